This is an optimization exercise on Yosys and OpenROAD, whose aim is small area and a short achievable clock period, not a production implementation.
At most, simulation tests tie the RTL to the original design; equivalence was not proved.
Runs are listed by start time; runs that overlapped did not see each other's results, and the first one shown may already differ from the original design.
Some runs may be left out. An edit can pass the tests and still lose a function that they never use.
For runs 2 to 5, 7, 10 to 12, 14 to 19 and 30, only the layout was checked, not whether the RTL still works.
Power is estimated from default activity; no workload was simulated.

File: flow/design.v
package dense2_pkg;
  localparam int unsigned N_IN      = 120;
  localparam int unsigned N_OUT     = 10;
  localparam int unsigned DW        = 16;
  localparam int unsigned FRAC_BITS = 8;
  localparam int unsigned ACC_W     = 32;
  localparam int unsigned AW        = 7;
  localparam int unsigned IDX_W     = 4;
  localparam int unsigned PW        = 2 * DW;
  localparam logic [DW-1:0] SAT_MAX = {1'b0, {(DW-1){1'b1}}};
  localparam logic [DW-1:0] SAT_MIN = {1'b1, {(DW-1){1'b0}}};
  typedef enum logic [2:0] {
    S_IDLE,
    S_ACCUM,
    S_BIAS_RD,
    S_BIAS_ADD,
    S_OUT,
    S_CLASS
  } state_t;
endpackage
module dense2_neuron_acc
(
  input  logic          clk,
  input  logic          rst,
  input  logic          clear,
  input  logic          mac_en,
  input  logic          bias_en,
  input  logic [dense2_pkg::DW-1:0] sample,
  input  logic [dense2_pkg::DW-1:0] weight,
  input  logic [dense2_pkg::DW-1:0] bias,
  output logic [dense2_pkg::DW-1:0] logit
);
  logic signed [dense2_pkg::PW-1:0] sample_x;
  logic signed [dense2_pkg::PW-1:0] weight_x;
  logic signed [dense2_pkg::PW-1:0] prod;
  logic signed [dense2_pkg::PW-1:0] prod_sh;
  logic [dense2_pkg::ACC_W-1:0]     acc;
  logic [dense2_pkg::ACC_W-1:0]     mac_term;
  logic [dense2_pkg::ACC_W-1:0]     bias_sum;
  logic [dense2_pkg::DW-1:0]        bias_sat;
  assign sample_x = dense2_pkg::PW'($signed(sample));
  assign weight_x = dense2_pkg::PW'($signed(weight));
  assign prod     = sample_x * weight_x;
  assign prod_sh  = prod >>> dense2_pkg::FRAC_BITS;
  assign mac_term = dense2_pkg::ACC_W'(prod_sh);
  assign bias_sum = acc + dense2_pkg::ACC_W'($signed(bias));
  assign bias_sat = (bias_sum[dense2_pkg::ACC_W-1:dense2_pkg::DW-1] == {(dense2_pkg::ACC_W-dense2_pkg::DW+1){bias_sum[dense2_pkg::ACC_W-1]}})
                  ? bias_sum[dense2_pkg::DW-1:0]
                  : (bias_sum[dense2_pkg::ACC_W-1] ? dense2_pkg::SAT_MIN : dense2_pkg::SAT_MAX);
  always_ff @(posedge clk) begin
    if (rst || clear) begin
      acc <= '0;
    end else if (mac_en) begin
      acc <= acc + mac_term;
    end else if (bias_en) begin
      acc <= bias_sum;
    end
  end
  always_ff @(posedge clk) begin
    if (rst) begin
      logit <= '0;
    end else if (bias_en) begin
      logit <= bias_sat;
    end
  end
endmodule
module dense2_argmax
(
  input  logic                clk,
  input  logic                rst,
  input  logic                in_valid,
  input  logic                frame_start_in,
  input  logic                frame_end_in,
  input  logic [dense2_pkg::DW-1:0]       dense_input,
  output logic                rom_en,
  output logic [dense2_pkg::AW-1:0]       rom_addr,
  input  logic [dense2_pkg::N_OUT*dense2_pkg::DW-1:0] rom_data,
  output logic                out_valid,
  output logic                frame_start_out,
  output logic                frame_end_out,
  output logic [dense2_pkg::DW-1:0]       logit_out,
  output logic                class_valid,
  output logic [dense2_pkg::IDX_W-1:0]    class_idx,
  output logic                err
);
  dense2_pkg::state_t state;
  dense2_pkg::state_t state_n;
  logic [dense2_pkg::AW-1:0]     cnt;
  logic [dense2_pkg::AW-1:0]     cnt_n;
  logic              clear;
  logic              take;
  logic              err_c;
  logic              bias_en;
  logic              mac_q;
  logic [dense2_pkg::DW-1:0]     sample_q;
  logic [dense2_pkg::IDX_W-1:0]  out_k;
  logic [dense2_pkg::DW-1:0]     best_val;
  logic [dense2_pkg::IDX_W-1:0]  best_idx;
  logic [dense2_pkg::DW-1:0]     logits [dense2_pkg::N_OUT];
  assign bias_en = (state == dense2_pkg::S_BIAS_ADD);
  for (genvar k = 0; k < dense2_pkg::N_OUT; k++) begin : g_neuron
    dense2_neuron_acc u_acc (
      .clk     (clk),
      .rst     (rst),
      .clear   (clear),
      .mac_en  (mac_q),
      .bias_en (bias_en),
      .sample  (sample_q),
      .weight  (rom_data[k*dense2_pkg::DW +: dense2_pkg::DW]),
      .bias    (rom_data[k*dense2_pkg::DW +: dense2_pkg::DW]),
      .logit   (logits[k])
    );
  end
  always_ff @(posedge clk) begin
    if (rst) begin
      state <= dense2_pkg::S_IDLE;
    end else begin
      state <= state_n;
    end
  end
  always_comb begin
    state_n  = state;
    cnt_n    = cnt;
    rom_en   = 1'b0;
    rom_addr = '0;
    clear    = 1'b0;
    take     = 1'b0;
    err_c    = 1'b0;
    case (state)
      dense2_pkg::S_IDLE: begin
        if (in_valid && frame_start_in) begin
          if (frame_end_in) begin
            err_c = 1'b1;
          end else begin
            clear    = 1'b1;
            take     = 1'b1;
            rom_en   = 1'b1;
            cnt_n    = dense2_pkg::AW'(1);
            state_n  = dense2_pkg::S_ACCUM;
          end
        end
      end
      dense2_pkg::S_ACCUM: begin
        if (in_valid) begin
          take   = 1'b1;
          rom_en = 1'b1;
          if (frame_start_in) begin
            err_c = 1'b1;
            clear = 1'b1;
            cnt_n = dense2_pkg::AW'(1);
          end else begin
            rom_addr = cnt;
            if (frame_end_in) begin
              if (cnt == dense2_pkg::AW'(dense2_pkg::N_IN - 1)) begin
                state_n = dense2_pkg::S_BIAS_RD;
              end else begin
                err_c   = 1'b1;
                state_n = dense2_pkg::S_IDLE;
              end
            end else if (cnt == dense2_pkg::AW'(dense2_pkg::N_IN - 1)) begin
              err_c   = 1'b1;
              state_n = dense2_pkg::S_IDLE;
            end else begin
              cnt_n = cnt + dense2_pkg::AW'(1);
            end
          end
        end
      end
      dense2_pkg::S_BIAS_RD: begin
        rom_en   = 1'b1;
        rom_addr = dense2_pkg::AW'(dense2_pkg::N_IN);
        err_c    = in_valid;
        state_n  = dense2_pkg::S_BIAS_ADD;
      end
      dense2_pkg::S_BIAS_ADD: begin
        err_c   = in_valid;
        state_n = dense2_pkg::S_OUT;
      end
      dense2_pkg::S_OUT: begin
        err_c = in_valid;
        if (out_k == dense2_pkg::IDX_W'(dense2_pkg::N_OUT - 1)) begin
          state_n = dense2_pkg::S_CLASS;
        end
      end
      dense2_pkg::S_CLASS: begin
        err_c   = in_valid;
        state_n = dense2_pkg::S_IDLE;
      end
      default: begin
        state_n = dense2_pkg::S_IDLE;
      end
    endcase
    if (rst) begin
      rom_en   = 1'b0;
      rom_addr = '0;
    end
  end
  always_ff @(posedge clk) begin
    if (rst) begin
      cnt             <= '0;
      mac_q           <= 1'b0;
      sample_q        <= '0;
      out_k           <= '0;
      best_val        <= '0;
      best_idx        <= '0;
      out_valid       <= 1'b0;
      frame_start_out <= 1'b0;
      frame_end_out   <= 1'b0;
      logit_out       <= '0;
      class_valid     <= 1'b0;
      class_idx       <= '0;
      err             <= 1'b0;
    end else begin
      cnt             <= cnt_n;
      mac_q           <= take;
      err             <= err_c;
      out_valid       <= 1'b0;
      frame_start_out <= 1'b0;
      frame_end_out   <= 1'b0;
      class_valid     <= 1'b0;
      if (take) begin
        sample_q <= dense_input;
      end
      case (state)
        dense2_pkg::S_BIAS_ADD: begin
          out_k <= '0;
        end
        dense2_pkg::S_OUT: begin
          out_valid       <= 1'b1;
          logit_out       <= logits[out_k];
          frame_start_out <= (out_k == '0);
          frame_end_out   <= (out_k == dense2_pkg::IDX_W'(dense2_pkg::N_OUT - 1));
          out_k           <= out_k + dense2_pkg::IDX_W'(1);
          if ((out_k == '0) || ($signed(logits[out_k]) > $signed(best_val))) begin
            best_val <= logits[out_k];
            best_idx <= out_k;
          end
        end
        dense2_pkg::S_CLASS: begin
          class_valid <= 1'b1;
          class_idx   <= best_idx;
        end
        default: begin
        end
      endcase
    end
  end
endmodule
File: flow/run.sh
#!/bin/bash
# synth_recipe.tcl (not shown) runs the flow's synth.tcl, then flattens the netlist and writes it again
# the make line also repeats each setting of config.mk as NAME=value (left out here)
make -C /OpenROAD-flow-scripts/flow DESIGN_CONFIG=/design/flow/config.mk WORK_HOME=/design/flow/orfs CLKGATE_MAP_FILE= SYNTH_SCRIPT=/design/flow/synth_recipe.tcl finish
File: flow/config.mk
export PLATFORM = sky130hd
export DESIGN_NAME = dense2_argmax
export DESIGN_NICKNAME = dense2_argmax
export VERILOG_FILES = /design/flow/design.v
export SDC_FILE = /design/flow/constraint.sdc
export NUM_CORES = 4
export LEC_CHECK = 0
export CAP_MARGIN = 20
export CORE_MARGIN = 2
export CORE_UTILIZATION = 40
export PLACE_DENSITY = 0.6
export SLEW_MARGIN = 20
File: flow/constraint.sdc
create_clock -name core_clock -period 11.0 [get_ports {clk}]
set_input_delay 2.2000 -clock core_clock [delete_from_list [all_inputs] [get_ports {clk}]]
set_output_delay 2.2000 -clock core_clock [all_outputs]
set_load 0.01 [all_outputs]
==> flow_summary.ini, run 1 <==
[worst_setup_path]
cp-end-kind = register
cpMaxStageDelayCell = clkdlybuf4s50_1
cp_max_fo = 4
startpoint_type = input port
ff2ff_setup_slack_ps = 1380
worst_ep_required_time_ps = 11630
criticalPathCategory = input port to register
r2r_cells = 37
worstPathArrival_ps = 11150
slowest_delay_ps = 560
reg2reg_to = g_neuron[8].u_acc.acc[31]
crit_start = rom_data[33]
reg2reg_from = sample_q[7]
crit_top_cell = fa_1

[sta]
fin_hold_ws_ps = 462
clock_skew_ps = 92.1
max_freq_mhz = 95.1
setup_violations = 0
fin_crit_sh = 0.956
drv_slew = 0
rsz0062_at_grt = false
worst_slack_ps = 480
relSlewSlack = 0.240
hold_viol = 0
setup_tns_ps = 0
worst_pin_slew_ps = 1130
fin_crit_ps = 10520

[placed_design]
placedInstanceArea_um2 = 162000
pre_cts_slack_ps = -439
dpl.cell_count = 22578
routabilityCongestion = 0.926
io_buffers = 213
hpwl_um = 358000

[floorplan]
dieWidth_um = 611
fp.dieH_um = 611
rows = 222
ioPinCount = 214
die_area_um2 = 373000
coreArea_um2 = 366000
start_util = 0.402

[drt]
drt_first_pass_iters = 6
dr_total_vias = 119385
routed_wl_um = 438000
viasPerCell = 5.25
drcViolationCount = 0
drtIter0Drc = 7538
postRouteAntennaNets = 0
routedWlPerCell_um = 19.3

[synth]
async_flop_share = 0
yosysTopAreaCellShare = 0.357
syn_area_um2 = 147000
yosys_most_used_dff = dfxtp_1
yosys-top-cells-area = fa_1 (36%), ha_1 (12%), inv_1 (7.7%), dfxtp_1 (7.6%), and2_1 (5.4%)
yosys_register_bits = 556
netlist_instances = 17225
synth_cell_type_count = 106
syn_nets = 21481
yosysTopAreaCell = fa_1
synth.avg_cell_area_um2 = 8.55
seq_area_frac_synth = 0.0756
synth_edf_count = 0
yosysWarnings = 3

[clock_network]
insertion_delay_ps = 780
cts-root-buf = clkbuf_16
cts_tree = done
htree_levels = 3
holdBufCountCts = 0
cts_buffer_depth = 3
path_clk_slew_ps = 60
cts_made_buffers = 77
clock_sinks = 556

[grt]
grt_antenna_before_repair = 42
grt_pass1_vias = 123266
grt_max_degree = 161
grt_pass1_wl_um = 701000
grt-ovfl-total = 0
grt_use_total = 0.238

[status]
status = timing/DRC/antenna clean

[power]
p_int_uw = 11600
combinationalPowerShare = 0.774
power_frac_seq = 0.101
p_clk_frac = 0.125
powerDensity_nw_per_um2 = 134
power_switching_share = 0.476
peakVddDrop_mv = 0.136
p_leak_uw = 0.0821
p_sw_uw = 10500

[layout]
areaGrowthSynthToFinish_pct = 11.8
final_common_cell = inv_1
drive_gt1_frac = 0.0733
final_nets = 22100
final_cell_mix = inv_1 (3,020), fa_1 (2,630), nand2_1 (1,807)
fin_area_um2 = 165000
stdcell_count = 22738

[hold_path]
min_to = class_idx[3]
min_path_type = register to register
worstHoldStart = class_idx[3]
holdPathStages = 2

[flow_run]
max_cap_violations = 0
## cell usage after synthesis, types with 165 or more instances
cell type  number
nand3_1       165
nor3_1        219
a21o_1        290
ha_1         1445
clkbuf_1      688
o21ai_0       350
dfxtp_1       556
xor2_1        262
inv_1        3020
a211oi_1      374
and2_1       1262
a21oi_1       765
nand2b_1      167
nand2_1      1811
xnor2_1       554
fa_1         2630
nor2_1       1073
## power by group through the flow
stage	Sequential, µW	Clock (µW)	Combinational, µW
after global routing	2240	2910	19300
final	2220	2780	17100
after detailed placement	2270	0	17000
after floorplan	2200	0	11900
after global placement	2270	0	16900
after CTS	2230	2850	17200
## worst max-delay path: cells and delay by family
| kind | cells | cell delay, ps |
|---|---|---|
| adders and majority gates | 8 | 3550 |
| buffers and inverters | 6 | 1030 |
| muxes | 1 | 200 |
| xor gates and xnor gates | 1 | 130 |
| and+or+nand+nor | 9 | 1480 |
| AOI/OAI and AO/OA | 11 | 2550 |
## per-layer routing
| layer | part of all wire | vias up | global-route usage |
|---|---|---|---|
| li1 | - | 56298 | - |
| met1 | 0.45 | 59718 | 0.325 |
| met2 | 0.47 | 2780 | 0.394 |
| met3 | 0.057 | 565 | 0.0338 |
| met4 | 0.030 | 24 | 0.0618 |
| met5 | 0.00055 | - | 0 |
## worst max path at each step
| stage | end | slack [ps] |
|---|---|---|
| final | g_neuron[2].u_acc.acc[30] | 480 |
| after detailed placement | g_neuron[9].u_acc.acc[31] | -440 |
| after global placement | g_neuron[9].u_acc.acc[31] | -620 |
| after global routing | g_neuron[2].u_acc.acc[30] | 4 |
| after CTS | g_neuron[9].u_acc.acc[31] | 280 |
| after floorplan | g_neuron[4].u_acc.acc[31] | 490 |
## metrics by stage
step                 util  total power [µW]
global placement    0.442             19200
floorplan               -             14100
detailed placement  0.442             19300
CTS                 0.449             22300
finish              0.450             22100
global route        0.450             24500
## sequential cells by signal, indices dropped and copies added (netlist names)
signal and count:
best_idx 4, best_val 16, class_idx 4, class_valid 1
cnt 7, err 1, frame_end_out 1, frame_start_out 1
g_neuron.u_acc.acc 320, g_neuron.u_acc.logit 160, logit_out 16, mac_q 1
out_k 4, out_valid 1, sample_q 16, state 3
## timing repair
item	CTS	global route
setup endpoints to repair	0	9
setup buffers	0	3
gates resized for setup	0	20
## cell families after synthesis
| logic type | share of synthesized area |
|---|---|
| AND/OR/NAND/NOR | 0.172 |
| XOR/XNOR | 0.0488 |
| multiplexers | 0.00270 |
| buffers and inverters | 0.0958 |
| adder cells (fa/ha/maj) | 0.480 |
| flip-flops | 0.0756 |
| AO/OA/AOI/OAI | 0.125 |
## final cells by class
type,count,area (µm²)
Sequential cell,556,11200
Fill cell,35875,201000
Inverter,3022,11300
Tap cell,4816,6030
Multi-Input combinational cell,12917,122000
Antenna cell,18,45.0
Clock inverter,44,614
Timing Repair Buffer,1270,11100
Clock buffer,95,2110
==> run 2, diff against run 1 <==
--- a/flow/design.v
+++ b/flow/design.v
@@ -5,6 +5,5 @@
   localparam int unsigned FRAC_BITS = 8;
-  localparam int unsigned ACC_W     = 32;
+  localparam int unsigned ACC_W     = 30;
   localparam int unsigned AW        = 7;
   localparam int unsigned IDX_W     = 4;
-  localparam int unsigned PW        = 2 * DW;
   localparam logic [DW-1:0] SAT_MAX = {1'b0, {(DW-1){1'b1}}};
@@ -23,43 +22,480 @@
   input  logic          clk,
-  input  logic          rst,
   input  logic          clear,
-  input  logic          mac_en,
-  input  logic          bias_en,
-  input  logic [dense2_pkg::DW-1:0] sample,
-  input  logic [dense2_pkg::DW-1:0] weight,
-  input  logic [dense2_pkg::DW-1:0] bias,
-  output logic [dense2_pkg::DW-1:0] logit
+  input  logic [7:0]    one,
+  input  logic [7:0]    two,
+  input  logic [7:0]    neg,
+  input  logic [15:0]   w,
+  output logic [29:0]   s,
+  output logic [29:0]   c
 );
-  logic signed [dense2_pkg::PW-1:0] sample_x;
-  logic signed [dense2_pkg::PW-1:0] weight_x;
-  logic signed [dense2_pkg::PW-1:0] prod;
-  logic signed [dense2_pkg::PW-1:0] prod_sh;
-  logic [dense2_pkg::ACC_W-1:0]     acc;
-  logic [dense2_pkg::ACC_W-1:0]     mac_term;
-  logic [dense2_pkg::ACC_W-1:0]     bias_sum;
-  logic [dense2_pkg::DW-1:0]        bias_sat;
-  assign sample_x = dense2_pkg::PW'($signed(sample));
-  assign weight_x = dense2_pkg::PW'($signed(weight));
-  assign prod     = sample_x * weight_x;
-  assign prod_sh  = prod >>> dense2_pkg::FRAC_BITS;
-  assign mac_term = dense2_pkg::ACC_W'(prod_sh);
-  assign bias_sum = acc + dense2_pkg::ACC_W'($signed(bias));
-  assign bias_sat = (bias_sum[dense2_pkg::ACC_W-1:dense2_pkg::DW-1] == {(dense2_pkg::ACC_W-dense2_pkg::DW+1){bias_sum[dense2_pkg::ACC_W-1]}})
-                  ? bias_sum[dense2_pkg::DW-1:0]
-                  : (bias_sum[dense2_pkg::ACC_W-1] ? dense2_pkg::SAT_MIN : dense2_pkg::SAT_MAX);
+  wire [29:0] sm = s & {30{~clear}};
+  wire [29:0] cm = c & {30{~clear}};
+  wire p1 = ((one[0] & w[0]) ^ neg[0]);
+  wire p2 = (((one[0] & w[1]) | (two[0] & w[0])) ^ neg[0]);
+  wire p3 = (((one[0] & w[2]) | (two[0] & w[1])) ^ neg[0]);
+  wire p4 = (((one[0] & w[3]) | (two[0] & w[2])) ^ neg[0]);
+  wire p5 = (((one[0] & w[4]) | (two[0] & w[3])) ^ neg[0]);
+  wire p6 = (((one[0] & w[5]) | (two[0] & w[4])) ^ neg[0]);
+  wire p7 = (((one[0] & w[6]) | (two[0] & w[5])) ^ neg[0]);
+  wire p8 = (((one[0] & w[7]) | (two[0] & w[6])) ^ neg[0]);
+  wire p9 = (((one[0] & w[8]) | (two[0] & w[7])) ^ neg[0]);
+  wire p10 = (((one[0] & w[9]) | (two[0] & w[8])) ^ neg[0]);
+  wire p11 = (((one[0] & w[10]) | (two[0] & w[9])) ^ neg[0]);
+  wire p12 = (((one[0] & w[11]) | (two[0] & w[10])) ^ neg[0]);
+  wire p13 = (((one[0] & w[12]) | (two[0] & w[11])) ^ neg[0]);
+  wire p14 = (((one[0] & w[13]) | (two[0] & w[12])) ^ neg[0]);
+  wire p15 = (((one[0] & w[14]) | (two[0] & w[13])) ^ neg[0]);
+  wire p16 = (((one[0] & w[15]) | (two[0] & w[14])) ^ neg[0]);
+  wire p17 = ~(((one[0] & w[15]) | (two[0] & w[15])) ^ neg[0]);
+  wire p18 = ((one[1] & w[0]) ^ neg[1]);
+  wire p19 = (((one[1] & w[1]) | (two[1] & w[0])) ^ neg[1]);
+  wire p20 = (((one[1] & w[2]) | (two[1] & w[1])) ^ neg[1]);
+  wire p21 = (((one[1] & w[3]) | (two[1] & w[2])) ^ neg[1]);
+  wire p22 = (((one[1] & w[4]) | (two[1] & w[3])) ^ neg[1]);
+  wire p23 = (((one[1] & w[5]) | (two[1] & w[4])) ^ neg[1]);
+  wire p24 = (((one[1] & w[6]) | (two[1] & w[5])) ^ neg[1]);
+  wire p25 = (((one[1] & w[7]) | (two[1] & w[6])) ^ neg[1]);
+  wire p26 = (((one[1] & w[8]) | (two[1] & w[7])) ^ neg[1]);
+  wire p27 = (((one[1] & w[9]) | (two[1] & w[8])) ^ neg[1]);
+  wire p28 = (((one[1] & w[10]) | (two[1] & w[9])) ^ neg[1]);
+  wire p29 = (((one[1] & w[11]) | (two[1] & w[10])) ^ neg[1]);
+  wire p30 = (((one[1] & w[12]) | (two[1] & w[11])) ^ neg[1]);
+  wire p31 = (((one[1] & w[13]) | (two[1] & w[12])) ^ neg[1]);
+  wire p32 = (((one[1] & w[14]) | (two[1] & w[13])) ^ neg[1]);
+  wire p33 = (((one[1] & w[15]) | (two[1] & w[14])) ^ neg[1]);
+  wire p34 = ~(((one[1] & w[15]) | (two[1] & w[15])) ^ neg[1]);
+  wire p35 = ((one[2] & w[0]) ^ neg[2]);
+  wire p36 = (((one[2] & w[1]) | (two[2] & w[0])) ^ neg[2]);
+  wire p37 = (((one[2] & w[2]) | (two[2] & w[1])) ^ neg[2]);
+  wire p38 = (((one[2] & w[3]) | (two[2] & w[2])) ^ neg[2]);
+  wire p39 = (((one[2] & w[4]) | (two[2] & w[3])) ^ neg[2]);
+  wire p40 = (((one[2] & w[5]) | (two[2] & w[4])) ^ neg[2]);
+  wire p41 = (((one[2] & w[6]) | (two[2] & w[5])) ^ neg[2]);
+  wire p42 = (((one[2] & w[7]) | (two[2] & w[6])) ^ neg[2]);
+  wire p43 = (((one[2] & w[8]) | (two[2] & w[7])) ^ neg[2]);
+  wire p44 = (((one[2] & w[9]) | (two[2] & w[8])) ^ neg[2]);
+  wire p45 = (((one[2] & w[10]) | (two[2] & w[9])) ^ neg[2]);
+  wire p46 = (((one[2] & w[11]) | (two[2] & w[10])) ^ neg[2]);
+  wire p47 = (((one[2] & w[12]) | (two[2] & w[11])) ^ neg[2]);
+  wire p48 = (((one[2] & w[13]) | (two[2] & w[12])) ^ neg[2]);
+  wire p49 = (((one[2] & w[14]) | (two[2] & w[13])) ^ neg[2]);
+  wire p50 = (((one[2] & w[15]) | (two[2] & w[14])) ^ neg[2]);
+  wire p51 = ~(((one[2] & w[15]) | (two[2] & w[15])) ^ neg[2]);
+  wire p52 = ((one[3] & w[0]) ^ neg[3]);
+  wire p53 = (((one[3] & w[1]) | (two[3] & w[0])) ^ neg[3]);
+  wire p54 = (((one[3] & w[2]) | (two[3] & w[1])) ^ neg[3]);
+  wire p55 = (((one[3] & w[3]) | (two[3] & w[2])) ^ neg[3]);
+  wire p56 = (((one[3] & w[4]) | (two[3] & w[3])) ^ neg[3]);
+  wire p57 = (((one[3] & w[5]) | (two[3] & w[4])) ^ neg[3]);
+  wire p58 = (((one[3] & w[6]) | (two[3] & w[5])) ^ neg[3]);
+  wire p59 = (((one[3] & w[7]) | (two[3] & w[6])) ^ neg[3]);
+  wire p60 = (((one[3] & w[8]) | (two[3] & w[7])) ^ neg[3]);
+  wire p61 = (((one[3] & w[9]) | (two[3] & w[8])) ^ neg[3]);
+  wire p62 = (((one[3] & w[10]) | (two[3] & w[9])) ^ neg[3]);
+  wire p63 = (((one[3] & w[11]) | (two[3] & w[10])) ^ neg[3]);
+  wire p64 = (((one[3] & w[12]) | (two[3] & w[11])) ^ neg[3]);
+  wire p65 = (((one[3] & w[13]) | (two[3] & w[12])) ^ neg[3]);
+  wire p66 = (((one[3] & w[14]) | (two[3] & w[13])) ^ neg[3]);
+  wire p67 = (((one[3] & w[15]) | (two[3] & w[14])) ^ neg[3]);
+  wire p68 = ~(((one[3] & w[15]) | (two[3] & w[15])) ^ neg[3]);
+  wire p69 = ((one[4] & w[0]) ^ neg[4]);
+  wire p70 = (((one[4] & w[1]) | (two[4] & w[0])) ^ neg[4]);
+  wire p71 = (((one[4] & w[2]) | (two[4] & w[1])) ^ neg[4]);
+  wire p72 = (((one[4] & w[3]) | (two[4] & w[2])) ^ neg[4]);
+  wire p73 = (((one[4] & w[4]) | (two[4] & w[3])) ^ neg[4]);
+  wire p74 = (((one[4] & w[5]) | (two[4] & w[4])) ^ neg[4]);
+  wire p75 = (((one[4] & w[6]) | (two[4] & w[5])) ^ neg[4]);
+  wire p76 = (((one[4] & w[7]) | (two[4] & w[6])) ^ neg[4]);
+  wire p77 = (((one[4] & w[8]) | (two[4] & w[7])) ^ neg[4]);
+  wire p78 = (((one[4] & w[9]) | (two[4] & w[8])) ^ neg[4]);
+  wire p79 = (((one[4] & w[10]) | (two[4] & w[9])) ^ neg[4]);
+  wire p80 = (((one[4] & w[11]) | (two[4] & w[10])) ^ neg[4]);
+  wire p81 = (((one[4] & w[12]) | (two[4] & w[11])) ^ neg[4]);
+  wire p82 = (((one[4] & w[13]) | (two[4] & w[12])) ^ neg[4]);
+  wire p83 = (((one[4] & w[14]) | (two[4] & w[13])) ^ neg[4]);
+  wire p84 = (((one[4] & w[15]) | (two[4] & w[14])) ^ neg[4]);
+  wire p85 = ~(((one[4] & w[15]) | (two[4] & w[15])) ^ neg[4]);
+  wire p86 = ((one[5] & w[0]) ^ neg[5]);
+  wire p87 = (((one[5] & w[1]) | (two[5] & w[0])) ^ neg[5]);
+  wire p88 = (((one[5] & w[2]) | (two[5] & w[1])) ^ neg[5]);
+  wire p89 = (((one[5] & w[3]) | (two[5] & w[2])) ^ neg[5]);
+  wire p90 = (((one[5] & w[4]) | (two[5] & w[3])) ^ neg[5]);
+  wire p91 = (((one[5] & w[5]) | (two[5] & w[4])) ^ neg[5]);
+  wire p92 = (((one[5] & w[6]) | (two[5] & w[5])) ^ neg[5]);
+  wire p93 = (((one[5] & w[7]) | (two[5] & w[6])) ^ neg[5]);
+  wire p94 = (((one[5] & w[8]) | (two[5] & w[7])) ^ neg[5]);
+  wire p95 = (((one[5] & w[9]) | (two[5] & w[8])) ^ neg[5]);
+  wire p96 = (((one[5] & w[10]) | (two[5] & w[9])) ^ neg[5]);
+  wire p97 = (((one[5] & w[11]) | (two[5] & w[10])) ^ neg[5]);
+  wire p98 = (((one[5] & w[12]) | (two[5] & w[11])) ^ neg[5]);
+  wire p99 = (((one[5] & w[13]) | (two[5] & w[12])) ^ neg[5]);
+  wire p100 = (((one[5] & w[14]) | (two[5] & w[13])) ^ neg[5]);
+  wire p101 = (((one[5] & w[15]) | (two[5] & w[14])) ^ neg[5]);
+  wire p102 = ~(((one[5] & w[15]) | (two[5] & w[15])) ^ neg[5]);
+  wire p103 = ((one[6] & w[0]) ^ neg[6]);
+  wire p104 = (((one[6] & w[1]) | (two[6] & w[0])) ^ neg[6]);
+  wire p105 = (((one[6] & w[2]) | (two[6] & w[1])) ^ neg[6]);
+  wire p106 = (((one[6] & w[3]) | (two[6] & w[2])) ^ neg[6]);
+  wire p107 = (((one[6] & w[4]) | (two[6] & w[3])) ^ neg[6]);
+  wire p108 = (((one[6] & w[5]) | (two[6] & w[4])) ^ neg[6]);
+  wire p109 = (((one[6] & w[6]) | (two[6] & w[5])) ^ neg[6]);
+  wire p110 = (((one[6] & w[7]) | (two[6] & w[6])) ^ neg[6]);
+  wire p111 = (((one[6] & w[8]) | (two[6] & w[7])) ^ neg[6]);
+  wire p112 = (((one[6] & w[9]) | (two[6] & w[8])) ^ neg[6]);
+  wire p113 = (((one[6] & w[10]) | (two[6] & w[9])) ^ neg[6]);
+  wire p114 = (((one[6] & w[11]) | (two[6] & w[10])) ^ neg[6]);
+  wire p115 = (((one[6] & w[12]) | (two[6] & w[11])) ^ neg[6]);
+  wire p116 = (((one[6] & w[13]) | (two[6] & w[12])) ^ neg[6]);
+  wire p117 = (((one[6] & w[14]) | (two[6] & w[13])) ^ neg[6]);
+  wire p118 = (((one[6] & w[15]) | (two[6] & w[14])) ^ neg[6]);
+  wire p119 = ~(((one[6] & w[15]) | (two[6] & w[15])) ^ neg[6]);
+  wire p120 = ((one[7] & w[0]) ^ neg[7]);
+  wire p121 = (((one[7] & w[1]) | (two[7] & w[0])) ^ neg[7]);
+  wire p122 = (((one[7] & w[2]) | (two[7] & w[1])) ^ neg[7]);
+  wire p123 = (((one[7] & w[3]) | (two[7] & w[2])) ^ neg[7]);
+  wire p124 = (((one[7] & w[4]) | (two[7] & w[3])) ^ neg[7]);
+  wire p125 = (((one[7] & w[5]) | (two[7] & w[4])) ^ neg[7]);
+  wire p126 = (((one[7] & w[6]) | (two[7] & w[5])) ^ neg[7]);
+  wire p127 = (((one[7] & w[7]) | (two[7] & w[6])) ^ neg[7]);
+  wire p128 = (((one[7] & w[8]) | (two[7] & w[7])) ^ neg[7]);
+  wire p129 = (((one[7] & w[9]) | (two[7] & w[8])) ^ neg[7]);
+  wire p130 = (((one[7] & w[10]) | (two[7] & w[9])) ^ neg[7]);
+  wire p131 = (((one[7] & w[11]) | (two[7] & w[10])) ^ neg[7]);
+  wire p132 = (((one[7] & w[12]) | (two[7] & w[11])) ^ neg[7]);
+  wire p133 = (((one[7] & w[13]) | (two[7] & w[12])) ^ neg[7]);
+  wire p134 = (((one[7] & w[14]) | (two[7] & w[13])) ^ neg[7]);
+  wire p135 = (((one[7] & w[15]) | (two[7] & w[14])) ^ neg[7]);
+  wire p136 = ~(((one[7] & w[15]) | (two[7] & w[15])) ^ neg[7]);
+  wire s137 = neg[1] ^ p3 ^ p18;
+  wire c138 = (neg[1] & p3) | (neg[1] & p18) | (p3 & p18);
+  wire s139 = p4 ^ p19 ^ c138;
+  wire c140 = (p4 & p19) | (p4 & c138) | (p19 & c138);
+  wire s141 = neg[2] ^ p5 ^ p20;
+  wire c142 = (neg[2] & p5) | (neg[2] & p20) | (p5 & p20);
+  wire s143 = p35 ^ s141 ^ c140;
+  wire c144 = (p35 & s141) | (p35 & c140) | (s141 & c140);
+  wire s145 = p6 ^ p21 ^ p36;
+  wire c146 = (p6 & p21) | (p6 & p36) | (p21 & p36);
+  wire s147 = c142 ^ s145 ^ c144;
+  wire c148 = (c142 & s145) | (c142 & c144) | (s145 & c144);
+  wire s149 = neg[3] ^ p7 ^ p22;
+  wire c150 = (neg[3] & p7) | (neg[3] & p22) | (p7 & p22);
+  wire s151 = p37 ^ p52 ^ c146;
+  wire c152 = (p37 & p52) | (p37 & c146) | (p52 & c146);
+  wire s153 = s149 ^ s151 ^ c148;
+  wire c154 = (s149 & s151) | (s149 & c148) | (s151 & c148);
+  wire s155 = p8 ^ p23 ^ p38;
+  wire c156 = (p8 & p23) | (p8 & p38) | (p23 & p38);
+  wire s157 = p53 ^ c150 ^ s155;
+  wire c158 = (p53 & c150) | (p53 & s155) | (c150 & s155);
+  wire s159 = c152 ^ s157 ^ c154;
+  wire c160 = (c152 & s157) | (c152 & c154) | (s157 & c154);
+  wire s161 = sm[0] ^ cm[0] ^ neg[4];
+  wire c162 = (sm[0] & cm[0]) | (sm[0] & neg[4]) | (cm[0] & neg[4]);
+  wire s163 = s161 ^ p9 ^ p24;
+  wire c164 = (s161 & p9) | (s161 & p24) | (p9 & p24);
+  wire s165 = p39 ^ p54 ^ p69;
+  wire c166 = (p39 & p54) | (p39 & p69) | (p54 & p69);
+  wire s167 = c156 ^ s163 ^ s165;
+  wire c168 = (c156 & s163) | (c156 & s165) | (s163 & s165);
+  wire s169 = c158 ^ s167 ^ c160;
+  wire c170 = (c158 & s167) | (c158 & c160) | (s167 & c160);
+  wire s171 = sm[1] ^ cm[1] ^ c162;
+  wire c172 = (sm[1] & cm[1]) | (sm[1] & c162) | (cm[1] & c162);
+  wire s173 = p10 ^ p25 ^ p40;
+  wire c174 = (p10 & p25) | (p10 & p40) | (p25 & p40);
+  wire s175 = p55 ^ p70 ^ s171;
+  wire c176 = (p55 & p70) | (p55 & s171) | (p70 & s171);
+  wire s177 = c164 ^ c166 ^ s173;
+  wire c178 = (c164 & c166) | (c164 & s173) | (c166 & s173);
+  wire s179 = s175 ^ c168 ^ s177;
+  wire c180 = (s175 & c168) | (s175 & s177) | (c168 & s177);
+  wire s181 = sm[2] ^ cm[2] ^ neg[5];
+  wire c182 = (sm[2] & cm[2]) | (sm[2] & neg[5]) | (cm[2] & neg[5]);
+  wire s183 = s181 ^ p11 ^ p26;
+  wire c184 = (s181 & p11) | (s181 & p26) | (p11 & p26);
+  wire s185 = p41 ^ p56 ^ p71;
+  wire c186 = (p41 & p56) | (p41 & p71) | (p56 & p71);
+  wire s187 = p86 ^ c172 ^ c174;
+  wire c188 = (p86 & c172) | (p86 & c174) | (c172 & c174);
+  wire s189 = s183 ^ s185 ^ c176;
+  wire c190 = (s183 & s185) | (s183 & c176) | (s185 & c176);
+  wire s191 = s187 ^ c178 ^ s189;
+  wire c192 = (s187 & c178) | (s187 & s189) | (c178 & s189);
+  wire s193 = sm[3] ^ cm[3] ^ c182;
+  wire c194 = (sm[3] & cm[3]) | (sm[3] & c182) | (cm[3] & c182);
+  wire s195 = p12 ^ p27 ^ p42;
+  wire c196 = (p12 & p27) | (p12 & p42) | (p27 & p42);
+  wire s197 = p57 ^ p72 ^ p87;
+  wire c198 = (p57 & p72) | (p57 & p87) | (p72 & p87);
+  wire s199 = s193 ^ c184 ^ c186;
+  wire c200 = (s193 & c184) | (s193 & c186) | (c184 & c186);
+  wire s201 = s195 ^ s197 ^ c188;
+  wire c202 = (s195 & s197) | (s195 & c188) | (s197 & c188);
+  wire s203 = s199 ^ c190 ^ s201;
+  wire c204 = (s199 & c190) | (s199 & s201) | (c190 & s201);
+  wire s205 = sm[4] ^ cm[4] ^ neg[6];
+  wire c206 = (sm[4] & cm[4]) | (sm[4] & neg[6]) | (cm[4] & neg[6]);
+  wire s207 = s205 ^ p13 ^ p28;
+  wire c208 = (s205 & p13) | (s205 & p28) | (p13 & p28);
+  wire s209 = p43 ^ p58 ^ p73;
+  wire c210 = (p43 & p58) | (p43 & p73) | (p58 & p73);
+  wire s211 = p88 ^ p103 ^ c194;
+  wire c212 = (p88 & p103) | (p88 & c194) | (p103 & c194);
+  wire s213 = c196 ^ c198 ^ s207;
+  wire c214 = (c196 & c198) | (c196 & s207) | (c198 & s207);
+  wire s215 = s209 ^ s211 ^ c200;
+  wire c216 = (s209 & s211) | (s209 & c200) | (s211 & c200);
+  wire s217 = s213 ^ c202 ^ s215;
+  wire c218 = (s213 & c202) | (s213 & s215) | (c202 & s215);
+  wire s219 = sm[5] ^ cm[5] ^ c206;
+  wire c220 = (sm[5] & cm[5]) | (sm[5] & c206) | (cm[5] & c206);
+  wire s221 = p14 ^ p29 ^ p44;
+  wire c222 = (p14 & p29) | (p14 & p44) | (p29 & p44);
+  wire s223 = p59 ^ p74 ^ p89;
+  wire c224 = (p59 & p74) | (p59 & p89) | (p74 & p89);
+  wire s225 = p104 ^ s219 ^ c208;
+  wire c226 = (p104 & s219) | (p104 & c208) | (s219 & c208);
+  wire s227 = c210 ^ s221 ^ s223;
+  wire c228 = (c210 & s221) | (c210 & s223) | (s221 & s223);
+  wire s229 = c212 ^ s225 ^ c214;
+  wire c230 = (c212 & s225) | (c212 & c214) | (s225 & c214);
+  wire s231 = s227 ^ c216 ^ s229;
+  wire c232 = (s227 & c216) | (s227 & s229) | (c216 & s229);
+  wire s233 = sm[6] ^ cm[6] ^ neg[7];
+  wire c234 = (sm[6] & cm[6]) | (sm[6] & neg[7]) | (cm[6] & neg[7]);
+  wire s235 = s233 ^ p15 ^ p30;
+  wire c236 = (s233 & p15) | (s233 & p30) | (p15 & p30);
+  wire s237 = p45 ^ p60 ^ p75;
+  wire c238 = (p45 & p60) | (p45 & p75) | (p60 & p75);
+  wire s239 = p90 ^ p105 ^ p120;
+  wire c240 = (p90 & p105) | (p90 & p120) | (p105 & p120);
+  wire s241 = c220 ^ c222 ^ c224;
+  wire c242 = (c220 & c222) | (c220 & c224) | (c222 & c224);
+  wire s243 = s235 ^ s237 ^ s239;
+  wire c244 = (s235 & s237) | (s235 & s239) | (s237 & s239);
+  wire s245 = c226 ^ s241 ^ c228;
+  wire c246 = (c226 & s241) | (c226 & c228) | (s241 & c228);
+  wire s247 = s243 ^ c230 ^ s245;
+  wire c248 = (s243 & c230) | (s243 & s245) | (c230 & s245);
+  wire s249 = sm[7] ^ cm[7] ^ c234;
+  wire c250 = (sm[7] & cm[7]) | (sm[7] & c234) | (cm[7] & c234);
+  wire s251 = p16 ^ p31 ^ p46;
+  wire c252 = (p16 & p31) | (p16 & p46) | (p31 & p46);
+  wire s253 = p61 ^ p76 ^ p91;
+  wire c254 = (p61 & p76) | (p61 & p91) | (p76 & p91);
+  wire s255 = p106 ^ p121 ^ s249;
+  wire c256 = (p106 & p121) | (p106 & s249) | (p121 & s249);
+  wire s257 = c236 ^ c238 ^ c240;
+  wire c258 = (c236 & c238) | (c236 & c240) | (c238 & c240);
+  wire s259 = s251 ^ s253 ^ c242;
+  wire c260 = (s251 & s253) | (s251 & c242) | (s253 & c242);
+  wire s261 = s255 ^ s257 ^ c244;
+  wire c262 = (s255 & s257) | (s255 & c244) | (s257 & c244);
+  wire s263 = c246 ^ s259 ^ s261;
+  wire c264 = (c246 & s259) | (c246 & s261) | (s259 & s261);
+  wire s265 = 1'b1 ^ sm[8] ^ cm[8];
+  wire c266 = (1'b1 & sm[8]) | (1'b1 & cm[8]) | (sm[8] & cm[8]);
+  wire s267 = s265 ^ p17 ^ p32;
+  wire c268 = (s265 & p17) | (s265 & p32) | (p17 & p32);
+  wire s269 = p47 ^ p62 ^ p77;
+  wire c270 = (p47 & p62) | (p47 & p77) | (p62 & p77);
+  wire s271 = p92 ^ p107 ^ p122;
+  wire c272 = (p92 & p107) | (p92 & p122) | (p107 & p122);
+  wire s273 = c250 ^ c252 ^ c254;
+  wire c274 = (c250 & c252) | (c250 & c254) | (c252 & c254);
+  wire s275 = s267 ^ s269 ^ s271;
+  wire c276 = (s267 & s269) | (s267 & s271) | (s269 & s271);
+  wire s277 = c256 ^ c258 ^ s273;
+  wire c278 = (c256 & c258) | (c256 & s273) | (c258 & s273);
+  wire s279 = s275 ^ c260 ^ c262;
+  wire c280 = (s275 & c260) | (s275 & c262) | (c260 & c262);
+  wire s281 = s277 ^ c264 ^ s279;
+  wire c282 = (s277 & c264) | (s277 & s279) | (c264 & s279);
+  wire s283 = 1'b1 ^ sm[9] ^ cm[9];
+  wire c284 = (1'b1 & sm[9]) | (1'b1 & cm[9]) | (sm[9] & cm[9]);
+  wire s285 = c266 ^ s283 ^ p33;
+  wire c286 = (c266 & s283) | (c266 & p33) | (s283 & p33);
+  wire s287 = p48 ^ p63 ^ p78;
+  wire c288 = (p48 & p63) | (p48 & p78) | (p63 & p78);
+  wire s289 = p93 ^ p108 ^ p123;
+  wire c290 = (p93 & p108) | (p93 & p123) | (p108 & p123);
+  wire s291 = c268 ^ c270 ^ c272;
+  wire c292 = (c268 & c270) | (c268 & c272) | (c270 & c272);
+  wire s293 = s285 ^ s287 ^ s289;
+  wire c294 = (s285 & s287) | (s285 & s289) | (s287 & s289);
+  wire s295 = c274 ^ s291 ^ c276;
+  wire c296 = (c274 & s291) | (c274 & c276) | (s291 & c276);
+  wire s297 = s293 ^ c278 ^ s295;
+  wire c298 = (s293 & c278) | (s293 & s295) | (c278 & s295);
+  wire s299 = c280 ^ s297 ^ c282;
+  wire c300 = (c280 & s297) | (c280 & c282) | (s297 & c282);
+  wire s301 = sm[10] ^ cm[10] ^ c284;
+  wire c302 = (sm[10] & cm[10]) | (sm[10] & c284) | (cm[10] & c284);
+  wire s303 = p34 ^ p49 ^ p64;
+  wire c304 = (p34 & p49) | (p34 & p64) | (p49 & p64);
+  wire s305 = p79 ^ p94 ^ p109;
+  wire c306 = (p79 & p94) | (p79 & p109) | (p94 & p109);
+  wire s307 = p124 ^ s301 ^ c286;
+  wire c308 = (p124 & s301) | (p124 & c286) | (s301 & c286);
+  wire s309 = c288 ^ c290 ^ s303;
+  wire c310 = (c288 & c290) | (c288 & s303) | (c290 & s303);
+  wire s311 = s305 ^ c292 ^ s307;
+  wire c312 = (s305 & c292) | (s305 & s307) | (c292 & s307);
+  wire s313 = c294 ^ s309 ^ c296;
+  wire c314 = (c294 & s309) | (c294 & c296) | (s309 & c296);
+  wire s315 = s311 ^ c298 ^ s313;
+  wire c316 = (s311 & c298) | (s311 & s313) | (c298 & s313);
+  wire s317 = 1'b1 ^ sm[11] ^ cm[11];
+  wire c318 = (1'b1 & sm[11]) | (1'b1 & cm[11]) | (sm[11] & cm[11]);
+  wire s319 = s317 ^ p50 ^ p65;
+  wire c320 = (s317 & p50) | (s317 & p65) | (p50 & p65);
+  wire s321 = p80 ^ p95 ^ p110;
+  wire c322 = (p80 & p95) | (p80 & p110) | (p95 & p110);
+  wire s323 = p125 ^ c302 ^ c304;
+  wire c324 = (p125 & c302) | (p125 & c304) | (c302 & c304);
+  wire s325 = c306 ^ s319 ^ s321;
+  wire c326 = (c306 & s319) | (c306 & s321) | (s319 & s321);
+  wire s327 = c308 ^ s323 ^ c310;
+  wire c328 = (c308 & s323) | (c308 & c310) | (s323 & c310);
+  wire s329 = s325 ^ c312 ^ s327;
+  wire c330 = (s325 & c312) | (s325 & s327) | (c312 & s327);
+  wire s331 = c314 ^ s329 ^ c316;
+  wire c332 = (c314 & s329) | (c314 & c316) | (s329 & c316);
+  wire s333 = sm[12] ^ cm[12] ^ c318;
+  wire c334 = (sm[12] & cm[12]) | (sm[12] & c318) | (cm[12] & c318);
+  wire s335 = p51 ^ p66 ^ p81;
+  wire c336 = (p51 & p66) | (p51 & p81) | (p66 & p81);
+  wire s337 = p96 ^ p111 ^ p126;
+  wire c338 = (p96 & p111) | (p96 & p126) | (p111 & p126);
+  wire s339 = s333 ^ c320 ^ c322;
+  wire c340 = (s333 & c320) | (s333 & c322) | (c320 & c322);
+  wire s341 = s335 ^ s337 ^ c324;
+  wire c342 = (s335 & s337) | (s335 & c324) | (s337 & c324);
+  wire s343 = s339 ^ c326 ^ c328;
+  wire c344 = (s339 & c326) | (s339 & c328) | (c326 & c328);
+  wire s345 = s341 ^ c330 ^ s343;
+  wire c346 = (s341 & c330) | (s341 & s343) | (c330 & s343);
+  wire s347 = 1'b1 ^ sm[13] ^ cm[13];
+  wire c348 = (1'b1 & sm[13]) | (1'b1 & cm[13]) | (sm[13] & cm[13]);
+  wire s349 = s347 ^ p67 ^ p82;
+  wire c350 = (s347 & p67) | (s347 & p82) | (p67 & p82);
+  wire s351 = p97 ^ p112 ^ p127;
+  wire c352 = (p97 & p112) | (p97 & p127) | (p112 & p127);
+  wire s353 = c334 ^ c336 ^ c338;
+  wire c354 = (c334 & c336) | (c334 & c338) | (c336 & c338);
+  wire s355 = s349 ^ s351 ^ c340;
+  wire c356 = (s349 & s351) | (s349 & c340) | (s351 & c340);
+  wire s357 = s353 ^ c342 ^ s355;
+  wire c358 = (s353 & c342) | (s353 & s355) | (c342 & s355);
+  wire s359 = c344 ^ s357 ^ c346;
+  wire c360 = (c344 & s357) | (c344 & c346) | (s357 & c346);
+  wire s361 = sm[14] ^ cm[14] ^ c348;
+  wire c362 = (sm[14] & cm[14]) | (sm[14] & c348) | (cm[14] & c348);
+  wire s363 = p68 ^ p83 ^ p98;
+  wire c364 = (p68 & p83) | (p68 & p98) | (p83 & p98);
+  wire s365 = p113 ^ p128 ^ s361;
+  wire c366 = (p113 & p128) | (p113 & s361) | (p128 & s361);
+  wire s367 = c350 ^ c352 ^ s363;
+  wire c368 = (c350 & c352) | (c350 & s363) | (c352 & s363);
+  wire s369 = s365 ^ c354 ^ s367;
+  wire c370 = (s365 & c354) | (s365 & s367) | (c354 & s367);
+  wire s371 = c356 ^ s369 ^ c358;
+  wire c372 = (c356 & s369) | (c356 & c358) | (s369 & c358);
+  wire s373 = 1'b1 ^ sm[15] ^ cm[15];
+  wire c374 = (1'b1 & sm[15]) | (1'b1 & cm[15]) | (sm[15] & cm[15]);
+  wire s375 = s373 ^ p84 ^ p99;
+  wire c376 = (s373 & p84) | (s373 & p99) | (p84 & p99);
+  wire s377 = p114 ^ p129 ^ c362;
+  wire c378 = (p114 & p129) | (p114 & c362) | (p129 & c362);
+  wire s379 = c364 ^ s375 ^ c366;
+  wire c380 = (c364 & s375) | (c364 & c366) | (s375 & c366);
+  wire s381 = s377 ^ c368 ^ s379;
+  wire c382 = (s377 & c368) | (s377 & s379) | (c368 & s379);
+  wire s383 = c370 ^ s381 ^ c372;
+  wire c384 = (c370 & s381) | (c370 & c372) | (s381 & c372);
+  wire s385 = sm[16] ^ cm[16] ^ c374;
+  wire c386 = (sm[16] & cm[16]) | (sm[16] & c374) | (cm[16] & c374);
+  wire s387 = p85 ^ p100 ^ p115;
+  wire c388 = (p85 & p100) | (p85 & p115) | (p100 & p115);
+  wire s389 = p130 ^ s385 ^ c376;
+  wire c390 = (p130 & s385) | (p130 & c376) | (s385 & c376);
+  wire s391 = s387 ^ c378 ^ s389;
+  wire c392 = (s387 & c378) | (s387 & s389) | (c378 & s389);
+  wire s393 = c380 ^ s391 ^ c382;
+  wire c394 = (c380 & s391) | (c380 & c382) | (s391 & c382);
+  wire s395 = 1'b1 ^ sm[17] ^ cm[17];
+  wire c396 = (1'b1 & sm[17]) | (1'b1 & cm[17]) | (sm[17] & cm[17]);
+  wire s397 = s395 ^ p101 ^ p116;
+  wire c398 = (s395 & p101) | (s395 & p116) | (p101 & p116);
+  wire s399 = p131 ^ c386 ^ c388;
+  wire c400 = (p131 & c386) | (p131 & c388) | (c386 & c388);
+  wire s401 = s397 ^ c390 ^ s399;
+  wire c402 = (s397 & c390) | (s397 & s399) | (c390 & s399);
+  wire s403 = c392 ^ s401 ^ c394;
+  wire c404 = (c392 & s401) | (c392 & c394) | (s401 & c394);
+  wire s405 = sm[18] ^ cm[18] ^ c396;
+  wire c406 = (sm[18] & cm[18]) | (sm[18] & c396) | (cm[18] & c396);
+  wire s407 = p102 ^ p117 ^ p132;
+  wire c408 = (p102 & p117) | (p102 & p132) | (p117 & p132);
+  wire s409 = s405 ^ c398 ^ s407;
+  wire c410 = (s405 & c398) | (s405 & s407) | (c398 & s407);
+  wire s411 = c400 ^ s409 ^ c402;
+  wire c412 = (c400 & s409) | (c400 & c402) | (s409 & c402);
+  wire s413 = 1'b1 ^ sm[19] ^ cm[19];
+  wire c414 = (1'b1 & sm[19]) | (1'b1 & cm[19]) | (sm[19] & cm[19]);
+  wire s415 = s413 ^ p118 ^ p133;
+  wire c416 = (s413 & p118) | (s413 & p133) | (p118 & p133);
+  wire s417 = c406 ^ c408 ^ s415;
+  wire c418 = (c406 & c408) | (c406 & s415) | (c408 & s415);
+  wire s419 = c410 ^ s417 ^ c412;
+  wire c420 = (c410 & s417) | (c410 & c412) | (s417 & c412);
+  wire s421 = sm[20] ^ cm[20] ^ c414;
+  wire c422 = (sm[20] & cm[20]) | (sm[20] & c414) | (cm[20] & c414);
+  wire s423 = p119 ^ p134 ^ s421;
+  wire c424 = (p119 & p134) | (p119 & s421) | (p134 & s421);
+  wire s425 = c416 ^ s423 ^ c418;
+  wire c426 = (c416 & s423) | (c416 & c418) | (s423 & c418);
+  wire s427 = 1'b1 ^ sm[21] ^ cm[21];
+  wire c428 = (1'b1 & sm[21]) | (1'b1 & cm[21]) | (sm[21] & cm[21]);
+  wire s429 = s427 ^ p135 ^ c422;
+  wire c430 = (s427 & p135) | (s427 & c422) | (p135 & c422);
+  wire s431 = c424 ^ s429 ^ c426;
+  wire c432 = (c424 & s429) | (c424 & c426) | (s429 & c426);
+  wire s433 = sm[22] ^ cm[22] ^ c428;
+  wire c434 = (sm[22] & cm[22]) | (sm[22] & c428) | (cm[22] & c428);
+  wire s435 = p136 ^ s433 ^ c430;
+  wire c436 = (p136 & s433) | (p136 & c430) | (s433 & c430);
+  wire s437 = 1'b1 ^ sm[23] ^ cm[23];
+  wire c438 = (1'b1 & sm[23]) | (1'b1 & cm[23]) | (sm[23] & cm[23]);
+  wire s439 = s437 ^ c434 ^ c436;
+  wire c440 = (s437 & c434) | (s437 & c436) | (c434 & c436);
+  wire s441 = 1'b1 ^ sm[24] ^ cm[24];
+  wire c442 = (1'b1 & sm[24]) | (1'b1 & cm[24]) | (sm[24] & cm[24]);
+  wire s443 = c438 ^ s441 ^ c440;
+  wire c444 = (c438 & s441) | (c438 & c440) | (s441 & c440);
+  wire s445 = 1'b1 ^ sm[25] ^ cm[25];
+  wire c446 = (1'b1 & sm[25]) | (1'b1 & cm[25]) | (sm[25] & cm[25]);
+  wire s447 = c442 ^ s445 ^ c444;
+  wire c448 = (c442 & s445) | (c442 & c444) | (s445 & c444);
+  wire s449 = 1'b1 ^ sm[26] ^ cm[26];
+  wire c450 = (1'b1 & sm[26]) | (1'b1 & cm[26]) | (sm[26] & cm[26]);
+  wire s451 = c446 ^ s449 ^ c448;
+  wire c452 = (c446 & s449) | (c446 & c448) | (s449 & c448);
+  wire s453 = 1'b1 ^ sm[27] ^ cm[27];
+  wire c454 = (1'b1 & sm[27]) | (1'b1 & cm[27]) | (sm[27] & cm[27]);
+  wire s455 = c450 ^ s453 ^ c452;
+  wire c456 = (c450 & s453) | (c450 & c452) | (s453 & c452);
+  wire s457 = 1'b1 ^ sm[28] ^ cm[28];
+  wire c458 = (1'b1 & sm[28]) | (1'b1 & cm[28]) | (sm[28] & cm[28]);
+  wire s459 = c454 ^ s457 ^ c456;
+  wire c460 = (c454 & s457) | (c454 & c456) | (s457 & c456);
+  wire s461 = 1'b1 ^ sm[29] ^ cm[29];
+  wire c462 = (1'b1 & sm[29]) | (1'b1 & cm[29]) | (sm[29] & cm[29]);
+  wire s463 = c458 ^ s461 ^ c460;
+  wire c464 = (c458 & s461) | (c458 & c460) | (s461 & c460);
+  wire [8:0] low_sum = {1'b0, s159, s153, s147, s143, s139, s137, p2, p1} + {1'b0, 1'b0, 1'b0, 1'b0, 1'b0, 1'b0, 1'b0, 1'b0, neg[0]};
   always_ff @(posedge clk) begin
-    if (rst || clear) begin
-      acc <= '0;
-    end else if (mac_en) begin
-      acc <= acc + mac_term;
-    end else if (bias_en) begin
-      acc <= bias_sum;
-    end
-  end
-  always_ff @(posedge clk) begin
-    if (rst) begin
-      logit <= '0;
-    end else if (bias_en) begin
-      logit <= bias_sat;
-    end
+    s <= {s463, s459, s455, s451, s447, s443, s439, c432, s431, c420, s419, c404, s403, c384, s383, c360, s359, c332, s331, c300, s299, s281, c248, c232, c218, c204, c192, c180, c170, s169};
+    c <= {1'b0, 1'b0, 1'b0, 1'b0, 1'b0, 1'b0, 1'b0, s435, 1'b0, s425, 1'b0, s411, 1'b0, s393, 1'b0, s371, 1'b0, s345, 1'b0, s315, 1'b0, 1'b0, s263, s247, s231, s217, s203, s191, s179, low_sum[8]};
   end
@@ -85,2 +521,3 @@
 );
+  localparam int unsigned W = dense2_pkg::ACC_W;
   dense2_pkg::state_t state;
@@ -92,4 +529,3 @@
   logic              err_c;
-  logic              bias_en;
-  logic              mac_q;
+  logic              clr_q;
   logic [dense2_pkg::DW-1:0]     sample_q;
@@ -98,4 +534,16 @@
   logic [dense2_pkg::IDX_W-1:0]  best_idx;
-  logic [dense2_pkg::DW-1:0]     logits [dense2_pkg::N_OUT];
-  assign bias_en = (state == dense2_pkg::S_BIAS_ADD);
+  logic [W-1:0]      acc_s [dense2_pkg::N_OUT];
+  logic [W-1:0]      acc_c [dense2_pkg::N_OUT];
+  logic [7:0] b_one, b_two, b_neg;
+  always_comb begin
+    for (int k = 0; k < 8; k++) begin
+      logic x0, x1, x2;
+      x0 = (k == 0) ? 1'b0 : sample_q[2*k-1];
+      x1 = sample_q[2*k];
+      x2 = sample_q[2*k+1];
+      b_one[k] = x1 ^ x0;
+      b_two[k] = (x2 & ~x1 & ~x0) | (~x2 & x1 & x0);
+      b_neg[k] = x2;
+    end
+  end
   for (genvar k = 0; k < dense2_pkg::N_OUT; k++) begin : g_neuron
@@ -103,10 +551,9 @@
       .clk     (clk),
-      .rst     (rst),
-      .clear   (clear),
-      .mac_en  (mac_q),
-      .bias_en (bias_en),
-      .sample  (sample_q),
-      .weight  (rom_data[k*dense2_pkg::DW +: dense2_pkg::DW]),
-      .bias    (rom_data[k*dense2_pkg::DW +: dense2_pkg::DW]),
-      .logit   (logits[k])
+      .clear   (clr_q),
+      .one     (b_one),
+      .two     (b_two),
+      .neg     (b_neg),
+      .w       (rom_data[k*dense2_pkg::DW +: dense2_pkg::DW]),
+      .s       (acc_s[k]),
+      .c       (acc_c[k])
     );
@@ -197,2 +644,22 @@
   end
+  logic [W-1:0]  sel_s, sel_c, sel_sum;
+  logic [dense2_pkg::DW-1:0] logit_c;
+  always_comb begin
+    sel_s = '0;
+    sel_c = '0;
+    for (int k = 0; k < dense2_pkg::N_OUT; k++) begin
+      if (out_k == dense2_pkg::IDX_W'(k)) begin
+        sel_s = acc_s[k];
+        sel_c = acc_c[k];
+      end
+    end
+    sel_sum = sel_s + sel_c;
+    logit_c = (sel_sum[W-1:dense2_pkg::DW-1] == {(W-dense2_pkg::DW+1){sel_sum[W-1]}})
+            ? sel_sum[dense2_pkg::DW-1:0]
+            : (sel_sum[W-1] ? dense2_pkg::SAT_MIN : dense2_pkg::SAT_MAX);
+  end
+  logic              better;
+  logic [dense2_pkg::IDX_W-1:0]  cur_idx;
+  assign better  = frame_start_out || ($signed(logit_out) > $signed(best_val));
+  assign cur_idx = out_k - dense2_pkg::IDX_W'(1);
   always_ff @(posedge clk) begin
@@ -200,3 +667,3 @@
       cnt             <= '0;
-      mac_q           <= 1'b0;
+      clr_q           <= 1'b0;
       sample_q        <= '0;
@@ -214,3 +681,3 @@
       cnt             <= cnt_n;
-      mac_q           <= take;
+      clr_q           <= clear;
       err             <= err_c;
@@ -222,2 +689,10 @@
         sample_q <= dense_input;
+      end else if (state == dense2_pkg::S_BIAS_RD) begin
+        sample_q <= dense2_pkg::DW'(1 << dense2_pkg::FRAC_BITS);
+      end else begin
+        sample_q <= '0;
+      end
+      if (out_valid && better) begin
+        best_val <= logit_out;
+        best_idx <= cur_idx;
       end
@@ -229,3 +704,3 @@
           out_valid       <= 1'b1;
-          logit_out       <= logits[out_k];
+          logit_out       <= logit_c;
           frame_start_out <= (out_k == '0);
@@ -233,6 +708,2 @@
           out_k           <= out_k + dense2_pkg::IDX_W'(1);
-          if ((out_k == '0) || ($signed(logits[out_k]) > $signed(best_val))) begin
-            best_val <= logits[out_k];
-            best_idx <= out_k;
-          end
         end
@@ -240,3 +711,3 @@
           class_valid <= 1'b1;
-          class_idx   <= best_idx;
+          class_idx   <= better ? cur_idx : best_idx;
         end
--- a/flow/config.mk
+++ b/flow/config.mk
@@ -7,2 +7,3 @@
 export LEC_CHECK = 0
+export ABC_AREA = 1
 export CAP_MARGIN = 20
==> run 2 against run 1 <==
Via count down 42%. Routed wire length down 26%. Clock skew down 47 ps. Sequential power up 79%. Largest cell class unchanged. Clock power down 3%. Maximum frequency up 32%.
==> flow_summary.ini, run 2 <==
[status]
status = timing/DRC/antenna clean

[drt]
dr_total_vias = 68660
routedWlPerCell_um = 27.4
drt_first_pass_iters = 7
routed_wl_um = 323000
viasPerCell = 5.83
drtIter0Drc = 8269
postRouteAntennaNets = 0
drcViolationCount = 0

[power]
p_leak_uw = 0.0399
powerDensity_nw_per_um2 = 261
peakVddDrop_mv = 0.125

[clock_network]
clock_sinks = 526
cts-root-buf = clkbuf_16
insertion_delay_ps = 750
post_cts_resized = 0
cts_buffer_depth = 3
path_clk_slew_ps = 60
cts_tree = done
holdBufCountCts = 0
htree_levels = 3
post-cts-setup-buffer-count = 0
cts_made_buffers = 74

[layout]
regMostFlops = g_neuron.u_acc.s
reg_top3 = g_neuron.u_acc.s: 300 flops, g_neuron.u_acc.c: 150 flops
drive_gt1_frac = 0.0439
final_nets = 10767
stdcell_count = 11781
largest_reg_flops = 300
final_cell_mix = inv_1 (2,091), fa_1 (1,471), xor2_1 (1,254)
areaGrowthSynthToFinish_pct = 8.50
final_common_cell = inv_1
fillers = 19396

[synth]
syn_nets = 11056
synth_most_common_cell = inv_1
netlist_instances = 9363
yosys-top-cells-area = fa_1 (37%), xor2_1 (14%), dfxtp_1 (13%), inv_1 (9.9%), o22ai_1 (9.5%)
yosysTopAreaCell = fa_1
synth_edf_count = 0
yosys_most_used_dff = dfxtp_1
async_flop_share = 0
syn_area_um2 = 79300
seq_area_frac_synth = 0.133
yosys_register_bits = 526
synth_cell_type_count = 55
yosysTopAreaCellShare = 0.371
synth_commonest_cells = inv_1 (2,092), fa_1 (1,471), xor2_1 (1,254)
yosysWarnings = 4
synth.avg_cell_area_um2 = 8.47

[floorplan]
coreArea_um2 = 197000
ioPinCount = 214
start_util = 0.402
fp.dieH_um = 449
die_area_um2 = 202000
rows = 163
dieWidth_um = 449

[worst_setup_path]
reg2reg_to = logit_out[2]
crit_start = out_k[2]
cpMaxStageDelayCell = inv_2
criticalPathCategory = register to register
reg2reg_from = out_k[2]
cp-end-kind = register
startpoint_type = register
r2r_cells = 33
worstPathArrival_ps = 8520
crit_path_end = logit_out[2]
slowest_delay_ps = 810
ff2ff_setup_slack_ps = 3040
cp_max_fo = 56
worst_ep_required_time_ps = 11570
crit_top_cell = nand2_1

[sta]
fin_crit_ps = 7960
fin_crit_sh = 0.723
relSlewSlack = 0.242
setup_violations = 0
rsz0062_at_grt = false
setup_tns_ps = 0
worst_pin_slew_ps = 1130
drv_slew = 0
clock_skew_ps = 45.1
hold_viol = 0
max_freq_mhz = 126

[hold_path]
min_path_type = register to register

[placed_design]
hpwl_um = 223000
routabilityCongestion = 1.02
io_buffers = 213
dpl.cell_count = 11638

[grt]
grt_pass1_wl_um = 478000
grt_max_degree = 114
grt_antenna_before_repair = 20
grt-ovfl-total = 0
grt_use_total = 0.317
grt_pass1_vias = 71529

[flow_run]
max_cap_violations = 0
==> run 2: cell types whose count changed in the layout (fill, tap and decap cells not counted), sizes merged, moves of 896 or more <==
| cell | change |
|---|---|
| o22ai | +1183 |
| buf | -923 |
| inv | -896 |
| nand2 | -924 |
| fa | -1159 |
| and2 | -1261 |
| ha | -1404 |
| xor2 | +992 |
==> run 2: per-layer routing <==
metal | up-vias | global-route usage | routed length [µm]
li1 | 28353 | - | -
met1 | 34323 | 0.410 | 121000
met5 | - | 0.00166 | 162
met3 | 1034 | 0.103 | 44000
met2 | 4928 | 0.464 | 136000
met4 | 22 | 0.177 | 21100
==> run 2: cell families after synthesis <==
group	share of synthesized area
flops	0.133
buf+inv	0.137
xor+xnor	0.140
simple gates	0.0803
compound gates	0.132
fa+ha+maj	0.378
==> run 2: worst max-delay path: cells and delay by family (launching register included) <==
kind	cells	cell delay, ps
compound gates	9	2070
simple gates	20	3710
fa+ha+maj	2	620
flops	1	500
buf+inv	2	870
==> run 2: area by class of cell <==
type,instances,area [µm²],area share
Multi-Input combinational cell,5989,58100,0.675
Sequential cell,526,10600,0.123
Inverter,2135,8120,0.0943
Timing Repair Buffer,348,3330,0.0387
Tap cell,2640,3300,0.0384
Clock buffer,102,2170,0.0252
Clock inverter,30,459,0.00534
Antenna cell,11,27.5,0.000320
==> run 2: where the power goes <==
| part | switching [µW] | total (µW) | internal (µW) |
|---|---|---|---|
| clock network | 1120 | 2700 | 1580 |
| logic | 9640 | 15700 | 6100 |
| registers | 833 | 3980 | 3150 |
| total | 11600 | 22400 | 10800 |
==> run 2: worst min-delay path by stage <==
stage               cells after the start  slack [ps]   startpoint           to
floorplan                               2         430  best_idx[2]  best_idx[2]
global placement                        2         440  best_idx[3]  best_idx[3]
detailed placement                      2         450  best_idx[3]  best_idx[3]
CTS                                     2         460  best_idx[3]  best_idx[3]
global route                            2         470  best_val[9]  best_val[9]
finish                                  2         460  best_val[7]  best_val[7]
==> run 2: metrics by stage <==
step / utilization / hold WS [ps] / setup slack (ps) / power (µW) / area, µm²
floorplan: - / 430 / 4450 / 14600 / 79300
global placement: 0.423 / 440 / 3220 / 18900 / 83400
detailed placement: 0.423 / 448 / 3180 / 19600 / 83400
CTS: 0.436 / 456 / 3150 / 22400 / 86000
global route: 0.436 / 474 / 2380 / 25100 / 86000
finish: 0.436 / 459 / 3040 / 22400 / 86000
==> run 3, diff against run 2 <==
--- a/flow/design.v
+++ b/flow/design.v
@@ -22,3 +22,6 @@
   input  logic          clk,
-  input  logic          clear,
+  input  logic          keep,
+  input  logic          shift,
+  input  logic [29:0]   nxt_s,
+  input  logic [29:0]   nxt_c,
   input  logic [7:0]    one,
@@ -30,4 +33,4 @@
 );
-  wire [29:0] sm = s & {30{~clear}};
-  wire [29:0] cm = c & {30{~clear}};
+  wire [29:0] sm = (s & {30{keep}}) | (nxt_s & {30{shift}});
+  wire [29:0] cm = (c & {30{keep}}) | (nxt_c & {30{shift}});
   wire p1 = ((one[0] & w[0]) ^ neg[0]);
@@ -529,3 +532,4 @@
   logic              err_c;
-  logic              clr_q;
+  logic              keep_q;
+  logic              shift_q;
   logic [dense2_pkg::DW-1:0]     sample_q;
@@ -551,3 +555,6 @@
       .clk     (clk),
-      .clear   (clr_q),
+      .keep    (keep_q),
+      .shift   (shift_q),
+      .nxt_s   ((k == dense2_pkg::N_OUT - 1) ? '0 : acc_s[(k + 1) % dense2_pkg::N_OUT]),
+      .nxt_c   ((k == dense2_pkg::N_OUT - 1) ? '0 : acc_c[(k + 1) % dense2_pkg::N_OUT]),
       .one     (b_one),
@@ -644,18 +651,8 @@
   end
-  logic [W-1:0]  sel_s, sel_c, sel_sum;
+  logic [W-1:0]  sel_sum;
   logic [dense2_pkg::DW-1:0] logit_c;
-  always_comb begin
-    sel_s = '0;
-    sel_c = '0;
-    for (int k = 0; k < dense2_pkg::N_OUT; k++) begin
-      if (out_k == dense2_pkg::IDX_W'(k)) begin
-        sel_s = acc_s[k];
-        sel_c = acc_c[k];
-      end
-    end
-    sel_sum = sel_s + sel_c;
-    logit_c = (sel_sum[W-1:dense2_pkg::DW-1] == {(W-dense2_pkg::DW+1){sel_sum[W-1]}})
-            ? sel_sum[dense2_pkg::DW-1:0]
-            : (sel_sum[W-1] ? dense2_pkg::SAT_MIN : dense2_pkg::SAT_MAX);
-  end
+  assign sel_sum = acc_s[0] + acc_c[0];
+  assign logit_c = (sel_sum[W-1:dense2_pkg::DW-1] == {(W-dense2_pkg::DW+1){sel_sum[W-1]}})
+                 ? sel_sum[dense2_pkg::DW-1:0]
+                 : (sel_sum[W-1] ? dense2_pkg::SAT_MIN : dense2_pkg::SAT_MAX);
   logic              better;
@@ -667,3 +664,4 @@
       cnt             <= '0;
-      clr_q           <= 1'b0;
+      keep_q          <= 1'b0;
+      shift_q         <= 1'b0;
       sample_q        <= '0;
@@ -681,3 +679,4 @@
       cnt             <= cnt_n;
-      clr_q           <= clear;
+      shift_q         <= (state_n == dense2_pkg::S_OUT);
+      keep_q          <= !clear && (state_n != dense2_pkg::S_OUT);
       err             <= err_c;
--- a/flow/config.mk
+++ b/flow/config.mk
@@ -12,2 +12,3 @@
 export PLACE_DENSITY = 0.6
+export SETUP_SLACK_MARGIN = 5
 export SLEW_MARGIN = 20
==> run 3 against run 2 <==
Synthesized cell count fell by 2.6%. Sequential power fell by about 20%. Setup slack improved by 2000 ps. Worst hold slack got worse by 5.9 ps. Final cell count fell by 1.9%. First-iteration DRC count fell by 20%. Core utilization rose by 0.71 points. Die area fell by 1.5%. Critical path depth fell by 20. Critical endpoint is now g_neuron[9].u_acc.s[13].
==> flow_summary.ini, run 3 <==
[status]
status = timing/DRC/antenna clean

[sta]
max_freq_mhz = 167
fin_crit_ps = 6000
hold_viol = 0
setup_violations = 0
worst_pin_slew_ps = 1190
relSlewSlack = 0.204
clock_skew_ps = 49.2
fin_hold_ws_ps = 453
worst_slack_ps = 5000
drv_slew = 0
fin_crit_sh = 0.545
setup_tns_ps = 0
rsz0062_at_grt = false

[worst_setup_path]
startpoint_type = register
worst_ep_required_time_ps = 11560
worstPathArrival_ps = 6560
ff2ff_setup_slack_ps = 5000
cp_max_fo = 118
cp-end-kind = register
criticalPathCategory = register to register

[floorplan]
dieWidth_um = 446
die_area_um2 = 199000
rows = 162
coreArea_um2 = 194000
ioPinCount = 214
fp.dieH_um = 446
start_util = 0.402

[layout]
final_cell_mix = inv_1 (2,379), o22ai_1 (1,513), fa_1 (1,417)
largest_reg_flops = 300
regMostFlops = g_neuron.u_acc.s
reg_top3 = g_neuron.u_acc.s: 300 flops, g_neuron.u_acc.c: 150 flops
stdcell_count = 11556
areaGrowthSynthToFinish_pct = 10.4
final_common_cell = inv_1
drive_gt1_frac = 0.0596
final_nets = 10643
fillers = 19040
fin_area_um2 = 86200

[hold_path]
min_path_type = register to register

[clock_network]
htree_levels = 3
cts_buffer_depth = 3
holdBufCountCts = 0
path_clk_slew_ps = 60
cts_made_buffers = 74
cts_tree = done
insertion_delay_ps = 720
cts-root-buf = clkbuf_16
clock_sinks = 527

[grt]
grt_pass1_wl_um = 429000
grt_antenna_before_repair = 5
grt_use_total = 0.282
grt_max_degree = 170
grt_pass1_vias = 71179
grt-ovfl-total = 0

[drt]
routed_wl_um = 282000
routedWlPerCell_um = 24.4
drcViolationCount = 0
viasPerCell = 5.72
drtIter0Drc = 6580
drt_first_pass_iters = 6
postRouteAntennaNets = 0
dr_total_vias = 66070

[synth]
yosys_most_used_dff = dfxtp_1
synth_most_common_cell = inv_1
yosysTopAreaCellShare = 0.377
synth_commonest_cells = inv_1 (2,427), o22ai_1 (1,522), fa_1 (1,471)
syn_area_um2 = 78100
yosysWarnings = 4
yosysTopAreaCell = fa_1
syn_nets = 10813
async_flop_share = 0
yosys_register_bits = 527
synth.avg_cell_area_um2 = 8.56
netlist_instances = 9124
yosys-top-cells-area = fa_1 (38%), xor2_1 (14%), dfxtp_1 (14%), o22ai_1 (12%), inv_1 (12%)
seq_area_frac_synth = 0.135
synth_edf_count = 0
synth_cell_type_count = 45

[placed_design]
dpl.cell_count = 11308
hpwl_um = 185000
pre_cts_slack_ps = 3730
routabilityCongestion = 0.940
io_buffers = 213
placedInstanceArea_um2 = 82300

[power]
power_frac_seq = 0.225
p_clk_frac = 0.187
combinationalPowerShare = 0.588
p_leak_uw = 0.0398
p_int_uw = 7580
powerDensity_nw_per_um2 = 163
p_sw_uw = 6500
power_switching_share = 0.462
peakVddDrop_mv = 0.128

[flow_run]
max_cap_violations = 0
[run 3: metrics by stage]
| step | power [µW] | utilization |
|---|---|---|
| floorplan | 9210 | - |
| global route | 15700 | 0.443 |
| finish | 14100 | 0.443 |
| CTS | 14100 | 0.438 |
| detailed placement | 11400 | 0.423 |
| global placement | 11100 | 0.423 |
[run 3: worst max-delay path, cell delays in order (launching register included)]
cell,delay (ps)
dfxtp_4,770
inv_8,370
o21ai_4,280
buf_16,590
buf_4,610
o22ai_1,170
xor2_1,210
fa_1,490
fa_1,440
fa_1,430
fa_1,470
fa_1,380
inv_1,90
fa_1,400
[run 3: power groups by stage]
| stage | registers (µW) | clock network, µW | logic [µW] |
|---|---|---|---|
| global route | 3230 | 2730 | 9760 |
| detailed placement | 3200 | 0 | 8220 |
| floorplan | 3070 | 0 | 6140 |
| global placement | 3190 | 0 | 7860 |
| finish | 3170 | 2630 | 8290 |
| CTS | 3160 | 2670 | 8260 |
[run 3: timing repair]
action,CTS,global route
setup buffers,28,82
endpoints found under the setup margin,155,63
endpoints found under the hold margin,0,0
pin swaps,2,2
gates cloned,1,1
resized for setup,48,63
[run 3: cell type report]
type | instances | area, µm² | area share
diodes | 3 | 7.51 | 0.0000871
clock inverters | 27 | 414 | 0.00480
multi-input cells | 5452 | 56000 | 0.650
flip-flops and latches | 527 | 10600 | 0.123
repair buffers | 439 | 4340 | 0.0503
inverters | 2460 | 9500 | 0.110
well taps | 2542 | 3180 | 0.0369
clock buffers | 106 | 2130 | 0.0248
[run 3: kinds of logic after synthesis]
family | synth area share
buf+inv | 0.152
xor+xnor | 0.143
flops | 0.135
fa+ha+maj | 0.383
compound gates | 0.141
simple gates | 0.0458
[run 3: metal layers]
metal / routed length, µm / global-route usage
met5: 0 / 0
met4: 16900 / 0.153
met3: 28200 / 0.0557
met2: 133000 / 0.469
met1: 105000 / 0.345
[run 3: worst paths after layout]
check               startpoint                 endpoint  cells after the start
setup / recovery  sample_q[11]  g_neuron[9].u_acc.s[13]                     13
hold / removal     best_idx[0]              best_idx[0]                      2
setup reg to reg  sample_q[11]  g_neuron[9].u_acc.s[13]                     13
hold reg to reg    best_idx[0]              best_idx[0]                      2
==> run 4, diff against run 3 <==
--- a/flow/design.v
+++ b/flow/design.v
@@ -10,10 +10,9 @@
   localparam logic [DW-1:0] SAT_MIN = {1'b1, {(DW-1){1'b0}}};
-  typedef enum logic [2:0] {
-    S_IDLE,
-    S_ACCUM,
-    S_BIAS_RD,
-    S_BIAS_ADD,
-    S_OUT,
-    S_CLASS
-  } state_t;
+  localparam int unsigned N_ST       = 6;
+  localparam int unsigned I_IDLE     = 0;
+  localparam int unsigned I_ACCUM    = 1;
+  localparam int unsigned I_BIAS_RD  = 2;
+  localparam int unsigned I_BIAS_ADD = 3;
+  localparam int unsigned I_OUT      = 4;
+  localparam int unsigned I_CLASS    = 5;
 endpackage
@@ -171,14 +170,14 @@
   wire p136 = ~(((one[7] & w[15]) | (two[7] & w[15])) ^ neg[7]);
-  wire s137 = neg[1] ^ p3 ^ p18;
-  wire c138 = (neg[1] & p3) | (neg[1] & p18) | (p3 & p18);
-  wire s139 = p4 ^ p19 ^ c138;
-  wire c140 = (p4 & p19) | (p4 & c138) | (p19 & c138);
+  wire s137 = neg[1] ^ p3;
+  wire c138 = neg[1] & p3;
+  wire s139 = p4 ^ p19;
+  wire c140 = p4 & p19;
   wire s141 = neg[2] ^ p5 ^ p20;
   wire c142 = (neg[2] & p5) | (neg[2] & p20) | (p5 & p20);
-  wire s143 = p35 ^ s141 ^ c140;
-  wire c144 = (p35 & s141) | (p35 & c140) | (s141 & c140);
+  wire s143 = p35 ^ c140;
+  wire c144 = p35 & c140;
   wire s145 = p6 ^ p21 ^ p36;
   wire c146 = (p6 & p21) | (p6 & p36) | (p21 & p36);
-  wire s147 = c142 ^ s145 ^ c144;
-  wire c148 = (c142 & s145) | (c142 & c144) | (s145 & c144);
+  wire s147 = c142 ^ s145;
+  wire c148 = c142 & s145;
   wire s149 = neg[3] ^ p7 ^ p22;
@@ -187,4 +186,4 @@
   wire c152 = (p37 & p52) | (p37 & c146) | (p52 & c146);
-  wire s153 = s149 ^ s151 ^ c148;
-  wire c154 = (s149 & s151) | (s149 & c148) | (s151 & c148);
+  wire s153 = s149 ^ c148;
+  wire c154 = s149 & c148;
   wire s155 = p8 ^ p23 ^ p38;
@@ -193,4 +192,4 @@
   wire c158 = (p53 & c150) | (p53 & s155) | (c150 & s155);
-  wire s159 = c152 ^ s157 ^ c154;
-  wire c160 = (c152 & s157) | (c152 & c154) | (s157 & c154);
+  wire s159 = c152 ^ s157;
+  wire c160 = c152 & s157;
   wire s161 = sm[0] ^ cm[0] ^ neg[4];
@@ -315,4 +314,4 @@
   wire c280 = (s275 & c260) | (s275 & c262) | (c260 & c262);
-  wire s281 = s277 ^ c264 ^ s279;
-  wire c282 = (s277 & c264) | (s277 & s279) | (c264 & s279);
+  wire s281 = s277 ^ c264;
+  wire c282 = s277 & c264;
   wire s283 = 1'b1 ^ sm[9] ^ cm[9];
@@ -333,4 +332,4 @@
   wire c298 = (s293 & c278) | (s293 & s295) | (c278 & s295);
-  wire s299 = c280 ^ s297 ^ c282;
-  wire c300 = (c280 & s297) | (c280 & c282) | (s297 & c282);
+  wire s299 = c280 ^ s297;
+  wire c300 = c280 & s297;
   wire s301 = sm[10] ^ cm[10] ^ c284;
@@ -365,4 +364,4 @@
   wire c330 = (s325 & c312) | (s325 & s327) | (c312 & s327);
-  wire s331 = c314 ^ s329 ^ c316;
-  wire c332 = (c314 & s329) | (c314 & c316) | (s329 & c316);
+  wire s331 = c314 ^ s329;
+  wire c332 = c314 & s329;
   wire s333 = sm[12] ^ cm[12] ^ c318;
@@ -393,4 +392,4 @@
   wire c358 = (s353 & c342) | (s353 & s355) | (c342 & s355);
-  wire s359 = c344 ^ s357 ^ c346;
-  wire c360 = (c344 & s357) | (c344 & c346) | (s357 & c346);
+  wire s359 = c344 ^ s357;
+  wire c360 = c344 & s357;
   wire s361 = sm[14] ^ cm[14] ^ c348;
@@ -417,4 +416,4 @@
   wire c382 = (s377 & c368) | (s377 & s379) | (c368 & s379);
-  wire s383 = c370 ^ s381 ^ c372;
-  wire c384 = (c370 & s381) | (c370 & c372) | (s381 & c372);
+  wire s383 = c370 ^ s381;
+  wire c384 = c370 & s381;
   wire s385 = sm[16] ^ cm[16] ^ c374;
@@ -437,4 +436,4 @@
   wire c402 = (s397 & c390) | (s397 & s399) | (c390 & s399);
-  wire s403 = c392 ^ s401 ^ c394;
-  wire c404 = (c392 & s401) | (c392 & c394) | (s401 & c394);
+  wire s403 = c392 ^ s401;
+  wire c404 = c392 & s401;
   wire s405 = sm[18] ^ cm[18] ^ c396;
@@ -453,4 +452,4 @@
   wire c418 = (c406 & c408) | (c406 & s415) | (c408 & s415);
-  wire s419 = c410 ^ s417 ^ c412;
-  wire c420 = (c410 & s417) | (c410 & c412) | (s417 & c412);
+  wire s419 = c410 ^ s417;
+  wire c420 = c410 & s417;
   wire s421 = sm[20] ^ cm[20] ^ c414;
@@ -465,4 +464,4 @@
   wire c430 = (s427 & p135) | (s427 & c422) | (p135 & c422);
-  wire s431 = c424 ^ s429 ^ c426;
-  wire c432 = (c424 & s429) | (c424 & c426) | (s429 & c426);
+  wire s431 = c424 ^ s429;
+  wire c432 = c424 & s429;
   wire s433 = sm[22] ^ cm[22] ^ c428;
@@ -473,8 +472,8 @@
   wire c438 = (1'b1 & sm[23]) | (1'b1 & cm[23]) | (sm[23] & cm[23]);
-  wire s439 = s437 ^ c434 ^ c436;
-  wire c440 = (s437 & c434) | (s437 & c436) | (c434 & c436);
+  wire s439 = s437 ^ c434;
+  wire c440 = s437 & c434;
   wire s441 = 1'b1 ^ sm[24] ^ cm[24];
   wire c442 = (1'b1 & sm[24]) | (1'b1 & cm[24]) | (sm[24] & cm[24]);
-  wire s443 = c438 ^ s441 ^ c440;
-  wire c444 = (c438 & s441) | (c438 & c440) | (s441 & c440);
+  wire s443 = c438 ^ s441;
+  wire c444 = c438 & s441;
   wire s445 = 1'b1 ^ sm[25] ^ cm[25];
@@ -499,6 +498,6 @@
   wire c464 = (c458 & s461) | (c458 & c460) | (s461 & c460);
-  wire [8:0] low_sum = {1'b0, s159, s153, s147, s143, s139, s137, p2, p1} + {1'b0, 1'b0, 1'b0, 1'b0, 1'b0, 1'b0, 1'b0, 1'b0, neg[0]};
+  wire [8:0] low_sum = {1'b0, c154, s151, c144, s141, c138, p18, p2, p1} + {1'b0, s159, s153, s147, s143, s139, s137, 1'b0, neg[0]};
   always_ff @(posedge clk) begin
-    s <= {s463, s459, s455, s451, s447, s443, s439, c432, s431, c420, s419, c404, s403, c384, s383, c360, s359, c332, s331, c300, s299, s281, c248, c232, c218, c204, c192, c180, c170, s169};
-    c <= {1'b0, 1'b0, 1'b0, 1'b0, 1'b0, 1'b0, 1'b0, s435, 1'b0, s425, 1'b0, s411, 1'b0, s393, 1'b0, s371, 1'b0, s345, 1'b0, s315, 1'b0, 1'b0, s263, s247, s231, s217, s203, s191, s179, low_sum[8]};
+    s <= {s463, s459, s455, s451, s447, c440, c436, c432, c426, c420, c412, c404, c394, c384, c372, c360, c346, c332, c316, c300, c282, s279, c248, c232, c218, c204, c192, c180, c170, s169};
+    c <= {1'b0, 1'b0, 1'b0, 1'b0, 1'b0, s443, s439, s435, s431, s425, s419, s411, s403, s393, s383, s371, s359, s345, s331, s315, s299, s281, s263, s247, s231, s217, s203, s191, s179, low_sum[8]};
   end
@@ -525,6 +524,5 @@
   localparam int unsigned W = dense2_pkg::ACC_W;
-  dense2_pkg::state_t state;
-  dense2_pkg::state_t state_n;
+  logic [dense2_pkg::N_ST-1:0]   state;
+  logic [dense2_pkg::N_ST-1:0]   state_n;
   logic [dense2_pkg::AW-1:0]     cnt;
-  logic [dense2_pkg::AW-1:0]     cnt_n;
   logic              clear;
@@ -533,3 +531,2 @@
   logic              keep_q;
-  logic              shift_q;
   logic [dense2_pkg::DW-1:0]     sample_q;
@@ -540,2 +537,9 @@
   logic [W-1:0]      acc_c [dense2_pkg::N_OUT];
+  logic st_idle, st_accum, st_bias_rd, st_bias_add, st_out, st_class;
+  assign st_idle     = state[dense2_pkg::I_IDLE];
+  assign st_accum    = state[dense2_pkg::I_ACCUM];
+  assign st_bias_rd  = state[dense2_pkg::I_BIAS_RD];
+  assign st_bias_add = state[dense2_pkg::I_BIAS_ADD];
+  assign st_out      = state[dense2_pkg::I_OUT];
+  assign st_class    = state[dense2_pkg::I_CLASS];
   logic [7:0] b_one, b_two, b_neg;
@@ -556,3 +560,3 @@
       .keep    (keep_q),
-      .shift   (shift_q),
+      .shift   (st_out),
       .nxt_s   ((k == dense2_pkg::N_OUT - 1) ? '0 : acc_s[(k + 1) % dense2_pkg::N_OUT]),
@@ -567,86 +571,35 @@
   end
-  always_ff @(posedge clk) begin
-    if (rst) begin
-      state <= dense2_pkg::S_IDLE;
-    end else begin
-      state <= state_n;
-    end
-  end
+  logic start_ok;    
+  logic last_idx;    
+  logic in_frame;    
+  assign start_ok = in_valid && frame_start_in && !frame_end_in;
+  assign last_idx = (cnt == dense2_pkg::AW'(dense2_pkg::N_IN - 1));
+  assign in_frame = st_accum && in_valid && !frame_start_in;
+  assign take   = (st_idle && start_ok) || (st_accum && in_valid);
+  assign clear  = in_valid && frame_start_in && ((st_idle && !frame_end_in) || st_accum);
+  assign rom_en = !rst && (take || st_bias_rd);
   always_comb begin
-    state_n  = state;
-    cnt_n    = cnt;
-    rom_en   = 1'b0;
     rom_addr = '0;
-    clear    = 1'b0;
-    take     = 1'b0;
-    err_c    = 1'b0;
-    case (state)
-      dense2_pkg::S_IDLE: begin
-        if (in_valid && frame_start_in) begin
-          if (frame_end_in) begin
-            err_c = 1'b1;
-          end else begin
-            clear    = 1'b1;
-            take     = 1'b1;
-            rom_en   = 1'b1;
-            cnt_n    = dense2_pkg::AW'(1);
-            state_n  = dense2_pkg::S_ACCUM;
-          end
-        end
-      end
-      dense2_pkg::S_ACCUM: begin
-        if (in_valid) begin
-          take   = 1'b1;
-          rom_en = 1'b1;
-          if (frame_start_in) begin
-            err_c = 1'b1;
-            clear = 1'b1;
-            cnt_n = dense2_pkg::AW'(1);
-          end else begin
-            rom_addr = cnt;
-            if (frame_end_in) begin
-              if (cnt == dense2_pkg::AW'(dense2_pkg::N_IN - 1)) begin
-                state_n = dense2_pkg::S_BIAS_RD;
-              end else begin
-                err_c   = 1'b1;
-                state_n = dense2_pkg::S_IDLE;
-              end
-            end else if (cnt == dense2_pkg::AW'(dense2_pkg::N_IN - 1)) begin
-              err_c   = 1'b1;
-              state_n = dense2_pkg::S_IDLE;
-            end else begin
-              cnt_n = cnt + dense2_pkg::AW'(1);
-            end
-          end
-        end
-      end
-      dense2_pkg::S_BIAS_RD: begin
-        rom_en   = 1'b1;
-        rom_addr = dense2_pkg::AW'(dense2_pkg::N_IN);
-        err_c    = in_valid;
-        state_n  = dense2_pkg::S_BIAS_ADD;
-      end
-      dense2_pkg::S_BIAS_ADD: begin
-        err_c   = in_valid;
-        state_n = dense2_pkg::S_OUT;
-      end
-      dense2_pkg::S_OUT: begin
-        err_c = in_valid;
-        if (out_k == dense2_pkg::IDX_W'(dense2_pkg::N_OUT - 1)) begin
-          state_n = dense2_pkg::S_CLASS;
-        end
-      end
-      dense2_pkg::S_CLASS: begin
-        err_c   = in_valid;
-        state_n = dense2_pkg::S_IDLE;
-      end
-      default: begin
-        state_n = dense2_pkg::S_IDLE;
-      end
-    endcase
-    if (rst) begin
-      rom_en   = 1'b0;
-      rom_addr = '0;
+    if (!rst && in_frame) begin
+      rom_addr = cnt;
+    end else if (!rst && st_bias_rd) begin
+      rom_addr = dense2_pkg::AW'(dense2_pkg::N_IN);
     end
   end
+  assign err_c = (st_idle && in_valid && frame_start_in && frame_end_in)
+              || (st_accum && in_valid && (frame_start_in || (frame_end_in != last_idx)))
+              || (!st_idle && !st_accum && in_valid);
+  always_comb begin
+    state_n = '0;
+    state_n[dense2_pkg::I_IDLE]     = (st_idle && !start_ok)
+                                   || (in_frame && (frame_end_in ? !last_idx : last_idx))
+                                   || st_class;
+    state_n[dense2_pkg::I_ACCUM]    = (st_idle && start_ok)
+                                   || (st_accum && !(in_frame && (frame_end_in || last_idx)));
+    state_n[dense2_pkg::I_BIAS_RD]  = in_frame && frame_end_in && last_idx;
+    state_n[dense2_pkg::I_BIAS_ADD] = st_bias_rd;
+    state_n[dense2_pkg::I_OUT]      = st_bias_add
+                                   || (st_out && (out_k != dense2_pkg::IDX_W'(dense2_pkg::N_OUT - 1)));
+    state_n[dense2_pkg::I_CLASS]    = st_out && (out_k == dense2_pkg::IDX_W'(dense2_pkg::N_OUT - 1));
+  end
   logic [W-1:0]  sel_sum;
@@ -663,5 +616,5 @@
     if (rst) begin
+      state           <= dense2_pkg::N_ST'(1) << dense2_pkg::I_IDLE;
       cnt             <= '0;
       keep_q          <= 1'b0;
-      shift_q         <= 1'b0;
       sample_q        <= '0;
@@ -678,13 +631,13 @@
     end else begin
-      cnt             <= cnt_n;
-      shift_q         <= (state_n == dense2_pkg::S_OUT);
-      keep_q          <= !clear && (state_n != dense2_pkg::S_OUT);
+      state           <= state_n;
+      keep_q          <= !clear && !state_n[dense2_pkg::I_OUT];
       err             <= err_c;
-      out_valid       <= 1'b0;
-      frame_start_out <= 1'b0;
-      frame_end_out   <= 1'b0;
-      class_valid     <= 1'b0;
+      if (clear) begin
+        cnt <= dense2_pkg::AW'(1);
+      end else if (take) begin
+        cnt <= cnt + dense2_pkg::AW'(1);
+      end
       if (take) begin
         sample_q <= dense_input;
-      end else if (state == dense2_pkg::S_BIAS_RD) begin
+      end else if (st_bias_rd) begin
         sample_q <= dense2_pkg::DW'(1 << dense2_pkg::FRAC_BITS);
@@ -693,2 +646,13 @@
       end
+      if (st_bias_add) begin
+        out_k <= '0;
+      end else if (st_out) begin
+        out_k <= out_k + dense2_pkg::IDX_W'(1);
+      end
+      out_valid       <= st_out;
+      frame_start_out <= st_out && (out_k == '0);
+      frame_end_out   <= st_out && (out_k == dense2_pkg::IDX_W'(dense2_pkg::N_OUT - 1));
+      logit_out       <= logit_c;
+      class_valid     <= st_class;
+      class_idx       <= better ? cur_idx : best_idx;
       if (out_valid && better) begin
@@ -697,20 +661,2 @@
       end
-      case (state)
-        dense2_pkg::S_BIAS_ADD: begin
-          out_k <= '0;
-        end
-        dense2_pkg::S_OUT: begin
-          out_valid       <= 1'b1;
-          logit_out       <= logit_c;
-          frame_start_out <= (out_k == '0);
-          frame_end_out   <= (out_k == dense2_pkg::IDX_W'(dense2_pkg::N_OUT - 1));
-          out_k           <= out_k + dense2_pkg::IDX_W'(1);
-        end
-        dense2_pkg::S_CLASS: begin
-          class_valid <= 1'b1;
-          class_idx   <= better ? cur_idx : best_idx;
-        end
-        default: begin
-        end
-      endcase
     end
==> run 4 against run 3 <==
Die area rose by 5.5%. Worst hold slack improved by 6.4 ps. Design area rose by 3.9%. Routed wire length fell by 0.34%. Sequential cell count rose by 101. Register-to-register slack improved by 50 ps. Sequential share of layout area rose by 1.8 points. Clock power rose by 11%. Critical path depth rose by 1. Power rose by 11%. Critical path type unchanged. Highest routed layer unchanged.
==> flow_summary.ini, run 4 <==
[grt]
grt_antenna_before_repair = 3
grt_use_total = 0.266
grt-ovfl-total = 0
grt_pass1_vias = 72886
grt_max_degree = 182
grt_pass1_wl_um = 429000

[worst_setup_path]
crit_buf_inv = 5
cpLargestDelayFamily = adder cells
worstPathArrival_ps = 6570
cp-end-kind = register
criticalPathCategory = register to register
worst_ep_required_time_ps = 11620
slowest_delay_ps = 680
path_cells = inv_6 -> buf_4 -> nand2_1 -> o21ai_4 -> buf_4 -> buf_4 -> o22ai_1 -> xor2_1 -> fa_1 -> fa_1 -> fa_1 -> fa_1 -> inv_1 -> fa_1
cp_max_fo = 49
cpMaxStageDelayCell = buf_4
startpoint_type = register
crit_top_cell = fa_1

[clock_network]
insertion_delay_ps = 790
path_clk_slew_ps = 60
cts-root-buf = clkbuf_16
htree_levels = 3
clock_sinks = 628
cts_buffer_depth = 3
cts_made_buffers = 85
cts_tree = done

[power]
power_frac_seq = 0.235
peakVddDrop_mv = 0.125
combinationalPowerShare = 0.577
p_clk_frac = 0.188
power_switching_share = 0.457
p_sw_uw = 7140
p_int_uw = 8480
powerDensity_nw_per_um2 = 174
p_leak_uw = 0.0423
power.total_uw = 15600

[synth]
synth.avg_cell_area_um2 = 8.59
yosys_register_bits = 628
syn_area_um2 = 82400
synth_most_common_cell = inv_1
syn_nets = 11462
synth_edf_count = 0
yosysTopAreaCell = fa_1
yosys-top-cells-area = fa_1 (32%), dfxtp_1 (15%), xor2_1 (14%), o22ai_1 (12%), inv_1 (11%)
yosys_most_used_dff = dfxtp_1
yosysWarnings = 4
synth_commonest_cells = inv_1 (2,437), o22ai_1 (1,575), fa_1 (1,321)
netlist_instances = 9593
synth_cell_type_count = 45
yosysTopAreaCellShare = 0.321
async_flop_share = 0
seq_area_frac_synth = 0.153

[floorplan]
dieWidth_um = 458
die_area_um2 = 210000
rows = 166
ioPinCount = 214
coreArea_um2 = 205000
start_util = 0.402
fp.dieH_um = 458

[drt]
drtIter0Drc = 6633
routedWlPerCell_um = 23.3
drt_first_pass_iters = 6
routed_wl_um = 281000
postRouteAntennaNets = 0
dr_total_vias = 68251
viasPerCell = 5.65
drcViolationCount = 0

[layout]
areaGrowthSynthToFinish_pct = 8.68
drive_gt1_frac = 0.0435
regMostFlops = g_neuron.u_acc.s
final_common_cell = inv_1
reg_top3 = g_neuron.u_acc.s: 300 flops, g_neuron.u_acc.c: 250 flops
final_cell_mix = inv_1 (2,429), o22ai_1 (1,575), fa_1 (1,321)
final_nets = 11187
largest_reg_flops = 300

[sta]
max_freq_mhz = 168
setup_violations = 0
fin_crit_ps = 5950
clock_skew_ps = 113
rsz0062_at_grt = true
drv_slew = 0
worst_pin_slew_ps = 1130
setup_tns_ps = 0
worst_slack_ps = 5050
relSlewSlack = 0.248
hold_viol = 0
fin_crit_sh = 0.541

[flow_run]
max_cap_violations = 0

[hold_path]
min_path_type = register to register

[placed_design]
routabilityCongestion = 0.897
pre_cts_slack_ps = 3860
io_buffers = 213
hpwl_um = 193000

[status]
status = timing/DRC/antenna clean
==> run 4: cell count changes after synthesis, moves of 18 or more <==
cell,previous run,this run
o21ai_0,160,178
nor4_1,25,1
clkbuf_1,613,633
fa_1,1471,1321
dfxtp_1,527,628
o22ai_1,1522,1575
nor2_1,172,109
nand2_1,491,577
ha_1,37,367
a21oi_1,89,119
==> run 4: cell type report <==
class / instances / area, µm²
diodes: 1 / 2.50
clock inverters: 38 / 483
multi-input cells: 5779 / 58000
clock buffers: 118 / 2430
repair buffers: 351 / 3320
fillers: 19992 / 115000
well taps: 2688 / 3360
inverters: 2473 / 9380
flip-flops and latches: 628 / 12600
==> run 4: what timing repair did <==
item / CTS / global route
pin swaps: 2 / 3
setup endpoints to repair: 32 / 27
hold buffers: 0 / 0
resized for setup: 19 / 8
setup buffers: 5 / 2
cloned: 0 / 1
==> run 4: per-layer routing <==
layer	vias to the layer above	part of all wire	track usage
li1	29409	-	-
met1	33960	0.38	0.320
met2	3732	0.48	0.454
met3	1150	0.084	0.0436
met4	0	0.058	0.142
met5	-	0	0
==> run 4: worst paths after layout <==
kind           startpoint                      end  slack, ps  cells past startpoint
max           sample_q[3]  g_neuron[0].u_acc.c[10]       5050                     14
min          best_val[11]             best_val[11]        460                      2
max reg2reg   sample_q[3]  g_neuron[0].u_acc.c[10]       5050                     14
min reg2reg  best_val[11]             best_val[11]        460                      2
==> run 4: logic make-up after synthesis <==
family                     Yosys count  synth area share
adders and majority gates         1688             0.377
DFF                                628             0.153
buffers and inverters             3187             0.146
AOI/OAI and AO/OA                 1923             0.143
xor gates and xnor gates          1287             0.137
and+or+nand+nor                    880            0.0457
==> run 4: tightest hold or removal path: stages (launching register included) <==
cell     delay (ps)
dfxtp_1         310
nand2_1          60
a21oi_1          50
==> run 4: power by group through the flow <==
stage	Combinational [µW]	Clock [µW]	Sequential [µW]
after floorplan	6590	0	3650
after global placement	8570	0	3710
after detailed placement	9000	0	3730
after CTS	9040	2990	3680
after global routing	10500	3060	3770
final	9010	2930	3680
==> run 4: stage by stage <==
stage	cells	util	area (µm²)	hold WS, ps
detailed placement	11911	0.422	86500	450
CTS	12072	0.437	89500	462
finish	12076	0.437	89600	460
global placement	11911	0.422	86500	447
global route	12075	0.437	89600	475
floorplan	9593	-	82400	416
==> run 5, diff against run 4 <==
--- a/flow/design.v
+++ b/flow/design.v
@@ -170,4 +170,4 @@
   wire p136 = ~(((one[7] & w[15]) | (two[7] & w[15])) ^ neg[7]);
-  wire s137 = neg[1] ^ p3;
-  wire c138 = neg[1] & p3;
+  wire s137 = neg[1] ^ p3 ^ p18;
+  wire c138 = (neg[1] & p3) | (neg[1] & p18) | (p3 & p18);
   wire s139 = p4 ^ p19;
@@ -176,4 +176,4 @@
   wire c142 = (neg[2] & p5) | (neg[2] & p20) | (p5 & p20);
-  wire s143 = p35 ^ c140;
-  wire c144 = p35 & c140;
+  wire s143 = p35 ^ c140 ^ s141;
+  wire c144 = (p35 & c140) | (p35 & s141) | (c140 & s141);
   wire s145 = p6 ^ p21 ^ p36;
@@ -186,4 +186,4 @@
   wire c152 = (p37 & p52) | (p37 & c146) | (p52 & c146);
-  wire s153 = s149 ^ c148;
-  wire c154 = s149 & c148;
+  wire s153 = s149 ^ c148 ^ s151;
+  wire c154 = (s149 & c148) | (s149 & s151) | (c148 & s151);
   wire s155 = p8 ^ p23 ^ p38;
@@ -314,4 +314,4 @@
   wire c280 = (s275 & c260) | (s275 & c262) | (c260 & c262);
-  wire s281 = s277 ^ c264;
-  wire c282 = s277 & c264;
+  wire s281 = s277 ^ c264 ^ s279;
+  wire c282 = (s277 & c264) | (s277 & s279) | (c264 & s279);
   wire s283 = 1'b1 ^ sm[9] ^ cm[9];
@@ -498,6 +498,6 @@
   wire c464 = (c458 & s461) | (c458 & c460) | (s461 & c460);
-  wire [8:0] low_sum = {1'b0, c154, s151, c144, s141, c138, p18, p2, p1} + {1'b0, s159, s153, s147, s143, s139, s137, 1'b0, neg[0]};
+  wire [8:0] low_sum = {1'b0, c154, s153, c144, s143, c138, s137, p2, p1} + {1'b0, s159, 1'b0, s147, 1'b0, s139, 1'b0, 1'b0, neg[0]};
   always_ff @(posedge clk) begin
-    s <= {s463, s459, s455, s451, s447, c440, c436, c432, c426, c420, c412, c404, c394, c384, c372, c360, c346, c332, c316, c300, c282, s279, c248, c232, c218, c204, c192, c180, c170, s169};
-    c <= {1'b0, 1'b0, 1'b0, 1'b0, 1'b0, s443, s439, s435, s431, s425, s419, s411, s403, s393, s383, s371, s359, s345, s331, s315, s299, s281, s263, s247, s231, s217, s203, s191, s179, low_sum[8]};
+    s <= {s463, s459, s455, s451, s447, c440, c436, c432, c426, c420, c412, c404, c394, c384, c372, c360, c346, c332, c316, c300, c282, s281, c248, c232, c218, c204, c192, c180, c170, s169};
+    c <= {1'b0, 1'b0, 1'b0, 1'b0, 1'b0, s443, s439, s435, s431, s425, s419, s411, s403, s393, s383, s371, s359, s345, s331, s315, s299, 1'b0, s263, s247, s231, s217, s203, s191, s179, low_sum[8]};
   end
==> flow/flow/run.sh (new file) <==
#!/bin/bash
set -euo pipefail
sed 's/SETUP_SLACK_MARGIN=[0-9.]*/SETUP_SLACK_MARGIN=5.6/' standard.sh > standard_margin.sh
grep -q 'SETUP_SLACK_MARGIN=5.6' standard_margin.sh
bash standard_margin.sh > standard.log 2>&1
==> flow/standard.sh (new file) <==
#!/bin/bash
# synth_recipe.tcl (not shown) runs the flow's synth.tcl, then flattens the netlist and writes it again
# the make line also repeats each setting of config.mk as NAME=value (left out here)
make -C /OpenROAD-flow-scripts/flow DESIGN_CONFIG=/design/flow/config.mk WORK_HOME=/design/flow/orfs CLKGATE_MAP_FILE= SYNTH_SCRIPT=/design/flow/synth_recipe.tcl "${@:-finish}"
removed: flow/run.sh
==> run 5 against run 4 <==
Design area up 4.0%. Via count up 2.3%. Clock power about the same. Critical path depth down 5. Critical path type is now input port to output port. Still clean on timing, DRC and antenna. First-iteration DRC count up 16%. Synthesized cell count down 0.38%. Non-clock buffer count up 366. Combinational power up 3.8%. Sequential share of layout area down 0.75 points. Maximum frequency up 10%. Area after synthesis down 0.76%. Register-to-register slack better by 610 ps.
==> flow_summary.ini, run 5 <==
[status]
status = timing/DRC/antenna clean

[synth]
yosys-top-cells-area = fa_1 (33%), dfxtp_1 (15%), xor2_1 (14%), o22ai_1 (12%), inv_1 (11%)
yosysWarnings = 4
yosysTopAreaCell = fa_1
synth_edf_count = 0
synth_most_common_cell = inv_1
synth_cell_type_count = 43
synth_commonest_cells = inv_1 (2,465), o22ai_1 (1,563), fa_1 (1,351)
syn_nets = 11375
yosysTopAreaCellShare = 0.331
seq_area_frac_synth = 0.151
synth.avg_cell_area_um2 = 8.56
async_flop_share = 0
yosys_register_bits = 618
syn_area_um2 = 81800
netlist_instances = 9557
yosys_most_used_dff = dfxtp_1

[clock_network]
clock_sinks = 618
insertion_delay_ps = 740
htree_levels = 3
cts-root-buf = clkbuf_16
cts_made_buffers = 84
path_clk_slew_ps = 60
cts_buffer_depth = 3
cts_tree = done

[sta]
max_freq_mhz = 186
drv_slew = 0
fin_crit_ps = 5390
fin_crit_sh = 0.490
clock_skew_ps = 34.1
rsz0062_at_grt = true
hold_viol = 0
setup_tns_ps = 0
fin_hold_ws_ps = 466
worst_pin_slew_ps = 1170
setup_violations = 0
relSlewSlack = 0.220

[power]
powerDensity_nw_per_um2 = 171
peakVddDrop_mv = 0.128
p_sw_uw = 7310
combinationalPowerShare = 0.587
power_frac_seq = 0.231
p_clk_frac = 0.183
p_leak_uw = 0.0439
p_int_uw = 8620
power_switching_share = 0.459

[worst_setup_path]
crit_top_cell = nand2_2
worst_ep_required_time_ps = 8800
cpLargestDelayFamily = buffers and inverters
criticalPathCategory = input port to output port
cp_max_fo = 3
path_cells = clkdlybuf4s15_2 -> nand2_1 -> inv_2 -> nand3_4 -> nand2_2 -> nand2_2 -> buf_12 -> nand2_2 -> clkdlybuf4s15_2
startpoint_type = input port
slowest_delay_ps = 220
cpMaxStageDelayCell = clkdlybuf4s15_2
ff2ff_setup_slack_ps = 5660
crit_buf_inv = 4
reg2reg_to = g_neuron[2].u_acc.c[10]
r2r_cells = 14
reg2reg_from = sample_q[11]
cp-end-kind = output port
worstPathArrival_ps = 3190

[layout]
regMostFlops = g_neuron.u_acc.s
final_cell_mix = inv_1 (2,322), o22ai_1 (1,558), fa_1 (1,351)
largest_reg_flops = 300
final_common_cell = inv_1
drive_gt1_frac = 0.0953
final_nets = 11471
reg_top3 = g_neuron.u_acc.s: 300 flops, g_neuron.u_acc.c: 240 flops
areaGrowthSynthToFinish_pct = 13.9

[grt]
grt_max_degree = 152
grt-ovfl-total = 0
grt_antenna_before_repair = 16
grt_pass1_vias = 72093
grt_use_total = 0.276
grt_pass1_wl_um = 443000

[placed_design]
routabilityCongestion = 0.935
hpwl_um = 195000
io_buffers = 213

[drt]
drcViolationCount = 0
drt_first_pass_iters = 9
drtIter0Drc = 7699
postRouteAntennaNets = 0
routedWlPerCell_um = 23.9
routed_wl_um = 297000
dr_total_vias = 69841
viasPerCell = 5.63

[floorplan]
rows = 165
coreArea_um2 = 203000
dieWidth_um = 456
fp.dieH_um = 456
start_util = 0.403
die_area_um2 = 208000
ioPinCount = 214

[hold_path]
min_to = class_valid
min_path_type = register to register
holdPathStages = 2
worstHoldStart = state[5]

[flow_run]
max_cap_violations = 0
## run 5: metrics by stage
| stage | cell area (µm²) | utilization | power, µW | setup slack, ps | instances |
|---|---|---|---|---|---|
| finish | 93100 | 0.459 | 15900 | 5610 | 12396 |
| global route | 93100 | 0.459 | 17600 | 5550 | 12395 |
| CTS | 90000 | 0.444 | 15900 | 5500 | 12108 |
| detailed placement | 85600 | 0.422 | 12800 | 3320 | 11820 |
| global placement | 85600 | 0.422 | 12400 | 3340 | 11820 |
| floorplan | 81800 | - | 10100 | 5580 | 9557 |
## run 5: kinds of logic (layout without fill, tap and decap cells)
group	count (synthesis)	in the layout	synth area share
buffers and inverters	3208	3368	0.148
AOI/OAI and AO/OA	1910	1913	0.143
xor gates and xnor gates	1268	1268	0.136
adders and majority gates	1637	1637	0.374
and+or+nand+nor	916	916	0.0474
other	0	4	0
DFF	618	618	0.151
## run 5: metal layers
layer  up-vias  routed length, µm  part of all wire  track usage
met1     34586             114000              0.38        0.351
met3       875              33500              0.11       0.0731
li1      29929                  -                 -            -
met2      4439             132000              0.45        0.433
met4        12              16800             0.056        0.138
met5         -                 70           0.00024            0
## run 5: worst register-to-register path: stages, from the launching register on
cell and delay, ps:
dfxtp_4 530, nor2_1 100, buf_4 210, nor2_4 110
buf_4 420, inv_8 310, buf_16 330, o22ai_1 540
xor2_1 240, fa_1 480, fa_1 470, fa_1 520
fa_1 440, inv_1 90, fa_1 410
## run 5: worst max path at each step
stage | start | end | slack (ps) | cells past startpoint
after global routing | in_valid | rom_en | 5550 | 9
final | in_valid | rom_en | 5610 | 9
after floorplan | rom_data[59] | g_neuron[3].u_acc.c[12] | 5580 | 12
after CTS | sample_q[7] | g_neuron[1].u_acc.s[8] | 5500 | 12
after detailed placement | rst | rom_en | 3320 | 6
after global placement | rst | rom_en | 3340 | 6
## run 5: repair_timing
action                                  4_1_cts  5_1_grt
endpoints found under the setup margin      308      120
cloned                                        4        6
gates resized for setup                     160      148
pin swaps                                     5        4
setup buffers                               131      278
hold buffers                                  0        0
## run 5: cell type report
type	instances	area (µm²)
clock inverters	37	467
well taps	2672	3340
diodes	4	10.0
repair inverters	3	15.0
clock buffers	116	2380
inverters	2495	10000
flip-flops and latches	618	12400
fillers	19539	110000
repair buffers	717	6950
multi-input cells	5734	57500
## run 5: power by group through the flow
stage	sequential (µW)	clock [µW]	combinational, µW
after floorplan	3600	0	6550
after global placement	3700	0	8740
after detailed placement	3720	0	9130
after CTS	3670	2960	9260
after global routing	3760	3040	10800
final	3670	2910	9350
==> run 6, diff against run 5 <==
--- a/flow/design.v
+++ b/flow/design.v
@@ -172,12 +172,12 @@
   wire c138 = (neg[1] & p3) | (neg[1] & p18) | (p3 & p18);
-  wire s139 = p4 ^ p19;
-  wire c140 = p4 & p19;
+  wire s139 = p4 ^ p19 ^ c138;
+  wire c140 = (p4 & p19) | (p4 & c138) | (p19 & c138);
   wire s141 = neg[2] ^ p5 ^ p20;
   wire c142 = (neg[2] & p5) | (neg[2] & p20) | (p5 & p20);
-  wire s143 = p35 ^ c140 ^ s141;
-  wire c144 = (p35 & c140) | (p35 & s141) | (c140 & s141);
+  wire s143 = p35 ^ s141 ^ c140;
+  wire c144 = (p35 & s141) | (p35 & c140) | (s141 & c140);
   wire s145 = p6 ^ p21 ^ p36;
   wire c146 = (p6 & p21) | (p6 & p36) | (p21 & p36);
-  wire s147 = c142 ^ s145;
-  wire c148 = c142 & s145;
+  wire s147 = c142 ^ s145 ^ c144;
+  wire c148 = (c142 & s145) | (c142 & c144) | (s145 & c144);
   wire s149 = neg[3] ^ p7 ^ p22;
@@ -186,4 +186,4 @@
   wire c152 = (p37 & p52) | (p37 & c146) | (p52 & c146);
-  wire s153 = s149 ^ c148 ^ s151;
-  wire c154 = (s149 & c148) | (s149 & s151) | (c148 & s151);
+  wire s153 = s149 ^ s151 ^ c148;
+  wire c154 = (s149 & s151) | (s149 & c148) | (s151 & c148);
   wire s155 = p8 ^ p23 ^ p38;
@@ -332,4 +332,4 @@
   wire c298 = (s293 & c278) | (s293 & s295) | (c278 & s295);
-  wire s299 = c280 ^ s297;
-  wire c300 = c280 & s297;
+  wire s299 = c280 ^ s297 ^ c282;
+  wire c300 = (c280 & s297) | (c280 & c282) | (s297 & c282);
   wire s301 = sm[10] ^ cm[10] ^ c284;
@@ -364,4 +364,4 @@
   wire c330 = (s325 & c312) | (s325 & s327) | (c312 & s327);
-  wire s331 = c314 ^ s329;
-  wire c332 = c314 & s329;
+  wire s331 = c314 ^ s329 ^ c316;
+  wire c332 = (c314 & s329) | (c314 & c316) | (s329 & c316);
   wire s333 = sm[12] ^ cm[12] ^ c318;
@@ -392,4 +392,4 @@
   wire c358 = (s353 & c342) | (s353 & s355) | (c342 & s355);
-  wire s359 = c344 ^ s357;
-  wire c360 = c344 & s357;
+  wire s359 = c344 ^ s357 ^ c346;
+  wire c360 = (c344 & s357) | (c344 & c346) | (s357 & c346);
   wire s361 = sm[14] ^ cm[14] ^ c348;
@@ -416,4 +416,4 @@
   wire c382 = (s377 & c368) | (s377 & s379) | (c368 & s379);
-  wire s383 = c370 ^ s381;
-  wire c384 = c370 & s381;
+  wire s383 = c370 ^ s381 ^ c372;
+  wire c384 = (c370 & s381) | (c370 & c372) | (s381 & c372);
   wire s385 = sm[16] ^ cm[16] ^ c374;
@@ -436,4 +436,4 @@
   wire c402 = (s397 & c390) | (s397 & s399) | (c390 & s399);
-  wire s403 = c392 ^ s401;
-  wire c404 = c392 & s401;
+  wire s403 = c392 ^ s401 ^ c394;
+  wire c404 = (c392 & s401) | (c392 & c394) | (s401 & c394);
   wire s405 = sm[18] ^ cm[18] ^ c396;
@@ -452,4 +452,4 @@
   wire c418 = (c406 & c408) | (c406 & s415) | (c408 & s415);
-  wire s419 = c410 ^ s417;
-  wire c420 = c410 & s417;
+  wire s419 = c410 ^ s417 ^ c412;
+  wire c420 = (c410 & s417) | (c410 & c412) | (s417 & c412);
   wire s421 = sm[20] ^ cm[20] ^ c414;
@@ -464,4 +464,4 @@
   wire c430 = (s427 & p135) | (s427 & c422) | (p135 & c422);
-  wire s431 = c424 ^ s429;
-  wire c432 = c424 & s429;
+  wire s431 = c424 ^ s429 ^ c426;
+  wire c432 = (c424 & s429) | (c424 & c426) | (s429 & c426);
   wire s433 = sm[22] ^ cm[22] ^ c428;
@@ -472,4 +472,4 @@
   wire c438 = (1'b1 & sm[23]) | (1'b1 & cm[23]) | (sm[23] & cm[23]);
-  wire s439 = s437 ^ c434;
-  wire c440 = s437 & c434;
+  wire s439 = s437 ^ c434 ^ c436;
+  wire c440 = (s437 & c434) | (s437 & c436) | (c434 & c436);
   wire s441 = 1'b1 ^ sm[24] ^ cm[24];
@@ -498,6 +498,6 @@
   wire c464 = (c458 & s461) | (c458 & c460) | (s461 & c460);
-  wire [8:0] low_sum = {1'b0, c154, s153, c144, s143, c138, s137, p2, p1} + {1'b0, s159, 1'b0, s147, 1'b0, s139, 1'b0, 1'b0, neg[0]};
+  wire [8:0] low_sum = {1'b0, c154, s153, s147, s143, s139, s137, p2, p1} + {1'b0, s159, 1'b0, 1'b0, 1'b0, 1'b0, 1'b0, 1'b0, neg[0]};
   always_ff @(posedge clk) begin
-    s <= {s463, s459, s455, s451, s447, c440, c436, c432, c426, c420, c412, c404, c394, c384, c372, c360, c346, c332, c316, c300, c282, s281, c248, c232, c218, c204, c192, c180, c170, s169};
-    c <= {1'b0, 1'b0, 1'b0, 1'b0, 1'b0, s443, s439, s435, s431, s425, s419, s411, s403, s393, s383, s371, s359, s345, s331, s315, s299, 1'b0, s263, s247, s231, s217, s203, s191, s179, low_sum[8]};
+    s <= {s463, s459, s455, s451, s447, c440, s439, c432, s431, c420, s419, c404, s403, c384, s383, c360, s359, c332, s331, c300, s299, s281, c248, c232, c218, c204, c192, c180, c170, s169};
+    c <= {1'b0, 1'b0, 1'b0, 1'b0, 1'b0, s443, 1'b0, s435, 1'b0, s425, 1'b0, s411, 1'b0, s393, 1'b0, s371, 1'b0, s345, 1'b0, s315, 1'b0, 1'b0, s263, s247, s231, s217, s203, s191, s179, low_sum[8]};
   end
==> flow/run.sh (new file) <==
#!/bin/bash
# synth_recipe.tcl (not shown) runs the flow's synth.tcl, then flattens the netlist and writes it again
# the make line also repeats each setting of config.mk as NAME=value (left out here)
make -C /OpenROAD-flow-scripts/flow DESIGN_CONFIG=/design/flow/config.mk WORK_HOME=/design/flow/orfs CLKGATE_MAP_FILE= SYNTH_SCRIPT=/design/flow/synth_recipe.tcl finish
removed: flow/flow/run.sh
removed: flow/standard.sh
==> run 6 against run 5 <==
Die area down 4.1%. Combinational power down 7.7%. Critical endpoint unchanged. Clock skew up 6.1 ps. Final cell count down 5.7%. Still clean. Via count down 5.2%. Clock power down 6%. Routed wire length down 6.7%. Non-clock buffer count down 217. First-iteration DRC count down 19%. Design area down 6.2%.
==> flow_summary.ini, run 6 <==
[grt]
grt_use_total = 0.274
grt-ovfl-total = 0
grt_antenna_before_repair = 1
grt_max_degree = 194
grt_pass1_wl_um = 417000
grt_pass1_vias = 70743

[sta]
setup_violations = 0
hold_viol = 0
relSlewSlack = 0.199
fin_crit_sh = 0.543
clock_skew_ps = 40.2
fin_crit_ps = 5970
setup_tns_ps = 0
worst_slack_ps = 5030
worst_pin_slew_ps = 1200
rsz0062_at_grt = true
drv_slew = 0
max_freq_mhz = 167

[worst_setup_path]
startpoint_type = input port
slowest_delay_ps = 520
cp_max_fo = 16
criticalPathCategory = input port to output port
worst_ep_required_time_ps = 8800
cp-end-kind = output port
cpLargestDelayFamily = buffers and inverters
crit_buf_inv = 4
path_cells = clkdlybuf4s50_1 -> nand2_1 -> inv_1 -> nand3_2 -> nand2_2 -> nand2_1 -> buf_8 -> nand2_1 -> dlygate4sd2_1
crit_top_cell = nand2_1
worstPathArrival_ps = 3770
worst-path-stages = 9
cpMaxStageDelayCell = clkdlybuf4s50_1
r2r_cells = 16

[synth]
synth-compound-area-share = 0.144
yosys-top-cells-area = fa_1 (37%), xor2_1 (14%), dfxtp_1 (14%), o22ai_1 (12%), inv_1 (12%)
syn_nets = 10824
yosys_register_bits = 538
netlist_instances = 9114
synth_comb_area_leader = adder cells
synth-xor-area-share = 0.141
seq_area_frac_synth = 0.137
synth.avg_cell_area_um2 = 8.60
yosys.area_share.simple = 0.0423
synthAdderAreaFrac = 0.383
muxShareOfSynthArea = 0
async_flop_share = 0
synth_edf_count = 0
yosysTopAreaCellShare = 0.371
yosys_most_used_dff = dfxtp_1
yosysWarnings = 4
syn_area_um2 = 78400
yosysTopAreaCell = fa_1
synth_commonest_cells = inv_1 (2,442), o22ai_1 (1,519), fa_1 (1,451)
synth_cell_type_count = 45
synth_most_common_cell = inv_1

[layout]
areaGrowthSynthToFinish_pct = 11.4
regMostFlops = g_neuron.u_acc.s
drive_gt1_frac = 0.0653
final_cell_mix = inv_1 (2,381), o22ai_1 (1,519), fa_1 (1,451)
final_nets = 10722
fillers = 18815
final_common_cell = inv_1
reg_top3 = g_neuron.u_acc.s: 300 flops, g_neuron.u_acc.c: 160 flops
largest_reg_flops = 300
fin_area_um2 = 87400

[drt]
dr_total_vias = 66230
drt_first_pass_iters = 6
viasPerCell = 5.66
routedWlPerCell_um = 23.7
drcViolationCount = 0
postRouteAntennaNets = 0
drtIter0Drc = 6260
routed_wl_um = 277000

[floorplan]
dieWidth_um = 447
fp.dieH_um = 447
start_util = 0.402
die_area_um2 = 200000
coreArea_um2 = 195000
ioPinCount = 214
rows = 162

[flow_run]
max_cap_violations = 0

[placed_design]
io_buffers = 213
routabilityCongestion = 0.898
pre_cts_slack_ps = 3090
placedInstanceArea_um2 = 82500
hpwl_um = 184000

[power]
p_leak_uw = 0.0404
powerDensity_nw_per_um2 = 167
peakVddDrop_mv = 0.129
power.total_uw = 14600

[clock_network]
cts-root-buf = clkbuf_16
insertion_delay_ps = 750
clock_sinks = 538
path_clk_slew_ps = 50
cts_made_buffers = 76
cts_buffer_depth = 3
cts_tree = done
htree_levels = 3
holdBufCountCts = 0

[hold_path]
min_path_type = register to register
holdPathStages = 2

[status]
status = timing/DRC/antenna clean
run 6: area by class of cell:
class                           count  area [µm²]  share of cell area
Multi-Input combinational cell   5405       55800               0.639
Antenna cell                        1        2.50           0.0000286
Clock inverter                     40         629             0.00720
Clock buffer                       96        2050              0.0234
Tap cell                         2624        3280              0.0376
Timing Repair inverter              1        5.00           0.0000573
Sequential cell                   538       10800               0.124
Inverter                         2490        9680               0.111
Timing Repair Buffer              500        5070              0.0581
run 6: per-stage QoR:
step	hold WS [ps]	instances	util
2_1_floorplan	425	9114	-
3_3_place_gp	445	11380	0.423
3_5_place_dp	443	11380	0.423
4_1_cts	450	11563	0.440
5_1_grt	472	11694	0.448
6_report	448	11695	0.448
run 6: report_power, final:
group / internal, µW / switching, µW / total (µW)
clock: 1600 / 1130 / 2730
sequential: 2950 / 308 / 3260
combinational: 3300 / 5330 / 8630
run 6: tightest hold or removal path: stages (launching register included):
cell     delay (ps)
dfxtp_1         310
inv_1            60
nor2_1           40
run 6: final timing paths:
check	startpoint	endpoint	slack (ps)
max	frame_start_in	rom_en	5030
min	frame_end_out	class_valid	450
max reg2reg	sample_q[13]	g_neuron[4].u_acc.s[11]	5070
min reg2reg	frame_end_out	class_valid	450
run 6: logic make-up after synthesis:
| family | after synthesis |
|---|---|
| buffers and inverters | 3171 |
| AO/OA/AOI/OAI | 1839 |
| adder cells (fa/ha/maj) | 1529 |
| XOR/XNOR | 1265 |
| AND/OR/NAND/NOR | 772 |
| flip-flops | 538 |
run 6: repair_timing:
item                                    in CTS  in global routing
pin swaps                                    3                  1
resized for setup                           44                 82
setup buffers                               47                127
endpoints found under the setup margin      93                 46
gates cloned                                 0                  3
run 6: metal layers:
layer  global-route usage  up-vias  routed length (µm)
met4                0.151        0               17200
met1                0.325    32894              100000
met3               0.0466     1225               26700
li1                     -    27894                   -
met5                    0        -                   0
met2                0.470     4217              133000
==> run 7, diff against run 6 <==
==> flow/design.v: back to that of run 5 <==
==> flow/flow/run.sh (new file) <==
#!/bin/bash
set -euo pipefail
sed 's/SETUP_SLACK_MARGIN=[0-9.]*/SETUP_SLACK_MARGIN=6.0/' standard.sh > standard_margin.sh
grep -q 'SETUP_SLACK_MARGIN=6.0' standard_margin.sh
bash standard_margin.sh > standard.log 2>&1
==> flow/standard.sh (new file) <==
#!/bin/bash
# synth_recipe.tcl (not shown) runs the flow's synth.tcl, then flattens the netlist and writes it again
# the make line also repeats each setting of config.mk as NAME=value (left out here)
make -C /OpenROAD-flow-scripts/flow DESIGN_CONFIG=/design/flow/config.mk WORK_HOME=/design/flow/orfs CLKGATE_MAP_FILE= SYNTH_SCRIPT=/design/flow/synth_recipe.tcl "${@:-finish}"
removed: flow/run.sh
==> run 7 against run 6 <==
Still clean on timing, DRC and antenna. Via count up 6.9%. Power up 11%. Maximum frequency up 17%. Register-to-register slack better by 930 ps. Core utilization up 2.8 points. Sequential cell count up 80. Final cell count up 6.7%. Global-route usage up 1.5 points. Sequential share of layout area up 0.48 points. Non-clock buffer count up 298. Critical path type unchanged. Critical endpoint is now rom_addr[3].
==> flow_summary.ini, run 7 <==
[power]
powerDensity_nw_per_um2 = 167
power.total_uw = 16200
peakVddDrop_mv = 0.137
p_leak_uw = 0.0452

[floorplan]
coreArea_um2 = 203000
dieWidth_um = 456
fp.dieH_um = 456
start_util = 0.403
ioPinCount = 214
rows = 165
die_area_um2 = 208000

[grt]
grt_pass1_vias = 73859
grt_pass1_wl_um = 459000
grt_use_total = 0.289
grt-ovfl-total = 0
grt_antenna_before_repair = 11
grt_max_degree = 146

[synth]
muxShareOfSynthArea = 0
yosys.area_share.simple = 0.0474
yosys-top-cells-area = fa_1 (33%), dfxtp_1 (15%), xor2_1 (14%), o22ai_1 (12%), inv_1 (11%)
yosysTopAreaCellShare = 0.331
synthAdderAreaFrac = 0.374
synth_cell_type_count = 43
yosysWarnings = 4
synth_edf_count = 0
syn_nets = 11375
yosys_register_bits = 618
synth_most_common_cell = inv_1
synth_commonest_cells = inv_1 (2,465), o22ai_1 (1,563), fa_1 (1,351)
synth_comb_area_leader = adder cells
async_flop_share = 0
syn_area_um2 = 81800
synth-compound-area-share = 0.143
yosys_most_used_dff = dfxtp_1
synth.avg_cell_area_um2 = 8.56
synth-xor-area-share = 0.136
yosysTopAreaCell = fa_1
seq_area_frac_synth = 0.151
netlist_instances = 9557

[layout]
areaGrowthSynthToFinish_pct = 18.1
final_cell_mix = inv_1 (2,248), o22ai_1 (1,365), xor2_1 (1,224)
regMostFlops = g_neuron.u_acc.s
final_nets = 11551
largest_reg_flops = 300
final_common_cell = inv_1
drive_gt1_frac = 0.157
reg_top3 = g_neuron.u_acc.s: 300 flops, g_neuron.u_acc.c: 240 flops

[drt]
postRouteAntennaNets = 0
drcViolationCount = 0
dr_total_vias = 70792
routedWlPerCell_um = 24.7
drtIter0Drc = 7712
drt_first_pass_iters = 6
routed_wl_um = 309000
viasPerCell = 5.68

[status]
status = timing/DRC/antenna clean

[placed_design]
routabilityCongestion = 0.937
io_buffers = 213
hpwl_um = 197000

[worst_setup_path]
cpLargestDelayFamily = buffers and inverters
cp_max_fo = 7
cpMaxStageDelayCell = buf_2
worst_ep_required_time_ps = 8800
cp-end-kind = output port
startpoint_type = input port
crit_buf_inv = 3
slowest_delay_ps = 140
criticalPathCategory = input port to output port
path_cells = buf_8 -> nand2_4 -> nor2_4 -> buf_6 -> nand2_8 -> o21ai_2 -> buf_2
worstPathArrival_ps = 2900

[clock_network]
cts_buffer_depth = 3
cts-root-buf = clkbuf_16
insertion_delay_ps = 760
clock_sinks = 618
path_clk_slew_ps = 60
cts_made_buffers = 83
cts_tree = done
holdBufCountCts = 0
htree_levels = 3

[sta]
max_freq_mhz = 196
fin_hold_ws_ps = 473
clock_skew_ps = 45.1
rsz0062_at_grt = true
fin_crit_sh = 0.463
fin_crit_ps = 5100
worst_pin_slew_ps = 1140
hold_viol = 0
setup_tns_ps = 0
drv_slew = 0
setup_violations = 0
relSlewSlack = 0.237

[hold_path]
min_path_type = register to register

[flow_run]
max_cap_violations = 0
[run 7: final timing paths]
| kind | endpoint | from | slack (ps) | depth (start not counted) |
|---|---|---|---|---|
| hold / removal | best_idx[2] | best_idx[2] | 470 | 2 |
| hold reg to reg | best_idx[2] | best_idx[2] | 470 | 2 |
| setup reg to reg | g_neuron[5].u_acc.s[8] | sample_q[9] | 6000 | 16 |
| setup / recovery | rom_addr[3] | in_valid | 5900 | 7 |
[run 7: power by group]
part | switching [µW] | internal [µW] | total (µW) | leakage, µW
registers | 349 | 3320 | 3670 | 0.00515
clock network | 1220 | 1620 | 2850 | 0.00135
logic | 5910 | 3750 | 9660 | 0.0387
total | 7480 | 8690 | 16200 | 0.0452
[run 7: metal layers]
metal | global-route usage | vias to the layer above | share of wire
li1 | - | 30073 | -
met1 | 0.370 | 34970 | 0.38
met2 | 0.445 | 4744 | 0.44
met3 | 0.0787 | 993 | 0.12
met4 | 0.150 | 12 | 0.059
met5 | 0 | - | 0.00047
[run 7: repair_timing]
item,CTS,global route
setup buffers,406,75
gates cloned,10,5
setup endpoints to repair,382,156
resized for setup,276,343
pin swaps,22,96
[run 7: cell families after synthesis]
kind of cell / count (synthesis)
buffers and inverters: 3208
adders and majority gates: 1637
xor gates and xnor gates: 1268
and+or+nand+nor: 916
AOI/OAI and AO/OA: 1910
DFF: 618
[run 7: layout make-up]
class                   count  area [µm²]
diodes                      7        17.5
clock buffers             123        2450
clock inverters            24         297
fillers                 19015      106000
inverters                2495       10100
multi-input cells        5733       59900
flip-flops and latches    618       12400
well taps                2672        3340
repair buffers            798        8080
repair inverters            4        27.5
[run 7: through the flow]
stage / std cells / cell area (µm²) / util / setup WS (ps)
after floorplan: 9557 / 85000 / - / 5880
after global placement: 11824 / 87400 / 0.431 / 3110
after detailed placement: 11824 / 87400 / 0.431 / 3070
after CTS: 12387 / 94600 / 0.466 / 5900
after global routing: 12469 / 96600 / 0.476 / 5850
final: 12474 / 96600 / 0.477 / 5900
[run 7: worst reg2reg max path, delay by kind of cell, from the launching register on]
kind | cells | cell delay, ps
xor gates and xnor gates | 1 | 120
adders and majority gates | 5 | 2130
AOI/OAI and AO/OA | 1 | 410
and+or+nand+nor | 2 | 450
buffers and inverters | 7 | 1400
DFF | 1 | 380
==> run 8, diff against run 7 <==
==> flow/design.v: back to that of run 6 <==
==> flow/flow/run.sh (replaced) <==
#!/bin/bash
set -euo pipefail
sed 's/SETUP_SLACK_MARGIN=[0-9.]*/SETUP_SLACK_MARGIN=5.6/' standard.sh > standard_margin.sh
grep -q 'SETUP_SLACK_MARGIN=5.6' standard_margin.sh
bash standard_margin.sh > standard.log 2>&1
==> run 8 against run 7 <==
Still clean on timing, DRC and antenna. Die area is 4.1% lower. Core utilization is 0.20 points higher. Power is 7.6% lower. Critical path type is now input port to register. Largest cell class unchanged.
==> flow_summary.ini, run 8 <==
[worst_setup_path]
cp-end-kind = register
cp_max_fo = 5
crit_start = rom_data[131]
crit_top_cell = fa_1
r2r_cells = 14
crit_buf_inv = 8
cpMaxStageDelayCell = clkdlybuf4s50_1
slowest_delay_ps = 530
path_cells = clkdlybuf4s50_1 -> clkinvlp_4 -> buf_4 -> o22ai_1 -> xor2_1 -> fa_1 -> inv_1 -> fa_1 -> inv_1 -> fa_1 -> inv_1 -> fa_1 -> inv_1 -> fa_1 -> inv_1 -> fa_1
worstPathArrival_ps = 6080
criticalPathCategory = input port to register
cpLargestDelayFamily = adder cells
reg2reg_from = sample_q[7]
startpoint_type = input port
reg2reg_to = g_neuron[8].u_acc.s[9]
ff2ff_setup_slack_ps = 5580
worst_ep_required_time_ps = 11600

[sta]
worst_pin_slew_ps = 1220
fin_crit_sh = 0.498
relSlewSlack = 0.190
setup_violations = 0
rsz0062_at_grt = true
clock_skew_ps = 48.4
hold_viol = 0
drv_slew = 0
max_freq_mhz = 183
setup_tns_ps = 0
fin_crit_ps = 5480

[drt]
routed_wl_um = 294000
viasPerCell = 5.65
postRouteAntennaNets = 0
drtIter0Drc = 6795
routedWlPerCell_um = 24.5
drt_first_pass_iters = 8
dr_total_vias = 67870
drcViolationCount = 0

[clock_network]
cts_buffer_depth = 3
holdBufCountCts = 0
path_clk_slew_ps = 60
cts-root-buf = clkbuf_16
cts_made_buffers = 74
insertion_delay_ps = 740
clock_sinks = 538
htree_levels = 3
cts_tree = done

[layout]
regMostFlops = g_neuron.u_acc.s
areaGrowthSynthToFinish_pct = 18.9
final_nets = 11028
drive_gt1_frac = 0.159
reg_top3 = g_neuron.u_acc.s: 300 flops, g_neuron.u_acc.c: 160 flops
final_cell_mix = inv_1 (2,266), o22ai_1 (1,339), fa_1 (1,264)
largest_reg_flops = 300
final_common_cell = inv_1
stdcell_count = 12002

[synth]
synth.avg_cell_area_um2 = 8.60
netlist_instances = 9114
yosys_most_used_dff = dfxtp_1
synth_most_common_cell = inv_1
yosys_register_bits = 538
syn_nets = 10824
yosysWarnings = 4
yosysTopAreaCellShare = 0.371
yosysTopAreaCell = fa_1
seq_area_frac_synth = 0.137
synth_cell_type_count = 45
synth_commonest_cells = inv_1 (2,442), o22ai_1 (1,519), fa_1 (1,451)
synth_edf_count = 0
async_flop_share = 0
syn_area_um2 = 78400
yosys-top-cells-area = fa_1 (37%), xor2_1 (14%), dfxtp_1 (14%), o22ai_1 (12%), inv_1 (12%)

[placed_design]
hpwl_um = 186000
io_buffers = 213
routabilityCongestion = 0.906
dpl.cell_count = 11370

[hold_path]
min_to = best_val[1]
worstHoldStart = best_val[1]
holdPathStages = 2
min_path_type = register to register

[floorplan]
fp.dieH_um = 447
start_util = 0.402
dieWidth_um = 447
die_area_um2 = 200000
rows = 162
ioPinCount = 214
coreArea_um2 = 195000

[power]
combinationalPowerShare = 0.605
p_sw_uw = 6940
p_int_uw = 8010
powerDensity_nw_per_um2 = 160
peakVddDrop_mv = 0.123
power_frac_seq = 0.217
p_clk_frac = 0.178
power_switching_share = 0.464
p_leak_uw = 0.0427

[grt]
grt_max_degree = 151
grt-ovfl-total = 0
grt_pass1_wl_um = 440000
grt_use_total = 0.292
grt_antenna_before_repair = 5
grt_pass1_vias = 73256

[flow_run]
max_cap_violations = 0

[status]
status = timing/DRC/antenna clean
run 8: worst max-delay path by stage:
stage | cells after the start | to
2_1_floorplan | 11 | g_neuron[2].u_acc.s[9]
3_3_place_gp | 6 | rom_en
3_5_place_dp | 6 | rom_en
4_1_cts | 8 | rom_en
5_1_grt | 16 | g_neuron[8].u_acc.s[13]
6_report | 16 | g_neuron[8].u_acc.s[13]
run 8: what timing repair did:
item	4_1_cts	5_1_grt
gates resized for setup	246	439
setup buffers	408	79
endpoints found under the setup margin	237	90
cloned	6	3
pin swaps	15	96
run 8: metrics by stage:
step                total power (µW)  cell area (µm²)  hold slack, ps  setup slack (ps)  utilization
floorplan                       9720            80700             425              5510            -
global placement               11600            83400             444              3690        0.428
global route                   16600            93200             472              5490        0.479
detailed placement             12000            83400             448              3680        0.428
finish                         14900            93200             456              5520        0.479
CTS                            14900            90600             458              5570        0.465
run 8: metal layers:
layer / routed length [µm] / part of all wire / global-route usage / vias to the layer above
met5: 13 / 0.000044 / 0 / -
met4: 19300 / 0.066 / 0.178 / 2
met3: 28000 / 0.095 / 0.0563 / 1143
met2: 141000 / 0.48 / 0.498 / 4254
met1: 105000 / 0.36 / 0.338 / 34034
li1: - / - / - / 28437
run 8: cell type report:
class                      count  area (µm²)
antenna                        1        2.50
clock buffer                  99        2080
clock inverter                36         509
fill                       18284      102000
inverter                    2490       10000
multi-input combinational   5407       58300
sequential                   538       10800
tap                         2624        3280
timing repair buffer         804        8210
timing repair inverter         3        21.3
run 8: power by group through the flow:
stage	registers [µW]	clock network, µW	logic [µW]
finish	3250	2660	9040
global route	3330	2760	10500
CTS	3250	2690	8950
detailed placement	3290	0	8720
global placement	3280	0	8330
floorplan	3210	0	6510
run 8: cells by family (layout without fill, tap and decap cells):
group           count (synthesis)  after routing  share of synthesized area
simple gates                  772            773                     0.0423
fa+ha+maj                    1529           1529                      0.383
xor+xnor                     1265           1265                      0.141
compound gates               1839           1840                      0.144
flops                         538            538                      0.137
buf+inv                      3171           3432                      0.152
other cells                     0              1                          0
run 8: worst register-to-register path: stages (launching register included):
cell and delay, ps:
dfxtp_4 470, nor2_1 360, nor2_2 80, buf_4 280
inv_16 380, buf_6 590, o22ai_1 260, xor2_1 230
fa_1 450, fa_1 460, fa_1 420, fa_1 510
inv_1 50, fa_2 350, fa_1 420
==> run 9, diff against run 8 <==
==> flow/flow/run.sh (replaced) <==
#!/bin/bash
# The standard layout (standard.sh: unchanged synthesis, floorplan, place,
# CTS, route) with two changes:
#  - repair_timing aims for 5.6 ns of setup slack at the design's 11 ns clock;
#  - after synthesis, invpush.py removes inverters between full-adder cells by
#    flipping adders (a full adder is self-dual), leaving registers, ports and
#    all other cells as synthesis made them.
# Each tool's output goes to a log here; ORFS keeps its step logs under orfs/logs.
set -euo pipefail
sed 's/SETUP_SLACK_MARGIN=[0-9.]*/SETUP_SLACK_MARGIN=5.6/' standard.sh > standard_margin.sh
grep -q 'SETUP_SLACK_MARGIN=5.6' standard_margin.sh
bash standard_margin.sh synth > synth.log 2>&1
NET=orfs/results/sky130hd/dense2_argmax/base/1_2_yosys.v
cp "$NET" 1_2_yosys.standard.v
python3 flow/invpush.py 1_2_yosys.standard.v "$NET" > invpush.log 2>&1
touch "$NET"
bash standard_margin.sh > standard.log 2>&1
==> flow/flow/invpush.py (new file) <==
#!/usr/bin/env python3
"""Remove inverters around full adders in a flat Yosys netlist of sky130hd cells.

A full adder is self-dual: FA(~a, ~b, ~c) = (~sum, ~cout). Synthesis often
leaves inverters between adder cells; this flips adders (feeding them the
complement of their inputs, so their outputs carry the complement) where that
lowers the number of inverters, then re-inserts one inverter per net whose
complement is still needed. Registers, ports and all other cells are kept.

usage: invpush.py IN.v OUT.v
"""
import re
import sys

OUTPINS = {"X", "Y", "Q", "Q_N", "SUM", "COUT", "HI", "LO"}
INV = re.compile(r"sky130_fd_sc_hd__inv_\d+$")
FA = re.compile(r"sky130_fd_sc_hd__fa_\d+$")
XOR = re.compile(r"sky130_fd_sc_hd__x(n?)or2_(\d+)$")

src = open(sys.argv[1]).read()
m_first = re.search(r"^\s*sky130_fd_sc_hd__\w+\s", src, re.M)
head = src[:m_first.start()]
tail_i = src.rindex("endmodule")
body = src[m_first.start():tail_i]
tail = src[tail_i:]
if re.search(r"^\s*assign\s", body, re.M) or re.search(r"^\s*assign\s", head, re.M):
    sys.exit("assign statements not supported")

inst_re = re.compile(r"\s*(sky130_fd_sc_hd__\w+)\s+(\\\S+\s|\S+)\s*\((.*?)\);\s*", re.S)
pin_re = re.compile(r"\.(\w+)\(\s*(\\\S+\s|[^()\s]+)\s*\)")
insts = []
pos = 0
while pos < len(body):
    m = inst_re.match(body, pos)
    if not m:
        sys.exit("parse error at: " + body[pos:pos + 200])
    pins = [(p, n.strip()) for p, n in pin_re.findall(m.group(3))]
    insts.append([m.group(1), m.group(2).strip(), pins])
    pos = m.end()

# ports
ports_out = set()
ports_in = set()
for kind, rng, names in re.findall(r"^\s*(input|output)\s+(\[\d+:\d+\]\s+)?([^;]+);", head, re.M):
    for nm in names.split(","):
        nm = nm.strip()
        if rng:
            hi, lo = map(int, re.findall(r"\d+", rng))
            bits = [f"{nm}[{i}]" for i in range(min(hi, lo), max(hi, lo) + 1)]
        else:
            bits = [nm]
        (ports_out if kind == "output" else ports_in).update(bits)

driver = {}
for idx, (typ, name, pins) in enumerate(insts):
    for p, n in pins:
        if p in OUTPINS:
            driver[n] = (idx, p)

def is_inv(idx):
    return INV.match(insts[idx][0]) is not None

# inverters kept as they are: those driving output ports
keep_inv = set()
for idx, (typ, name, pins) in enumerate(insts):
    if is_inv(idx):
        y = dict(pins)["Y"]
        if y in ports_out:
            keep_inv.add(idx)

def root(n):
    par = 0
    seen = 0
    while n in driver and is_inv(driver[n][0]) and driver[n][0] not in keep_inv:
        n = dict(insts[driver[n][0]][2])["A"]
        par ^= 1
        seen += 1
        if seen > 1000:
            sys.exit("inverter loop")
    return n, par

# loads: (inst idx, pin index) -> (root, parity); only non-removed cells
removed = {i for i in range(len(insts)) if is_inv(i) and i not in keep_inv}
loads = []          # [idx, pin_i, root, parity]
for idx, (typ, name, pins) in enumerate(insts):
    if idx in removed:
        continue
    for pi, (p, n) in enumerate(pins):
        if p in OUTPINS or not re.match(r"^(\\\S+|[A-Za-z_][\w$]*(\[\d+\])?)$", n):
            continue
        r, par = root(n)
        loads.append([idx, pi, r, par])
for n in ports_out:
    if n in driver and driver[n][0] in removed:
        sys.exit("port driven by removable inverter: " + n)

fa_idx = [i for i in range(len(insts)) if FA.match(insts[i][0]) or XOR.match(insts[i][0])]
is_fa = {i: FA.match(insts[i][0]) is not None for i in fa_idx}
# FAs whose outputs are ports cannot flip
noflip = set()
for i in fa_idx:
    for p, n in insts[i][2]:
        if p in OUTPINS and n in ports_out:
            noflip.add(i)
flip = {}
out_of = {}   # root net -> driving FA idx (if FA)
for i in fa_idx:
    for p, n in insts[i][2]:
        if p in OUTPINS:
            out_of[n] = i

loads_by_root = {}
loads_by_inst = {}
for L in loads:
    loads_by_root.setdefault(L[2], []).append(L)
    loads_by_inst.setdefault(L[0], []).append(L)

def need(L):
    own = flip.get(L[0], 0) if FA.match(insts[L[0]][0]) else 0
    return L[3] ^ own ^ flip.get(out_of.get(L[2], -1), 0)

cnt = {r: sum(need(L) for L in Ls) for r, Ls in loads_by_root.items()}
def cost():
    return sum(1 for r in cnt if cnt[r] > 0)

def delta(i):
    ch = {}
    for L in (loads_by_inst.get(i, []) if is_fa[i] else []):
        ch[L[2]] = ch.get(L[2], 0) + (1 - 2 * need(L))
    outs = [n for p, n in insts[i][2] if p in OUTPINS]
    for n in outs:
        for L in loads_by_root.get(n, []):
            if L[0] == i:
                continue
            ch[n] = ch.get(n, 0) + (1 - 2 * need(L))
    d = 0
    for r, c in ch.items():
        before = cnt[r] > 0
        after = cnt[r] + c > 0
        d += int(after) - int(before)
    return d, ch

c0 = cost()
# Start from a polarity that satisfies as many adder-to-adder connections as a
# breadth-first walk over them allows, then improve greedily.
if "--nobfs" not in sys.argv:
    fa_set = set(fa_idx) - noflip
    adj = {i: [] for i in fa_set}
    for L in loads:
        g = out_of.get(L[2], -1)
        if L[0] in fa_set and g in fa_set and g != L[0] and is_fa[L[0]]:
            adj[L[0]].append((g, L[3]))
            adj[g].append((L[0], L[3]))
    seen = set()
    from collections import deque
    for s0 in fa_idx:
        if s0 not in fa_set or s0 in seen:
            continue
        seen.add(s0)
        flip[s0] = 0
        dq = deque([s0])
        while dq:
            u = dq.popleft()
            for v, p in adj[u]:
                if v not in seen:
                    seen.add(v)
                    flip[v] = flip.get(u, 0) ^ p
                    dq.append(v)
    cnt = {r: sum(need(L) for L in Ls) for r, Ls in loads_by_root.items()}
    print(f"after walk: {cost()} (from {c0})", file=sys.stderr)
changed = True
rounds = 0
while changed and rounds < 50:
    changed = False
    rounds += 1
    for i in fa_idx:
        if i in noflip:
            continue
        d, ch = delta(i)
        if d < 0:
            flip[i] = flip.get(i, 0) ^ 1
            for r, c in ch.items():
                cnt[r] += c
            changed = True
# Flip whole groups of adders joined by adder-to-adder connections when that helps.
if "--nobfs" not in sys.argv:
    comp = {}
    for s0 in fa_idx:
        if s0 not in fa_set or s0 in comp:
            continue
        comp[s0] = s0
        stack = [s0]
        while stack:
            u = stack.pop()
            for v, p in adj[u]:
                if v not in comp:
                    comp[v] = s0
                    stack.append(v)
    groups = {}
    for i, g in comp.items():
        groups.setdefault(g, []).append(i)
    def gdelta(members):
        ms = set(members)
        affected = set()
        for i in members:
            if is_fa[i]:
                for L in loads_by_inst.get(i, []):
                    affected.add(L[2])
            for p, n in insts[i][2]:
                if p in OUTPINS:
                    affected.add(n)
        before = {r: cnt[r] for r in affected}
        for i in members:
            flip[i] = flip.get(i, 0) ^ 1
        after = {r: sum(need(L) for L in loads_by_root.get(r, [])) for r in affected}
        d = sum(int(after[r] > 0) - int(before[r] > 0) for r in affected)
        return d, after
    for it in range(3):
        improved = False
        for g, members in groups.items():
            if len(members) < 2:
                continue
            d, after = gdelta(members)
            if d < 0:
                cnt.update(after)
                improved = True
            else:
                for i in members:
                    flip[i] = flip.get(i, 0) ^ 1
        changed = True
        rounds2 = 0
        while changed and rounds2 < 50:
            changed = False
            rounds2 += 1
            for i in fa_idx:
                if i in noflip:
                    continue
                d, ch = delta(i)
                if d < 0:
                    flip[i] = flip.get(i, 0) ^ 1
                    for r, c in ch.items():
                        cnt[r] += c
                    changed = True
                    improved = True
        if not improved:
            break
    print(f"groups: {len(groups)}, largest {max(len(m) for m in groups.values())}", file=sys.stderr)
c1 = cost()
assert c1 == sum(1 for r, Ls in loads_by_root.items() if any(need(L) for L in Ls))

# rebuild: a flipped xor becomes an xnor and vice versa
for i in fa_idx:
    m = XOR.match(insts[i][0])
    if m and flip.get(i, 0):
        insts[i][0] = f"sky130_fd_sc_hd__{'xor' if m.group(1) else 'xnor'}2_{m.group(2)}"
        outpin = "X" if m.group(1) else "Y"   # xor2 drives X, xnor2 drives Y
        insts[i][2] = [(outpin if p in ("X", "Y") else p, n) for p, n in insts[i][2]]
# rebuild
inv_net = {}
new_insts = []
k = 0
for r, Ls in loads_by_root.items():
    if any(need(L) for L in Ls):
        k += 1
        nn = f"_ipush_n{k}_"
        inv_net[r] = nn
        new_insts.append(["sky130_fd_sc_hd__inv_1", f"_ipush_i{k}_", [("A", r), ("Y", nn)]])
for L in loads:
    idx, pi, r, par = L
    p, _ = insts[idx][2][pi]
    insts[idx][2][pi] = (p, inv_net[r] if need(L) else r)

def fmt(n):
    return n + " " if n.startswith("\\") else n

out = [head]
for idx, (typ, name, pins) in enumerate(insts + new_insts):
    if idx < len(insts) and idx in removed:
        continue
    out.append(f"  {typ} {fmt(name)} (\n" + ",\n".join(f"    .{p}({fmt(n)})" for p, n in pins) + "\n  );\n")
decl = "".join(f"  wire {n};\n" for n in inv_net.values())
text = "".join(out)
text = text.replace(head, head + decl, 1)
open(sys.argv[2], "w").write(text + tail)
print(f"inverters: {len(removed) + len(keep_inv)} before, {len(keep_inv) + len(inv_net)} after; "
      f"{sum(flip.values())} of {len(fa_idx)} adders flipped; rounds {rounds}", file=sys.stderr)
==> run 9 against run 8 <==
Design area shrank 6.3%. First-iteration DRC count shrank 0.37%. Critical path depth shrank 5. Die area shrank 6.9%. Combinational power shrank 4.9%. Register-to-register slack gained 70 ps. Critical path type unchanged. Largest cell class unchanged.
==> flow_summary.ini, run 9 <==
[clock_network]
cts_buffer_depth = 3
htree_levels = 3
insertion_delay_ps = 690
path_clk_slew_ps = 60
cts_made_buffers = 73
cts-root-buf = clkbuf_16
clock_sinks = 538
cts_tree = done

[synth]
synth.avg_cell_area_um2 = 9.52
netlist_instances = 7666
syn_area_um2 = 73000
yosysWarnings = 4
syn_nets = 9376

[sta]
max_freq_mhz = 186
fin_hold_ws_ps = 457
fin_crit_ps = 5390
fin_crit_sh = 0.490
worst_slack_ps = 5610
drv_slew = 0
rsz0062_at_grt = true
setup_violations = 0
relSlewSlack = 0.193
hold_viol = 0
setup_tns_ps = 0
worst_pin_slew_ps = 1210
clock_skew_ps = 17.7

[worst_setup_path]
startpoint_type = input port
cpMaxStageDelayCell = fa_2
reg2reg_from = sample_q[9]
worstPathArrival_ps = 5960
cp_max_fo = 5
worst_ep_required_time_ps = 11570
slowest_delay_ps = 440
path_cells = clkdlybuf4s15_1 -> clkinvlp_4 -> buf_4 -> o22ai_1 -> xnor2_1 -> fa_1 -> fa_1 -> fa_2 -> fa_2 -> fa_2 -> fa_1
criticalPathCategory = input port to register
crit_start = rom_data[121]
cp-end-kind = register

[placed_design]
placedInstanceArea_um2 = 78000
io_buffers = 213
pre_cts_slack_ps = 3530
hpwl_um = 175000
routabilityCongestion = 0.899

[floorplan]
fp.dieH_um = 431
start_util = 0.403
rows = 156
coreArea_um2 = 181000
dieWidth_um = 431
ioPinCount = 214
die_area_um2 = 186000

[hold_path]
worstHoldStart = best_val[6]
min_path_type = register to register

[power]
p_leak_uw = 0.0384
peakVddDrop_mv = 0.123
powerDensity_nw_per_um2 = 166

[drt]
routed_wl_um = 283000
drcViolationCount = 0
postRouteAntennaNets = 0
drtIter0Drc = 6770
viasPerCell = 6.09
routedWlPerCell_um = 27.5
dr_total_vias = 62767
drt_first_pass_iters = 6

[grt]
grt_max_degree = 121
grt_pass1_vias = 66938
grt_use_total = 0.298
grt-ovfl-total = 0
grt_pass1_wl_um = 417000
grt_antenna_before_repair = 3

[layout]
areaGrowthSynthToFinish_pct = 19.8
final_common_cell = o22ai_1
final_cell_mix = o22ai_1 (1,353), fa_1 (1,151), inv_1 (857)
regMostFlops = g_neuron.u_acc.s
fin_area_um2 = 87400
largest_reg_flops = 300
reg_top3 = g_neuron.u_acc.s: 300 flops, g_neuron.u_acc.c: 160 flops
final_nets = 9586
drive_gt1_frac = 0.191

[status]
status = timing/DRC/antenna clean

[flow_run]
max_cap_violations = 0
## run 9: path summary, 6_finish.rpt
| kind | cells after the start | slack, ps | end |
|---|---|---|---|
| max | 11 | 5610 | g_neuron[7].u_acc.s[9] |
| min | 2 | 460 | best_val[6] |
| max reg2reg | 13 | 5650 | g_neuron[7].u_acc.s[11] |
| min reg2reg | 2 | 460 | best_val[6] |
## run 9: per-layer routing
| layer | part of all wire | vias up | global-route usage |
|---|---|---|---|
| li1 | - | 25638 | - |
| met1 | 0.37 | 31658 | 0.366 |
| met2 | 0.47 | 4360 | 0.488 |
| met3 | 0.10 | 1111 | 0.0561 |
| met4 | 0.067 | 0 | 0.174 |
| met5 | 0 | - | 0 |
## run 9: stage by stage
stage / utilization / std cells / total power [µW]
global route: 0.483 / 10305 / 16000
detailed placement: 0.431 / 9651 / 11600
CTS: 0.471 / 10215 / 14400
finish: 0.483 / 10307 / 14500
global placement: 0.431 / 9650 / 11200
floorplan: - / 7666 / 9430
## run 9: worst max-delay path, delay by kind of cell
| kind | cells | cell delay [ps] |
|---|---|---|
| xor gates and xnor gates | 1 | 110 |
| buffers and inverters | 3 | 990 |
| AOI/OAI and AO/OA | 1 | 160 |
| adders and majority gates | 6 | 2500 |
## run 9: timing repair
| action | in CTS | in global routing |
|---|---|---|
| cloned | 15 | 11 |
| setup endpoints to repair | 188 | 117 |
| hold buffers | 0 | 0 |
| gates resized for setup | 271 | 336 |
| pin swaps | 13 | 132 |
| setup buffers | 416 | 78 |
## run 9: final cells by class
type                            instances  area [µm²]
Fill cell                           16543       93600
Clock inverter                         34         472
Antenna cell                            3        7.51
Timing Repair Buffer                  799        8250
Timing Repair inverter                 15         103
Sequential cell                       538       10800
Clock buffer                           99        2070
Tap cell                             2370        2970
Inverter                             1042        4660
Multi-Input combinational cell       5407       58000
## run 9: where the power goes
group          internal, µW  leakage, µW  switching [µW]  total [µW]
registers              2950      0.00450             334        3280
clock network          1560      0.00125            1070        2620
logic                  3640       0.0326            4960        8600
total                  8140       0.0384            6370       14500
==> run 10, diff against run 9 <==
--- a/flow/design.v
+++ b/flow/design.v
@@ -32,2 +32,5 @@
 );
+  logic [29:0] sn, cn;
+  assign s = ~sn;
+  assign c = ~cn;
   wire [29:0] sm = (s & {30{keep}}) | (nxt_s & {30{shift}});
@@ -500,4 +503,4 @@
   always_ff @(posedge clk) begin
-    s <= {s463, s459, s455, s451, s447, c440, s439, c432, s431, c420, s419, c404, s403, c384, s383, c360, s359, c332, s331, c300, s299, s281, c248, c232, c218, c204, c192, c180, c170, s169};
-    c <= {1'b0, 1'b0, 1'b0, 1'b0, 1'b0, s443, 1'b0, s435, 1'b0, s425, 1'b0, s411, 1'b0, s393, 1'b0, s371, 1'b0, s345, 1'b0, s315, 1'b0, 1'b0, s263, s247, s231, s217, s203, s191, s179, low_sum[8]};
+    sn <= ~{s463, s459, s455, s451, s447, c440, s439, c432, s431, c420, s419, c404, s403, c384, s383, c360, s359, c332, s331, c300, s299, s281, c248, c232, c218, c204, c192, c180, c170, s169};
+    cn <= ~{1'b0, 1'b0, 1'b0, 1'b0, 1'b0, s443, 1'b0, s435, 1'b0, s425, 1'b0, s411, 1'b0, s393, 1'b0, s371, 1'b0, s345, 1'b0, s315, 1'b0, 1'b0, s263, s247, s231, s217, s203, s191, s179, low_sum[8]};
   end
--- a/flow/flow/invpush.py
+++ b/flow/flow/invpush.py
@@ -19,3 +19,3 @@
 
-src = open(sys.argv[1]).read()
+src = re.sub(r"\(\*.*?\*\)", "", open(sys.argv[1]).read())
 m_first = re.search(r"^\s*sky130_fd_sc_hd__\w+\s", src, re.M)
==> run 10 against run 9 <==
Still clean. Combinational power down 5.3%. Clock power down 2%. Via count fell by 1.4%. Critical path type unchanged. Largest cell class unchanged. Highest routed layer is now met5.
==> flow_summary.ini, run 10 <==
[placed_design]
io_buffers = 213
hpwl_um = 169000
routabilityCongestion = 0.929

[clock_network]
insertion_delay_ps = 710
cts-root-buf = clkbuf_16
clock_sinks = 538
path_clk_slew_ps = 50
cts_made_buffers = 76
htree_levels = 3
cts_buffer_depth = 3
cts_tree = done
holdBufCountCts = 0

[sta]
rsz0062_at_grt = true
worst_pin_slew_ps = 1050
max_freq_mhz = 184
fin_hold_ws_ps = 476
hold_viol = 0
fin_crit_sh = 0.494
fin_crit_ps = 5440
setup_tns_ps = 0
setup_violations = 0
drv_slew = 0
relSlewSlack = 0.301
clock_skew_ps = 38.5

[worst_setup_path]
startpoint_type = input port
worst_ep_required_time_ps = 11640
reg2reg_to = g_neuron[9].u_acc.sn[11]
ff2ff_setup_slack_ps = 5600
cp_max_fo = 8
cp-end-kind = register
criticalPathCategory = input port to register
worstPathArrival_ps = 6080
r2r_cells = 13
reg2reg_from = sample_q[9]

[drt]
drcViolationCount = 0
postRouteAntennaNets = 0
routed_wl_um = 275000
viasPerCell = 6.14
routedWlPerCell_um = 27.3
dr_total_vias = 61867
drt_first_pass_iters = 6
drtIter0Drc = 6010

[grt]
grt_pass1_vias = 66529
grt_use_total = 0.293
grt-ovfl-total = 0
grt_pass1_wl_um = 412000
grt_antenna_before_repair = 9
grt_max_degree = 147

[floorplan]
fp.dieH_um = 429
die_area_um2 = 184000
ioPinCount = 214
start_util = 0.401
coreArea_um2 = 180000
dieWidth_um = 429
rows = 156

[flow_run]
max_cap_violations = 0

[layout]
regMostFlops = g_neuron.u_acc.sn
areaGrowthSynthToFinish_pct = 19.9
final_nets = 9343
drive_gt1_frac = 0.194
seq_area_um2 = 10800
final_common_cell = o22ai_1
fillers = 16566
multi_input_area_um2 = 58200
reg_top3 = g_neuron.u_acc.sn: 300 flops, g_neuron.u_acc.cn: 160 flops
final_cell_mix = o22ai_1 (1,448), fa_1 (1,143), xor2_1 (934)
largest_reg_flops = 300

[synth]
yosysWarnings = 4
syn_area_um2 = 72300
syn_nets = 9174
netlist_instances = 7464
synth.avg_cell_area_um2 = 9.69

[hold_path]
holdPathStages = 2
min_to = best_val[1]
worstHoldStart = best_val[1]
min_path_type = register to register

[power]
powerDensity_nw_per_um2 = 167
peakVddDrop_mv = 0.125
power.total_uw = 14500
p_leak_uw = 0.0275

[status]
status = timing/DRC/antenna clean
## run 10: changes by cell type in the layout (fill, tap and decap cells not counted), moves of 82 or more
cell     change
nor2_1      +82
xor2_1     +520
xnor2_1    -523
o22ai_1     +95
inv_1      -195
o21ai_0    -116
nand2_1     -96
## run 10: final cells by class
| cell class | count | share of cell area |
|---|---|---|
| clock inverter | 33 | 0.00430 |
| multi-input combinational | 5389 | 0.671 |
| timing repair inverter | 9 | 0.000649 |
| antenna | 4 | 0.000115 |
| inverter | 843 | 0.0454 |
| timing repair buffer | 776 | 0.0954 |
| clock buffer | 107 | 0.0245 |
| tap | 2370 | 0.0342 |
| sequential | 538 | 0.125 |
## run 10: power by group
part           internal, µW  total [µW]  leakage (µW)  switching [µW]
logic                  3620        8140        0.0218            4520
clock network          1480        2560       0.00122            1080
registers              2970        3780       0.00450             812
total                  8070       14500        0.0275            6410
## run 10: metal layers
metal  global-route usage  wire [µm]
met5                    0         49
met4                0.168      17500
met3               0.0605      26400
met2                0.487     131000
met1                0.353     101000
## run 10: worst max path at each step
stage	startpoint	to	cells past startpoint
after floorplan	rom_data[133]	g_neuron[8].u_acc.sn[11]	10
after global placement	frame_start_in	rom_en	8
after detailed placement	frame_start_in	rom_en	8
after CTS	rom_data[82]	g_neuron[5].u_acc.sn[11]	10
after global routing	rom_data[13]	g_neuron[0].u_acc.sn[9]	10
final	rom_data[13]	g_neuron[0].u_acc.sn[9]	10
## run 10: stage by stage
| stage | util | setup slack (ps) | std cells | instance area [µm²] |
|---|---|---|---|---|
| after floorplan | - | 5560 | 7464 | 75400 |
| after global placement | 0.430 | 3840 | 9433 | 77500 |
| after detailed placement | 0.430 | 3870 | 9433 | 77500 |
| after CTS | 0.472 | 5600 | 9999 | 85000 |
| after global routing | 0.481 | 5500 | 10066 | 86700 |
| final | 0.481 | 5560 | 10069 | 86700 |
## run 10: repair_timing
action	CTS	global route
pin swaps	21	104
endpoints found under the setup margin	320	106
resized for setup	239	274
setup buffers	417	56
gates cloned	9	10
## run 10: worst max-delay path, cell delays in order
cell,delay [ps]
clkdlybuf4s50_1,510
clkinvlp_4,260
o22ai_1,280
xor2_1,230
fa_2,490
fa_1,420
fa_2,380
fa_2,420
fa_2,370
fa_2,520
==> run 11, diff against run 10 <==
--- a/flow/design.v
+++ b/flow/design.v
@@ -175,12 +175,12 @@
   wire c138 = (neg[1] & p3) | (neg[1] & p18) | (p3 & p18);
-  wire s139 = p4 ^ p19 ^ c138;
-  wire c140 = (p4 & p19) | (p4 & c138) | (p19 & c138);
+  wire s139 = p4 ^ p19;
+  wire c140 = p4 & p19;
   wire s141 = neg[2] ^ p5 ^ p20;
   wire c142 = (neg[2] & p5) | (neg[2] & p20) | (p5 & p20);
-  wire s143 = p35 ^ s141 ^ c140;
-  wire c144 = (p35 & s141) | (p35 & c140) | (s141 & c140);
+  wire s143 = p35 ^ c140 ^ s141;
+  wire c144 = (p35 & c140) | (p35 & s141) | (c140 & s141);
   wire s145 = p6 ^ p21 ^ p36;
   wire c146 = (p6 & p21) | (p6 & p36) | (p21 & p36);
-  wire s147 = c142 ^ s145 ^ c144;
-  wire c148 = (c142 & s145) | (c142 & c144) | (s145 & c144);
+  wire s147 = c142 ^ s145;
+  wire c148 = c142 & s145;
   wire s149 = neg[3] ^ p7 ^ p22;
@@ -189,4 +189,4 @@
   wire c152 = (p37 & p52) | (p37 & c146) | (p52 & c146);
-  wire s153 = s149 ^ s151 ^ c148;
-  wire c154 = (s149 & s151) | (s149 & c148) | (s151 & c148);
+  wire s153 = s149 ^ c148 ^ s151;
+  wire c154 = (s149 & c148) | (s149 & s151) | (c148 & s151);
   wire s155 = p8 ^ p23 ^ p38;
@@ -335,4 +335,4 @@
   wire c298 = (s293 & c278) | (s293 & s295) | (c278 & s295);
-  wire s299 = c280 ^ s297 ^ c282;
-  wire c300 = (c280 & s297) | (c280 & c282) | (s297 & c282);
+  wire s299 = c280 ^ s297;
+  wire c300 = c280 & s297;
   wire s301 = sm[10] ^ cm[10] ^ c284;
@@ -367,4 +367,4 @@
   wire c330 = (s325 & c312) | (s325 & s327) | (c312 & s327);
-  wire s331 = c314 ^ s329 ^ c316;
-  wire c332 = (c314 & s329) | (c314 & c316) | (s329 & c316);
+  wire s331 = c314 ^ s329;
+  wire c332 = c314 & s329;
   wire s333 = sm[12] ^ cm[12] ^ c318;
@@ -395,4 +395,4 @@
   wire c358 = (s353 & c342) | (s353 & s355) | (c342 & s355);
-  wire s359 = c344 ^ s357 ^ c346;
-  wire c360 = (c344 & s357) | (c344 & c346) | (s357 & c346);
+  wire s359 = c344 ^ s357;
+  wire c360 = c344 & s357;
   wire s361 = sm[14] ^ cm[14] ^ c348;
@@ -419,4 +419,4 @@
   wire c382 = (s377 & c368) | (s377 & s379) | (c368 & s379);
-  wire s383 = c370 ^ s381 ^ c372;
-  wire c384 = (c370 & s381) | (c370 & c372) | (s381 & c372);
+  wire s383 = c370 ^ s381;
+  wire c384 = c370 & s381;
   wire s385 = sm[16] ^ cm[16] ^ c374;
@@ -439,4 +439,4 @@
   wire c402 = (s397 & c390) | (s397 & s399) | (c390 & s399);
-  wire s403 = c392 ^ s401 ^ c394;
-  wire c404 = (c392 & s401) | (c392 & c394) | (s401 & c394);
+  wire s403 = c392 ^ s401;
+  wire c404 = c392 & s401;
   wire s405 = sm[18] ^ cm[18] ^ c396;
@@ -455,4 +455,4 @@
   wire c418 = (c406 & c408) | (c406 & s415) | (c408 & s415);
-  wire s419 = c410 ^ s417 ^ c412;
-  wire c420 = (c410 & s417) | (c410 & c412) | (s417 & c412);
+  wire s419 = c410 ^ s417;
+  wire c420 = c410 & s417;
   wire s421 = sm[20] ^ cm[20] ^ c414;
@@ -467,4 +467,4 @@
   wire c430 = (s427 & p135) | (s427 & c422) | (p135 & c422);
-  wire s431 = c424 ^ s429 ^ c426;
-  wire c432 = (c424 & s429) | (c424 & c426) | (s429 & c426);
+  wire s431 = c424 ^ s429;
+  wire c432 = c424 & s429;
   wire s433 = sm[22] ^ cm[22] ^ c428;
@@ -475,4 +475,4 @@
   wire c438 = (1'b1 & sm[23]) | (1'b1 & cm[23]) | (sm[23] & cm[23]);
-  wire s439 = s437 ^ c434 ^ c436;
-  wire c440 = (s437 & c434) | (s437 & c436) | (c434 & c436);
+  wire s439 = s437 ^ c434;
+  wire c440 = s437 & c434;
   wire s441 = 1'b1 ^ sm[24] ^ cm[24];
@@ -501,6 +501,6 @@
   wire c464 = (c458 & s461) | (c458 & c460) | (s461 & c460);
-  wire [8:0] low_sum = {1'b0, c154, s153, s147, s143, s139, s137, p2, p1} + {1'b0, s159, 1'b0, 1'b0, 1'b0, 1'b0, 1'b0, 1'b0, neg[0]};
+  wire [8:0] low_sum = {1'b0, c154, s153, c144, s143, c138, s137, p2, p1} + {1'b0, s159, 1'b0, s147, 1'b0, s139, 1'b0, 1'b0, neg[0]};
   always_ff @(posedge clk) begin
-    sn <= ~{s463, s459, s455, s451, s447, c440, s439, c432, s431, c420, s419, c404, s403, c384, s383, c360, s359, c332, s331, c300, s299, s281, c248, c232, c218, c204, c192, c180, c170, s169};
-    cn <= ~{1'b0, 1'b0, 1'b0, 1'b0, 1'b0, s443, 1'b0, s435, 1'b0, s425, 1'b0, s411, 1'b0, s393, 1'b0, s371, 1'b0, s345, 1'b0, s315, 1'b0, 1'b0, s263, s247, s231, s217, s203, s191, s179, low_sum[8]};
+    sn <= ~{s463, s459, s455, s451, s447, c440, c436, c432, c426, c420, c412, c404, c394, c384, c372, c360, c346, c332, c316, c300, c282, s281, c248, c232, c218, c204, c192, c180, c170, s169};
+    cn <= ~{1'b0, 1'b0, 1'b0, 1'b0, 1'b0, s443, s439, s435, s431, s425, s419, s411, s403, s393, s383, s371, s359, s345, s331, s315, s299, 1'b0, s263, s247, s231, s217, s203, s191, s179, low_sum[8]};
   end
==> run 11 against run 10 <==
Maximum frequency up 1.6%. Register-to-register slack better by 80 ps. Final cell count up 8.7%. Power up 8.8%.
==> flow_summary.ini, run 11 <==
[grt]
grt_pass1_vias = 68716
grt_use_total = 0.281
grt_max_degree = 146
grt_antenna_before_repair = 12
grt_pass1_wl_um = 423000
grt-ovfl-total = 0

[synth]
netlist_instances = 8237
syn_nets = 10055
yosysWarnings = 4
syn_area_um2 = 77100
synth.avg_cell_area_um2 = 9.36

[status]
status = timing/DRC/antenna clean

[placed_design]
io_buffers = 213
placedInstanceArea_um2 = 80800
hpwl_um = 181000
pre_cts_slack_ps = 4580
routabilityCongestion = 0.910

[floorplan]
start_util = 0.402
dieWidth_um = 443
fp.dieH_um = 443
coreArea_um2 = 192000
die_area_um2 = 196000
rows = 161
ioPinCount = 214

[sta]
max_freq_mhz = 187
setup_violations = 0
fin_crit_sh = 0.487
rsz0062_at_grt = true
hold_viol = 0
drv_slew = 0
worst_pin_slew_ps = 1050
worst_slack_ps = 5650
setup_tns_ps = 0
relSlewSlack = 0.297
fin_crit_ps = 5350
clock_skew_ps = 31.9

[worst_setup_path]
cp_max_fo = 14
criticalPathCategory = input port to register
cp-end-kind = register
worst_ep_required_time_ps = 11600
startpoint_type = input port
worstPathArrival_ps = 5960

[clock_network]
cts_tree = done
clock_sinks = 618
cts_made_buffers = 83
insertion_delay_ps = 740
cts_buffer_depth = 3
cts-root-buf = clkbuf_16
holdBufCountCts = 0
htree_levels = 3
path_clk_slew_ps = 60

[layout]
fin_area_um2 = 88500
reg_top3 = g_neuron.u_acc.sn: 300 flops, g_neuron.u_acc.cn: 240 flops
utilization = 0.461
final_nets = 10164
final_common_cell = o22ai_1
largest_reg_flops = 300
regMostFlops = g_neuron.u_acc.sn
drive_gt1_frac = 0.115
areaGrowthSynthToFinish_pct = 14.8
final_cell_mix = o22ai_1 (1,667), fa_1 (1,347), inv_1 (1,181)

[drt]
routed_wl_um = 282000
dr_total_vias = 65336
drt_first_pass_iters = 6
drtIter0Drc = 6984
routedWlPerCell_um = 25.8
viasPerCell = 5.97
postRouteAntennaNets = 0
drcViolationCount = 0

[power]
peakVddDrop_mv = 0.129
powerDensity_nw_per_um2 = 178
p_leak_uw = 0.0337

[flow_run]
max_cap_violations = 0

[hold_path]
min_path_type = register to register
==> run 11: changes by cell type in the layout (fill, tap and decap cells not counted), sizes merged, moves of 80 or more <==
| cell | before | now |
|---|---|---|
| inv | 681 | 1204 |
| ha | 78 | 286 |
| xor2 | 961 | 763 |
| xnor2 | 306 | 501 |
| fa | 1451 | 1351 |
| dfxtp | 538 | 618 |
==> run 11: area by class of cell <==
type / count / area [µm²]
clock inverter: 35 / 422
antenna: 6 / 15.0
tap: 2526 / 3160
fill: 18066 / 103000
timing repair buffer: 718 / 7080
multi-input combinational: 5581 / 57300
clock buffer: 117 / 2410
sequential: 618 / 12400
timing repair inverter: 6 / 30.0
inverter: 1338 / 5680
==> run 11: power by group <==
group | internal [µW] | total [µW] | switching (µW)
clock | 1680 | 2900 | 1220
sequential | 3340 | 4200 | 852
combinational | 3760 | 8660 | 4900
==> run 11: what timing repair did <==
item	CTS	global route
gates resized for setup	173	152
cloned	5	8
setup endpoints to repair	276	100
pin swaps	5	9
setup buffers	204	206
==> run 11: worst max-delay path, cell delays in order <==
cell and delay, ps:
dlygate4sd2_1 640, inv_1 390, o21ai_0 260, inv_1 90
fa_1 470, fa_1 400, fa_1 480, fa_1 520
fa_1 470
==> run 11: final timing paths <==
check             cells after the start           from  slack (ps)                       end
setup / recovery                      9  rom_data[127]        5650  g_neuron[7].u_acc.cn[10]
hold reg to reg                       2    best_val[5]         460               best_val[5]
setup reg to reg                     13    sample_q[5]        5680   g_neuron[1].u_acc.sn[8]
hold / removal                        2    best_val[5]         460               best_val[5]
==> run 11: metrics by stage <==
| stage | std cells | total power (µW) | hold slack (ps) |
|---|---|---|---|
| global route | 10943 | 17300 | 473 |
| finish | 10945 | 15800 | 456 |
| detailed placement | 10364 | 12700 | 450 |
| floorplan | 8237 | 10200 | 425 |
| global placement | 10363 | 12300 | 442 |
| CTS | 10725 | 15700 | 457 |
==> run 11: per-layer routing <==
layer	wire (µm)	vias up	GRT usage
li1	-	27356	-
met1	104000	32773	0.344
met2	133000	4212	0.468
met3	29000	989	0.0553
met4	16000	6	0.149
met5	44	-	0
==> run 12, diff against run 11 <==
--- a/flow/config.mk
+++ b/flow/config.mk
@@ -10,4 +10,4 @@
 export CORE_MARGIN = 2
-export CORE_UTILIZATION = 40
-export PLACE_DENSITY = 0.6
+export CORE_UTILIZATION = 55
+export PLACE_DENSITY = 0.7
 export SETUP_SLACK_MARGIN = 5
==> run 12 against run 11 <==
Still clean on timing, DRC and antenna. Setup slack got worse by 130 ps. Combinational power rose by 0.7%. Sequential power hardly changed. Clock skew decreased by 1.7 ps. First-iteration DRC count is 7.9% higher. Core utilization is 17 points higher. Worst hold slack worse by 3.1 ps. Critical path depth up 22. Die area down 27%. Power decreased by 0.54%. Register-to-register slack worse by 50 ps. Via count grew 2.7%. Critical path type unchanged. Highest routed layer unchanged.
==> flow_summary.ini, run 12 <==
[flow_run]
max_cap_violations = 0

[worst_setup_path]
startpoint_type = input port
worstPathArrival_ps = 6110
ff2ff_setup_slack_ps = 5630
crit_start = frame_end_in
r2r_cells = 11
cp_max_fo = 3
crit_top_cell = buf_4
crit_buf_inv = 29
crit_path_end = state[1]
reg2reg_from = sample_q[11]
cp-end-kind = register
reg2reg_to = g_neuron[1].u_acc.cn[4]
worst_ep_required_time_ps = 11630
cpMaxStageDelayCell = nor3_4
cpLargestDelayFamily = buffers and inverters
slowest_delay_ps = 270
worst-path-stages = 31
criticalPathCategory = input port to register

[synth]
synth.avg_cell_area_um2 = 9.36
syn_nets = 10055
netlist_instances = 8237
syn_area_um2 = 77100
yosysWarnings = 4

[power]
powerDensity_nw_per_um2 = 178
power.total_uw = 15700
peakVddDrop_mv = 0.140
p_leak_uw = 0.0337

[grt]
grt-ovfl-total = 0
grt_pass1_vias = 70456
grt_pass1_wl_um = 409000
grt_max_degree = 159
grt_antenna_before_repair = 11
grt_use_total = 0.375

[layout]
regMostFlops = g_neuron.u_acc.sn
final_cell_mix = o22ai_1 (1,666), fa_1 (1,346), inv_1 (1,178)
areaGrowthSynthToFinish_pct = 13.9
utilization = 0.630
reg_top3 = g_neuron.u_acc.sn: 300 flops, g_neuron.u_acc.cn: 240 flops
final_common_cell = o22ai_1
largest_reg_flops = 300
stdcell_count = 10331
drive_gt1_frac = 0.120
final_nets = 10209

[sta]
relSlewSlack = 0.241
setup_violations = 0
max_freq_mhz = 182
worst_pin_slew_ps = 1140
hold_viol = 0
drv_slew = 0
clock_skew_ps = 30.2
rsz0062_at_grt = true
fin_crit_sh = 0.498
setup_tns_ps = 0
fin_crit_ps = 5480

[clock_network]
htree_levels = 3
clock_sinks = 618
cts_tree = done
holdBufCountCts = 0
insertion_delay_ps = 720
path_clk_slew_ps = 60
cts_buffer_depth = 3
cts_made_buffers = 80
cts-root-buf = clkbuf_16

[floorplan]
die_area_um2 = 143000
start_util = 0.553
fp.dieH_um = 378
rows = 137
coreArea_um2 = 139000
ioPinCount = 214
dieWidth_um = 378

[drt]
postRouteAntennaNets = 0
routedWlPerCell_um = 26.5
drtIter0Drc = 7533
viasPerCell = 6.49
routed_wl_um = 273000
drt_first_pass_iters = 8
dr_total_vias = 67079
drcViolationCount = 0

[placed_design]
dpl.cell_count = 9706
routabilityCongestion = 0.981
hpwl_um = 172000
io_buffers = 213

[hold_path]
min_path_type = register to register

[status]
status = timing/DRC/antenna clean
run 12: worst register-to-register path: stages (launching register included):
cell and delay (ps):
dfxtp_4 430, buf_4 190, clkinv_8 270, buf_4 680, buf_4 810, inv_1 430, fa_1 540, fa_1 450
fa_1 450, fa_1 480, fa_1 500, inv_1 40
run 12: repair_timing:
action / CTS / global route
pin swaps: 4 / 6
endpoints found under the setup margin: 275 / 114
setup buffers: 234 / 222
resized for setup: 213 / 169
cloned: 6 / 17
run 12: through the flow:
step	hold slack [ps]	setup WS [ps]	area [µm²]
floorplan	425	5590	77200
global placement	445	3080	79900
detailed placement	453	3080	79900
CTS	459	5580	85300
global route	484	5490	87800
finish	453	5520	87800
run 12: worst min path at each step:
| stage | from | end | slack, ps | cells after the start |
|---|---|---|---|---|
| floorplan | state[3] | out_k[3] | 420 | 1 |
| global placement | best_val[9] | best_val[9] | 440 | 2 |
| detailed placement | best_val[4] | best_val[4] | 450 | 2 |
| CTS | best_val[4] | best_val[4] | 460 | 2 |
| global route | best_val[4] | best_val[4] | 480 | 2 |
| finish | best_val[4] | best_val[4] | 450 | 2 |
run 12: final cells by class:
cell class | instances | area, µm²
Multi-Input combinational cell | 5581 | 57300
Fill cell | 11132 | 51500
Sequential cell | 618 | 12400
Timing Repair Buffer | 757 | 7270
Inverter | 1338 | 5680
Tap cell | 1876 | 2350
Clock buffer | 115 | 2300
Clock inverter | 27 | 408
Timing Repair inverter | 15 | 82.6
Antenna cell | 4 | 10.0
run 12: per-layer routing:
metal,routed length (µm),vias up,track usage
li1,-,27439,-
met1,94700,32882,0.458
met2,122000,5256,0.592
met3,35200,1492,0.0993
met4,21100,10,0.235
met5,80,-,0
run 12: power breakdown:
| group | switching [µW] | internal, µW | leakage, µW |
|---|---|---|---|
| clock network | 1170 | 1610 | 0.00132 |
| logic | 4940 | 3780 | 0.0272 |
| registers | 829 | 3340 | 0.00516 |
==> run 13, diff against run 12 <==
--- a/flow/design.v
+++ b/flow/design.v
@@ -657,5 +657,9 @@
       frame_end_out   <= st_out && (out_k == dense2_pkg::IDX_W'(dense2_pkg::N_OUT - 1));
-      logit_out       <= logit_c;
+      if (st_out) begin
+        logit_out <= logit_c;
+      end
       class_valid     <= st_class;
-      class_idx       <= better ? cur_idx : best_idx;
+      if (st_class) begin
+        class_idx <= better ? cur_idx : best_idx;
+      end
       if (out_valid && better) begin
--- a/flow/flow/run.sh
+++ b/flow/flow/run.sh
@@ -2,4 +2,5 @@
 # The standard layout (standard.sh: unchanged synthesis, floorplan, place,
-# CTS, route) with two changes:
+# CTS, route) with three changes:
 #  - repair_timing aims for 5.6 ns of setup slack at the design's 11 ns clock;
+#  - ports are buffered with buf_2 cells instead of the default delay cells;
 #  - after synthesis, invpush.py removes inverters between full-adder cells by
@@ -9,4 +10,4 @@
 set -euo pipefail
-sed 's/SETUP_SLACK_MARGIN=[0-9.]*/SETUP_SLACK_MARGIN=5.6/' standard.sh > standard_margin.sh
-grep -q 'SETUP_SLACK_MARGIN=5.6' standard_margin.sh
+sed 's/SETUP_SLACK_MARGIN=[0-9.]*/SETUP_SLACK_MARGIN=5.6 "BUFFER_PORTS_ARGS=-buffer_cell sky130_fd_sc_hd__buf_2"/' standard.sh > standard_margin.sh
+grep -q 'SETUP_SLACK_MARGIN=5.6 "BUFFER_PORTS_ARGS' standard_margin.sh
 bash standard_margin.sh synth > synth.log 2>&1
--- a/flow/config.mk
+++ b/flow/config.mk
@@ -10,4 +10,4 @@
 export CORE_MARGIN = 2
-export CORE_UTILIZATION = 55
-export PLACE_DENSITY = 0.7
+export CORE_UTILIZATION = 40
+export PLACE_DENSITY = 0.6
 export SETUP_SLACK_MARGIN = 5
==> run 13 against run 12 <==
Via count fell by 5.1%. Routed wire length is 0.72% lower. Area after synthesis grew 0.31%.
==> flow_summary.ini, run 13 <==
[layout]
largest_reg_flops = 300
utilization = 0.433
fin_area_um2 = 83300
areaGrowthSynthToFinish_pct = 7.74
final_cell_mix = o22ai_1 (1,676), fa_1 (1,351), inv_1 (1,326)
final_nets = 9848
stdcell_count = 10621
drive_gt1_frac = 0.0729
final_common_cell = o22ai_1
reg_top3 = g_neuron.u_acc.sn: 300 flops, g_neuron.u_acc.cn: 240 flops
regMostFlops = g_neuron.u_acc.sn

[power]
p_clk_frac = 0.192
p_int_uw = 8460
p_leak_uw = 0.0319
powerDensity_nw_per_um2 = 182
peakVddDrop_mv = 0.135
power_switching_share = 0.441
power_frac_seq = 0.273
p_sw_uw = 6690
combinationalPowerShare = 0.535

[clock_network]
insertion_delay_ps = 740
cts_made_buffers = 84
path_clk_slew_ps = 60
clock_sinks = 618
cts_tree = done
cts_buffer_depth = 3
cts-root-buf = clkbuf_16
holdBufCountCts = 0
htree_levels = 3

[worst_setup_path]
crit_top_cell = fa_1
startpoint_type = register
cpLargestDelayFamily = adder cells
worstPathArrival_ps = 5990
criticalPathCategory = register to register
crit_buf_inv = 4
slowest_delay_ps = 520
ff2ff_setup_slack_ps = 5640
worst_ep_required_time_ps = 11630
cp-end-kind = register
cp_max_fo = 44
path_cells = inv_6 -> nand2_1 -> o21ai_4 -> buf_4 -> buf_6 -> o22ai_1 -> xnor2_1 -> fa_1 -> fa_1 -> fa_1 -> fa_1 -> fa_1 -> inv_1
cpMaxStageDelayCell = buf_4

[synth]
netlist_instances = 8332
syn_nets = 10150
yosysWarnings = 4
syn_area_um2 = 77300
synth.avg_cell_area_um2 = 9.28

[sta]
relSlewSlack = 0.276
fin_crit_sh = 0.487
fin_crit_ps = 5360
hold_viol = 0
clock_skew_ps = 34.7
setup_tns_ps = 0
max_freq_mhz = 187
worst_pin_slew_ps = 1090
worst_slack_ps = 5640
rsz0062_at_grt = true
setup_violations = 0
drv_slew = 0

[grt]
use_met2 = 0.455
grt_max_degree = 140
grt_use_total = 0.273
met3_usage = 0.0591
grt_pass1_wl_um = 412000
grt-ovfl-total = 0
grt_pass1_vias = 68367
grt-busiest-layer = met2
grt_antenna_before_repair = 8
use_met1 = 0.330

[placed_design]
placedInstanceArea_um2 = 79900
hpwl_um = 182000
pre_cts_slack_ps = 4860
dpl.cell_count = 10452
io_buffers = 213
routabilityCongestion = 0.905

[floorplan]
start_util = 0.402
die_area_um2 = 197000
ioPinCount = 214
dieWidth_um = 444
rows = 161
coreArea_um2 = 192000
fp.dieH_um = 444

[hold_path]
min_path_type = register to register

[drt]
drcViolationCount = 0
routedWlPerCell_um = 25.6
postRouteAntennaNets = 0
dr_total_vias = 63654
viasPerCell = 5.99
routed_wl_um = 271000
drtIter0Drc = 6082
drt_first_pass_iters = 7

[status]
status = timing/DRC/antenna clean

[flow_run]
max_cap_violations = 0
## run 13: what timing repair did
action	4_1_cts	5_1_grt
gates resized for setup	41	31
endpoints found under the setup margin	224	71
setup buffers	9	4
cloned	3	2
hold endpoints to repair	0	0
pin swaps	3	0
## run 13: power groups by stage
stage | clock (µW) | sequential, µW | combinational [µW]
5_1_grt | 3040 | 4190 | 9520
3_3_place_gp | 0 | 4120 | 7770
2_1_floorplan | 0 | 3670 | 6300
4_1_cts | 2960 | 4090 | 8180
3_5_place_dp | 0 | 4120 | 8150
6_report | 2910 | 4130 | 8110
## run 13: final timing paths
| check | startpoint | endpoint | cells past startpoint |
|---|---|---|---|
| worst max-delay path | sample_q[7] | g_neuron[1].u_acc.cn[10] | 13 |
| worst min-delay path | class_idx[1] | class_idx[1] | 2 |
| worst max register to register | sample_q[7] | g_neuron[1].u_acc.cn[10] | 13 |
| worst min register to register | class_idx[1] | class_idx[1] | 2 |
## run 13: worst min-delay path, delay by kind of cell (launching register included)
family / cells / cell delay, ps
and+or+nand+nor: 2 / 100
DFF: 1 / 310
## run 13: area by class of cell
class | count | area [µm²]
fill | 18488 | 109000
tap | 2526 | 3160
clock buffer | 111 | 2380
inverter | 1357 | 5240
sequential | 618 | 12400
antenna | 3 | 7.51
timing repair buffer | 319 | 2370
clock inverter | 37 | 458
multi-input combinational | 5650 | 57300
## run 13: stage by stage
stage	hold WS, ps	power, µW
5_1_grt	471	16800
6_report	450	15200
3_3_place_gp	435	11900
4_1_cts	451	15200
2_1_floorplan	427	9970
3_5_place_dp	437	12300
## run 13: layer usage
layer / share of wire / up-vias
met1: 0.37 / 31800
met4: 0.057 / 6
li1: - / 26762
met2: 0.47 / 4022
met5: 0.00015 / -
met3: 0.11 / 1064
==> run 14, diff against run 13 <==
--- a/flow/design.v
+++ b/flow/design.v
@@ -534,3 +534,2 @@
   logic              keep_q;
-  logic [dense2_pkg::DW-1:0]     sample_q;
   logic [dense2_pkg::IDX_W-1:0]  out_k;
@@ -547,12 +546,21 @@
   assign st_class    = state[dense2_pkg::I_CLASS];
+  logic [dense2_pkg::DW-1:0] sample_n;
+  logic [7:0] b_one_n, b_two_n, b_neg_n;
   logic [7:0] b_one, b_two, b_neg;
   always_comb begin
+    if (take) begin
+      sample_n = dense_input;
+    end else if (st_bias_rd) begin
+      sample_n = dense2_pkg::DW'(1 << dense2_pkg::FRAC_BITS);
+    end else begin
+      sample_n = '0;
+    end
     for (int k = 0; k < 8; k++) begin
       logic x0, x1, x2;
-      x0 = (k == 0) ? 1'b0 : sample_q[2*k-1];
-      x1 = sample_q[2*k];
-      x2 = sample_q[2*k+1];
-      b_one[k] = x1 ^ x0;
-      b_two[k] = (x2 & ~x1 & ~x0) | (~x2 & x1 & x0);
-      b_neg[k] = x2;
+      x0 = (k == 0) ? 1'b0 : sample_n[2*k-1];
+      x1 = sample_n[2*k];
+      x2 = sample_n[2*k+1];
+      b_one_n[k] = x1 ^ x0;
+      b_two_n[k] = (x2 & ~x1 & ~x0) | (~x2 & x1 & x0);
+      b_neg_n[k] = x2;
     end
@@ -622,3 +630,5 @@
       keep_q          <= 1'b0;
-      sample_q        <= '0;
+      b_one           <= '0;
+      b_two           <= '0;
+      b_neg           <= '0;
       out_k           <= '0;
@@ -642,9 +652,5 @@
       end
-      if (take) begin
-        sample_q <= dense_input;
-      end else if (st_bias_rd) begin
-        sample_q <= dense2_pkg::DW'(1 << dense2_pkg::FRAC_BITS);
-      end else begin
-        sample_q <= '0;
-      end
+      b_one           <= b_one_n;
+      b_two           <= b_two_n;
+      b_neg           <= b_neg_n;
       if (st_bias_add) begin
==> run 14 against run 13 <==
Still clean. Largest cell class unchanged. Highest routed layer is now met4. Sequential share of layout area grew 0.24 points. Setup slack gained 61 ps. Maximum frequency grew 1.2%.
==> flow_summary.ini, run 14 <==
[hold_path]
min_path_type = register to register

[synth]
yosysWarnings = 4
syn_area_um2 = 77700
synth.avg_cell_area_um2 = 9.33
netlist_instances = 8319
syn_nets = 10137

[sta]
setup_tns_ps = 0
clock_skew_ps = 28.1
worst_pin_slew_ps = 1240
max_freq_mhz = 189
fin_crit_ps = 5300
setup_violations = 0
fin_crit_sh = 0.482
rsz0062_at_grt = true
hold_viol = 0
drv_slew = 0
relSlewSlack = 0.176

[floorplan]
die_area_um2 = 198000
ioPinCount = 214
coreArea_um2 = 193000
fp.dieH_um = 445
start_util = 0.403
dieWidth_um = 445
rows = 161

[layout]
final_cell_mix = o22ai_1 (1,672), fa_1 (1,351), inv_1 (1,289)
areaGrowthSynthToFinish_pct = 6.98
regMostFlops = g_neuron.u_acc.sn
final_nets = 9806
stdcell_count = 10579
drive_gt1_frac = 0.0671
largest_reg_flops = 300
final_common_cell = o22ai_1
fillers = 18512
reg_top3 = g_neuron.u_acc.sn: 300 flops, g_neuron.u_acc.cn: 240 flops

[placed_design]
routabilityCongestion = 0.915
io_buffers = 213
dpl.cell_count = 10426
hpwl_um = 183000

[power]
powerDensity_nw_per_um2 = 178
p_leak_uw = 0.0386
power.total_uw = 14800
peakVddDrop_mv = 0.141

[clock_network]
cts_buffer_depth = 3
insertion_delay_ps = 720
cts-root-buf = clkbuf_16
path_clk_slew_ps = 60
cts_made_buffers = 81
clock_sinks = 626
holdBufCountCts = 0
htree_levels = 3
cts_tree = done

[grt]
grt_use_total = 0.272
grt-ovfl-total = 0
grt_pass1_vias = 68097
grt_pass1_wl_um = 412000
grt_antenna_before_repair = 7
grt_max_degree = 149

[drt]
routed_wl_um = 270000
postRouteAntennaNets = 0
routedWlPerCell_um = 25.5
drtIter0Drc = 6713
drcViolationCount = 0
drt_first_pass_iters = 6
dr_total_vias = 63279
viasPerCell = 5.98

[worst_setup_path]
criticalPathCategory = register to register
crit_buf_inv = 4
cp-end-kind = register
cp_max_fo = 36
slowest_delay_ps = 750
startpoint_type = register
crit_top_cell = fa_1
cpLargestDelayFamily = adder cells
path_cells = inv_8 -> buf_4 -> buf_6 -> xnor2_1 -> fa_1 -> fa_1 -> fa_1 -> fa_1 -> fa_1 -> inv_1
worst_ep_required_time_ps = 11610
worstPathArrival_ps = 5910
cpMaxStageDelayCell = buf_4

[status]
status = timing/DRC/antenna clean

[flow_run]
max_cap_violations = 0
[run 14: changes by cell type in the layout (fill, tap and decap cells not counted), moves of 8 or more]
cell / before / now
inv_1: 1326 / 1289
a41oi_1: 11 / 0
xor2_1: 757 / 611
buf_16: 8 / 0
nor2_1: 186 / 221
inv_6: 7 / 18
xnor2_1: 508 / 754
dfxtp_1: 609 / 618
a31oi_1: 43 / 21
o21ai_0: 75 / 42
nand2_2: 15 / 6
nand2_1: 435 / 400
nor3_1: 15 / 27
nand3_1: 99 / 108
[run 14: power breakdown]
group | total, µW | internal (µW) | leakage [µW] | switching, µW
combinational | 7780 | 3310 | 0.0320 | 4470
clock | 2920 | 1750 | 0.00142 | 1170
sequential | 4070 | 3300 | 0.00521 | 769
total | 14800 | 8360 | 0.0386 | 6410
[run 14: layer usage]
layer  track usage  up-vias  wire [µm]
li1              -    26595          -
met1         0.339    31712     101000
met2         0.450     3893     126000
met3        0.0515     1079      26600
met4         0.137        0      15700
met5             0        -          0
[run 14: what timing repair did]
item / in CTS / in global routing
setup endpoints to repair: 54 / 25
gates cloned: 1 / 0
pin swaps: 0 / 1
gates resized for setup: 10 / 8
setup buffers: 1 / 3
[run 14: worst reg2reg max path, delay by kind of cell, from the launching register on]
| family | cells | cell delay [ps] |
|---|---|---|
| xor gates and xnor gates | 1 | 250 |
| adders and majority gates | 5 | 2530 |
| buffers and inverters | 4 | 1860 |
| DFF | 1 | 560 |
[run 14: area by class of cell]
class,count,area (µm²),area share
diodes,1,2.50,0.0000301
clock buffers,116,2430,0.0293
clock inverters,31,433,0.00521
inverters,1319,5110,0.0615
multi-input cells,5669,57500,0.692
flip-flops and latches,626,12600,0.151
well taps,2526,3160,0.0380
repair buffers,291,1850,0.0222
[run 14: stage by stage]
stage	utilization	hold WS (ps)	instance area (µm²)	worst slack, ps
after global placement	0.415	437	80100	5060
after detailed placement	0.415	449	80100	5030
after CTS	0.431	460	83000	5580
final	0.431	453	83100	5700
after floorplan	-	428	77800	5600
after global routing	0.431	468	83100	5590
[run 14: path summary, 6_finish.rpt]
path | startpoint | to | slack (ps) | depth (start not counted)
max reg2reg | b_neg[5] | g_neuron[6].u_acc.sn[8] | 5700 | 10
min | class_idx[2] | class_idx[2] | 450 | 2
min reg2reg | class_idx[2] | class_idx[2] | 450 | 2
max | b_neg[5] | g_neuron[6].u_acc.sn[8] | 5700 | 10
==> run 15, diff against run 14 <==
--- a/flow/design.v
+++ b/flow/design.v
@@ -175,12 +175,12 @@
   wire c138 = (neg[1] & p3) | (neg[1] & p18) | (p3 & p18);
-  wire s139 = p4 ^ p19;
-  wire c140 = p4 & p19;
+  wire s139 = p4 ^ p19 ^ c138;
+  wire c140 = (p4 & p19) | (p4 & c138) | (p19 & c138);
   wire s141 = neg[2] ^ p5 ^ p20;
   wire c142 = (neg[2] & p5) | (neg[2] & p20) | (p5 & p20);
-  wire s143 = p35 ^ c140 ^ s141;
-  wire c144 = (p35 & c140) | (p35 & s141) | (c140 & s141);
+  wire s143 = p35 ^ s141 ^ c140;
+  wire c144 = (p35 & s141) | (p35 & c140) | (s141 & c140);
   wire s145 = p6 ^ p21 ^ p36;
   wire c146 = (p6 & p21) | (p6 & p36) | (p21 & p36);
-  wire s147 = c142 ^ s145;
-  wire c148 = c142 & s145;
+  wire s147 = c142 ^ s145 ^ c144;
+  wire c148 = (c142 & s145) | (c142 & c144) | (s145 & c144);
   wire s149 = neg[3] ^ p7 ^ p22;
@@ -189,4 +189,4 @@
   wire c152 = (p37 & p52) | (p37 & c146) | (p52 & c146);
-  wire s153 = s149 ^ c148 ^ s151;
-  wire c154 = (s149 & c148) | (s149 & s151) | (c148 & s151);
+  wire s153 = s149 ^ s151 ^ c148;
+  wire c154 = (s149 & s151) | (s149 & c148) | (s151 & c148);
   wire s155 = p8 ^ p23 ^ p38;
@@ -335,4 +335,4 @@
   wire c298 = (s293 & c278) | (s293 & s295) | (c278 & s295);
-  wire s299 = c280 ^ s297;
-  wire c300 = c280 & s297;
+  wire s299 = c280 ^ s297 ^ c282;
+  wire c300 = (c280 & s297) | (c280 & c282) | (s297 & c282);
   wire s301 = sm[10] ^ cm[10] ^ c284;
@@ -367,4 +367,4 @@
   wire c330 = (s325 & c312) | (s325 & s327) | (c312 & s327);
-  wire s331 = c314 ^ s329;
-  wire c332 = c314 & s329;
+  wire s331 = c314 ^ s329 ^ c316;
+  wire c332 = (c314 & s329) | (c314 & c316) | (s329 & c316);
   wire s333 = sm[12] ^ cm[12] ^ c318;
@@ -395,4 +395,4 @@
   wire c358 = (s353 & c342) | (s353 & s355) | (c342 & s355);
-  wire s359 = c344 ^ s357;
-  wire c360 = c344 & s357;
+  wire s359 = c344 ^ s357 ^ c346;
+  wire c360 = (c344 & s357) | (c344 & c346) | (s357 & c346);
   wire s361 = sm[14] ^ cm[14] ^ c348;
@@ -419,4 +419,4 @@
   wire c382 = (s377 & c368) | (s377 & s379) | (c368 & s379);
-  wire s383 = c370 ^ s381;
-  wire c384 = c370 & s381;
+  wire s383 = c370 ^ s381 ^ c372;
+  wire c384 = (c370 & s381) | (c370 & c372) | (s381 & c372);
   wire s385 = sm[16] ^ cm[16] ^ c374;
@@ -439,4 +439,4 @@
   wire c402 = (s397 & c390) | (s397 & s399) | (c390 & s399);
-  wire s403 = c392 ^ s401;
-  wire c404 = c392 & s401;
+  wire s403 = c392 ^ s401 ^ c394;
+  wire c404 = (c392 & s401) | (c392 & c394) | (s401 & c394);
   wire s405 = sm[18] ^ cm[18] ^ c396;
@@ -455,4 +455,4 @@
   wire c418 = (c406 & c408) | (c406 & s415) | (c408 & s415);
-  wire s419 = c410 ^ s417;
-  wire c420 = c410 & s417;
+  wire s419 = c410 ^ s417 ^ c412;
+  wire c420 = (c410 & s417) | (c410 & c412) | (s417 & c412);
   wire s421 = sm[20] ^ cm[20] ^ c414;
@@ -467,4 +467,4 @@
   wire c430 = (s427 & p135) | (s427 & c422) | (p135 & c422);
-  wire s431 = c424 ^ s429;
-  wire c432 = c424 & s429;
+  wire s431 = c424 ^ s429 ^ c426;
+  wire c432 = (c424 & s429) | (c424 & c426) | (s429 & c426);
   wire s433 = sm[22] ^ cm[22] ^ c428;
@@ -475,4 +475,4 @@
   wire c438 = (1'b1 & sm[23]) | (1'b1 & cm[23]) | (sm[23] & cm[23]);
-  wire s439 = s437 ^ c434;
-  wire c440 = s437 & c434;
+  wire s439 = s437 ^ c434 ^ c436;
+  wire c440 = (s437 & c434) | (s437 & c436) | (c434 & c436);
   wire s441 = 1'b1 ^ sm[24] ^ cm[24];
@@ -501,6 +501,6 @@
   wire c464 = (c458 & s461) | (c458 & c460) | (s461 & c460);
-  wire [8:0] low_sum = {1'b0, c154, s153, c144, s143, c138, s137, p2, p1} + {1'b0, s159, 1'b0, s147, 1'b0, s139, 1'b0, 1'b0, neg[0]};
+  wire [8:0] low_sum = {1'b0, c154, s153, s147, s143, s139, s137, p2, p1} + {1'b0, s159, 1'b0, 1'b0, 1'b0, 1'b0, 1'b0, 1'b0, neg[0]};
   always_ff @(posedge clk) begin
-    sn <= ~{s463, s459, s455, s451, s447, c440, c436, c432, c426, c420, c412, c404, c394, c384, c372, c360, c346, c332, c316, c300, c282, s281, c248, c232, c218, c204, c192, c180, c170, s169};
-    cn <= ~{1'b0, 1'b0, 1'b0, 1'b0, 1'b0, s443, s439, s435, s431, s425, s419, s411, s403, s393, s383, s371, s359, s345, s331, s315, s299, 1'b0, s263, s247, s231, s217, s203, s191, s179, low_sum[8]};
+    sn <= ~{s463, s459, s455, s451, s447, c440, s439, c432, s431, c420, s419, c404, s403, c384, s383, c360, s359, c332, s331, c300, s299, s281, c248, c232, c218, c204, c192, c180, c170, s169};
+    cn <= ~{1'b0, 1'b0, 1'b0, 1'b0, 1'b0, s443, 1'b0, s435, 1'b0, s425, 1'b0, s411, 1'b0, s393, 1'b0, s371, 1'b0, s345, 1'b0, s315, 1'b0, 1'b0, s263, s247, s231, s217, s203, s191, s179, low_sum[8]};
   end
==> run 15 against run 14 <==
Area after synthesis fell by 6.3%. Still clean. First-iteration DRC count fell by 16%. Sequential share of layout area fell by 1.4 points. Highest routed layer is now met5. Critical endpoint is now g_neuron[1].u_acc.sn[11]. Critical path depth did not move. Critical path type is now input port to register.
==> flow_summary.ini, run 15 <==
[status]
status = timing/DRC/antenna clean

[clock_network]
path_clk_slew_ps = 60
clock_sinks = 546
cts_tree = done
htree_levels = 3
cts_buffer_depth = 3
cts_made_buffers = 72
insertion_delay_ps = 700
holdBufCountCts = 0
cts-root-buf = clkbuf_16

[drt]
viasPerCell = 6.15
drcViolationCount = 0
drt_first_pass_iters = 7
routed_wl_um = 257000
routedWlPerCell_um = 26.7
drtIter0Drc = 5651
dr_total_vias = 59134
postRouteAntennaNets = 0

[synth]
synth.avg_cell_area_um2 = 9.72
netlist_instances = 7490
syn_area_um2 = 72800
yosysWarnings = 4
syn_nets = 9200

[layout]
final_nets = 8893
final_cell_mix = o22ai_1 (1,495), fa_1 (1,228), xor2_1 (1,007)
drive_gt1_frac = 0.135
fin_area_um2 = 79600
regMostFlops = g_neuron.u_acc.sn
final_common_cell = o22ai_1
utilization = 0.440
largest_reg_flops = 300
areaGrowthSynthToFinish_pct = 9.37
reg_top3 = g_neuron.u_acc.sn: 300 flops, g_neuron.u_acc.cn: 160 flops

[worst_setup_path]
cp_max_fo = 16
cp-end-kind = register
startpoint_type = input port
reg2reg_to = g_neuron[9].u_acc.sn[13]
reg2reg_from = b_one[3]
ff2ff_setup_slack_ps = 5710
worst_ep_required_time_ps = 11580
criticalPathCategory = input port to register
worstPathArrival_ps = 5970
r2r_cells = 11

[placed_design]
pre_cts_slack_ps = 4950
placedInstanceArea_um2 = 76900
routabilityCongestion = 0.919
hpwl_um = 171000
io_buffers = 213

[hold_path]
min_to = class_idx[1]
worstHoldStart = class_idx[1]
holdPathStages = 2
min_path_type = register to register

[grt]
grt_use_total = 0.275
grt_pass1_vias = 64415
grt_max_degree = 135
grt_antenna_before_repair = 6
grt-ovfl-total = 0
grt_pass1_wl_um = 392000

[sta]
setup_violations = 0
relSlewSlack = 0.261
worst_pin_slew_ps = 1110
clock_skew_ps = 24.7
hold_viol = 0
fin_crit_sh = 0.490
max_freq_mhz = 185
fin_crit_ps = 5390
rsz0062_at_grt = true
drv_slew = 0
setup_tns_ps = 0
worst_slack_ps = 5610

[power]
p_leak_uw = 0.0242
powerDensity_nw_per_um2 = 165
power.total_uw = 13100
peakVddDrop_mv = 0.133

[floorplan]
coreArea_um2 = 181000
rows = 156
die_area_um2 = 185000
fp.dieH_um = 431
dieWidth_um = 431
ioPinCount = 214
start_util = 0.403

[flow_run]
max_cap_violations = 0
[run 15: changes by cell type in the layout (fill, tap and decap cells not counted), sizes merged, moves of 21 or more]
cell,previous run,this run
clkinvlp,4,129
xor2,611,1007
ha,286,78
fa,1351,1451
or2,49,20
o22ai,1672,1600
inv,1316,697
nand3,112,91
dfxtp,626,546
xnor2,754,359
[run 15: area by class of cell]
cell class	instances	area, µm²
clock buffers	107	2140
well taps	2370	2970
multi-input cells	5437	57500
inverters	821	3710
repair buffers	305	2100
fillers	17081	101000
diodes	1	2.50
clock inverters	23	283
flip-flops and latches	546	11000
[run 15: repair_timing]
item / 4_1_cts / 5_1_grt
setup buffers: 0 / 2
endpoints found under the setup margin: 97 / 58
gates resized for setup: 24 / 22
cloned: 1 / 1
[run 15: power by group]
part | internal (µW) | switching (µW)
clock network | 1440 | 1060
registers | 2930 | 759
logic | 3020 | 3940
total | 7390 | 5760
[run 15: how the worst max path moves through the flow]
stage,start,to,slack [ps],cells past startpoint
2_1_floorplan,rom_data[124],g_neuron[7].u_acc.sn[13],5570,10
3_3_place_gp,rom_data[21],g_neuron[1].u_acc.sn[11],4990,10
3_5_place_dp,rom_data[21],g_neuron[1].u_acc.sn[11],4950,10
4_1_cts,rst,rom_addr[3],5600,7
5_1_grt,in_valid,rom_en,5570,9
6_report,rom_data[21],g_neuron[1].u_acc.sn[11],5610,10
[run 15: critical path: stages]
cell	delay [ps]
buf_2	110
inv_1	620
o22ai_1	180
xor2_1	190
fa_1	490
fa_1	470
fa_1	440
fa_1	470
fa_2	360
fa_1	420
[run 15: metal layers]
metal / routed length, µm / up-vias / track usage
met5: 10 / - / 0
met2: 124000 / 3512 / 0.465
li1: - / 24278 / -
met1: 95800 / 30421 / 0.340
met3: 24100 / 921 / 0.0517
met4: 13000 / 2 / 0.128
[run 15: metrics by stage]
stage,hold WS (ps),cells
5_1_grt,478,9609
3_5_place_dp,444,9474
6_report,453,9610
2_1_floorplan,421,7490
3_3_place_gp,438,9474
4_1_cts,454,9605
==> run 16, diff against run 15 <==
==> flow/design.v: back to that of run 14 <==
--- a/flow/flow/run.sh
+++ b/flow/flow/run.sh
@@ -3,3 +3,3 @@
 # CTS, route) with three changes:
-#  - repair_timing aims for 5.6 ns of setup slack at the design's 11 ns clock;
+#  - repair_timing aims for 5.8 ns of setup slack at the design's 11 ns clock;
 #  - ports are buffered with buf_2 cells instead of the default delay cells;
@@ -10,4 +10,4 @@
 set -euo pipefail
-sed 's/SETUP_SLACK_MARGIN=[0-9.]*/SETUP_SLACK_MARGIN=5.6 "BUFFER_PORTS_ARGS=-buffer_cell sky130_fd_sc_hd__buf_2"/' standard.sh > standard_margin.sh
-grep -q 'SETUP_SLACK_MARGIN=5.6 "BUFFER_PORTS_ARGS' standard_margin.sh
+sed 's/SETUP_SLACK_MARGIN=[0-9.]*/SETUP_SLACK_MARGIN=5.8 "BUFFER_PORTS_ARGS=-buffer_cell sky130_fd_sc_hd__buf_2"/' standard.sh > standard_margin.sh
+grep -q 'SETUP_SLACK_MARGIN=5.8 "BUFFER_PORTS_ARGS' standard_margin.sh
 bash standard_margin.sh synth > synth.log 2>&1
==> run 16 against run 15 <==
Still clean on timing, DRC and antenna. Sequential share of layout area grew 1.2 points. Power grew 11%. Maximum frequency grew 3.9%. Critical path type is now input port to output port. Largest cell class unchanged. Highest routed layer is now met4.
==> flow_summary.ini, run 16 <==
[grt]
grt-busiest-layer = met2
grt_pass1_wl_um = 411000
met3_usage = 0.0485
grt_use_total = 0.271
grt_antenna_before_repair = 9
use_met2 = 0.459
grt-ovfl-total = 0
use_met1 = 0.331
grt_pass1_vias = 68745
grt_max_degree = 136

[drt]
postRouteAntennaNets = 0
routed_wl_um = 270000
dr_total_vias = 63248
viasPerCell = 5.97
drtIter0Drc = 5483
routedWlPerCell_um = 25.5
drcViolationCount = 0
drt_first_pass_iters = 6

[synth]
syn_nets = 10137
synth.avg_cell_area_um2 = 9.33
yosysWarnings = 4
netlist_instances = 8319
syn_area_um2 = 77700

[sta]
max_freq_mhz = 193
fin_crit_sh = 0.472
setup_violations = 0
worst_pin_slew_ps = 1160
drv_slew = 0
relSlewSlack = 0.229
clock_skew_ps = 18.2
hold_viol = 0
setup_tns_ps = 0
rsz0062_at_grt = false
fin_crit_ps = 5190

[worst_setup_path]
cpMaxStageDelayCell = buf_6
crit_buf_inv = 6
path_cells = buf_6 -> buf_12 -> clkinvlp_4 -> buf_6 -> o21ai_1 -> inv_1 -> buf_2
ff2ff_setup_slack_ps = 5840
r2r_cells = 10
crit_path_end = rom_en
crit_start = rst
worstPathArrival_ps = 2990
worst_ep_required_time_ps = 8800
criticalPathCategory = input port to output port
cpLargestDelayFamily = buffers and inverters
reg2reg_to = g_neuron[6].u_acc.sn[8]
cp-end-kind = output port
slowest_delay_ps = 170
crit_top_cell = buf_6
reg2reg_from = b_neg[4]
cp_max_fo = 4
startpoint_type = input port
worst-path-stages = 7

[layout]
regMostFlops = g_neuron.u_acc.sn
largest_reg_flops = 300
seq_area_um2 = 12600
final_cell_mix = o22ai_1 (1,652), fa_1 (1,272), inv_1 (1,200)
reg_top3 = g_neuron.u_acc.sn: 300 flops, g_neuron.u_acc.cn: 240 flops
areaGrowthSynthToFinish_pct = 7.85
stdcell_count = 10597
multi_input_area_um2 = 57900
final_nets = 9823
utilization = 0.434
final_common_cell = o22ai_1
fillers = 18490
drive_gt1_frac = 0.0913

[placed_design]
routabilityCongestion = 0.917
io_buffers = 213
dpl.cell_count = 10426
hpwl_um = 181000

[flow_run]
max_cap_violations = 0

[clock_network]
path_clk_slew_ps = 60
cts_made_buffers = 79
insertion_delay_ps = 700
cts-root-buf = clkbuf_16
clock_sinks = 626
htree_levels = 3
cts_buffer_depth = 3
cts_tree = done
holdBufCountCts = 0

[power]
power_switching_share = 0.437
p_sw_uw = 6380
combinationalPowerShare = 0.537
p_clk_frac = 0.185
peakVddDrop_mv = 0.115
powerDensity_nw_per_um2 = 175
p_int_uw = 8230
power_frac_seq = 0.279
p_leak_uw = 0.0381

[hold_path]
min_path_type = register to register

[status]
status = timing/DRC/antenna clean

[floorplan]
ioPinCount = 214
die_area_um2 = 198000
fp.dieH_um = 445
coreArea_um2 = 193000
dieWidth_um = 445
rows = 161
start_util = 0.403
## run 16: area by class of cell
| cell class | instances | share of cell area |
|---|---|---|
| diodes | 2 | 0.0000598 |
| clock buffers | 115 | 0.0276 |
| clock inverters | 30 | 0.00350 |
| inverters | 1319 | 0.0649 |
| multi-input cells | 5669 | 0.691 |
| flip-flops and latches | 626 | 0.150 |
| well taps | 2526 | 0.0377 |
| repair buffers | 309 | 0.0250 |
| repair inverters | 1 | 0.000105 |
## run 16: worst min-delay path by stage
stage,slack (ps),depth (start not counted),end,start
floorplan,430,2,state[3],state[2]
global placement,430,2,class_idx[1],class_idx[1]
detailed placement,440,2,class_idx[1],class_idx[1]
CTS,450,2,class_idx[1],class_idx[1]
global route,480,2,best_val[9],best_val[9]
finish,450,2,class_idx[1],class_idx[1]
## run 16: power by group through the flow
stage | Combinational (µW) | Clock (µW) | Sequential, µW
after global routing | 9190 | 2830 | 4130
after global placement | 7500 | 0 | 4060
after floorplan | 6110 | 0 | 3660
final | 7840 | 2700 | 4070
after detailed placement | 7850 | 0 | 4060
after CTS | 7910 | 2740 | 4030
## run 16: tightest hold or removal path: cells and delay by family, from the launching register on
family	cells	cell delay (ps)
flops	1	310
simple gates	2	100
## run 16: per-stage QoR
step	worst slack, ps	cell area [µm²]	hold slack [ps]	power, µW
after global placement	5070	80700	434	11600
after CTS	5780	83500	454	14700
after global routing	5770	83800	479	16200
final	5810	83800	451	14600
after detailed placement	4980	80700	442	11900
after floorplan	5740	79400	428	9760
## run 16: timing repair
action                     4_1_cts  5_1_grt
gates cloned                     2        2
resized for setup               20       32
setup endpoints to repair       35       38
pin swaps                        2        3
setup buffers                    8       12
## run 16: routing by layer
layer	wire, µm	vias up
li1	-	26635
met1	102000	31936
met2	130000	3696
met3	24500	981
met4	14400	0
met5	0	-
==> run 17, diff against run 16 <==
==> flow/design.v: back to that of run 15 <==
--- a/flow/flow/run.sh
+++ b/flow/flow/run.sh
@@ -3,3 +3,3 @@
 # CTS, route) with three changes:
-#  - repair_timing aims for 5.8 ns of setup slack at the design's 11 ns clock;
+#  - repair_timing aims for 5.6 ns of setup slack at the design's 11 ns clock;
 #  - ports are buffered with buf_2 cells instead of the default delay cells;
@@ -10,4 +10,4 @@
 set -euo pipefail
-sed 's/SETUP_SLACK_MARGIN=[0-9.]*/SETUP_SLACK_MARGIN=5.8 "BUFFER_PORTS_ARGS=-buffer_cell sky130_fd_sc_hd__buf_2"/' standard.sh > standard_margin.sh
-grep -q 'SETUP_SLACK_MARGIN=5.8 "BUFFER_PORTS_ARGS' standard_margin.sh
+sed 's/SETUP_SLACK_MARGIN=[0-9.]*/SETUP_SLACK_MARGIN=5.6 "BUFFER_PORTS_ARGS=-buffer_cell sky130_fd_sc_hd__buf_2"/' standard.sh > standard_margin.sh
+grep -q 'SETUP_SLACK_MARGIN=5.6 "BUFFER_PORTS_ARGS' standard_margin.sh
 bash standard_margin.sh synth > synth.log 2>&1
--- a/flow/config.mk
+++ b/flow/config.mk
@@ -11,2 +11,3 @@
 export CORE_UTILIZATION = 40
+export CTS_BUF_LIST = sky130_fd_sc_hd__clkbuf_4 sky130_fd_sc_hd__clkbuf_8
 export PLACE_DENSITY = 0.6
==> run 17 against run 16 <==
Clock-buffer cell count increased by 65. Final cell count decreased by 8.6%. Sequential power shrank 9.3%. Sequential cell count down 80. First-iteration DRC count increased by 0.36%. Clock power fell by 5%. Die area fell by 6.2%. Routed wire length decreased by 4.7%. Critical path depth did not move. Global-route usage up 0.50 points. Synthesized cell count decreased by 10%. Non-clock buffer count shrank 6. Critical path type unchanged. Highest routed layer is now met5.
==> flow_summary.ini, run 17 <==
[drt]
drt_first_pass_iters = 6
routed_wl_um = 257000
dr_total_vias = 59265
viasPerCell = 6.12
drcViolationCount = 0
postRouteAntennaNets = 0
routedWlPerCell_um = 26.6
drtIter0Drc = 5503

[floorplan]
coreArea_um2 = 181000
die_area_um2 = 185000
dieWidth_um = 431
start_util = 0.403
fp.dieH_um = 431
ioPinCount = 214
rows = 156

[power]
powerDensity_nw_per_um2 = 166
peakVddDrop_mv = 0.108
p_leak_uw = 0.0245
power.total_uw = 13200

[status]
status = timing/DRC/antenna clean

[worst_setup_path]
criticalPathCategory = input port to output port
worst_ep_required_time_ps = 8800
cp-end-kind = output port
cp_max_fo = 44
startpoint_type = input port
worstPathArrival_ps = 3130

[grt]
grt_antenna_before_repair = 8
grt_max_degree = 135
grt_use_total = 0.276
grt_pass1_vias = 64657
grt-ovfl-total = 0
grt_pass1_wl_um = 393000

[clock_network]
post-cts-setup-buffer-count = 0
cts_buffer_depth = 3
htree_levels = 3
cts_tree = done
cts-root-buf = clkbuf_8
clock_sinks = 546
cts_made_buffers = 113
path_clk_slew_ps = 60
insertion_delay_ps = 890

[placed_design]
dpl.cell_count = 9474
io_buffers = 213
routabilityCongestion = 0.919
hpwl_um = 171000

[layout]
utilization = 0.442
largest_reg_flops = 300
multi_input_area_um2 = 57500
regMostFlops = g_neuron.u_acc.sn
drive_gt1_frac = 0.146
stdcell_count = 9689
areaGrowthSynthToFinish_pct = 9.68
final_nets = 8932
fillers = 17084
seq_area_um2 = 11000
final_common_cell = o22ai_1
reg_top3 = g_neuron.u_acc.sn: 300 flops, g_neuron.u_acc.cn: 160 flops
final_cell_mix = o22ai_1 (1,495), fa_1 (1,228), xor2_1 (1,007)

[sta]
setup_violations = 0
rsz0062_at_grt = true
clock_skew_ps = 56.1
worst_pin_slew_ps = 1110
max_freq_mhz = 188
drv_slew = 0
setup_tns_ps = 0
hold_viol = 0
fin_crit_sh = 0.485
relSlewSlack = 0.259
fin_crit_ps = 5330

[synth]
yosysWarnings = 4
syn_nets = 9200
syn_area_um2 = 72800
synth.avg_cell_area_um2 = 9.72
netlist_instances = 7490

[hold_path]
min_path_type = register to register

[flow_run]
max_cap_violations = 0
[run 17: repair_timing]
| action | in CTS | in global routing |
|---|---|---|
| setup endpoints to repair | 97 | 55 |
| hold buffers | 0 | 0 |
| cloned | 1 | 1 |
| resized for setup | 25 | 22 |
[run 17: routing by layer]
layer,share of wire,global-route usage,vias to the layer above
met5,0.000039,0,-
met4,0.049,0.129,2
met3,0.093,0.0516,913
met2,0.48,0.465,3502
met1,0.38,0.341,30435
li1,-,-,24413
[run 17: stage by stage]
| step | hold slack (ps) | cell area, µm² | setup WS, ps |
|---|---|---|---|
| floorplan | 421 | 75900 | 5570 |
| global placement | 438 | 76900 | 4990 |
| detailed placement | 444 | 76900 | 4950 |
| CTS | 454 | 79700 | 5600 |
| global route | 478 | 79800 | 5570 |
| finish | 452 | 79800 | 5670 |
[run 17: power breakdown]
group / total (µW) / internal (µW) / switching [µW]
registers: 3690 / 2930 / 766
clock network: 2570 / 1480 / 1090
logic: 6970 / 3020 / 3950
total: 13200 / 7430 / 5800
[run 17: final timing paths]
kind | start | endpoint | slack (ps) | depth (start not counted)
hold reg to reg | class_idx[1] | class_idx[1] | 450 | 2
hold / removal | class_idx[1] | class_idx[1] | 450 | 2
setup reg to reg | b_one[3] | g_neuron[9].u_acc.sn[13] | 5680 | 11
setup / recovery | rst | rom_addr[0] | 5670 | 7
[run 17: layout make-up]
cell class,count,share of cell area
timing repair buffer,303,0.0259
clock inverter,27,0.00434
clock buffer,180,0.0290
inverter,821,0.0465
tap,2370,0.0371
sequential,546,0.137
antenna,5,0.000157
multi-input combinational,5437,0.720
[run 17: critical path: stages]
cell	delay, ps
buf_2	110
buf_12	180
inv_2	90
buf_12	160
nand2_4	100
nor2_1	130
buf_2	150
==> run 18, diff against run 17 <==
--- a/flow/flow/run.sh
+++ b/flow/flow/run.sh
@@ -3,3 +3,3 @@
 # CTS, route) with three changes:
-#  - repair_timing aims for 5.6 ns of setup slack at the design's 11 ns clock;
+#  - repair_timing aims for 5.8 ns of setup slack at the design's 11 ns clock;
 #  - ports are buffered with buf_2 cells instead of the default delay cells;
@@ -10,4 +10,4 @@
 set -euo pipefail
-sed 's/SETUP_SLACK_MARGIN=[0-9.]*/SETUP_SLACK_MARGIN=5.6 "BUFFER_PORTS_ARGS=-buffer_cell sky130_fd_sc_hd__buf_2"/' standard.sh > standard_margin.sh
-grep -q 'SETUP_SLACK_MARGIN=5.6 "BUFFER_PORTS_ARGS' standard_margin.sh
+sed 's/SETUP_SLACK_MARGIN=[0-9.]*/SETUP_SLACK_MARGIN=5.8 "BUFFER_PORTS_ARGS=-buffer_cell sky130_fd_sc_hd__buf_2"/' standard.sh > standard_margin.sh
+grep -q 'SETUP_SLACK_MARGIN=5.8 "BUFFER_PORTS_ARGS' standard_margin.sh
 bash standard_margin.sh synth > synth.log 2>&1
--- a/flow/config.mk
+++ b/flow/config.mk
@@ -11,3 +11,2 @@
 export CORE_UTILIZATION = 40
-export CTS_BUF_LIST = sky130_fd_sc_hd__clkbuf_4 sky130_fd_sc_hd__clkbuf_8
 export PLACE_DENSITY = 0.6
==> run 18 against run 17 <==
Still clean on timing, DRC and antenna. Maximum frequency rose by 3.0%. Routed wire length rose by 1.9%. Core utilization increased by 2.4 points. Final cell count is 2.5% higher. Power rose by 1.9%. Via count is 1.6% higher. Worst hold slack worse by 3.2 ps. Clock skew fell by 31 ps. Sequential share of layout area shrank 0.69 points. Clock-buffer cell count is 71 lower. Area after synthesis unchanged. Critical endpoint is now g_neuron[3].u_acc.sn[11]. Highest routed layer unchanged.
==> flow_summary.ini, run 18 <==
[layout]
regMostFlops = g_neuron.u_acc.sn
final_nets = 9214
areaGrowthSynthToFinish_pct = 15.6
drive_gt1_frac = 0.202
reg_top3 = g_neuron.u_acc.sn: 300 flops, g_neuron.u_acc.cn: 160 flops
final_common_cell = o22ai_1
final_cell_mix = o22ai_1 (1,441), fa_1 (1,096), xor2_1 (1,002)
largest_reg_flops = 300

[worst_setup_path]
startpoint_type = input port
cp_max_fo = 16
path_cells = buf_2 -> clkinvlp_4 -> o22ai_1 -> xor2_1 -> fa_2 -> fa_2 -> fa_2 -> fa_1 -> fa_2 -> fa_2
r2r_cells = 12
cp-end-kind = register
worstPathArrival_ps = 5800
criticalPathCategory = input port to register
reg2reg_from = b_one[4]
ff2ff_setup_slack_ps = 5840
worst_ep_required_time_ps = 11620
cpMaxStageDelayCell = fa_2
slowest_delay_ps = 520
reg2reg_to = g_neuron[6].u_acc.sn[9]
crit_top_cell = fa_2

[clock_network]
cts-root-buf = clkbuf_16
cts_tree = done
path_clk_slew_ps = 60
cts_buffer_depth = 3
insertion_delay_ps = 700
clock_sinks = 546
htree_levels = 3
cts_made_buffers = 74
holdBufCountCts = 0

[drt]
met2_length_um = 127000
drcViolationCount = 0
highest_layer = met5
dr_total_vias = 60237
drtIter0Drc = 5905
wl_met1_um = 98800
viasPerCell = 6.06
postRouteAntennaNets = 0
wl_met3_um = 23400
routedWlPerCell_um = 26.4
routed_wl_um = 262000
drt_first_pass_iters = 7

[sta]
worst_slack_ps = 5820
hold_viol = 0
rsz0062_at_grt = false
worst_pin_slew_ps = 1060
drv_slew = 0
fin_crit_sh = 0.471
max_freq_mhz = 193
setup_tns_ps = 0
relSlewSlack = 0.292
fin_crit_ps = 5180
clock_skew_ps = 25.1
setup_violations = 0

[floorplan]
die_area_um2 = 185000
ioPinCount = 214
fp.dieH_um = 431
coreArea_um2 = 181000
start_util = 0.403
rows = 156
dieWidth_um = 431

[hold_path]
holdPathStages = 2
min_path_type = register to register
worstHoldStart = best_idx[1]
min_to = best_idx[1]

[synth]
syn_area_um2 = 72800
yosysWarnings = 4
netlist_instances = 7490
syn_nets = 9200
synth.avg_cell_area_um2 = 9.72

[placed_design]
io_buffers = 213
hpwl_um = 169000
pre_cts_slack_ps = 4780
routabilityCongestion = 0.897

[power]
p_leak_uw = 0.0262
peakVddDrop_mv = 0.131
powerDensity_nw_per_um2 = 160

[grt]
grt_max_degree = 132
grt_antenna_before_repair = 10
grt_pass1_wl_um = 397000
grt_pass1_vias = 65056
grt_use_total = 0.279
grt-ovfl-total = 0

[flow_run]
max_cap_violations = 0

[status]
status = timing/DRC/antenna clean
==> run 18: changes by cell type in the layout (fill, tap and decap cells not counted), moves of 17 or more <==
cell        change
buf_12         +85
buf_4         +234
clkbuf_1       +17
clkbuf_16      +76
clkbuf_4       -26
clkbuf_8      -138
clkinvlp_4     +23
fa_1          -132
fa_2          +132
inv_1          -25
o22ai_1        -54
o22ai_2        +54
==> run 18: how the worst max path moves through the flow <==
stage	to	cells past startpoint	slack, ps	startpoint
5_1_grt	rom_en	9	5780	in_valid
6_report	g_neuron[3].u_acc.sn[11]	10	5820	rom_data[51]
2_1_floorplan	g_neuron[6].u_acc.sn[11]	10	5610	rom_data[109]
4_1_cts	rom_addr[3]	6	5770	in_valid
3_5_place_dp	rom_addr[5]	6	4780	rst
3_3_place_gp	rom_addr[5]	6	4810	rst
==> run 18: final cells by class <==
| cell class | instances | area, µm² |
|---|---|---|
| Fill cell | 16910 | 96600 |
| Multi-Input combinational cell | 5437 | 58200 |
| Sequential cell | 546 | 11000 |
| Timing Repair Buffer | 621 | 5590 |
| Inverter | 821 | 3850 |
| Tap cell | 2370 | 2970 |
| Clock buffer | 109 | 2190 |
| Clock inverter | 24 | 295 |
| Timing Repair inverter | 3 | 25.0 |
| Antenna cell | 3 | 7.51 |
==> run 18: what timing repair did <==
action	CTS	global route
cloned	4	3
pin swaps	0	4
endpoints found under the setup margin	124	56
setup buffers	56	277
gates resized for setup	48	41
==> run 18: per-layer routing <==
metal	global-route usage	vias to the layer above
li1	-	24934
met1	0.343	30957
met2	0.471	3492
met3	0.0520	852
met4	0.135	2
met5	0	-
==> run 18: worst max-delay path: cells and delay by family <==
kind,cells,cell delay (ps)
buffers and inverters,2,450
XOR/XNOR,1,240
adder cells (fa/ha/maj),6,2570
AO/OA/AOI/OAI,1,320
==> run 18: metrics by stage <==
stage	total power [µW]	util	hold WS [ps]	cell area, µm²	std cells
after floorplan	8770	-	421	76700	7490
after global placement	10400	0.430	435	77600	9457
after detailed placement	10800	0.430	435	77600	9457
after CTS	13400	0.448	450	80900	9650
after global routing	14800	0.465	464	84100	9932
final	13500	0.465	449	84100	9934
==> run 18: where the power goes <==
part / switching [µW] / internal, µW
Clock: 1070 / 1500
Sequential: 746 / 2930
Combinational: 4030 / 3210
==> run 19, diff against run 18 <==
--- a/flow/flow/run.sh
+++ b/flow/flow/run.sh
@@ -3,3 +3,3 @@
 # CTS, route) with three changes:
-#  - repair_timing aims for 5.8 ns of setup slack at the design's 11 ns clock;
+#  - repair_timing aims for 6.0 ns of setup slack at the design's 11 ns clock;
 #  - ports are buffered with buf_2 cells instead of the default delay cells;
@@ -10,4 +10,4 @@
 set -euo pipefail
-sed 's/SETUP_SLACK_MARGIN=[0-9.]*/SETUP_SLACK_MARGIN=5.8 "BUFFER_PORTS_ARGS=-buffer_cell sky130_fd_sc_hd__buf_2"/' standard.sh > standard_margin.sh
-grep -q 'SETUP_SLACK_MARGIN=5.8 "BUFFER_PORTS_ARGS' standard_margin.sh
+sed 's/SETUP_SLACK_MARGIN=[0-9.]*/SETUP_SLACK_MARGIN=6.0 "BUFFER_PORTS_ARGS=-buffer_cell sky130_fd_sc_hd__buf_2"/' standard.sh > standard_margin.sh
+grep -q 'SETUP_SLACK_MARGIN=6.0 "BUFFER_PORTS_ARGS' standard_margin.sh
 bash standard_margin.sh synth > synth.log 2>&1
==> run 19 against run 18 <==
Final cell count grew 1.4%. Worst hold slack lost 1.6 ps. Highest routed layer unchanged. Design area grew 3.2%. Setup slack gained 3.4 ps.
==> flow_summary.ini, run 19 <==
[power]
p_leak_uw = 0.0271
peakVddDrop_mv = 0.119
powerDensity_nw_per_um2 = 157
power.total_uw = 13700

[drt]
postRouteAntennaNets = 0
viasPerCell = 6.07
drt_first_pass_iters = 5
routedWlPerCell_um = 27.2
drtIter0Drc = 6170
drcViolationCount = 0
routed_wl_um = 274000
dr_total_vias = 61105

[floorplan]
die_area_um2 = 185000
start_util = 0.403
fp.dieH_um = 431
ioPinCount = 214
rows = 156
coreArea_um2 = 181000
dieWidth_um = 431

[worst_setup_path]
crit_buf_inv = 5
cpMaxStageDelayCell = buf_12
worst_ep_required_time_ps = 8800
worstPathArrival_ps = 2970
slowest_delay_ps = 140
path_cells = buf_8 -> buf_12 -> clkinv_4 -> buf_12 -> nand2_8 -> o21ai_2 -> buf_2
startpoint_type = input port
criticalPathCategory = input port to output port
cp_max_fo = 7
crit_top_cell = buf_12
cpLargestDelayFamily = buffers and inverters
cp-end-kind = output port

[placed_design]
hpwl_um = 171000
dpl.cell_count = 9461
routabilityCongestion = 0.903
io_buffers = 213

[sta]
max_freq_mhz = 193
rsz0062_at_grt = true
fin_crit_ps = 5170
setup_violations = 0
drv_slew = 0
relSlewSlack = 0.233
clock_skew_ps = 35.2
fin_crit_sh = 0.470
hold_viol = 0
worst_pin_slew_ps = 1150
setup_tns_ps = 0
fin_hold_ws_ps = 447

[clock_network]
clock_sinks = 546
insertion_delay_ps = 700
cts_buffer_depth = 3
path_clk_slew_ps = 60
htree_levels = 3
cts-root-buf = clkbuf_16
cts_made_buffers = 74
cts_tree = done
holdBufCountCts = 0

[grt]
grt_pass1_wl_um = 412000
grt_max_degree = 121
grt-ovfl-total = 0
grt_pass1_vias = 66348
grt_antenna_before_repair = 14
grt_use_total = 0.293

[synth]
yosysWarnings = 4
syn_area_um2 = 72800
netlist_instances = 7490
syn_nets = 9200
synth.avg_cell_area_um2 = 9.72

[layout]
areaGrowthSynthToFinish_pct = 19.3
reg_top3 = g_neuron.u_acc.sn: 300 flops, g_neuron.u_acc.cn: 160 flops
final_cell_mix = o22ai_1 (1,366), fa_1 (1,024), xor2_1 (957)
regMostFlops = g_neuron.u_acc.sn
largest_reg_flops = 300
stdcell_count = 10072
final_nets = 9358
utilization = 0.480
drive_gt1_frac = 0.243
final_common_cell = o22ai_1

[status]
status = timing/DRC/antenna clean

[flow_run]
max_cap_violations = 0

[hold_path]
min_path_type = register to register
-- run 19: worst min-delay path: stages (launching register included) --
cell and delay [ps]:
dfxtp_1 310, inv_1 50, a21oi_1 50
-- run 19: routing by layer --
layer / share of wire / vias to the layer above / global-route usage
met5: 0.000026 / - / 0
met4: 0.063 / 2 / 0.170
met3: 0.087 / 900 / 0.0494
met2: 0.48 / 3742 / 0.494
met1: 0.37 / 31300 / 0.355
li1: - / 25161 / -
-- run 19: final timing paths --
path	start	to	slack, ps	cells past startpoint
worst max-delay path	rst	rom_addr[5]	5830	7
worst min-delay path	best_idx[1]	best_idx[1]	450	2
worst max register to register	b_one[4]	g_neuron[9].u_acc.sn[11]	5980	11
worst min register to register	best_idx[1]	best_idx[1]	450	2
-- run 19: layout make-up --
class                           instances  area (µm²)
Timing Repair Buffer                  761        6980
Sequential cell                       546       11000
Multi-Input combinational cell       5437       59600
Fill cell                           16457       93900
Tap cell                             2370        2970
Clock buffer                          105        2180
Timing Repair inverter                  7        47.5
Clock inverter                         21         258
Inverter                              821        3870
Antenna cell                            4        10.0
-- run 19: power breakdown --
part / switching, µW / internal, µW
Sequential: 746 / 2930
Clock: 1050 / 1490
Combinational: 4130 / 3310
-- run 19: what timing repair did --
action                     4_1_cts  5_1_grt
gates cloned                     8        3
gates resized for setup         95      237
pin swaps                        4      123
setup buffers                  389       81
setup endpoints to repair      135       77
-- run 19: through the flow --
step / area [µm²] / worst slack, ps
floorplan: 77000 / 5610
global placement: 77900 / 5080
detailed placement: 77900 / 5030
CTS: 84700 / 5780
global route: 86800 / 5790
finish: 86800 / 5830
==> run 20, diff against run 19 <==
--- a/flow/design.v
+++ b/flow/design.v
@@ -628,10 +628,3 @@
       state           <= dense2_pkg::N_ST'(1) << dense2_pkg::I_IDLE;
-      cnt             <= '0;
       keep_q          <= 1'b0;
-      b_one           <= '0;
-      b_two           <= '0;
-      b_neg           <= '0;
-      out_k           <= '0;
-      best_val        <= '0;
-      best_idx        <= '0;
       out_valid       <= 1'b0;
@@ -647,15 +640,2 @@
       err             <= err_c;
-      if (clear) begin
-        cnt <= dense2_pkg::AW'(1);
-      end else if (take) begin
-        cnt <= cnt + dense2_pkg::AW'(1);
-      end
-      b_one           <= b_one_n;
-      b_two           <= b_two_n;
-      b_neg           <= b_neg_n;
-      if (st_bias_add) begin
-        out_k <= '0;
-      end else if (st_out) begin
-        out_k <= out_k + dense2_pkg::IDX_W'(1);
-      end
       out_valid       <= st_out;
@@ -670,6 +650,21 @@
       end
-      if (out_valid && better) begin
-        best_val <= logit_out;
-        best_idx <= cur_idx;
-      end
+    end
+  end
+  always_ff @(posedge clk) begin
+    if (clear) begin
+      cnt <= dense2_pkg::AW'(1);
+    end else if (take) begin
+      cnt <= cnt + dense2_pkg::AW'(1);
+    end
+    b_one <= b_one_n;
+    b_two <= b_two_n;
+    b_neg <= b_neg_n;
+    if (st_bias_add) begin
+      out_k <= '0;
+    end else if (st_out) begin
+      out_k <= out_k + dense2_pkg::IDX_W'(1);
+    end
+    if (out_valid && better) begin
+      best_val <= logit_out;
+      best_idx <= cur_idx;
     end
--- a/flow/flow/run.sh
+++ b/flow/flow/run.sh
@@ -3,3 +3,3 @@
 # CTS, route) with three changes:
-#  - repair_timing aims for 6.0 ns of setup slack at the design's 11 ns clock;
+#  - repair_timing aims for 5.6 ns of setup slack at the design's 11 ns clock;
 #  - ports are buffered with buf_2 cells instead of the default delay cells;
@@ -10,4 +10,4 @@
 set -euo pipefail
-sed 's/SETUP_SLACK_MARGIN=[0-9.]*/SETUP_SLACK_MARGIN=6.0 "BUFFER_PORTS_ARGS=-buffer_cell sky130_fd_sc_hd__buf_2"/' standard.sh > standard_margin.sh
-grep -q 'SETUP_SLACK_MARGIN=6.0 "BUFFER_PORTS_ARGS' standard_margin.sh
+sed 's/SETUP_SLACK_MARGIN=[0-9.]*/SETUP_SLACK_MARGIN=5.6 "BUFFER_PORTS_ARGS=-buffer_cell sky130_fd_sc_hd__buf_2"/' standard.sh > standard_margin.sh
+grep -q 'SETUP_SLACK_MARGIN=5.6 "BUFFER_PORTS_ARGS' standard_margin.sh
 bash standard_margin.sh synth > synth.log 2>&1
==> run 20 against run 19 <==
Sequential share of layout area up 1.4 points. Critical path depth up 3. Routed wire length down 7.8%. Maximum frequency down 3.9%. Worst hold slack better by 8.3 ps. Core utilization down 4.0 points. Design area down 8.5%. Die area down 0.22%. Clock-buffer cell count down 4. Highest routed layer unchanged.
==> flow_summary.ini, run 20 <==
[drt]
drcViolationCount = 0
drtIter0Drc = 5281
postRouteAntennaNets = 0
routedWlPerCell_um = 26.6
dr_total_vias = 58186
drt_first_pass_iters = 6
routed_wl_um = 253000
viasPerCell = 6.11

[clock_network]
clock_sinks = 546
cts_buffer_depth = 3
cts-root-buf = clkbuf_16
cts_tree = done
insertion_delay_ps = 710
holdBufCountCts = 0
cts_made_buffers = 75
path_clk_slew_ps = 60
htree_levels = 3

[worst_setup_path]
slowest_delay_ps = 1030
worst_ep_required_time_ps = 11560
cpLargestDelayFamily = adder cells
cpMaxStageDelayCell = dfxtp_1
cp-end-kind = register
cp_max_fo = 97
worstPathArrival_ps = 5950
reg2reg_to = g_neuron[8].u_acc.sn[13]
criticalPathCategory = register to register
reg2reg_from = b_one[2]
crit_buf_inv = 2
ff2ff_setup_slack_ps = 5620
r2r_cells = 10
crit_top_cell = fa_1
startpoint_type = register
path_cells = inv_6 -> buf_12 -> o22ai_1 -> xor2_1 -> fa_2 -> fa_1 -> fa_1 -> fa_1 -> fa_2 -> fa_1

[layout]
fillers = 16976
regMostFlops = g_neuron.u_acc.sn
utilization = 0.440
final_cell_mix = o22ai_1 (1,496), fa_1 (1,224), xor2_1 (1,003)
drive_gt1_frac = 0.138
largest_reg_flops = 300
final_nets = 8799
final_common_cell = o22ai_1
areaGrowthSynthToFinish_pct = 9.41
reg_top3 = g_neuron.u_acc.sn: 300 flops, g_neuron.u_acc.cn: 160 flops

[sta]
rsz0062_at_grt = true
fin_crit_ps = 5380
drv_slew = 0
fin_crit_sh = 0.489
clock_skew_ps = 40.4
max_freq_mhz = 186
setup_tns_ps = 0
hold_viol = 0
relSlewSlack = 0.231
setup_violations = 0
worst_pin_slew_ps = 1150

[synth]
syn_area_um2 = 72600
synth.avg_cell_area_um2 = 9.83
netlist_instances = 7386
yosysWarnings = 4
syn_nets = 9096

[power]
power_frac_seq = 0.238
p_int_uw = 8890
peakVddDrop_mv = 0.131
p_clk_frac = 0.161
p_sw_uw = 7270
p_leak_uw = 0.0254
power_switching_share = 0.450
combinationalPowerShare = 0.601
powerDensity_nw_per_um2 = 203

[grt]
grt_pass1_vias = 63742
grt_pass1_wl_um = 389000
grt_max_degree = 152
grt_use_total = 0.273
grt_antenna_before_repair = 9
grt-ovfl-total = 0

[floorplan]
dieWidth_um = 430
fp.dieH_um = 430
coreArea_um2 = 181000
start_util = 0.402
rows = 156
die_area_um2 = 185000
ioPinCount = 214

[hold_path]
min_path_type = register to register
worstHoldStart = class_idx[1]
holdPathStages = 2
min_to = class_idx[1]

[flow_run]
max_cap_violations = 0

[status]
status = timing/DRC/antenna clean

[placed_design]
routabilityCongestion = 0.994
io_buffers = 213
hpwl_um = 169000
## run 20: worst reg2reg max path, cell delays in order, from the launching register on
cell	delay, ps
dfxtp_1	1030
inv_6	490
buf_12	430
o22ai_1	500
xor2_1	130
fa_2	420
fa_1	500
fa_1	430
fa_1	480
fa_2	370
fa_1	460
## run 20: final cells by class
| type | instances | area [µm²] | area share |
|---|---|---|---|
| Antenna cell | 4 | 10.0 | 0.000126 |
| Clock buffer | 101 | 2130 | 0.0268 |
| Clock inverter | 32 | 404 | 0.00509 |
| Inverter | 816 | 3730 | 0.0469 |
| Multi-Input combinational cell | 5346 | 57100 | 0.719 |
| Sequential cell | 546 | 11200 | 0.140 |
| Tap cell | 2370 | 2970 | 0.0373 |
| Timing Repair Buffer | 303 | 1960 | 0.0247 |
| Timing Repair inverter | 1 | 8.76 | 0.000110 |
## run 20: repair_timing
item	in CTS	in global routing
setup buffers	2	3
gates resized for setup	17	13
endpoints found under the setup margin	61	43
pin swaps	1	0
cloned	1	1
## run 20: power groups by stage
stage                     registers, µW  clock network (µW)  logic [µW]
final                              3850                2600        9710
after global routing               3910                2700       11300
after CTS                          3800                2640        9820
after detailed placement           3830                   0        9770
after global placement             3830                   0        9370
after floorplan                    3430                   0        7560
## run 20: how the worst max path moves through the flow
stage / from / cells after the start / end
2_1_floorplan: rom_data[45] / 10 / g_neuron[2].u_acc.sn[9]
3_3_place_gp: rom_data[21] / 10 / g_neuron[1].u_acc.sn[11]
3_5_place_dp: rom_data[26] / 10 / g_neuron[1].u_acc.sn[9]
4_1_cts: b_one[5] / 12 / g_neuron[9].u_acc.sn[11]
5_1_grt: in_valid / 6 / rom_addr[5]
6_report: b_one[2] / 10 / g_neuron[8].u_acc.sn[13]
## run 20: routing by layer
metal	GRT usage	wire length, µm	vias up
met3	0.0553	23700	832
li1	-	-	23997
met4	0.130	12600	4
met5	0	21	-
met1	0.338	95500	29894
met2	0.457	121000	3459
## run 20: metrics by stage
step	setup slack, ps	hold slack, ps	power (µW)	instance area (µm²)	std cells
floorplan	5560	415	11000	75700	7386
global placement	5000	440	13200	76700	9375
detailed placement	5000	437	13600	76700	9375
CTS	5590	450	16300	79400	9511
global route	5550	475	17900	79500	9517
finish	5620	456	16200	79500	9519
==> run 21, diff against run 20 <==
--- a/flow/config.mk
+++ b/flow/config.mk
@@ -11,2 +11,3 @@
 export CORE_UTILIZATION = 40
+export CTS_BUF_LIST = sky130_fd_sc_hd__clkbuf_4 sky130_fd_sc_hd__clkbuf_8
 export PLACE_DENSITY = 0.6
==> run 21 against run 20 <==
Critical path type unchanged. Combinational power about the same. Die area unchanged. Worst hold slack about the same. Clock-buffer cell count up 74. Still clean on timing, DRC and antenna. Register-to-register slack better by 30 ps. Highest routed layer unchanged. Critical endpoint is now g_neuron[9].u_acc.sn[13]. Maximum frequency up 0.49%. Largest power group unchanged. Global-route usage about the same.
==> flow_summary.ini, run 21 <==
[drt]
routedWlPerCell_um = 26.4
drcViolationCount = 0
postRouteAntennaNets = 0
dr_total_vias = 58319
drt_first_pass_iters = 7
routed_wl_um = 253000
drtIter0Drc = 5295
viasPerCell = 6.09

[sta]
setup_violations = 0
hold_viol = 0
setup_tns_ps = 0
relSlewSlack = 0.226
max_freq_mhz = 187
rsz0062_at_grt = true
drv_slew = 0
clock_skew_ps = 46.0
worst_pin_slew_ps = 1160
fin_crit_sh = 0.487
fin_crit_ps = 5360

[layout]
final_nets = 8829
areaGrowthSynthToFinish_pct = 9.17
regMostFlops = g_neuron.u_acc.sn
utilization = 0.439
largest_reg_flops = 300
fillers = 16985
final_common_cell = o22ai_1
drive_gt1_frac = 0.148
reg_top3 = g_neuron.u_acc.sn: 300 flops, g_neuron.u_acc.cn: 160 flops
stdcell_count = 9582
final_cell_mix = o22ai_1 (1,496), fa_1 (1,224), xor2_1 (1,003)

[synth]
syn_area_um2 = 72600
synth.avg_cell_area_um2 = 9.83
yosysWarnings = 4
netlist_instances = 7386
syn_nets = 9096

[placed_design]
dpl.cell_count = 9375
io_buffers = 213
routabilityCongestion = 0.994
hpwl_um = 169000

[floorplan]
dieWidth_um = 430
ioPinCount = 214
die_area_um2 = 185000
rows = 156
fp.dieH_um = 430
start_util = 0.402
coreArea_um2 = 181000

[worst_setup_path]
worst_ep_required_time_ps = 11720
cp_max_fo = 97
worstPathArrival_ps = 6080
startpoint_type = register
crit_buf_inv = 2
slowest_delay_ps = 1030
cp-end-kind = register
cpMaxStageDelayCell = dfxtp_1
criticalPathCategory = register to register
path_cells = inv_6 -> buf_12 -> o22ai_2 -> xor2_1 -> fa_2 -> fa_2 -> fa_1 -> fa_1 -> fa_2 -> fa_1
cpLargestDelayFamily = adder cells

[grt]
grt_use_total = 0.273
grt_pass1_vias = 63980
grt_max_degree = 152
grt_antenna_before_repair = 11
grt_pass1_wl_um = 389000
grt-ovfl-total = 0

[clock_network]
cts_buffer_depth = 3
htree_levels = 3
path_clk_slew_ps = 60
cts_made_buffers = 109
cts-root-buf = clkbuf_8
cts_tree = done
insertion_delay_ps = 870
clock_sinks = 546

[power]
p_leak_uw = 0.0254
powerDensity_nw_per_um2 = 200
peakVddDrop_mv = 0.112

[status]
status = timing/DRC/antenna clean

[flow_run]
max_cap_violations = 0

[hold_path]
min_path_type = register to register
## run 21: final timing paths
kind,start,end,slack [ps],depth (start not counted)
worst max register to register,b_one[2],g_neuron[9].u_acc.sn[13],5640,10
worst min register to register,class_idx[1],class_idx[1],460,2
worst max-delay path,b_one[2],g_neuron[9].u_acc.sn[13],5640,10
worst min-delay path,class_idx[1],class_idx[1],460,2
## run 21: layout make-up
| class | count | area, µm² | area share |
|---|---|---|---|
| Clock buffer | 175 | 2210 | 0.0279 |
| Multi-Input combinational cell | 5346 | 57100 | 0.720 |
| Tap cell | 2370 | 2970 | 0.0374 |
| Inverter | 816 | 3720 | 0.0470 |
| Sequential cell | 546 | 11200 | 0.141 |
| Timing Repair Buffer | 300 | 1940 | 0.0244 |
| Clock inverter | 25 | 183 | 0.00230 |
| Antenna cell | 4 | 10.0 | 0.000126 |
## run 21: routing by layer
layer / wire length [µm] / up-vias / track usage / part of all wire
li1: - / 24086 / - / -
met1: 95000 / 29930 / 0.336 / 0.38
met2: 121000 / 3400 / 0.456 / 0.48
met3: 23900 / 901 / 0.0576 / 0.095
met4: 13100 / 2 / 0.132 / 0.052
met5: 9 / - / 0 / 0.000036
## run 21: repair_timing
| action | CTS | global route |
|---|---|---|
| gates cloned | 1 | 0 |
| hold buffers | 0 | 0 |
| setup endpoints to repair | 61 | 40 |
| pin swaps | 1 | 0 |
| resized for setup | 20 | 13 |
| setup buffers | 1 | 1 |
## run 21: per-stage QoR
step                      cell area (µm²)  total power (µW)  setup WS, ps  hold WS, ps
after detailed placement            76700             13600          5000          437
final                               79300             15900          5640          456
after floorplan                     75700             11000          5560          415
after global placement              76700             13200          5000          440
after global routing                79300             17700          5550          475
after CTS                           79200             16000          5590          457
## run 21: worst reg2reg max path, delay by kind of cell (launching register included)
kind / cells / cell delay [ps]
flip-flops: 1 / 1030
adder cells (fa/ha/maj): 6 / 2560
AO/OA/AOI/OAI: 1 / 470
buffers and inverters: 2 / 910
XOR/XNOR: 1 / 250
## run 21: where the power goes
part / total, µW / internal (µW) / switching, µW
Sequential: 3850 / 3080 / 769
Clock: 2350 / 1290 / 1050
Combinational: 9690 / 4270 / 5420
Total: 15900 / 8650 / 7240
==> run 22, diff against run 21 <==
--- a/flow/flow/run.sh
+++ b/flow/flow/run.sh
@@ -3,3 +3,3 @@
 # CTS, route) with three changes:
-#  - repair_timing aims for 5.6 ns of setup slack at the design's 11 ns clock;
+#  - repair_timing aims for 5.7 ns of setup slack at the design's 11 ns clock;
 #  - ports are buffered with buf_2 cells instead of the default delay cells;
@@ -10,4 +10,4 @@
 set -euo pipefail
-sed 's/SETUP_SLACK_MARGIN=[0-9.]*/SETUP_SLACK_MARGIN=5.6 "BUFFER_PORTS_ARGS=-buffer_cell sky130_fd_sc_hd__buf_2"/' standard.sh > standard_margin.sh
-grep -q 'SETUP_SLACK_MARGIN=5.6 "BUFFER_PORTS_ARGS' standard_margin.sh
+sed 's/SETUP_SLACK_MARGIN=[0-9.]*/SETUP_SLACK_MARGIN=5.7 "BUFFER_PORTS_ARGS=-buffer_cell sky130_fd_sc_hd__buf_2"/' standard.sh > standard_margin.sh
+grep -q 'SETUP_SLACK_MARGIN=5.7 "BUFFER_PORTS_ARGS' standard_margin.sh
 bash standard_margin.sh synth > synth.log 2>&1
==> run 22 against run 21 <==
Still clean on timing, DRC and antenna. Routed wire length is 0.54% higher. Via count about the same. Setup slack better by 64 ps. Critical endpoint is now rom_en. Largest power group unchanged. Highest routed layer unchanged.
==> flow_summary.ini, run 22 <==
[floorplan]
dieWidth_um = 430
ioPinCount = 214
start_util = 0.402
rows = 156
fp.dieH_um = 430
die_area_um2 = 185000
coreArea_um2 = 181000

[sta]
max_freq_mhz = 189
drv_slew = 0
setup_violations = 0
rsz0062_at_grt = true
hold_viol = 0
fin_crit_ps = 5290
clock_skew_ps = 58.4
worst_pin_slew_ps = 1110
relSlewSlack = 0.257
setup_tns_ps = 0
worst_slack_ps = 5710
fin_crit_sh = 0.481

[clock_network]
insertion_delay_ps = 880
clock_sinks = 546
cts_tree = done
cts_made_buffers = 110
cts_buffer_depth = 3
cts-root-buf = clkbuf_8
path_clk_slew_ps = 60
holdBufCountCts = 0
htree_levels = 3

[synth]
syn_area_um2 = 72600
syn_nets = 9096
yosysWarnings = 4
synth.avg_cell_area_um2 = 9.83
netlist_instances = 7386

[placed_design]
hpwl_um = 166000
pre_cts_slack_ps = 5030
routabilityCongestion = 0.932
dpl.cell_count = 9362
io_buffers = 213

[power]
powerDensity_nw_per_um2 = 201
p_leak_uw = 0.0254
peakVddDrop_mv = 0.117

[layout]
drive_gt1_frac = 0.163
final_nets = 8824
final_cell_mix = o22ai_1 (1,464), fa_1 (1,156), xor2_1 (1,002)
fillers = 17014
regMostFlops = g_neuron.u_acc.sn
final_common_cell = o22ai_1
areaGrowthSynthToFinish_pct = 10.0
reg_top3 = g_neuron.u_acc.sn: 300 flops, g_neuron.u_acc.cn: 160 flops
stdcell_count = 9574
largest_reg_flops = 300

[worst_setup_path]
crit_buf_inv = 6
r2r_cells = 11
cpLargestDelayFamily = buffers and inverters
startpoint_type = input port
criticalPathCategory = input port to output port
reg2reg_to = g_neuron[0].u_acc.sn[9]
slowest_delay_ps = 130
crit_top_cell = inv_1
worstPathArrival_ps = 3090
worst_ep_required_time_ps = 8800
cp_max_fo = 3
reg2reg_from = keep_q
cp-end-kind = output port
cpMaxStageDelayCell = buf_4
ff2ff_setup_slack_ps = 5800
path_cells = buf_4 -> nand2_2 -> inv_2 -> nand3_4 -> nand2_4 -> buf_12 -> nor2_1 -> inv_1 -> nand2_1 -> inv_1 -> buf_2

[flow_run]
max_cap_violations = 0

[status]
status = timing/DRC/antenna clean

[hold_path]
worstHoldStart = class_idx[0]
min_path_type = register to register
holdPathStages = 2
min_to = class_idx[0]

[drt]
routedWlPerCell_um = 26.5
viasPerCell = 6.09
postRouteAntennaNets = 0
drt_first_pass_iters = 6
drtIter0Drc = 5256
routed_wl_um = 254000
drcViolationCount = 0
dr_total_vias = 58307

[grt]
grt_pass1_wl_um = 390000
grt_max_degree = 182
grt_pass1_vias = 64518
grt_use_total = 0.273
grt-ovfl-total = 0
grt_antenna_before_repair = 8
-- run 22: worst min-delay path, stage by stage, from the launching register on --
cell,delay [ps]
dfxtp_1,320
nand2_1,50
o21ai_0,50
-- run 22: where the power goes --
part	internal, µW	leakage [µW]	total [µW]	switching, µW
combinational	4320	0.0195	9750	5430
sequential	3080	0.00459	3860	774
clock	1350	0.00130	2420	1070
total	8750	0.0254	16000	7280
-- run 22: layer usage --
layer / wire [µm] / global-route usage / share of wire / vias up
li1: - / - / - / 24071
met1: 95900 / 0.335 / 0.38 / 30051
met2: 122000 / 0.461 / 0.48 / 3261
met3: 22300 / 0.0510 / 0.088 / 920
met4: 13600 / 0.138 / 0.054 / 4
met5: 23 / 0 / 0.000091 / -
-- run 22: worst max path at each step --
stage / startpoint / to / depth (start not counted)
2_1_floorplan: rom_data[141] / g_neuron[8].u_acc.sn[11] / 10
3_3_place_gp: rom_data[126] / g_neuron[7].u_acc.sn[13] / 10
3_5_place_dp: rom_data[126] / g_neuron[7].u_acc.sn[13] / 10
4_1_cts: b_two[4] / g_neuron[9].u_acc.sn[15] / 11
5_1_grt: in_valid / rom_addr[4] / 6
6_report: frame_start_in / rom_en / 11
-- run 22: final cells by class --
type	count	area, µm²	share of cell area
Clock inverter	37	364	0.00456
Clock buffer	161	2080	0.0260
Tap cell	2370	2970	0.0371
Timing Repair Buffer	294	2060	0.0258
Multi-Input combinational cell	5346	57500	0.720
Antenna cell	4	10.0	0.000125
Sequential cell	546	11200	0.140
Inverter	816	3760	0.0470
-- run 22: what timing repair did --
action / 4_1_cts / 5_1_grt
gates cloned: 3 / 1
resized for setup: 20 / 23
setup buffers: 4 / 2
endpoints found under the setup margin: 90 / 69
pin swaps: 2 / 1
-- run 22: per-stage QoR --
| stage | utilization | hold slack (ps) | instance area, µm² | total power [µW] |
|---|---|---|---|---|
| 2_1_floorplan | - | 415 | 76200 | 11000 |
| 3_3_place_gp | 0.427 | 437 | 77100 | 13200 |
| 3_5_place_dp | 0.427 | 444 | 77100 | 13700 |
| 4_1_cts | 0.442 | 460 | 79800 | 16100 |
| 5_1_grt | 0.443 | 481 | 79900 | 17800 |
| 6_report | 0.443 | 452 | 79900 | 16000 |
==> run 23, diff against run 22 <==
--- a/flow/flow/run.sh
+++ b/flow/flow/run.sh
@@ -3,3 +3,3 @@
 # CTS, route) with three changes:
-#  - repair_timing aims for 5.7 ns of setup slack at the design's 11 ns clock;
+#  - repair_timing aims for 5.5 ns of setup slack at the design's 11 ns clock;
 #  - ports are buffered with buf_2 cells instead of the default delay cells;
@@ -10,4 +10,4 @@
 set -euo pipefail
-sed 's/SETUP_SLACK_MARGIN=[0-9.]*/SETUP_SLACK_MARGIN=5.7 "BUFFER_PORTS_ARGS=-buffer_cell sky130_fd_sc_hd__buf_2"/' standard.sh > standard_margin.sh
-grep -q 'SETUP_SLACK_MARGIN=5.7 "BUFFER_PORTS_ARGS' standard_margin.sh
+sed 's/SETUP_SLACK_MARGIN=[0-9.]*/SETUP_SLACK_MARGIN=5.5 "BUFFER_PORTS_ARGS=-buffer_cell sky130_fd_sc_hd__buf_2"/' standard.sh > standard_margin.sh
+grep -q 'SETUP_SLACK_MARGIN=5.5 "BUFFER_PORTS_ARGS' standard_margin.sh
 bash standard_margin.sh synth > synth.log 2>&1
==> run 23 against run 22 <==
Clock skew increased by 2.6 ps. Sequential cell count stayed put. Design area down 1.8%. Power fell by 1.0%. Highest routed layer is now met4. Still clean on timing, DRC and antenna. Maximum frequency down 2.6%. Die area unchanged. Sequential power about the same. Critical endpoint is now g_neuron[9].u_acc.sn[15]. Combinational power decreased by 2%. Synthesized cell count did not move. Register-to-register slack worse by 240 ps. Area after synthesis unchanged. Sequential share of layout area rose by 0.26 points.
==> flow_summary.ini, run 23 <==
[worst_setup_path]
worstPathArrival_ps = 6130
worst_ep_required_time_ps = 11700
cp_max_fo = 65
slowest_delay_ps = 550
startpoint_type = register
crit_buf_inv = 4
cp-end-kind = register
cpMaxStageDelayCell = buf_4
crit_top_cell = fa_1
criticalPathCategory = register to register
path_cells = buf_4 -> inv_8 -> buf_4 -> buf_8 -> o22ai_1 -> xor2_1 -> fa_2 -> fa_1 -> fa_1 -> fa_2 -> fa_1 -> fa_1
cpLargestDelayFamily = adder cells

[layout]
reg_top3 = g_neuron.u_acc.sn: 300 flops, g_neuron.u_acc.cn: 160 flops
largest_reg_flops = 300
areaGrowthSynthToFinish_pct = 8.01
final_nets = 8821
drive_gt1_frac = 0.116
utilization = 0.434
final_common_cell = o22ai_1
regMostFlops = g_neuron.u_acc.sn
final_cell_mix = o22ai_1 (1,562), fa_1 (1,330), xor2_1 (1,003)

[synth]
synth.avg_cell_area_um2 = 9.83
yosysWarnings = 4
netlist_instances = 7386
syn_nets = 9096
syn_area_um2 = 72600

[drt]
routedWlPerCell_um = 26.2
drcViolationCount = 0
viasPerCell = 6.07
drtIter0Drc = 5352
postRouteAntennaNets = 0
drt_first_pass_iters = 7
routed_wl_um = 251000
dr_total_vias = 58149

[sta]
fin_hold_ws_ps = 456
fin_crit_ps = 5440
worst_pin_slew_ps = 1070
setup_violations = 0
relSlewSlack = 0.288
max_freq_mhz = 184
rsz0062_at_grt = true
hold_viol = 0
worst_slack_ps = 5560
setup_tns_ps = 0
clock_skew_ps = 61.0
drv_slew = 0
fin_crit_sh = 0.494

[clock_network]
cts-root-buf = clkbuf_8
clock_sinks = 546
cts_buffer_depth = 3
cts_tree = done
post_cts_resized = 7
post-cts-setup-buffer-count = 0
path_clk_slew_ps = 60
insertion_delay_ps = 870
htree_levels = 3
cts_made_buffers = 107
holdBufCountCts = 0

[grt]
grt_max_degree = 151
grt_antenna_before_repair = 11
grt_pass1_vias = 63735
grt_pass1_wl_um = 385000
grt-ovfl-total = 0
grt_use_total = 0.270

[floorplan]
ioPinCount = 214
rows = 156
start_util = 0.402
coreArea_um2 = 181000
die_area_um2 = 185000
fp.dieH_um = 430
dieWidth_um = 430

[placed_design]
pre_cts_slack_ps = 4890
io_buffers = 213
hpwl_um = 169000
routabilityCongestion = 0.912

[power]
p_clk_frac = 0.152
power_switching_share = 0.454
powerDensity_nw_per_um2 = 202
power_frac_seq = 0.243
combinationalPowerShare = 0.605
p_leak_uw = 0.0255
p_sw_uw = 7200
peakVddDrop_mv = 0.119
p_int_uw = 8670

[status]
status = timing/DRC/antenna clean

[hold_path]
min_path_type = register to register

[flow_run]
max_cap_violations = 0
## run 23: power groups by stage
stage / sequential [µW] / clock, µW / combinational (µW)
CTS: 3800 / 2470 / 9720
floorplan: 3430 / 0 / 7470
global placement: 3840 / 0 / 9260
finish: 3850 / 2420 / 9600
detailed placement: 3830 / 0 / 9690
global route: 3910 / 2550 / 11200
## run 23: metrics by stage
step / area, µm² / power (µW) / std cells
after detailed placement: 75900 / 13500 / 9371
after floorplan: 74800 / 10900 / 7386
after global routing: 78400 / 17600 / 9570
after global placement: 75900 / 13100 / 9371
after CTS: 78300 / 16000 / 9565
final: 78400 / 15900 / 9574
## run 23: path summary, 6_finish.rpt
kind             from                       end  slack [ps]  cells after the start
min reg2reg  state[2]                  state[3]         460                      2
max reg2reg  b_one[6]  g_neuron[9].u_acc.sn[15]        5560                     12
max          b_one[6]  g_neuron[9].u_acc.sn[15]        5560                     12
min          state[2]                  state[3]         460                      2
## run 23: area by class of cell
| type | count | area (µm²) |
|---|---|---|
| clock inverter | 28 | 330 |
| antenna | 8 | 20.0 |
| clock buffer | 166 | 2130 |
| sequential | 546 | 11200 |
| fill | 17146 | 102000 |
| inverter | 816 | 3570 |
| multi-input combinational | 5346 | 56400 |
| timing repair buffer | 294 | 1870 |
| tap | 2370 | 2970 |
## run 23: metal layers
metal,up-vias,global-route usage,wire length [µm],share of wire
li1,24096,-,-,-
met1,29727,0.334,94800,0.38
met2,3412,0.450,120000,0.48
met3,914,0.0545,23100,0.092
met4,0,0.134,13400,0.053
met5,-,0,0,0
## run 23: worst register-to-register path, stage by stage, from the launching register on
cell	delay, ps
dfxtp_1	300
buf_4	230
inv_8	430
buf_4	600
buf_8	500
o22ai_1	290
xor2_1	210
fa_2	430
fa_1	470
fa_1	480
fa_2	410
fa_1	460
fa_1	470
==> run 24, diff against run 23 <==
--- a/flow/flow/run.sh
+++ b/flow/flow/run.sh
@@ -3,3 +3,3 @@
 # CTS, route) with three changes:
-#  - repair_timing aims for 5.5 ns of setup slack at the design's 11 ns clock;
+#  - repair_timing aims for 5.8 ns of setup slack at the design's 11 ns clock;
 #  - ports are buffered with buf_2 cells instead of the default delay cells;
@@ -10,4 +10,4 @@
 set -euo pipefail
-sed 's/SETUP_SLACK_MARGIN=[0-9.]*/SETUP_SLACK_MARGIN=5.5 "BUFFER_PORTS_ARGS=-buffer_cell sky130_fd_sc_hd__buf_2"/' standard.sh > standard_margin.sh
-grep -q 'SETUP_SLACK_MARGIN=5.5 "BUFFER_PORTS_ARGS' standard_margin.sh
+sed 's/SETUP_SLACK_MARGIN=[0-9.]*/SETUP_SLACK_MARGIN=5.8 "BUFFER_PORTS_ARGS=-buffer_cell sky130_fd_sc_hd__buf_2"/' standard.sh > standard_margin.sh
+grep -q 'SETUP_SLACK_MARGIN=5.8 "BUFFER_PORTS_ARGS' standard_margin.sh
 bash standard_margin.sh synth > synth.log 2>&1
==> run 24 against run 23 <==
Critical path depth shrank 1. Largest power group unchanged. Still clean. Routed wire length increased by 2.2%. Register-to-register slack better by 300 ps. Combinational power grew 3.6%. Critical endpoint is now rom_en.
==> flow_summary.ini, run 24 <==
[floorplan]
ioPinCount = 214
coreArea_um2 = 181000
dieWidth_um = 430
fp.dieH_um = 430
start_util = 0.402
die_area_um2 = 185000
rows = 156

[sta]
rsz0062_at_grt = true
worst_pin_slew_ps = 1060
fin_hold_ws_ps = 457
fin_crit_sh = 0.474
relSlewSlack = 0.292
max_freq_mhz = 192
drv_slew = 0
fin_crit_ps = 5220
setup_tns_ps = 0
hold_viol = 0
setup_violations = 0
clock_skew_ps = 75.9

[placed_design]
placedInstanceArea_um2 = 77500
io_buffers = 213
dpl.cell_count = 9367
hpwl_um = 171000
routabilityCongestion = 0.985

[layout]
reg_top3 = g_neuron.u_acc.sn: 300 flops, g_neuron.u_acc.cn: 160 flops
regMostFlops = g_neuron.u_acc.sn
final_common_cell = o22ai_1
areaGrowthSynthToFinish_pct = 10.5
stdcell_count = 9573
largest_reg_flops = 300
final_nets = 8828
seq_area_um2 = 11200
drive_gt1_frac = 0.176
final_cell_mix = o22ai_1 (1,441), fa_1 (1,096), xor2_1 (1,001)
fin_area_um2 = 80200
multi_input_area_um2 = 57900
fillers = 17020

[hold_path]
min_path_type = register to register
worstHoldStart = class_idx[0]
holdPathStages = 2
min_to = class_idx[0]

[clock_network]
cts_buffer_depth = 3
cts-root-buf = clkbuf_8
cts_made_buffers = 111
insertion_delay_ps = 910
htree_levels = 3
clock_sinks = 546
path_clk_slew_ps = 60
cts_tree = done

[synth]
netlist_instances = 7386
synth.avg_cell_area_um2 = 9.83
yosysWarnings = 4
syn_area_um2 = 72600
syn_nets = 9096

[grt]
grt-ovfl-total = 0
grt_use_total = 0.277
grt_antenna_before_repair = 7
grt_max_degree = 142
grt_pass1_vias = 63757
grt_pass1_wl_um = 393000

[worst_setup_path]
reg2reg_to = g_neuron[3].u_acc.sn[9]
path_cells = buf_8 -> nand2_4 -> inv_4 -> nand3_2 -> nand2_2 -> buf_12 -> nor2_4 -> inv_2 -> nand2_2 -> inv_2 -> buf_6
crit_buf_inv = 6
reg2reg_from = b_neg[4]
worstPathArrival_ps = 3020
criticalPathCategory = input port to output port
ff2ff_setup_slack_ps = 5860
cpMaxStageDelayCell = buf_12
cp-end-kind = output port
cp_max_fo = 3
cpLargestDelayFamily = buffers and inverters
slowest_delay_ps = 130
startpoint_type = input port
r2r_cells = 9
worst_ep_required_time_ps = 8800

[drt]
postRouteAntennaNets = 0
drtIter0Drc = 5343
routedWlPerCell_um = 26.8
drcViolationCount = 0
viasPerCell = 6.08
routed_wl_um = 256000
dr_total_vias = 58162
drt_first_pass_iters = 6

[power]
power.total_uw = 16300
powerDensity_nw_per_um2 = 203
p_leak_uw = 0.0254
peakVddDrop_mv = 0.119

[status]
status = timing/DRC/antenna clean

[flow_run]
max_cap_violations = 0
## run 24: area by class of cell
class                   instances  share of cell area
diodes                          5            0.000156
clock buffers                 159              0.0253
clock inverters                34             0.00564
inverters                     816              0.0470
multi-input cells            5346               0.721
flip-flops and latches        546               0.139
well taps                    2370              0.0370
repair buffers                297              0.0249
## run 24: how the worst max path moves through the flow
stage / from / end / slack (ps) / cells after the start
6_report: in_valid / rom_en / 5780 / 11
5_1_grt: in_valid / rom_en / 5750 / 11
4_1_cts: in_valid / rom_addr[4] / 5780 / 6
3_5_place_dp: rom_data[11] / g_neuron[0].u_acc.sn[9] / 5050 / 10
3_3_place_gp: rom_data[44] / g_neuron[2].u_acc.sn[9] / 5060 / 10
2_1_floorplan: rom_data[141] / g_neuron[8].u_acc.sn[11] / 5600 / 10
## run 24: worst min-delay path, delay by kind of cell (launching register included)
| family | cells | cell delay (ps) |
|---|---|---|
| flops | 1 | 320 |
| simple gates | 1 | 50 |
| compound gates | 1 | 50 |
## run 24: metal layers
metal / wire [µm] / GRT usage / vias up / part of all wire
li1: - / - / 24072 / -
met1: 96800 / 0.346 / 29916 / 0.38
met2: 124000 / 0.465 / 3294 / 0.48
met3: 23200 / 0.0510 / 876 / 0.090
met4: 12600 / 0.126 / 4 / 0.049
met5: 36 / 0 / - / 0.00014
## run 24: through the flow
step                      setup WS (ps)   util
after detailed placement           5050  0.429
after global routing               5750  0.444
after CTS                          5780  0.444
after global placement             5060  0.429
final                              5780  0.444
after floorplan                    5600      -
## run 24: report_power, final
part | leakage (µW) | total, µW | internal (µW) | switching (µW)
combinational | 0.0195 | 9950 | 4420 | 5530
clock | 0.00131 | 2490 | 1420 | 1080
sequential | 0.00459 | 3860 | 3080 | 774
## run 24: repair_timing
action | 4_1_cts | 5_1_grt
setup buffers | 5 | 2
pin swaps | 2 | 3
gates cloned | 1 | 0
setup endpoints to repair | 100 | 54
hold buffers | 0 | 0
resized for setup | 28 | 36
==> run 25, diff against run 24 <==
--- a/flow/flow/run.sh
+++ b/flow/flow/run.sh
@@ -3,3 +3,3 @@
 # CTS, route) with three changes:
-#  - repair_timing aims for 5.8 ns of setup slack at the design's 11 ns clock;
+#  - repair_timing aims for 5.7 ns of setup slack at the design's 11 ns clock;
 #  - ports are buffered with buf_2 cells instead of the default delay cells;
@@ -10,4 +10,4 @@
 set -euo pipefail
-sed 's/SETUP_SLACK_MARGIN=[0-9.]*/SETUP_SLACK_MARGIN=5.8 "BUFFER_PORTS_ARGS=-buffer_cell sky130_fd_sc_hd__buf_2"/' standard.sh > standard_margin.sh
-grep -q 'SETUP_SLACK_MARGIN=5.8 "BUFFER_PORTS_ARGS' standard_margin.sh
+sed 's/SETUP_SLACK_MARGIN=[0-9.]*/SETUP_SLACK_MARGIN=5.7 "BUFFER_PORTS_ARGS=-buffer_cell sky130_fd_sc_hd__buf_2"/' standard.sh > standard_margin.sh
+grep -q 'SETUP_SLACK_MARGIN=5.7 "BUFFER_PORTS_ARGS' standard_margin.sh
 bash standard_margin.sh synth > synth.log 2>&1
--- a/flow/config.mk
+++ b/flow/config.mk
@@ -12,3 +12,3 @@
 export CTS_BUF_LIST = sky130_fd_sc_hd__clkbuf_4 sky130_fd_sc_hd__clkbuf_8
-export PLACE_DENSITY = 0.6
+export PLACE_DENSITY = 0.7
 export SETUP_SLACK_MARGIN = 5
==> run 25 against run 24 <==
Synthesized cell count did not move. Via count rose by 2.0%. Power fell by 1.9%. Critical path depth did not move. Non-clock buffer count rose by 2. Sequential power barely moved. Critical path type unchanged.
==> flow_summary.ini, run 25 <==
[floorplan]
die_area_um2 = 185000
fp.dieH_um = 430
rows = 156
ioPinCount = 214
dieWidth_um = 430
coreArea_um2 = 181000
start_util = 0.402

[grt]
grt_max_degree = 154
grt_antenna_before_repair = 9
use_met2 = 0.447
grt_use_total = 0.266
grt_pass1_vias = 65646
use_met1 = 0.315
met3_usage = 0.0635
grt-busiest-layer = met2
grt_pass1_wl_um = 382000
grt-ovfl-total = 0

[layout]
largest_reg_flops = 300
drive_gt1_frac = 0.164
reg_top3 = g_neuron.u_acc.sn: 300 flops, g_neuron.u_acc.cn: 160 flops
final_common_cell = o22ai_1
final_nets = 8825
final_cell_mix = o22ai_1 (1,464), fa_1 (1,156), xor2_1 (1,002)
regMostFlops = g_neuron.u_acc.sn
areaGrowthSynthToFinish_pct = 9.83

[drt]
postRouteAntennaNets = 0
drt_first_pass_iters = 7
routedWlPerCell_um = 26.1
routed_wl_um = 250000
viasPerCell = 6.19
drtIter0Drc = 5687
dr_total_vias = 59299
drcViolationCount = 0

[hold_path]
worstHoldStart = class_idx[2]
min_to = class_idx[2]
holdPathStages = 2
min_path_type = register to register

[power]
power.total_uw = 16000
p_leak_uw = 0.0254
powerDensity_nw_per_um2 = 200
peakVddDrop_mv = 0.125

[clock_network]
holdBufCountCts = 0
clock_sinks = 546
cts_tree = done
cts-root-buf = clkbuf_8
htree_levels = 3
insertion_delay_ps = 860
path_clk_slew_ps = 60
cts_made_buffers = 105
cts_buffer_depth = 3

[status]
status = timing/DRC/antenna clean

[sta]
hold_viol = 0
clock_skew_ps = 60.3
drv_slew = 0
worst_pin_slew_ps = 1110
rsz0062_at_grt = true
fin_crit_ps = 5290
fin_crit_sh = 0.481
setup_violations = 0
setup_tns_ps = 0
max_freq_mhz = 189
relSlewSlack = 0.258

[synth]
synth.avg_cell_area_um2 = 9.83
syn_nets = 9096
netlist_instances = 7386
yosysWarnings = 4
syn_area_um2 = 72600

[worst_setup_path]
worst_ep_required_time_ps = 8800
crit_buf_inv = 6
reg2reg_from = b_one[6]
cpLargestDelayFamily = buffers and inverters
worstPathArrival_ps = 3090
cp-end-kind = output port
cp_max_fo = 3
criticalPathCategory = input port to output port
reg2reg_to = g_neuron[8].u_acc.sn[9]
startpoint_type = input port
r2r_cells = 11
slowest_delay_ps = 140
crit_top_cell = inv_2
path_cells = buf_4 -> nand2_2 -> inv_2 -> nand3_4 -> nand2_4 -> buf_12 -> nor2_4 -> inv_2 -> nand2_2 -> inv_2 -> buf_6
ff2ff_setup_slack_ps = 5740
cpMaxStageDelayCell = buf_4

[placed_design]
routabilityCongestion = 0.919
io_buffers = 213
hpwl_um = 167000

[flow_run]
max_cap_violations = 0
[run 25: how the worst max path moves through the flow]
stage          slack [ps]  cells past startpoint                  endpoint            from
6_report             5710                     11                    rom_en  frame_start_in
5_1_grt              5640                     12   g_neuron[8].u_acc.sn[9]        state[4]
4_1_cts              5690                     10   g_neuron[5].u_acc.sn[9]        b_neg[6]
3_5_place_dp         5040                     10   g_neuron[5].u_acc.sn[9]    rom_data[90]
3_3_place_gp         5090                     10  g_neuron[7].u_acc.sn[13]   rom_data[126]
2_1_floorplan        5600                     10  g_neuron[8].u_acc.sn[11]   rom_data[141]
[run 25: report_power, final]
| part | switching [µW] | internal [µW] |
|---|---|---|
| clock network | 1070 | 1240 |
| logic | 5470 | 4360 |
| registers | 775 | 3080 |
[run 25: final cells by class]
| type | count | area [µm²] |
|---|---|---|
| diodes | 2 | 5.00 |
| clock buffers | 164 | 2040 |
| clock inverters | 31 | 246 |
| fillers | 16689 | 101000 |
| inverters | 816 | 3790 |
| multi-input cells | 5346 | 57500 |
| flip-flops and latches | 546 | 11200 |
| well taps | 2370 | 2970 |
| repair buffers | 299 | 2020 |
| repair inverters | 1 | 8.76 |
[run 25: worst reg2reg max path: cells and delay by family, from the launching register on]
kind | cells | cell delay, ps
AO/OA/AOI/OAI | 1 | 270
adder cells (fa/ha/maj) | 6 | 2630
XOR/XNOR | 1 | 200
flip-flops | 1 | 300
buffers and inverters | 3 | 1740
[run 25: what timing repair did]
item / in CTS / in global routing
gates cloned: 2 / 1
resized for setup: 35 / 31
setup endpoints to repair: 85 / 60
pin swaps: 1 / 2
setup buffers: 5 / 3
[run 25: through the flow]
step / hold slack (ps) / setup WS [ps] / cell area (µm²) / cells / util
4_1_cts: 445 / 5690 / 79600 / 9568 / 0.441
5_1_grt: 495 / 5640 / 79800 / 9575 / 0.442
2_1_floorplan: 415 / 5600 / 76200 / 7386 / -
3_5_place_dp: 437 / 5040 / 77100 / 9366 / 0.427
3_3_place_gp: 438 / 5090 / 77100 / 9366 / 0.427
6_report: 477 / 5710 / 79800 / 9575 / 0.442
[run 25: layer usage]
| metal | vias to the layer above | wire length (µm) |
|---|---|---|
| met5 | - | 27 |
| met4 | 4 | 14600 |
| met3 | 1152 | 26900 |
| met2 | 4031 | 119000 |
| met1 | 30016 | 88600 |
| li1 | 24096 | - |
==> run 26, diff against run 25 <==
--- a/flow/design.v
+++ b/flow/design.v
@@ -549,4 +549,6 @@
   logic [7:0] b_one, b_two, b_neg;
+  logic load_x;
+  assign load_x = in_valid && (st_idle || st_accum);
   always_comb begin
-    if (take) begin
+    if (load_x) begin
       sample_n = dense_input;
@@ -655,4 +657,4 @@
       cnt <= dense2_pkg::AW'(1);
-    end else if (take) begin
-      cnt <= cnt + dense2_pkg::AW'(1);
+    end else if (in_valid) begin
+      cnt <= cnt + dense2_pkg::AW'(1);    
     end
--- a/flow/flow/run.sh
+++ b/flow/flow/run.sh
@@ -3,3 +3,3 @@
 # CTS, route) with three changes:
-#  - repair_timing aims for 5.7 ns of setup slack at the design's 11 ns clock;
+#  - repair_timing aims for 6.0 ns of setup slack at the design's 11 ns clock;
 #  - ports are buffered with buf_2 cells instead of the default delay cells;
@@ -10,4 +10,4 @@
 set -euo pipefail
-sed 's/SETUP_SLACK_MARGIN=[0-9.]*/SETUP_SLACK_MARGIN=5.7 "BUFFER_PORTS_ARGS=-buffer_cell sky130_fd_sc_hd__buf_2"/' standard.sh > standard_margin.sh
-grep -q 'SETUP_SLACK_MARGIN=5.7 "BUFFER_PORTS_ARGS' standard_margin.sh
+sed 's/SETUP_SLACK_MARGIN=[0-9.]*/SETUP_SLACK_MARGIN=6.0 "BUFFER_PORTS_ARGS=-buffer_cell sky130_fd_sc_hd__buf_2"/' standard.sh > standard_margin.sh
+grep -q 'SETUP_SLACK_MARGIN=6.0 "BUFFER_PORTS_ARGS' standard_margin.sh
 bash standard_margin.sh synth > synth.log 2>&1
--- a/flow/config.mk
+++ b/flow/config.mk
@@ -12,3 +12,3 @@
 export CTS_BUF_LIST = sky130_fd_sc_hd__clkbuf_4 sky130_fd_sc_hd__clkbuf_8
-export PLACE_DENSITY = 0.7
+export PLACE_DENSITY = 0.6
 export SETUP_SLACK_MARGIN = 5
==> run 26 against run 25 <==
Still clean on timing, DRC and antenna. Combinational power rose by 65%. Critical path depth rose by 21. Non-clock buffer count rose by 346. Via count rose by 0.83%. Routed wire length rose by 4.1%. Sequential power rose by about 10%. Synthesized cell count rose by 0.16%. Worst hold slack got worse by 24 ps. Clock power rose by 5%. Critical path type is now input port to register. Critical endpoint is now state[1].
==> flow_summary.ini, run 26 <==
[sta]
worst_slack_ps = 5780
relSlewSlack = 0.260
hold_viol = 0
drv_slew = 0
rsz0062_at_grt = true
clock_skew_ps = 48.2
fin_crit_ps = 5220
fin_crit_sh = 0.474
max_freq_mhz = 192
setup_violations = 0
setup_tns_ps = 0
worst_pin_slew_ps = 1110

[worst_setup_path]
worstPathArrival_ps = 5980
startpoint_type = input port
cp-end-kind = register
slowest_delay_ps = 170
crit_top_cell = buf_4
cpMaxStageDelayCell = nor2_4
cp_max_fo = 4
criticalPathCategory = input port to register
worst_ep_required_time_ps = 11760

[drt]
postRouteAntennaNets = 0
drt_first_pass_iters = 8
dr_total_vias = 59793
viasPerCell = 6.01
routedWlPerCell_um = 26.1
drcViolationCount = 0
routed_wl_um = 260000
drtIter0Drc = 5170

[grt]
grt_use_total = 0.276
grt-busiest-layer = met2
grt_max_degree = 144
use_met2 = 0.468
use_met1 = 0.338
grt-ovfl-total = 0
grt_antenna_before_repair = 10
met3_usage = 0.0503
grt_pass1_wl_um = 392000
grt_pass1_vias = 64296

[placed_design]
routabilityCongestion = 0.982
hpwl_um = 171000
io_buffers = 213
pre_cts_slack_ps = 5030

[synth]
syn_nets = 9108
syn_area_um2 = 72700
netlist_instances = 7398
yosysWarnings = 4
synth.avg_cell_area_um2 = 9.83

[clock_network]
htree_levels = 3
holdBufCountCts = 0
clock_sinks = 546
cts-root-buf = clkbuf_8
cts_made_buffers = 112
insertion_delay_ps = 880
path_clk_slew_ps = 70
cts_buffer_depth = 3
cts_tree = done

[layout]
final_common_cell = o22ai_1
reg_top3 = g_neuron.u_acc.sn: 300 flops, g_neuron.u_acc.cn: 160 flops
final_nets = 9191
drive_gt1_frac = 0.225
areaGrowthSynthToFinish_pct = 16.3
utilization = 0.468
regMostFlops = g_neuron.u_acc.sn
final_cell_mix = o22ai_1 (1,413), fa_1 (1,047), xor2_1 (1,004)
largest_reg_flops = 300

[floorplan]
die_area_um2 = 185000
rows = 156
coreArea_um2 = 181000
start_util = 0.402
fp.dieH_um = 430
ioPinCount = 214
dieWidth_um = 430

[power]
powerDensity_nw_per_um2 = 271
power.total_uw = 22900
peakVddDrop_mv = 0.131
p_leak_uw = 0.0301

[hold_path]
min_path_type = register to register

[flow_run]
max_cap_violations = 0

[status]
status = timing/DRC/antenna clean
run 26: critical path: cells and delay by family:
family,cells,cell delay [ps]
simple gates,2,220
buf+inv,28,3390
compound gates,2,170
run 26: power breakdown:
part           switching (µW)  leakage, µW  internal, µW
logic                    8750       0.0242          7460
registers                 855      0.00460          3410
clock network            1070      0.00131          1350
run 26: timing repair:
item,4_1_cts,5_1_grt
setup buffers,48,306
endpoints found under the setup margin,131,56
gates resized for setup,62,36
cloned,0,4
pin swaps,5,3
run 26: final timing paths:
path	endpoint	cells after the start	start	slack, ps
worst max-delay path	state[1]	32	in_valid	5780
worst min-delay path	best_val[0]	0	logit_out[0]	450
worst max register to register	g_neuron[9].u_acc.sn[13]	11	b_one[2]	6040
worst min register to register	best_val[0]	0	logit_out[0]	450
run 26: layer usage:
layer / part of all wire / up-vias
li1: - / 24817
met1: 0.38 / 30774
met2: 0.48 / 3357
met3: 0.085 / 839
met4: 0.055 / 6
met5: 0.00012 / -
run 26: area by class of cell:
class                   instances  area [µm²]
clock inverters                26         277
clock buffers                 174        2180
diodes                          8        20.0
fillers                     16743       96200
repair inverters                2        10.0
flip-flops and latches        546       11200
inverters                     806        3800
multi-input cells            5368       58300
repair buffers                645        5860
well taps                    2370        2970
run 26: stage by stage:
| stage | instance area (µm²) | hold slack [ps] | std cells |
|---|---|---|---|
| 6_report | 84500 | 452 | 9945 |
| 3_3_place_gp | 77800 | 437 | 9377 |
| 2_1_floorplan | 76900 | 438 | 7398 |
| 4_1_cts | 80900 | 454 | 9626 |
| 5_1_grt | 84500 | 468 | 9941 |
| 3_5_place_dp | 77800 | 439 | 9378 |
==> run 27, diff against run 26 <==
--- a/flow/flow/run.sh
+++ b/flow/flow/run.sh
@@ -3,3 +3,3 @@
 # CTS, route) with three changes:
-#  - repair_timing aims for 6.0 ns of setup slack at the design's 11 ns clock;
+#  - repair_timing aims for 5.8 ns of setup slack at the design's 11 ns clock;
 #  - ports are buffered with buf_2 cells instead of the default delay cells;
@@ -10,4 +10,4 @@
 set -euo pipefail
-sed 's/SETUP_SLACK_MARGIN=[0-9.]*/SETUP_SLACK_MARGIN=6.0 "BUFFER_PORTS_ARGS=-buffer_cell sky130_fd_sc_hd__buf_2"/' standard.sh > standard_margin.sh
-grep -q 'SETUP_SLACK_MARGIN=6.0 "BUFFER_PORTS_ARGS' standard_margin.sh
+sed 's/SETUP_SLACK_MARGIN=[0-9.]*/SETUP_SLACK_MARGIN=5.8 "BUFFER_PORTS_ARGS=-buffer_cell sky130_fd_sc_hd__buf_2"/' standard.sh > standard_margin.sh
+grep -q 'SETUP_SLACK_MARGIN=5.8 "BUFFER_PORTS_ARGS' standard_margin.sh
 bash standard_margin.sh synth > synth.log 2>&1
==> run 27 against run 26 <==
Still clean on timing, DRC and antenna. Sequential share of layout area rose by 0.67 points. Synthesized cell count is the same. Clock skew fell by 15 ps. Final cell count down 3.5%. Combinational power about the same. Non-clock buffer count fell by 348. Clock power rose by 7%. Routed wire length decreased by 1.0%. Design area down 4.8%. Area after synthesis is the same. Clock-buffer cell count shrank 5. Sequential power about the same. Largest cell class unchanged.
==> flow_summary.ini, run 27 <==
[sta]
fin_hold_ws_ps = 447
hold_viol = 0
worst_pin_slew_ps = 1210
setup_violations = 0
rsz0062_at_grt = true
clock_skew_ps = 33.5
fin_crit_sh = 0.470
drv_slew = 0
relSlewSlack = 0.194
setup_tns_ps = 0
fin_crit_ps = 5170
max_freq_mhz = 194

[clock_network]
insertion_delay_ps = 890
cts_buffer_depth = 3
clock_sinks = 546
holdBufCountCts = 0
cts-root-buf = clkbuf_8
cts_tree = done
cts_made_buffers = 111
htree_levels = 3
path_clk_slew_ps = 60

[grt]
grt_pass1_vias = 64061
grt-ovfl-total = 0
grt_use_total = 0.276
grt_max_degree = 171
grt_pass1_wl_um = 392000
grt_antenna_before_repair = 8

[worst_setup_path]
path_cells = inv_12 -> buf_6 -> buf_6 -> xor2_1 -> fa_2 -> fa_1 -> fa_2 -> fa_1 -> fa_2 -> fa_2
reg2reg_to = g_neuron[9].u_acc.sn[9]
reg2reg_from = b_neg[4]
worstPathArrival_ps = 5980
ff2ff_setup_slack_ps = 5830
crit_top_cell = fa_2
worst_ep_required_time_ps = 11810
criticalPathCategory = register to register
cpLargestDelayFamily = adder cells
startpoint_type = register
crit_buf_inv = 3
r2r_cells = 10
cpMaxStageDelayCell = inv_12
cp-end-kind = register
slowest_delay_ps = 540
cp_max_fo = 60

[hold_path]
worstHoldStart = logit_out[0]
min_path_type = register to register
min_to = best_val[0]
holdPathStages = 0

[synth]
syn_area_um2 = 72700
yosysWarnings = 4
synth.avg_cell_area_um2 = 9.83
netlist_instances = 7398
syn_nets = 9108

[drt]
drt_first_pass_iters = 8
drcViolationCount = 0
dr_total_vias = 58414
drtIter0Drc = 5197
postRouteAntennaNets = 0
viasPerCell = 6.09
routed_wl_um = 257000
routedWlPerCell_um = 26.8

[layout]
final_nets = 8840
final_common_cell = o22ai_1
largest_reg_flops = 300
stdcell_count = 9598
final_cell_mix = o22ai_1 (1,436), fa_1 (1,094), xor2_1 (1,006)
areaGrowthSynthToFinish_pct = 10.7
utilization = 0.445
drive_gt1_frac = 0.176
reg_top3 = g_neuron.u_acc.sn: 300 flops, g_neuron.u_acc.cn: 160 flops
fillers = 17055
regMostFlops = g_neuron.u_acc.sn

[floorplan]
dieWidth_um = 430
coreArea_um2 = 181000
ioPinCount = 214
die_area_um2 = 185000
start_util = 0.402
rows = 156
fp.dieH_um = 430

[flow_run]
max_cap_violations = 0

[placed_design]
io_buffers = 213
routabilityCongestion = 0.937
dpl.cell_count = 9377
hpwl_um = 170000

[power]
powerDensity_nw_per_um2 = 283
p_leak_uw = 0.0281
peakVddDrop_mv = 0.120

[status]
status = timing/DRC/antenna clean
## run 27: final cells by class
class | instances | area (µm²) | share of cell area
diodes | 3 | 7.51 | 0.0000933
clock buffers | 169 | 2190 | 0.0272
repair buffers | 297 | 1940 | 0.0242
flip-flops and latches | 546 | 11200 | 0.139
clock inverters | 39 | 473 | 0.00588
well taps | 2370 | 2970 | 0.0369
multi-input cells | 5368 | 57900 | 0.720
inverters | 806 | 3790 | 0.0471
## run 27: worst max-delay path by stage
stage                        from                  endpoint  slack (ps)  depth (start not counted)
finish                   b_neg[4]   g_neuron[9].u_acc.sn[9]        5830                         10
global route             b_one[6]   g_neuron[8].u_acc.sn[9]        5790                         11
CTS                      in_valid               rom_addr[5]        5800                          7
detailed placement   rom_data[29]   g_neuron[1].u_acc.sn[9]        4970                         10
global placement     rom_data[29]   g_neuron[1].u_acc.sn[9]        5020                         10
floorplan           rom_data[141]  g_neuron[8].u_acc.sn[11]        5590                         10
## run 27: metrics by stage
stage	power (µW)	instance area, µm²	setup slack (ps)
2_1_floorplan	16000	76600	5590
6_report	22800	80500	5830
4_1_cts	23000	80200	5800
5_1_grt	25500	80500	5790
3_3_place_gp	19500	77400	5020
3_5_place_dp	20300	77400	4970
## run 27: metal layers
layer	track usage	wire, µm	vias to the layer above
met5	0	34	-
met4	0.132	13100	4
met3	0.0472	22100	840
met2	0.468	125000	3269
met1	0.343	97300	30204
li1	-	-	24097
## run 27: repair_timing
item / 4_1_cts / 5_1_grt
pin swaps: 0 / 2
setup buffers: 1 / 7
gates resized for setup: 30 / 26
cloned: 0 / 2
endpoints found under the setup margin: 120 / 50
## run 27: power by group
part / internal [µW] / total, µW / leakage, µW / switching (µW)
Sequential: 3410 / 4260 / 0.00460 / 852
Combinational: 7280 / 15900 / 0.0221 / 8670
Clock: 1490 / 2590 / 0.00140 / 1100
Total: 12200 / 22800 / 0.0281 / 10600
## run 27: worst reg2reg max path, delay by kind of cell, from the launching register on
family                   cells  cell delay, ps
XOR/XNOR                     1             210
adder cells (fa/ha/maj)      6            2700
buffers and inverters        3            1650
flip-flops                   1             530
==> run 28, diff against run 27 <==
--- a/flow/flow/run.sh
+++ b/flow/flow/run.sh
@@ -3,3 +3,3 @@
 # CTS, route) with three changes:
-#  - repair_timing aims for 5.8 ns of setup slack at the design's 11 ns clock;
+#  - repair_timing aims for 5.9 ns of setup slack at the design's 11 ns clock;
 #  - ports are buffered with buf_2 cells instead of the default delay cells;
@@ -10,4 +10,4 @@
 set -euo pipefail
-sed 's/SETUP_SLACK_MARGIN=[0-9.]*/SETUP_SLACK_MARGIN=5.8 "BUFFER_PORTS_ARGS=-buffer_cell sky130_fd_sc_hd__buf_2"/' standard.sh > standard_margin.sh
-grep -q 'SETUP_SLACK_MARGIN=5.8 "BUFFER_PORTS_ARGS' standard_margin.sh
+sed 's/SETUP_SLACK_MARGIN=[0-9.]*/SETUP_SLACK_MARGIN=5.9 "BUFFER_PORTS_ARGS=-buffer_cell sky130_fd_sc_hd__buf_2"/' standard.sh > standard_margin.sh
+grep -q 'SETUP_SLACK_MARGIN=5.9 "BUFFER_PORTS_ARGS' standard_margin.sh
 bash standard_margin.sh synth > synth.log 2>&1
==> run 28 against run 27 <==
First-iteration DRC count is 8.4% higher. Still clean on timing, DRC and antenna. Sequential cell count unchanged. Combinational power is essentially flat. Worst hold slack improved by 4.1 ps. Power is 0.23% lower.
==> flow_summary.ini, run 28 <==
[placed_design]
hpwl_um = 170000
placedInstanceArea_um2 = 77500
routabilityCongestion = 0.918
io_buffers = 213

[layout]
largest_reg_flops = 300
final_cell_mix = o22ai_1 (1,433), fa_1 (1,076), xor2_1 (1,005)
fillers = 17036
fin_area_um2 = 81400
drive_gt1_frac = 0.190
areaGrowthSynthToFinish_pct = 12.0
seq_area_um2 = 11200
multi_input_area_um2 = 58100
final_common_cell = o22ai_1
regMostFlops = g_neuron.u_acc.sn
reg_top3 = g_neuron.u_acc.sn: 300 flops, g_neuron.u_acc.cn: 160 flops
final_nets = 8930

[grt]
grt_pass1_wl_um = 391000
grt_antenna_before_repair = 8
grt_pass1_vias = 64443
grt_max_degree = 146
grt-ovfl-total = 0
grt_use_total = 0.275

[status]
status = timing/DRC/antenna clean

[power]
peakVddDrop_mv = 0.127
p_leak_uw = 0.0285
powerDensity_nw_per_um2 = 279

[clock_network]
cts_made_buffers = 113
insertion_delay_ps = 900
cts_buffer_depth = 3
cts_tree = done
cts-root-buf = clkbuf_8
path_clk_slew_ps = 70
clock_sinks = 546
htree_levels = 3

[floorplan]
ioPinCount = 214
dieWidth_um = 430
start_util = 0.402
rows = 156
coreArea_um2 = 181000
fp.dieH_um = 430
die_area_um2 = 185000

[worst_setup_path]
cp-end-kind = register
startpoint_type = input port
crit_top_cell = fa_2
cpLargestDelayFamily = adder cells
cp_max_fo = 15
worstPathArrival_ps = 5940
criticalPathCategory = input port to register
slowest_delay_ps = 530
worst_ep_required_time_ps = 11810
path_cells = buf_2 -> clkinvlp_4 -> o22ai_1 -> xor2_1 -> fa_2 -> fa_2 -> fa_2 -> fa_1 -> fa_2 -> fa_2
ff2ff_setup_slack_ps = 5870
reg2reg_to = g_neuron[0].u_acc.sn[11]
cpMaxStageDelayCell = fa_2
reg2reg_from = b_one[7]
crit_buf_inv = 2
r2r_cells = 11

[flow_run]
max_cap_violations = 0

[hold_path]
min_to = class_idx[0]
holdPathStages = 2
worstHoldStart = class_idx[0]
min_path_type = register to register

[sta]
hold_viol = 0
setup_tns_ps = 0
worst_pin_slew_ps = 1140
setup_violations = 0
fin_crit_sh = 0.466
drv_slew = 0
clock_skew_ps = 64.0
relSlewSlack = 0.238
max_freq_mhz = 195
fin_crit_ps = 5130
rsz0062_at_grt = true

[synth]
netlist_instances = 7398
synth.avg_cell_area_um2 = 9.83
syn_area_um2 = 72700
yosysWarnings = 4
syn_nets = 9108

[drt]
viasPerCell = 6.07
dr_total_vias = 58850
drt_first_pass_iters = 6
drtIter0Drc = 5631
routed_wl_um = 257000
routedWlPerCell_um = 26.5
drcViolationCount = 0
postRouteAntennaNets = 0
## run 28: worst register-to-register path: stages, from the launching register on
cell and delay [ps]:
dfxtp_1 300, buf_4 230, inv_8 560, buf_6 680
o22ai_1 260, xor2_1 440, fa_2 530, fa_2 350
fa_2 350, fa_1 460, fa_2 360, fa_2 530
## run 28: final cells by class
| cell class | count | share of cell area |
|---|---|---|
| Clock buffer | 177 | 0.0271 |
| Timing Repair Buffer | 385 | 0.0353 |
| Clock inverter | 33 | 0.00523 |
| Sequential cell | 546 | 0.137 |
| Multi-Input combinational cell | 5368 | 0.713 |
| Antenna cell | 4 | 0.000123 |
| Inverter | 806 | 0.0459 |
| Tap cell | 2370 | 0.0364 |
## run 28: worst max-delay path by stage
stage | start | depth (start not counted) | to
global route | in_valid | 6 | rom_addr[3]
detailed placement | rom_data[13] | 10 | g_neuron[0].u_acc.sn[9]
finish | rom_data[2] | 10 | g_neuron[0].u_acc.sn[11]
global placement | rom_data[109] | 10 | g_neuron[6].u_acc.sn[11]
CTS | in_valid | 6 | rom_addr[5]
floorplan | rom_data[141] | 10 | g_neuron[8].u_acc.sn[11]
## run 28: per-stage QoR
step,hold WS (ps),power (µW),worst slack (ps),instances,utilization
6_report,451,22700,5870,9689,0.450
5_1_grt,490,25500,5820,9688,0.450
4_1_cts,458,22900,5890,9592,0.444
3_5_place_dp,442,20200,5000,9379,0.429
3_3_place_gp,437,19500,5050,9379,0.429
2_1_floorplan,438,16000,5590,7398,-
## run 28: routing by layer
layer / vias up / GRT usage / share of wire
li1: 24292 / - / -
met1: 30223 / 0.331 / 0.37
met2: 3421 / 0.472 / 0.49
met3: 912 / 0.0528 / 0.089
met4: 2 / 0.136 / 0.053
met5: - / 0 / 0.000051
## run 28: timing repair
action	CTS	global route
gates cloned	0	1
hold buffers	0	0
setup buffers	3	91
pin swaps	4	5
resized for setup	47	28
endpoints found under the setup margin	122	50
## run 28: report_power, final
part	internal [µW]	total (µW)	leakage, µW	switching (µW)
combinational	7280	15900	0.0226	8630
clock	1490	2570	0.00138	1090
sequential	3410	4260	0.00460	849
total	12200	22700	0.0285	10600
==> run 29, diff against run 28 <==
--- a/flow/flow/run.sh
+++ b/flow/flow/run.sh
@@ -3,3 +3,3 @@
 # CTS, route) with three changes:
-#  - repair_timing aims for 5.9 ns of setup slack at the design's 11 ns clock;
+#  - repair_timing aims for 5.8 ns of setup slack at the design's 11 ns clock;
 #  - ports are buffered with buf_2 cells instead of the default delay cells;
@@ -10,4 +10,4 @@
 set -euo pipefail
-sed 's/SETUP_SLACK_MARGIN=[0-9.]*/SETUP_SLACK_MARGIN=5.9 "BUFFER_PORTS_ARGS=-buffer_cell sky130_fd_sc_hd__buf_2"/' standard.sh > standard_margin.sh
-grep -q 'SETUP_SLACK_MARGIN=5.9 "BUFFER_PORTS_ARGS' standard_margin.sh
+sed 's/SETUP_SLACK_MARGIN=[0-9.]*/SETUP_SLACK_MARGIN=5.8 "BUFFER_PORTS_ARGS=-buffer_cell sky130_fd_sc_hd__buf_2"/' standard.sh > standard_margin.sh
+grep -q 'SETUP_SLACK_MARGIN=5.8 "BUFFER_PORTS_ARGS' standard_margin.sh
 bash standard_margin.sh synth > synth.log 2>&1
--- a/flow/config.mk
+++ b/flow/config.mk
@@ -12,2 +12,4 @@
 export CTS_BUF_LIST = sky130_fd_sc_hd__clkbuf_4 sky130_fd_sc_hd__clkbuf_8
+export CTS_CLUSTER_DIAMETER = 60
+export CTS_CLUSTER_SIZE = 14
 export PLACE_DENSITY = 0.6
==> run 29 against run 28 <==
Combinational power about the same. Clock power decreased by 15%. Final cell count decreased by 1.3%. Power decreased by 1.5%. Critical path type is now input port to output port. Critical endpoint is now rom_addr[5]. Largest cell class unchanged. Highest routed layer unchanged.
==> flow_summary.ini, run 29 <==
[power]
power_switching_share = 0.475
powerDensity_nw_per_um2 = 280
p_clk_frac = 0.097
p_int_uw = 11800
combinationalPowerShare = 0.713
p_sw_uw = 10600
p_leak_uw = 0.0278
power_frac_seq = 0.190
peakVddDrop_mv = 0.118
power.total_uw = 22400

[sta]
fin_crit_ps = 5160
setup_tns_ps = 0
rsz0062_at_grt = true
fin_crit_sh = 0.469
clock_skew_ps = 56.5
hold_viol = 0
drv_slew = 0
worst_pin_slew_ps = 1190
fin_hold_ws_ps = 460
worst_slack_ps = 5840
max_freq_mhz = 194
setup_violations = 0
relSlewSlack = 0.204

[clock_network]
path_clk_slew_ps = 80
cts-root-buf = clkbuf_8
cts_buffer_depth = 3
cts_made_buffers = 85
cts_tree = done
insertion_delay_ps = 880
htree_levels = 3
clock_sinks = 546

[layout]
areaGrowthSynthToFinish_pct = 10.0
final_cell_mix = o22ai_1 (1,436), fa_1 (1,094), xor2_1 (1,006)
largest_reg_flops = 300
fin_area_um2 = 80000
reg_top3 = g_neuron.u_acc.sn: 300 flops, g_neuron.u_acc.cn: 160 flops
drive_gt1_frac = 0.172
final_nets = 8830
final_common_cell = o22ai_1
regMostFlops = g_neuron.u_acc.sn

[hold_path]
min_path_type = register to register
worstHoldStart = logit_out[0]

[placed_design]
hpwl_um = 170000
placedInstanceArea_um2 = 77400
pre_cts_slack_ps = 4970
io_buffers = 213
routabilityCongestion = 0.937

[drt]
routedWlPerCell_um = 26.8
routed_wl_um = 256000
drtIter0Drc = 5190
postRouteAntennaNets = 0
drt_first_pass_iters = 5
viasPerCell = 6.09
drcViolationCount = 0
dr_total_vias = 58238

[synth]
netlist_instances = 7398
syn_nets = 9108
syn_area_um2 = 72700
synth.avg_cell_area_um2 = 9.83
yosysWarnings = 4

[worst_setup_path]
reg2reg_from = b_one[3]
cp-end-kind = output port
worst_ep_required_time_ps = 8800
startpoint_type = input port
cp_max_fo = 7
criticalPathCategory = input port to output port
crit_start = in_valid
worstPathArrival_ps = 2960

[floorplan]
die_area_um2 = 185000
start_util = 0.402
coreArea_um2 = 181000
dieWidth_um = 430
ioPinCount = 214
rows = 156
fp.dieH_um = 430

[grt]
grt_pass1_vias = 63755
grt_use_total = 0.275
grt-ovfl-total = 0
grt_pass1_wl_um = 391000
grt_antenna_before_repair = 9
grt_max_degree = 171

[status]
status = timing/DRC/antenna clean

[flow_run]
max_cap_violations = 0
run 29: routing by layer:
metal	GRT usage	vias up	share of wire
met5	0	-	0.00021
met4	0.130	6	0.052
met3	0.0464	791	0.086
met2	0.466	3292	0.48
met1	0.341	30101	0.38
li1	-	24048	-
run 29: worst max-delay path, stage by stage:
cell     delay, ps
buf_4          130
nand2_4         60
nor2_4         180
nand2_4         90
o21ai_0        140
buf_2          150
run 29: stage by stage:
step,util,instances
finish,0.443,9565
global route,0.443,9565
detailed placement,0.428,9377
global placement,0.428,9377
floorplan,-,7398
CTS,0.440,9534
run 29: power by group through the flow:
stage,Sequential (µW),Combinational (µW),Clock [µW]
6_report,4250,16000,2180
5_1_grt,4310,18500,2280
4_1_cts,4200,16100,2210
3_5_place_dp,4230,16100,0
3_3_place_gp,4240,15300,0
2_1_floorplan,3780,12200,0
run 29: final cells by class:
class                      instances  area (µm²)
fill                           17134      101000
multi-input combinational       5368       57900
sequential                       546       11200
inverter                         806        3790
tap                             2370        2970
timing repair buffer             313        2080
clock buffer                     101        1350
clock inverter                    56         686
antenna                            5        12.5
run 29: worst paths after layout:
kind	end	slack (ps)	cells past startpoint
setup / recovery	rom_addr[5]	5840	6
hold / removal	best_val[0]	460	0
setup reg to reg	g_neuron[9].u_acc.sn[9]	5890	11
hold reg to reg	best_val[0]	460	0
run 29: repair_timing:
item	4_1_cts	5_1_grt
setup buffers	0	24
resized for setup	31	27
pin swaps	0	2
hold buffers	0	0
setup endpoints to repair	119	50
gates cloned	0	2
==> run 30, diff against run 29 <==
--- a/flow/design.v
+++ b/flow/design.v
@@ -32,5 +32,2 @@
 );
-  logic [29:0] sn, cn;
-  assign s = ~sn;
-  assign c = ~cn;
   wire [29:0] sm = (s & {30{keep}}) | (nxt_s & {30{shift}});
@@ -503,4 +500,4 @@
   always_ff @(posedge clk) begin
-    sn <= ~{s463, s459, s455, s451, s447, c440, s439, c432, s431, c420, s419, c404, s403, c384, s383, c360, s359, c332, s331, c300, s299, s281, c248, c232, c218, c204, c192, c180, c170, s169};
-    cn <= ~{1'b0, 1'b0, 1'b0, 1'b0, 1'b0, s443, 1'b0, s435, 1'b0, s425, 1'b0, s411, 1'b0, s393, 1'b0, s371, 1'b0, s345, 1'b0, s315, 1'b0, 1'b0, s263, s247, s231, s217, s203, s191, s179, low_sum[8]};
+    s <= {s463, s459, s455, s451, s447, c440, s439, c432, s431, c420, s419, c404, s403, c384, s383, c360, s359, c332, s331, c300, s299, s281, c248, c232, c218, c204, c192, c180, c170, s169};
+    c <= {1'b0, 1'b0, 1'b0, 1'b0, 1'b0, s443, 1'b0, s435, 1'b0, s425, 1'b0, s411, 1'b0, s393, 1'b0, s371, 1'b0, s345, 1'b0, s315, 1'b0, 1'b0, s263, s247, s231, s217, s203, s191, s179, low_sum[8]};
   end
--- a/flow/config.mk
+++ b/flow/config.mk
@@ -12,4 +12,2 @@
 export CTS_BUF_LIST = sky130_fd_sc_hd__clkbuf_4 sky130_fd_sc_hd__clkbuf_8
-export CTS_CLUSTER_DIAMETER = 60
-export CTS_CLUSTER_SIZE = 14
 export PLACE_DENSITY = 0.6
==> run 30 against run 29 <==
Critical path type is now input port to register. Largest power group unchanged. Sequential share of layout area decreased by 0.19 points. First-iteration DRC count up 25%. Die area rose by 0.93%. Via count grew 1.8%. Clock-buffer cell count increased by 75. Final cell count grew 3.0%. Core utilization increased by 0.19 points. Clock power grew 17%. Sequential cell count unchanged. Synthesized cell count rose by 3.0%. Design area is 1.5% higher.
==> flow_summary.ini, run 30 <==
[status]
status = timing/DRC/antenna clean

[drt]
met2_length_um = 118000
drcViolationCount = 0
drtIter0Drc = 6505
viasPerCell = 6.02
wl_met3_um = 30000
highest_layer = met5
dr_total_vias = 59301
routed_wl_um = 265000
routedWlPerCell_um = 26.9
postRouteAntennaNets = 0
wl_met1_um = 104000
drt_first_pass_iters = 6

[layout]
multi_input_area_um2 = 57900
seq_area_um2 = 11200
reg_top3 = g_neuron.u_acc.s: 300 flops, g_neuron.u_acc.c: 160 flops
drive_gt1_frac = 0.169
final_common_cell = o22ai_1
final_cell_mix = o22ai_1 (1,383), fa_1 (1,099), xnor2_1 (874)
areaGrowthSynthToFinish_pct = 10.7
final_nets = 9079
largest_reg_flops = 300
fillers = 17304
regMostFlops = g_neuron.u_acc.s

[floorplan]
ioPinCount = 214
rows = 157
coreArea_um2 = 183000
dieWidth_um = 432
die_area_um2 = 187000
start_util = 0.402
fp.dieH_um = 432

[sta]
rsz0062_at_grt = false
fin_crit_ps = 5150
fin_crit_sh = 0.468
clock_skew_ps = 85.1
worst_pin_slew_ps = 1060
worst_slack_ps = 5850
relSlewSlack = 0.295
fin_hold_ws_ps = 447
hold_viol = 0
setup_tns_ps = 0
drv_slew = 0
max_freq_mhz = 194
setup_violations = 0

[clock_network]
path_clk_slew_ps = 70
cts_tree = done
cts_buffer_depth = 3
cts_made_buffers = 114
clock_sinks = 546
htree_levels = 3
insertion_delay_ps = 930
cts-root-buf = clkbuf_8
holdBufCountCts = 0

[hold_path]
worstHoldStart = class_idx[0]
holdPathStages = 2
min_to = class_idx[0]
min_path_type = register to register

[grt]
grt_use_total = 0.283
grt_antenna_before_repair = 14
grt_pass1_vias = 63901
grt_pass1_wl_um = 402000
grt_max_degree = 148
grt-ovfl-total = 0

[power]
power.total_uw = 23300
p_leak_uw = 0.0329
powerDensity_nw_per_um2 = 287
peakVddDrop_mv = 0.151

[worst_setup_path]
reg2reg_to = g_neuron[0].u_acc.s[11]
cp-end-kind = register
criticalPathCategory = input port to register
cp_max_fo = 16
ff2ff_setup_slack_ps = 5870
startpoint_type = input port
r2r_cells = 11
worst_ep_required_time_ps = 11840
worstPathArrival_ps = 5990
reg2reg_from = b_one[2]

[synth]
yosysWarnings = 4
syn_area_um2 = 73400
netlist_instances = 7622
synth.avg_cell_area_um2 = 9.63
syn_nets = 9332

[placed_design]
hpwl_um = 176000
routabilityCongestion = 0.939
io_buffers = 213
pre_cts_slack_ps = 5000

[flow_run]
max_cap_violations = 0
run 30: layout make-up:
type / count / area share
diodes: 3 / 0.0000925
multi-input cells: 5414 / 0.713
inverters: 980 / 0.0546
clock inverters: 33 / 0.00530
well taps: 2385 / 0.0368
flip-flops and latches: 546 / 0.138
repair buffers: 313 / 0.0258
clock buffers: 176 / 0.0266
run 30: what timing repair did:
action                                  4_1_cts  5_1_grt
setup buffers                                 1       16
endpoints found under the setup margin      101       35
pin swaps                                     0        2
cloned                                        0        1
gates resized for setup                      34       33
run 30: worst max-delay path, stage by stage:
cell        delay [ps]
buf_2              230
clkinvlp_4         410
o22ai_2            290
xnor2_1            140
fa_2               440
fa_1               570
fa_2               450
fa_2               370
fa_2               350
fa_2               520
run 30: stage by stage:
stage          area (µm²)  std cells   util
4_1_cts             80900       9829  0.443
2_1_floorplan       77200       7622      -
3_3_place_gp        78100       9618  0.428
5_1_grt             81200       9850  0.444
3_5_place_dp        78100       9619  0.428
6_report            81200       9850  0.444
run 30: where the power goes:
group	internal [µW]	switching, µW	total [µW]
logic	7520	9440	17000
registers	3380	406	3780
clock network	1460	1090	2550
total	12400	10900	23300
run 30: worst max path at each step:
stage	startpoint	to	slack, ps	cells past startpoint
finish	rom_data[87]	g_neuron[5].u_acc.s[11]	5850	10
global route	frame_start_in	rom_en	5800	6
CTS	b_neg[4]	g_neuron[8].u_acc.s[9]	5790	9
detailed placement	rom_data[87]	g_neuron[5].u_acc.s[11]	5000	10
global placement	rom_data[87]	g_neuron[5].u_acc.s[11]	5020	10
floorplan	rom_data[37]	g_neuron[2].u_acc.s[11]	5600	10
run 30: routing by layer:
| layer | up-vias | GRT usage |
|---|---|---|
| li1 | 24512 | - |
| met1 | 30125 | 0.378 |
| met2 | 3939 | 0.432 |
| met3 | 723 | 0.0747 |
| met4 | 2 | 0.124 |
| met5 | - | 0.000781 |

-- what the ideal ports hide --
In the flow no input, the clock included, has a driving cell. The finished layouts below were timed again as built, in two steps.
Step 1, drivers: a clkbuf_16 drives clk and a buf_2 each remaining input, both assumed.
Step 2 times the ports against the registers' clock, not the clock port: input delays grow and output delays shrink by t, the midpoint of the rising clock arrivals with the driver on.
a / b / c = no drivers / after step 1 / after step 2; a / b = the first two.
| run | t, ns | setup slack, ns | worst hold slack (ns) |
|---|---|---|---|
| run 1 | 0.836 | 0.480 / 0.562 / -0.274 | 0.462 / 0.462 / 0.462 |
| run 2 | 0.823 | 3.043 / 3.043 / 3.043 | 0.459 / 0.459 / 0.459 |
| run 3 | 0.784 | 5.003 / 5.003 / 4.310 | 0.453 / 0.453 / 0.453 |
| run 4 | 0.819 | 5.053 / 5.023 / 4.546 | 0.460 / 0.460 / 0.460 |
| run 5 | 0.814 | 5.613 / 5.488 / 4.843 | 0.466 / 0.466 / 0.466 |
| run 6 | 0.813 | 5.026 / 5.000 / 4.256 | 0.448 / 0.448 / 0.448 |
| run 7 | 0.828 | 5.904 / 5.790 / 5.171 | 0.473 / 0.473 / 0.473 |
| run 8 | 0.805 | 5.523 / 5.578 / 4.787 | 0.456 / 0.456 / 0.456 |
| run 9 | 0.764 | 5.613 / 5.636 / 4.872 | 0.457 / 0.457 / 0.457 |
| run 10 | 0.790 | 5.561 / 5.565 / 4.776 | 0.476 / 0.476 / 0.476 |
| run 11 | 0.811 | 5.648 / 5.648 / 4.837 | 0.456 / 0.456 / 0.456 |
| run 12 | 0.790 | 5.519 / 5.506 / 4.757 | 0.453 / 0.453 / 0.453 |
| run 13 | 0.810 | 5.638 / 5.638 / 4.988 | 0.450 / 0.450 / 0.450 |
| run 14 | 0.805 | 5.699 / 5.694 / 4.985 | 0.453 / 0.453 / 0.453 |
| run 15 | 0.778 | 5.607 / 5.648 / 4.894 | 0.453 / 0.453 / 0.453 |
| run 16 | 0.776 | 5.808 / 5.763 / 5.119 | 0.451 / 0.451 / 0.451 |
| run 17 | 0.946 | 5.667 / 5.647 / 4.908 | 0.452 / 0.452 / 0.452 |
| run 18 | 0.776 | 5.822 / 5.772 / 5.094 | 0.449 / 0.449 / 0.449 |
| run 19 | 0.776 | 5.825 / 5.778 / 5.251 | 0.447 / 0.447 / 0.447 |
| run 20 | 0.784 | 5.617 / 5.617 / 4.870 | 0.456 / 0.456 / 0.456 |
| run 21 | 0.929 | 5.644 / 5.625 / 4.866 | 0.456 / 0.456 / 0.456 |
| run 22 | 0.934 | 5.708 / 5.682 / 4.979 | 0.452 / 0.452 / 0.452 |
| run 23 | 0.923 | 5.565 / 5.538 / 4.836 | 0.456 / 0.456 / 0.456 |
| run 24 | 0.942 | 5.782 / 5.741 / 5.001 | 0.457 / 0.457 / 0.457 |
| run 25 | 0.913 | 5.707 / 5.614 / 4.981 | 0.477 / 0.477 / 0.477 |
| run 26 | 0.937 | 5.784 / 5.745 / 4.855 | 0.452 / 0.452 / 0.452 |
| run 27 | 0.953 | 5.832 / 5.806 / 4.940 | 0.447 / 0.447 / 0.447 |
| run 28 | 0.944 | 5.869 / 5.826 / 4.968 | 0.451 / 0.451 / 0.451 |
| run 29 | 0.923 | 5.843 / 5.806 / 4.971 | 0.460 / 0.460 / 0.460 |
| run 30 | 0.962 | 5.850 / 5.817 / 4.946 | 0.447 / 0.447 / 0.447 |
With both steps, setup timing fails in run 1, where it was met with ideal ports. The setup slack of run 26, which loses most, moves by -0.039 ns with the drivers and by -0.929 ns with both steps.
